Background: an optimization exercise with open tools, aiming at a short achievable clock period and few clock cycles per item. Do not read the settings as production practice.
Where RTL was checked, it was by simulation tests only, not by an equivalence proof against the original.
Runs are listed by start time; runs that overlapped did not see each other's results, and the first one shown may already differ from the original design.
Some runs may be left out. An edit can pass the tests and still lose a function that they never use.
Function not checked in runs 2 and 3: the RTL went through the layout flow alone.
Power and IR drop assume default switching activity.

==> flow/run.sh <==
#!/bin/bash
# synth_recipe.tcl (not shown) runs the flow's synth.tcl, then flattens the netlist and writes it again
# the make line also repeats each setting of config.mk as NAME=value (left out here)
make -C /OpenROAD-flow-scripts/flow DESIGN_CONFIG=/design/flow/config.mk WORK_HOME=/design/flow/orfs CLKGATE_MAP_FILE= SYNTH_SCRIPT=/design/flow/synth_recipe.tcl finish
==> flow/config.mk <==
export PLATFORM = sky130hd
export DESIGN_NAME = pipelineCpu
export DESIGN_NICKNAME = pipelineCpu
export VERILOG_FILES = /design/flow/design.v
export SDC_FILE = /design/flow/constraint.sdc
export NUM_CORES = 4
export LEC_CHECK = 0
export CAP_MARGIN = 20
export CORE_MARGIN = 2
export CORE_UTILIZATION = 40
export SLEW_MARGIN = 20
==> flow/constraint.sdc <==
create_clock -name core_clock -period 6.2 [get_ports {CLK}]
set_input_delay 1.2400 -clock core_clock [delete_from_list [all_inputs] [get_ports {CLK}]]
set_output_delay 1.2400 -clock core_clock [all_outputs]
set_load 0.01 [all_outputs]
==> flow/design.v <==
package cpuPkg;
	localparam int dataWidth = 16;
	localparam int regCount = 8;
	localparam int regIdxWidth = $clog2(regCount);
	typedef logic [dataWidth-1:0] wordT;
	typedef logic [regIdxWidth-1:0] regIdxT;
	localparam int opcodeMsb = 15;
	localparam int opcodeLsb = 11;
	localparam int opcodeWidth = opcodeMsb - opcodeLsb + 1;
	localparam int rxMsb = 10;
	localparam int rxLsb = 8;
	localparam int ryMsb = 7;
	localparam int ryLsb = 5;
	localparam int rzMsb = 4;
	localparam int rzLsb = 2;
	localparam int imm8Width = 8;
	localparam int imm5Width = 5;
	localparam int imm11Width = 11;
	typedef enum logic [opcodeWidth-1:0] {
		opNop   = 5'd0,
		opAddu  = 5'd1,
		opSubu  = 5'd2,
		opAnd   = 5'd3,
		opOr    = 5'd4,
		opSlt   = 5'd5,
		opAddiu = 5'd6,
		opLi    = 5'd7,
		opLw    = 5'd8,
		opSw    = 5'd9,
		opBeqz  = 5'd10,
		opBnez  = 5'd11,
		opB     = 5'd12,
		opJr    = 5'd13
	} opcodeT;
	localparam wordT nopWord = '0;
endpackage
package pipePkg;
	typedef enum logic [2:0] {
		aluAdd   = 3'd0,
		aluSub   = 3'd1,
		aluAnd   = 3'd2,
		aluOr    = 3'd3,
		aluSlt   = 3'd4,
		aluPassB = 3'd5
	} aluOpT;
	typedef struct packed {
		aluOpT aluOp;
		logic  srcImm;
		logic  regWrite;
		logic  memRead;
		logic  memWrite;
		logic  branchZero;
		logic  branchNonZero;
		logic  jumpImm;
		logic  jumpReg;
		logic  useRx;
		logic  useRy;
	} ctrlT;
	typedef enum logic [1:0] {
		fwdNone    = 2'd0,
		fwdFromMem = 2'd1,
		fwdFromWb  = 2'd2
	} fwdSelT;
	typedef struct packed {
		logic         valid;
		logic [15:0] pc;
		logic [15:0] instr;
	} ifIdT;
	typedef struct packed {
		logic           valid;
		ctrlT           ctrl;
		logic [15:0]   pc;
		logic [15:0]   rxVal;
		logic [15:0]   ryVal;
		logic [15:0]   imm;
		logic [2:0] rx;
		logic [2:0] ry;
		logic [2:0] dest;
	} idExT;
	typedef struct packed {
		logic           valid;
		logic           regWrite;
		logic           memRead;
		logic           memWrite;
		logic [15:0]   aluResult;
		logic [15:0]   storeData;
		logic [2:0] dest;
	} exMemT;
	typedef struct packed {
		logic           valid;
		logic           regWrite;
		logic [15:0]   result;
		logic [2:0] dest;
	} memWbT;
	localparam int ifIdWidth = 33;
	localparam int idExWidth = 87;
	localparam int exMemWidth = 39;
	localparam int memWbWidth = 21;
endpackage
module pipeReg #(
	parameter int width = 1
) (
	input  logic             CLK,
	input  logic             RST,
	input  logic             stall,
	input  logic             flush,
	input  logic [width-1:0] d,
	output logic [width-1:0] q
);
	always_ff @(posedge CLK or negedge RST)
	begin
		if (!RST)
			q <= '0;
		else if (flush)
			q <= '0;
		else if (!stall)
			q <= d;
	end
endmodule
module instrDecoder (
	input  cpuPkg::wordT   instr,
	output pipePkg::ctrlT  ctrl,
	output cpuPkg::regIdxT rx,
	output cpuPkg::regIdxT ry,
	output cpuPkg::regIdxT dest,
	output cpuPkg::wordT   imm
);
	cpuPkg::opcodeT op;
	cpuPkg::regIdxT rz;
	cpuPkg::wordT   simm8;
	cpuPkg::wordT   zimm8;
	cpuPkg::wordT   simm5;
	cpuPkg::wordT   simm11;
	assign op = cpuPkg::opcodeT'(instr[cpuPkg::opcodeMsb:cpuPkg::opcodeLsb]);
	assign rx = instr[cpuPkg::rxMsb:cpuPkg::rxLsb];
	assign ry = instr[cpuPkg::ryMsb:cpuPkg::ryLsb];
	assign rz = instr[cpuPkg::rzMsb:cpuPkg::rzLsb];
	assign simm8 = {{(cpuPkg::dataWidth - cpuPkg::imm8Width){instr[cpuPkg::imm8Width-1]}},
		instr[cpuPkg::imm8Width-1:0]};
	assign zimm8 = {{(cpuPkg::dataWidth - cpuPkg::imm8Width){1'b0}},
		instr[cpuPkg::imm8Width-1:0]};
	assign simm5 = {{(cpuPkg::dataWidth - cpuPkg::imm5Width){instr[cpuPkg::imm5Width-1]}},
		instr[cpuPkg::imm5Width-1:0]};
	assign simm11 = {{(cpuPkg::dataWidth - cpuPkg::imm11Width){instr[cpuPkg::imm11Width-1]}},
		instr[cpuPkg::imm11Width-1:0]};
	always_comb
	begin
		ctrl = '0;
		dest = '0;
		imm = '0;
		case (op)
			cpuPkg::opAddu,
			cpuPkg::opSubu,
			cpuPkg::opAnd,
			cpuPkg::opOr,
			cpuPkg::opSlt:
			begin
				ctrl.regWrite = 1'b1;
				ctrl.useRx = 1'b1;
				ctrl.useRy = 1'b1;
				dest = rz;
				case (op)
					cpuPkg::opSubu: ctrl.aluOp = pipePkg::aluSub;
					cpuPkg::opAnd:  ctrl.aluOp = pipePkg::aluAnd;
					cpuPkg::opOr:   ctrl.aluOp = pipePkg::aluOr;
					cpuPkg::opSlt:  ctrl.aluOp = pipePkg::aluSlt;
					default:        ctrl.aluOp = pipePkg::aluAdd;
				endcase
			end
			cpuPkg::opAddiu:
			begin
				ctrl.regWrite = 1'b1;
				ctrl.srcImm = 1'b1;
				ctrl.useRx = 1'b1;
				dest = rx;
				imm = simm8;
			end
			cpuPkg::opLi:
			begin
				ctrl.aluOp = pipePkg::aluPassB;
				ctrl.regWrite = 1'b1;
				ctrl.srcImm = 1'b1;
				dest = rx;
				imm = zimm8;
			end
			cpuPkg::opLw:
			begin
				ctrl.regWrite = 1'b1;
				ctrl.memRead = 1'b1;
				ctrl.srcImm = 1'b1;
				ctrl.useRx = 1'b1;
				dest = ry;
				imm = simm5;
			end
			cpuPkg::opSw:
			begin
				ctrl.memWrite = 1'b1;
				ctrl.srcImm = 1'b1;
				ctrl.useRx = 1'b1;
				ctrl.useRy = 1'b1;
				imm = simm5;
			end
			cpuPkg::opBeqz:
			begin
				ctrl.branchZero = 1'b1;
				ctrl.useRx = 1'b1;
				imm = simm8;
			end
			cpuPkg::opBnez:
			begin
				ctrl.branchNonZero = 1'b1;
				ctrl.useRx = 1'b1;
				imm = simm8;
			end
			cpuPkg::opB:
			begin
				ctrl.jumpImm = 1'b1;
				imm = simm11;
			end
			cpuPkg::opJr:
			begin
				ctrl.jumpReg = 1'b1;
				ctrl.useRx = 1'b1;
			end
			default:
			begin
				ctrl = '0;
			end
		endcase
	end
endmodule
module regFile (
	input  logic           CLK,
	input  logic           RST,
	input  cpuPkg::regIdxT rdA,
	input  cpuPkg::regIdxT rdB,
	output cpuPkg::wordT   valA,
	output cpuPkg::wordT   valB,
	input  logic           we,
	input  cpuPkg::regIdxT wAddr,
	input  cpuPkg::wordT   wData
);
	cpuPkg::wordT regs [cpuPkg::regCount];
	always_ff @(posedge CLK or negedge RST)
	begin
		if (!RST)
			for (int i = 0; i < cpuPkg::regCount; i++)
				regs[i] <= '0;
		else if (we)
			regs[wAddr] <= wData;
	end
	always_comb
	begin
		if (we && wAddr == rdA)
			valA = wData;
		else
			valA = regs[rdA];
		if (we && wAddr == rdB)
			valB = wData;
		else
			valB = regs[rdB];
	end
endmodule
module hazardUnit (
	input  pipePkg::ctrlT   idCtrl,
	input  cpuPkg::regIdxT  idRx,
	input  cpuPkg::regIdxT  idRy,
	input  pipePkg::idExT   exStage,
	input  pipePkg::exMemT  memStage,
	input  pipePkg::memWbT  wbStage,
	output logic            stall,
	output pipePkg::fwdSelT fwdA,
	output pipePkg::fwdSelT fwdB
);
	logic exIsLoad;
	logic memWrites;
	logic wbWrites;
	assign exIsLoad = exStage.valid && exStage.ctrl.memRead;
	assign stall = exIsLoad &&
		((idCtrl.useRx && idRx == exStage.dest) ||
		(idCtrl.useRy && idRy == exStage.dest));
	assign memWrites = memStage.valid && memStage.regWrite;
	assign wbWrites = wbStage.valid && wbStage.regWrite;
	assign fwdA = (memWrites && memStage.dest == exStage.rx) ? pipePkg::fwdFromMem :
		(wbWrites && wbStage.dest == exStage.rx) ? pipePkg::fwdFromWb :
		pipePkg::fwdNone;
	assign fwdB = (memWrites && memStage.dest == exStage.ry) ? pipePkg::fwdFromMem :
		(wbWrites && wbStage.dest == exStage.ry) ? pipePkg::fwdFromWb :
		pipePkg::fwdNone;
endmodule
module executeStage (
	input  pipePkg::idExT   ex,
	input  pipePkg::fwdSelT fwdA,
	input  pipePkg::fwdSelT fwdB,
	input  cpuPkg::wordT    memResult,
	input  cpuPkg::wordT    wbResult,
	output pipePkg::exMemT  out,
	output logic            redirect,
	output cpuPkg::wordT    redirectPc
);
	cpuPkg::wordT opA;
	cpuPkg::wordT opB;
	cpuPkg::wordT aluB;
	cpuPkg::wordT aluResult;
	logic         taken;
	always_comb
	begin
		case (fwdA)
			pipePkg::fwdFromMem: opA = memResult;
			pipePkg::fwdFromWb:  opA = wbResult;
			default:             opA = ex.rxVal;
		endcase
		case (fwdB)
			pipePkg::fwdFromMem: opB = memResult;
			pipePkg::fwdFromWb:  opB = wbResult;
			default:             opB = ex.ryVal;
		endcase
	end
	assign aluB = ex.ctrl.srcImm ? ex.imm : opB;
	always_comb
	begin
		case (ex.ctrl.aluOp)
			pipePkg::aluSub:   aluResult = opA - aluB;
			pipePkg::aluAnd:   aluResult = opA & aluB;
			pipePkg::aluOr:    aluResult = opA | aluB;
			pipePkg::aluSlt:   aluResult = ($signed(opA) < $signed(aluB)) ?
				cpuPkg::wordT'(1) : '0;
			pipePkg::aluPassB: aluResult = aluB;
			default:           aluResult = opA + aluB;
		endcase
	end
	always_comb
	begin
		taken = 1'b0;
		if (ex.ctrl.branchZero && opA == '0)
			taken = 1'b1;
		if (ex.ctrl.branchNonZero && opA != '0)
			taken = 1'b1;
		if (ex.ctrl.jumpImm || ex.ctrl.jumpReg)
			taken = 1'b1;
	end
	assign redirect = ex.valid && taken;
	assign redirectPc = ex.ctrl.jumpReg ? opA : ex.pc + cpuPkg::wordT'(1) + ex.imm;
	always_comb
	begin
		out.valid = ex.valid;
		out.regWrite = ex.ctrl.regWrite;
		out.memRead = ex.ctrl.memRead;
		out.memWrite = ex.ctrl.memWrite;
		out.aluResult = aluResult;
		out.storeData = opB;
		out.dest = ex.dest;
	end
endmodule
module pipelineCpu (
	input  logic           CLK,
	input  logic           RST,
	output cpuPkg::wordT   imemAddr,
	input  cpuPkg::wordT   imemData,
	output cpuPkg::wordT   dmemAddr,
	output cpuPkg::wordT   dmemWData,
	output logic           dmemRead,
	output logic           dmemWrite,
	input  cpuPkg::wordT   dmemRData,
	output logic           wbValid,
	output cpuPkg::regIdxT wbReg,
	output cpuPkg::wordT   wbData
);
	cpuPkg::wordT    pc;
	cpuPkg::wordT    nextPc;
	pipePkg::ifIdT   ifIdIn;
	pipePkg::ifIdT   ifIdQ;
	pipePkg::idExT   idExIn;
	pipePkg::idExT   idExQ;
	pipePkg::exMemT  exMemIn;
	pipePkg::exMemT  exMemQ;
	pipePkg::memWbT  memWbIn;
	pipePkg::memWbT  memWbQ;
	cpuPkg::wordT    decInstr;
	pipePkg::ctrlT   decCtrl;
	cpuPkg::regIdxT  decRx;
	cpuPkg::regIdxT  decRy;
	cpuPkg::regIdxT  decDest;
	cpuPkg::wordT    decImm;
	cpuPkg::wordT    valA;
	cpuPkg::wordT    valB;
	logic            stall;
	pipePkg::fwdSelT fwdA;
	pipePkg::fwdSelT fwdB;
	logic            redirect;
	cpuPkg::wordT    redirectPc;
	assign nextPc = redirect ? redirectPc : (stall ? pc : pc + cpuPkg::wordT'(1));
	always_ff @(posedge CLK or negedge RST)
	begin
		if (!RST)
			pc <= '0;
		else
			pc <= nextPc;
	end
	assign imemAddr = pc;
	always_comb
	begin
		ifIdIn.valid = 1'b1;
		ifIdIn.pc = pc;
		ifIdIn.instr = imemData;
	end
	pipeReg #(.width(pipePkg::ifIdWidth)) ifIdReg (.CLK(CLK), .RST(RST), .stall(stall),
		.flush(redirect), .d(ifIdIn), .q(ifIdQ));
	assign decInstr = ifIdQ.valid ? ifIdQ.instr : cpuPkg::nopWord;
	instrDecoder decoder (.instr(decInstr), .ctrl(decCtrl), .rx(decRx), .ry(decRy),
		.dest(decDest), .imm(decImm));
	regFile regs (.CLK(CLK), .RST(RST), .rdA(decRx), .rdB(decRy), .valA(valA), .valB(valB),
		.we(wbValid), .wAddr(wbReg), .wData(wbData));
	hazardUnit hazard (.idCtrl(decCtrl), .idRx(decRx), .idRy(decRy), .exStage(idExQ),
		.memStage(exMemQ), .wbStage(memWbQ), .stall(stall), .fwdA(fwdA), .fwdB(fwdB));
	always_comb
	begin
		idExIn.valid = ifIdQ.valid;
		idExIn.ctrl = decCtrl;
		idExIn.pc = ifIdQ.pc;
		idExIn.rxVal = valA;
		idExIn.ryVal = valB;
		idExIn.imm = decImm;
		idExIn.rx = decRx;
		idExIn.ry = decRy;
		idExIn.dest = decDest;
	end
	pipeReg #(.width(pipePkg::idExWidth)) idExReg (.CLK(CLK), .RST(RST), .stall(1'b0),
		.flush(redirect || stall), .d(idExIn), .q(idExQ));
	executeStage execute (.ex(idExQ), .fwdA(fwdA), .fwdB(fwdB),
		.memResult(exMemQ.aluResult), .wbResult(memWbQ.result), .out(exMemIn),
		.redirect(redirect), .redirectPc(redirectPc));
	pipeReg #(.width(pipePkg::exMemWidth)) exMemReg (.CLK(CLK), .RST(RST), .stall(1'b0),
		.flush(1'b0), .d(exMemIn), .q(exMemQ));
	assign dmemAddr = exMemQ.aluResult;
	assign dmemWData = exMemQ.storeData;
	assign dmemRead = exMemQ.valid && exMemQ.memRead;
	assign dmemWrite = exMemQ.valid && exMemQ.memWrite;
	always_comb
	begin
		memWbIn.valid = exMemQ.valid;
		memWbIn.regWrite = exMemQ.regWrite;
		memWbIn.result = exMemQ.memRead ? dmemRData : exMemQ.aluResult;
		memWbIn.dest = exMemQ.dest;
	end
	pipeReg #(.width(pipePkg::memWbWidth)) memWbReg (.CLK(CLK), .RST(RST), .stall(1'b0),
		.flush(1'b0), .d(memWbIn), .q(memWbQ));
	assign wbValid = memWbQ.valid && memWbQ.regWrite;
	assign wbReg = memWbQ.dest;
	assign wbData = memWbQ.result;
endmodule
==> flow_metrics.tcl, run 1 <==
set metrics [dict create \
    cts-htree-levels 2 \
    layout-drive-gt1-share_pct 14.9 \
    achievable-frequency_mhz 180 \
    holdBufCountCts 0 \
    cts-buffers-inserted 36 \
    ir_worst_vdd_mv 0.236 \
    design.core.area_um2 46300 \
    clock_skew_ps 18.1 \
    worstHoldPathType "flop to flop" \
    layout.core_utilization_pct 45.5 \
    cp_data_required_time_ps 6670 \
    dp_hpwl_um 44800 \
    arrival_ps 6040 \
    grt_first_pass_wirelength_um 98000 \
    dominantRegCellSynth "sky130_fd_sc_hd__dfrtp_1" \
    postSynthAreaPerCell_um2 9.68 \
    antenna_found_initial 1 \
    chipHeight_um 220 \
    route.detailed.wl_per_inst_um 25.4 \
    area.growth.synth_to_final_pct 13.3 \
    synth_top_cells_by_area "sky130_fd_sc_hd__dfrtp_1 (43%), sky130_fd_sc_hd__mux2_2 (9.5%), sky130_fd_sc_hd__ha_1 (4.3%)" \
    cts_tree "built" \
    grt.overflow.total 0 \
    finalNetCount 2026 \
    fin_crit_sh_pct 89.9 \
    worst_setup_path_start_kind "flop" \
    drc_errors 0 \
    ys_warn_count 9 \
    boundaryPins 104 \
    run_status "timing/DRC/antenna clean" \
    pre_cts_ws_ps 768 \
    final-max-slew-violation-count 0 \
    clock_latency_ps 560 \
    postPlaceCellArea_um2 19900 \
    timing_worst_setup_path_type "flop to flop" \
    cts_resized 0 \
    synth.net_count 2022 \
    route.vias.total 15600 \
    finalWorstSetupSlack_ps 629 \
    finalSetupViolations 0 \
    cts_root_buf "sky130_fd_sc_hd__clkbuf_16" \
    detail_route.first_pass.iterations 6 \
    cts_post_setup_buffers_inserted 0 \
    worst_hold_slack_ps 353 \
    dieWidth_um 220 \
    edff_count_synth 0 \
    port_buffers 103 \
    final-hold-violation-count 0 \
    post-route-min-period_ps 5570 \
    post_synth_instance_area_um2 18600 \
    synthDominantCellAreaShare_pct 42.7 \
    synth_area_leader_cell "sky130_fd_sc_hd__dfrtp_1" \
    cap_violations 0 \
    largest_driver_fanout_on_the_critical_path 15 \
    design.die.area_um2 48200 \
    drt_iter0_drc 1886 \
    grt_usage_pct 27.0 \
    pin_count_of_the_biggest_net_entering_global_routing 172 \
    total_leakage_power_nw 9.45 \
    postRouteAntennaNets 0 \
    ys_seq_elements 317 \
    setup_repair_after_global_routing_missed_its_margin "no" \
    syn_inst 1921 \
    row_count 79 \
    end_kind "flop" \
    fillers 4417 \
    cellPowerDensity_nw_per_um2 464 \
    postRouteWirelength_um 64800 \
    detail_route.vias_per_cell 6.12 \
    num_antenna_cells 0 \
    worst_max_slew_pin_slew_ps 1090 \
    postSynth.asyncResetShare_pct 100 \
    clk_pin_slew_ps 70 \
    routability_congestion_estimate 0.937 \
    layout.cell_area.non_filler_um2 21100 \
    numClockSinks 317 \
    number_of_global_route_vias_before_repair 15600 \
    netlist-cell-type-count 83 \
    synth_sequential_area_ratio_pct 42.7 \
    tns_ps 0 \
    start_util_pct 40.2 \
    slew_headroom_pct 26.9 \
    clock_tree.buffer_depth 3 \
]
==> path summary, 6_finish.rpt <==
path	endpoint	slack [ps]	startpoint	cells past startpoint
max reg2reg	exMemReg.q[34]	630	memWbReg.q[20]	18
min	exMemReg.q[37]	350	idExReg.q[81]	0
min reg2reg	exMemReg.q[37]	350	idExReg.q[81]	0
max	exMemReg.q[34]	630	memWbReg.q[20]	18
min in group asynchronous	memWbReg.q[15]	710	RST	2
max in group asynchronous	ifIdReg.q[7]	4560	RST	2
==> layer usage <==
| layer | vias to the layer above | wire [µm] | GRT usage, % |
|---|---|---|---|
| met5 | - | 14 | 0 |
| met4 | 2 | 2590 | 11.1 |
| met3 | 149 | 4840 | 4.57 |
| met2 | 695 | 28600 | 41.0 |
| met1 | 7846 | 28700 | 38.3 |
| li1 | 6937 | - | - |
==> stage by stage <==
step                      power [mW]  cells
final                           9.77   2554
after floorplan                 5.98   1921
after CTS                       9.75   2553
after detailed placement        7.54   2493
after global placement          7.49   2493
after global routing            10.3   2554
==> sequential cells by signal, summed over array words and instances (netlist names) <==
name and cells:
regs.regs 128, idExReg.q 80, exMemReg.q 39, ifIdReg.q 33, memWbReg.q 21, pc 16
==> critical path, stage by stage, from the launching register on <==
cell	delay, ps
sky130_fd_sc_hd__dfrtp_1	360
sky130_fd_sc_hd__nand2_1	330
sky130_fd_sc_hd__inv_1	300
sky130_fd_sc_hd__and4_1	310
sky130_fd_sc_hd__buf_4	220
sky130_fd_sc_hd__mux2i_1	140
sky130_fd_sc_hd__o21ai_0	490
sky130_fd_sc_hd__mux2_2	300
sky130_fd_sc_hd__inv_1	60
sky130_fd_sc_hd__ha_1	470
sky130_fd_sc_hd__nor3_1	100
sky130_fd_sc_hd__o21ai_0	200
sky130_fd_sc_hd__nand3_1	230
sky130_fd_sc_hd__a221o_1	390
sky130_fd_sc_hd__a221oi_1	440
sky130_fd_sc_hd__o31ai_1	200
sky130_fd_sc_hd__a2111oi_0	550
sky130_fd_sc_hd__o21ai_0	190
sky130_fd_sc_hd__o211ai_1	200
==> cells in the final DEF (no fill, tap or decap), types with 7 or more instances in the layout <==
cell type | netlist | routed
sky130_fd_sc_hd__mux2i_1 | 58 | 57
sky130_fd_sc_hd__a222oi_1 | 25 | 25
sky130_fd_sc_hd__ha_1 | 64 | 64
sky130_fd_sc_hd__nor2b_1 | 18 | 18
sky130_fd_sc_hd__a221oi_1 | 18 | 18
sky130_fd_sc_hd__o21ai_0 | 104 | 104
sky130_fd_sc_hd__o211ai_1 | 10 | 10
sky130_fd_sc_hd__a21oi_1 | 105 | 105
sky130_fd_sc_hd__o21a_1 | 10 | 10
sky130_fd_sc_hd__nand2b_1 | 12 | 12
sky130_fd_sc_hd__and2_1 | 10 | 10
sky130_fd_sc_hd__nor4_1 | 16 | 13
sky130_fd_sc_hd__a22o_1 | 31 | 31
sky130_fd_sc_hd__nor3_1 | 35 | 32
sky130_fd_sc_hd__nand3_1 | 50 | 50
sky130_fd_sc_hd__inv_1 | 81 | 81
sky130_fd_sc_hd__a31oi_1 | 37 | 37
sky130_fd_sc_hd__xnor2_1 | 25 | 25
sky130_fd_sc_hd__a211oi_1 | 16 | 16
sky130_fd_sc_hd__or4_1 | 7 | 7
sky130_fd_sc_hd__and3_1 | 31 | 31
sky130_fd_sc_hd__nor2_1 | 152 | 152
sky130_fd_sc_hd__o31ai_1 | 11 | 11
sky130_fd_sc_hd__a21boi_0 | 8 | 8
sky130_fd_sc_hd__nand2_1 | 144 | 143
sky130_fd_sc_hd__dfrtp_1 | 317 | 316
sky130_fd_sc_hd__xor2_1 | 19 | 19
sky130_fd_sc_hd__clkbuf_16 | 0 | 38
sky130_fd_sc_hd__o22ai_1 | 13 | 13
sky130_fd_sc_hd__a22oi_1 | 24 | 24
sky130_fd_sc_hd__mux2_2 | 157 | 157
sky130_fd_sc_hd__o221ai_1 | 13 | 13
sky130_fd_sc_hd__buf_4 | 52 | 42
sky130_fd_sc_hd__clkdlybuf4s50_1 | 0 | 102
==> cell families (layout without fill, tap and decap cells) <==
logic type	Yosys count	count (layout)	share of synthesized area, %
multiplexers	215	215	12.6
buffers and inverters	266	292	6.63
XOR/XNOR	45	45	2.16
AO/OA/AOI/OAI	498	498	18.3
adder cells (fa/ha/maj)	67	67	4.63
AND/OR/NAND/NOR	513	513	13.0
flip-flops	317	317	42.7
==> where the power goes <==
part           switching (mW)  internal (mW)
clock network           0.903           1.27
logic                    2.36           1.76
registers               0.822           2.65
total                    4.09           5.68
==> Yosys cell counts (31+ instances only) <==
master / count
sky130_fd_sc_hd__nor2_1: 152
sky130_fd_sc_hd__clkbuf_1: 104
sky130_fd_sc_hd__a31oi_1: 37
sky130_fd_sc_hd__mux2_2: 157
sky130_fd_sc_hd__a21oi_1: 105
sky130_fd_sc_hd__and3_1: 31
sky130_fd_sc_hd__mux2i_1: 58
sky130_fd_sc_hd__nor3_1: 35
sky130_fd_sc_hd__dfrtp_1: 317
sky130_fd_sc_hd__buf_4: 52
sky130_fd_sc_hd__ha_1: 64
sky130_fd_sc_hd__nand2_1: 144
sky130_fd_sc_hd__nand3_1: 50
sky130_fd_sc_hd__inv_1: 81
sky130_fd_sc_hd__o21ai_0: 104
sky130_fd_sc_hd__a22o_1: 31
==> layout make-up <==
| type | count | area, µm² | area share, % |
|---|---|---|---|
| Multi-Input combinational cell | 1338 | 9480 | 45.0 |
| Sequential cell | 317 | 7930 | 37.7 |
| Timing Repair Buffer | 148 | 1410 | 6.67 |
| Clock buffer | 50 | 1060 | 5.01 |
| Tap cell | 607 | 759 | 3.60 |
| Inverter | 84 | 315 | 1.50 |
| Clock inverter | 10 | 119 | 0.564 |
Testbench counts, summed over its fixed seeds: cycles 13,400, instrs 10,210.
==> run 2, diff against run 1 <==
==> flow/design.v (replaced) <==
package cpuPkg;
	localparam int dataWidth = 16;
	localparam int regCount = 8;
	localparam int regIdxWidth = $clog2(regCount);
	typedef logic [dataWidth-1:0] wordT;
	typedef logic [regIdxWidth-1:0] regIdxT;
	localparam int opcodeMsb = 15;
	localparam int opcodeLsb = 11;
	localparam int opcodeWidth = opcodeMsb - opcodeLsb + 1;
	localparam int rxMsb = 10;
	localparam int rxLsb = 8;
	localparam int ryMsb = 7;
	localparam int ryLsb = 5;
	localparam int rzMsb = 4;
	localparam int rzLsb = 2;
	localparam int imm8Width = 8;
	localparam int imm5Width = 5;
	localparam int imm11Width = 11;
	typedef enum logic [opcodeWidth-1:0] {
		opNop   = 5'd0,
		opAddu  = 5'd1,
		opSubu  = 5'd2,
		opAnd   = 5'd3,
		opOr    = 5'd4,
		opSlt   = 5'd5,
		opAddiu = 5'd6,
		opLi    = 5'd7,
		opLw    = 5'd8,
		opSw    = 5'd9,
		opBeqz  = 5'd10,
		opBnez  = 5'd11,
		opB     = 5'd12,
		opJr    = 5'd13
	} opcodeT;
	localparam wordT nopWord = '0;
endpackage
module pipelineCpu (
	input  logic           CLK,
	input  logic           RST,
	output cpuPkg::wordT   imemAddr,
	input  cpuPkg::wordT   imemData,
	output cpuPkg::wordT   dmemAddr,
	output cpuPkg::wordT   dmemWData,
	output logic           dmemRead,
	output logic           dmemWrite,
	input  cpuPkg::wordT   dmemRData,
	output logic           wbValid,
	output cpuPkg::regIdxT wbReg,
	output cpuPkg::wordT   wbData
);
	logic [15:0] pc;
	logic [2:0]  liReg;
	logic [7:0]  liImm;
	logic        fdValid;
	logic [15:0] fdInstr;
	logic [15:0] fdPcInc;
	logic [15:0] fdTarget;
	logic        fdPredT;
	logic        deRegWrite;
	logic        deIsLoad;
	logic        deIsStore;
	logic        deIsBeqz;
	logic        deIsBnez;
	logic        deIsJr;
	logic        deOpAdd;
	logic        deOpSub;
	logic        deOpAnd;
	logic        deOpOr;
	logic        deOpSlt;
	logic        deOpLi;
	logic        deFwdAEm;
	logic        deFwdAMw;
	logic        deFwdBEm;
	logic        deFwdBMw;
	logic        deSrcImm;
	logic        dePredT;
	logic [15:0] deImm;
	logic [15:0] deRxVal;
	logic [15:0] deRyVal;
	logic [2:0]  deDest;
	logic [15:0] dePcInc;
	logic [15:0] deTarget;
	logic        emRegWrite;
	logic        emIsLoad;
	logic        emIsStore;
	logic [15:0] emResult;
	logic [15:0] emStoreData;
	logic [2:0]  emDest;
	logic        mwRegWrite;
	logic [15:0] mwResult;
	logic [2:0]  mwDest;
	logic [15:0] regs [8];
	logic        stall;
	logic        redirect;
	logic [15:0] redirPc;
	logic [4:0]  fOp;
	logic        fIsB;
	logic        fIsCond;
	logic        fIsJr;
	logic        fIsLi;
	logic        fJrHit;
	logic        fPredT;
	logic [15:0] pcInc;
	logic [15:0] fTarget8;
	logic [15:0] fTarget11;
	logic [15:0] fTarget;
	logic [15:0] fJrTarget;
	logic [15:0] nextPc;
	assign imemAddr = pc;
	assign pcInc = pc + 16'd1;
	assign fOp = imemData[15:11];
	assign fIsB = fOp == 5'd12;
	assign fIsCond = fOp == 5'd10 || fOp == 5'd11;
	assign fIsJr = fOp == 5'd13;
	assign fIsLi = fOp == 5'd7;
	assign fJrHit = fIsJr && imemData[10:8] == liReg;
	assign fPredT = fIsB || (fIsCond && imemData[7]) || fJrHit;
	assign fTarget8 = pcInc + {{8{imemData[7]}}, imemData[7:0]};
	assign fTarget11 = pcInc + {{5{imemData[10]}}, imemData[10:0]};
	assign fJrTarget = {8'h00, liImm};
	assign fTarget = fIsB ? fTarget11 : (fIsJr ? fJrTarget : fTarget8);
	always_comb
	begin
		if (redirect)
			nextPc = redirPc;
		else if (stall)
			nextPc = pc;
		else if (fPredT)
			nextPc = fTarget;
		else
			nextPc = pcInc;
	end
	always_ff @(posedge CLK or negedge RST)
	begin
		if (!RST)
		begin
			pc <= '0;
			liReg <= '0;
			liImm <= '0;
			fdValid <= 1'b0;
		end
		else
		begin
			pc <= nextPc;
			if (fIsLi)
			begin
				liReg <= imemData[10:8];
				liImm <= imemData[7:0];
			end
			if (redirect)
				fdValid <= 1'b0;
			else if (!stall)
				fdValid <= 1'b1;
		end
	end
	always_ff @(posedge CLK)
	begin
		if (!stall)
		begin
			fdInstr <= imemData;
			fdPcInc <= pcInc;
			fdTarget <= fTarget;
			fdPredT <= fPredT;
		end
	end
	logic [4:0]  dOp;
	logic [2:0]  dRx;
	logic [2:0]  dRy;
	logic [2:0]  dRz;
	logic        dRegOp;
	logic        dUseRx;
	logic        dUseRy;
	logic        dRegWrite;
	logic [2:0]  dDest;
	logic [15:0] dImm;
	logic [15:0] dRxVal;
	logic [15:0] dRyVal;
	assign dOp = fdValid ? fdInstr[15:11] : 5'd0;
	assign dRx = fdInstr[10:8];
	assign dRy = fdInstr[7:5];
	assign dRz = fdInstr[4:2];
	assign dRegOp = dOp >= 5'd1 && dOp <= 5'd5;
	assign dUseRx = dRegOp || dOp == 5'd6 || dOp == 5'd8 || dOp == 5'd9 || dOp == 5'd10 ||
		dOp == 5'd11 || dOp == 5'd13;
	assign dUseRy = dRegOp || dOp == 5'd9;
	assign dRegWrite = dRegOp || dOp == 5'd6 || dOp == 5'd7 || dOp == 5'd8;
	assign dDest = dRegOp ? dRz : (dOp == 5'd8 ? dRy : dRx);
	always_comb
	begin
		case (dOp)
			5'd6:       dImm = {{8{fdInstr[7]}}, fdInstr[7:0]};
			5'd7:       dImm = {8'h00, fdInstr[7:0]};
			default:    dImm = {{11{fdInstr[4]}}, fdInstr[4:0]};
		endcase
	end
	assign dRxVal = (mwRegWrite && mwDest == dRx) ? mwResult : regs[dRx];
	assign dRyVal = (mwRegWrite && mwDest == dRy) ? mwResult : regs[dRy];
	assign stall = deIsLoad && ((dUseRx && dRx == deDest) || (dUseRy && dRy == deDest));
	always_ff @(posedge CLK or negedge RST)
	begin
		if (!RST)
		begin
			deRegWrite <= 1'b0;
			deIsLoad <= 1'b0;
			deIsStore <= 1'b0;
			deIsBeqz <= 1'b0;
			deIsBnez <= 1'b0;
			deIsJr <= 1'b0;
			deOpAdd <= 1'b0;
			deOpSub <= 1'b0;
			deOpAnd <= 1'b0;
			deOpOr <= 1'b0;
			deOpSlt <= 1'b0;
			deOpLi <= 1'b0;
			deFwdAEm <= 1'b0;
			deFwdAMw <= 1'b0;
			deFwdBEm <= 1'b0;
			deFwdBMw <= 1'b0;
		end
		else if (redirect || stall)
		begin
			deRegWrite <= 1'b0;
			deIsLoad <= 1'b0;
			deIsStore <= 1'b0;
			deIsBeqz <= 1'b0;
			deIsBnez <= 1'b0;
			deIsJr <= 1'b0;
			deOpAdd <= 1'b0;
			deOpSub <= 1'b0;
			deOpAnd <= 1'b0;
			deOpOr <= 1'b0;
			deOpSlt <= 1'b0;
			deOpLi <= 1'b0;
			deFwdAEm <= 1'b0;
			deFwdAMw <= 1'b0;
			deFwdBEm <= 1'b0;
			deFwdBMw <= 1'b0;
		end
		else
		begin
			deRegWrite <= dRegWrite;
			deIsLoad <= dOp == 5'd8;
			deIsStore <= dOp == 5'd9;
			deIsBeqz <= dOp == 5'd10;
			deIsBnez <= dOp == 5'd11;
			deIsJr <= dOp == 5'd13;
			deOpAdd <= dOp == 5'd1 || dOp == 5'd6 || dOp == 5'd8 || dOp == 5'd9;
			deOpSub <= dOp == 5'd2;
			deOpAnd <= dOp == 5'd3;
			deOpOr <= dOp == 5'd4;
			deOpSlt <= dOp == 5'd5;
			deOpLi <= dOp == 5'd7;
			deFwdAEm <= deRegWrite && deDest == dRx;
			deFwdAMw <= !(deRegWrite && deDest == dRx) && emRegWrite && emDest == dRx;
			deFwdBEm <= deRegWrite && deDest == dRy;
			deFwdBMw <= !(deRegWrite && deDest == dRy) && emRegWrite && emDest == dRy;
		end
	end
	always_ff @(posedge CLK)
	begin
		deSrcImm <= dOp != 5'd1;
		dePredT <= fdPredT;
		deImm <= dImm;
		deRxVal <= dRxVal;
		deRyVal <= dRyVal;
		deDest <= dDest;
		dePcInc <= fdPcInc;
		deTarget <= fdTarget;
	end
	logic [15:0] opA;
	logic [15:0] opB;
	logic [15:0] addB;
	logic [15:0] sum;
	logic [15:0] diff;
	logic        lt;
	logic [15:0] aluResult;
	logic        aZero;
	logic        actualT;
	logic        mispCond;
	logic        mispJr;
	assign opA = deFwdAEm ? emResult : (deFwdAMw ? mwResult : deRxVal);
	assign opB = deFwdBEm ? emResult : (deFwdBMw ? mwResult : deRyVal);
	assign addB = deSrcImm ? deImm : opB;
	assign sum = opA + addB;
	assign diff = opA - opB;
	assign lt = (opA[15] != opB[15]) ? opA[15] : diff[15];
	assign aluResult = ({16{deOpAdd}} & sum) | ({16{deOpSub}} & diff) |
		({16{deOpAnd}} & (opA & opB)) | ({16{deOpOr}} & (opA | opB)) |
		({16{deOpLi}} & deImm) | {15'd0, deOpSlt & lt};
	assign aZero = opA == 16'd0;
	assign actualT = (deIsBeqz && aZero) || (deIsBnez && !aZero);
	assign mispCond = (deIsBeqz || deIsBnez) && (actualT != dePredT);
	assign mispJr = deIsJr && (!dePredT || opA != deTarget);
	assign redirect = mispCond || mispJr;
	assign redirPc = deIsJr ? opA : (actualT ? deTarget : dePcInc);
	always_ff @(posedge CLK or negedge RST)
	begin
		if (!RST)
		begin
			emRegWrite <= 1'b0;
			emIsLoad <= 1'b0;
			emIsStore <= 1'b0;
		end
		else
		begin
			emRegWrite <= deRegWrite;
			emIsLoad <= deIsLoad;
			emIsStore <= deIsStore;
		end
	end
	always_ff @(posedge CLK)
	begin
		emResult <= aluResult;
		emStoreData <= opB;
		emDest <= deDest;
	end
	assign dmemAddr = emResult;
	assign dmemWData = emStoreData;
	assign dmemRead = emIsLoad;
	assign dmemWrite = emIsStore;
	always_ff @(posedge CLK or negedge RST)
	begin
		if (!RST)
			mwRegWrite <= 1'b0;
		else
			mwRegWrite <= emRegWrite;
	end
	always_ff @(posedge CLK)
	begin
		mwResult <= emIsLoad ? dmemRData : emResult;
		mwDest <= emDest;
	end
	assign wbValid = mwRegWrite;
	assign wbReg = mwDest;
	assign wbData = mwResult;
	always_ff @(posedge CLK or negedge RST)
	begin
		if (!RST)
		begin
			for (int i = 0; i < 8; i++)
				regs[i] <= '0;
		end
		else if (mwRegWrite)
			regs[mwDest] <= mwResult;
	end
endmodule
--- a/flow/config.mk
+++ b/flow/config.mk
@@ -5,7 +5,9 @@
 export SDC_FILE = /design/flow/constraint.sdc
 export NUM_CORES = 4
 export LEC_CHECK = 0
+export ABC_CLOCK_PERIOD_IN_PS = 2500
 export CAP_MARGIN = 20
 export CORE_MARGIN = 2
 export CORE_UTILIZATION = 40
+export SETUP_SLACK_MARGIN = 3.6
 export SLEW_MARGIN = 20
==> run 2 against run 1 <==
Synthesized area up 4.0%. Routed wire length rose by 1.2%. Via count is 5.0% higher. Worst setup slack gained 1900 ps. Worst hold slack worse by 17 ps. Clock-buffer cell count is 8 higher. Synthesized cell count shrank 2.7%. Sequential power shrank 1%. Clock skew grew 6.1 ps. Combinational power is 3% higher.
==> flow_metrics.tcl, run 2 <==
set metrics [dict create \
    cts-buffers-inserted 42 \
    cts_tree "built" \
    design.core.area_um2 47700 \
    row_count 80 \
    antenna_found_initial 2 \
    number_of_global_route_vias_before_repair 16200 \
    layout.core_utilization_pct 54.1 \
    drt_iter0_drc 1493 \
    yosysMostFrequentCell "sky130_fd_sc_hd__dfrtp_1" \
    dieWidth_um 224 \
    pin_count_of_the_biggest_net_entering_global_routing 99 \
    num_antenna_cells 0 \
    routability_congestion_estimate 0.935 \
    timing_worst_setup_path_type "flop to flop" \
    holdBufCountCts 0 \
    ys_warn_count 2 \
    fin_crit_sh_pct 59.3 \
    crit_top_cell "sky130_fd_sc_hd__a21oi_2" \
    met1Wirelength_um 27700 \
    synth_sequential_area_ratio_pct 44.0 \
    postPlaceCellArea_um2 21300 \
    worst_setup_path_start_kind "flop" \
    cp_data_required_time_ps 6660 \
    ir_worst_vdd_mv 0.373 \
    timing.critical_path.slowest_cell_delay_ps 530 \
    clock_latency_ps 580 \
    end_kind "flop" \
    dp_hpwl_um 41400 \
    cp_top_family "compound AO/OA/AOI/OAI gates" \
    setup_repair_after_global_routing_missed_its_margin "yes" \
    route.detailed.wl_per_inst_um 23.7 \
    total_leakage_power_nw 11.3 \
    chipHeight_um 224 \
    finalSetupViolations 0 \
    arrival_ps 4140 \
    slowest_stage "sky130_fd_sc_hd__dfrtp_4" \
    achievable-frequency_mhz 272 \
    slew_headroom_pct 34.6 \
    worstHoldPathCells 0 \
    dominantRegCellSynth "sky130_fd_sc_hd__dfrtp_1" \
    ys_seq_elements 357 \
    cts-htree-levels 2 \
    edff_count_synth 49 \
    design.die.area_um2 50100 \
    final_common_cell "sky130_fd_sc_hd__buf_4" \
    tns_ps 0 \
    detail_route.vias_per_cell 5.93 \
    worst_hold_slack_ps 336 \
    flip_flop_count_of_the_largest_register_all_copies_and_words_added 128 \
    synth_area_leader_cell "sky130_fd_sc_hd__dfrtp_1" \
    boundaryPins 104 \
    registers.top_by_ff_count "regs" \
    layout.cell_area.non_filler_um2 25800 \
    r2r_cells 18 \
    postSynth.asyncResetShare_pct 49.3 \
    cap_violations 0 \
    finalPower_mw 10.3 \
    synth.net_count 1994 \
    finalNetCount 2240 \
    run_status "timing/DRC/antenna clean" \
    synth_top_cells_by_area "sky130_fd_sc_hd__dfrtp_1 (23%), sky130_fd_sc_hd__dfxtp_1 (14%), sky130_fd_sc_hd__mux2_2 (8.7%)" \
    final-max-slew-violation-count 0 \
    post_synth_instance_area_um2 19300 \
    route.vias.total 16400 \
    clock_tree.buffer_depth 3 \
    worst_max_slew_pin_slew_ps 976 \
    netlist-cell-type-count 83 \
    grt_usage_pct 25.4 \
    wl_met2_um 30200 \
    largest_driver_fanout_on_the_critical_path 6 \
    numClockSinks 357 \
    clk_pin_slew_ps 60 \
    drc_errors 0 \
    met3RoutedLength_um 4570 \
    crit_cells 18 \
    grt_first_pass_wirelength_um 98000 \
    syn_inst 1870 \
    crit_buf_inv 3 \
    start_util_pct 40.5 \
    fillers 4005 \
    postRouteWirelength_um 65500 \
    synthDominantCellAreaShare_pct 22.8 \
    postRouteAntennaNets 0 \
    layout-drive-gt1-share_pct 35.8 \
    area.growth.synth_to_final_pct 33.5 \
    most-common-layout-cells "sky130_fd_sc_hd__buf_4 (165), sky130_fd_sc_hd__dfrtp_1 (155), sky130_fd_sc_hd__mux2_2 (148), sky130_fd_sc_hd__nand2_1 (119), sky130_fd_sc_hd__nor2_1 (102)" \
    highest-signal-layer "met5" \
    critical_path_cell_by_cell "buf_12 -> mux2i_1 -> nor2_1 -> a21oi_2 -> buf_4 -> ha_4 -> nand2b_1 -> o311a_1 -> o211ai_1 -> and3_1 -> o31ai_1 -> a21oi_1 -> o21bai_1 -> a21oi_2 -> fa_2 -> inv_2 -> a221oi_2 -> nand3_1" \
    clock_skew_ps 24.2 \
    detail_route.first_pass.iterations 5 \
    port_buffers 103 \
    final-hold-violation-count 0 \
    postSynthAreaPerCell_um2 10.3 \
    grt.overflow.total 0 \
    worstHoldPathType "flop to flop" \
    synth_commonest_cells "sky130_fd_sc_hd__dfrtp_1 (176), sky130_fd_sc_hd__mux2_2 (149), sky130_fd_sc_hd__dfxtp_1 (132)" \
    cts_root_buf "sky130_fd_sc_hd__clkbuf_16" \
    cellPowerDensity_nw_per_um2 398 \
    post-route-min-period_ps 3680 \
]
run 2: cell count changes in the layout (fill, tap and decap cells not counted), moves of 49 or more:
cell                              before  now
sky130_fd_sc_hd__buf_4                42  165
sky130_fd_sc_hd__clkdlybuf4s50_1     102   19
sky130_fd_sc_hd__dfrtp_1             316  155
sky130_fd_sc_hd__dfxtp_1               0   96
sky130_fd_sc_hd__dlygate4sd2_1         0   53
sky130_fd_sc_hd__edfxtp_1              0   49
sky130_fd_sc_hd__nor2_1              152  102
run 2: path summary, 6_finish.rpt:
check                      slack, ps         from            to
min in group asynchronous        760          RST   regs[3][11]
setup / recovery                2520     deFwdBMw  emResult[15]
hold reg to reg                  340  fdTarget[0]   deTarget[0]
max in group asynchronous       4190          RST      emIsLoad
setup reg to reg                2520     deFwdBMw  emResult[15]
hold / removal                   340  fdTarget[0]   deTarget[0]
run 2: kinds of logic (layout without fill, tap and decap cells):
kind of cell | after synthesis | count (layout) | synth area share [%]
AO/OA/AOI/OAI | 444 | 444 | 14.7
XOR/XNOR | 87 | 87 | 3.94
adder cells (fa/ha/maj) | 90 | 90 | 5.98
buffers and inverters | 189 | 467 | 3.85
flip-flops | 357 | 357 | 44.0
multiplexers | 282 | 282 | 17.2
AND/OR/NAND/NOR | 421 | 422 | 10.3
run 2: layout make-up:
cell class | instances | area [µm²] | share of cell area, %
clock buffer | 58 | 1190 | 4.62
clock inverter | 19 | 263 | 1.02
tap | 615 | 769 | 2.98
timing repair buffer | 319 | 2860 | 11.1
multi-input combinational | 1325 | 11800 | 45.6
inverter | 70 | 292 | 1.13
sequential | 357 | 8670 | 33.6
timing repair inverter | 1 | 7.51 | 0.0291
run 2: per-stage QoR:
step	cells	worst slack, ps
final	2764	2520
after global routing	2764	2430
after CTS	2716	2590
after detailed placement	2493	1910
after global placement	2493	1920
after floorplan	1870	2780
run 2: metal layers:
| metal | vias up | track usage (%) |
|---|---|---|
| li1 | 7291 | - |
| met1 | 8182 | 34.3 |
| met2 | 729 | 40.7 |
| met3 | 199 | 3.76 |
| met4 | 2 | 11.1 |
| met5 | - | 0 |
run 2: repair_timing:
| item | 4_1_cts | 5_1_grt |
|---|---|---|
| setup buffers | 142 | 47 |
| gates cloned | 4 | 1 |
| endpoints found under the setup margin | 199 | 100 |
| gates resized for setup | 402 | 126 |
| pin swaps | 66 | 83 |
run 2: worst reg2reg max path, cell delays in order (launching register included):
cell and delay, ps:
sky130_fd_sc_hd__dfrtp_4 530, sky130_fd_sc_hd__buf_12 160, sky130_fd_sc_hd__mux2i_1 150, sky130_fd_sc_hd__nor2_1 70, sky130_fd_sc_hd__a21oi_2 160, sky130_fd_sc_hd__buf_4 160
sky130_fd_sc_hd__ha_4 200, sky130_fd_sc_hd__nand2b_1 80, sky130_fd_sc_hd__o311a_1 220, sky130_fd_sc_hd__o211ai_1 140, sky130_fd_sc_hd__and3_1 210, sky130_fd_sc_hd__o31ai_1 210
sky130_fd_sc_hd__a21oi_1 120, sky130_fd_sc_hd__o21bai_1 190, sky130_fd_sc_hd__a21oi_2 80, sky130_fd_sc_hd__fa_2 530, sky130_fd_sc_hd__inv_2 40, sky130_fd_sc_hd__a221oi_2 230
sky130_fd_sc_hd__nand3_1 100
run 2: power breakdown:
group	internal [mW]	switching, mW	total (mW)
Sequential	2.98	0.450	3.43
Clock	1.57	1.04	2.60
Combinational	2.09	2.16	4.24
==> run 3, diff against run 2 <==
--- a/flow/design.v
+++ b/flow/design.v
@@ -34,6 +34,76 @@
 	} opcodeT;
 	localparam wordT nopWord = '0;
 endpackage
+module ksAdd16 (
+	input  logic [15:0] a,
+	input  logic [15:0] b,
+	input  logic        ci,
+	output logic [15:0] y
+);
+	logic [15:0] p0;
+	logic [15:0] g0;
+	logic [15:0] p1;
+	logic [15:0] g1;
+	logic [15:0] p2;
+	logic [15:0] g2;
+	logic [15:0] p3;
+	logic [15:0] g3;
+	logic [15:0] g4;
+	logic [15:0] c;
+	assign p0 = a ^ b;
+	assign g0 = (a & b) | {15'd0, p0[0] & ci};
+	always_comb
+	begin
+		for (int i = 0; i < 16; i++)
+		begin
+			if (i >= 1)
+			begin
+				g1[i] = g0[i] | (p0[i] & g0[i-1]);
+				p1[i] = p0[i] & p0[i-1];
+			end
+			else
+			begin
+				g1[i] = g0[i];
+				p1[i] = p0[i];
+			end
+		end
+		for (int i = 0; i < 16; i++)
+		begin
+			if (i >= 2)
+			begin
+				g2[i] = g1[i] | (p1[i] & g1[i-2]);
+				p2[i] = p1[i] & p1[i-2];
+			end
+			else
+			begin
+				g2[i] = g1[i];
+				p2[i] = p1[i];
+			end
+		end
+		for (int i = 0; i < 16; i++)
+		begin
+			if (i >= 4)
+			begin
+				g3[i] = g2[i] | (p2[i] & g2[i-4]);
+				p3[i] = p2[i] & p2[i-4];
+			end
+			else
+			begin
+				g3[i] = g2[i];
+				p3[i] = p2[i];
+			end
+		end
+		for (int i = 0; i < 16; i++)
+		begin
+			if (i >= 8)
+				g4[i] = g3[i] | (p3[i] & g3[i-8]);
+			else
+				g4[i] = g3[i];
+		end
+	end
+	assign c = {g4[14:0], ci};
+	assign y = p0 ^ c;
+endmodule
 module pipelineCpu (
 	input  logic           CLK,
 	input  logic           RST,
@@ -51,35 +121,39 @@
 	logic [15:0] pc;
 	logic [2:0]  liReg;
 	logic [7:0]  liImm;
+	logic [1:0]  bpCtr [16];
 	logic        fdValid;
 	logic [15:0] fdInstr;
 	logic [15:0] fdPcInc;
 	logic [15:0] fdTarget;
 	logic        fdPredT;
+	logic [3:0]  fdBpIdx;
 	logic        deRegWrite;
 	logic        deIsLoad;
 	logic        deIsStore;
-	logic        deIsBeqz;
-	logic        deIsBnez;
+	logic        deIsCond;
 	logic        deIsJr;
 	logic        deOpAdd;
 	logic        deOpSub;
 	logic        deOpAnd;
 	logic        deOpOr;
 	logic        deOpSlt;
-	logic        deOpLi;
 	logic        deFwdAEm;
 	logic        deFwdAMw;
 	logic        deFwdBEm;
 	logic        deFwdBMw;
-	logic        deSrcImm;
+	logic        deFwdSEm;
+	logic        deFwdSMw;
+	logic        deBeqz;
+	logic        deBwd;
 	logic        dePredT;
-	logic [15:0] deImm;
-	logic [15:0] deRxVal;
-	logic [15:0] deRyVal;
+	logic [3:0]  deBpIdx;
+	logic [15:0] deAVal;
+	logic [15:0] deBVal;
+	logic [15:0] deSVal;
 	logic [2:0]  deDest;
-	logic [15:0] dePcInc;
 	logic [15:0] deTarget;
+	logic [15:0] deAltPc;
 	logic        emRegWrite;
 	logic        emIsLoad;
 	logic        emIsStore;
@@ -99,12 +173,12 @@
 	logic        fIsJr;
 	logic        fIsLi;
 	logic        fJrHit;
+	logic        fFlip;
 	logic        fPredT;
 	logic [15:0] pcInc;
 	logic [15:0] fTarget8;
 	logic [15:0] fTarget11;
 	logic [15:0] fTarget;
-	logic [15:0] fJrTarget;
 	logic [15:0] nextPc;
 	assign imemAddr = pc;
 	assign pcInc = pc + 16'd1;
@@ -114,11 +188,13 @@
 	assign fIsJr = fOp == 5'd13;
 	assign fIsLi = fOp == 5'd7;
 	assign fJrHit = fIsJr && imemData[10:8] == liReg;
-	assign fPredT = fIsB || (fIsCond && imemData[7]) || fJrHit;
-	assign fTarget8 = pcInc + {{8{imemData[7]}}, imemData[7:0]};
-	assign fTarget11 = pcInc + {{5{imemData[10]}}, imemData[10:0]};
-	assign fJrTarget = {8'h00, liImm};
-	assign fTarget = fIsB ? fTarget11 : (fIsJr ? fJrTarget : fTarget8);
+	assign fFlip = bpCtr[pc[3:0]][1];
+	assign fPredT = fIsB || (fIsCond && (imemData[7] ^ fFlip)) || fJrHit;
+	ksAdd16 target8Add (.a(pc), .b({{8{imemData[7]}}, imemData[7:0]}), .ci(1'b1),
+		.y(fTarget8));
+	ksAdd16 target11Add (.a(pc), .b({{5{imemData[10]}}, imemData[10:0]}), .ci(1'b1),
+		.y(fTarget11));
+	assign fTarget = fIsB ? fTarget11 : (fIsJr ? {8'h00, liImm} : fTarget8);
 	always_comb
 	begin
 		if (redirect)
@@ -161,6 +237,7 @@
 			fdPcInc <= pcInc;
 			fdTarget <= fTarget;
 			fdPredT <= fPredT;
+			fdBpIdx <= pc[3:0];
 		end
 	end
 	logic [4:0]  dOp;
@@ -168,6 +245,8 @@
 	logic [2:0]  dRy;
 	logic [2:0]  dRz;
 	logic        dRegOp;
+	logic        dSrcImm;
+	logic        dIsLi;
 	logic        dUseRx;
 	logic        dUseRy;
 	logic        dRegWrite;
@@ -175,11 +254,17 @@
 	logic [15:0] dImm;
 	logic [15:0] dRxVal;
 	logic [15:0] dRyVal;
+	logic        dRxEm;
+	logic        dRxMw;
+	logic        dRyEm;
+	logic        dRyMw;
 	assign dOp = fdValid ? fdInstr[15:11] : 5'd0;
 	assign dRx = fdInstr[10:8];
 	assign dRy = fdInstr[7:5];
 	assign dRz = fdInstr[4:2];
 	assign dRegOp = dOp >= 5'd1 && dOp <= 5'd5;
+	assign dSrcImm = dOp == 5'd6 || dOp == 5'd7 || dOp == 5'd8 || dOp == 5'd9;
+	assign dIsLi = dOp == 5'd7;
 	assign dUseRx = dRegOp || dOp == 5'd6 || dOp == 5'd8 || dOp == 5'd9 || dOp == 5'd10 ||
 		dOp == 5'd11 || dOp == 5'd13;
 	assign dUseRy = dRegOp || dOp == 5'd9;
@@ -195,6 +280,10 @@
 	end
 	assign dRxVal = (mwRegWrite && mwDest == dRx) ? mwResult : regs[dRx];
 	assign dRyVal = (mwRegWrite && mwDest == dRy) ? mwResult : regs[dRy];
+	assign dRxEm = deRegWrite && deDest == dRx;
+	assign dRxMw = !dRxEm && emRegWrite && emDest == dRx;
+	assign dRyEm = deRegWrite && deDest == dRy;
+	assign dRyMw = !dRyEm && emRegWrite && emDest == dRy;
 	assign stall = deIsLoad && ((dUseRx && dRx == deDest) || (dUseRy && dRy == deDest));
 	always_ff @(posedge CLK or negedge RST)
 	begin
@@ -203,73 +292,63 @@
 			deRegWrite <= 1'b0;
 			deIsLoad <= 1'b0;
 			deIsStore <= 1'b0;
-			deIsBeqz <= 1'b0;
-			deIsBnez <= 1'b0;
+			deIsCond <= 1'b0;
 			deIsJr <= 1'b0;
 			deOpAdd <= 1'b0;
 			deOpSub <= 1'b0;
 			deOpAnd <= 1'b0;
 			deOpOr <= 1'b0;
 			deOpSlt <= 1'b0;
-			deOpLi <= 1'b0;
-			deFwdAEm <= 1'b0;
-			deFwdAMw <= 1'b0;
-			deFwdBEm <= 1'b0;
-			deFwdBMw <= 1'b0;
 		end
 		else if (redirect || stall)
 		begin
 			deRegWrite <= 1'b0;
 			deIsLoad <= 1'b0;
 			deIsStore <= 1'b0;
-			deIsBeqz <= 1'b0;
-			deIsBnez <= 1'b0;
+			deIsCond <= 1'b0;
 			deIsJr <= 1'b0;
 			deOpAdd <= 1'b0;
 			deOpSub <= 1'b0;
 			deOpAnd <= 1'b0;
 			deOpOr <= 1'b0;
 			deOpSlt <= 1'b0;
-			deOpLi <= 1'b0;
-			deFwdAEm <= 1'b0;
-			deFwdAMw <= 1'b0;
-			deFwdBEm <= 1'b0;
-			deFwdBMw <= 1'b0;
 		end
 		else
 		begin
 			deRegWrite <= dRegWrite;
 			deIsLoad <= dOp == 5'd8;
 			deIsStore <= dOp == 5'd9;
-			deIsBeqz <= dOp == 5'd10;
-			deIsBnez <= dOp == 5'd11;
+			deIsCond <= (dOp == 5'd10 || dOp == 5'd11) && fdInstr[7:0] != 8'd0;
 			deIsJr <= dOp == 5'd13;
-			deOpAdd <= dOp == 5'd1 || dOp == 5'd6 || dOp == 5'd8 || dOp == 5'd9;
+			deOpAdd <= dOp == 5'd1 || dSrcImm;
 			deOpSub <= dOp == 5'd2;
 			deOpAnd <= dOp == 5'd3;
 			deOpOr <= dOp == 5'd4;
 			deOpSlt <= dOp == 5'd5;
-			deOpLi <= dOp == 5'd7;
-			deFwdAEm <= deRegWrite && deDest == dRx;
-			deFwdAMw <= !(deRegWrite && deDest == dRx) && emRegWrite && emDest == dRx;
-			deFwdBEm <= deRegWrite && deDest == dRy;
-			deFwdBMw <= !(deRegWrite && deDest == dRy) && emRegWrite && emDest == dRy;
 		end
 	end
 	always_ff @(posedge CLK)
 	begin
-		deSrcImm <= dOp != 5'd1;
+		deFwdAEm <= dRxEm && !dIsLi;
+		deFwdAMw <= dRxMw && !dIsLi;
+		deAVal <= (dRxEm || dRxMw || dIsLi) ? 16'd0 : dRxVal;
+		deFwdBEm <= dRyEm && !dSrcImm;
+		deFwdBMw <= dRyMw && !dSrcImm;
+		deBVal <= dSrcImm ? dImm : ((dRyEm || dRyMw) ? 16'd0 : dRyVal);
+		deFwdSEm <= dRyEm;
+		deFwdSMw <= dRyMw;
+		deSVal <= (dRyEm || dRyMw) ? 16'd0 : dRyVal;
+		deBeqz <= fdInstr[11] == 1'b0;
+		deBwd <= fdInstr[7];
 		dePredT <= fdPredT;
-		deImm <= dImm;
-		deRxVal <= dRxVal;
-		deRyVal <= dRyVal;
+		deBpIdx <= fdBpIdx;
 		deDest <= dDest;
-		dePcInc <= fdPcInc;
 		deTarget <= fdTarget;
+		deAltPc <= fdPredT ? fdPcInc : fdTarget;
 	end
 	logic [15:0] opA;
 	logic [15:0] opB;
-	logic [15:0] addB;
+	logic [15:0] storeVal;
 	logic [15:0] sum;
 	logic [15:0] diff;
 	logic        lt;
@@ -278,21 +357,39 @@
 	logic        actualT;
 	logic        mispCond;
 	logic        mispJr;
-	assign opA = deFwdAEm ? emResult : (deFwdAMw ? mwResult : deRxVal);
-	assign opB = deFwdBEm ? emResult : (deFwdBMw ? mwResult : deRyVal);
-	assign addB = deSrcImm ? deImm : opB;
-	assign sum = opA + addB;
-	assign diff = opA - opB;
+	assign opA = ({16{deFwdAEm}} & emResult) | ({16{deFwdAMw}} & mwResult) | deAVal;
+	assign opB = ({16{deFwdBEm}} & emResult) | ({16{deFwdBMw}} & mwResult) | deBVal;
+	assign storeVal = ({16{deFwdSEm}} & emResult) | ({16{deFwdSMw}} & mwResult) | deSVal;
+	ksAdd16 sumAdd (.a(opA), .b(opB), .ci(1'b0), .y(sum));
+	ksAdd16 diffAdd (.a(opA), .b(~opB), .ci(1'b1), .y(diff));
 	assign lt = (opA[15] != opB[15]) ? opA[15] : diff[15];
 	assign aluResult = ({16{deOpAdd}} & sum) | ({16{deOpSub}} & diff) |
 		({16{deOpAnd}} & (opA & opB)) | ({16{deOpOr}} & (opA | opB)) |
-		({16{deOpLi}} & deImm) | {15'd0, deOpSlt & lt};
+		{15'd0, deOpSlt & lt};
 	assign aZero = opA == 16'd0;
-	assign actualT = (deIsBeqz && aZero) || (deIsBnez && !aZero);
-	assign mispCond = (deIsBeqz || deIsBnez) && (actualT != dePredT);
+	assign actualT = deBeqz ? aZero : !aZero;
+	assign mispCond = deIsCond && (actualT != dePredT);
 	assign mispJr = deIsJr && (!dePredT || opA != deTarget);
 	assign redirect = mispCond || mispJr;
-	assign redirPc = deIsJr ? opA : (actualT ? deTarget : dePcInc);
+	assign redirPc = deIsJr ? opA : deAltPc;
+	always_ff @(posedge CLK or negedge RST)
+	begin
+		if (!RST)
+		begin
+			for (int i = 0; i < 16; i++)
+				bpCtr[i] <= 2'd0;
+		end
+		else if (deIsCond)
+		begin
+			if (actualT != deBwd)
+			begin
+				if (bpCtr[deBpIdx] != 2'd3)
+					bpCtr[deBpIdx] <= bpCtr[deBpIdx] + 2'd1;
+			end
+			else if (bpCtr[deBpIdx] != 2'd0)
+				bpCtr[deBpIdx] <= bpCtr[deBpIdx] - 2'd1;
+		end
+	end
 	always_ff @(posedge CLK or negedge RST)
 	begin
 		if (!RST)
@@ -311,7 +408,7 @@
 	always_ff @(posedge CLK)
 	begin
 		emResult <= aluResult;
-		emStoreData <= opB;
+		emStoreData <= storeVal;
 		emDest <= deDest;
 	end
 	assign dmemAddr = emResult;
==> run 3 against run 2 <==
Still clean. Final area is 8.2% higher. Final cell count is 8.9% higher. Sequential cell count is 48 higher. Maximum frequency is 3.8% higher. Clock power is 11% higher. Via count is 11% higher. Power is 21% higher. Synthesized area is 11% higher. Worst hold slack better by 1.1 ps. Routed wire length is 12% higher. Largest power group unchanged.
==> flow_metrics.tcl, run 3 <==
set metrics [dict create \
    run_status "timing/DRC/antenna clean" \
    detail_route.vias_per_cell 6.04 \
    row_count 84 \
    grt_first_pass_wirelength_um 111000 \
    pin_count_of_the_biggest_net_entering_global_routing 177 \
    cp_data_required_time_ps 6670 \
    end_kind "flop" \
    synth.net_count 2159 \
    final_common_cell "sky130_fd_sc_hd__dfrtp_1" \
    route.detailed.wl_per_inst_um 24.4 \
    layout.cell_area.non_filler_um2 28000 \
    fin_crit_sh_pct 57.2 \
    finalSetupViolations 0 \
    boundaryPins 104 \
    biggestRegsByFlops "regs x128, bpCtr x32" \
    post_synth_instance_area_um2 21500 \
    finalPower_mw 12.4 \
    final-hold-violation-count 0 \
    holdBufCountCts 0 \
    setup.reg_to_reg.worst_slack_ps 2660 \
    yosysMostFrequentCell "sky130_fd_sc_hd__dfrtp_1" \
    netlist-cell-type-count 90 \
    synthDominantCellAreaShare_pct 23.5 \
    drc_errors 0 \
    postSynth.asyncResetShare_pct 49.9 \
    synth_top_cells_by_area "sky130_fd_sc_hd__dfrtp_1 (24%), sky130_fd_sc_hd__dfxtp_1 (14%), sky130_fd_sc_hd__mux2_2 (9.5%)" \
    postRouteWirelength_um 73500 \
    num_antenna_cells 0 \
    syn_inst 2052 \
    clock_latency_ps 600 \
    tns_ps 0 \
    ir_worst_vdd_mv 0.285 \
    cts-buffers-inserted 46 \
    postSynthAreaPerCell_um2 10.5 \
    synth_sequential_area_ratio_pct 44.9 \
    timing_worst_setup_path_type "flop to flop" \
    rr_startpoint "deFwdAEm" \
    crit_start "deFwdAEm" \
    synth_commonest_cells "sky130_fd_sc_hd__dfrtp_1 (202), sky130_fd_sc_hd__mux2_2 (182), sky130_fd_sc_hd__nand2_1 (164)" \
    port_buffers 103 \
    ys_seq_elements 405 \
    worst_max_slew_pin_slew_ps 875 \
    number_of_global_route_vias_before_repair 17700 \
    worstHoldPathType "flop to flop" \
    start_util_pct 40.6 \
    routability_congestion_estimate 0.916 \
    most-common-layout-cells "sky130_fd_sc_hd__dfrtp_1 (184), sky130_fd_sc_hd__mux2_2 (181), sky130_fd_sc_hd__buf_4 (164), sky130_fd_sc_hd__nand2_1 (157), sky130_fd_sc_hd__nor2_1 (135)" \
    flip_flop_count_of_the_largest_register_all_copies_and_words_added 128 \
    dieWidth_um 236 \
    drt_iter0_drc 1751 \
    detail_route.first_pass.iterations 6 \
    area.growth.synth_to_final_pct 30.2 \
    setup_repair_after_global_routing_missed_its_margin "yes" \
    achievable-frequency_mhz 282 \
    arrival_ps 4020 \
    worst_setup_path_start_kind "flop" \
    cellPowerDensity_nw_per_um2 444 \
    grt_usage_pct 25.7 \
    clock_skew_ps 25.5 \
    timing.critical_path.slowest_cell_delay_ps 520 \
    final-max-slew-violation-count 0 \
    design.core.area_um2 52900 \
    slew_headroom_pct 41.7 \
    slowest_stage "sky130_fd_sc_hd__fa_2" \
    critical_path_cell_by_cell "buf_12 -> a221oi_4 -> inv_2 -> ha_4 -> nand2b_1 -> a21o_1 -> nor2_2 -> o41a_1 -> o41ai_4 -> a21oi_2 -> o21bai_1 -> a221oi_2 -> fa_2 -> o22ai_1 -> a221o_1" \
    largest_driver_fanout_on_the_critical_path 7 \
    registers.top_by_ff_count "regs" \
    clock_tree.buffer_depth 3 \
    fillers 4543 \
    cts-htree-levels 2 \
    ys_warn_count 4 \
    numClockSinks 405 \
    edff_count_synth 53 \
    cts_root_buf "sky130_fd_sc_hd__clkbuf_16" \
    grt.overflow.total 0 \
    synth_area_leader_cell "sky130_fd_sc_hd__dfrtp_1" \
    place.detailed.instances 2725 \
    dp_hpwl_um 45700 \
    final-instance-count-excl-fill 3010 \
    dominantRegCellSynth "sky130_fd_sc_hd__dfrtp_1" \
    postRouteAntennaNets 0 \
    cap_violations 0 \
    cts_tree "built" \
    worst_hold_startpoint "fdBpIdx[2]" \
    finalNetCount 2392 \
    design.die.area_um2 55600 \
    layout-drive-gt1-share_pct 34.7 \
    chipHeight_um 236 \
    total_leakage_power_nw 11.9 \
    clk_pin_slew_ps 60 \
    route.vias.total 18200 \
    post-route-min-period_ps 3540 \
    antenna_found_initial 2 \
    postPlaceCellArea_um2 23300 \
]
==> run 3: cell count changes after synthesis, sizes merged, moves of 26 or more <==
cell,change
a211oi,+31
dfrtp,+26
o21ai,-37
a221oi,+31
nand2,+38
nor2,+29
a221o,+32
mux2i,-35
==> run 3: layer usage <==
layer / vias up / wire (µm) / global-route usage [%] / share of wire, %
li1: 8110 / - / - / -
met1: 9195 / 31700 / 35.7 / 43
met2: 754 / 34500 / 41.8 / 47
met3: 128 / 5240 / 3.79 / 7.1
met4: 2 / 2010 / 7.49 / 2.7
met5: - / 11 / 0 / 0.015
==> run 3: area by class of cell <==
cell class | count | area (µm²) | share of cell area (%)
clock buffers | 66 | 1340 | 4.78
clock inverters | 19 | 255 | 0.913
inverters | 59 | 250 | 0.895
multi-input cells | 1445 | 12300 | 44.1
flip-flops and latches | 405 | 9790 | 35.0
well taps | 688 | 861 | 3.08
repair buffers | 328 | 3130 | 11.2
==> run 3: worst paths after layout <==
path,end,depth (start not counted)
worst max-delay path,emResult[15],15
worst min-delay path,deBpIdx[2],0
worst max register to register,emResult[15],15
worst min register to register,deBpIdx[2],0
max in group asynchronous,emIsLoad,3
min in group asynchronous,bpCtr[10][0],1
==> run 3: stage by stage <==
step	hold WS, ps	utilization (%)	worst slack, ps
2_1_floorplan	323	-	2590
3_3_place_gp	327	44.2	1670
3_5_place_dp	327	44.2	1640
4_1_cts	342	51.4	2590
5_1_grt	349	52.9	2550
6_report	337	52.9	2660
==> run 3: kinds of logic (layout without fill, tap and decap cells) <==
group / after synthesis / in the layout / synth area share, %
buf+inv: 207 / 472 / 3.80
flops: 405 / 405 / 44.9
fa+ha+maj: 73 / 73 / 4.32
mux: 266 / 266 / 14.9
simple gates: 501 / 502 / 10.9
compound gates: 512 / 514 / 17.4
xor+xnor: 88 / 90 / 3.79
==> run 3: report_power, final <==
part,internal [mW],switching [mW],leakage (nW)
registers,3.53,0.739,4.52
clock network,1.72,1.16,0.782
logic,2.52,2.76,6.64
==> run 3: what timing repair did <==
item | CTS | global route
setup buffers | 144 | 48
resized for setup | 412 | 107
cloned | 6 | 1
pin swaps | 90 | 70
setup endpoints to repair | 252 | 171
==> run 3: worst max-delay path: cells and delay by family, from the launching register on <==
kind / cells / cell delay [ps]
AOI/OAI and AO/OA: 9 / 1920
adders and majority gates: 2 / 780
buffers and inverters: 2 / 240
DFF: 1 / 360
and+or+nand+nor: 2 / 120
==> run 4, diff against run 3 <==
--- a/flow/design.v
+++ b/flow/design.v
@@ -190,22 +190,41 @@
 	assign fJrHit = fIsJr && imemData[10:8] == liReg;
 	assign fFlip = bpCtr[pc[3:0]][1];
 	assign fPredT = fIsB || (fIsCond && (imemData[7] ^ fFlip)) || fJrHit;
-	ksAdd16 target8Add (.a(pc), .b({{8{imemData[7]}}, imemData[7:0]}), .ci(1'b1),
-		.y(fTarget8));
-	ksAdd16 target11Add (.a(pc), .b({{5{imemData[10]}}, imemData[10:0]}), .ci(1'b1),
-		.y(fTarget11));
-	assign fTarget = fIsB ? fTarget11 : (fIsJr ? {8'h00, liImm} : fTarget8);
+	logic [8:0]  lo8;
+	logic [11:0] lo11;
+	logic [7:0]  hi8Up;
+	logic [7:0]  hi8Down;
+	logic [4:0]  hi5Up;
+	logic [4:0]  hi5Down;
+	logic [7:0]  hi8;
+	logic [4:0]  hi5;
+	logic        takePred;
+	logic [15:0] basePc;
+	assign hi8Up = pc[15:8] + 8'd1;
+	assign hi8Down = pc[15:8] - 8'd1;
+	assign hi5Up = pc[15:11] + 5'd1;
+	assign hi5Down = pc[15:11] - 5'd1;
+	assign lo8 = {1'b0, pc[7:0]} + {1'b0, imemData[7:0]} + 9'd1;
+	assign lo11 = {1'b0, pc[10:0]} + {1'b0, imemData[10:0]} + 12'd1;
 	always_comb
 	begin
-		if (redirect)
-			nextPc = redirPc;
-		else if (stall)
-			nextPc = pc;
-		else if (fPredT)
-			nextPc = fTarget;
-		else
-			nextPc = pcInc;
+		case ({lo8[8], imemData[7]})
+			2'b10:   hi8 = hi8Up;
+			2'b01:   hi8 = hi8Down;
+			default: hi8 = pc[15:8];
+		endcase
+		case ({lo11[11], imemData[10]})
+			2'b10:   hi5 = hi5Up;
+			2'b01:   hi5 = hi5Down;
+			default: hi5 = pc[15:11];
+		endcase
 	end
+	assign fTarget8 = {hi8, lo8[7:0]};
+	assign fTarget11 = {hi5, lo11[10:0]};
+	assign fTarget = fIsB ? fTarget11 : (fIsJr ? {8'h00, liImm} : fTarget8);
+	assign basePc = redirect ? redirPc : (stall ? pc : pcInc);
+	assign takePred = fPredT && !redirect && !stall;
+	assign nextPc = takePred ? fTarget : basePc;
 	always_ff @(posedge CLK or negedge RST)
 	begin
 		if (!RST)
==> flow/flow/run.sh (new file) <==
#!/bin/bash
# Standard layout, except that the combinational logic of the standard synthesis is
# mapped again by ABC with a delay-driven script before floorplanning. The standard
# synthesis's registers (cells and instance names) are kept as they are.
set -euo pipefail
W=$(pwd)
F=$W/flow
R=$W/orfs/results/$FLOW_PLATFORM/pipelineCpu/base
LIB=$FLOW_HOME/platforms/$FLOW_PLATFORM/lib/sky130_fd_sc_hd__tt_025C_1v80.lib
YOSYS=$(command -v yosys || true)
if [[ -z "$YOSYS" ]]; then YOSYS=$FLOW_HOME/../tools/install/yosys/bin/yosys; fi

# 1. the standard synthesis
bash standard.sh synth > $W/log_1_synth.txt 2>&1
cp $R/1_2_yosys.v $W/standard_synth.v

# 2. map the combinational logic again; registers stay as instances
SEQ=$(tr '\n' ' ' < $F/seqcells.txt)
DU=$(sed 's/^/-dont_use /' $F/dontuse.txt | tr '\n' ' ')
printf 'set_driving_cell sky130_fd_sc_hd__buf_1\nset_load 5\n' > $W/resyn.constr
cat > $W/resyn.ys <<EOY
read_liberty -ignore_miss_func $LIB
setattr -mod -set keep_hierarchy 1 $SEQ
read_verilog $W/standard_synth.v
hierarchy -top $FLOW_TOP
flatten
opt_clean -purge
abc -script $F/resyn.abc -liberty $LIB $DU -constr $W/resyn.constr
opt_clean -purge
hilomap -singleton -hicell sky130_fd_sc_hd__conb_1 HI -locell sky130_fd_sc_hd__conb_1 LO
insbuf -buf sky130_fd_sc_hd__buf_4 A X
rename -hide w:*.*
opt_clean -purge
select $FLOW_TOP
write_verilog -noattr -nohex -nodec -selected $W/resyn.v
EOY
$YOSYS -l $W/log_2_resynth.txt -q $W/resyn.ys > /dev/null 2>&1

regs() { grep -E '^ *sky130_fd_sc_hd__(df|edf|sdf|dl)[a-z0-9_]* ' "$1" | awk '{print $1, $2}' | sort; }
if ! diff <(regs $W/standard_synth.v) <(regs $W/resyn.v) > $W/log_regdiff.txt; then
  echo "registers differ after remapping" >&2
  exit 1
fi
cp $W/resyn.v $R/1_2_yosys.v
touch $R/1_2_yosys.v

# 3. the rest of the standard layout
bash standard.sh > $W/log_3_layout.txt 2>&1
test -f $W/out/final.def
==> flow/flow/dontuse.txt (new file) <==
sky130_fd_sc_hd__lpflow_bleeder_1
sky130_fd_sc_hd__lpflow_clkbufkapwr_1
sky130_fd_sc_hd__lpflow_clkbufkapwr_16
sky130_fd_sc_hd__lpflow_clkbufkapwr_2
sky130_fd_sc_hd__lpflow_clkbufkapwr_4
sky130_fd_sc_hd__lpflow_clkbufkapwr_8
sky130_fd_sc_hd__lpflow_clkinvkapwr_1
sky130_fd_sc_hd__lpflow_clkinvkapwr_16
sky130_fd_sc_hd__lpflow_clkinvkapwr_2
sky130_fd_sc_hd__lpflow_clkinvkapwr_4
sky130_fd_sc_hd__lpflow_clkinvkapwr_8
sky130_fd_sc_hd__lpflow_decapkapwr_12
sky130_fd_sc_hd__lpflow_decapkapwr_3
sky130_fd_sc_hd__lpflow_decapkapwr_4
sky130_fd_sc_hd__lpflow_decapkapwr_6
sky130_fd_sc_hd__lpflow_decapkapwr_8
sky130_fd_sc_hd__lpflow_inputiso0n_1
sky130_fd_sc_hd__lpflow_inputiso0p_1
sky130_fd_sc_hd__lpflow_inputiso1n_1
sky130_fd_sc_hd__lpflow_inputiso1p_1
sky130_fd_sc_hd__lpflow_inputisolatch_1
sky130_fd_sc_hd__lpflow_isobufsrc_1
sky130_fd_sc_hd__lpflow_isobufsrc_16
sky130_fd_sc_hd__lpflow_isobufsrc_2
sky130_fd_sc_hd__lpflow_isobufsrc_4
sky130_fd_sc_hd__lpflow_isobufsrc_8
sky130_fd_sc_hd__lpflow_isobufsrckapwr_16
sky130_fd_sc_hd__lpflow_lsbuf_lh_hl_isowell_tap_1
sky130_fd_sc_hd__lpflow_lsbuf_lh_hl_isowell_tap_2
sky130_fd_sc_hd__lpflow_lsbuf_lh_hl_isowell_tap_4
sky130_fd_sc_hd__lpflow_lsbuf_lh_isowell_4
sky130_fd_sc_hd__lpflow_lsbuf_lh_isowell_tap_1
sky130_fd_sc_hd__lpflow_lsbuf_lh_isowell_tap_2
sky130_fd_sc_hd__lpflow_lsbuf_lh_isowell_tap_4
sky130_fd_sc_hd__probe_p_8
sky130_fd_sc_hd__probec_p_8
==> flow/flow/resyn.abc (new file) <==
strash
dch
map -D 1500
buffer -c
topo
upsize -c
dnsize -c
==> flow/flow/seqcells.txt (new file) <==
sky130_fd_sc_hd__dfbbn_1
sky130_fd_sc_hd__dfbbn_2
sky130_fd_sc_hd__dfbbp_1
sky130_fd_sc_hd__dfrbp_1
sky130_fd_sc_hd__dfrbp_2
sky130_fd_sc_hd__dfrtn_1
sky130_fd_sc_hd__dfrtp_1
sky130_fd_sc_hd__dfrtp_2
sky130_fd_sc_hd__dfrtp_4
sky130_fd_sc_hd__dfsbp_1
sky130_fd_sc_hd__dfsbp_2
sky130_fd_sc_hd__dfstp_1
sky130_fd_sc_hd__dfstp_2
sky130_fd_sc_hd__dfstp_4
sky130_fd_sc_hd__dfxbp_1
sky130_fd_sc_hd__dfxbp_2
sky130_fd_sc_hd__dfxtp_1
sky130_fd_sc_hd__dfxtp_2
sky130_fd_sc_hd__dfxtp_4
sky130_fd_sc_hd__dlclkp_1
sky130_fd_sc_hd__dlclkp_2
sky130_fd_sc_hd__dlclkp_4
sky130_fd_sc_hd__dlrbn_1
sky130_fd_sc_hd__dlrbn_2
sky130_fd_sc_hd__dlrbp_1
sky130_fd_sc_hd__dlrbp_2
sky130_fd_sc_hd__dlrtn_1
sky130_fd_sc_hd__dlrtn_2
sky130_fd_sc_hd__dlrtn_4
sky130_fd_sc_hd__dlrtp_1
sky130_fd_sc_hd__dlrtp_2
sky130_fd_sc_hd__dlrtp_4
sky130_fd_sc_hd__dlxbn_1
sky130_fd_sc_hd__dlxbn_2
sky130_fd_sc_hd__dlxbp_1
sky130_fd_sc_hd__dlxtn_1
sky130_fd_sc_hd__dlxtn_2
sky130_fd_sc_hd__dlxtn_4
sky130_fd_sc_hd__dlxtp_1
sky130_fd_sc_hd__edfxbp_1
sky130_fd_sc_hd__edfxtp_1
sky130_fd_sc_hd__lpflow_inputisolatch_1
sky130_fd_sc_hd__sdfbbn_1
sky130_fd_sc_hd__sdfbbn_2
sky130_fd_sc_hd__sdfbbp_1
sky130_fd_sc_hd__sdfrbp_1
sky130_fd_sc_hd__sdfrbp_2
sky130_fd_sc_hd__sdfrtn_1
sky130_fd_sc_hd__sdfrtp_1
sky130_fd_sc_hd__sdfrtp_2
sky130_fd_sc_hd__sdfrtp_4
sky130_fd_sc_hd__sdfsbp_1
sky130_fd_sc_hd__sdfsbp_2
sky130_fd_sc_hd__sdfstp_1
sky130_fd_sc_hd__sdfstp_2
sky130_fd_sc_hd__sdfstp_4
sky130_fd_sc_hd__sdfxbp_1
sky130_fd_sc_hd__sdfxbp_2
sky130_fd_sc_hd__sdfxtp_1
sky130_fd_sc_hd__sdfxtp_2
sky130_fd_sc_hd__sdfxtp_4
sky130_fd_sc_hd__sdlclkp_1
sky130_fd_sc_hd__sdlclkp_2
sky130_fd_sc_hd__sdlclkp_4
sky130_fd_sc_hd__sedfxbp_1
sky130_fd_sc_hd__sedfxbp_2
sky130_fd_sc_hd__sedfxtp_1
sky130_fd_sc_hd__sedfxtp_2
sky130_fd_sc_hd__sedfxtp_4
==> flow/standard.sh (new file) <==
#!/bin/bash
# synth_recipe.tcl (not shown) runs the flow's synth.tcl, then flattens the netlist and writes it again
# the make line also repeats each setting of config.mk as NAME=value (left out here)
make -C /OpenROAD-flow-scripts/flow DESIGN_CONFIG=/design/flow/config.mk WORK_HOME=/design/flow/orfs CLKGATE_MAP_FILE= SYNTH_SCRIPT=/design/flow/synth_recipe.tcl "${@:-finish}"
--- a/flow/config.mk
+++ b/flow/config.mk
@@ -5,9 +5,8 @@
 export SDC_FILE = /design/flow/constraint.sdc
 export NUM_CORES = 4
 export LEC_CHECK = 0
-export ABC_CLOCK_PERIOD_IN_PS = 2500
 export CAP_MARGIN = 20
 export CORE_MARGIN = 2
 export CORE_UTILIZATION = 40
-export SETUP_SLACK_MARGIN = 3.6
+export SETUP_SLACK_MARGIN = 3.8
 export SLEW_MARGIN = 20
removed: flow/run.sh
==> run 4 against run 3 <==
Still clean. Critical endpoint is now bpCtr[4][1]. Clock skew is 4.4 ps higher. Sequential power shrank 4%. Final cell count is 16% higher. Final area decreased by 1.1%. Die area shrank 4.7%.
==> flow_metrics.tcl, run 4 <==
set metrics [dict create \
    end_kind "flop" \
    clock_tree.buffer_depth 3 \
    cap_violations 0 \
    clock_skew_ps 29.9 \
    layout-drive-gt1-share_pct 31.0 \
    final-max-slew-violation-count 0 \
    row_count 82 \
    routability_congestion_estimate 0.951 \
    worst_setup_path_start_kind "flop" \
    ir_worst_vdd_mv 0.264 \
    rr_startpoint "deFwdAEm" \
    crit_top_cell "sky130_fd_sc_hd__buf_12" \
    post_synth_instance_area_um2 20500 \
    worstHoldPathCells 0 \
    final_common_cell "sky130_fd_sc_hd__nand2_1" \
    grt_first_pass_wirelength_um 117000 \
    cts-buffers-inserted 46 \
    worst_hold_startpoint "fdBpIdx[1]" \
    worst_max_slew_pin_slew_ps 1030 \
    post-route-min-period_ps 2950 \
    largest_driver_fanout_on_the_critical_path 14 \
    cp_top_family "simple AND/OR/NAND/NOR gates" \
    postRouteWirelength_um 79900 \
    final-hold-violation-count 0 \
    area.growth.synth_to_final_pct 35.2 \
    worstHoldPathType "flop to flop" \
    dieWidth_um 230 \
    clk_pin_slew_ps 60 \
    slew_headroom_pct 31.6 \
    number_of_global_route_vias_before_repair 19800 \
    cts_root_buf "sky130_fd_sc_hd__clkbuf_16" \
    clock_latency_ps 610 \
    detail_route.vias_per_cell 5.92 \
    tns_ps 0 \
    timing.critical_path.slowest_cell_delay_ps 390 \
    timing_worst_setup_path_type "flop to flop" \
    whs_endpoint "deBpIdx[1]" \
    rr_endpoint "bpCtr[4][1]" \
    achievable-frequency_mhz 340 \
    finalSetupViolations 0 \
    antenna_found_initial 2 \
    finalPower_mw 11.2 \
    synth.net_count 2511 \
    detail_route.first_pass.iterations 6 \
    design.die.area_um2 53000 \
    dp_hpwl_um 50200 \
    layout.core_utilization_pct 55.0 \
    cts-htree-levels 2 \
    design.core.area_um2 50300 \
    layout.cell_area.non_filler_um2 27700 \
    postRouteAntennaNets 0 \
    boundaryPins 104 \
    cts_tree "built" \
    run_status "timing/DRC/antenna clean" \
    numClockSinks 405 \
    cellPowerDensity_nw_per_um2 405 \
    route.vias.total 20600 \
    pin_count_of_the_biggest_net_entering_global_routing 158 \
    drt_iter0_drc 2252 \
    syn_inst 2477 \
    crit_buf_inv 4 \
    grt.overflow.total 0 \
    start_util_pct 40.7 \
    critical_path_cell_by_cell "buf_12 -> a21oi_4 -> o21ai_4 -> buf_4 -> nor4_4 -> nand4_4 -> xnor2_4 -> or2_4 -> o21ai_4 -> buf_12 -> nor2_4 -> buf_12 -> a21oi_2 -> a31oi_1" \
    ys_warn_count 4 \
    postPlaceCellArea_um2 21800 \
    flip_flop_count_of_the_largest_register_all_copies_and_words_added 128 \
    most-common-layout-cells "sky130_fd_sc_hd__nand2_1 (374), sky130_fd_sc_hd__o21ai_0 (227), sky130_fd_sc_hd__buf_4 (210), sky130_fd_sc_hd__inv_1 (189), sky130_fd_sc_hd__dfrtp_1 (187)" \
    grt_usage_pct 28.6 \
    setup_repair_after_global_routing_missed_its_margin "yes" \
    slowest_stage "sky130_fd_sc_hd__dfxtp_4" \
    cp_data_required_time_ps 6650 \
    r2r_cells 14 \
    chipHeight_um 230 \
    drc_errors 0 \
    finalNetCount 2803 \
    route.detailed.wl_per_inst_um 23.0 \
    registers.top_by_ff_count "regs" \
    biggestRegsByFlops "regs x128, bpCtr x32" \
    port_buffers 103 \
    setup.reg_to_reg.worst_slack_ps 3250 \
    total_leakage_power_nw 11.5 \
    fin_crit_sh_pct 47.5 \
    arrival_ps 3400 \
    postSynthAreaPerCell_um2 8.26 \
    fillers 4454 \
]
-- run 4: cell types whose count changed in the layout (fill, tap and decap cells not counted), sizes merged, moves of 34 or more --
| cell | previous run | this run |
|---|---|---|
| nand2 | 164 | 417 |
| o21ai | 84 | 296 |
| inv | 60 | 229 |
| mux2 | 182 | 22 |
| buf | 236 | 362 |
| nor2 | 145 | 236 |
| ha | 71 | 0 |
| a21oi | 108 | 173 |
| mux2i | 60 | 0 |
| dlygate4sd2 | 51 | 9 |
| xnor2 | 56 | 14 |
| nand3 | 46 | 87 |
| a22oi | 23 | 57 |
-- run 4: how the worst max path moves through the flow --
stage          cells past startpoint  slack, ps        start           end
2_1_floorplan                     15       3110  imemData[0]  fdTarget[15]
3_3_place_gp                      12       2050  imemData[7]  fdTarget[15]
3_5_place_dp                      12       2020  imemData[7]  fdTarget[14]
4_1_cts                           15       3340  imemData[0]  fdTarget[14]
5_1_grt                           14       3130  imemData[7]  fdTarget[14]
6_report                          14       3250     deFwdAEm   bpCtr[4][1]
-- run 4: area by class of cell --
class	count	area, µm²	share of cell area, %
sequential	405	9820	35.5
clock buffer	76	1320	4.75
timing repair inverter	3	25.0	0.0905
antenna	1	2.50	0.00905
tap	672	841	3.04
inverter	244	1030	3.72
clock inverter	10	98.8	0.357
timing repair buffer	408	3850	13.9
multi-input combinational	1661	10700	38.6
-- run 4: per-layer routing --
| metal | routed length [µm] | share of wire [%] | GRT usage, % |
|---|---|---|---|
| met1 | 32200 | 40 | 37.6 |
| met2 | 36200 | 45 | 45.0 |
| met3 | 7260 | 9.1 | 4.77 |
| met4 | 4180 | 5.2 | 15.2 |
| met5 | 12 | 0.015 | 0 |
-- run 4: what timing repair did --
item	4_1_cts	5_1_grt
setup buffers	196	80
gates cloned	7	5
hold buffers	0	0
resized for setup	629	270
setup endpoints to repair	273	238
pin swaps	61	91
endpoints found under the hold margin	0	0
-- run 4: metrics by stage --
| stage | hold slack (ps) | setup WS [ps] | instances |
|---|---|---|---|
| 3_5_place_dp | 329 | 2020 | 3105 |
| 6_report | 340 | 3250 | 3480 |
| 5_1_grt | 355 | 3130 | 3479 |
| 2_1_floorplan | 323 | 3110 | 2477 |
| 3_3_place_gp | 326 | 2050 | 3104 |
| 4_1_cts | 345 | 3340 | 3394 |
-- run 4: power by group --
group	switching, mW	internal [mW]
combinational	2.65	1.85
sequential	0.589	3.49
clock	1.14	1.49
Testbench counts for the RTL of run 4, summed over its fixed seeds: cycles 10,774, instrs 10,210.
==> run 5, diff against run 4 <==
==> flow/run.sh (new file) <==
#!/bin/bash
# synth_recipe.tcl (not shown) runs the flow's synth.tcl, then flattens the netlist and writes it again
# the make line also repeats each setting of config.mk as NAME=value (left out here)
make -C /OpenROAD-flow-scripts/flow DESIGN_CONFIG=/design/flow/config.mk WORK_HOME=/design/flow/orfs CLKGATE_MAP_FILE= SYNTH_SCRIPT=/design/flow/synth_recipe.tcl finish
removed: flow/flow/run.sh
removed: flow/flow/dontuse.txt
removed: flow/flow/resyn.abc
removed: flow/flow/seqcells.txt
removed: flow/standard.sh
==> run 5 against run 4 <==
Still clean. Clock power about the same. Clock-buffer cell count down 18. Maximum frequency down 28%. Worst hold slack worse by 1.2 ps. Global-route usage down 2.9 points. Combinational power up 17%. Clock skew up 3.1 ps. Via count down 14%. Die area up 3.3%. Worst setup slack worse by 1100 ps. Utilization down 1.0 points. Non-clock buffer count down 20. Highest routed layer is now met4.
==> flow_metrics.tcl, run 5 <==
set metrics [dict create \
    chipHeight_um 234 \
    number_of_global_route_vias_before_repair 17400 \
    worst_setup_path_start_kind "primary input" \
    grt.overflow.total 0 \
    crit_start "imemData[0]" \
    postSynthAreaPerCell_um2 10.9 \
    ys_seq_elements 405 \
    post-route-min-period_ps 4090 \
    start_util_pct 40.3 \
    final_common_cell "sky130_fd_sc_hd__mux2_2" \
    clk_pin_slew_ps 70 \
    postRouteAntennaNets 0 \
    grt_usage_pct 25.7 \
    tns_ps 0 \
    most-common-layout-cells "sky130_fd_sc_hd__mux2_2 (196), sky130_fd_sc_hd__dfrtp_1 (184), sky130_fd_sc_hd__buf_4 (171), sky130_fd_sc_hd__nand2_1 (116), sky130_fd_sc_hd__nor2_1 (116)" \
    biggestRegsByFlops "regs x128, bpCtr x32" \
    arrival_ps 4550 \
    total_leakage_power_nw 12.1 \
    end_kind "flop" \
    finalNetCount 2343 \
    synth_sequential_area_ratio_pct 45.6 \
    rr_startpoint "pc[0]" \
    syn_inst 1943 \
    detail_route.vias_per_cell 5.95 \
    postRouteWirelength_um 71500 \
    synth.net_count 2051 \
    detail_route.first_pass.iterations 5 \
    cp_data_required_time_ps 6670 \
    cts-buffers-inserted 46 \
    cap_violations 0 \
    cts-htree-levels 2 \
    dieWidth_um 234 \
    edff_count_synth 53 \
    fillers 4324 \
    route.vias.total 17600 \
    synth_commonest_cells "sky130_fd_sc_hd__dfrtp_1 (202), sky130_fd_sc_hd__mux2_2 (198), sky130_fd_sc_hd__dfxtp_1 (150)" \
    finalSetupViolations 0 \
    cts_tree "built" \
    drt_iter0_drc 1551 \
    final-hold-violation-count 0 \
    layout.cell_area.non_filler_um2 28300 \
    slew_headroom_pct 35.0 \
    synth_top_cells_by_area "sky130_fd_sc_hd__dfrtp_1 (24%), sky130_fd_sc_hd__dfxtp_1 (14%), sky130_fd_sc_hd__mux2_2 (11%)" \
    fin_crit_sh_pct 65.9 \
    clock_latency_ps 600 \
    synthDominantCellAreaShare_pct 23.9 \
    place.detailed.instances 2618 \
    port_buffers 103 \
    postPlaceCellArea_um2 23000 \
    netlist-cell-type-count 85 \
    worst_max_slew_pin_slew_ps 960 \
    final-max-slew-violation-count 0 \
    yosysMostFrequentCell "sky130_fd_sc_hd__dfrtp_1" \
    drc_errors 0 \
    setup_repair_after_global_routing_missed_its_margin "yes" \
    pre_cts_ws_ps 774 \
    synth_area_leader_cell "sky130_fd_sc_hd__dfrtp_1" \
    final-instance-count-excl-fill 2963 \
    design.die.area_um2 54700 \
    postSynth.asyncResetShare_pct 49.9 \
    finalWorstSetupSlack_ps 2110 \
    post_synth_instance_area_um2 21100 \
    clock_tree.buffer_depth 3 \
    grt_first_pass_wirelength_um 107000 \
    multi_input_area_um2 11900 \
    boundaryPins 104 \
    route.detailed.wl_per_inst_um 24.1 \
    worst_hold_startpoint "fdBpIdx[3]" \
    worstHoldPathType "flop to flop" \
    numClockSinks 405 \
    clock_skew_ps 33.1 \
    area.growth.synth_to_final_pct 33.9 \
    ys_warn_count 4 \
    cellPowerDensity_nw_per_um2 428 \
    design.core.area_um2 52400 \
    cts_root_buf "sky130_fd_sc_hd__clkbuf_16" \
    timing_worst_setup_path_type "primary input to flop" \
    dp_hpwl_um 42400 \
    achievable-frequency_mhz 245 \
    largest_driver_fanout_on_the_critical_path 3 \
    row_count 84 \
    dominantRegCellSynth "sky130_fd_sc_hd__dfrtp_1" \
    flip_flop_count_of_the_largest_register_all_copies_and_words_added 128 \
    seq_area_um2 9820 \
    routability_congestion_estimate 0.862 \
    pin_count_of_the_biggest_net_entering_global_routing 106 \
    run_status "timing/DRC/antenna clean" \
    ir_worst_vdd_mv 0.281 \
    finalPower_mw 12.1 \
    layout-drive-gt1-share_pct 40.9 \
    registers.top_by_ff_count "regs" \
    antenna_found_initial 2 \
]
[run 5: stage by stage]
stage          util (%)  hold WS, ps
5_1_grt            54.0          348
6_report           54.0          339
4_1_cts            52.9          340
3_5_place_dp       43.9          327
2_1_floorplan         -          323
3_3_place_gp       43.9          325
[run 5: worst max-delay path: stages]
cell and delay [ps]:
sky130_fd_sc_hd__buf_12 110, sky130_fd_sc_hd__inv_12 40, sky130_fd_sc_hd__ha_4 140, sky130_fd_sc_hd__inv_2 40, sky130_fd_sc_hd__fa_2 360, sky130_fd_sc_hd__a21oi_4 210, sky130_fd_sc_hd__o2111ai_2 140, sky130_fd_sc_hd__a21o_1 220
sky130_fd_sc_hd__a21oi_4 180, sky130_fd_sc_hd__ha_4 170, sky130_fd_sc_hd__xor2_2 140, sky130_fd_sc_hd__ha_2 210, sky130_fd_sc_hd__inv_1 40, sky130_fd_sc_hd__o31a_1 250, sky130_fd_sc_hd__o22ai_2 160, sky130_fd_sc_hd__buf_4 140
sky130_fd_sc_hd__xnor2_2 120, sky130_fd_sc_hd__buf_4 130, sky130_fd_sc_hd__o31ai_1 50, sky130_fd_sc_hd__a21bo_2 210, sky130_fd_sc_hd__a31oi_1 170, sky130_fd_sc_hd__nand2_1 70
[run 5: final cells by class]
type	count	area share (%)
Clock inverter	28	0.592
Timing Repair Buffer	388	14.0
Clock buffer	58	4.55
Tap cell	688	3.04
Sequential cell	405	34.7
Antenna cell	2	0.0177
Inverter	76	1.10
Multi-Input combinational cell	1318	42.0
[run 5: per-layer routing]
metal	track usage, %	part of all wire (%)	up-vias
met3	4.32	6.9	150
li1	-	-	7783
met5	0	0	-
met4	10.1	3.7	0
met1	34.3	42	8947
met2	41.6	47	753
[run 5: logic make-up after synthesis]
group,synth area share (%)
compound gates,15.8
xor+xnor,3.73
fa+ha+maj,4.56
buf+inv,4.16
flops,45.6
mux,15.9
simple gates,10.3
[run 5: timing repair]
action,4_1_cts,5_1_grt
hold buffers,0,0
resized for setup,711,87
setup buffers,220,29
pin swaps,107,50
endpoints found under the setup margin,276,229
gates cloned,3,5
[run 5: power breakdown]
part	total (mW)	switching [mW]	leakage (nW)	internal (mW)
clock network	2.66	1.17	0.729	1.48
registers	4.18	0.651	4.54	3.53
logic	5.27	2.62	6.80	2.66
[run 5: final timing paths]
kind / cells after the start / slack (ps) / endpoint
max: 22 / 2110 / pc[12]
min: 0 / 340 / deBpIdx[3]
max reg2reg: 21 / 2320 / pc[12]
min reg2reg: 0 / 340 / deBpIdx[3]
max in group asynchronous: 2 / 4280 / pc[2]
min in group asynchronous: 1 / 720 / regs[2][14]
==> run 6, diff against run 5 <==
--- a/flow/design.v
+++ b/flow/design.v
@@ -125,13 +125,14 @@
 	logic        fdValid;
 	logic [15:0] fdInstr;
 	logic [15:0] fdPcInc;
-	logic [15:0] fdTarget;
+	logic [7:0]  fdJrTarget;
 	logic        fdPredT;
 	logic [3:0]  fdBpIdx;
 	logic        deRegWrite;
 	logic        deIsLoad;
 	logic        deIsStore;
 	logic        deIsCond;
+	logic        deBpUpd;
 	logic        deIsJr;
 	logic        deOpAdd;
 	logic        deOpSub;
@@ -167,6 +168,8 @@
 	logic        stall;
 	logic        redirect;
 	logic [15:0] redirPc;
+	logic        dRedirect;
+	logic [15:0] dRedirPc;
 	logic [4:0]  fOp;
 	logic        fIsB;
 	logic        fIsCond;
@@ -222,8 +225,8 @@
 	assign fTarget8 = {hi8, lo8[7:0]};
 	assign fTarget11 = {hi5, lo11[10:0]};
 	assign fTarget = fIsB ? fTarget11 : (fIsJr ? {8'h00, liImm} : fTarget8);
-	assign basePc = redirect ? redirPc : (stall ? pc : pcInc);
-	assign takePred = fPredT && !redirect && !stall;
+	assign basePc = redirect ? redirPc : (dRedirect ? dRedirPc : (stall ? pc : pcInc));
+	assign takePred = fPredT && !redirect && !dRedirect && !stall;
 	assign nextPc = takePred ? fTarget : basePc;
 	always_ff @(posedge CLK or negedge RST)
 	begin
@@ -242,7 +245,7 @@
 				liReg <= imemData[10:8];
 				liImm <= imemData[7:0];
 			end
-			if (redirect)
+			if (redirect || dRedirect)
 				fdValid <= 1'b0;
 			else if (!stall)
 				fdValid <= 1'b1;
@@ -254,7 +257,7 @@
 		begin
 			fdInstr <= imemData;
 			fdPcInc <= pcInc;
-			fdTarget <= fTarget;
+			fdJrTarget <= liImm;
 			fdPredT <= fPredT;
 			fdBpIdx <= pc[3:0];
 		end
@@ -303,6 +306,25 @@
 	assign dRxMw = !dRxEm && emRegWrite && emDest == dRx;
 	assign dRyEm = deRegWrite && deDest == dRy;
 	assign dRyMw = !dRyEm && emRegWrite && emDest == dRy;
+	logic [15:0] dTarget;
+	logic [15:0] dOffset;
+	assign dOffset = (fdInstr[15:11] == 5'd12) ? {{5{fdInstr[10]}}, fdInstr[10:0]} :
+		{{8{fdInstr[7]}}, fdInstr[7:0]};
+	assign dTarget = (fdInstr[15:11] == 5'd13) ? {8'h00, fdJrTarget} : fdPcInc + dOffset;
+	logic        dIsCondNz;
+	logic        dEmHit;
+	logic        dCanResolve;
+	logic [15:0] dBrVal;
+	logic        dZero;
+	logic        dActualT;
+	assign dIsCondNz = (dOp == 5'd10 || dOp == 5'd11) && fdInstr[7:0] != 8'd0;
+	assign dEmHit = emRegWrite && emDest == dRx;
+	assign dCanResolve = dIsCondNz && !dRxEm && !(dEmHit && emIsLoad);
+	assign dBrVal = dEmHit ? emResult : dRxVal;
+	assign dZero = dBrVal == 16'd0;
+	assign dActualT = fdInstr[11] ? !dZero : dZero;
+	assign dRedirect = dCanResolve && (dActualT != fdPredT) && !redirect;
+	assign dRedirPc = fdPredT ? fdPcInc : dTarget;
 	assign stall = deIsLoad && ((dUseRx && dRx == deDest) || (dUseRy && dRy == deDest));
 	always_ff @(posedge CLK or negedge RST)
 	begin
@@ -318,6 +340,7 @@
 			deOpAnd <= 1'b0;
 			deOpOr <= 1'b0;
 			deOpSlt <= 1'b0;
+			deBpUpd <= 1'b0;
 		end
 		else if (redirect || stall)
 		begin
@@ -331,13 +354,15 @@
 			deOpAnd <= 1'b0;
 			deOpOr <= 1'b0;
 			deOpSlt <= 1'b0;
+			deBpUpd <= 1'b0;
 		end
 		else
 		begin
 			deRegWrite <= dRegWrite;
 			deIsLoad <= dOp == 5'd8;
 			deIsStore <= dOp == 5'd9;
-			deIsCond <= (dOp == 5'd10 || dOp == 5'd11) && fdInstr[7:0] != 8'd0;
+			deIsCond <= dIsCondNz && !dCanResolve;
+			deBpUpd <= dIsCondNz;
 			deIsJr <= dOp == 5'd13;
 			deOpAdd <= dOp == 5'd1 || dSrcImm;
 			deOpSub <= dOp == 5'd2;
@@ -362,8 +387,8 @@
 		dePredT <= fdPredT;
 		deBpIdx <= fdBpIdx;
 		deDest <= dDest;
-		deTarget <= fdTarget;
-		deAltPc <= fdPredT ? fdPcInc : fdTarget;
+		deTarget <= dTarget;
+		deAltPc <= fdPredT ? fdPcInc : dTarget;
 	end
 	logic [15:0] opA;
 	logic [15:0] opB;
@@ -391,6 +416,21 @@
 	assign mispJr = deIsJr && (!dePredT || opA != deTarget);
 	assign redirect = mispCond || mispJr;
 	assign redirPc = deIsJr ? opA : deAltPc;
+	logic        bpUpd;
+	logic        bpWrong;
+	logic [3:0]  bpIdx;
+	always_ff @(posedge CLK or negedge RST)
+	begin
+		if (!RST)
+			bpUpd <= 1'b0;
+		else
+			bpUpd <= deBpUpd;
+	end
+	always_ff @(posedge CLK)
+	begin
+		bpWrong <= actualT != deBwd;
+		bpIdx <= deBpIdx;
+	end
 	always_ff @(posedge CLK or negedge RST)
 	begin
 		if (!RST)
@@ -398,15 +438,15 @@
 			for (int i = 0; i < 16; i++)
 				bpCtr[i] <= 2'd0;
 		end
-		else if (deIsCond)
+		else if (bpUpd)
 		begin
-			if (actualT != deBwd)
+			if (bpWrong)
 			begin
-				if (bpCtr[deBpIdx] != 2'd3)
-					bpCtr[deBpIdx] <= bpCtr[deBpIdx] + 2'd1;
+				if (bpCtr[bpIdx] != 2'd3)
+					bpCtr[bpIdx] <= bpCtr[bpIdx] + 2'd1;
 			end
-			else if (bpCtr[deBpIdx] != 2'd0)
-				bpCtr[deBpIdx] <= bpCtr[deBpIdx] - 2'd1;
+			else if (bpCtr[bpIdx] != 2'd0)
+				bpCtr[bpIdx] <= bpCtr[bpIdx] - 2'd1;
 		end
 	end
 	always_ff @(posedge CLK or negedge RST)
==> flow/flow/run.sh (new file) <==
#!/bin/bash
# Standard layout, except that the combinational logic of the standard synthesis is
# mapped again by ABC with a delay-driven script before floorplanning. The standard
# synthesis's registers (cells and instance names) are kept as they are.
set -euo pipefail
W=$(pwd)
F=$W/flow
R=$W/orfs/results/$FLOW_PLATFORM/pipelineCpu/base
LIB=$FLOW_HOME/platforms/$FLOW_PLATFORM/lib/sky130_fd_sc_hd__tt_025C_1v80.lib
YOSYS=$(command -v yosys || true)
if [[ -z "$YOSYS" ]]; then YOSYS=$FLOW_HOME/../tools/install/yosys/bin/yosys; fi

# 1. the standard synthesis
bash standard.sh synth > $W/log_1_synth.txt 2>&1
cp $R/1_2_yosys.v $W/standard_synth.v

# 2. map the combinational logic again; registers stay as instances
SEQ=$(tr '\n' ' ' < $F/seqcells.txt)
DU=$(sed 's/^/-dont_use /' $F/dontuse.txt | tr '\n' ' ')
printf 'set_driving_cell sky130_fd_sc_hd__buf_1\nset_load 5\n' > $W/resyn.constr
cat > $W/resyn.ys <<EOY
read_liberty -ignore_miss_func $LIB
setattr -mod -set keep_hierarchy 1 $SEQ
read_verilog $W/standard_synth.v
hierarchy -top $FLOW_TOP
flatten
opt_clean -purge
abc -script $F/resyn.abc -liberty $LIB $DU -constr $W/resyn.constr
opt_clean -purge
hilomap -singleton -hicell sky130_fd_sc_hd__conb_1 HI -locell sky130_fd_sc_hd__conb_1 LO
insbuf -buf sky130_fd_sc_hd__buf_4 A X
rename -hide w:*.*
opt_clean -purge
select $FLOW_TOP
write_verilog -noattr -nohex -nodec -selected $W/resyn.v
EOY
$YOSYS -l $W/log_2_resynth.txt -q $W/resyn.ys > /dev/null 2>&1

regs() { grep -E '^ *sky130_fd_sc_hd__(df|edf|sdf|dl)[a-z0-9_]* ' "$1" | awk '{print $1, $2}' | sort; }
if ! diff <(regs $W/standard_synth.v) <(regs $W/resyn.v) > $W/log_regdiff.txt; then
  echo "registers differ after remapping" >&2
  exit 1
fi
cp $W/resyn.v $R/1_2_yosys.v
touch $R/1_2_yosys.v

# 3. the rest of the standard layout
bash standard.sh > $W/log_3_layout.txt 2>&1
test -f $W/out/final.def
==> flow/flow/dontuse.txt (new file) <==
sky130_fd_sc_hd__lpflow_bleeder_1
sky130_fd_sc_hd__lpflow_clkbufkapwr_1
sky130_fd_sc_hd__lpflow_clkbufkapwr_16
sky130_fd_sc_hd__lpflow_clkbufkapwr_2
sky130_fd_sc_hd__lpflow_clkbufkapwr_4
sky130_fd_sc_hd__lpflow_clkbufkapwr_8
sky130_fd_sc_hd__lpflow_clkinvkapwr_1
sky130_fd_sc_hd__lpflow_clkinvkapwr_16
sky130_fd_sc_hd__lpflow_clkinvkapwr_2
sky130_fd_sc_hd__lpflow_clkinvkapwr_4
sky130_fd_sc_hd__lpflow_clkinvkapwr_8
sky130_fd_sc_hd__lpflow_decapkapwr_12
sky130_fd_sc_hd__lpflow_decapkapwr_3
sky130_fd_sc_hd__lpflow_decapkapwr_4
sky130_fd_sc_hd__lpflow_decapkapwr_6
sky130_fd_sc_hd__lpflow_decapkapwr_8
sky130_fd_sc_hd__lpflow_inputiso0n_1
sky130_fd_sc_hd__lpflow_inputiso0p_1
sky130_fd_sc_hd__lpflow_inputiso1n_1
sky130_fd_sc_hd__lpflow_inputiso1p_1
sky130_fd_sc_hd__lpflow_inputisolatch_1
sky130_fd_sc_hd__lpflow_isobufsrc_1
sky130_fd_sc_hd__lpflow_isobufsrc_16
sky130_fd_sc_hd__lpflow_isobufsrc_2
sky130_fd_sc_hd__lpflow_isobufsrc_4
sky130_fd_sc_hd__lpflow_isobufsrc_8
sky130_fd_sc_hd__lpflow_isobufsrckapwr_16
sky130_fd_sc_hd__lpflow_lsbuf_lh_hl_isowell_tap_1
sky130_fd_sc_hd__lpflow_lsbuf_lh_hl_isowell_tap_2
sky130_fd_sc_hd__lpflow_lsbuf_lh_hl_isowell_tap_4
sky130_fd_sc_hd__lpflow_lsbuf_lh_isowell_4
sky130_fd_sc_hd__lpflow_lsbuf_lh_isowell_tap_1
sky130_fd_sc_hd__lpflow_lsbuf_lh_isowell_tap_2
sky130_fd_sc_hd__lpflow_lsbuf_lh_isowell_tap_4
sky130_fd_sc_hd__probe_p_8
sky130_fd_sc_hd__probec_p_8
==> flow/flow/resyn.abc (new file) <==
strash
dch
map -D 1000
buffer -c
topo
upsize -c
dnsize -c
==> flow/flow/seqcells.txt (new file) <==
sky130_fd_sc_hd__dfbbn_1
sky130_fd_sc_hd__dfbbn_2
sky130_fd_sc_hd__dfbbp_1
sky130_fd_sc_hd__dfrbp_1
sky130_fd_sc_hd__dfrbp_2
sky130_fd_sc_hd__dfrtn_1
sky130_fd_sc_hd__dfrtp_1
sky130_fd_sc_hd__dfrtp_2
sky130_fd_sc_hd__dfrtp_4
sky130_fd_sc_hd__dfsbp_1
sky130_fd_sc_hd__dfsbp_2
sky130_fd_sc_hd__dfstp_1
sky130_fd_sc_hd__dfstp_2
sky130_fd_sc_hd__dfstp_4
sky130_fd_sc_hd__dfxbp_1
sky130_fd_sc_hd__dfxbp_2
sky130_fd_sc_hd__dfxtp_1
sky130_fd_sc_hd__dfxtp_2
sky130_fd_sc_hd__dfxtp_4
sky130_fd_sc_hd__dlclkp_1
sky130_fd_sc_hd__dlclkp_2
sky130_fd_sc_hd__dlclkp_4
sky130_fd_sc_hd__dlrbn_1
sky130_fd_sc_hd__dlrbn_2
sky130_fd_sc_hd__dlrbp_1
sky130_fd_sc_hd__dlrbp_2
sky130_fd_sc_hd__dlrtn_1
sky130_fd_sc_hd__dlrtn_2
sky130_fd_sc_hd__dlrtn_4
sky130_fd_sc_hd__dlrtp_1
sky130_fd_sc_hd__dlrtp_2
sky130_fd_sc_hd__dlrtp_4
sky130_fd_sc_hd__dlxbn_1
sky130_fd_sc_hd__dlxbn_2
sky130_fd_sc_hd__dlxbp_1
sky130_fd_sc_hd__dlxtn_1
sky130_fd_sc_hd__dlxtn_2
sky130_fd_sc_hd__dlxtn_4
sky130_fd_sc_hd__dlxtp_1
sky130_fd_sc_hd__edfxbp_1
sky130_fd_sc_hd__edfxtp_1
sky130_fd_sc_hd__lpflow_inputisolatch_1
sky130_fd_sc_hd__sdfbbn_1
sky130_fd_sc_hd__sdfbbn_2
sky130_fd_sc_hd__sdfbbp_1
sky130_fd_sc_hd__sdfrbp_1
sky130_fd_sc_hd__sdfrbp_2
sky130_fd_sc_hd__sdfrtn_1
sky130_fd_sc_hd__sdfrtp_1
sky130_fd_sc_hd__sdfrtp_2
sky130_fd_sc_hd__sdfrtp_4
sky130_fd_sc_hd__sdfsbp_1
sky130_fd_sc_hd__sdfsbp_2
sky130_fd_sc_hd__sdfstp_1
sky130_fd_sc_hd__sdfstp_2
sky130_fd_sc_hd__sdfstp_4
sky130_fd_sc_hd__sdfxbp_1
sky130_fd_sc_hd__sdfxbp_2
sky130_fd_sc_hd__sdfxtp_1
sky130_fd_sc_hd__sdfxtp_2
sky130_fd_sc_hd__sdfxtp_4
sky130_fd_sc_hd__sdlclkp_1
sky130_fd_sc_hd__sdlclkp_2
sky130_fd_sc_hd__sdlclkp_4
sky130_fd_sc_hd__sedfxbp_1
sky130_fd_sc_hd__sedfxbp_2
sky130_fd_sc_hd__sedfxtp_1
sky130_fd_sc_hd__sedfxtp_2
sky130_fd_sc_hd__sedfxtp_4
==> flow/standard.sh (new file) <==
#!/bin/bash
# synth_recipe.tcl (not shown) runs the flow's synth.tcl, then flattens the netlist and writes it again
# the make line also repeats each setting of config.mk as NAME=value (left out here)
make -C /OpenROAD-flow-scripts/flow DESIGN_CONFIG=/design/flow/config.mk WORK_HOME=/design/flow/orfs CLKGATE_MAP_FILE= SYNTH_SCRIPT=/design/flow/synth_recipe.tcl "${@:-finish}"
removed: flow/run.sh
==> run 6 against run 5 <==
Synthesized cell count up 45%. Register-to-register slack better by 700 ps. Worst hold slack worse by 11 ps. First-iteration DRC count up 94%.
==> flow_metrics.tcl, run 6 <==
set metrics [dict create \
    worstHoldPathType "flop to flop" \
    finalNetCount 3221 \
    finalSetupViolations 0 \
    row_count 85 \
    final-hold-violation-count 0 \
    postRouteAntennaNets 0 \
    route.vias.total 23500 \
    final-max-slew-violation-count 0 \
    drt_iter0_drc 3007 \
    area.growth.synth_to_final_pct 39.6 \
    clock_latency_ps 590 \
    tns_ps 0 \
    cell_internal_pwr_mw 7.07 \
    grt_first_pass_wirelength_um 141000 \
    biggestRegsByFlops "regs x128, bpCtr x32" \
    worst_max_slew_pin_slew_ps 844 \
    design.core.area_um2 53900 \
    pin_count_of_the_biggest_net_entering_global_routing 107 \
    start_util_pct 40.5 \
    setup_repair_after_global_routing_missed_its_margin "yes" \
    clock_skew_ps 20.4 \
    number_of_global_route_vias_before_repair 22500 \
    synth.net_count 2856 \
    cts_tree "built" \
    cts_root_buf "sky130_fd_sc_hd__clkbuf_16" \
    registers.top_by_ff_count "regs" \
    largest_driver_fanout_on_the_critical_path 14 \
    final_common_cell "sky130_fd_sc_hd__nand2_1" \
    pwr-share-comb_pct 42.0 \
    cp_data_required_time_ps 6680 \
    worst_setup_path_start_kind "flop" \
    postSynthAreaPerCell_um2 7.74 \
    most-common-layout-cells "sky130_fd_sc_hd__nand2_1 (496), sky130_fd_sc_hd__o21ai_0 (281), sky130_fd_sc_hd__buf_4 (250), sky130_fd_sc_hd__inv_1 (225), sky130_fd_sc_hd__dfrtp_1 (188)" \
    detail_route.first_pass.iterations 8 \
    postRouteWirelength_um 95800 \
    run_status "timing/DRC/antenna clean" \
    timing_worst_setup_path_type "flop to flop" \
    power_frac_seq_pct 34.3 \
    route.detailed.wl_per_inst_um 24.4 \
    total_leakage_power_nw 12.9 \
    fin_crit_sh_pct 51.3 \
    antenna_found_initial 0 \
    detail_route.vias_per_cell 6.01 \
    cap_violations 0 \
    clk_pin_slew_ps 60 \
    post_synth_instance_area_um2 21800 \
    layout-drive-gt1-share_pct 31.9 \
    clock_tree.buffer_depth 3 \
    slew_headroom_pct 43.7 \
    ir_worst_vdd_mv 0.251 \
    cts-buffers-inserted 47 \
    post-route-min-period_ps 3180 \
    power.share.switching_pct 40.9 \
    total_switching_power_mw 4.90 \
    end_kind "flop" \
    flip_flop_count_of_the_largest_register_all_copies_and_words_added 128 \
    achievable-frequency_mhz 314 \
    port_buffers 103 \
    grt.overflow.total 0 \
    finalPower_mw 12.0 \
    syn_inst 2822 \
    routability_congestion_estimate 0.996 \
    cts-htree-levels 2 \
    arrival_ps 3660 \
    cellPowerDensity_nw_per_um2 392 \
    chipHeight_um 238 \
    drc_errors 0 \
    dp_hpwl_um 64000 \
    design.die.area_um2 56500 \
    numClockSinks 404 \
    grt_usage_pct 32.9 \
    power.share.clock_pct 23.7 \
    boundaryPins 104 \
    dieWidth_um 238 \
    num_antenna_cells 0 \
    ys_warn_count 4 \
]
[run 6: changes by cell type in the layout (fill, tap and decap cells not counted), sizes merged, moves of 113 or more]
cell / change
nand2: +453
nor2: +149
nand3: +113
inv: +182
o21ai: +292
mux2: -194
[run 6: path summary, 6_finish.rpt]
path,start,endpoint,slack (ps),cells past startpoint
setup / recovery,fdInstr[8],pc[5],3020,16
hold / removal,deBpIdx[3],bpIdx[3],330,0
setup reg to reg,fdInstr[8],pc[5],3020,16
hold reg to reg,deBpIdx[3],bpIdx[3],330,0
max in group asynchronous,RST,pc[7],4300,2
min in group asynchronous,RST,regs[6][9],760,1
[run 6: area by class of cell]
cell class                      instances  area [µm²]
Tap cell                              696         871
Timing Repair inverter                  3        32.5
Multi-Input combinational cell       1987       12700
Fill cell                            4828       23400
Sequential cell                       404        9730
Timing Repair Buffer                  461        4400
Inverter                              283        1190
Clock inverter                         25         234
Clock buffer                           61        1320
[run 6: power by group through the flow]
stage / clock network, mW / registers (mW) / logic, mW
floorplan: 0 / 3.82 / 2.49
global placement: 0 / 4.19 / 3.38
detailed placement: 0 / 4.19 / 3.44
CTS: 2.86 / 4.05 / 4.42
global route: 2.96 / 4.17 / 5.39
finish: 2.84 / 4.11 / 5.02
[run 6: stage by stage]
| stage | cells | utilization (%) | hold slack, ps | cell area, µm² | setup slack, ps |
|---|---|---|---|---|---|
| 3_3_place_gp | 3490 | 43.1 | 312 | 23300 | 1800 |
| 5_1_grt | 3920 | 56.6 | 335 | 30500 | 2870 |
| 2_1_floorplan | 2822 | - | 310 | 22100 | 3270 |
| 4_1_cts | 3839 | 53.1 | 332 | 28600 | 3090 |
| 3_5_place_dp | 3491 | 43.2 | 315 | 23300 | 1620 |
| 6_report | 3920 | 56.6 | 328 | 30500 | 3020 |
[run 6: what timing repair did]
| action | in CTS | in global routing |
|---|---|---|
| setup buffers | 253 | 78 |
| gates resized for setup | 743 | 330 |
| pin swaps | 87 | 116 |
| setup endpoints to repair | 275 | 221 |
| gates cloned | 9 | 3 |
| hold buffers | 0 | 0 |
[run 6: routing by layer]
| metal | up-vias | GRT usage, % | share of wire [%] |
|---|---|---|---|
| met5 | - | 0 | 0 |
| met4 | 0 | 14.8 | 5.0 |
| li1 | 10500 | - | - |
| met2 | 1363 | 53.8 | 46 |
| met3 | 301 | 5.49 | 8.7 |
| met1 | 11400 | 42.7 | 40 |
[run 6: critical path: stages, from the launching register on]
cell                         delay (ps)
sky130_fd_sc_hd__edfxtp_1           390
sky130_fd_sc_hd__buf_6              170
sky130_fd_sc_hd__buf_12             160
sky130_fd_sc_hd__nand2_8             70
sky130_fd_sc_hd__clkinvlp_4         240
sky130_fd_sc_hd__o2bb2ai_2          220
sky130_fd_sc_hd__o21ai_1            170
sky130_fd_sc_hd__nand3_2            150
sky130_fd_sc_hd__o22ai_4            220
sky130_fd_sc_hd__buf_6              140
sky130_fd_sc_hd__nand4_4            190
sky130_fd_sc_hd__o2111a_2           330
sky130_fd_sc_hd__buf_12             150
sky130_fd_sc_hd__buf_4              140
sky130_fd_sc_hd__nand2_1             50
sky130_fd_sc_hd__nand4_1            110
sky130_fd_sc_hd__o2bb2ai_1          150
Testbench counts for the RTL of run 6, summed over its fixed seeds: cycles 10,677, instrs 10,210.
==> run 7, diff against run 6 <==
--- a/flow/design.v
+++ b/flow/design.v
@@ -159,12 +159,20 @@
 	logic        emIsLoad;
 	logic        emIsStore;
 	logic [15:0] emResult;
+	logic [15:0] emAddr;
+	logic        emSelLoad;
 	logic [15:0] emStoreData;
 	logic [2:0]  emDest;
 	logic        mwRegWrite;
 	logic [15:0] mwResult;
 	logic [2:0]  mwDest;
+	logic [15:0] mwOutData;
+	logic [2:0]  mwOutDest;
 	logic [15:0] regs [8];
+	logic [7:0]  regZero;
+	logic        mwZero;
+	logic        deAZero;
+	logic        deAEqT;
 	logic        stall;
 	logic        redirect;
 	logic [15:0] redirPc;
@@ -314,14 +322,16 @@
 	logic        dIsCondNz;
 	logic        dEmHit;
 	logic        dCanResolve;
-	logic [15:0] dBrVal;
 	logic        dZero;
 	logic        dActualT;
 	assign dIsCondNz = (dOp == 5'd10 || dOp == 5'd11) && fdInstr[7:0] != 8'd0;
 	assign dEmHit = emRegWrite && emDest == dRx;
-	assign dCanResolve = dIsCondNz && !dRxEm && !(dEmHit && emIsLoad);
-	assign dBrVal = dEmHit ? emResult : dRxVal;
-	assign dZero = dBrVal == 16'd0;
+	assign dCanResolve = dIsCondNz && !dRxEm && !(dEmHit && emSelLoad);
+	logic        emZero;
+	logic        dRxZero;
+	assign emZero = emResult == 16'd0;
+	assign dRxZero = (mwRegWrite && mwDest == dRx) ? mwZero : regZero[dRx];
+	assign dZero = dEmHit ? emZero : dRxZero;
 	assign dActualT = fdInstr[11] ? !dZero : dZero;
 	assign dRedirect = dCanResolve && (dActualT != fdPredT) && !redirect;
 	assign dRedirPc = fdPredT ? fdPcInc : dTarget;
@@ -376,6 +386,8 @@
 		deFwdAEm <= dRxEm && !dIsLi;
 		deFwdAMw <= dRxMw && !dIsLi;
 		deAVal <= (dRxEm || dRxMw || dIsLi) ? 16'd0 : dRxVal;
+		deAZero <= dRxZero;
+		deAEqT <= dRxVal == {8'h00, fdJrTarget};
 		deFwdBEm <= dRyEm && !dSrcImm;
 		deFwdBMw <= dRyMw && !dSrcImm;
 		deBVal <= dSrcImm ? dImm : ((dRyEm || dRyMw) ? 16'd0 : dRyVal);
@@ -410,10 +422,13 @@
 	assign aluResult = ({16{deOpAdd}} & sum) | ({16{deOpSub}} & diff) |
 		({16{deOpAnd}} & (opA & opB)) | ({16{deOpOr}} & (opA | opB)) |
 		{15'd0, deOpSlt & lt};
-	assign aZero = opA == 16'd0;
+	logic        jrOk;
+	assign aZero = deFwdAEm ? emZero : (deFwdAMw ? mwZero : deAZero);
+	assign jrOk = deFwdAEm ? (emResult == deTarget) :
+		(deFwdAMw ? (mwResult == deTarget) : deAEqT);
 	assign actualT = deBeqz ? aZero : !aZero;
 	assign mispCond = deIsCond && (actualT != dePredT);
-	assign mispJr = deIsJr && (!dePredT || opA != deTarget);
+	assign mispJr = deIsJr && (!dePredT || !jrOk);
 	assign redirect = mispCond || mispJr;
 	assign redirPc = deIsJr ? opA : deAltPc;
 	logic        bpUpd;
@@ -467,10 +482,12 @@
 	always_ff @(posedge CLK)
 	begin
 		emResult <= aluResult;
+		emAddr <= sum;
+		emSelLoad <= deIsLoad;
 		emStoreData <= storeVal;
 		emDest <= deDest;
 	end
-	assign dmemAddr = emResult;
+	assign dmemAddr = emAddr;
 	assign dmemWData = emStoreData;
 	assign dmemRead = emIsLoad;
 	assign dmemWrite = emIsStore;
@@ -483,12 +500,18 @@
 	end
 	always_ff @(posedge CLK)
 	begin
-		mwResult <= emIsLoad ? dmemRData : emResult;
+		mwResult <= emSelLoad ? dmemRData : emResult;
+		mwZero <= (emSelLoad ? dmemRData : emResult) == 16'd0;
 		mwDest <= emDest;
+		if (emRegWrite)
+		begin
+			mwOutData <= emSelLoad ? dmemRData : emResult;
+			mwOutDest <= emDest;
+		end
 	end
 	assign wbValid = mwRegWrite;
-	assign wbReg = mwDest;
-	assign wbData = mwResult;
+	assign wbReg = mwOutDest;
+	assign wbData = mwOutData;
 	always_ff @(posedge CLK or negedge RST)
 	begin
 		if (!RST)
@@ -499,4 +522,11 @@
 		else if (mwRegWrite)
 			regs[mwDest] <= mwResult;
 	end
+	always_ff @(posedge CLK or negedge RST)
+	begin
+		if (!RST)
+			regZero <= 8'hff;
+		else if (mwRegWrite)
+			regZero[mwDest] <= mwZero;
+	end
 endmodule
==> run 7 against run 6 <==
Die area increased by 7.8%. Highest routed layer unchanged. Largest power group unchanged. Maximum frequency increased by 18%. Utilization decreased by 2.9 points.
==> flow_metrics.tcl, run 7 <==
set metrics [dict create \
    postSynthAreaPerCell_um2 7.86 \
    postRouteWirelength_um 99800 \
    grt_usage_pct 31.4 \
    detail_route.first_pass.iterations 8 \
    run_status "timing/DRC/antenna clean" \
    antenna_found_initial 1 \
    synth.net_count 3035 \
    crit_buf_inv 3 \
    cp_data_required_time_ps 6700 \
    slew_headroom_pct 18.0 \
    clock_tree.buffer_depth 3 \
    pin_count_of_the_biggest_net_entering_global_routing 114 \
    worst_max_slew_pin_slew_ps 1230 \
    finalPower_mw 13.4 \
    route.vias.total 25000 \
    cts_tree "built" \
    timing.critical_path.slowest_cell_delay_ps 570 \
    arrival_ps 3200 \
    total_leakage_power_nw 13.2 \
    final-max-slew-violation-count 0 \
    r2r_cells 14 \
    number_of_global_route_vias_before_repair 23300 \
    row_count 89 \
    registers.top_by_ff_count "regs" \
    grt.overflow.total 0 \
    most-common-layout-cells "sky130_fd_sc_hd__nand2_1 (486), sky130_fd_sc_hd__inv_1 (291), sky130_fd_sc_hd__o21ai_0 (261), sky130_fd_sc_hd__nor2_1 (236), sky130_fd_sc_hd__buf_4 (236)" \
    cts-buffers-inserted 49 \
    slowest_stage "sky130_fd_sc_hd__edfxtp_1" \
    dieWidth_um 247 \
    drt_iter0_drc 3089 \
    final-hold-violation-count 0 \
    boundaryPins 104 \
    fin_crit_sh_pct 43.4 \
    biggestRegsByFlops "regs x128, bpCtr x32" \
    crit_cells 14 \
    crit_top_cell "sky130_fd_sc_hd__nand4_1" \
    timing_worst_setup_path_type "flop to flop" \
    route.detailed.wl_per_inst_um 24.1 \
    cap_violations 0 \
    setup_repair_after_global_routing_missed_its_margin "yes" \
    tns_ps 0 \
    largest_driver_fanout_on_the_critical_path 7 \
    drc_errors 0 \
    postRouteAntennaNets 0 \
    end_kind "flop" \
    layout-drive-gt1-share_pct 28.6 \
    area.growth.synth_to_final_pct 33.5 \
    final_common_cell "sky130_fd_sc_hd__nand2_1" \
    clock_skew_ps 34.8 \
    finalSetupViolations 0 \
    num_antenna_cells 0 \
    worstHoldPathType "flop to flop" \
    worst_setup_path_start_kind "flop" \
    finalNetCount 3355 \
    worstHoldPathCells 0 \
    routability_congestion_estimate 0.961 \
    post_synth_instance_area_um2 23600 \
    detail_route.vias_per_cell 6.05 \
    holdBufCountCts 0 \
    ys_warn_count 4 \
    grt_first_pass_wirelength_um 145000 \
    clock_latency_ps 630 \
    cp_top_family "simple AND/OR/NAND/NOR gates" \
    numClockSinks 451 \
    design.die.area_um2 60900 \
    critical_path_cell_by_cell "buf_6 -> nand4_4 -> nand2_4 -> o21ai_4 -> buf_6 -> o21ai_4 -> inv_2 -> a31oi_1 -> nand4_1 -> nand3_1 -> nand2_2 -> nand4_1 -> nand4_1 -> o211a_1" \
    cts-htree-levels 2 \
    design.core.area_um2 58700 \
    chipHeight_um 247 \
    achievable-frequency_mhz 371 \
    cellPowerDensity_nw_per_um2 424 \
    cts_root_buf "sky130_fd_sc_hd__clkbuf_16" \
    layout.core_utilization_pct 53.7 \
    post-route-min-period_ps 2690 \
    syn_inst 3001 \
    ir_worst_vdd_mv 0.238 \
    dp_hpwl_um 64800 \
    start_util_pct 40.2 \
    flip_flop_count_of_the_largest_register_all_copies_and_words_added 128 \
    clk_pin_slew_ps 60 \
    port_buffers 103 \
]
==> run 7: report_power, final <==
group	leakage [nW]	switching [mW]	total, mW	internal (mW)
combinational	7.53	3.38	5.47	2.09
sequential	4.85	0.847	4.77	3.92
clock	0.854	1.34	3.12	1.78
==> run 7: repair_timing <==
action                                  4_1_cts  5_1_grt
endpoints found under the setup margin      284      194
gates cloned                                  9        6
setup buffers                               181       85
pin swaps                                   109      113
resized for setup                           766      268
==> run 7: layer usage <==
metal / share of wire [%] / global-route usage, % / vias to the layer above
met5: 0 / 0 / -
met3: 11 / 7.36 / 407
met1: 40 / 41.4 / 11900
met2: 43 / 48.2 / 1661
met4: 6.4 / 15.8 / 0
li1: - / - / 11000
==> run 7: worst paths after layout <==
kind                                   from     endpoint  slack [ps]
worst min-delay path             deBpIdx[0]     bpIdx[0]         320
worst max-delay path            fdInstr[14]       pc[15]        3510
worst max register to register  fdInstr[14]       pc[15]        3510
worst min register to register   deBpIdx[0]     bpIdx[0]         320
max in group asynchronous               RST       pc[15]        4170
min in group asynchronous               RST  bpCtr[9][0]         670
==> run 7: final cells by class <==
type	count	area (µm²)
flip-flops and latches	451	10900
inverters	346	1460
clock buffers	75	1580
clock inverters	17	134
repair buffers	397	3440
well taps	773	967
repair inverters	2	17.5
fillers	5342	27200
multi-input cells	2074	13000
==> run 7: worst register-to-register path: cells and delay by family, from the launching register on <==
kind            cells  cell delay (ps)
simple gates        7             1030
flops               1              570
compound gates      4              610
buf+inv             3              390
==> run 7: stage by stage <==
stage / setup slack (ps) / cells / area [µm²] / hold WS (ps)
finish: 3510 / 4135 / 31500 / 323
global route: 3410 / 4135 / 31500 / 325
CTS: 3590 / 4044 / 29800 / 325
detailed placement: 1490 / 3762 / 25200 / 312
global placement: 1560 / 3762 / 25200 / 312
floorplan: 3410 / 3001 / 23700 / 310
Testbench counts for the RTL of run 7, summed over its fixed seeds: cycles 10,677, instrs 10,210.
==> run 8, diff against run 7 <==
--- a/flow/design.v
+++ b/flow/design.v
@@ -173,6 +173,10 @@
 	logic        mwZero;
 	logic        deAZero;
 	logic        deAEqT;
+	logic        deIsAddImm;
+	logic [15:0] deNegImm;
+	logic        deAEqNeg;
+	logic        exResZero;
 	logic        stall;
 	logic        redirect;
 	logic [15:0] redirPc;
@@ -326,12 +330,12 @@
 	logic        dActualT;
 	assign dIsCondNz = (dOp == 5'd10 || dOp == 5'd11) && fdInstr[7:0] != 8'd0;
 	assign dEmHit = emRegWrite && emDest == dRx;
-	assign dCanResolve = dIsCondNz && !dRxEm && !(dEmHit && emSelLoad);
+	assign dCanResolve = dIsCondNz && (dRxEm ? deIsAddImm : !(dEmHit && emSelLoad));
 	logic        emZero;
 	logic        dRxZero;
 	assign emZero = emResult == 16'd0;
 	assign dRxZero = (mwRegWrite && mwDest == dRx) ? mwZero : regZero[dRx];
-	assign dZero = dEmHit ? emZero : dRxZero;
+	assign dZero = dRxEm ? exResZero : (dEmHit ? emZero : dRxZero);
 	assign dActualT = fdInstr[11] ? !dZero : dZero;
 	assign dRedirect = dCanResolve && (dActualT != fdPredT) && !redirect;
 	assign dRedirPc = fdPredT ? fdPcInc : dTarget;
@@ -351,6 +355,7 @@
 			deOpOr <= 1'b0;
 			deOpSlt <= 1'b0;
 			deBpUpd <= 1'b0;
+			deIsAddImm <= 1'b0;
 		end
 		else if (redirect || stall)
 		begin
@@ -365,9 +370,11 @@
 			deOpOr <= 1'b0;
 			deOpSlt <= 1'b0;
 			deBpUpd <= 1'b0;
+			deIsAddImm <= 1'b0;
 		end
 		else
 		begin
+			deIsAddImm <= dOp == 5'd6 || dOp == 5'd7;
 			deRegWrite <= dRegWrite;
 			deIsLoad <= dOp == 5'd8;
 			deIsStore <= dOp == 5'd9;
@@ -388,6 +395,8 @@
 		deAVal <= (dRxEm || dRxMw || dIsLi) ? 16'd0 : dRxVal;
 		deAZero <= dRxZero;
 		deAEqT <= dRxVal == {8'h00, fdJrTarget};
+		deNegImm <= -dImm;
+		deAEqNeg <= dIsLi ? (dImm == 16'd0) : (dRxVal == -dImm);
 		deFwdBEm <= dRyEm && !dSrcImm;
 		deFwdBMw <= dRyMw && !dSrcImm;
 		deBVal <= dSrcImm ? dImm : ((dRyEm || dRyMw) ? 16'd0 : dRyVal);
@@ -429,6 +438,8 @@
 	assign actualT = deBeqz ? aZero : !aZero;
 	assign mispCond = deIsCond && (actualT != dePredT);
 	assign mispJr = deIsJr && (!dePredT || !jrOk);
+	assign exResZero = deFwdAEm ? (emResult == deNegImm) :
+		(deFwdAMw ? (mwResult == deNegImm) : deAEqNeg);
 	assign redirect = mispCond || mispJr;
 	assign redirPc = deIsJr ? opA : deAltPc;
 	logic        bpUpd;
==> run 8 against run 7 <==
Sequential share of layout area is 1.0 points lower. Sequential power is 1% lower. Via count is 2.7% higher. Non-clock buffer count is 104 higher. Still clean. Critical endpoint is now pc[2]. Critical path type unchanged.
==> flow_metrics.tcl, run 8 <==
set metrics [dict create \
    setup_repair_after_global_routing_missed_its_margin "yes" \
    final-max-slew-violation-count 0 \
    end_kind "flop" \
    finalPower_mw 13.8 \
    clock_skew_ps 41.1 \
    crit_end "pc[2]" \
    run_status "timing/DRC/antenna clean" \
    postRouteAntennaNets 0 \
    clk_pin_slew_ps 60 \
    total_leakage_power_nw 14.2 \
    timing.critical_path.slowest_cell_delay_ps 450 \
    r2r_cells 12 \
    route.vias.total 25700 \
    postRouteWirelength_um 102000 \
    cts_root_buf "sky130_fd_sc_hd__clkbuf_16" \
    grt_usage_pct 30.9 \
    registers.top_by_ff_count "regs" \
    area.growth.synth_to_final_pct 38.1 \
    grt.overflow.total 0 \
    post_synth_instance_area_um2 24300 \
    biggestRegsByFlops "regs x128, bpCtr x32" \
    clock_latency_ps 640 \
    worstHoldPathType "flop to flop" \
    cts-buffers-inserted 52 \
    critical_path_cell_by_cell "inv_1 -> a22oi_1 -> o221ai_1 -> nor3_1 -> nand4_1 -> nand4_1 -> nand2_2 -> buf_6 -> o21ai_4 -> nor3_4 -> a221oi_2 -> o221ai_1" \
    final-hold-violation-count 0 \
    syn_inst 3084 \
    dieWidth_um 251 \
    dp_hpwl_um 66400 \
    design.core.area_um2 60200 \
    timing_worst_setup_path_type "flop to flop" \
    cellPowerDensity_nw_per_um2 410 \
    ys_warn_count 4 \
    finalNetCount 3540 \
    flip_flop_count_of_the_largest_register_all_copies_and_words_added 128 \
    largest_driver_fanout_on_the_critical_path 6 \
    cts-htree-levels 2 \
    clock_tree.buffer_depth 3 \
    finalSetupViolations 0 \
    post-route-min-period_ps 2880 \
    port_buffers 103 \
    numClockSinks 469 \
    slowest_stage "sky130_fd_sc_hd__dfxtp_4" \
    holdBufCountCts 0 \
    synth.net_count 3118 \
    arrival_ps 3350 \
    setup.reg_to_reg.worst_slack_ps 3320 \
    drt_iter0_drc 3273 \
    routability_congestion_estimate 0.970 \
    postSynthAreaPerCell_um2 7.90 \
    antenna_found_initial 1 \
    row_count 90 \
    chipHeight_um 251 \
    design.die.area_um2 62900 \
    drc_errors 0 \
    cap_violations 0 \
    final_common_cell "sky130_fd_sc_hd__nand2_1" \
    cp_data_required_time_ps 6670 \
    detail_route.first_pass.iterations 6 \
    worst_max_slew_pin_slew_ps 991 \
    ir_worst_vdd_mv 0.275 \
    crit_start "emResult[4]" \
    slew_headroom_pct 33.8 \
    route.detailed.wl_per_inst_um 23.6 \
    detail_route.vias_per_cell 5.93 \
    cts_tree "built" \
    worst_hold_slack_ps 325 \
    boundaryPins 104 \
    start_util_pct 40.4 \
    number_of_global_route_vias_before_repair 23800 \
    rr_startpoint "emResult[4]" \
    grt_first_pass_wirelength_um 148000 \
    worst_setup_path_start_kind "flop" \
    achievable-frequency_mhz 347 \
    rr_endpoint "pc[2]" \
    layout-drive-gt1-share_pct 32.8 \
    most-common-layout-cells "sky130_fd_sc_hd__nand2_1 (468), sky130_fd_sc_hd__buf_4 (301), sky130_fd_sc_hd__o21ai_0 (286), sky130_fd_sc_hd__inv_1 (269), sky130_fd_sc_hd__nor2_1 (256)" \
    fin_crit_sh_pct 46.5 \
    pin_count_of_the_biggest_net_entering_global_routing 114 \
    tns_ps 0 \
]
run 8: power breakdown:
part	internal [mW]	total (mW)	switching, mW
sequential	3.98	4.71	0.737
combinational	2.42	5.90	3.47
clock	1.78	3.18	1.40
run 8: worst min-delay path by stage:
| stage | slack (ps) | cells after the start | end | startpoint |
|---|---|---|---|---|
| finish | 330 | 0 | bpIdx[1] | deBpIdx[1] |
| global route | 340 | 0 | bpIdx[1] | deBpIdx[1] |
| CTS | 330 | 0 | bpIdx[1] | deBpIdx[1] |
| detailed placement | 310 | 0 | bpIdx[1] | deBpIdx[1] |
| global placement | 310 | 0 | bpIdx[2] | deBpIdx[2] |
| floorplan | 310 | 0 | bpIdx[0] | deBpIdx[0] |
run 8: area by class of cell:
| type | count | area, µm² |
|---|---|---|
| Antenna cell | 1 | 2.50 |
| Clock buffer | 70 | 1480 |
| Clock inverter | 27 | 249 |
| Tap cell | 782 | 978 |
| Multi-Input combinational cell | 2130 | 13800 |
| Sequential cell | 469 | 11200 |
| Timing Repair inverter | 4 | 27.5 |
| Fill cell | 5287 | 26600 |
| Inverter | 348 | 1490 |
| Timing Repair Buffer | 501 | 4390 |
run 8: critical path, delay by kind of cell (launching register included):
kind	cells	cell delay, ps
compound gates	5	1050
buf+inv	2	250
flops	1	450
simple gates	5	960
run 8: stage by stage:
stage	utilization (%)	area [µm²]	setup slack, ps	instances
floorplan	-	24600	3300	3084
global placement	43.3	26100	1940	3854
detailed placement	43.3	26100	1890	3854
CTS	51.9	31300	3400	4196
global route	55.8	33600	3190	4331
finish	55.8	33600	3320	4332
run 8: what timing repair did:
action,in CTS,in global routing
pin swaps,126,159
gates cloned,8,3
endpoints found under the setup margin,285,227
setup buffers,237,132
gates resized for setup,813,332
run 8: per-layer routing:
layer  wire length, µm  track usage, %
met5                 0               0
met3              9820            5.41
met1             41300            41.3
met4              5790            14.5
met2             45500            48.6
Testbench counts for the RTL of run 8, summed over its fixed seeds: cycles 10,564, instrs 10,210.
==> run 9, diff against run 8 <==
--- a/flow/design.v
+++ b/flow/design.v
@@ -128,6 +128,9 @@
 	logic [7:0]  fdJrTarget;
 	logic        fdPredT;
 	logic [3:0]  fdBpIdx;
+	logic [15:0] fdRxVal;
+	logic [15:0] fdRyVal;
+	logic        fdRxZero;
 	logic        deRegWrite;
 	logic        deIsLoad;
 	logic        deIsStore;
@@ -174,7 +177,6 @@
 	logic        deAZero;
 	logic        deAEqT;
 	logic        deIsAddImm;
-	logic [15:0] deNegImm;
 	logic        deAEqNeg;
 	logic        exResZero;
 	logic        stall;
@@ -263,6 +265,25 @@
 				fdValid <= 1'b1;
 		end
 	end
+	logic [2:0]  fRx;
+	logic [2:0]  fRy;
+	assign fRx = imemData[10:8];
+	assign fRy = imemData[7:5];
+	always_ff @(posedge CLK)
+	begin
+		if (stall)
+		begin
+			fdRxVal <= dRxVal;
+			fdRyVal <= dRyVal;
+			fdRxZero <= dRxZero;
+		end
+		else
+		begin
+			fdRxVal <= (mwRegWrite && mwDest == fRx) ? mwResult : regs[fRx];
+			fdRyVal <= (mwRegWrite && mwDest == fRy) ? mwResult : regs[fRy];
+			fdRxZero <= (mwRegWrite && mwDest == fRx) ? mwZero : regZero[fRx];
+		end
+	end
 	always_ff @(posedge CLK)
 	begin
 		if (!stall)
@@ -312,8 +333,8 @@
 			default:    dImm = {{11{fdInstr[4]}}, fdInstr[4:0]};
 		endcase
 	end
-	assign dRxVal = (mwRegWrite && mwDest == dRx) ? mwResult : regs[dRx];
-	assign dRyVal = (mwRegWrite && mwDest == dRy) ? mwResult : regs[dRy];
+	assign dRxVal = (mwRegWrite && mwDest == dRx) ? mwResult : fdRxVal;
+	assign dRyVal = (mwRegWrite && mwDest == dRy) ? mwResult : fdRyVal;
 	assign dRxEm = deRegWrite && deDest == dRx;
 	assign dRxMw = !dRxEm && emRegWrite && emDest == dRx;
 	assign dRyEm = deRegWrite && deDest == dRy;
@@ -330,11 +351,12 @@
 	logic        dActualT;
 	assign dIsCondNz = (dOp == 5'd10 || dOp == 5'd11) && fdInstr[7:0] != 8'd0;
 	assign dEmHit = emRegWrite && emDest == dRx;
-	assign dCanResolve = dIsCondNz && (dRxEm ? deIsAddImm : !(dEmHit && emSelLoad));
+	assign dCanResolve = dIsCondNz &&
+		(dRxEm ? (deIsAddImm && !deFwdAEm && !deFwdAMw) : !(dEmHit && emSelLoad));
 	logic        emZero;
 	logic        dRxZero;
 	assign emZero = emResult == 16'd0;
-	assign dRxZero = (mwRegWrite && mwDest == dRx) ? mwZero : regZero[dRx];
+	assign dRxZero = (mwRegWrite && mwDest == dRx) ? mwZero : fdRxZero;
 	assign dZero = dRxEm ? exResZero : (dEmHit ? emZero : dRxZero);
 	assign dActualT = fdInstr[11] ? !dZero : dZero;
 	assign dRedirect = dCanResolve && (dActualT != fdPredT) && !redirect;
@@ -395,7 +417,6 @@
 		deAVal <= (dRxEm || dRxMw || dIsLi) ? 16'd0 : dRxVal;
 		deAZero <= dRxZero;
 		deAEqT <= dRxVal == {8'h00, fdJrTarget};
-		deNegImm <= -dImm;
 		deAEqNeg <= dIsLi ? (dImm == 16'd0) : (dRxVal == -dImm);
 		deFwdBEm <= dRyEm && !dSrcImm;
 		deFwdBMw <= dRyMw && !dSrcImm;
@@ -438,8 +459,7 @@
 	assign actualT = deBeqz ? aZero : !aZero;
 	assign mispCond = deIsCond && (actualT != dePredT);
 	assign mispJr = deIsJr && (!dePredT || !jrOk);
-	assign exResZero = deFwdAEm ? (emResult == deNegImm) :
-		(deFwdAMw ? (mwResult == deNegImm) : deAEqNeg);
+	assign exResZero = deAEqNeg;
 	assign redirect = mispCond || mispJr;
 	assign redirPc = deIsJr ? opA : deAltPc;
 	logic        bpUpd;
==> run 9 against run 8 <==
Still clean on timing, DRC and antenna. Largest power group unchanged. Largest cell class unchanged. Clock skew increased by 5.3 ps. Sequential power up 9.1%. Worst hold slack worse by 9.0 ps. Sequential share of layout area up 0.45 points. Worst setup slack gained 64 ps.
==> flow_metrics.tcl, run 9 <==
set metrics [dict create \
    run_status "timing/DRC/antenna clean" \
    num_antenna_cells 0 \
    met1Wirelength_um 42900 \
    postPlaceCellArea_um2 27300 \
    achievable-frequency_mhz 355 \
    finalWorstSetupSlack_ps 3380 \
    clock_skew_ps 46.5 \
    number_of_global_route_vias_before_repair 24200 \
    pwr-share-comb_pct 41.2 \
    total_leakage_power_nw 14.2 \
    power.share.switching_pct 41.0 \
    worstHoldPathType "flop to flop" \
    postRouteAntennaNets 0 \
    wl_met2_um 44900 \
    cp_data_required_time_ps 6680 \
    flip_flop_count_of_the_largest_register_all_copies_and_words_added 128 \
    design.die.area_um2 65900 \
    route.vias.total 26500 \
    grt_first_pass_wirelength_um 152000 \
    fillers 5809 \
    drt_iter0_drc 3410 \
    cellPowerDensity_nw_per_um2 432 \
    antenna_found_initial 2 \
    cts_root_buf "sky130_fd_sc_hd__clkbuf_16" \
    finalSetupViolations 0 \
    power.share.clock_pct 24.0 \
    total_switching_power_mw 6.06 \
    tns_ps 0 \
    synth.net_count 3248 \
    setup_repair_after_global_routing_missed_its_margin "yes" \
    start_util_pct 40.5 \
    drc_errors 0 \
    boundaryPins 104 \
    final_common_cell "sky130_fd_sc_hd__nand2_1" \
    holdBufCountCts 0 \
    largest_driver_fanout_on_the_critical_path 8 \
    slew_headroom_pct 37.2 \
    pre_cts_ws_ps 1650 \
    registers.top_by_ff_count "regs" \
    grt_usage_pct 30.0 \
    layout.core_utilization_pct 54.2 \
    finalNetCount 3607 \
    clock_tree.buffer_depth 3 \
    cts-htree-levels 2 \
    dp_hpwl_um 69200 \
    biggestRegsByFlops "regs x128, bpCtr x32" \
    seq_area_um2 11600 \
    route.detailed.wl_per_inst_um 23.3 \
    cap_violations 0 \
    detail_route.vias_per_cell 5.94 \
    chipHeight_um 257 \
    highest-signal-layer "met4" \
    syn_inst 3214 \
    clk_pin_slew_ps 60 \
    arrival_ps 3300 \
    layout-drive-gt1-share_pct 29.2 \
    layout.cell_area.non_filler_um2 34200 \
    design.core.area_um2 63100 \
    ir_worst_vdd_mv 0.321 \
    final-hold-violation-count 0 \
    pin_count_of_the_biggest_net_entering_global_routing 132 \
    routability_congestion_estimate 0.957 \
    cts-buffers-inserted 53 \
    grt.overflow.total 0 \
    dieWidth_um 257 \
    post-route-min-period_ps 2820 \
    cts_tree "built" \
    power_frac_seq_pct 34.7 \
    end_kind "flop" \
    most-common-layout-cells "sky130_fd_sc_hd__nand2_1 (517), sky130_fd_sc_hd__o21ai_0 (300), sky130_fd_sc_hd__nor2_1 (280), sky130_fd_sc_hd__inv_1 (269), sky130_fd_sc_hd__buf_4 (249)" \
    postSynthAreaPerCell_um2 7.95 \
    port_buffers 103 \
    row_count 92 \
    postRouteWirelength_um 104000 \
    multi_input_area_um2 14200 \
    numClockSinks 486 \
    clock_latency_ps 650 \
    timing_worst_setup_path_type "flop to flop" \
    fin_crit_sh_pct 45.5 \
    final-max-slew-violation-count 0 \
    met3RoutedLength_um 10800 \
    cell_internal_pwr_mw 8.72 \
    area.growth.synth_to_final_pct 33.8 \
    ys_warn_count 4 \
    post_synth_instance_area_um2 25500 \
    worst_setup_path_start_kind "flop" \
    detail_route.first_pass.iterations 8 \
    worst_max_slew_pin_slew_ps 940 \
]
-- run 9: cell types whose count changed in the layout (fill, tap and decap cells not counted), moves of 17 or more --
cell,change
sky130_fd_sc_hd__a22oi_1,+28
sky130_fd_sc_hd__buf_4,-52
sky130_fd_sc_hd__nand2_1,+49
sky130_fd_sc_hd__nand2_2,-19
sky130_fd_sc_hd__nand3_1,+20
sky130_fd_sc_hd__nand4_1,+20
sky130_fd_sc_hd__nor2_1,+24
sky130_fd_sc_hd__o21ai_1,+18
sky130_fd_sc_hd__o221ai_1,+18
sky130_fd_sc_hd__o22ai_1,+17
-- run 9: final cells by class --
cell class,count,share of cell area [%]
tap,846,3.10
clock buffer,73,4.40
timing repair inverter,1,0.0256
multi-input combinational,2241,41.4
timing repair buffer,449,11.7
inverter,341,4.22
clock inverter,27,1.28
sequential,486,33.9
-- run 9: worst paths after layout --
path                            slack, ps  cells after the start   startpoint          end
worst max register to register       3380                     14  fdInstr[11]        pc[6]
worst min-delay path                  320                      0   deBpIdx[2]     bpIdx[2]
worst min register to register        320                      0   deBpIdx[2]     bpIdx[2]
max in group asynchronous            4230                      2          RST       pc[12]
worst max-delay path                 3380                     14  fdInstr[11]        pc[6]
min in group asynchronous             610                      1          RST  regs[5][11]
-- run 9: repair_timing --
action	4_1_cts	5_1_grt
pin swaps	104	127
resized for setup	756	322
setup endpoints to repair	279	218
setup buffers	191	124
gates cloned	8	4
-- run 9: critical path, cell delays in order (launching register included) --
cell,delay (ps)
sky130_fd_sc_hd__edfxtp_1,380
sky130_fd_sc_hd__buf_6,170
sky130_fd_sc_hd__buf_8,130
sky130_fd_sc_hd__buf_6,120
sky130_fd_sc_hd__xor2_4,280
sky130_fd_sc_hd__nand4_1,260
sky130_fd_sc_hd__a41oi_4,310
sky130_fd_sc_hd__o2bb2ai_4,160
sky130_fd_sc_hd__buf_12,160
sky130_fd_sc_hd__buf_6,110
sky130_fd_sc_hd__nand3_4,120
sky130_fd_sc_hd__buf_6,150
sky130_fd_sc_hd__buf_8,130
sky130_fd_sc_hd__o22ai_4,140
sky130_fd_sc_hd__a21oi_1,60
-- run 9: layer usage --
metal	vias to the layer above	global-route usage [%]
li1	11900	-
met1	12600	41.8
met2	1667	45.3
met3	383	5.58
met4	0	13.4
met5	-	0
-- run 9: stage by stage --
stage	cells	power, mW	hold slack, ps
finish	4464	14.8	316
global route	4464	15.5	325
CTS	4336	13.8	323
detailed placement	4037	9.64	312
global placement	4037	9.61	311
floorplan	3214	7.98	310
-- run 9: power groups by stage --
stage | sequential, mW | combinational (mW) | clock, mW
6_report | 5.14 | 6.09 | 3.55
5_1_grt | 5.21 | 6.57 | 3.70
3_5_place_dp | 5.21 | 4.42 | 0
2_1_floorplan | 4.74 | 3.24 | 0
3_3_place_gp | 5.22 | 4.40 | 0
4_1_cts | 5.08 | 5.18 | 3.58
Testbench counts for the RTL of run 9, summed over its fixed seeds: cycles 10,564, instrs 10,210.
==> run 10, diff against run 9 <==
--- a/flow/config.mk
+++ b/flow/config.mk
@@ -7,6 +7,7 @@
 export LEC_CHECK = 0
 export CAP_MARGIN = 20
 export CORE_MARGIN = 2
-export CORE_UTILIZATION = 40
+export CORE_UTILIZATION = 55
+export PLACE_DENSITY = 0.7
 export SETUP_SLACK_MARGIN = 3.8
 export SLEW_MARGIN = 20
==> run 10 against run 9 <==
Still clean on timing, DRC and antenna. Worst setup slack worse by 100 ps. Non-clock buffer count is 45 higher. Combinational power up 6.6%. Critical path type unchanged.
==> flow_metrics.tcl, run 10 <==
set metrics [dict create \
    timing.critical_path.slowest_cell_delay_ps 600 \
    fin_crit_sh_pct 47.2 \
    cp_data_required_time_ps 6710 \
    routability_congestion_estimate 1.01 \
    achievable-frequency_mhz 342 \
    layout-drive-gt1-share_pct 30.9 \
    holdBufCountCts 0 \
    pre_cts_ws_ps 1960 \
    grt.overflow.total 0 \
    globalRouteMet2Util_pct 64.3 \
    route.detailed.wl_per_inst_um 25.3 \
    ys_warn_count 4 \
    cts-htree-levels 2 \
    cts_root_buf "sky130_fd_sc_hd__clkbuf_16" \
    finalWorstSetupSlack_ps 3280 \
    grt_usage_pct 42.3 \
    multi_input_area_um2 14400 \
    detail_route.vias_per_cell 6.60 \
    worst_hold_startpoint "deBpIdx[3]" \
    row_count 78 \
    most-common-layout-cells "sky130_fd_sc_hd__nand2_1 (514), sky130_fd_sc_hd__o21ai_0 (300), sky130_fd_sc_hd__buf_4 (298), sky130_fd_sc_hd__nor2_1 (280), sky130_fd_sc_hd__inv_1 (267)" \
    total_leakage_power_nw 14.5 \
    clk_pin_slew_ps 60 \
    cts_tree "built" \
    post_synth_instance_area_um2 25500 \
    global_route.usage.met3_pct 9.63 \
    num_antenna_cells 0 \
    pin_count_of_the_biggest_net_entering_global_routing 157 \
    seq_area_um2 11600 \
    biggestRegsByFlops "regs x128, bpCtr x32" \
    crit_start "fdInstr[14]" \
    r2r_cells 13 \
    registers.top_by_ff_count "regs" \
    dp_hpwl_um 68000 \
    design.die.area_um2 48200 \
    clock_latency_ps 630 \
    finalNetCount 3650 \
    design.core.area_um2 45600 \
    use_met1_pct 54.8 \
    end_kind "flop" \
    syn_inst 3214 \
    rr_endpoint "pc[10]" \
    final-hold-violation-count 0 \
    detail_route.first_pass.iterations 9 \
    worst_max_slew_pin_slew_ps 1050 \
    fillers 3160 \
    drc_errors 0 \
    run_status "timing/DRC/antenna clean" \
    numClockSinks 486 \
    slew_headroom_pct 29.9 \
    area.growth.synth_to_final_pct 34.8 \
    postRouteWirelength_um 108000 \
    post-route-min-period_ps 2920 \
    timing_worst_setup_path_type "flop to flop" \
    crit_end "pc[10]" \
    worstHoldPathType "flop to flop" \
    tns_ps 0 \
    cts-buffers-inserted 51 \
    start_util_pct 56.1 \
    largest_driver_fanout_on_the_critical_path 6 \
    worst_setup_path_start_kind "flop" \
    critical_path_cell_by_cell "buf_6 -> nand4_4 -> a2bb2oi_4 -> o22ai_4 -> a31oi_4 -> buf_6 -> nand2_2 -> xor2_1 -> o21a_1 -> nand2_1 -> nand3_1 -> nand3_1 -> o221ai_1" \
    number_of_global_route_vias_before_repair 25900 \
    arrival_ps 3440 \
    final_common_cell "sky130_fd_sc_hd__nand2_1" \
    final-max-slew-violation-count 0 \
    antenna_found_initial 4 \
    finalSetupViolations 0 \
    setup_repair_after_global_routing_missed_its_margin "yes" \
    synth.net_count 3248 \
    postRouteAntennaNets 0 \
    chipHeight_um 220 \
    postSynthAreaPerCell_um2 7.95 \
    busiest_layer "met2" \
    clock_skew_ps 29.3 \
    grt_first_pass_wirelength_um 155000 \
    route.vias.total 28100 \
    drt_iter0_drc 4161 \
    flip_flop_count_of_the_largest_register_all_copies_and_words_added 128 \
    clock_tree.buffer_depth 3 \
    cap_violations 0 \
    boundaryPins 104 \
    ir_worst_vdd_mv 0.337 \
    slowest_stage "sky130_fd_sc_hd__edfxtp_1" \
    cellPowerDensity_nw_per_um2 435 \
    port_buffers 103 \
    dieWidth_um 220 \
    setup.reg_to_reg.worst_slack_ps 3280 \
    rr_startpoint "fdInstr[14]" \
]
run 10: worst max-delay path, delay by kind of cell (launching register included):
family / cells / cell delay [ps]
AO/OA/AOI/OAI: 5 / 1120
flip-flops: 1 / 600
AND/OR/NAND/NOR: 5 / 550
XOR/XNOR: 1 / 200
buffers and inverters: 2 / 340
run 10: final cells by class:
cell class	count	share of cell area, %
clock buffers	75	4.47
clock inverters	19	0.796
inverters	341	4.28
multi-input cells	2239	41.7
flip-flops and latches	486	33.6
well taps	600	2.18
repair buffers	494	12.8
repair inverters	3	0.0727
run 10: report_power, final:
group          total (mW)  switching, mW  internal, mW  leakage, nW
Clock                3.35           1.38          1.98        0.887
Sequential           5.14          0.901          4.24         5.18
Combinational        6.49           3.98          2.50         8.41
run 10: worst min path at each step:
stage | endpoint | cells past startpoint
after floorplan | bpIdx[0] | 0
after global placement | bpIdx[3] | 0
after detailed placement | bpIdx[3] | 0
after CTS | bpIdx[0] | 0
after global routing | bpIdx[0] | 0
final | bpIdx[3] | 0
run 10: repair_timing:
action	4_1_cts	5_1_grt
endpoints found under the setup margin	288	223
setup buffers	237	118
cloned	8	10
hold endpoints to repair	0	0
gates resized for setup	772	326
pin swaps	136	151
run 10: per-layer routing:
layer	up-vias	share of wire, %
met1	13200	36
met2	2331	43
met5	-	0.047
li1	12000	-
met4	8	7.7
met3	623	13
run 10: stage by stage:
stage / power, mW / hold WS (ps) / area [µm²] / cells / util [%]
6_report: 15.0 / 325 / 34400 / 4257 / 75.6
5_1_grt: 15.6 / 327 / 34400 / 4257 / 75.6
4_1_cts: 13.8 / 324 / 32300 / 4129 / 70.9
3_5_place_dp: 9.64 / 314 / 26900 / 3790 / 59.1
3_3_place_gp: 9.56 / 312 / 26900 / 3790 / 59.1
2_1_floorplan: 7.98 / 310 / 25800 / 3214 / -
==> run 11, diff against run 10 <==
--- a/flow/design.v
+++ b/flow/design.v
@@ -206,7 +206,6 @@
 	assign fIsLi = fOp == 5'd7;
 	assign fJrHit = fIsJr && imemData[10:8] == liReg;
 	assign fFlip = bpCtr[pc[3:0]][1];
-	assign fPredT = fIsB || (fIsCond && (imemData[7] ^ fFlip)) || fJrHit;
 	logic [8:0]  lo8;
 	logic [11:0] lo11;
 	logic [7:0]  hi8Up;
@@ -358,6 +357,26 @@
 	assign emZero = emResult == 16'd0;
 	assign dRxZero = (mwRegWrite && mwDest == dRx) ? mwZero : fdRxZero;
 	assign dZero = dRxEm ? exResZero : (dEmHit ? emZero : dRxZero);
+	logic [2:0]  fRxB;
+	logic        fHitD;
+	logic        fHitE;
+	logic        fHitM;
+	logic        fHitW;
+	logic        fKnown;
+	logic        fZero;
+	logic        dResZero;
+	logic        dResKnown;
+	assign fRxB = imemData[10:8];
+	assign fHitD = dRegWrite && dDest == fRxB;
+	assign fHitE = deRegWrite && deDest == fRxB;
+	assign fHitM = emRegWrite && emDest == fRxB;
+	assign fHitW = mwRegWrite && mwDest == fRxB;
+	assign dResKnown = dIsLi || (dOp == 5'd6 && !dRxEm && !dRxMw);
+	assign dResZero = dIsLi ? (fdInstr[7:0] == 8'd0) : (dRxVal == -dImm);
+	assign fKnown = fHitD ? dResKnown : (!fHitE && !(fHitM && emSelLoad));
+	assign fZero = fHitD ? dResZero : (fHitM ? emZero : (fHitW ? mwZero : regZero[fRxB]));
+	assign fPredT = fIsB || fJrHit ||
+		(fIsCond && (fKnown ? (imemData[11] ? !fZero : fZero) : (imemData[7] ^ fFlip)));
 	assign dActualT = fdInstr[11] ? !dZero : dZero;
 	assign dRedirect = dCanResolve && (dActualT != fdPredT) && !redirect;
 	assign dRedirPc = fdPredT ? fdPcInc : dTarget;
--- a/flow/config.mk
+++ b/flow/config.mk
@@ -7,7 +7,6 @@
 export LEC_CHECK = 0
 export CAP_MARGIN = 20
 export CORE_MARGIN = 2
-export CORE_UTILIZATION = 55
-export PLACE_DENSITY = 0.7
+export CORE_UTILIZATION = 40
 export SETUP_SLACK_MARGIN = 3.8
 export SLEW_MARGIN = 20
==> run 11 against run 10 <==
Die area up 36%. Clock power up 4%. Global-route usage is 11 points lower. Utilization shrank 21 points. Sequential share of layout area increased by 0.15 points. Largest cell class unchanged.
==> flow_metrics.tcl, run 11 <==
set metrics [dict create \
    worstHoldPathType "flop to flop" \
    dp_hpwl_um 71600 \
    setup_repair_after_global_routing_missed_its_margin "yes" \
    final-max-slew-violation-count 0 \
    arrival_ps 3850 \
    finalPower_mw 14.6 \
    design.core.area_um2 62900 \
    pwr-share-comb_pct 40.5 \
    dieWidth_um 256 \
    finalSetupViolations 0 \
    total_switching_power_mw 5.93 \
    numClockSinks 486 \
    boundaryPins 104 \
    clock_latency_ps 640 \
    biggestRegsByFlops "regs x128, bpCtr x32" \
    layout-drive-gt1-share_pct 28.8 \
    cp_data_required_time_ps 6720 \
    achievable-frequency_mhz 300 \
    registers.top_by_ff_count "regs" \
    largest_driver_fanout_on_the_critical_path 8 \
    worst_setup_path_start_kind "flop" \
    cellPowerDensity_nw_per_um2 425 \
    postRouteAntennaNets 0 \
    routability_congestion_estimate 1.00 \
    power.share.clock_pct 24.0 \
    clock_skew_ps 27.9 \
    most-common-layout-cells "sky130_fd_sc_hd__nand2_1 (479), sky130_fd_sc_hd__inv_1 (296), sky130_fd_sc_hd__nor2_1 (295), sky130_fd_sc_hd__o21ai_0 (257), sky130_fd_sc_hd__buf_4 (235)" \
    cts-buffers-inserted 54 \
    grt_first_pass_wirelength_um 156000 \
    port_buffers 103 \
    grt_usage_pct 30.9 \
    slew_headroom_pct 39.9 \
    pin_count_of_the_biggest_net_entering_global_routing 128 \
    cap_violations 0 \
    start_util_pct 40.3 \
    number_of_global_route_vias_before_repair 25000 \
    postSynthAreaPerCell_um2 7.81 \
    route.vias.total 26400 \
    detail_route.vias_per_cell 5.90 \
    worst_max_slew_pin_slew_ps 900 \
    post-route-min-period_ps 3340 \
    final_common_cell "sky130_fd_sc_hd__nand2_1" \
    end_kind "flop" \
    holdBufCountCts 0 \
    chipHeight_um 256 \
    num_antenna_cells 0 \
    postRouteWirelength_um 107000 \
    area.growth.synth_to_final_pct 35.0 \
    timing_worst_setup_path_type "flop to flop" \
    ir_worst_vdd_mv 0.302 \
    cell_internal_pwr_mw 8.63 \
    total_leakage_power_nw 14.5 \
    synth.net_count 3282 \
    ys_warn_count 4 \
    clk_pin_slew_ps 60 \
    cts_root_buf "sky130_fd_sc_hd__clkbuf_16" \
    final-hold-violation-count 0 \
    fin_crit_sh_pct 53.8 \
    power_frac_seq_pct 35.5 \
    power.share.switching_pct 40.7 \
    tns_ps 0 \
    flip_flop_count_of_the_largest_register_all_copies_and_words_added 128 \
    design.die.area_um2 65400 \
    syn_inst 3248 \
    antenna_found_initial 1 \
    drc_errors 0 \
    detail_route.first_pass.iterations 8 \
    post_synth_instance_area_um2 25400 \
    row_count 92 \
    finalNetCount 3613 \
    grt.overflow.total 0 \
    cts_tree "built" \
    cts-htree-levels 2 \
    clock_tree.buffer_depth 3 \
    route.detailed.wl_per_inst_um 23.8 \
    drt_iter0_drc 3413 \
    run_status "timing/DRC/antenna clean" \
]
-- run 11: area by class of cell --
cell class | count | area (µm²)
Timing Repair inverter | 3 | 22.5
Multi-Input combinational cell | 2243 | 14200
Fill cell | 5825 | 28600
Inverter | 365 | 1570
Tap cell | 846 | 1060
Sequential cell | 486 | 11600
Timing Repair Buffer | 426 | 3830
Clock buffer | 81 | 1650
Clock inverter | 21 | 285
-- run 11: per-stage QoR --
stage | hold WS, ps | cell area [µm²] | setup WS, ps | utilization (%) | instances
floorplan | 310 | 25800 | 3030 | - | 3248
global placement | 312 | 27200 | 1470 | 43.3 | 4063
detailed placement | 312 | 27200 | 1380 | 43.3 | 4064
CTS | 318 | 32100 | 3040 | 51.0 | 4366
global route | 324 | 34200 | 2800 | 54.5 | 4471
finish | 314 | 34200 | 2860 | 54.5 | 4471
-- run 11: final timing paths --
kind	from	to	slack, ps	depth (start not counted)
worst min register to register	deBpIdx[2]	bpIdx[2]	310	0
max in group asynchronous	RST	deIsJr	4410	2
worst min-delay path	deBpIdx[2]	bpIdx[2]	310	0
min in group asynchronous	RST	bpCtr[8][1]	590	1
worst max register to register	fdInstr[13]	pc[10]	2860	13
worst max-delay path	fdInstr[13]	pc[10]	2860	13
-- run 11: timing repair --
item / in CTS / in global routing
gates cloned: 13 / 7
resized for setup: 739 / 356
pin swaps: 82 / 97
setup buffers: 187 / 98
endpoints found under the setup margin: 303 / 219
-- run 11: per-layer routing --
metal	track usage, %	part of all wire, %
met1	41.1	40
met2	48.6	44
met3	6.66	10
met4	13.5	5.3
met5	0	0
-- run 11: power groups by stage --
| stage | Clock, mW | Sequential (mW) | Combinational (mW) |
|---|---|---|---|
| after floorplan | 0 | 4.73 | 3.05 |
| after global placement | 0 | 5.22 | 4.21 |
| after detailed placement | 0 | 5.21 | 4.22 |
| after CTS | 3.52 | 5.10 | 5.00 |
| after global routing | 3.65 | 5.25 | 6.36 |
| final | 3.49 | 5.17 | 5.89 |
-- run 11: critical path: stages, from the launching register on --
cell and delay, ps:
sky130_fd_sc_hd__edfxtp_1 540, sky130_fd_sc_hd__and2_2 390, sky130_fd_sc_hd__nand2_1 190, sky130_fd_sc_hd__nand2_1 210, sky130_fd_sc_hd__nand3_1 200, sky130_fd_sc_hd__nand3_1 130, sky130_fd_sc_hd__nand2_1 110, sky130_fd_sc_hd__nor3b_4 370
sky130_fd_sc_hd__a31oi_4 160, sky130_fd_sc_hd__o21ai_4 220, sky130_fd_sc_hd__nand3_4 140, sky130_fd_sc_hd__and2_4 220, sky130_fd_sc_hd__buf_4 150, sky130_fd_sc_hd__o311ai_4 190
Testbench counts for the RTL of run 11, summed over its fixed seeds: cycles 10,364, instrs 10,210.
==> run 12, diff against run 11 <==
--- a/flow/design.v
+++ b/flow/design.v
@@ -129,6 +129,13 @@
 	logic        fdPredT;
 	logic [3:0]  fdBpIdx;
 	logic [15:0] fdRxVal;
+	logic        fdPUseRx;
+	logic        fdPUseRy;
+	logic        fdPRegWrite;
+	logic [2:0]  fdPDest;
+	logic        fdPIsLi;
+	logic        fdPIsAddiu;
+	logic        fdResZero;
 	logic [15:0] fdRyVal;
 	logic        fdRxZero;
 	logic        deRegWrite;
@@ -176,14 +183,12 @@
 	logic        mwZero;
 	logic        deAZero;
 	logic        deAEqT;
-	logic        deIsAddImm;
-	logic        deAEqNeg;
-	logic        exResZero;
+	logic        deIsLi;
+	logic        deJrEqEm;
+	logic        deJrEqMw;
 	logic        stall;
 	logic        redirect;
 	logic [15:0] redirPc;
-	logic        dRedirect;
-	logic [15:0] dRedirPc;
 	logic [4:0]  fOp;
 	logic        fIsB;
 	logic        fIsCond;
@@ -238,8 +243,8 @@
 	assign fTarget8 = {hi8, lo8[7:0]};
 	assign fTarget11 = {hi5, lo11[10:0]};
 	assign fTarget = fIsB ? fTarget11 : (fIsJr ? {8'h00, liImm} : fTarget8);
-	assign basePc = redirect ? redirPc : (dRedirect ? dRedirPc : (stall ? pc : pcInc));
-	assign takePred = fPredT && !redirect && !dRedirect && !stall;
+	assign basePc = redirect ? redirPc : (stall ? pc : pcInc);
+	assign takePred = fPredT && !redirect && !stall;
 	assign nextPc = takePred ? fTarget : basePc;
 	always_ff @(posedge CLK or negedge RST)
 	begin
@@ -258,7 +263,7 @@
 				liReg <= imemData[10:8];
 				liImm <= imemData[7:0];
 			end
-			if (redirect || dRedirect)
+			if (redirect)
 				fdValid <= 1'b0;
 			else if (!stall)
 				fdValid <= 1'b1;
@@ -268,6 +273,26 @@
 	logic [2:0]  fRy;
 	assign fRx = imemData[10:8];
 	assign fRy = imemData[7:5];
+	logic        pRegOp;
+	logic        pUseRx;
+	logic        pUseRy;
+	logic        pRegWrite;
+	logic [2:0]  pDest;
+	logic        pIsLi;
+	logic        pIsAddiu;
+	logic        pResZero;
+	logic [15:0] fRxRead;
+	assign pRegOp = fOp >= 5'd1 && fOp <= 5'd5;
+	assign pUseRx = pRegOp || fOp == 5'd6 || fOp == 5'd8 || fOp == 5'd9 || fOp == 5'd10 ||
+		fOp == 5'd11 || fOp == 5'd13;
+	assign pUseRy = pRegOp || fOp == 5'd9;
+	assign pRegWrite = pRegOp || fOp == 5'd6 || fOp == 5'd7 || fOp == 5'd8;
+	assign pDest = pRegOp ? imemData[4:2] : (fOp == 5'd8 ? imemData[7:5] : imemData[10:8]);
+	assign pIsLi = fOp == 5'd7;
+	assign pIsAddiu = fOp == 5'd6;
+	assign fRxRead = (mwRegWrite && mwDest == fRx) ? mwResult : regs[fRx];
+	assign pResZero = pIsLi ? (imemData[7:0] == 8'd0) :
+		(fRxRead == -{{8{imemData[7]}}, imemData[7:0]});
 	always_ff @(posedge CLK)
 	begin
 		if (stall)
@@ -278,7 +303,7 @@
 		end
 		else
 		begin
-			fdRxVal <= (mwRegWrite && mwDest == fRx) ? mwResult : regs[fRx];
+			fdRxVal <= fRxRead;
 			fdRyVal <= (mwRegWrite && mwDest == fRy) ? mwResult : regs[fRy];
 			fdRxZero <= (mwRegWrite && mwDest == fRx) ? mwZero : regZero[fRx];
 		end
@@ -288,6 +313,13 @@
 		if (!stall)
 		begin
 			fdInstr <= imemData;
+			fdPUseRx <= pUseRx;
+			fdPUseRy <= pUseRy;
+			fdPRegWrite <= pRegWrite;
+			fdPDest <= pDest;
+			fdPIsLi <= pIsLi;
+			fdPIsAddiu <= pIsAddiu;
+			fdResZero <= pResZero;
 			fdPcInc <= pcInc;
 			fdJrTarget <= liImm;
 			fdPredT <= fPredT;
@@ -318,12 +350,11 @@
 	assign dRz = fdInstr[4:2];
 	assign dRegOp = dOp >= 5'd1 && dOp <= 5'd5;
 	assign dSrcImm = dOp == 5'd6 || dOp == 5'd7 || dOp == 5'd8 || dOp == 5'd9;
-	assign dIsLi = dOp == 5'd7;
-	assign dUseRx = dRegOp || dOp == 5'd6 || dOp == 5'd8 || dOp == 5'd9 || dOp == 5'd10 ||
-		dOp == 5'd11 || dOp == 5'd13;
-	assign dUseRy = dRegOp || dOp == 5'd9;
-	assign dRegWrite = dRegOp || dOp == 5'd6 || dOp == 5'd7 || dOp == 5'd8;
-	assign dDest = dRegOp ? dRz : (dOp == 5'd8 ? dRy : dRx);
+	assign dIsLi = fdValid && fdPIsLi;
+	assign dUseRx = fdValid && fdPUseRx;
+	assign dUseRy = fdValid && fdPUseRy;
+	assign dRegWrite = fdValid && fdPRegWrite;
+	assign dDest = fdPDest;
 	always_comb
 	begin
 		case (dOp)
@@ -343,20 +374,10 @@
 	assign dOffset = (fdInstr[15:11] == 5'd12) ? {{5{fdInstr[10]}}, fdInstr[10:0]} :
 		{{8{fdInstr[7]}}, fdInstr[7:0]};
 	assign dTarget = (fdInstr[15:11] == 5'd13) ? {8'h00, fdJrTarget} : fdPcInc + dOffset;
-	logic        dIsCondNz;
-	logic        dEmHit;
-	logic        dCanResolve;
-	logic        dZero;
-	logic        dActualT;
-	assign dIsCondNz = (dOp == 5'd10 || dOp == 5'd11) && fdInstr[7:0] != 8'd0;
-	assign dEmHit = emRegWrite && emDest == dRx;
-	assign dCanResolve = dIsCondNz &&
-		(dRxEm ? (deIsAddImm && !deFwdAEm && !deFwdAMw) : !(dEmHit && emSelLoad));
 	logic        emZero;
 	logic        dRxZero;
 	assign emZero = emResult == 16'd0;
 	assign dRxZero = (mwRegWrite && mwDest == dRx) ? mwZero : fdRxZero;
-	assign dZero = dRxEm ? exResZero : (dEmHit ? emZero : dRxZero);
 	logic [2:0]  fRxB;
 	logic        fHitD;
 	logic        fHitE;
@@ -371,15 +392,13 @@
 	assign fHitE = deRegWrite && deDest == fRxB;
 	assign fHitM = emRegWrite && emDest == fRxB;
 	assign fHitW = mwRegWrite && mwDest == fRxB;
-	assign dResKnown = dIsLi || (dOp == 5'd6 && !dRxEm && !dRxMw);
-	assign dResZero = dIsLi ? (fdInstr[7:0] == 8'd0) : (dRxVal == -dImm);
+	assign dResKnown = dIsLi || (fdValid && fdPIsAddiu && !dRxEm && !dRxMw &&
+		!(mwRegWrite && mwDest == dRx));
+	assign dResZero = fdResZero;
 	assign fKnown = fHitD ? dResKnown : (!fHitE && !(fHitM && emSelLoad));
 	assign fZero = fHitD ? dResZero : (fHitM ? emZero : (fHitW ? mwZero : regZero[fRxB]));
 	assign fPredT = fIsB || fJrHit ||
 		(fIsCond && (fKnown ? (imemData[11] ? !fZero : fZero) : (imemData[7] ^ fFlip)));
-	assign dActualT = fdInstr[11] ? !dZero : dZero;
-	assign dRedirect = dCanResolve && (dActualT != fdPredT) && !redirect;
-	assign dRedirPc = fdPredT ? fdPcInc : dTarget;
 	assign stall = deIsLoad && ((dUseRx && dRx == deDest) || (dUseRy && dRy == deDest));
 	always_ff @(posedge CLK or negedge RST)
 	begin
@@ -396,7 +415,7 @@
 			deOpOr <= 1'b0;
 			deOpSlt <= 1'b0;
 			deBpUpd <= 1'b0;
-			deIsAddImm <= 1'b0;
+			deIsLi <= 1'b0;
 		end
 		else if (redirect || stall)
 		begin
@@ -411,16 +430,16 @@
 			deOpOr <= 1'b0;
 			deOpSlt <= 1'b0;
 			deBpUpd <= 1'b0;
-			deIsAddImm <= 1'b0;
+			deIsLi <= 1'b0;
 		end
 		else
 		begin
-			deIsAddImm <= dOp == 5'd6 || dOp == 5'd7;
+			deIsLi <= dIsLi;
 			deRegWrite <= dRegWrite;
 			deIsLoad <= dOp == 5'd8;
 			deIsStore <= dOp == 5'd9;
-			deIsCond <= dIsCondNz && !dCanResolve;
-			deBpUpd <= dIsCondNz;
+			deIsCond <= (dOp == 5'd10 || dOp == 5'd11) && fdInstr[7:0] != 8'd0;
+			deBpUpd <= (dOp == 5'd10 || dOp == 5'd11) && fdInstr[7:0] != 8'd0;
 			deIsJr <= dOp == 5'd13;
 			deOpAdd <= dOp == 5'd1 || dSrcImm;
 			deOpSub <= dOp == 5'd2;
@@ -436,7 +455,8 @@
 		deAVal <= (dRxEm || dRxMw || dIsLi) ? 16'd0 : dRxVal;
 		deAZero <= dRxZero;
 		deAEqT <= dRxVal == {8'h00, fdJrTarget};
-		deAEqNeg <= dIsLi ? (dImm == 16'd0) : (dRxVal == -dImm);
+		deJrEqEm <= deIsLi && deBVal == dTarget;
+		deJrEqMw <= emResult == dTarget;
 		deFwdBEm <= dRyEm && !dSrcImm;
 		deFwdBMw <= dRyMw && !dSrcImm;
 		deBVal <= dSrcImm ? dImm : ((dRyEm || dRyMw) ? 16'd0 : dRyVal);
@@ -473,12 +493,10 @@
 		{15'd0, deOpSlt & lt};
 	logic        jrOk;
 	assign aZero = deFwdAEm ? emZero : (deFwdAMw ? mwZero : deAZero);
-	assign jrOk = deFwdAEm ? (emResult == deTarget) :
-		(deFwdAMw ? (mwResult == deTarget) : deAEqT);
+	assign jrOk = deFwdAEm ? deJrEqEm : (deFwdAMw ? deJrEqMw : deAEqT);
 	assign actualT = deBeqz ? aZero : !aZero;
 	assign mispCond = deIsCond && (actualT != dePredT);
 	assign mispJr = deIsJr && (!dePredT || !jrOk);
-	assign exResZero = deAEqNeg;
 	assign redirect = mispCond || mispJr;
 	assign redirPc = deIsJr ? opA : deAltPc;
 	logic        bpUpd;
--- a/flow/flow/run.sh
+++ b/flow/flow/run.sh
@@ -16,7 +16,7 @@
 
 # 2. map the combinational logic again; registers stay as instances
 SEQ=$(tr '\n' ' ' < $F/seqcells.txt)
-DU=$(sed 's/^/-dont_use /' $F/dontuse.txt | tr '\n' ' ')
+DU=$(cat $F/dontuse.txt $F/resyn_avoid.txt | sed "s/^/-dont_use /" | tr "\n" " ")
 printf 'set_driving_cell sky130_fd_sc_hd__buf_1\nset_load 5\n' > $W/resyn.constr
 cat > $W/resyn.ys <<EOY
 read_liberty -ignore_miss_func $LIB
@@ -36,7 +36,7 @@
 EOY
 $YOSYS -l $W/log_2_resynth.txt -q $W/resyn.ys > /dev/null 2>&1
 
-regs() { grep -E '^ *sky130_fd_sc_hd__(df|edf|sdf|dl)[a-z0-9_]* ' "$1" | awk '{print $1, $2}' | sort; }
+regs() { grep -E '^ *sky130_fd_sc_hd__[a-z0-9_]+ ' "$1" | awk '{print $1, $2}' | grep -F -w -f $F/seqcells.txt | sort; }
 if ! diff <(regs $W/standard_synth.v) <(regs $W/resyn.v) > $W/log_regdiff.txt; then
   echo "registers differ after remapping" >&2
   exit 1
==> flow/flow/resyn_avoid.txt (new file) <==
sky130_fd_sc_hd__dlygate4sd1_1
sky130_fd_sc_hd__dlygate4sd2_1
sky130_fd_sc_hd__dlygate4sd3_1
sky130_fd_sc_hd__dlymetal6s2s_1
sky130_fd_sc_hd__dlymetal6s4s_1
sky130_fd_sc_hd__dlymetal6s6s_1
sky130_fd_sc_hd__clkdlybuf4s15_1
sky130_fd_sc_hd__clkdlybuf4s15_2
sky130_fd_sc_hd__clkdlybuf4s18_1
sky130_fd_sc_hd__clkdlybuf4s18_2
sky130_fd_sc_hd__clkdlybuf4s25_1
sky130_fd_sc_hd__clkdlybuf4s25_2
sky130_fd_sc_hd__clkdlybuf4s50_1
sky130_fd_sc_hd__clkdlybuf4s50_2
==> run 12 against run 11 <==
Still clean. Combinational power hardly changed. Worst setup slack better by 390 ps. Sequential share of layout area fell by 0.076 points. Critical path type is now primary input to flop.
==> flow_metrics.tcl, run 12 <==
set metrics [dict create \
    final-max-slew-violation-count 0 \
    achievable-frequency_mhz 339 \
    timing_worst_setup_path_type "primary input to flop" \
    worst_setup_path_start_kind "primary input" \
    finalSetupViolations 0 \
    postRouteWirelength_um 112000 \
    post-route-min-period_ps 2950 \
    biggestRegsByFlops "regs x128, bpCtr x32" \
    ys_warn_count 4 \
    registers.top_by_ff_count "regs" \
    final_common_cell "sky130_fd_sc_hd__nand2_1" \
    routability_congestion_estimate 0.970 \
    flip_flop_count_of_the_largest_register_all_copies_and_words_added 128 \
    worst_max_slew_pin_slew_ps 1030 \
    cellPowerDensity_nw_per_um2 424 \
    postSynthAreaPerCell_um2 7.77 \
    start_util_pct 40.3 \
    cts-buffers-inserted 54 \
    number_of_global_route_vias_before_repair 25000 \
    tns_ps 0 \
    worst_hold_startpoint "deBpIdx[3]" \
    total_leakage_power_nw 14.4 \
    cts_tree "built" \
    detail_route.first_pass.iterations 9 \
    setup_repair_after_global_routing_missed_its_margin "yes" \
    clock_skew_ps 38.3 \
    route.vias.total 26700 \
    most-common-layout-cells "sky130_fd_sc_hd__nand2_1 (553), sky130_fd_sc_hd__nor2_1 (298), sky130_fd_sc_hd__inv_1 (292), sky130_fd_sc_hd__buf_4 (263), sky130_fd_sc_hd__o21ai_0 (258)" \
    boundaryPins 104 \
    final-hold-violation-count 0 \
    fin_crit_sh_pct 47.6 \
    pin_count_of_the_biggest_net_entering_global_routing 144 \
    port_buffers 103 \
    finalPower_mw 14.5 \
    syn_inst 3250 \
    antenna_found_initial 5 \
    cp_data_required_time_ps 6640 \
    grt.overflow.total 0 \
    area.growth.synth_to_final_pct 35.2 \
    cap_violations 0 \
    end_kind "flop" \
    layout-drive-gt1-share_pct 28.8 \
    drc_errors 0 \
    grt_usage_pct 33.1 \
    slew_headroom_pct 31.2 \
    rr_startpoint "fdInstr[9]" \
    arrival_ps 3390 \
    design.die.area_um2 65200 \
    synth.net_count 3284 \
    cts-htree-levels 2 \
    ir_worst_vdd_mv 0.279 \
    pre_cts_ws_ps 1050 \
    clock_tree.buffer_depth 3 \
    grt_first_pass_wirelength_um 163000 \
    finalNetCount 3636 \
    cts_root_buf "sky130_fd_sc_hd__clkbuf_16" \
    route.detailed.wl_per_inst_um 24.9 \
    worstHoldPathType "flop to flop" \
    chipHeight_um 255 \
    clock_latency_ps 650 \
    postRouteAntennaNets 0 \
    row_count 92 \
    numClockSinks 479 \
    detail_route.vias_per_cell 5.93 \
    drt_iter0_drc 2982 \
    run_status "timing/DRC/antenna clean" \
    crit_start "imemData[8]" \
    largest_driver_fanout_on_the_critical_path 8 \
    holdBufCountCts 0 \
    dieWidth_um 255 \
    design.core.area_um2 62700 \
    finalWorstSetupSlack_ps 3250 \
    post_synth_instance_area_um2 25300 \
    clk_pin_slew_ps 60 \
    dp_hpwl_um 75400 \
    num_antenna_cells 0 \
]
run 12: through the flow:
stage / instances / hold WS, ps / cell area (µm²) / utilization, %
2_1_floorplan: 3250 / 310 / 25500 / -
3_3_place_gp: 4080 / 310 / 27000 / 43.1
3_5_place_dp: 4080 / 316 / 27000 / 43.1
4_1_cts: 4406 / 326 / 32500 / 51.7
5_1_grt: 4494 / 327 / 34200 / 54.4
6_report: 4494 / 324 / 34200 / 54.4
run 12: power breakdown:
| group | switching, mW | internal, mW | total [mW] |
|---|---|---|---|
| sequential | 0.889 | 4.14 | 5.03 |
| combinational | 3.66 | 2.26 | 5.92 |
| clock | 1.46 | 2.09 | 3.55 |
run 12: what timing repair did:
item,in CTS,in global routing
resized for setup,834,264
pin swaps,96,135
gates cloned,14,2
endpoints found under the setup margin,283,173
setup buffers,210,86
run 12: final timing paths:
path / endpoint / slack, ps / cells after the start
worst max-delay path: fdResZero / 3250 / 15
worst min-delay path: bpIdx[3] / 320 / 0
worst max register to register: pc[7] / 3360 / 12
worst min register to register: bpIdx[3] / 320 / 0
max in group asynchronous: regs[4][2] / 4300 / 2
min in group asynchronous: bpCtr[14][1] / 570 / 1
run 12: cell type report:
class,instances,area (µm²)
inverters,367,1570
clock inverters,33,420
well taps,846,1060
multi-input cells,2261,14200
fillers,5869,28600
repair buffers,436,3880
clock buffers,69,1530
flip-flops and latches,479,11500
repair inverters,3,25.0
run 12: worst max-delay path, stage by stage:
cell                         delay, ps
sky130_fd_sc_hd__buf_16            130
sky130_fd_sc_hd__buf_12            140
sky130_fd_sc_hd__nor2_4            140
sky130_fd_sc_hd__buf_8             140
sky130_fd_sc_hd__clkinvlp_4        160
sky130_fd_sc_hd__buf_6             160
sky130_fd_sc_hd__a21oi_2           100
sky130_fd_sc_hd__a221oi_2           40
sky130_fd_sc_hd__o21ai_1           140
sky130_fd_sc_hd__a22oi_2           110
sky130_fd_sc_hd__nor4_2            280
sky130_fd_sc_hd__a21oi_1           110
sky130_fd_sc_hd__a211oi_2          250
sky130_fd_sc_hd__nand4_1           130
sky130_fd_sc_hd__o31ai_1            90
run 12: routing by layer:
| metal | track usage, % | up-vias | part of all wire, % |
|---|---|---|---|
| li1 | - | 11900 | - |
| met1 | 43.8 | 12800 | 40 |
| met2 | 51.5 | 1545 | 44 |
| met3 | 7.22 | 350 | 10 |
| met4 | 15.8 | 8 | 5.6 |
| met5 | 0 | - | 0.041 |
Testbench counts for the RTL of run 12, summed over its fixed seeds: cycles 10,374, instrs 10,210.
==> run 13, diff against run 12 <==
--- a/flow/design.v
+++ b/flow/design.v
@@ -135,7 +135,7 @@
 	logic [2:0]  fdPDest;
 	logic        fdPIsLi;
 	logic        fdPIsAddiu;
-	logic        fdResZero;
+	logic [15:0] fdNegImm;
 	logic [15:0] fdRyVal;
 	logic        fdRxZero;
 	logic        deRegWrite;
@@ -280,7 +280,7 @@
 	logic [2:0]  pDest;
 	logic        pIsLi;
 	logic        pIsAddiu;
-	logic        pResZero;
+	logic [15:0] pNegImm;
 	logic [15:0] fRxRead;
 	assign pRegOp = fOp >= 5'd1 && fOp <= 5'd5;
 	assign pUseRx = pRegOp || fOp == 5'd6 || fOp == 5'd8 || fOp == 5'd9 || fOp == 5'd10 ||
@@ -291,8 +291,7 @@
 	assign pIsLi = fOp == 5'd7;
 	assign pIsAddiu = fOp == 5'd6;
 	assign fRxRead = (mwRegWrite && mwDest == fRx) ? mwResult : regs[fRx];
-	assign pResZero = pIsLi ? (imemData[7:0] == 8'd0) :
-		(fRxRead == -{{8{imemData[7]}}, imemData[7:0]});
+	assign pNegImm = -{{8{imemData[7]}}, imemData[7:0]};
 	always_ff @(posedge CLK)
 	begin
 		if (stall)
@@ -319,7 +318,7 @@
 			fdPDest <= pDest;
 			fdPIsLi <= pIsLi;
 			fdPIsAddiu <= pIsAddiu;
-			fdResZero <= pResZero;
+			fdNegImm <= pNegImm;
 			fdPcInc <= pcInc;
 			fdJrTarget <= liImm;
 			fdPredT <= fPredT;
@@ -379,24 +378,48 @@
 	assign emZero = emResult == 16'd0;
 	assign dRxZero = (mwRegWrite && mwDest == dRx) ? mwZero : fdRxZero;
 	logic [2:0]  fRxB;
-	logic        fHitD;
-	logic        fHitE;
-	logic        fHitM;
-	logic        fHitW;
 	logic        fKnown;
 	logic        fZero;
 	logic        dResZero;
 	logic        dResKnown;
+	logic [7:0]  knownR;
+	logic [7:0]  zeroR;
+	always_comb
+	begin
+		for (int r = 0; r < 8; r++)
+		begin
+			if (dRegWrite && dDest == 3'(r))
+			begin
+				knownR[r] = dResKnown;
+				zeroR[r] = dResZero;
+			end
+			else if (deRegWrite && deDest == 3'(r))
+			begin
+				knownR[r] = 1'b0;
+				zeroR[r] = 1'b0;
+			end
+			else if (emRegWrite && emDest == 3'(r))
+			begin
+				knownR[r] = !emSelLoad;
+				zeroR[r] = emZero;
+			end
+			else if (mwRegWrite && mwDest == 3'(r))
+			begin
+				knownR[r] = 1'b1;
+				zeroR[r] = mwZero;
+			end
+			else
+			begin
+				knownR[r] = 1'b1;
+				zeroR[r] = regZero[r];
+			end
+		end
+	end
 	assign fRxB = imemData[10:8];
-	assign fHitD = dRegWrite && dDest == fRxB;
-	assign fHitE = deRegWrite && deDest == fRxB;
-	assign fHitM = emRegWrite && emDest == fRxB;
-	assign fHitW = mwRegWrite && mwDest == fRxB;
-	assign dResKnown = dIsLi || (fdValid && fdPIsAddiu && !dRxEm && !dRxMw &&
-		!(mwRegWrite && mwDest == dRx));
-	assign dResZero = fdResZero;
-	assign fKnown = fHitD ? dResKnown : (!fHitE && !(fHitM && emSelLoad));
-	assign fZero = fHitD ? dResZero : (fHitM ? emZero : (fHitW ? mwZero : regZero[fRxB]));
+	assign dResKnown = dIsLi || (fdValid && fdPIsAddiu && !dRxEm && !dRxMw);
+	assign dResZero = fdPIsLi ? (fdInstr[7:0] == 8'd0) : (dRxVal == fdNegImm);
+	assign fKnown = knownR[fRxB];
+	assign fZero = zeroR[fRxB];
 	assign fPredT = fIsB || fJrHit ||
 		(fIsCond && (fKnown ? (imemData[11] ? !fZero : fZero) : (imemData[7] ^ fFlip)));
 	assign stall = deIsLoad && ((dUseRx && dRx == deDest) || (dUseRy && dRy == deDest));
@@ -455,8 +478,8 @@
 		deAVal <= (dRxEm || dRxMw || dIsLi) ? 16'd0 : dRxVal;
 		deAZero <= dRxZero;
 		deAEqT <= dRxVal == {8'h00, fdJrTarget};
-		deJrEqEm <= deIsLi && deBVal == dTarget;
-		deJrEqMw <= emResult == dTarget;
+		deJrEqEm <= deIsLi && deBVal == {8'h00, fdJrTarget};
+		deJrEqMw <= emResult == {8'h00, fdJrTarget};
 		deFwdBEm <= dRyEm && !dSrcImm;
 		deFwdBMw <= dRyMw && !dSrcImm;
 		deBVal <= dSrcImm ? dImm : ((dRyEm || dRyMw) ? 16'd0 : dRyVal);
==> run 13 against run 12 <==
Worst setup slack got worse by 66 ps. Routed wire length increased by 4.7%. Clock-buffer cell count shrank 8. Synthesized area up 0.24%. Worst hold slack better by 2.5 ps. Clock power increased by 8.5%. Synthesized cell count down 2.2%. Global-route usage grew 0.24 points. Critical endpoint is now pc[14]. Highest routed layer is now met4.
==> flow_metrics.tcl, run 13 <==
set metrics [dict create \
    finalSetupViolations 0 \
    antenna_found_initial 1 \
    dp_hpwl_um 73600 \
    run_status "timing/DRC/antenna clean" \
    pre_cts_ws_ps 1340 \
    row_count 92 \
    tns_ps 0 \
    clock_skew_ps 43.7 \
    worst_setup_path_start_kind "primary input" \
    timing_worst_setup_path_type "primary input to flop" \
    design.die.area_um2 65300 \
    postRouteAntennaNets 0 \
    cts-buffers-inserted 56 \
    dieWidth_um 256 \
    postSynthAreaPerCell_um2 7.96 \
    start_util_pct 40.3 \
    setup_repair_after_global_routing_missed_its_margin "yes" \
    most-common-layout-cells "sky130_fd_sc_hd__nand2_1 (448), sky130_fd_sc_hd__nor2_1 (300), sky130_fd_sc_hd__o21ai_0 (285), sky130_fd_sc_hd__buf_4 (264), sky130_fd_sc_hd__inv_1 (257)" \
    grt_usage_pct 33.3 \
    flip_flop_count_of_the_largest_register_all_copies_and_words_added 128 \
    slew_headroom_pct 45.4 \
    finalPower_mw 14.6 \
    biggestRegsByFlops "regs x128, bpCtr x32" \
    arrival_ps 3510 \
    route.detailed.wl_per_inst_um 26.0 \
    layout.core_utilization_pct 56.7 \
    boundaryPins 104 \
    finalNetCount 3658 \
    postRouteWirelength_um 117000 \
    ys_warn_count 4 \
    grt.overflow.total 0 \
    finalWorstSetupSlack_ps 3180 \
    holdBufCountCts 0 \
    grt_first_pass_wirelength_um 166000 \
    design.core.area_um2 62900 \
    place.detailed.instances 4014 \
    cts-htree-levels 2 \
    cts_root_buf "sky130_fd_sc_hd__clkbuf_16" \
    ir_worst_vdd_mv 0.222 \
    cellPowerDensity_nw_per_um2 409 \
    post-route-min-period_ps 3020 \
    layout.cell_area.non_filler_um2 35600 \
    syn_inst 3179 \
    worst_hold_slack_ps 327 \
    registers.top_by_ff_count "regs" \
    post_synth_instance_area_um2 25300 \
    numClockSinks 493 \
    fin_crit_sh_pct 48.6 \
    postPlaceCellArea_um2 27200 \
    worst_max_slew_pin_slew_ps 817 \
    achievable-frequency_mhz 332 \
    drc_errors 0 \
    largest_driver_fanout_on_the_critical_path 4 \
    routability_congestion_estimate 0.985 \
    port_buffers 103 \
    cp_data_required_time_ps 6690 \
    area.growth.synth_to_final_pct 40.7 \
    clock_latency_ps 650 \
    cts_tree "built" \
    total_leakage_power_nw 14.9 \
    clk_pin_slew_ps 60 \
    final-instance-count-excl-fill 4518 \
    final-hold-violation-count 0 \
    drt_iter0_drc 3279 \
    route.vias.total 27400 \
    pin_count_of_the_biggest_net_entering_global_routing 168 \
    layout-drive-gt1-share_pct 31.1 \
    detail_route.first_pass.iterations 8 \
    clock_tree.buffer_depth 3 \
    synth.net_count 3213 \
    final_common_cell "sky130_fd_sc_hd__nand2_1" \
    cap_violations 0 \
    number_of_global_route_vias_before_repair 25500 \
    num_antenna_cells 0 \
    final-max-slew-violation-count 0 \
    detail_route.vias_per_cell 6.05 \
    chipHeight_um 256 \
    end_kind "flop" \
    worstHoldPathType "flop to flop" \
]
==> run 13: layout make-up <==
type | instances | area, µm²
repair inverters | 1 | 7.51
repair buffers | 530 | 5170
clock inverters | 45 | 696
inverters | 316 | 1370
multi-input cells | 2226 | 14000
fillers | 5576 | 27200
well taps | 846 | 1060
clock buffers | 61 | 1430
flip-flops and latches | 493 | 11900
==> run 13: final timing paths <==
path	end	cells past startpoint	startpoint	slack [ps]
worst max-delay path	pc[14]	16	imemData[7]	3180
worst min register to register	bpIdx[3]	0	deBpIdx[3]	330
worst min-delay path	bpIdx[3]	0	deBpIdx[3]	330
worst max register to register	pc[14]	13	fdInstr[0]	3200
min in group asynchronous	emIsStore	1	RST	490
max in group asynchronous	regs[4][13]	3	RST	4330
==> run 13: layer usage <==
layer,track usage [%],vias to the layer above,share of wire [%]
met5,0,-,0
met4,16.3,0,6.2
met3,6.62,433,10
met2,50.4,1751,43
met1,45.7,13200,40
li1,-,12000,-
==> run 13: power by group <==
| part | leakage (nW) | switching [mW] | internal (mW) |
|---|---|---|---|
| combinational | 8.59 | 3.39 | 2.39 |
| clock | 1.01 | 1.53 | 2.32 |
| sequential | 5.30 | 0.779 | 4.16 |
| total | 14.9 | 5.70 | 8.86 |
==> run 13: worst max-delay path, cell delays in order <==
cell and delay, ps:
sky130_fd_sc_hd__clkbuf_4 190, sky130_fd_sc_hd__buf_12 170, sky130_fd_sc_hd__buf_12 130, sky130_fd_sc_hd__nor2_1 140, sky130_fd_sc_hd__nor2_1 70, sky130_fd_sc_hd__nor2_2 260, sky130_fd_sc_hd__a31oi_4 80, sky130_fd_sc_hd__buf_4 170
sky130_fd_sc_hd__o21ai_2 200, sky130_fd_sc_hd__nand4_1 190, sky130_fd_sc_hd__nand2_1 140, sky130_fd_sc_hd__nand3_2 100, sky130_fd_sc_hd__nand2_1 80, sky130_fd_sc_hd__nand3_1 70, sky130_fd_sc_hd__a31oi_1 170, sky130_fd_sc_hd__o22ai_1 100
==> run 13: timing repair <==
| item | 4_1_cts | 5_1_grt |
|---|---|---|
| endpoints found under the hold margin | 0 | 0 |
| resized for setup | 796 | 383 |
| setup buffers | 256 | 118 |
| pin swaps | 133 | 104 |
| gates cloned | 17 | 6 |
| endpoints found under the setup margin | 257 | 184 |
Testbench counts for the RTL of run 13, summed over its fixed seeds: cycles 10,374, instrs 10,210.
==> run 14, diff against run 13 <==
--- a/flow/design.v
+++ b/flow/design.v
@@ -129,15 +129,15 @@
 	logic        fdPredT;
 	logic [3:0]  fdBpIdx;
 	logic [15:0] fdRxVal;
+	logic [15:0] fdRyVal;
+	logic        fdRxZero;
 	logic        fdPUseRx;
 	logic        fdPUseRy;
 	logic        fdPRegWrite;
 	logic [2:0]  fdPDest;
 	logic        fdPIsLi;
-	logic        fdPIsAddiu;
-	logic [15:0] fdNegImm;
-	logic [15:0] fdRyVal;
-	logic        fdRxZero;
+	logic        fdPCondNz;
+	logic        fdPBnez;
 	logic        deRegWrite;
 	logic        deIsLoad;
 	logic        deIsStore;
@@ -183,12 +183,17 @@
 	logic        mwZero;
 	logic        deAZero;
 	logic        deAEqT;
+	logic        deIsAddImm;
 	logic        deIsLi;
 	logic        deJrEqEm;
 	logic        deJrEqMw;
+	logic        deAEqNeg;
+	logic        exResZero;
 	logic        stall;
 	logic        redirect;
 	logic [15:0] redirPc;
+	logic        dRedirect;
+	logic [15:0] dRedirPc;
 	logic [4:0]  fOp;
 	logic        fIsB;
 	logic        fIsCond;
@@ -211,6 +216,7 @@
 	assign fIsLi = fOp == 5'd7;
 	assign fJrHit = fIsJr && imemData[10:8] == liReg;
 	assign fFlip = bpCtr[pc[3:0]][1];
+	assign fPredT = fIsB || (fIsCond && (imemData[7] ^ fFlip)) || fJrHit;
 	logic [8:0]  lo8;
 	logic [11:0] lo11;
 	logic [7:0]  hi8Up;
@@ -243,8 +249,8 @@
 	assign fTarget8 = {hi8, lo8[7:0]};
 	assign fTarget11 = {hi5, lo11[10:0]};
 	assign fTarget = fIsB ? fTarget11 : (fIsJr ? {8'h00, liImm} : fTarget8);
-	assign basePc = redirect ? redirPc : (stall ? pc : pcInc);
-	assign takePred = fPredT && !redirect && !stall;
+	assign basePc = redirect ? redirPc : (dRedirect ? dRedirPc : (stall ? pc : pcInc));
+	assign takePred = fPredT && !redirect && !dRedirect && !stall;
 	assign nextPc = takePred ? fTarget : basePc;
 	always_ff @(posedge CLK or negedge RST)
 	begin
@@ -263,7 +269,7 @@
 				liReg <= imemData[10:8];
 				liImm <= imemData[7:0];
 			end
-			if (redirect)
+			if (redirect || dRedirect)
 				fdValid <= 1'b0;
 			else if (!stall)
 				fdValid <= 1'b1;
@@ -274,24 +280,7 @@
 	assign fRx = imemData[10:8];
 	assign fRy = imemData[7:5];
 	logic        pRegOp;
-	logic        pUseRx;
-	logic        pUseRy;
-	logic        pRegWrite;
-	logic [2:0]  pDest;
-	logic        pIsLi;
-	logic        pIsAddiu;
-	logic [15:0] pNegImm;
-	logic [15:0] fRxRead;
 	assign pRegOp = fOp >= 5'd1 && fOp <= 5'd5;
-	assign pUseRx = pRegOp || fOp == 5'd6 || fOp == 5'd8 || fOp == 5'd9 || fOp == 5'd10 ||
-		fOp == 5'd11 || fOp == 5'd13;
-	assign pUseRy = pRegOp || fOp == 5'd9;
-	assign pRegWrite = pRegOp || fOp == 5'd6 || fOp == 5'd7 || fOp == 5'd8;
-	assign pDest = pRegOp ? imemData[4:2] : (fOp == 5'd8 ? imemData[7:5] : imemData[10:8]);
-	assign pIsLi = fOp == 5'd7;
-	assign pIsAddiu = fOp == 5'd6;
-	assign fRxRead = (mwRegWrite && mwDest == fRx) ? mwResult : regs[fRx];
-	assign pNegImm = -{{8{imemData[7]}}, imemData[7:0]};
 	always_ff @(posedge CLK)
 	begin
 		if (stall)
@@ -302,7 +291,7 @@
 		end
 		else
 		begin
-			fdRxVal <= fRxRead;
+			fdRxVal <= (mwRegWrite && mwDest == fRx) ? mwResult : regs[fRx];
 			fdRyVal <= (mwRegWrite && mwDest == fRy) ? mwResult : regs[fRy];
 			fdRxZero <= (mwRegWrite && mwDest == fRx) ? mwZero : regZero[fRx];
 		end
@@ -312,13 +301,14 @@
 		if (!stall)
 		begin
 			fdInstr <= imemData;
-			fdPUseRx <= pUseRx;
-			fdPUseRy <= pUseRy;
-			fdPRegWrite <= pRegWrite;
-			fdPDest <= pDest;
-			fdPIsLi <= pIsLi;
-			fdPIsAddiu <= pIsAddiu;
-			fdNegImm <= pNegImm;
+			fdPUseRx <= pRegOp || fOp == 5'd6 || fOp == 5'd8 || fOp == 5'd9 || fOp == 5'd10 ||
+				fOp == 5'd11 || fOp == 5'd13;
+			fdPUseRy <= pRegOp || fOp == 5'd9;
+			fdPRegWrite <= pRegOp || fOp == 5'd6 || fOp == 5'd7 || fOp == 5'd8;
+			fdPDest <= pRegOp ? imemData[4:2] : (fOp == 5'd8 ? imemData[7:5] : imemData[10:8]);
+			fdPIsLi <= fOp == 5'd7;
+			fdPCondNz <= fIsCond && imemData[7:0] != 8'd0;
+			fdPBnez <= fOp == 5'd11;
 			fdPcInc <= pcInc;
 			fdJrTarget <= liImm;
 			fdPredT <= fPredT;
@@ -373,55 +363,23 @@
 	assign dOffset = (fdInstr[15:11] == 5'd12) ? {{5{fdInstr[10]}}, fdInstr[10:0]} :
 		{{8{fdInstr[7]}}, fdInstr[7:0]};
 	assign dTarget = (fdInstr[15:11] == 5'd13) ? {8'h00, fdJrTarget} : fdPcInc + dOffset;
+	logic        dIsCondNz;
+	logic        dEmHit;
+	logic        dCanResolve;
+	logic        dZero;
+	logic        dActualT;
+	assign dIsCondNz = fdValid && fdPCondNz;
+	assign dEmHit = emRegWrite && emDest == dRx;
+	assign dCanResolve = dIsCondNz &&
+		(dRxEm ? (deIsAddImm && !deFwdAEm && !deFwdAMw) : !(dEmHit && emSelLoad));
 	logic        emZero;
 	logic        dRxZero;
 	assign emZero = emResult == 16'd0;
 	assign dRxZero = (mwRegWrite && mwDest == dRx) ? mwZero : fdRxZero;
-	logic [2:0]  fRxB;
-	logic        fKnown;
-	logic        fZero;
-	logic        dResZero;
-	logic        dResKnown;
-	logic [7:0]  knownR;
-	logic [7:0]  zeroR;
-	always_comb
-	begin
-		for (int r = 0; r < 8; r++)
-		begin
-			if (dRegWrite && dDest == 3'(r))
-			begin
-				knownR[r] = dResKnown;
-				zeroR[r] = dResZero;
-			end
-			else if (deRegWrite && deDest == 3'(r))
-			begin
-				knownR[r] = 1'b0;
-				zeroR[r] = 1'b0;
-			end
-			else if (emRegWrite && emDest == 3'(r))
-			begin
-				knownR[r] = !emSelLoad;
-				zeroR[r] = emZero;
-			end
-			else if (mwRegWrite && mwDest == 3'(r))
-			begin
-				knownR[r] = 1'b1;
-				zeroR[r] = mwZero;
-			end
-			else
-			begin
-				knownR[r] = 1'b1;
-				zeroR[r] = regZero[r];
-			end
-		end
-	end
-	assign fRxB = imemData[10:8];
-	assign dResKnown = dIsLi || (fdValid && fdPIsAddiu && !dRxEm && !dRxMw);
-	assign dResZero = fdPIsLi ? (fdInstr[7:0] == 8'd0) : (dRxVal == fdNegImm);
-	assign fKnown = knownR[fRxB];
-	assign fZero = zeroR[fRxB];
-	assign fPredT = fIsB || fJrHit ||
-		(fIsCond && (fKnown ? (imemData[11] ? !fZero : fZero) : (imemData[7] ^ fFlip)));
+	assign dZero = dRxEm ? exResZero : (dEmHit ? emZero : dRxZero);
+	assign dActualT = fdPBnez ? !dZero : dZero;
+	assign dRedirect = dCanResolve && (dActualT != fdPredT) && !redirect;
+	assign dRedirPc = fdPredT ? fdPcInc : dTarget;
 	assign stall = deIsLoad && ((dUseRx && dRx == deDest) || (dUseRy && dRy == deDest));
 	always_ff @(posedge CLK or negedge RST)
 	begin
@@ -438,6 +396,7 @@
 			deOpOr <= 1'b0;
 			deOpSlt <= 1'b0;
 			deBpUpd <= 1'b0;
+			deIsAddImm <= 1'b0;
 			deIsLi <= 1'b0;
 		end
 		else if (redirect || stall)
@@ -453,16 +412,18 @@
 			deOpOr <= 1'b0;
 			deOpSlt <= 1'b0;
 			deBpUpd <= 1'b0;
+			deIsAddImm <= 1'b0;
 			deIsLi <= 1'b0;
 		end
 		else
 		begin
+			deIsAddImm <= dOp == 5'd6 || dOp == 5'd7;
 			deIsLi <= dIsLi;
 			deRegWrite <= dRegWrite;
 			deIsLoad <= dOp == 5'd8;
 			deIsStore <= dOp == 5'd9;
-			deIsCond <= (dOp == 5'd10 || dOp == 5'd11) && fdInstr[7:0] != 8'd0;
-			deBpUpd <= (dOp == 5'd10 || dOp == 5'd11) && fdInstr[7:0] != 8'd0;
+			deIsCond <= dIsCondNz && !dCanResolve;
+			deBpUpd <= dIsCondNz;
 			deIsJr <= dOp == 5'd13;
 			deOpAdd <= dOp == 5'd1 || dSrcImm;
 			deOpSub <= dOp == 5'd2;
@@ -480,6 +441,7 @@
 		deAEqT <= dRxVal == {8'h00, fdJrTarget};
 		deJrEqEm <= deIsLi && deBVal == {8'h00, fdJrTarget};
 		deJrEqMw <= emResult == {8'h00, fdJrTarget};
+		deAEqNeg <= dIsLi ? (dImm == 16'd0) : (dRxVal == -dImm);
 		deFwdBEm <= dRyEm && !dSrcImm;
 		deFwdBMw <= dRyMw && !dSrcImm;
 		deBVal <= dSrcImm ? dImm : ((dRyEm || dRyMw) ? 16'd0 : dRyVal);
@@ -520,6 +482,7 @@
 	assign actualT = deBeqz ? aZero : !aZero;
 	assign mispCond = deIsCond && (actualT != dePredT);
 	assign mispJr = deIsJr && (!dePredT || !jrOk);
+	assign exResZero = deAEqNeg;
 	assign redirect = mispCond || mispJr;
 	assign redirPc = deIsJr ? opA : deAltPc;
 	logic        bpUpd;
==> run 14 against run 13 <==
Power up 3.9%. Combinational power increased by 15%. Clock skew down 14 ps. Clock-buffer cell count grew 17. Largest power group unchanged. First-iteration DRC count is 9.8% lower. Sequential share of layout area down 0.18 points. Final area decreased by 2.2%. Final cell count fell by 1.9%. Highest routed layer is now met5. Synthesized cell count fell by 0.13%. Critical path depth down 1. Sequential power increased by 3%.
==> flow_metrics.tcl, run 14 <==
set metrics [dict create \
    start_util_pct 40.6 \
    numClockSinks 482 \
    finalPower_mw 15.1 \
    cp_top_family "compound AO/OA/AOI/OAI gates" \
    dp_hpwl_um 70600 \
    ys_warn_count 4 \
    post_synth_instance_area_um2 25200 \
    cap_violations 0 \
    port_buffers 103 \
    worstHoldPathType "flop to flop" \
    tns_ps 0 \
    synth.net_count 3209 \
    final-max-slew-violation-count 0 \
    postRouteWirelength_um 107000 \
    flip_flop_count_of_the_largest_register_all_copies_and_words_added 128 \
    fillers 5534 \
    finalNetCount 3586 \
    cell_internal_pwr_mw 8.81 \
    drt_iter0_drc 2957 \
    timing.critical_path.slowest_cell_delay_ps 270 \
    power_frac_seq_pct 33.7 \
    post-route-min-period_ps 2720 \
    worst_max_slew_pin_slew_ps 957 \
    seq_area_um2 11600 \
    holdBufCountCts 0 \
    route.detailed.wl_per_inst_um 24.1 \
    fin_crit_sh_pct 43.9 \
    multi_input_area_um2 14500 \
    end_kind "flop" \
    slew_headroom_pct 36.0 \
    detail_route.vias_per_cell 6.02 \
    dieWidth_um 255 \
    global_route.usage.met3_pct 5.88 \
    critical_path_cell_by_cell "buf_8 -> buf_12 -> nor2b_4 -> o221ai_4 -> nand3_4 -> buf_6 -> a41oi_4 -> nand4_1 -> buf_4 -> nand2_1 -> a21oi_1 -> o21ai_0 -> nand2_1 -> a21oi_2 -> o22ai_1" \
    area.growth.synth_to_final_pct 38.5 \
    use_met1_pct 42.4 \
    crit_top_cell "sky130_fd_sc_hd__nand2_1" \
    registers.top_by_ff_count "regs" \
    clock_latency_ps 640 \
    clock_skew_ps 29.3 \
    grt.overflow.total 0 \
    grt_first_pass_wirelength_um 153000 \
    setup_repair_after_global_routing_missed_its_margin "yes" \
    total_leakage_power_nw 14.4 \
    detail_route.first_pass.iterations 7 \
    finalSetupViolations 0 \
    cts-htree-levels 2 \
    design.die.area_um2 64900 \
    biggestRegsByFlops "regs x128, bpCtr x32" \
    syn_inst 3175 \
    cts-buffers-inserted 54 \
    design.core.area_um2 61900 \
    slowest_stage "sky130_fd_sc_hd__a41oi_4" \
    worst_setup_path_start_kind "primary input" \
    row_count 91 \
    cp_data_required_time_ps 6720 \
    drc_errors 0 \
    largest_driver_fanout_on_the_critical_path 6 \
    most-common-layout-cells "sky130_fd_sc_hd__nand2_1 (479), sky130_fd_sc_hd__buf_4 (265), sky130_fd_sc_hd__inv_1 (260), sky130_fd_sc_hd__o21ai_0 (257), sky130_fd_sc_hd__nor2_1 (252)" \
    arrival_ps 3240 \
    achievable-frequency_mhz 367 \
    antenna_found_initial 3 \
    pin_count_of_the_biggest_net_entering_global_routing 126 \
    number_of_global_route_vias_before_repair 24300 \
    final_common_cell "sky130_fd_sc_hd__nand2_1" \
    globalRouteMet2Util_pct 48.7 \
    chipHeight_um 255 \
    boundaryPins 104 \
    power.share.clock_pct 22.4 \
    pwr-share-comb_pct 43.9 \
    layout-drive-gt1-share_pct 33.3 \
    route.vias.total 26700 \
    total_switching_power_mw 6.32 \
    clk_pin_slew_ps 60 \
    cts_tree "built" \
    crit_buf_inv 4 \
    routability_congestion_estimate 0.962 \
    postRouteAntennaNets 0 \
    grt_usage_pct 31.1 \
    ir_worst_vdd_mv 0.347 \
    busiest_layer "met2" \
    timing_worst_setup_path_type "primary input to flop" \
    cts_root_buf "sky130_fd_sc_hd__clkbuf_16" \
    cellPowerDensity_nw_per_um2 434 \
    power.share.switching_pct 41.8 \
    postSynthAreaPerCell_um2 7.92 \
    final-hold-violation-count 0 \
    run_status "timing/DRC/antenna clean" \
    clock_tree.buffer_depth 3 \
]
[run 14: worst paths after layout]
kind | to | startpoint | cells after the start | slack (ps)
worst max-delay path | pc[13] | imemData[5] | 15 | 3480
worst min-delay path | bpIdx[2] | deBpIdx[2] | 0 | 330
worst max register to register | pc[5] | emResult[2] | 12 | 3480
worst min register to register | bpIdx[2] | deBpIdx[2] | 0 | 330
max in group asynchronous | emRegWrite | RST | 2 | 4530
min in group asynchronous | bpCtr[1][1] | RST | 1 | 450
[run 14: cell type report]
type	count	area share, %
well taps	837	3.01
flip-flops and latches	482	33.2
repair inverters	2	0.0467
diodes	1	0.00718
clock inverters	22	0.607
clock buffers	78	4.73
inverters	351	4.53
repair buffers	466	12.3
multi-input cells	2195	41.6
[run 14: metal layers]
metal | share of wire (%) | vias to the layer above
li1 | - | 11800
met1 | 41 | 12900
met2 | 45 | 1644
met3 | 10 | 327
met4 | 4.6 | 4
met5 | 0.020 | -
[run 14: power groups by stage]
stage / logic, mW / registers, mW / clock network (mW)
after detailed placement: 4.52 / 5.13 / 0
final: 6.63 / 5.10 / 3.39
after global placement: 4.48 / 5.13 / 0
after floorplan: 3.29 / 4.69 / 0
after global routing: 7.09 / 5.17 / 3.54
after CTS: 5.43 / 5.03 / 3.40
[run 14: timing repair]
action                                  in CTS  in global routing
pin swaps                                   87                167
gates cloned                                 4                  7
endpoints found under the setup margin     273                172
setup buffers                              174                150
gates resized for setup                    711                483
hold endpoints to repair                     0                  0
[run 14: stage by stage]
step,utilization [%],hold WS [ps],instances,setup WS [ps],instance area [µm²]
floorplan,-,310,3175,3300,25700
global placement,43.9,311,3997,1580,27200
detailed placement,43.9,313,3997,1640,27200
CTS,51.3,328,4275,3550,31800
global route,56.3,332,4434,3380,34800
finish,56.3,327,4434,3480,34800
Testbench counts for the RTL of run 14, summed over its fixed seeds: cycles 10,564, instrs 10,210.
==> run 15, diff against run 14 <==
--- a/flow/config.mk
+++ b/flow/config.mk
@@ -8,5 +8,5 @@
 export CAP_MARGIN = 20
 export CORE_MARGIN = 2
 export CORE_UTILIZATION = 40
-export SETUP_SLACK_MARGIN = 3.8
+export SETUP_SLACK_MARGIN = 3.5
 export SLEW_MARGIN = 20
==> run 15 against run 14 <==
Still clean. Global-route usage shrank 0.24 points. Register-to-register slack gained 20 ps. Maximum frequency shrank 0.88%. Sequential cell count is the same. Critical path type unchanged. Critical endpoint is now pc[14]. Largest power group unchanged. Highest routed layer unchanged.
==> flow_metrics.tcl, run 15 <==
set metrics [dict create \
    dp_hpwl_um 71000 \
    finalSetupViolations 0 \
    timing.critical_path.slowest_cell_delay_ps 280 \
    layout.cell_area.non_filler_um2 32100 \
    fin_crit_sh_pct 44.3 \
    design.core.area_um2 61900 \
    final-instance-count-excl-fill 4308 \
    worst_setup_path_start_kind "primary input" \
    ir_worst_vdd_mv 0.289 \
    setup_repair_after_global_routing_missed_its_margin "yes" \
    layout.core_utilization_pct 51.8 \
    run_status "timing/DRC/antenna clean" \
    power.share.switching_pct 41.4 \
    antenna_found_initial 1 \
    row_count 91 \
    largest_driver_fanout_on_the_critical_path 6 \
    cts_root_buf "sky130_fd_sc_hd__clkbuf_16" \
    dieWidth_um 255 \
    total_leakage_power_nw 13.4 \
    cts-buffers-inserted 53 \
    grt_usage_pct 30.9 \
    flip_flop_count_of_the_largest_register_all_copies_and_words_added 128 \
    multi_input_area_um2 13100 \
    boundaryPins 104 \
    critical_path_cell_by_cell "buf_12 -> buf_12 -> nor2_1 -> a31oi_4 -> buf_4 -> a41oi_4 -> nand4_1 -> o211ai_2 -> nand2_1 -> nand3_2 -> a31oi_4 -> a221oi_2" \
    chipHeight_um 255 \
    design.die.area_um2 64900 \
    rr_endpoint "pc[14]" \
    cp_data_required_time_ps 6700 \
    timing_worst_setup_path_type "primary input to flop" \
    holdBufCountCts 0 \
    registers.top_by_ff_count "regs" \
    port_buffers 103 \
    number_of_global_route_vias_before_repair 24200 \
    biggestRegsByFlops "regs x128, bpCtr x32" \
    postRouteWirelength_um 103000 \
    end_kind "flop" \
    route.detailed.wl_per_inst_um 23.9 \
    start_util_pct 40.6 \
    postSynthAreaPerCell_um2 7.92 \
    tns_ps 0 \
    seq_area_um2 11600 \
    numClockSinks 482 \
    detail_route.vias_per_cell 5.97 \
    most-common-layout-cells "sky130_fd_sc_hd__nand2_1 (537), sky130_fd_sc_hd__inv_1 (288), sky130_fd_sc_hd__o21ai_0 (287), sky130_fd_sc_hd__nor2_1 (285), sky130_fd_sc_hd__buf_4 (201)" \
    slowest_stage "sky130_fd_sc_hd__nor2_1" \
    total_switching_power_mw 5.76 \
    fillers 5849 \
    achievable-frequency_mhz 364 \
    grt.overflow.total 0 \
    power.share.clock_pct 23.5 \
    final-hold-violation-count 0 \
    clk_pin_slew_ps 60 \
    synth.net_count 3209 \
    worst_hold_slack_ps 324 \
    drt_iter0_drc 3045 \
    final-max-slew-violation-count 0 \
    post_synth_instance_area_um2 25200 \
    clock_skew_ps 24.0 \
    syn_inst 3175 \
    ys_warn_count 4 \
    worst_hold_startpoint "deBpIdx[0]" \
    worstHoldPathType "flop to flop" \
    worst_max_slew_pin_slew_ps 947 \
    place.detailed.instances 3996 \
    final_common_cell "sky130_fd_sc_hd__nand2_1" \
    post-route-min-period_ps 2750 \
    power_frac_seq_pct 36.2 \
    rr_startpoint "fdInstr[10]" \
    cap_violations 0 \
    grt_first_pass_wirelength_um 152000 \
    layout-drive-gt1-share_pct 21.1 \
    area.growth.synth_to_final_pct 27.5 \
    detail_route.first_pass.iterations 8 \
    pwr-share-comb_pct 40.3 \
    postPlaceCellArea_um2 27000 \
    r2r_cells 13 \
    slew_headroom_pct 36.7 \
    whs_endpoint "bpIdx[0]" \
    arrival_ps 3250 \
    cellPowerDensity_nw_per_um2 434 \
    finalNetCount 3460 \
    routability_congestion_estimate 0.968 \
    cell_internal_pwr_mw 8.16 \
    route.vias.total 25700 \
    clock_latency_ps 620 \
    postRouteAntennaNets 0 \
    cts_tree "built" \
    drc_errors 0 \
    pin_count_of_the_biggest_net_entering_global_routing 108 \
    setup.reg_to_reg.worst_slack_ps 3500 \
    clock_tree.buffer_depth 3 \
    cts-htree-levels 2 \
    worstHoldPathCells 0 \
]
==> run 15: final cells by class <==
| cell class | count | area share [%] |
|---|---|---|
| multi-input cells | 2196 | 40.9 |
| flip-flops and latches | 482 | 36.0 |
| repair buffers | 342 | 9.60 |
| clock buffers | 78 | 4.84 |
| inverters | 351 | 4.66 |
| well taps | 837 | 3.26 |
| clock inverters | 21 | 0.714 |
| diodes | 1 | 0.00780 |
==> run 15: how the worst max path moves through the flow <==
stage	from	to	slack (ps)	cells after the start
3_3_place_gp	imemData[6]	fdRyVal[10]	1810	8
6_report	imemData[7]	pc[14]	3450	12
2_1_floorplan	imemData[5]	pc[13]	3300	11
3_5_place_dp	imemData[6]	fdRyVal[13]	1780	9
5_1_grt	fdInstr[12]	pc[14]	3330	12
4_1_cts	pc[0]	pc[11]	3430	16
==> run 15: worst max-delay path: cells and delay by family <==
family	cells	cell delay [ps]
AOI/OAI and AO/OA	5	850
and+or+nand+nor	4	700
buffers and inverters	3	450
==> run 15: what timing repair did <==
item	in CTS	in global routing
pin swaps	48	102
resized for setup	305	255
cloned	3	2
setup buffers	120	87
setup endpoints to repair	191	94
==> run 15: metal layers <==
layer / vias to the layer above / part of all wire [%] / track usage [%]
met5: - / 0.013 / 0
met4: 2 / 4.4 / 12.1
met3: 272 / 9.6 / 5.24
met2: 1424 / 45 / 48.4
met1: 12500 / 42 / 42.5
li1: 11500 / - / -
==> run 15: power by group through the flow <==
stage | Sequential (mW) | Combinational (mW) | Clock [mW]
after global placement | 5.13 | 4.46 | 0
after CTS | 4.99 | 5.02 | 3.30
after global routing | 5.12 | 6.11 | 3.42
after floorplan | 4.69 | 3.24 | 0
after detailed placement | 5.13 | 4.51 | 0
final | 5.04 | 5.61 | 3.26
==> run 15: stage by stage <==
step                      power (mW)  setup slack (ps)
after floorplan                 7.93              3300
after global placement          9.59              1810
after detailed placement        9.64              1780
after CTS                       13.3              3430
after global routing            14.7              3330
final                           13.9              3450
==> run 16, diff against run 15 <==
--- a/flow/design.v
+++ b/flow/design.v
@@ -138,6 +138,8 @@
 	logic        fdPIsLi;
 	logic        fdPCondNz;
 	logic        fdPBnez;
+	logic        fdPIsAddiu;
+	logic [15:0] fdNegImm;
 	logic        deRegWrite;
 	logic        deIsLoad;
 	logic        deIsStore;
@@ -216,7 +218,6 @@
 	assign fIsLi = fOp == 5'd7;
 	assign fJrHit = fIsJr && imemData[10:8] == liReg;
 	assign fFlip = bpCtr[pc[3:0]][1];
-	assign fPredT = fIsB || (fIsCond && (imemData[7] ^ fFlip)) || fJrHit;
 	logic [8:0]  lo8;
 	logic [11:0] lo11;
 	logic [7:0]  hi8Up;
@@ -309,6 +310,8 @@
 			fdPIsLi <= fOp == 5'd7;
 			fdPCondNz <= fIsCond && imemData[7:0] != 8'd0;
 			fdPBnez <= fOp == 5'd11;
+			fdPIsAddiu <= fOp == 5'd6;
+			fdNegImm <= -{{8{imemData[7]}}, imemData[7:0]};
 			fdPcInc <= pcInc;
 			fdJrTarget <= liImm;
 			fdPredT <= fPredT;
@@ -380,6 +383,14 @@
 	assign dActualT = fdPBnez ? !dZero : dZero;
 	assign dRedirect = dCanResolve && (dActualT != fdPredT) && !redirect;
 	assign dRedirPc = fdPredT ? fdPcInc : dTarget;
+	logic        dResKnown;
+	logic        dResZero;
+	logic        fOnD;
+	assign dResKnown = dIsLi || (fdValid && fdPIsAddiu && !dRxEm && !dRxMw);
+	assign dResZero = fdPIsLi ? (fdInstr[7:0] == 8'd0) : (dRxVal == fdNegImm);
+	assign fOnD = dResKnown && fdPDest == imemData[10:8];
+	assign fPredT = fIsB || fJrHit ||
+		(fIsCond && (fOnD ? (imemData[11] ^ dResZero) : (imemData[7] ^ fFlip)));
 	assign stall = deIsLoad && ((dUseRx && dRx == deDest) || (dUseRy && dRy == deDest));
 	always_ff @(posedge CLK or negedge RST)
 	begin
--- a/flow/config.mk
+++ b/flow/config.mk
@@ -8,5 +8,5 @@
 export CAP_MARGIN = 20
 export CORE_MARGIN = 2
 export CORE_UTILIZATION = 40
-export SETUP_SLACK_MARGIN = 3.5
+export SETUP_SLACK_MARGIN = 3.8
 export SLEW_MARGIN = 20
==> run 16 against run 15 <==
Still clean on timing, DRC and antenna. First-iteration DRC count is 9.9% higher. Combinational power rose by 5.9%. Register-to-register slack lost 210 ps. Via count grew 5.0%. Largest power group unchanged.
==> flow_metrics.tcl, run 16 <==
set metrics [dict create \
    run_status "timing/DRC/antenna clean" \
    design.core.area_um2 64600 \
    grt.overflow.total 0 \
    rr_startpoint "fdInstr[10]" \
    postSynthAreaPerCell_um2 7.99 \
    pre_cts_ws_ps 1810 \
    worst_setup_path_start_kind "flop" \
    most-common-layout-cells "sky130_fd_sc_hd__nand2_1 (444), sky130_fd_sc_hd__inv_1 (313), sky130_fd_sc_hd__nor2_1 (297), sky130_fd_sc_hd__o21ai_0 (281), sky130_fd_sc_hd__buf_4 (264)" \
    design.die.area_um2 67500 \
    finalNetCount 3673 \
    timing.critical_path.slowest_cell_delay_ps 420 \
    slowest_stage "sky130_fd_sc_hd__edfxtp_1" \
    setup_repair_after_global_routing_missed_its_margin "yes" \
    rr_endpoint "pc[12]" \
    worst_max_slew_pin_slew_ps 1000 \
    setup.reg_to_reg.worst_slack_ps 3290 \
    number_of_global_route_vias_before_repair 25000 \
    worstHoldPathType "flop to flop" \
    flip_flop_count_of_the_largest_register_all_copies_and_words_added 128 \
    grt_usage_pct 32.0 \
    crit_buf_inv 3 \
    layout.cell_area.non_filler_um2 35000 \
    dp_hpwl_um 75500 \
    clock_tree.buffer_depth 3 \
    end_kind "flop" \
    antenna_found_initial 3 \
    fillers 5830 \
    cellPowerDensity_nw_per_um2 415 \
    worstHoldPathCells 0 \
    timing_worst_setup_path_type "flop to flop" \
    detail_route.vias_per_cell 5.94 \
    row_count 93 \
    slew_headroom_pct 33.1 \
    cts_tree "built" \
    whs_endpoint "bpIdx[2]" \
    final-hold-violation-count 0 \
    clock_skew_ps 21.6 \
    numClockSinks 498 \
    post-route-min-period_ps 2910 \
    postPlaceCellArea_um2 28100 \
    cts_root_buf "sky130_fd_sc_hd__clkbuf_16" \
    final-instance-count-excl-fill 4542 \
    cap_violations 0 \
    finalPower_mw 14.5 \
    start_util_pct 40.5 \
    ys_warn_count 4 \
    drt_iter0_drc 3345 \
    route.vias.total 27000 \
    synth.net_count 3308 \
    area.growth.synth_to_final_pct 34.0 \
    syn_inst 3274 \
    worst_hold_slack_ps 325 \
    layout-drive-gt1-share_pct 29.0 \
    boundaryPins 104 \
    clock_latency_ps 650 \
    finalWorstSetupSlack_ps 3290 \
    finalSetupViolations 0 \
    registers.top_by_ff_count "regs" \
    critical_path_cell_by_cell "buf_6 -> inv_8 -> nor2_4 -> o21bai_4 -> buf_4 -> nand3_4 -> nand2_1 -> o211ai_2 -> nand3_1 -> a21oi_2 -> nand4_4 -> nand4_4 -> nand3_4 -> a311oi_1 -> o22ai_1" \
    layout.core_utilization_pct 54.3 \
    pin_count_of_the_biggest_net_entering_global_routing 118 \
    cp_data_required_time_ps 6700 \
    routability_congestion_estimate 1.01 \
    cts-htree-levels 2 \
    cts-buffers-inserted 56 \
    route.detailed.wl_per_inst_um 24.7 \
    postRouteAntennaNets 0 \
    drc_errors 0 \
    final-max-slew-violation-count 0 \
    post_synth_instance_area_um2 26200 \
    r2r_cells 15 \
    num_antenna_cells 0 \
    cp_top_family "simple AND/OR/NAND/NOR gates" \
    final_common_cell "sky130_fd_sc_hd__nand2_1" \
    worst_hold_startpoint "deBpIdx[2]" \
    biggestRegsByFlops "regs x128, bpCtr x32" \
    chipHeight_um 260 \
    clk_pin_slew_ps 60 \
    arrival_ps 3400 \
    port_buffers 103 \
    grt_first_pass_wirelength_um 162000 \
    fin_crit_sh_pct 46.9 \
    achievable-frequency_mhz 344 \
    total_leakage_power_nw 14.8 \
    ir_worst_vdd_mv 0.249 \
    detail_route.first_pass.iterations 6 \
    largest_driver_fanout_on_the_critical_path 8 \
    tns_ps 0 \
    dieWidth_um 260 \
    place.detailed.instances 4100 \
    postRouteWirelength_um 112000 \
]
run 16: how the worst max path moves through the flow:
stage          slack [ps]  depth (start not counted)   startpoint     end
2_1_floorplan        3230                         10  imemData[8]   pc[8]
3_3_place_gp         1820                         14  imemData[5]  pc[15]
3_5_place_dp         1810                         14  imemData[5]  pc[15]
4_1_cts              3410                         13   fdInstr[9]  pc[14]
5_1_grt              3210                         14   fdInstr[8]   pc[1]
6_report             3290                         15  fdInstr[10]  pc[12]
run 16: layout make-up:
class                   instances  area [µm²]  area share, %
clock buffers                  77        1570           4.48
clock inverters                29         285          0.814
inverters                     381        1610           4.58
multi-input cells            2239       14300           40.7
repair buffers                462        4140           11.8
flip-flops and latches        498       12100           34.5
well taps                     855        1070           3.05
repair inverters                1        6.26         0.0179
run 16: power by group:
group	total [mW]	internal [mW]	switching (mW)
clock	3.40	1.95	1.45
sequential	5.19	4.30	0.888
combinational	5.94	2.24	3.71
total	14.5	8.48	6.04
run 16: routing by layer:
layer / vias to the layer above / wire [µm] / part of all wire (%) / track usage [%]
li1: 12100 / - / - / -
met1: 12900 / 45300 / 40 / 43.5
met2: 1632 / 48600 / 43 / 48.9
met3: 357 / 12200 / 11 / 7.18
met4: 6 / 6160 / 5.5 / 14.0
met5: - / 40 / 0.036 / 0
run 16: what timing repair did:
item                                    CTS  global route
setup buffers                           222           102
gates resized for setup                 777           292
endpoints found under the setup margin  272           160
hold buffers                              0             0
gates cloned                             12             0
pin swaps                                96           143
Testbench counts for the RTL of run 16, summed over its fixed seeds: cycles 10,451, instrs 10,210.
==> run 17, diff against run 16 <==
--- a/flow/design.v
+++ b/flow/design.v
@@ -171,11 +171,13 @@
 	logic        emIsLoad;
 	logic        emIsStore;
 	logic [15:0] emResult;
+	logic        emZeroQ;
 	logic [15:0] emAddr;
 	logic        emSelLoad;
 	logic [15:0] emStoreData;
 	logic [2:0]  emDest;
 	logic        mwRegWrite;
+	logic        wbValidN;
 	logic [15:0] mwResult;
 	logic [2:0]  mwDest;
 	logic [15:0] mwOutData;
@@ -209,7 +211,8 @@
 	logic [15:0] fTarget11;
 	logic [15:0] fTarget;
 	logic [15:0] nextPc;
-	assign imemAddr = pc;
+	logic [15:0] pcOutN;
+	assign imemAddr = ~pcOutN;
 	assign pcInc = pc + 16'd1;
 	assign fOp = imemData[15:11];
 	assign fIsB = fOp == 5'd12;
@@ -258,6 +261,7 @@
 		if (!RST)
 		begin
 			pc <= '0;
+			pcOutN <= 16'hffff;
 			liReg <= '0;
 			liImm <= '0;
 			fdValid <= 1'b0;
@@ -265,6 +269,7 @@
 		else
 		begin
 			pc <= nextPc;
+			pcOutN <= ~nextPc;
 			if (fIsLi)
 			begin
 				liReg <= imemData[10:8];
@@ -377,7 +382,7 @@
 		(dRxEm ? (deIsAddImm && !deFwdAEm && !deFwdAMw) : !(dEmHit && emSelLoad));
 	logic        emZero;
 	logic        dRxZero;
-	assign emZero = emResult == 16'd0;
+	assign emZero = emZeroQ;
 	assign dRxZero = (mwRegWrite && mwDest == dRx) ? mwZero : fdRxZero;
 	assign dZero = dRxEm ? exResZero : (dEmHit ? emZero : dRxZero);
 	assign dActualT = fdPBnez ? !dZero : dZero;
@@ -452,7 +457,7 @@
 		deAEqT <= dRxVal == {8'h00, fdJrTarget};
 		deJrEqEm <= deIsLi && deBVal == {8'h00, fdJrTarget};
 		deJrEqMw <= emResult == {8'h00, fdJrTarget};
-		deAEqNeg <= dIsLi ? (dImm == 16'd0) : (dRxVal == -dImm);
+		deAEqNeg <= dResZero;
 		deFwdBEm <= dRyEm && !dSrcImm;
 		deFwdBMw <= dRyMw && !dSrcImm;
 		deBVal <= dSrcImm ? dImm : ((dRyEm || dRyMw) ? 16'd0 : dRyVal);
@@ -489,6 +494,17 @@
 		{15'd0, deOpSlt & lt};
 	logic        jrOk;
 	assign aZero = deFwdAEm ? emZero : (deFwdAMw ? mwZero : deAZero);
+	logic        addZero;
+	logic        subZero;
+	logic        andZero;
+	logic        orZero;
+	logic        resZero;
+	assign addZero = (opA ^ opB) == {opA[14:0] | opB[14:0], 1'b0};
+	assign subZero = opA == opB;
+	assign andZero = (opA & opB) == 16'd0;
+	assign orZero = (opA | opB) == 16'd0;
+	assign resZero = (deOpAdd && addZero) || (deOpSub && subZero) || (deOpAnd && andZero) ||
+		(deOpOr && orZero) || (deOpSlt && !lt);
 	assign jrOk = deFwdAEm ? deJrEqEm : (deFwdAMw ? deJrEqMw : deAEqT);
 	assign actualT = deBeqz ? aZero : !aZero;
 	assign mispCond = deIsCond && (actualT != dePredT);
@@ -547,6 +563,7 @@
 	always_ff @(posedge CLK)
 	begin
 		emResult <= aluResult;
+		emZeroQ <= resZero;
 		emAddr <= sum;
 		emSelLoad <= deIsLoad;
 		emStoreData <= storeVal;
@@ -559,14 +576,20 @@
 	always_ff @(posedge CLK or negedge RST)
 	begin
 		if (!RST)
+		begin
 			mwRegWrite <= 1'b0;
+			wbValidN <= 1'b1;
+		end
 		else
+		begin
 			mwRegWrite <= emRegWrite;
+			wbValidN <= ~emRegWrite;
+		end
 	end
 	always_ff @(posedge CLK)
 	begin
 		mwResult <= emSelLoad ? dmemRData : emResult;
-		mwZero <= (emSelLoad ? dmemRData : emResult) == 16'd0;
+		mwZero <= emSelLoad ? (dmemRData == 16'd0) : emZeroQ;
 		mwDest <= emDest;
 		if (emRegWrite)
 		begin
@@ -574,7 +597,7 @@
 			mwOutDest <= emDest;
 		end
 	end
-	assign wbValid = mwRegWrite;
+	assign wbValid = ~wbValidN;
 	assign wbReg = mwOutDest;
 	assign wbData = mwOutData;
 	always_ff @(posedge CLK or negedge RST)
==> run 17 against run 16 <==
Utilization fell by 0.55 points. Combinational power fell by 5.7%. Global-route usage shrank 0.70 points.
==> flow_metrics.tcl, run 17 <==
set metrics [dict create \
    antenna_found_initial 5 \
    numClockSinks 516 \
    syn_inst 3445 \
    ys_warn_count 4 \
    finalWorstSetupSlack_ps 3180 \
    cts_tree "built" \
    holdBufCountCts 0 \
    layout.cell_area.non_filler_um2 36000 \
    most-common-layout-cells "sky130_fd_sc_hd__nand2_1 (497), sky130_fd_sc_hd__o21ai_0 (344), sky130_fd_sc_hd__inv_1 (318), sky130_fd_sc_hd__nor2_1 (303), sky130_fd_sc_hd__buf_4 (286)" \
    port_buffers 103 \
    boundaryPins 104 \
    route.vias.total 28400 \
    layout-drive-gt1-share_pct 28.0 \
    postSynthAreaPerCell_um2 7.85 \
    clock_skew_ps 27.0 \
    routability_congestion_estimate 0.982 \
    fillers 6245 \
    crit_end "pc[8]" \
    arrival_ps 3580 \
    slew_headroom_pct 35.9 \
    rr_startpoint "fdInstr[10]" \
    total_leakage_power_nw 15.0 \
    post_synth_instance_area_um2 27000 \
    biggestRegsByFlops "regs x128, bpCtr x32" \
    registers.top_by_ff_count "regs" \
    ir_worst_vdd_mv 0.292 \
    postRouteAntennaNets 0 \
    design.die.area_um2 69700 \
    cap_violations 0 \
    number_of_global_route_vias_before_repair 26800 \
    final-instance-count-excl-fill 4732 \
    rr_endpoint "pc[8]" \
    cp_data_required_time_ps 6760 \
    tns_ps 0 \
    detail_route.first_pass.iterations 6 \
    synth.net_count 3479 \
    clk_pin_slew_ps 60 \
    worstHoldPathType "flop to flop" \
    dieWidth_um 264 \
    final_common_cell "sky130_fd_sc_hd__nand2_1" \
    timing_worst_setup_path_type "flop to flop" \
    chipHeight_um 264 \
    clock_latency_ps 640 \
    post-route-min-period_ps 3020 \
    setup.reg_to_reg.worst_slack_ps 3180 \
    end_kind "flop" \
    cts-buffers-inserted 55 \
    postPlaceCellArea_um2 28800 \
    pre_cts_ws_ps 1670 \
    largest_driver_fanout_on_the_critical_path 10 \
    cts-htree-levels 2 \
    start_util_pct 40.3 \
    run_status "timing/DRC/antenna clean" \
    dp_hpwl_um 75700 \
    area.growth.synth_to_final_pct 33.2 \
    postRouteWirelength_um 113000 \
    num_antenna_cells 0 \
    pin_count_of_the_biggest_net_entering_global_routing 135 \
    drc_errors 0 \
    final-max-slew-violation-count 0 \
    drt_iter0_drc 3481 \
    design.core.area_um2 67000 \
    flip_flop_count_of_the_largest_register_all_copies_and_words_added 128 \
    final-hold-violation-count 0 \
    worst_max_slew_pin_slew_ps 959 \
    row_count 95 \
    route.detailed.wl_per_inst_um 24.0 \
    finalPower_mw 14.3 \
    grt_first_pass_wirelength_um 167000 \
    worst_hold_slack_ps 314 \
    grt.overflow.total 0 \
    crit_start "fdInstr[10]" \
    layout.core_utilization_pct 53.7 \
    worst_setup_path_start_kind "flop" \
    finalSetupViolations 0 \
    grt_usage_pct 31.3 \
    cts_root_buf "sky130_fd_sc_hd__clkbuf_16" \
    cellPowerDensity_nw_per_um2 396 \
    setup_repair_after_global_routing_missed_its_margin "yes" \
    fin_crit_sh_pct 48.7 \
    clock_tree.buffer_depth 3 \
    achievable-frequency_mhz 331 \
    place.detailed.instances 4291 \
    detail_route.vias_per_cell 6.00 \
    r2r_cells 14 \
    finalNetCount 3848 \
]
## run 17: cell type report
cell class / count / area, µm² / share of cell area [%]
clock buffer: 77 / 1560 / 4.34
clock inverter: 25 / 288 / 0.799
inverter: 402 / 1710 / 4.75
multi-input combinational: 2377 / 14800 / 41.0
sequential: 516 / 12500 / 34.7
tap: 873 / 1090 / 3.03
timing repair buffer: 458 / 4040 / 11.2
timing repair inverter: 4 / 30.0 / 0.0834
## run 17: how the worst min path moves through the flow
stage                     startpoint        to  slack [ps]  depth (start not counted)
after floorplan           deBpIdx[0]  bpIdx[0]         310                          0
after global placement    deBpIdx[0]  bpIdx[0]         310                          0
after detailed placement  deBpIdx[0]  bpIdx[0]         310                          0
after CTS                 deBpIdx[0]  bpIdx[0]         320                          0
after global routing      deBpIdx[0]  bpIdx[0]         320                          0
final                     deBpIdx[0]  bpIdx[0]         310                          0
## run 17: report_power, final
part	total (mW)	internal (mW)	switching (mW)
Clock	3.46	2.00	1.45
Combinational	5.60	2.16	3.44
Sequential	5.20	4.38	0.816
## run 17: critical path, stage by stage (launching register included)
cell and delay (ps):
sky130_fd_sc_hd__edfxtp_1 530, sky130_fd_sc_hd__and2_4 270, sky130_fd_sc_hd__o21ai_4 100, sky130_fd_sc_hd__buf_12 150, sky130_fd_sc_hd__nor2_4 250, sky130_fd_sc_hd__o221ai_2 130, sky130_fd_sc_hd__o21ai_1 130, sky130_fd_sc_hd__nand4_1 320
sky130_fd_sc_hd__nand3_1 180, sky130_fd_sc_hd__nand3_2 120, sky130_fd_sc_hd__o21bai_4 190, sky130_fd_sc_hd__buf_6 170, sky130_fd_sc_hd__nand2_8 100, sky130_fd_sc_hd__o211ai_1 150, sky130_fd_sc_hd__o21a_1 150
## run 17: repair_timing
item                       CTS  global route
hold endpoints to repair     0             0
setup buffers              221           101
resized for setup          790           279
setup endpoints to repair  340           181
pin swaps                  118           125
cloned                      14             3
## run 17: layer usage
metal / wire, µm / track usage (%) / up-vias
met5: 9 / 0 / -
met3: 11200 / 5.88 / 396
met2: 49600 / 48.3 / 1686
met4: 6930 / 16.9 / 2
li1: - / - / 12700
met1: 45700 / 41.7 / 13600
Testbench counts for the RTL of run 17, summed over its fixed seeds: cycles 10,451, instrs 10,210.
==> run 18, diff against run 17 <==
--- a/flow/design.v
+++ b/flow/design.v
@@ -138,8 +138,10 @@
 	logic        fdPIsLi;
 	logic        fdPCondNz;
 	logic        fdPBnez;
-	logic        fdPIsAddiu;
 	logic [15:0] fdNegImm;
+	logic        fdRxHitE;
+	logic        fdRxHitM;
+	logic        fdRyHitE;
 	logic        deRegWrite;
 	logic        deIsLoad;
 	logic        deIsStore;
@@ -221,6 +223,7 @@
 	assign fIsLi = fOp == 5'd7;
 	assign fJrHit = fIsJr && imemData[10:8] == liReg;
 	assign fFlip = bpCtr[pc[3:0]][1];
+	assign fPredT = fIsB || (fIsCond && (imemData[7] ^ fFlip)) || fJrHit;
 	logic [8:0]  lo8;
 	logic [11:0] lo11;
 	logic [7:0]  hi8Up;
@@ -315,7 +318,6 @@
 			fdPIsLi <= fOp == 5'd7;
 			fdPCondNz <= fIsCond && imemData[7:0] != 8'd0;
 			fdPBnez <= fOp == 5'd11;
-			fdPIsAddiu <= fOp == 5'd6;
 			fdNegImm <= -{{8{imemData[7]}}, imemData[7:0]};
 			fdPcInc <= pcInc;
 			fdJrTarget <= liImm;
@@ -362,8 +364,8 @@
 	end
 	assign dRxVal = (mwRegWrite && mwDest == dRx) ? mwResult : fdRxVal;
 	assign dRyVal = (mwRegWrite && mwDest == dRy) ? mwResult : fdRyVal;
-	assign dRxEm = deRegWrite && deDest == dRx;
-	assign dRxMw = !dRxEm && emRegWrite && emDest == dRx;
+	assign dRxEm = fdRxHitE;
+	assign dRxMw = !fdRxHitE && fdRxHitM;
 	assign dRyEm = deRegWrite && deDest == dRy;
 	assign dRyMw = !dRyEm && emRegWrite && emDest == dRy;
 	logic [15:0] dTarget;
@@ -377,7 +379,7 @@
 	logic        dZero;
 	logic        dActualT;
 	assign dIsCondNz = fdValid && fdPCondNz;
-	assign dEmHit = emRegWrite && emDest == dRx;
+	assign dEmHit = fdRxHitM;
 	assign dCanResolve = dIsCondNz &&
 		(dRxEm ? (deIsAddImm && !deFwdAEm && !deFwdAMw) : !(dEmHit && emSelLoad));
 	logic        emZero;
@@ -388,15 +390,22 @@
 	assign dActualT = fdPBnez ? !dZero : dZero;
 	assign dRedirect = dCanResolve && (dActualT != fdPredT) && !redirect;
 	assign dRedirPc = fdPredT ? fdPcInc : dTarget;
-	logic        dResKnown;
-	logic        dResZero;
-	logic        fOnD;
-	assign dResKnown = dIsLi || (fdValid && fdPIsAddiu && !dRxEm && !dRxMw);
-	assign dResZero = fdPIsLi ? (fdInstr[7:0] == 8'd0) : (dRxVal == fdNegImm);
-	assign fOnD = dResKnown && fdPDest == imemData[10:8];
-	assign fPredT = fIsB || fJrHit ||
-		(fIsCond && (fOnD ? (imemData[11] ^ dResZero) : (imemData[7] ^ fFlip)));
-	assign stall = deIsLoad && ((dUseRx && dRx == deDest) || (dUseRy && dRy == deDest));
+	assign stall = deIsLoad && ((dUseRx && fdRxHitE) || (dUseRy && fdRyHitE));
+	always_ff @(posedge CLK)
+	begin
+		if (stall)
+		begin
+			fdRxHitE <= 1'b0;
+			fdRyHitE <= 1'b0;
+			fdRxHitM <= fdRxHitE;
+		end
+		else
+		begin
+			fdRxHitE <= dRegWrite && dDest == imemData[10:8];
+			fdRyHitE <= dRegWrite && dDest == imemData[7:5];
+			fdRxHitM <= deRegWrite && deDest == imemData[10:8];
+		end
+	end
 	always_ff @(posedge CLK or negedge RST)
 	begin
 		if (!RST)
@@ -457,7 +466,7 @@
 		deAEqT <= dRxVal == {8'h00, fdJrTarget};
 		deJrEqEm <= deIsLi && deBVal == {8'h00, fdJrTarget};
 		deJrEqMw <= emResult == {8'h00, fdJrTarget};
-		deAEqNeg <= dResZero;
+		deAEqNeg <= fdPIsLi ? (fdInstr[7:0] == 8'd0) : (dRxVal == fdNegImm);
 		deFwdBEm <= dRyEm && !dSrcImm;
 		deFwdBMw <= dRyMw && !dSrcImm;
 		deBVal <= dSrcImm ? dImm : ((dRyEm || dRyMw) ? 16'd0 : dRyVal);
==> run 18 against run 17 <==
Worst hold slack improved by 6.7 ps. Via count fell by 4.8%. Still clean. Sequential power is 4.4% higher. Clock skew down 0.77 ps. Final area is 0.58% lower.
==> flow_metrics.tcl, run 18 <==
set metrics [dict create \
    global_route.usage.met3_pct 5.98 \
    grt.overflow.total 0 \
    finalSetupViolations 0 \
    route.vias.total 27000 \
    worst_max_slew_pin_slew_ps 989 \
    globalRouteMet2Util_pct 48.3 \
    ys_warn_count 4 \
    rr_startpoint "deFwdAEm" \
    detail_route.first_pass.iterations 6 \
    final-hold-violation-count 0 \
    cts_root_buf "sky130_fd_sc_hd__clkbuf_16" \
    clock_latency_ps 640 \
    fin_crit_sh_pct 42.5 \
    fillers 5859 \
    layout-drive-gt1-share_pct 30.5 \
    worst_hold_startpoint "deBpIdx[1]" \
    final-instance-count-excl-fill 4579 \
    final-max-slew-violation-count 0 \
    slew_headroom_pct 33.9 \
    postRouteAntennaNets 0 \
    dieWidth_um 261 \
    routability_congestion_estimate 0.976 \
    final_common_cell "sky130_fd_sc_hd__nand2_1" \
    r2r_cells 11 \
    port_buffers 103 \
    setup.reg_to_reg.worst_slack_ps 3610 \
    boundaryPins 104 \
    design.core.area_um2 65600 \
    busiest_layer "met2" \
    cts-htree-levels 2 \
    rr_endpoint "emZeroQ" \
    tns_ps 0 \
    flip_flop_count_of_the_largest_register_all_copies_and_words_added 128 \
    syn_inst 3296 \
    chipHeight_um 261 \
    arrival_ps 3140 \
    worstHoldPathCells 0 \
    drc_errors 0 \
    total_leakage_power_nw 14.8 \
    number_of_global_route_vias_before_repair 24800 \
    detail_route.vias_per_cell 5.90 \
    registers.top_by_ff_count "regs" \
    holdBufCountCts 0 \
    area.growth.synth_to_final_pct 35.3 \
    drt_iter0_drc 3345 \
    post_synth_instance_area_um2 26500 \
    worstHoldPathType "flop to flop" \
    clock_skew_ps 26.3 \
    run_status "timing/DRC/antenna clean" \
    cp_data_required_time_ps 6710 \
    cts_tree "built" \
    postSynthAreaPerCell_um2 8.03 \
    clock_tree.buffer_depth 3 \
    setup_repair_after_global_routing_missed_its_margin "yes" \
    place.detailed.instances 4161 \
    design.die.area_um2 68200 \
    most-common-layout-cells "sky130_fd_sc_hd__nand2_1 (431), sky130_fd_sc_hd__nor2_1 (318), sky130_fd_sc_hd__inv_1 (302), sky130_fd_sc_hd__o21ai_0 (269), sky130_fd_sc_hd__buf_4 (257)" \
    start_util_pct 40.3 \
    antenna_found_initial 1 \
    numClockSinks 518 \
    achievable-frequency_mhz 380 \
    whs_endpoint "bpIdx[1]" \
    cap_violations 0 \
    grt_usage_pct 30.6 \
    pin_count_of_the_biggest_net_entering_global_routing 128 \
    ir_worst_vdd_mv 0.270 \
    layout.core_utilization_pct 54.6 \
    cts-buffers-inserted 57 \
    end_kind "flop" \
    synth.net_count 3330 \
    postRouteWirelength_um 108000 \
    largest_driver_fanout_on_the_critical_path 5 \
    finalNetCount 3699 \
    biggestRegsByFlops "regs x128, bpCtr x32" \
    timing_worst_setup_path_type "primary input to flop" \
    cellPowerDensity_nw_per_um2 420 \
    row_count 94 \
    post-route-min-period_ps 2630 \
    grt_first_pass_wirelength_um 157000 \
    clk_pin_slew_ps 60 \
    route.detailed.wl_per_inst_um 23.7 \
    dp_hpwl_um 73300 \
    use_met1_pct 41.5 \
    worst_setup_path_start_kind "primary input" \
]
run 18: changes by cell type in the layout (fill, tap and decap cells not counted), moves of 19 or more:
cell / delta
sky130_fd_sc_hd__nand2_1: -66
sky130_fd_sc_hd__nand4_1: -20
sky130_fd_sc_hd__o211ai_1: +20
sky130_fd_sc_hd__nand2_4: +19
sky130_fd_sc_hd__nand2_2: -28
sky130_fd_sc_hd__o21ai_0: -75
sky130_fd_sc_hd__buf_4: -29
sky130_fd_sc_hd__a21oi_1: -25
run 18: worst max path at each step:
stage                      from           to  slack [ps]  cells after the start
detailed placement  imemData[7]   fdRyVal[4]        1630                     11
CTS                   pcOutN[6]  imemAddr[6]        3570                      2
floorplan           imemData[7]       pc[13]        3370                     10
global route        imemData[3]         flop        3530                     15
global placement    imemData[7]   fdRyVal[4]        1700                     11
finish              imemData[7]         flop        3570                     14
run 18: cell type report:
cell class              count  area [µm²]  area share (%)
diodes                      1        2.50         0.00699
clock buffers              82        1710            4.76
clock inverters            26         214           0.598
repair inverters            2        21.3          0.0594
inverters                 412        1750            4.89
flip-flops and latches    518       12600            35.1
repair buffers            434        3870            10.8
well taps                 864        1080            3.02
multi-input cells        2240       14600            40.8
run 18: through the flow:
stage / setup WS, ps / total power [mW] / hold WS [ps] / area [µm²]
global placement: 1700 / 9.88 / 310 / 28600
detailed placement: 1630 / 9.87 / 312 / 28600
global route: 3530 / 15.7 / 329 / 35800
finish: 3570 / 15.0 / 321 / 35800
floorplan: 3370 / 8.17 / 310 / 26900
CTS: 3570 / 14.1 / 326 / 33300
run 18: per-layer routing:
layer  vias up  wire length [µm]
met5         -                 0
met4         0              4360
met3       279             10100
met2      1504             49200
met1     13000             44700
li1      12200                 -
run 18: power breakdown:
group	switching (mW)	internal [mW]	leakage, nW
clock	1.50	2.00	0.949
sequential	0.954	4.48	5.51
combinational	3.73	2.37	8.38
total	6.19	8.85	14.8
run 18: timing repair:
action	in CTS	in global routing
cloned	8	5
setup endpoints to repair	358	178
gates resized for setup	808	365
pin swaps	86	141
setup buffers	155	141
run 18: critical path, cell delays in order:
cell and delay (ps):
sky130_fd_sc_hd__buf_16 110, sky130_fd_sc_hd__nand2_8 70, sky130_fd_sc_hd__a21oi_4 260, sky130_fd_sc_hd__o31ai_4 140, sky130_fd_sc_hd__buf_4 160, sky130_fd_sc_hd__buf_6 110, sky130_fd_sc_hd__buf_6 110, sky130_fd_sc_hd__nand4_4 120
sky130_fd_sc_hd__nor2_4 50, sky130_fd_sc_hd__nor2_1 120, sky130_fd_sc_hd__nand4_1 140, sky130_fd_sc_hd__a31oi_4 220, sky130_fd_sc_hd__nand3_2 130, sky130_fd_sc_hd__o2bb2ai_2 140
Testbench counts for the RTL of run 18, summed over its fixed seeds: cycles 10,564, instrs 10,210.
==> run 19, diff against run 18 <==
--- a/flow/design.v
+++ b/flow/design.v
@@ -141,6 +141,8 @@
 	logic [15:0] fdNegImm;
 	logic        fdRxHitE;
 	logic        fdRxHitM;
+	logic        fdRxHitW;
+	logic        fdPIsAddiu;
 	logic        fdRyHitE;
 	logic        deRegWrite;
 	logic        deIsLoad;
@@ -223,7 +225,6 @@
 	assign fIsLi = fOp == 5'd7;
 	assign fJrHit = fIsJr && imemData[10:8] == liReg;
 	assign fFlip = bpCtr[pc[3:0]][1];
-	assign fPredT = fIsB || (fIsCond && (imemData[7] ^ fFlip)) || fJrHit;
 	logic [8:0]  lo8;
 	logic [11:0] lo11;
 	logic [7:0]  hi8Up;
@@ -318,6 +319,7 @@
 			fdPIsLi <= fOp == 5'd7;
 			fdPCondNz <= fIsCond && imemData[7:0] != 8'd0;
 			fdPBnez <= fOp == 5'd11;
+			fdPIsAddiu <= fOp == 5'd6;
 			fdNegImm <= -{{8{imemData[7]}}, imemData[7:0]};
 			fdPcInc <= pcInc;
 			fdJrTarget <= liImm;
@@ -362,7 +364,7 @@
 			default:    dImm = {{11{fdInstr[4]}}, fdInstr[4:0]};
 		endcase
 	end
-	assign dRxVal = (mwRegWrite && mwDest == dRx) ? mwResult : fdRxVal;
+	assign dRxVal = fdRxHitW ? mwResult : fdRxVal;
 	assign dRyVal = (mwRegWrite && mwDest == dRy) ? mwResult : fdRyVal;
 	assign dRxEm = fdRxHitE;
 	assign dRxMw = !fdRxHitE && fdRxHitM;
@@ -385,11 +387,19 @@
 	logic        emZero;
 	logic        dRxZero;
 	assign emZero = emZeroQ;
-	assign dRxZero = (mwRegWrite && mwDest == dRx) ? mwZero : fdRxZero;
+	assign dRxZero = fdRxHitW ? mwZero : fdRxZero;
 	assign dZero = dRxEm ? exResZero : (dEmHit ? emZero : dRxZero);
 	assign dActualT = fdPBnez ? !dZero : dZero;
 	assign dRedirect = dCanResolve && (dActualT != fdPredT) && !redirect;
 	assign dRedirPc = fdPredT ? fdPcInc : dTarget;
+	logic        dResKnown;
+	logic        dResZero;
+	logic        fOnD;
+	assign dResKnown = dIsLi || (fdValid && fdPIsAddiu && !dRxEm && !dRxMw);
+	assign dResZero = fdPIsLi ? (fdInstr[7:0] == 8'd0) : (dRxVal == fdNegImm);
+	assign fOnD = dResKnown && fdPDest == imemData[10:8];
+	assign fPredT = fIsB || fJrHit ||
+		(fIsCond && (fOnD ? (imemData[11] ^ dResZero) : (imemData[7] ^ fFlip)));
 	assign stall = deIsLoad && ((dUseRx && fdRxHitE) || (dUseRy && fdRyHitE));
 	always_ff @(posedge CLK)
 	begin
@@ -398,12 +408,14 @@
 			fdRxHitE <= 1'b0;
 			fdRyHitE <= 1'b0;
 			fdRxHitM <= fdRxHitE;
+			fdRxHitW <= fdRxHitM;
 		end
 		else
 		begin
 			fdRxHitE <= dRegWrite && dDest == imemData[10:8];
 			fdRyHitE <= dRegWrite && dDest == imemData[7:5];
 			fdRxHitM <= deRegWrite && deDest == imemData[10:8];
+			fdRxHitW <= emRegWrite && emDest == imemData[10:8];
 		end
 	end
 	always_ff @(posedge CLK or negedge RST)
@@ -466,7 +478,7 @@
 		deAEqT <= dRxVal == {8'h00, fdJrTarget};
 		deJrEqEm <= deIsLi && deBVal == {8'h00, fdJrTarget};
 		deJrEqMw <= emResult == {8'h00, fdJrTarget};
-		deAEqNeg <= fdPIsLi ? (fdInstr[7:0] == 8'd0) : (dRxVal == fdNegImm);
+		deAEqNeg <= dResZero;
 		deFwdBEm <= dRyEm && !dSrcImm;
 		deFwdBMw <= dRyMw && !dSrcImm;
 		deBVal <= dSrcImm ? dImm : ((dRyEm || dRyMw) ? 16'd0 : dRyVal);
==> run 19 against run 18 <==
Still clean. Global-route usage shrank 0.62 points. First-iteration DRC count shrank 5.1%. Via count is essentially flat. Synthesized cell count grew 1.2%. Power shrank 3.6%. Synthesized area grew 1.0%. Clock power grew 4%. Non-clock buffer count shrank 69. Sequential power shrank 3%. Maximum frequency is essentially flat. Die area grew 1.0%.
==> flow_metrics.tcl, run 19 <==
set metrics [dict create \
    wl_met2_um 47300 \
    met3RoutedLength_um 10600 \
    setup_repair_after_global_routing_missed_its_margin "yes" \
    cts_root_buf "sky130_fd_sc_hd__clkbuf_16" \
    chipHeight_um 263 \
    fin_crit_sh_pct 42.5 \
    worst_max_slew_pin_slew_ps 957 \
    grt.overflow.total 0 \
    registers.top_by_ff_count "regs" \
    finalNetCount 3665 \
    postRouteAntennaNets 0 \
    cts-buffers-inserted 57 \
    end_kind "flop" \
    route.vias.total 27000 \
    postSynthAreaPerCell_um2 8.02 \
    drc_errors 0 \
    postRouteWirelength_um 108000 \
    clk_pin_slew_ps 60 \
    route.detailed.wl_per_inst_um 23.8 \
    synth.net_count 3368 \
    routability_congestion_estimate 0.969 \
    fillers 6028 \
    tns_ps 0 \
    grt_usage_pct 30.0 \
    post_synth_instance_area_um2 26700 \
    arrival_ps 3140 \
    cp_data_required_time_ps 6710 \
    post-route-min-period_ps 2630 \
    slew_headroom_pct 36.2 \
    finalPower_mw 14.5 \
    clock_tree.buffer_depth 3 \
    cts-htree-levels 2 \
    layout.core_utilization_pct 53.4 \
    worstHoldPathType "flop to flop" \
    ir_worst_vdd_mv 0.308 \
    design.core.area_um2 66000 \
    pin_count_of_the_biggest_net_entering_global_routing 83 \
    port_buffers 103 \
    cts_tree "built" \
    layout-drive-gt1-share_pct 26.8 \
    biggestRegsByFlops "regs x128, bpCtr x32" \
    detail_route.vias_per_cell 5.95 \
    finalSetupViolations 0 \
    drt_iter0_drc 3174 \
    syn_inst 3334 \
    area.growth.synth_to_final_pct 31.8 \
    detail_route.first_pass.iterations 6 \
    clock_latency_ps 640 \
    worst_setup_path_start_kind "primary input" \
    final_common_cell "sky130_fd_sc_hd__nand2_1" \
    cellPowerDensity_nw_per_um2 411 \
    final-hold-violation-count 0 \
    design.die.area_um2 68900 \
    final-max-slew-violation-count 0 \
    total_leakage_power_nw 14.7 \
    numClockSinks 520 \
    dp_hpwl_um 74000 \
    highest-signal-layer "met4" \
    boundaryPins 104 \
    run_status "timing/DRC/antenna clean" \
    largest_driver_fanout_on_the_critical_path 6 \
    number_of_global_route_vias_before_repair 25300 \
    met1Wirelength_um 45400 \
    clock_skew_ps 19.7 \
    achievable-frequency_mhz 380 \
    most-common-layout-cells "sky130_fd_sc_hd__nand2_1 (556), sky130_fd_sc_hd__inv_1 (281), sky130_fd_sc_hd__nor2_1 (280), sky130_fd_sc_hd__o21ai_0 (271), sky130_fd_sc_hd__dfrtp_1 (196)" \
    start_util_pct 40.5 \
    cap_violations 0 \
    antenna_found_initial 2 \
    grt_first_pass_wirelength_um 159000 \
    timing_worst_setup_path_type "primary input to flop" \
    row_count 94 \
    ys_warn_count 4 \
    dieWidth_um 263 \
    flip_flop_count_of_the_largest_register_all_copies_and_words_added 128 \
]
-- run 19: routing by layer --
| layer | track usage, % | vias to the layer above |
|---|---|---|
| met5 | 0 | - |
| met4 | 11.6 | 0 |
| met3 | 5.49 | 338 |
| met2 | 46.3 | 1523 |
| met1 | 41.7 | 13000 |
| li1 | - | 12200 |
-- run 19: final cells by class --
cell class | instances | area [µm²] | area share (%)
sequential | 520 | 12600 | 35.7
antenna | 2 | 5.00 | 0.0142
clock inverter | 30 | 387 | 1.10
inverter | 363 | 1550 | 4.39
tap | 864 | 1080 | 3.07
timing repair inverter | 3 | 22.5 | 0.0639
clock buffer | 75 | 1590 | 4.50
multi-input combinational | 2321 | 14600 | 41.5
timing repair buffer | 365 | 3400 | 9.65
-- run 19: power by group --
| part | switching (mW) | leakage (nW) | internal (mW) |
|---|---|---|---|
| logic | 3.44 | 8.19 | 2.15 |
| clock network | 1.51 | 0.955 | 2.14 |
| registers | 0.858 | 5.55 | 4.40 |
-- run 19: worst max-delay path, cell delays in order --
cell                              delay, ps
sky130_fd_sc_hd__clkdlybuf4s15_2        320
sky130_fd_sc_hd__nor2_4                 220
sky130_fd_sc_hd__nand3_4                140
sky130_fd_sc_hd__nor2_4                 160
sky130_fd_sc_hd__a41oi_4                170
sky130_fd_sc_hd__buf_12                 180
sky130_fd_sc_hd__a31oi_4                200
sky130_fd_sc_hd__buf_6                  130
sky130_fd_sc_hd__buf_12                 130
sky130_fd_sc_hd__o211ai_1               100
sky130_fd_sc_hd__a21boi_1               140
-- run 19: stage by stage --
step / area [µm²] / setup slack [ps] / hold WS, ps / cells
6_report: 35200 / 3570 / 326 / 4543
5_1_grt: 35200 / 3460 / 332 / 4542
4_1_cts: 33200 / 3610 / 329 / 4446
3_5_place_dp: 28800 / 1790 / 315 / 4203
3_3_place_gp: 28800 / 1770 / 311 / 4203
2_1_floorplan: 27100 / 3340 / 310 / 3334
-- run 19: timing repair --
action                     4_1_cts  5_1_grt
gates resized for setup        739      307
cloned                          10        7
hold buffers                     0        0
setup buffers                  128       88
setup endpoints to repair      292      183
pin swaps                       66      104
-- run 19: path summary, 6_finish.rpt --
kind | start | endpoint | slack (ps) | depth (start not counted)
min in group asynchronous | RST | bpCtr[4][0] | 560 | 1
max in group asynchronous | RST | deIsJr | 4120 | 2
max reg2reg | fdRxHitW | pc[3] | 3580 | 16
max | imemData[15] | pc[6] | 3570 | 11
min reg2reg | deBpIdx[2] | bpIdx[2] | 330 | 0
min | deBpIdx[2] | bpIdx[2] | 330 | 0
Testbench counts for the RTL of run 19, summed over its fixed seeds: cycles 10,451, instrs 10,210.
==> run 20, diff against run 19 <==
--- a/flow/design.v
+++ b/flow/design.v
@@ -141,8 +141,6 @@
 	logic [15:0] fdNegImm;
 	logic        fdRxHitE;
 	logic        fdRxHitM;
-	logic        fdRxHitW;
-	logic        fdPIsAddiu;
 	logic        fdRyHitE;
 	logic        deRegWrite;
 	logic        deIsLoad;
@@ -215,8 +213,8 @@
 	logic [15:0] fTarget11;
 	logic [15:0] fTarget;
 	logic [15:0] nextPc;
-	logic [15:0] pcOutN;
-	assign imemAddr = ~pcOutN;
+	logic [15:0] pcOut;
+	assign imemAddr = pcOut;
 	assign pcInc = pc + 16'd1;
 	assign fOp = imemData[15:11];
 	assign fIsB = fOp == 5'd12;
@@ -225,6 +223,7 @@
 	assign fIsLi = fOp == 5'd7;
 	assign fJrHit = fIsJr && imemData[10:8] == liReg;
 	assign fFlip = bpCtr[pc[3:0]][1];
+	assign fPredT = fIsB || (fIsCond && (imemData[7] ^ fFlip)) || fJrHit;
 	logic [8:0]  lo8;
 	logic [11:0] lo11;
 	logic [7:0]  hi8Up;
@@ -265,15 +264,16 @@
 		if (!RST)
 		begin
 			pc <= '0;
-			pcOutN <= 16'hffff;
+			pcOut <= '0;
 			liReg <= '0;
 			liImm <= '0;
 			fdValid <= 1'b0;
 		end
 		else
 		begin
-			pc <= nextPc;
-			pcOutN <= ~nextPc;
+			if (redirect || !stall)
+				pc <= nextPc;
+			pcOut <= nextPc;
 			if (fIsLi)
 			begin
 				liReg <= imemData[10:8];
@@ -319,7 +319,6 @@
 			fdPIsLi <= fOp == 5'd7;
 			fdPCondNz <= fIsCond && imemData[7:0] != 8'd0;
 			fdPBnez <= fOp == 5'd11;
-			fdPIsAddiu <= fOp == 5'd6;
 			fdNegImm <= -{{8{imemData[7]}}, imemData[7:0]};
 			fdPcInc <= pcInc;
 			fdJrTarget <= liImm;
@@ -364,7 +363,7 @@
 			default:    dImm = {{11{fdInstr[4]}}, fdInstr[4:0]};
 		endcase
 	end
-	assign dRxVal = fdRxHitW ? mwResult : fdRxVal;
+	assign dRxVal = (mwRegWrite && mwDest == dRx) ? mwResult : fdRxVal;
 	assign dRyVal = (mwRegWrite && mwDest == dRy) ? mwResult : fdRyVal;
 	assign dRxEm = fdRxHitE;
 	assign dRxMw = !fdRxHitE && fdRxHitM;
@@ -387,19 +386,11 @@
 	logic        emZero;
 	logic        dRxZero;
 	assign emZero = emZeroQ;
-	assign dRxZero = fdRxHitW ? mwZero : fdRxZero;
+	assign dRxZero = (mwRegWrite && mwDest == dRx) ? mwZero : fdRxZero;
 	assign dZero = dRxEm ? exResZero : (dEmHit ? emZero : dRxZero);
 	assign dActualT = fdPBnez ? !dZero : dZero;
 	assign dRedirect = dCanResolve && (dActualT != fdPredT) && !redirect;
 	assign dRedirPc = fdPredT ? fdPcInc : dTarget;
-	logic        dResKnown;
-	logic        dResZero;
-	logic        fOnD;
-	assign dResKnown = dIsLi || (fdValid && fdPIsAddiu && !dRxEm && !dRxMw);
-	assign dResZero = fdPIsLi ? (fdInstr[7:0] == 8'd0) : (dRxVal == fdNegImm);
-	assign fOnD = dResKnown && fdPDest == imemData[10:8];
-	assign fPredT = fIsB || fJrHit ||
-		(fIsCond && (fOnD ? (imemData[11] ^ dResZero) : (imemData[7] ^ fFlip)));
 	assign stall = deIsLoad && ((dUseRx && fdRxHitE) || (dUseRy && fdRyHitE));
 	always_ff @(posedge CLK)
 	begin
@@ -408,14 +399,12 @@
 			fdRxHitE <= 1'b0;
 			fdRyHitE <= 1'b0;
 			fdRxHitM <= fdRxHitE;
-			fdRxHitW <= fdRxHitM;
 		end
 		else
 		begin
 			fdRxHitE <= dRegWrite && dDest == imemData[10:8];
 			fdRyHitE <= dRegWrite && dDest == imemData[7:5];
 			fdRxHitM <= deRegWrite && deDest == imemData[10:8];
-			fdRxHitW <= emRegWrite && emDest == imemData[10:8];
 		end
 	end
 	always_ff @(posedge CLK or negedge RST)
@@ -478,7 +467,7 @@
 		deAEqT <= dRxVal == {8'h00, fdJrTarget};
 		deJrEqEm <= deIsLi && deBVal == {8'h00, fdJrTarget};
 		deJrEqMw <= emResult == {8'h00, fdJrTarget};
-		deAEqNeg <= dResZero;
+		deAEqNeg <= fdPIsLi ? (fdInstr[7:0] == 8'd0) : (dRxVal == fdNegImm);
 		deFwdBEm <= dRyEm && !dSrcImm;
 		deFwdBMw <= dRyMw && !dSrcImm;
 		deBVal <= dSrcImm ? dImm : ((dRyEm || dRyMw) ? 16'd0 : dRyVal);
==> run 20 against run 19 <==
Still clean. Global-route usage grew 1.2 points. Worst hold slack lost 4.0 ps. Maximum frequency shrank 4.3%. Highest routed layer unchanged.
==> flow_metrics.tcl, run 20 <==
set metrics [dict create \
    cap_violations 0 \
    design.die.area_um2 67500 \
    critical_path_cell_by_cell "buf_6 -> nand2_4 -> a21oi_4 -> nand4_4 -> nand3_4 -> buf_4 -> nand4_4 -> o21ai_4 -> buf_4 -> buf_4 -> a32oi_2 -> o21ai_1 -> nand3_1 -> and2_1" \
    crit_top_cell "sky130_fd_sc_hd__buf_4" \
    pre_cts_ws_ps 1690 \
    seq_area_um2 12500 \
    cts_tree "built" \
    row_count 93 \
    grt.overflow.total 0 \
    boundaryPins 104 \
    rr_startpoint "pc[1]" \
    most-common-layout-cells "sky130_fd_sc_hd__nand2_1 (429), sky130_fd_sc_hd__nor2_1 (315), sky130_fd_sc_hd__buf_4 (290), sky130_fd_sc_hd__inv_1 (284), sky130_fd_sc_hd__o21ai_0 (246)" \
    clock_latency_ps 640 \
    cp_data_required_time_ps 6710 \
    finalWorstSetupSlack_ps 3450 \
    route.detailed.wl_per_inst_um 24.1 \
    end_kind "flop" \
    worst_hold_startpoint "deBpIdx[2]" \
    pin_count_of_the_biggest_net_entering_global_routing 119 \
    clock_skew_ps 21.9 \
    post-route-min-period_ps 2750 \
    layout-drive-gt1-share_pct 31.4 \
    chipHeight_um 260 \
    slowest_stage "sky130_fd_sc_hd__o21ai_4" \
    total_leakage_power_nw 14.9 \
    worst_max_slew_pin_slew_ps 1020 \
    design.core.area_um2 64600 \
    timing_worst_setup_path_type "primary input to flop" \
    multi_input_area_um2 14200 \
    arrival_ps 3260 \
    routability_congestion_estimate 0.982 \
    syn_inst 3233 \
    postRouteWirelength_um 110000 \
    dieWidth_um 260 \
    tns_ps 0 \
    antenna_found_initial 1 \
    cts-buffers-inserted 57 \
    drc_errors 0 \
    postRouteAntennaNets 0 \
    dp_hpwl_um 73500 \
    drt_iter0_drc 3273 \
    synth.net_count 3267 \
    area.growth.synth_to_final_pct 35.8 \
    setup_repair_after_global_routing_missed_its_margin "yes" \
    final-hold-violation-count 0 \
    crit_start "imemData[1]" \
    fin_crit_sh_pct 44.4 \
    finalNetCount 3681 \
    grt_first_pass_wirelength_um 159000 \
    final-instance-count-excl-fill 4553 \
    detail_route.vias_per_cell 5.87 \
    clock_tree.buffer_depth 3 \
    cellPowerDensity_nw_per_um2 435 \
    number_of_global_route_vias_before_repair 24600 \
    numClockSinks 518 \
    worstHoldPathType "flop to flop" \
    layout.core_utilization_pct 55.0 \
    detail_route.first_pass.iterations 6 \
    cts_root_buf "sky130_fd_sc_hd__clkbuf_16" \
    route.vias.total 26700 \
    start_util_pct 40.5 \
    place.detailed.instances 4091 \
    post_synth_instance_area_um2 26200 \
    ir_worst_vdd_mv 0.245 \
    fillers 5823 \
    final_common_cell "sky130_fd_sc_hd__nand2_1" \
    flip_flop_count_of_the_largest_register_all_copies_and_words_added 128 \
    largest_driver_fanout_on_the_critical_path 5 \
    timing.critical_path.slowest_cell_delay_ps 240 \
    port_buffers 103 \
    worst_setup_path_start_kind "primary input" \
    postSynthAreaPerCell_um2 8.10 \
    grt_usage_pct 31.1 \
    registers.top_by_ff_count "regs" \
    ys_warn_count 4 \
    biggestRegsByFlops "regs x128, bpCtr x32" \
    achievable-frequency_mhz 363 \
    cts-htree-levels 2 \
    holdBufCountCts 0 \
    clk_pin_slew_ps 60 \
    crit_buf_inv 4 \
    run_status "timing/DRC/antenna clean" \
    cp_top_family "simple AND/OR/NAND/NOR gates" \
    slew_headroom_pct 31.8 \
    final-max-slew-violation-count 0 \
    finalSetupViolations 0 \
]
==> run 20: timing repair <==
item,in CTS,in global routing
gates cloned,12,3
pin swaps,118,141
setup endpoints to repair,260,177
resized for setup,783,342
setup buffers,212,125
==> run 20: worst paths after layout <==
path | endpoint | slack (ps) | cells after the start
max | pcOut[13] | 3450 | 14
max in group asynchronous | pc[8] | 4210 | 2
min reg2reg | bpIdx[2] | 320 | 0
min in group asynchronous | regs[0][12] | 740 | 1
max reg2reg | pcOut[13] | 3500 | 14
min | bpIdx[2] | 320 | 0
==> run 20: final cells by class <==
type,count,area share (%)
clock inverters,26,0.894
flip-flops and latches,518,35.2
well taps,855,3.01
inverters,385,4.61
clock buffers,82,4.77
multi-input cells,2211,39.9
diodes,2,0.0141
repair inverters,3,0.0598
repair buffers,471,11.5
==> run 20: stage by stage <==
| stage | power, mW | cell area, µm² | hold WS, ps |
|---|---|---|---|
| global route | 16.2 | 35500 | 334 |
| global placement | 9.89 | 28400 | 310 |
| finish | 15.5 | 35500 | 322 |
| detailed placement | 9.87 | 28400 | 315 |
| CTS | 14.3 | 33400 | 327 |
| floorplan | 8.10 | 26700 | 310 |
==> run 20: report_power, final <==
group	internal [mW]	leakage (nW)	switching, mW
logic	2.48	8.43	3.83
registers	4.47	5.50	0.988
clock network	2.16	0.988	1.53
==> run 20: worst reg2reg max path: stages (launching register included) <==
cell,delay (ps)
sky130_fd_sc_hd__dfrtp_2,460
sky130_fd_sc_hd__buf_4,200
sky130_fd_sc_hd__nand2_4,70
sky130_fd_sc_hd__a21oi_4,190
sky130_fd_sc_hd__nand4_4,150
sky130_fd_sc_hd__nand3_4,180
sky130_fd_sc_hd__buf_4,170
sky130_fd_sc_hd__nand4_4,110
sky130_fd_sc_hd__o21ai_4,240
sky130_fd_sc_hd__buf_4,150
sky130_fd_sc_hd__buf_4,100
sky130_fd_sc_hd__a32oi_2,60
sky130_fd_sc_hd__o21ai_1,200
sky130_fd_sc_hd__nand3_1,140
sky130_fd_sc_hd__and2_1,180
==> run 20: metal layers <==
layer	vias up	part of all wire (%)	track usage, %
met4	0	5.7	14.9
met5	-	0	0
li1	12100	-	-
met1	12700	42	43.2
met3	342	9.0	5.54
met2	1576	44	46.9
Testbench counts for the RTL of run 20, summed over its fixed seeds: cycles 10,564, instrs 10,210.
==> run 21, diff against run 20 <==
==> flow/design.v: back to that of run 19 <==
--- a/flow/flow/run.sh
+++ b/flow/flow/run.sh
@@ -34,7 +34,11 @@
 select $FLOW_TOP
 write_verilog -noattr -nohex -nodec -selected $W/resyn.v
 EOY
-$YOSYS -l $W/log_2_resynth.txt -q $W/resyn.ys > /dev/null 2>&1
+if ! $YOSYS -l $W/log_2_resynth.txt -q $W/resyn.ys > /dev/null 2>&1; then
+  # a simpler script if the first one fails on this netlist
+  sed "s#$F/resyn.abc#$F/resyn_safe.abc#" $W/resyn.ys > $W/resyn_safe.ys
+  $YOSYS -l $W/log_2_resynth_safe.txt -q $W/resyn_safe.ys > /dev/null 2>&1
+fi
 
 regs() { grep -E '^ *sky130_fd_sc_hd__[a-z0-9_]+ ' "$1" | awk '{print $1, $2}' | grep -F -w -f $F/seqcells.txt | sort; }
 if ! diff <(regs $W/standard_synth.v) <(regs $W/resyn.v) > $W/log_regdiff.txt; then
==> flow/flow/resyn.abc (replaced) <==
strash
dch
map -D 1000
topo
buffer -c
topo
upsize -c
dnsize -c
==> flow/flow/resyn_safe.abc (new file) <==
strash
dch
map -D 1000
--- a/flow/config.mk
+++ b/flow/config.mk
@@ -8,5 +8,7 @@
 export CAP_MARGIN = 20
 export CORE_MARGIN = 2
 export CORE_UTILIZATION = 40
+export GPL_ROUTABILITY_DRIVEN = 0
+export PLACE_DENSITY = 0.75
 export SETUP_SLACK_MARGIN = 3.8
 export SLEW_MARGIN = 20
==> run 21 against run 20 <==
Clock skew up 1.3 ps. Sequential cell count increased by 2. Register-to-register slack hardly changed. Clock-buffer cell count shrank 7. Synthesized cell count rose by 3.1%. Final area fell by 3.9%. Sequential share of layout area is 1.7 points higher. Worst setup slack improved by 52 ps. Die area rose by 2.1%. Largest cell class unchanged. Largest power group unchanged. Highest routed layer is now met5.
==> flow_metrics.tcl, run 21 <==
set metrics [dict create \
    run_status "timing/DRC/antenna clean" \
    cellPowerDensity_nw_per_um2 413 \
    end_kind "flop" \
    largest_driver_fanout_on_the_critical_path 7 \
    ys_warn_count 4 \
    start_util_pct 40.5 \
    worst_hold_startpoint "deBpIdx[3]" \
    cts_root_buf "sky130_fd_sc_hd__clkbuf_16" \
    detail_route.vias_per_cell 6.29 \
    layout-drive-gt1-share_pct 24.2 \
    postSynthAreaPerCell_um2 8.02 \
    cts_tree "built" \
    r2r_cells 15 \
    slew_headroom_pct 29.9 \
    total_switching_power_mw 5.69 \
    timing.critical_path.slowest_cell_delay_ps 460 \
    finalNetCount 3610 \
    crit_buf_inv 6 \
    cp_data_required_time_ps 6700 \
    flip_flop_count_of_the_largest_register_all_copies_and_words_added 128 \
    grt_first_pass_wirelength_um 153000 \
    setup.reg_to_reg.worst_slack_ps 3500 \
    final-max-slew-violation-count 0 \
    numClockSinks 520 \
    chipHeight_um 263 \
    clock_tree.buffer_depth 3 \
    postRouteAntennaNets 0 \
    boundaryPins 104 \
    power_frac_seq_pct 37.3 \
    tns_ps 0 \
    ir_worst_vdd_mv 0.248 \
    clock_latency_ps 640 \
    setup_repair_after_global_routing_missed_its_margin "yes" \
    postRouteWirelength_um 105000 \
    slowest_stage "sky130_fd_sc_hd__dfxtp_4" \
    dp_hpwl_um 68400 \
    drc_errors 0 \
    grt_usage_pct 28.3 \
    crit_start "fdRxHitW" \
    crit_cells 15 \
    design.core.area_um2 66000 \
    post_synth_instance_area_um2 26700 \
    biggestRegsByFlops "regs x128, bpCtr x32" \
    pin_count_of_the_biggest_net_entering_global_routing 128 \
    cap_violations 0 \
    most-common-layout-cells "sky130_fd_sc_hd__nand2_1 (582), sky130_fd_sc_hd__inv_1 (288), sky130_fd_sc_hd__nor2_1 (274), sky130_fd_sc_hd__o21ai_0 (274), sky130_fd_sc_hd__dfrtp_1 (193)" \
    crit_top_cell "sky130_fd_sc_hd__buf_6" \
    total_leakage_power_nw 14.2 \
    port_buffers 103 \
    cell_internal_pwr_mw 8.42 \
    cp_top_family "simple AND/OR/NAND/NOR gates" \
    row_count 94 \
    crit_end "pc[4]" \
    registers.top_by_ff_count "regs" \
    rr_endpoint "pc[4]" \
    critical_path_cell_by_cell "buf_6 -> buf_12 -> o21ai_4 -> nand2_1 -> nand4_1 -> nor3_2 -> nand4_1 -> buf_6 -> nand2_4 -> nand4_4 -> buf_6 -> a31oi_4 -> buf_12 -> buf_16 -> o21ai_1" \
    clk_pin_slew_ps 60 \
    worst_setup_path_start_kind "flop" \
    worst_max_slew_pin_slew_ps 1050 \
    cts-buffers-inserted 54 \
    route.detailed.wl_per_inst_um 23.4 \
    pwr-share-comb_pct 37.9 \
    final-hold-violation-count 0 \
    area.growth.synth_to_final_pct 27.7 \
    arrival_ps 3200 \
    number_of_global_route_vias_before_repair 25500 \
    power.share.switching_pct 40.3 \
    final_common_cell "sky130_fd_sc_hd__nand2_1" \
    antenna_found_initial 5 \
    dieWidth_um 263 \
    rr_startpoint "fdRxHitW" \
    worstHoldPathType "flop to flop" \
    route.vias.total 28200 \
    fin_crit_sh_pct 43.6 \
    drt_iter0_drc 5060 \
    achievable-frequency_mhz 370 \
    design.die.area_um2 68900 \
    detail_route.first_pass.iterations 7 \
    synth.net_count 3368 \
    post-route-min-period_ps 2700 \
    postPlaceCellArea_um2 28700 \
    clock_skew_ps 23.1 \
    finalSetupViolations 0 \
    cts-htree-levels 2 \
    grt.overflow.total 0 \
    layout.cell_area.non_filler_um2 34100 \
    timing_worst_setup_path_type "flop to flop" \
    power.share.clock_pct 24.7 \
    syn_inst 3334 \
]
-- run 21: changes by cell type in the layout (fill, tap and decap cells not counted), moves of 16 or more --
cell	previous run	this run
sky130_fd_sc_hd__o21ai_2	39	23
sky130_fd_sc_hd__buf_2	70	52
sky130_fd_sc_hd__nand2_1	429	582
sky130_fd_sc_hd__dfrtp_1	216	193
sky130_fd_sc_hd__nand2_4	38	16
sky130_fd_sc_hd__buf_6	55	38
sky130_fd_sc_hd__nand4_1	37	63
sky130_fd_sc_hd__o21ai_1	64	39
sky130_fd_sc_hd__dfstp_2	9	25
sky130_fd_sc_hd__nor2_4	65	36
sky130_fd_sc_hd__buf_4	290	177
sky130_fd_sc_hd__nor2_1	315	274
sky130_fd_sc_hd__nand3_1	77	106
sky130_fd_sc_hd__o21ai_0	246	274
-- run 21: routing by layer --
metal / track usage, % / vias up / part of all wire [%]
met4: 14.8 / 8 / 6.7
met3: 8.49 / 621 / 15
met5: 0 / - / 0.083
li1: - / 12100 / -
met2: 41.6 / 2484 / 42
met1: 37.4 / 13100 / 36
-- run 21: worst min-delay path by stage --
stage,end,slack [ps],cells after the start
after CTS,bpIdx[3],330,0
after global placement,bpIdx[1],310,0
after floorplan,bpIdx[0],310,0
final,bpIdx[3],320,0
after global routing,bpIdx[3],340,0
after detailed placement,bpIdx[1],320,0
-- run 21: timing repair --
item,4_1_cts,5_1_grt
cloned,6,4
setup endpoints to repair,266,171
resized for setup,728,224
pin swaps,62,66
setup buffers,118,66
hold buffers,0,0
-- run 21: area by class of cell --
cell class | count | area [µm²]
multi-input cells | 2320 | 14300
flip-flops and latches | 520 | 12600
diodes | 1 | 2.50
inverters | 363 | 1510
clock buffers | 75 | 1540
fillers | 5718 | 31800
repair buffers | 317 | 2810
clock inverters | 26 | 332
well taps | 864 | 1080
-- run 21: power by group through the flow --
| stage | Sequential [mW] | Combinational (mW) | Clock (mW) |
|---|---|---|---|
| floorplan | 4.87 | 2.95 | 0 |
| global placement | 5.23 | 4.05 | 0 |
| detailed placement | 5.23 | 4.11 | 0 |
| CTS | 5.18 | 4.63 | 3.49 |
| global route | 5.33 | 5.71 | 3.63 |
| finish | 5.27 | 5.35 | 3.49 |
-- run 21: per-stage QoR --
| step | hold slack, ps | power (mW) | util (%) | cells | worst slack, ps |
|---|---|---|---|---|---|
| 6_report | 324 | 14.1 | 51.8 | 4486 | 3500 |
| 3_5_place_dp | 319 | 9.33 | 43.5 | 4190 | 1760 |
| 4_1_cts | 326 | 13.3 | 49.5 | 4415 | 3610 |
| 2_1_floorplan | 310 | 7.82 | - | 3334 | 3340 |
| 3_3_place_gp | 312 | 9.28 | 43.5 | 4190 | 1820 |
| 5_1_grt | 336 | 14.7 | 51.8 | 4485 | 3450 |
Testbench counts for the RTL of run 21, summed over its fixed seeds: cycles 10,451, instrs 10,210.
==> run 22, diff against run 21 <==
--- a/flow/design.v
+++ b/flow/design.v
@@ -391,12 +391,15 @@
 	assign dZero = dRxEm ? exResZero : (dEmHit ? emZero : dRxZero);
 	assign dActualT = fdPBnez ? !dZero : dZero;
 	assign dRedirect = dCanResolve && (dActualT != fdPredT) && !redirect;
-	assign dRedirPc = fdPredT ? fdPcInc : dTarget;
+	logic [15:0] dCondTarget;
+	assign dCondTarget = fdPcInc + {{8{fdInstr[7]}}, fdInstr[7:0]};
+	assign dRedirPc = fdPredT ? fdPcInc : dCondTarget;
 	logic        dResKnown;
 	logic        dResZero;
 	logic        fOnD;
 	assign dResKnown = dIsLi || (fdValid && fdPIsAddiu && !dRxEm && !dRxMw);
-	assign dResZero = fdPIsLi ? (fdInstr[7:0] == 8'd0) : (dRxVal == fdNegImm);
+	assign dResZero = fdPIsLi ? (fdInstr[7:0] == 8'd0) :
+		(fdRxHitW ? (mwResult == fdNegImm) : (fdRxVal == fdNegImm));
 	assign fOnD = dResKnown && fdPDest == imemData[10:8];
 	assign fPredT = fIsB || fJrHit ||
 		(fIsCond && (fOnD ? (imemData[11] ^ dResZero) : (imemData[7] ^ fFlip)));
--- a/flow/config.mk
+++ b/flow/config.mk
@@ -8,7 +8,5 @@
 export CAP_MARGIN = 20
 export CORE_MARGIN = 2
 export CORE_UTILIZATION = 40
-export GPL_ROUTABILITY_DRIVEN = 0
-export PLACE_DENSITY = 0.75
 export SETUP_SLACK_MARGIN = 3.8
 export SLEW_MARGIN = 20
==> run 22 against run 21 <==
Power rose by 3.2%. Final area rose by 2.3%. Still clean. Largest power group unchanged. Critical path depth rose by 3. Die area rose by 0.64%. Clock skew rose by 8.9 ps. Worst hold slack improved by 0.76 ps. Synthesized area rose by 0.65%. Sequential share of layout area fell by 0.88 points. Final cell count rose by 2.3%. Combinational power rose by 4.1%.
==> flow_metrics.tcl, run 22 <==
set metrics [dict create \
    numClockSinks 520 \
    worst_setup_path_start_kind "flop" \
    arrival_ps 3130 \
    cp_data_required_time_ps 6710 \
    postRouteAntennaNets 0 \
    cts-buffers-inserted 57 \
    grt_first_pass_wirelength_um 159000 \
    finalNetCount 3702 \
    run_status "timing/DRC/antenna clean" \
    start_util_pct 40.2 \
    final_common_cell "sky130_fd_sc_hd__nand2_1" \
    syn_inst 3388 \
    clock_tree.buffer_depth 3 \
    route.detailed.wl_per_inst_um 23.4 \
    dp_hpwl_um 72600 \
    grt_usage_pct 29.9 \
    clk_pin_slew_ps 60 \
    post-route-min-period_ps 2630 \
    dieWidth_um 263 \
    finalSetupViolations 0 \
    pre_cts_ws_ps 1770 \
    postPlaceCellArea_um2 28800 \
    most-common-layout-cells "sky130_fd_sc_hd__nand2_1 (563), sky130_fd_sc_hd__inv_1 (304), sky130_fd_sc_hd__o21ai_0 (303), sky130_fd_sc_hd__nor2_1 (278)" \
    layout-drive-gt1-share_pct 25.6 \
    place.detailed.instances 4248 \
    layout.cell_area.non_filler_um2 34900 \
    synth.net_count 3422 \
    final-max-slew-violation-count 0 \
    achievable-frequency_mhz 381 \
    area.growth.synth_to_final_pct 29.8 \
    cellPowerDensity_nw_per_um2 417 \
    post_synth_instance_area_um2 26900 \
    postRouteWirelength_um 107000 \
    clock_skew_ps 32.0 \
    tns_ps 0 \
    boundaryPins 104 \
    cts_root_buf "sky130_fd_sc_hd__clkbuf_16" \
    number_of_global_route_vias_before_repair 25200 \
    port_buffers 103 \
    antenna_found_initial 1 \
    design.die.area_um2 69400 \
    fin_crit_sh_pct 42.4 \
    ys_warn_count 4 \
    largest_driver_fanout_on_the_critical_path 6 \
    grt.overflow.total 0 \
    clock_latency_ps 650 \
    routability_congestion_estimate 0.978 \
    postSynthAreaPerCell_um2 7.94 \
    fillers 6321 \
    final-instance-count-excl-fill 4591 \
    end_kind "flop" \
    design.core.area_um2 66900 \
    setup_repair_after_global_routing_missed_its_margin "yes" \
    registers.top_by_ff_count "regs" \
    worstHoldPathType "flop to flop" \
    timing_worst_setup_path_type "flop to flop" \
    detail_route.vias_per_cell 5.88 \
    drc_errors 0 \
    flip_flop_count_of_the_largest_register_all_copies_and_words_added 128 \
    seq_area_um2 12600 \
    finalWorstSetupSlack_ps 3570 \
    pin_count_of_the_biggest_net_entering_global_routing 138 \
    row_count 95 \
    chipHeight_um 263 \
    cts_tree "built" \
    total_leakage_power_nw 14.7 \
    slew_headroom_pct 39.0 \
    route.vias.total 27000 \
    drt_iter0_drc 3096 \
    worst_max_slew_pin_slew_ps 914 \
    final-hold-violation-count 0 \
    biggestRegsByFlops "regs x128, bpCtr x32" \
    detail_route.first_pass.iterations 6 \
    cap_violations 0 \
    ir_worst_vdd_mv 0.235 \
    multi_input_area_um2 14200 \
    cts-htree-levels 2 \
]
## run 22: what timing repair did
action / CTS / global route
hold buffers: 0 / 0
pin swaps: 83 / 77
setup buffers: 136 / 79
setup endpoints to repair: 287 / 176
gates cloned: 14 / 5
resized for setup: 721 / 233
## run 22: report_power, final
part / switching [mW] / internal [mW] / total [mW]
registers: 0.865 / 4.42 / 5.29
logic: 3.44 / 2.13 / 5.57
clock network: 1.54 / 2.17 / 3.71
## run 22: metrics by stage
step | power, mW | hold slack, ps | utilization [%]
after detailed placement | 9.62 | 313 | 43.1
after floorplan | 8.03 | 310 | -
after global placement | 9.61 | 310 | 43.1
final | 14.6 | 324 | 52.2
after CTS | 14.0 | 326 | 50.0
after global routing | 15.3 | 329 | 52.2
## run 22: critical path, stage by stage (launching register included)
cell	delay (ps)
sky130_fd_sc_hd__dfxtp_4	460
sky130_fd_sc_hd__buf_12	180
sky130_fd_sc_hd__nand2_2	60
sky130_fd_sc_hd__a21boi_4	160
sky130_fd_sc_hd__buf_6	130
sky130_fd_sc_hd__nand2_2	60
sky130_fd_sc_hd__o2111ai_2	90
sky130_fd_sc_hd__nor2_1	100
sky130_fd_sc_hd__nand4_1	120
sky130_fd_sc_hd__buf_6	160
sky130_fd_sc_hd__nand2_4	80
sky130_fd_sc_hd__nand2_4	70
sky130_fd_sc_hd__a31oi_4	210
sky130_fd_sc_hd__buf_6	140
sky130_fd_sc_hd__nor2_4	40
sky130_fd_sc_hd__buf_12	140
sky130_fd_sc_hd__buf_8	130
sky130_fd_sc_hd__a21oi_2	100
sky130_fd_sc_hd__a41oi_1	50
## run 22: final timing paths
kind,from,endpoint,slack [ps],depth (start not counted)
min,deBpIdx[0],bpIdx[0],320,0
max reg2reg,fdRxHitW,pc[12],3570,18
max in group asynchronous,RST,regs[1][1],4330,2
min in group asynchronous,RST,bpCtr[2][0],650,1
max,fdRxHitW,pc[12],3570,18
min reg2reg,deBpIdx[0],bpIdx[0],320,0
## run 22: layer usage
| layer | up-vias | track usage (%) | part of all wire, % |
|---|---|---|---|
| met5 | - | 0 | 0 |
| met4 | 0 | 12.7 | 4.8 |
| met3 | 314 | 5.11 | 9.0 |
| met2 | 1509 | 46.6 | 45 |
| met1 | 12900 | 41.2 | 42 |
| li1 | 12200 | - | - |
## run 22: cell type report
cell class / instances / share of cell area [%]
diodes: 1 / 0.00716
clock buffers: 78 / 4.84
clock inverters: 30 / 1.02
inverters: 390 / 4.67
multi-input cells: 2333 / 40.7
flip-flops and latches: 520 / 36.0
well taps: 873 / 3.13
repair buffers: 362 / 9.54
repair inverters: 4 / 0.0788
Testbench counts for the RTL of run 22, summed over its fixed seeds: cycles 10,451, instrs 10,210.
==> run 23, diff against run 22 <==
--- a/flow/config.mk
+++ b/flow/config.mk
@@ -8,5 +8,5 @@
 export CAP_MARGIN = 20
 export CORE_MARGIN = 2
 export CORE_UTILIZATION = 40
-export SETUP_SLACK_MARGIN = 3.8
+export SETUP_SLACK_MARGIN = 4.2
 export SLEW_MARGIN = 20
==> run 23 against run 22 <==
Still clean on timing, DRC and antenna. Critical path depth fell by 16. Die area unchanged. Clock-buffer cell count grew 8. Routed wire length grew 12%. Critical path type is now flop to primary output. Largest cell class unchanged. Highest routed layer unchanged.
==> flow_metrics.tcl, run 23 <==
set metrics [dict create \
    run_status "timing/DRC/antenna clean" \
    postRouteWirelength_um 121000 \
    clock_skew_ps 39.1 \
    achievable-frequency_mhz 386 \
    drt_iter0_drc 3899 \
    route.detailed.wl_per_inst_um 25.0 \
    row_count 95 \
    worst_hold_slack_ps 324 \
    layout.cell_area.non_filler_um2 40300 \
    most-common-layout-cells "sky130_fd_sc_hd__nand2_1 (500), sky130_fd_sc_hd__buf_4 (301), sky130_fd_sc_hd__inv_1 (278), sky130_fd_sc_hd__nor2_1 (238), sky130_fd_sc_hd__dfrtp_1 (202)" \
    design.die.area_um2 69400 \
    biggestRegsByFlops "regs x128, bpCtr x32" \
    dp_hpwl_um 73100 \
    largest_driver_fanout_on_the_critical_path 1 \
    layout.core_utilization_pct 60.2 \
    post-route-min-period_ps 2590 \
    critical_path_cell_by_cell "inv_1 -> buf_2" \
    syn_inst 3388 \
    setup_repair_after_global_routing_missed_its_margin "yes" \
    chipHeight_um 263 \
    cts_tree "built" \
    design.core.area_um2 66900 \
    ir_worst_vdd_mv 0.292 \
    setup.reg_to_reg.worst_slack_ps 3660 \
    clock_latency_ps 650 \
    routability_congestion_estimate 0.968 \
    slowest_stage "sky130_fd_sc_hd__dfstp_2" \
    finalPower_mw 16.2 \
    postRouteAntennaNets 0 \
    cp_data_required_time_ps 4960 \
    cellPowerDensity_nw_per_um2 403 \
    finalSetupViolations 0 \
    pre_cts_ws_ps 1770 \
    final-hold-violation-count 0 \
    cts_root_buf "sky130_fd_sc_hd__clkbuf_16" \
    drc_errors 0 \
    final_common_cell "sky130_fd_sc_hd__nand2_1" \
    finalNetCount 3949 \
    dieWidth_um 263 \
    slew_headroom_pct 35.2 \
    grt_usage_pct 32.4 \
    clk_pin_slew_ps 60 \
    worstHoldPathType "flop to flop" \
    cap_violations 0 \
    num_antenna_cells 0 \
    fin_crit_sh_pct 41.8 \
    postPlaceCellArea_um2 29300 \
    layout-drive-gt1-share_pct 39.4 \
    place.detailed.instances 4250 \
    ys_warn_count 4 \
    postSynthAreaPerCell_um2 7.94 \
    clock_tree.buffer_depth 3 \
    synth.net_count 3422 \
    cts-buffers-inserted 59 \
    area.growth.synth_to_final_pct 49.8 \
    timing_worst_setup_path_type "flop to primary output" \
    registers.top_by_ff_count "regs" \
    tns_ps 0 \
    end_kind "primary output" \
    pin_count_of_the_biggest_net_entering_global_routing 99 \
    cts-htree-levels 2 \
    port_buffers 103 \
    post_synth_instance_area_um2 26900 \
    total_leakage_power_nw 16.7 \
    route.vias.total 29300 \
    detail_route.vias_per_cell 6.05 \
    antenna_found_initial 1 \
    finalWorstSetupSlack_ps 3610 \
    final-max-slew-violation-count 0 \
    grt.overflow.total 0 \
    timing.critical_path.slowest_cell_delay_ps 540 \
    worst_max_slew_pin_slew_ps 972 \
    worst_setup_path_start_kind "flop" \
    detail_route.first_pass.iterations 10 \
    final-instance-count-excl-fill 4838 \
    number_of_global_route_vias_before_repair 27400 \
    boundaryPins 104 \
    grt_first_pass_wirelength_um 172000 \
    flip_flop_count_of_the_largest_register_all_copies_and_words_added 128 \
    arrival_ps 1350 \
    numClockSinks 520 \
    start_util_pct 40.2 \
]
run 23: metal layers:
metal  up-vias  GRT usage [%]  share of wire, %
li1      12700              -                 -
met1     14100           43.5                39
met2      1931           49.7                43
met3       540           7.18                11
met4         0           15.5               6.0
met5         -              0                 0
run 23: power by group:
group	leakage [nW]	internal (mW)	switching, mW
clock network	1.03	2.24	1.58
registers	5.57	4.43	0.942
logic	10.1	2.91	4.15
run 23: area by class of cell:
type,count,area [µm²]
clock buffer,86,1770
clock inverter,25,340
fill,5531,26600
inverter,390,1720
multi-input combinational,2339,16600
sequential,520,12600
tap,873,1090
timing repair buffer,601,6160
timing repair inverter,4,30.0
run 23: worst max-delay path: cells and delay by family (launching register included):
family                 cells  cell delay, ps
buffers and inverters      2             170
flip-flops                 1             540
run 23: worst paths after layout:
path / cells after the start / from / to
worst min register to register: 0 / deBpIdx[2] / bpIdx[2]
min in group asynchronous: 1 / RST / bpCtr[5][0]
max in group asynchronous: 2 / RST / pc[2]
worst min-delay path: 0 / deBpIdx[2] / bpIdx[2]
worst max register to register: 15 / mwResult[9] / pc[4]
worst max-delay path: 2 / pcOutN[4] / imemAddr[4]
run 23: repair_timing:
item / CTS / global route
gates cloned: 22 / 9
resized for setup: 1113 / 519
hold buffers: 0 / 0
setup endpoints to repair: 468 / 328
pin swaps: 233 / 262
setup buffers: 308 / 138
==> run 24, diff against run 23 <==
--- a/flow/config.mk
+++ b/flow/config.mk
@@ -7,6 +7,6 @@
 export LEC_CHECK = 0
 export CAP_MARGIN = 20
 export CORE_MARGIN = 2
-export CORE_UTILIZATION = 40
-export SETUP_SLACK_MARGIN = 4.2
+export CORE_UTILIZATION = 50
+export SETUP_SLACK_MARGIN = 3.8
 export SLEW_MARGIN = 20
==> run 24 against run 23 <==
Critical endpoint is now imemAddr[10]. Combinational power fell by 13%. Die area is 20% lower. Clock power down 1%. Worst hold slack improved by 0.57 ps. Largest cell class unchanged. Clock skew down 24 ps. Worst setup slack lost 10 ps. Global-route usage is 5.6 points higher. Still clean. Via count is 4.7% lower. Synthesized cell count unchanged. Routed wire length down 8.3%.
==> flow_metrics.tcl, run 24 <==
set metrics [dict create \
    run_status "timing/DRC/antenna clean" \
    fillers 4343 \
    worst_setup_path_start_kind "flop" \
    biggestRegsByFlops "regs x128, bpCtr x32" \
    number_of_global_route_vias_before_repair 26800 \
    cell_internal_pwr_mw 9.06 \
    power.share.switching_pct 40.5 \
    ys_warn_count 4 \
    slowest_stage "sky130_fd_sc_hd__dfstp_2" \
    layout.core_utilization_pct 66.9 \
    numClockSinks 520 \
    clock_tree.buffer_depth 3 \
    final_common_cell "sky130_fd_sc_hd__nand2_1" \
    clock_latency_ps 640 \
    critical_path_cell_by_cell "inv_2 -> buf_6" \
    layout-drive-gt1-share_pct 29.2 \
    detail_route.first_pass.iterations 12 \
    antenna_found_initial 0 \
    final-max-slew-violation-count 0 \
    ir_worst_vdd_mv 0.378 \
    route.vias.total 27900 \
    port_buffers 103 \
    boundaryPins 104 \
    registers.top_by_ff_count "regs" \
    achievable-frequency_mhz 385 \
    row_count 85 \
    end_kind "primary output" \
    grt.overflow.total 0 \
    layout.cell_area.non_filler_um2 35800 \
    final-hold-violation-count 0 \
    cp_data_required_time_ps 4960 \
    dp_hpwl_um 74300 \
    cts-htree-levels 2 \
    post-route-min-period_ps 2600 \
    power.share.clock_pct 24.9 \
    finalPower_mw 15.2 \
    worst_max_slew_pin_slew_ps 973 \
    clk_pin_slew_ps 60 \
    r2r_cells 16 \
    most-common-layout-cells "sky130_fd_sc_hd__nand2_1 (535), sky130_fd_sc_hd__inv_1 (300), sky130_fd_sc_hd__o21ai_0 (290), sky130_fd_sc_hd__nor2_1 (276), sky130_fd_sc_hd__buf_4 (230)" \
    arrival_ps 1360 \
    timing_worst_setup_path_type "flop to primary output" \
    setup_repair_after_global_routing_missed_its_margin "yes" \
    routability_congestion_estimate 1.00 \
    route.detailed.wl_per_inst_um 24.9 \
    synth.net_count 3422 \
    worstHoldPathType "flop to flop" \
    largest_driver_fanout_on_the_critical_path 1 \
    fin_crit_sh_pct 41.9 \
    syn_inst 3388 \
    power_frac_seq_pct 35.0 \
    pre_cts_ws_ps 1770 \
    cts-buffers-inserted 56 \
    pin_count_of_the_biggest_net_entering_global_routing 112 \
    area.growth.synth_to_final_pct 33.0 \
    design.core.area_um2 53500 \
    finalWorstSetupSlack_ps 3600 \
    design.die.area_um2 55700 \
    total_leakage_power_nw 15.2 \
    drt_iter0_drc 3456 \
    clock_skew_ps 14.9 \
    cellPowerDensity_nw_per_um2 425 \
    detail_route.vias_per_cell 6.27 \
    finalSetupViolations 0 \
    postPlaceCellArea_um2 28600 \
    post_synth_instance_area_um2 26900 \
    grt_first_pass_wirelength_um 162000 \
    postRouteWirelength_um 111000 \
    pwr-share-comb_pct 40.2 \
    timing.critical_path.slowest_cell_delay_ps 570 \
    tns_ps 0 \
    cts_tree "built" \
    start_util_pct 50.3 \
    flip_flop_count_of_the_largest_register_all_copies_and_words_added 128 \
    dieWidth_um 236 \
    chipHeight_um 236 \
    slew_headroom_pct 35.2 \
    postSynthAreaPerCell_um2 7.94 \
    grt_usage_pct 38.0 \
    total_switching_power_mw 6.15 \
    cts_root_buf "sky130_fd_sc_hd__clkbuf_16" \
    drc_errors 0 \
    finalNetCount 3742 \
    cap_violations 0 \
    postRouteAntennaNets 0 \
    worstHoldPathCells 0 \
]
## run 24: critical path: cells and delay by family (launching register included)
kind	cells	cell delay [ps]
DFF	1	570
buffers and inverters	2	150
## run 24: power groups by stage
| stage | combinational [mW] | clock, mW | sequential (mW) |
|---|---|---|---|
| detailed placement | 4.38 | 0 | 5.26 |
| global placement | 4.32 | 0 | 5.25 |
| CTS | 5.14 | 3.79 | 5.24 |
| global route | 6.54 | 3.93 | 5.38 |
| floorplan | 3.15 | 0 | 4.88 |
| finish | 6.11 | 3.78 | 5.32 |
## run 24: layer usage
metal | vias to the layer above | global-route usage, % | share of wire (%)
li1 | 12300 | - | -
met1 | 13400 | 49.3 | 38
met2 | 1840 | 61.8 | 46
met3 | 427 | 6.80 | 10
met4 | 0 | 17.8 | 5.2
met5 | - | 0 | 0
## run 24: path summary, 6_finish.rpt
path,from,to,slack [ps]
setup / recovery,pcOutN[10],imemAddr[10],3600
hold / removal,deBpIdx[0],bpIdx[0],320
setup reg to reg,fdRxHitW,pc[9],3640
hold reg to reg,deBpIdx[0],bpIdx[0],320
max in group asynchronous,RST,pc[9],4310
min in group asynchronous,RST,regs[5][10],610
## run 24: area by class of cell
type / instances / area [µm²] / area share (%)
multi-input combinational: 2333 / 14800 / 41.4
sequential: 520 / 12600 / 35.2
timing repair buffer: 404 / 3780 / 10.6
inverter: 390 / 1650 / 4.61
clock buffer: 73 / 1590 / 4.45
tap: 696 / 871 / 2.43
clock inverter: 33 / 477 / 1.33
timing repair inverter: 3 / 27.5 / 0.0769
antenna: 1 / 2.50 / 0.00699
## run 24: repair_timing
| item | CTS | global route |
|---|---|---|
| gates resized for setup | 795 | 343 |
| setup buffers | 161 | 93 |
| gates cloned | 15 | 4 |
| hold buffers | 0 | 0 |
| pin swaps | 93 | 119 |
| endpoints found under the setup margin | 262 | 170 |
## run 24: metrics by stage
step,instances,hold slack [ps]
after floorplan,3388,310
after global placement,4073,311
final,4453,324
after global routing,4452,328
after CTS,4355,326
after detailed placement,4073,312
==> run 25, diff against run 24 <==
--- a/flow/config.mk
+++ b/flow/config.mk
@@ -8,5 +8,5 @@
 export CAP_MARGIN = 20
 export CORE_MARGIN = 2
 export CORE_UTILIZATION = 50
-export SETUP_SLACK_MARGIN = 3.8
+export SETUP_SLACK_MARGIN = 4.2
 export SLEW_MARGIN = 20
==> run 25 against run 24 <==
Synthesized area unchanged. Sequential cell count did not move. Combinational power up 12%. Final area grew 8.7%. Worst hold slack about the same. Worst setup slack worse by 17 ps. Utilization rose by 5.8 points. Via count is 5.7% higher. Critical path type is now flop to flop. Critical endpoint is now emResult[13]. Highest routed layer unchanged.
==> flow_metrics.tcl, run 25 <==
set metrics [dict create \
    syn_inst 3388 \
    drt_iter0_drc 4080 \
    design.die.area_um2 55700 \
    ir_worst_vdd_mv 0.294 \
    tns_ps 0 \
    place.detailed.instances 4067 \
    flip_flop_count_of_the_largest_register_all_copies_and_words_added 128 \
    grt_first_pass_wirelength_um 172000 \
    crit_start "deFwdAMw" \
    route.vias.total 29500 \
    worstHoldPathType "flop to flop" \
    total_leakage_power_nw 16.3 \
    design.core.area_um2 53500 \
    most-common-layout-cells "sky130_fd_sc_hd__nand2_1 (511), sky130_fd_sc_hd__buf_4 (296), sky130_fd_sc_hd__inv_1 (281), sky130_fd_sc_hd__nor2_1 (246), sky130_fd_sc_hd__o21ai_0 (210)" \
    area.growth.synth_to_final_pct 44.6 \
    finalSetupViolations 0 \
    finalNetCount 3903 \
    timing_worst_setup_path_type "flop to flop" \
    detail_route.first_pass.iterations 10 \
    worst_hold_startpoint "deBpIdx[3]" \
    cts-buffers-inserted 57 \
    numClockSinks 520 \
    slew_headroom_pct 38.0 \
    final-max-slew-violation-count 0 \
    route.detailed.wl_per_inst_um 26.1 \
    worst_hold_slack_ps 325 \
    dp_hpwl_um 74100 \
    biggestRegsByFlops "regs x128, bpCtr x32" \
    grt.overflow.total 0 \
    achievable-frequency_mhz 382 \
    registers.top_by_ff_count "regs" \
    end_kind "flop" \
    cp_data_required_time_ps 6750 \
    chipHeight_um 236 \
    layout.cell_area.non_filler_um2 38900 \
    detail_route.vias_per_cell 6.39 \
    worst_setup_path_start_kind "flop" \
    routability_congestion_estimate 0.981 \
    run_status "timing/DRC/antenna clean" \
    final-hold-violation-count 0 \
    worst_max_slew_pin_slew_ps 931 \
    postSynthAreaPerCell_um2 7.94 \
    power_frac_seq_pct 34.2 \
    ys_warn_count 4 \
    cts_root_buf "sky130_fd_sc_hd__clkbuf_16" \
    cts_tree "built" \
    synth.net_count 3422 \
    pwr-share-comb_pct 43.6 \
    power.share.switching_pct 41.7 \
    cts-htree-levels 2 \
    clock_tree.buffer_depth 3 \
    cap_violations 0 \
    row_count 85 \
    port_buffers 103 \
    setup_repair_after_global_routing_missed_its_margin "yes" \
    total_switching_power_mw 6.53 \
    number_of_global_route_vias_before_repair 28100 \
    clock_skew_ps 22.2 \
    holdBufCountCts 0 \
    drc_errors 0 \
    cell_internal_pwr_mw 9.15 \
    fin_crit_sh_pct 42.2 \
    boundaryPins 104 \
    rr_startpoint "deFwdAMw" \
    arrival_ps 3160 \
    final_common_cell "sky130_fd_sc_hd__nand2_1" \
    pin_count_of_the_biggest_net_entering_global_routing 134 \
    post-route-min-period_ps 2620 \
    power.share.clock_pct 22.2 \
    start_util_pct 50.3 \
    postRouteWirelength_um 120000 \
    clk_pin_slew_ps 60 \
    final-instance-count-excl-fill 4617 \
    dieWidth_um 236 \
    post_synth_instance_area_um2 26900 \
    grt_usage_pct 40.5 \
    setup.reg_to_reg.worst_slack_ps 3580 \
    antenna_found_initial 2 \
    postRouteAntennaNets 0 \
    layout-drive-gt1-share_pct 37.3 \
    clock_latency_ps 650 \
    largest_driver_fanout_on_the_critical_path 8 \
    postPlaceCellArea_um2 29100 \
    cellPowerDensity_nw_per_um2 403 \
]
run 25: metal layers:
| layer | part of all wire (%) | vias up | track usage [%] | routed length [µm] |
|---|---|---|---|---|
| met5 | 0 | - | 0 | 0 |
| met4 | 7.3 | 0 | 22.8 | 8840 |
| met3 | 12 | 637 | 10.0 | 14500 |
| met2 | 44 | 2179 | 62.5 | 52400 |
| met1 | 37 | 14000 | 52.1 | 44600 |
| li1 | - | 12600 | - | - |
run 25: repair_timing:
action	in CTS	in global routing
setup buffers	298	114
pin swaps	222	187
setup endpoints to repair	335	430
resized for setup	1109	391
gates cloned	22	5
run 25: path summary, 6_finish.rpt:
path,endpoint,cells past startpoint
worst max-delay path,emResult[13],13
worst min-delay path,bpIdx[3],0
worst max register to register,emResult[13],13
worst min register to register,bpIdx[3],0
max in group asynchronous,pc[10],2
min in group asynchronous,regs[0][10],1
run 25: area by class of cell:
class | instances | area (µm²)
flip-flops and latches | 520 | 12600
repair buffers | 557 | 5530
inverters | 390 | 1740
clock inverters | 27 | 216
diodes | 3 | 7.51
repair inverters | 4 | 41.3
clock buffers | 81 | 1680
well taps | 696 | 871
fillers | 3891 | 14600
multi-input cells | 2339 | 16200
run 25: through the flow:
step	setup WS (ps)	power (mW)	util, %
final	3580	15.7	72.7
after global routing	3520	16.3	72.7
after CTS	3580	14.6	68.1
after detailed placement	1660	9.77	54.3
after global placement	1770	9.72	54.3
after floorplan	3300	8.19	-
run 25: power by group through the flow:
stage          clock, mW  sequential (mW)  combinational, mW
3_5_place_dp           0             5.28               4.49
2_1_floorplan          0             4.89               3.30
6_report            3.49             5.36               6.84
4_1_cts             3.48             5.27               5.84
3_3_place_gp           0             5.28               4.44
5_1_grt             3.61             5.43               7.27
run 25: worst max-delay path: stages (launching register included):
cell and delay (ps):
sky130_fd_sc_hd__dfxtp_4 390, sky130_fd_sc_hd__buf_16 160, sky130_fd_sc_hd__buf_6 120, sky130_fd_sc_hd__a221oi_4 350, sky130_fd_sc_hd__nand2_2 130, sky130_fd_sc_hd__o2111ai_4 260, sky130_fd_sc_hd__nand3_2 140, sky130_fd_sc_hd__nand3_4 150
sky130_fd_sc_hd__a31oi_4 120, sky130_fd_sc_hd__buf_6 140, sky130_fd_sc_hd__nand3b_1 170, sky130_fd_sc_hd__nand2_1 90, sky130_fd_sc_hd__a21oi_1 80, sky130_fd_sc_hd__a21oi_1 220
==> run 26, diff against run 25 <==
--- a/flow/config.mk
+++ b/flow/config.mk
@@ -7,6 +7,6 @@
 export LEC_CHECK = 0
 export CAP_MARGIN = 20
 export CORE_MARGIN = 2
-export CORE_UTILIZATION = 50
+export CORE_UTILIZATION = 60
 export SETUP_SLACK_MARGIN = 4.2
 export SLEW_MARGIN = 20
==> run 26 against run 25 <==
Synthesized cell count did not move. The run now fails in 5_1_grt. Synthesized area did not move.
==> flow_metrics.tcl, run 26 <==
set metrics [dict create \
    pre_cts_ws_ps 1610 \
    tool.error "[ERROR GRT-0232] Routing congestion too high. Check the congestion heatmap in the GUI." \
    cts-htree-levels 2 \
    endpoint_type "register data pin" \
    ys_warn_count 4 \
    crit_endpoint "pc[0]$_DFF_PN0_/D" \
    pin_count_of_the_biggest_net_entering_global_routing 95 \
    start_util_pct 60.9 \
    cts-buffers-inserted 54 \
    postSynthAreaPerCell_um2 7.94 \
    cts_root_buf "sky130_fd_sc_hd__clkbuf_16" \
    haltStage "5_1_grt" \
    dp_hpwl_um 71000 \
    run_status "stopped before the end" \
    boundaryPins 104 \
    synth.net_count 3422 \
    syn_inst 3388 \
    clock_tree.buffer_depth 3 \
    port_buffers 103 \
    post_synth_instance_area_um2 26900 \
    row_count 77 \
    chipHeight_um 216 \
    place.detailed.instances 3963 \
    grt_usage_pct 83.5 \
    routability_congestion_estimate 1.04 \
    postPlaceCellArea_um2 28900 \
    grt.overflow.total 635 \
    dieWidth_um 216 \
]
-- run 26: power groups by stage --
| stage | registers (mW) | logic [mW] | clock network (mW) |
|---|---|---|---|
| CTS | 5.27 | 5.65 | 3.29 |
| global placement | 5.27 | 4.36 | 0 |
| detailed placement | 5.27 | 4.45 | 0 |
| floorplan | 4.89 | 3.30 | 0 |
-- run 26: how the worst min path moves through the flow --
stage,endpoint,cells after the start
detailed placement,bpIdx[1],0
global placement,bpIdx[1],0
CTS,bpIdx[1],0
floorplan,bpIdx[3],0
-- run 26: layer usage --
layer	track usage (%)	GRT overflow
met1	82.5	39
met2	96.6	329
met3	72.1	38
met4	84.3	223
met5	46.3	6
-- run 26: timing repair --
item	4_1_cts
setup buffers	292
pin swaps	192
hold buffers	0
setup endpoints to repair	375
gates resized for setup	1075
cloned	25
endpoints found under the hold margin	0
==> run 27, diff against run 26 <==
--- a/flow/config.mk
+++ b/flow/config.mk
@@ -7,6 +7,6 @@
 export LEC_CHECK = 0
 export CAP_MARGIN = 20
 export CORE_MARGIN = 2
-export CORE_UTILIZATION = 60
-export SETUP_SLACK_MARGIN = 4.2
+export CORE_UTILIZATION = 45
+export SETUP_SLACK_MARGIN = 3.8
 export SLEW_MARGIN = 20
==> run 27 against run 26 <==
Now clean on timing, DRC and antenna. Synthesized cell count is the same. Synthesized area is the same.
==> flow_metrics.tcl, run 27 <==
set metrics [dict create \
    run_status "timing/DRC/antenna clean" \
    final-max-slew-violation-count 0 \
    clock_tree.buffer_depth 3 \
    grt_first_pass_wirelength_um 161000 \
    port_buffers 103 \
    postRouteWirelength_um 110000 \
    grt_usage_pct 33.9 \
    timing_worst_setup_path_type "flop to flop" \
    worstHoldPathType "flop to flop" \
    finalNetCount 3739 \
    route.vias.total 27600 \
    largest_driver_fanout_on_the_critical_path 8 \
    final-hold-violation-count 0 \
    seq_area_um2 12600 \
    layout-drive-gt1-share_pct 27.7 \
    start_util_pct 45.6 \
    row_count 89 \
    end_kind "flop" \
    route.detailed.wl_per_inst_um 24.3 \
    postPlaceCellArea_um2 28700 \
    ys_warn_count 4 \
    registers.top_by_ff_count "regs" \
    detail_route.first_pass.iterations 8 \
    drc_errors 0 \
    clock_skew_ps 32.1 \
    finalSetupViolations 0 \
    most-common-layout-cells "sky130_fd_sc_hd__nand2_1 (549), sky130_fd_sc_hd__inv_1 (301), sky130_fd_sc_hd__o21ai_0 (289), sky130_fd_sc_hd__nor2_1 (286), sky130_fd_sc_hd__buf_4 (238)" \
    numClockSinks 520 \
    arrival_ps 3150 \
    worst_max_slew_pin_slew_ps 945 \
    fin_crit_sh_pct 42.3 \
    cts-buffers-inserted 58 \
    clk_pin_slew_ps 60 \
    dp_hpwl_um 74700 \
    postRouteAntennaNets 0 \
    ir_worst_vdd_mv 0.286 \
    worstHoldPathCells 0 \
    multi_input_area_um2 14500 \
    cap_violations 0 \
    syn_inst 3388 \
    cellPowerDensity_nw_per_um2 422 \
    detail_route.vias_per_cell 6.09 \
    design.die.area_um2 61800 \
    cp_data_required_time_ps 6720 \
    design.core.area_um2 59000 \
    antenna_found_initial 3 \
    fillers 5178 \
    holdBufCountCts 0 \
    final_common_cell "sky130_fd_sc_hd__nand2_1" \
    postSynthAreaPerCell_um2 7.94 \
    area.growth.synth_to_final_pct 31.8 \
    clock_latency_ps 660 \
    cts_tree "built" \
    dieWidth_um 249 \
    tns_ps 0 \
    post-route-min-period_ps 2620 \
    cts_root_buf "sky130_fd_sc_hd__clkbuf_16" \
    drt_iter0_drc 3032 \
    synth.net_count 3422 \
    boundaryPins 104 \
    setup_repair_after_global_routing_missed_its_margin "yes" \
    cts-htree-levels 2 \
    total_leakage_power_nw 15.0 \
    grt.overflow.total 0 \
    r2r_cells 11 \
    layout.cell_area.non_filler_um2 35500 \
    chipHeight_um 249 \
    routability_congestion_estimate 0.998 \
    biggestRegsByFlops "regs x128, bpCtr x32" \
    setup.reg_to_reg.worst_slack_ps 3580 \
    slew_headroom_pct 36.9 \
    worst_setup_path_start_kind "flop" \
    pin_count_of_the_biggest_net_entering_global_routing 127 \
    flip_flop_count_of_the_largest_register_all_copies_and_words_added 128 \
    post_synth_instance_area_um2 26900 \
    number_of_global_route_vias_before_repair 26100 \
    achievable-frequency_mhz 381 \
]
## run 27: per-layer routing
metal	GRT usage [%]	vias up	wire (µm)
li1	-	12300	-
met2	54.2	1618	50200
met5	0	-	28
met4	12.9	4	4640
met1	45.4	13300	44100
met3	6.72	322	11300
## run 27: final cells by class
type | instances | area share (%)
repair buffers | 400 | 10.1
well taps | 773 | 2.73
clock inverters | 33 | 1.11
inverters | 390 | 4.73
multi-input cells | 2333 | 40.9
clock buffers | 77 | 4.91
repair inverters | 2 | 0.0494
flip-flops and latches | 520 | 35.5
diodes | 1 | 0.00706
## run 27: final timing paths
path / startpoint / end
max reg2reg: pc[0] / pc[4]
min: deBpIdx[1] / bpIdx[1]
max: pc[0] / pc[4]
min reg2reg: deBpIdx[1] / bpIdx[1]
min in group asynchronous: RST / bpCtr[14][0]
max in group asynchronous: RST / regs[3][9]
## run 27: critical path, stage by stage (launching register included)
cell and delay (ps):
sky130_fd_sc_hd__dfrtp_2 510, sky130_fd_sc_hd__nor2_2 270, sky130_fd_sc_hd__a21oi_1 100, sky130_fd_sc_hd__a41o_1 280, sky130_fd_sc_hd__o211ai_1 350, sky130_fd_sc_hd__nand3_1 180
sky130_fd_sc_hd__nand2_2 130, sky130_fd_sc_hd__a31oi_4 50, sky130_fd_sc_hd__nor2_4 180, sky130_fd_sc_hd__buf_6 170, sky130_fd_sc_hd__o211ai_1 130, sky130_fd_sc_hd__o21a_1 140
## run 27: power breakdown
group	internal (mW)	switching, mW	total, mW
combinational	2.26	3.61	5.87
clock	2.28	1.54	3.81
sequential	4.42	0.854	5.28
## run 27: stage by stage
step                cells  setup WS [ps]  power (mW)  hold WS (ps)  utilization [%]
floorplan            3388           3300        8.03           310                -
global placement     4148           1810        9.59           313             48.6
detailed placement   4148           1720        9.65           314             48.6
CTS                  4426           3590        14.1           328             56.5
global route         4528           3520        15.7           328             60.1
finish               4529           3580        15.0           324             60.1
## run 27: repair_timing
item / CTS / global route
pin swaps: 87 / 121
setup buffers: 157 / 94
hold endpoints to repair: 0 / 0
gates cloned: 11 / 7
gates resized for setup: 730 / 311
setup endpoints to repair: 254 / 185
==> run 28, diff against run 27 <==
--- a/flow/config.mk
+++ b/flow/config.mk
@@ -7,6 +7,6 @@
 export LEC_CHECK = 0
 export CAP_MARGIN = 20
 export CORE_MARGIN = 2
-export CORE_UTILIZATION = 45
+export CORE_UTILIZATION = 55
 export SETUP_SLACK_MARGIN = 3.8
 export SLEW_MARGIN = 20
==> run 28 against run 27 <==
Still clean on timing, DRC and antenna. Critical path depth is 1 higher. Worst setup slack worse by 65 ps. First-iteration DRC count is 30% higher. Largest cell class unchanged. Largest power group unchanged.
==> flow_metrics.tcl, run 28 <==
set metrics [dict create \
    grt_usage_pct 41.0 \
    clk_pin_slew_ps 60 \
    cts_root_buf "sky130_fd_sc_hd__clkbuf_16" \
    fillers 3718 \
    number_of_global_route_vias_before_repair 26600 \
    boundaryPins 104 \
    port_buffers 103 \
    critical_path_cell_by_cell "buf_2 -> buf_12 -> xnor2_1 -> and3_1 -> nand2_1 -> nor2_2 -> a31oi_4 -> nor2_4 -> buf_12 -> buf_6 -> a21oi_4 -> a41oi_2" \
    setup_repair_after_global_routing_missed_its_margin "yes" \
    finalSetupViolations 0 \
    multi_input_area_um2 14400 \
    design.core.area_um2 48600 \
    cts-buffers-inserted 56 \
    design.die.area_um2 50700 \
    seq_area_um2 12600 \
    crit_top_cell "sky130_fd_sc_hd__buf_12" \
    cts_tree "built" \
    drt_iter0_drc 3952 \
    postRouteAntennaNets 0 \
    rr_endpoint "pc[12]" \
    area.growth.synth_to_final_pct 28.1 \
    post-route-min-period_ps 2690 \
    most-common-layout-cells "sky130_fd_sc_hd__nand2_1 (548), sky130_fd_sc_hd__inv_1 (307), sky130_fd_sc_hd__o21ai_0 (300), sky130_fd_sc_hd__nor2_1 (284), sky130_fd_sc_hd__dfrtp_1 (201)" \
    ir_worst_vdd_mv 0.319 \
    whs_endpoint "bpIdx[1]" \
    worstHoldPathCells 0 \
    ys_warn_count 4 \
    tns_ps 0 \
    postSynthAreaPerCell_um2 7.94 \
    cp_top_family "simple AND/OR/NAND/NOR gates" \
    antenna_found_initial 3 \
    routability_congestion_estimate 1.03 \
    postPlaceCellArea_um2 28500 \
    chipHeight_um 225 \
    layout.cell_area.non_filler_um2 34500 \
    cp_data_required_time_ps 6740 \
    synth.net_count 3422 \
    slowest_stage "sky130_fd_sc_hd__and3_1" \
    achievable-frequency_mhz 372 \
    clock_tree.buffer_depth 3 \
    slew_headroom_pct 36.1 \
    worstHoldPathType "flop to flop" \
    flip_flop_count_of_the_largest_register_all_copies_and_words_added 128 \
    layout-drive-gt1-share_pct 25.7 \
    crit_buf_inv 4 \
    total_leakage_power_nw 14.6 \
    arrival_ps 3230 \
    worst_hold_startpoint "deBpIdx[1]" \
    dieWidth_um 225 \
    start_util_pct 55.3 \
    end_kind "flop" \
    setup.reg_to_reg.worst_slack_ps 3570 \
    route.detailed.wl_per_inst_um 25.1 \
    pin_count_of_the_biggest_net_entering_global_routing 71 \
    r2r_cells 17 \
    worst_setup_path_start_kind "primary input" \
    drc_errors 0 \
    post_synth_instance_area_um2 26900 \
    registers.top_by_ff_count "regs" \
    cap_violations 0 \
    run_status "timing/DRC/antenna clean" \
    clock_latency_ps 650 \
    detail_route.first_pass.iterations 8 \
    postRouteWirelength_um 109000 \
    final-max-slew-violation-count 0 \
    row_count 81 \
    final-hold-violation-count 0 \
    timing.critical_path.slowest_cell_delay_ps 270 \
    cts-htree-levels 2 \
    worst_max_slew_pin_slew_ps 958 \
    dp_hpwl_um 72700 \
    detail_route.vias_per_cell 6.53 \
    grt_first_pass_wirelength_um 158000 \
    biggestRegsByFlops "regs x128, bpCtr x32" \
    syn_inst 3388 \
    holdBufCountCts 0 \
    finalNetCount 3687 \
    cellPowerDensity_nw_per_um2 425 \
    grt.overflow.total 0 \
    final_common_cell "sky130_fd_sc_hd__nand2_1" \
    numClockSinks 520 \
    fin_crit_sh_pct 43.3 \
    route.vias.total 28200 \
    timing_worst_setup_path_type "primary input to flop" \
    clock_skew_ps 28.4 \
    rr_startpoint "fdRxHitW" \
    largest_driver_fanout_on_the_critical_path 5 \
]
## run 28: stage by stage
| step | setup WS [ps] | util [%] | std cells | power, mW | hold WS (ps) |
|---|---|---|---|---|---|
| 2_1_floorplan | 3300 | - | 3388 | 8.03 | 310 |
| 3_3_place_gp | 1740 | 58.6 | 3997 | 9.53 | 312 |
| 3_5_place_dp | 1650 | 58.6 | 3997 | 9.61 | 318 |
| 4_1_cts | 3620 | 67.3 | 4235 | 13.7 | 326 |
| 5_1_grt | 3460 | 70.8 | 4323 | 15.2 | 326 |
| 6_report | 3510 | 70.8 | 4324 | 14.6 | 324 |
## run 28: area by class of cell
cell class	instances	share of cell area, %
sequential	520	36.5
inverter	390	4.65
antenna	1	0.00726
clock buffer	86	4.84
multi-input combinational	2333	41.7
timing repair buffer	352	9.20
clock inverter	20	0.860
tap	622	2.26
## run 28: repair_timing
action | 4_1_cts | 5_1_grt
gates resized for setup | 690 | 293
setup buffers | 122 | 87
cloned | 10 | 1
pin swaps | 79 | 109
endpoints found under the setup margin | 280 | 185
hold endpoints to repair | 0 | 0
## run 28: worst max path at each step
stage                       from          end  slack (ps)  depth (start not counted)
detailed placement  imemData[14]       pc[10]        1650                         11
global placement    imemData[14]       pc[10]        1740                         11
CTS                    pcOutN[8]  imemAddr[8]        3620                          2
global route          fdInstr[6]       pc[14]        3460                         13
floorplan            imemData[0]         flop        3300                         13
finish               imemData[9]       pc[12]        3510                         12
## run 28: power by group
part           switching (mW)  total [mW]  internal (mW)
Sequential              0.869        5.29           4.42
Combinational            3.60        5.76           2.16
Clock                    1.47        3.58           2.11
Total                    5.93        14.6           8.70
## run 28: layer usage
metal / share of wire, % / vias up / track usage [%]
met5: 0.010 / - / 0
met4: 6.7 / 2 / 22.6
met3: 12 / 549 / 7.51
met2: 45 / 2121 / 64.6
met1: 37 / 13400 / 53.6
li1: - / 12200 / -

==> static timing again, ports no longer ideal <==
The results above use ideal ports. As a check the final layouts listed here were re-extracted and re-timed, cells and wires unchanged.
Step 1 sets driving cells, clkbuf_16 on the clock port and buf_2 on the other inputs (assumed; they add their load-dependent delay and slew).
Step 2 adds t to the input delays and takes it off the output delays; t is the mean of the earliest and latest rising clock arrival at the registers after step 1. Input paths then give back, and output paths get back, about the clock's delay inside the block.
a / b / c = ideal ports / drivers / drivers and shift; a / b = the first two.
| run | t (ns) | setup WS [ns] | worst setup path at the end |
|---|---|---|---|
| run 1 | 0.612 | 0.629 / 0.629 / 0.629 | register to register |
| run 2 | 0.623 | 2.523 / 2.523 / 2.443 | input to register |
| run 3 | 0.647 | 2.657 / 2.657 / 2.287 | input to register |
| run 4 | 0.649 | 3.255 / 3.255 / 2.634 | input to register |
| run 5 | 0.643 | 2.113 / 2.124 / 1.482 | input to register |
| run 6 | 0.645 | 3.017 / 3.017 / 2.563 | input to register |
| run 7 | 0.676 | 3.507 / 3.507 / 2.910 | input to register |
| run 8 | 0.685 | 3.315 / 3.315 / 2.756 | input to register |
| run 9 | 0.689 | 3.379 / 3.379 / 2.789 | input to register |
| run 10 | 0.677 | 3.275 / 3.275 / 2.645 | input to register |
| run 11 | 0.690 | 2.864 / 2.864 / 2.348 | input to register |
| run 12 | 0.700 | 3.250 / 3.214 / 2.514 | input to register |
| run 13 | 0.696 | 3.184 / 3.198 / 2.502 | input to register |
| run 14 | 0.683 | 3.478 / 3.480 / 2.819 | input to register |
| run 15 | 0.674 | 3.454 / 3.441 / 2.798 | input to register |
| run 16 | 0.701 | 3.294 / 3.294 / 2.673 | input to register |
| run 17 | 0.688 | 3.180 / 3.180 / 2.620 | input to register |
| run 18 | 0.691 | 3.568 / 3.444 / 2.753 | input to register |
| run 19 | 0.697 | 3.565 / 3.570 / 2.908 | input to register |
| run 20 | 0.689 | 3.448 / 3.473 / 2.784 | input to register |
| run 21 | 0.691 | 3.500 / 3.500 / 2.928 | input to register |
| run 22 | 0.702 | 3.573 / 3.551 / 2.944 | input to register |
| run 23 | 0.701 | 3.610 / 3.544 / 2.965 | input to register |
| run 24 | 0.696 | 3.600 / 3.539 / 3.025 | input to register |
| run 25 | 0.702 | 3.583 / 3.550 / 3.045 | input to register |
| run 27 | 0.709 | 3.578 / 3.560 / 2.961 | input to register |
| run 28 | 0.690 | 3.513 / 3.551 / 2.862 | input to register |
After both steps every run listed still meets setup and hold. The setup slack of run 18, which loses most, moves by -0.124 ns with the drivers and by -0.815 ns with both steps.
